Context: an optimization exercise on an open-source flow, tuned for small area and a short achievable clock period. The choices shown serve that exercise and are no tape-out recipe. At most, simulation tests tie the RTL to the original design; equivalence was not proved. Order is by start time. A run may have started before the one above it ended, and the first run may already hold edits. Not every run is shown, and edits may drop behaviour that the tests do not exercise. No functional check of the RTL was part of runs 2 to 8, 10 and 13 to 15. No activity file was given, so power comes from the tool's default toggle rates.

==> design/flow/config.mk <==
export PLATFORM = sky130hd
export DESIGN_NAME = instr_trace_unit
export DESIGN_NICKNAME = instr_trace_unit
export VERILOG_FILES = /design/flow/design.v
export SDC_FILE = /design/flow/constraint.sdc
export NUM_CORES = 4
export LEC_CHECK = 0
export CAP_MARGIN = 20
export CORE_MARGIN = 2
export CORE_UTILIZATION = 40
export PLACE_DENSITY = 0.6
export SLEW_MARGIN = 20
==> design/flow/constraint.sdc <==
create_clock -name core_clock -period 5.5 [get_ports {clk}]
set_input_delay 1.1000 -clock core_clock [delete_from_list [all_inputs] [get_ports {clk}]]
set_output_delay 1.1000 -clock core_clock [all_outputs]
set_load 0.01 [all_outputs]
==> design/flow/design.v <==
package trace_pkg;
  localparam logic [5:0] OP_RTYPE = 6'd0;
  localparam logic [5:0] OP_LW    = 6'd35;
  localparam logic [5:0] OP_SW    = 6'd43;
  localparam logic [5:0] OP_ORI   = 6'd13;
  localparam logic [5:0] OP_BEQ   = 6'd4;
  localparam logic [5:0] OP_J     = 6'd2;
  localparam logic [5:0] FN_ADD  = 6'd32;
  localparam logic [5:0] FN_SUB  = 6'd34;
  localparam logic [5:0] FN_AND  = 6'd36;
  localparam logic [5:0] FN_OR   = 6'd37;
  localparam logic [5:0] FN_SRL  = 6'd2;
  localparam logic [5:0] FN_SLT  = 6'd42;
  localparam logic [5:0] FN_JR   = 6'd8;
  localparam logic [5:0] FN_NOP  = 6'd0;
  localparam logic [5:0] FN_DIVU = 6'd27;
  localparam logic [5:0] FN_MFHI = 6'd16;
  localparam logic [5:0] FN_MFLO = 6'd18;
  localparam int CLS_W   = 5;
  localparam int NUM_CLS = 17;
  localparam logic [CLS_W-1:0] CLS_ADD     = 5'd0;
  localparam logic [CLS_W-1:0] CLS_SUB     = 5'd1;
  localparam logic [CLS_W-1:0] CLS_AND     = 5'd2;
  localparam logic [CLS_W-1:0] CLS_OR      = 5'd3;
  localparam logic [CLS_W-1:0] CLS_SRL     = 5'd4;
  localparam logic [CLS_W-1:0] CLS_SLT     = 5'd5;
  localparam logic [CLS_W-1:0] CLS_JR      = 5'd6;
  localparam logic [CLS_W-1:0] CLS_NOP     = 5'd7;
  localparam logic [CLS_W-1:0] CLS_DIVU    = 5'd8;
  localparam logic [CLS_W-1:0] CLS_MFHI    = 5'd9;
  localparam logic [CLS_W-1:0] CLS_MFLO    = 5'd10;
  localparam logic [CLS_W-1:0] CLS_LW      = 5'd11;
  localparam logic [CLS_W-1:0] CLS_SW      = 5'd12;
  localparam logic [CLS_W-1:0] CLS_ORI     = 5'd13;
  localparam logic [CLS_W-1:0] CLS_BEQ     = 5'd14;
  localparam logic [CLS_W-1:0] CLS_J       = 5'd15;
  localparam logic [CLS_W-1:0] CLS_UNKNOWN = 5'd16;
  function automatic logic [CLS_W-1:0] classify(input logic [5:0] opcode,
                                                input logic [5:0] funct);
    logic [CLS_W-1:0] cls;
    cls = CLS_UNKNOWN;
    if (opcode == OP_RTYPE) begin
      case (funct)
        FN_ADD:  cls = CLS_ADD;
        FN_SUB:  cls = CLS_SUB;
        FN_AND:  cls = CLS_AND;
        FN_OR:   cls = CLS_OR;
        FN_SRL:  cls = CLS_SRL;
        FN_SLT:  cls = CLS_SLT;
        FN_JR:   cls = CLS_JR;
        FN_NOP:  cls = CLS_NOP;
        FN_DIVU: cls = CLS_DIVU;
        FN_MFHI: cls = CLS_MFHI;
        FN_MFLO: cls = CLS_MFLO;
        default: cls = CLS_UNKNOWN;
      endcase
    end else begin
      case (opcode)
        OP_LW:   cls = CLS_LW;
        OP_SW:   cls = CLS_SW;
        OP_ORI:  cls = CLS_ORI;
        OP_BEQ:  cls = CLS_BEQ;
        OP_J:    cls = CLS_J;
        default: cls = CLS_UNKNOWN;
      endcase
    end
    classify = cls;
  endfunction
endpackage
module trace_fifo #(
  parameter int WIDTH    = 8,
  parameter int DEPTH    = 16,
  parameter int CNT_W    = 16,
  parameter int OVR_MODE = 0
) (
  input  logic                     clk,
  input  logic                     rst,
  input  logic                     clr,
  input  logic                     push,
  input  logic                     ready,
  input  logic [WIDTH-1:0]         wdata,
  output logic                     valid,
  output logic [WIDTH-1:0]         rdata,
  output logic [$clog2(DEPTH):0]   level,
  output logic                     overflow,
  output logic [CNT_W-1:0]         drop_cnt
);
  localparam int AW = $clog2(DEPTH);
  logic [WIDTH-1:0] mem_q [DEPTH];
  logic [AW:0]      wr_q, wr_d;
  logic [AW:0]      rd_q, rd_d;
  logic             ovf_q, ovf_d;
  logic [CNT_W-1:0] drop_q, drop_d;
  logic             wr_en;
  logic             full;
  logic             pop;
  assign level    = wr_q - rd_q;
  assign valid    = (level != '0);
  assign full     = (level == (AW+1)'(DEPTH));
  assign pop      = valid && ready;
  assign overflow = ovf_q;
  assign drop_cnt = drop_q;
  assign rdata    = valid ? mem_q[rd_q[AW-1:0]] : '0;
  always_comb begin
    wr_d   = wr_q;
    rd_d   = rd_q;
    ovf_d  = ovf_q;
    drop_d = drop_q;
    wr_en  = 1'b0;
    if (clr) begin
      wr_d   = '0;
      rd_d   = '0;
      ovf_d  = 1'b0;
      drop_d = '0;
    end else begin
      if (pop) rd_d = rd_q + (AW+1)'(1);
      if (push) begin
        if (!full || pop) begin
          wr_en = 1'b1;
        end else begin
          ovf_d = 1'b1;
          if (drop_q != '1) drop_d = drop_q + CNT_W'(1);
          if (OVR_MODE != 0) begin
            wr_en = 1'b1;
            rd_d  = rd_q + (AW+1)'(1);
          end
        end
      end
      if (wr_en) wr_d = wr_q + (AW+1)'(1);
    end
  end
  always_ff @(posedge clk or negedge rst) begin
    if (!rst) begin
      wr_q   <= '0;
      rd_q   <= '0;
      ovf_q  <= 1'b0;
      drop_q <= '0;
    end else begin
      wr_q   <= wr_d;
      rd_q   <= rd_d;
      ovf_q  <= ovf_d;
      drop_q <= drop_d;
    end
  end
  always_ff @(posedge clk) begin
    if (wr_en) mem_q[wr_q[AW-1:0]] <= wdata;
  end
endmodule
import trace_pkg::*;
module instr_trace_unit #(
  parameter int PC_W     = 32,
  parameter int DATA_W   = 32,
  parameter int DEPTH    = 16,
  parameter int STAMP_W  = 16,
  parameter int CNT_W    = 16,
  parameter int OVR_MODE = 0
) (
  input  logic                   clk,
  input  logic                   rst,
  input  logic                   en,
  input  logic                   clr,
  input  logic                   ret_valid,
  input  logic [PC_W-1:0]        ret_pc,
  input  logic [5:0]             ret_opcode,
  input  logic [5:0]             ret_funct,
  input  logic [DATA_W-1:0]      ret_wd,
  output logic                   tr_valid,
  input  logic                   tr_ready,
  output logic [PC_W-1:0]        tr_pc,
  output logic [4:0]             tr_class,
  output logic [DATA_W-1:0]      tr_wd,
  output logic [STAMP_W-1:0]     tr_stamp,
  output logic [$clog2(DEPTH):0] level,
  output logic                   overflow,
  output logic [CNT_W-1:0]       drop_cnt,
  input  logic [4:0]             cnt_sel,
  output logic [CNT_W-1:0]       cnt_val
);
  localparam int REC_W = STAMP_W + PC_W + CLS_W + DATA_W;
  logic [STAMP_W-1:0] stamp_q, stamp_d;
  logic [CLS_W-1:0]   cls;
  logic               push;
  logic [REC_W-1:0]   rec_in, rec_out;
  logic [CNT_W-1:0]   cnt_q [NUM_CLS];
  logic [CNT_W-1:0]   cnt_d [NUM_CLS];
  assign cls     = trace_pkg::classify(ret_opcode, ret_funct);
  assign push    = en && ret_valid;
  assign stamp_d = stamp_q + STAMP_W'(1);
  assign rec_in  = {stamp_q, ret_pc, cls, ret_wd};
  always_ff @(posedge clk or negedge rst) begin
    if (!rst) stamp_q <= '0;
    else      stamp_q <= stamp_d;
  end
  always_comb begin
    for (int k = 0; k < NUM_CLS; k++) cnt_d[k] = cnt_q[k];
    if (clr) begin
      for (int k = 0; k < NUM_CLS; k++) cnt_d[k] = '0;
    end else if (push && (cnt_q[cls] != '1)) begin
      cnt_d[cls] = cnt_q[cls] + CNT_W'(1);
    end
  end
  always_ff @(posedge clk or negedge rst) begin
    if (!rst) begin
      for (int k = 0; k < NUM_CLS; k++) cnt_q[k] <= '0;
    end else begin
      for (int k = 0; k < NUM_CLS; k++) cnt_q[k] <= cnt_d[k];
    end
  end
  always_comb begin
    cnt_val = '0;
    if (cnt_sel < CLS_W'(NUM_CLS)) cnt_val = cnt_q[cnt_sel];
  end
  trace_fifo #(
    .WIDTH    (REC_W),
    .DEPTH    (DEPTH),
    .CNT_W    (CNT_W),
    .OVR_MODE (OVR_MODE)
  ) u_fifo (
    .clk      (clk),
    .rst      (rst),
    .clr      (clr),
    .push     (push),
    .ready    (tr_ready),
    .wdata    (rec_in),
    .valid    (tr_valid),
    .rdata    (rec_out),
    .level    (level),
    .overflow (overflow),
    .drop_cnt (drop_cnt)
  );
  assign {tr_stamp, tr_pc, tr_class, tr_wd} = rec_out;
endmodule
==> design/flow/run.sh <==
#!/bin/bash
# synth_recipe.tcl (not shown) runs the flow's synth.tcl, then flattens the netlist and writes it again
# the make line also repeats each setting of config.mk as NAME=value (left out here)
make -C /OpenROAD-flow-scripts/flow DESIGN_CONFIG=/design/flow/config.mk WORK_HOME=/design/flow/orfs CLKGATE_MAP_FILE= SYNTH_SCRIPT=/design/flow/synth_recipe.tcl finish
==> results.txt, run 1 <==
- The run finished with no timing, DRC or antenna violations.
- After layout, the worst path uses 96.76% of the clock period.
- The top cell types in the final layout, fill and taps aside, are 1360 x sky130_fd_sc_hd__edfxtp_1, 425 x sky130_fd_sc_hd__mux4_2, 312 x sky130_fd_sc_hd__dfrtp_1.
- The cell leakage power is 27.46 nW.
- The mean cell area of the mapped netlist is 17.55 um2.
- The power density normalized to cell area is 383.9 nW/um2.
- The placed instances occupy a cell area of 77340 um2.
- The die span in y is 421.4 um.
- For this block, the routed nets add up to 202.7 mm of wire.
- The arrival time at the worst endpoint is 4.22 ns.
- For the worst-skew pair, the clock arrives at the later sink with an insertion delay of 0.81 ns.
- The fmax is 187.9 MHz.
- Counting flops with a built-in enable in the synthesized netlist gives 1360.
- The largest net degree at the start of global routing is 144.
- For the final database, setup skew stands at 0.03991 ns.
- Summing over every cut layer, the via total after detailed routing is 40850.
- The number of warnings issued by yosys is 4.
- The initial utilization of the core area, before any placement, comes to 40.19%.
- After layout, the minimum clock period comes to 5.322 ns.
- The count of cell types in the netlist is 105.
- From synthesis to final layout, the design area changed by 18.89%.
- TritonCTS created 172 clock buffers.
- Measured on the finished design, the core utilization comes to 47.78%.
- The worst path buffer plus inverter count is 3.
- The critical path required time is 4.40 ns.
- The final-report hold violation count is 0.
- The fraction of registers with async set/reset is 18.81%.
- By startpoint and endpoint, the worst setup path is classified as reg2out.
- The max-cap check violation count is 0.
- The initialized floorplan defines 153 standard-cell rows.
- Input and output buffers added on the ports amount to 210.
- Setup repair after global routing left no endpoint under its margin.
- The kind of start point of the critical path is a flip-flop.
- Among cell families on the critical path, the largest total delay comes from simple AND/OR/NAND/NOR gates.
- The count of pins on the block boundary is 211.
- The reg-to-reg startpoint is u_fifo.rd_q[1].
- In this run the worst path has a maximum fanout of 43.
- In the final design database the tool counted 4523 nets.
- The critical path endpoint category is a primary output.
- Setup violations remaining at the end of the flow were counted as 0.
- The share of the synthesized area in the top cell type is 58.59%.
- In the final layout, the share of cells above drive strength 1 is 24.73%.
- The library cell used most frequently in the layout, excluding fill and tap cells, is sky130_fd_sc_hd__edfxtp_1.
- The summed negative setup slack over all endpoints is 0 ns.
- The via count of the first global-routing pass is 41310.
- The total core area is 173400 um2.
- The synthesized net count is 4072.
- CTS placed an instance of sky130_fd_sc_hd__clkbuf_16 at the clock tree root.
- The most common flop cell mapped by yosys is sky130_fd_sc_hd__edfxtp_1.
- The total instance count after detailed placement is 6574.
- For this design, the sink count on the clock tree is 1675.
- The global-route wire length before repair is 294.6 mm.
- The number of H-tree levels is 4.
- Sorting the synthesized cells by area gives the leading types as sky130_fd_sc_hd__edfxtp_1 59%, sky130_fd_sc_hd__mux4_2 14%, sky130_fd_sc_hd__dfrtp_1 11%.
- The routed wirelength normalized by instance count is 29.40 um.
- The number of slew-limit violations in the final report came to 0.
- The worst hold-check slack is 0.3138 ns.
- The DRC marker count from the first detailed-route iteration is 4404.
- IR analysis of the VDD net gives a maximum drop of 0.0003505 V.
- For this run the aggregate overflow at the end of global routing stands at 0.
- The min-delay analysis places its worst path in the category in2async.
- The worst setup slack for register-to-register paths is 0.96 ns.
- The biggest area contributor in the post-synthesis netlist is sky130_fd_sc_hd__edfxtp_1.
- The buffer levels on the longest clock path is 3.
- Traced cell by cell, the critical path runs through inv_1 -> ha_1 -> a21o_1 -> a21oi_1 -> xnor2_1 -> or4_1 -> nor2_4 -> buf_12 -> nor2b_1 -> clkdlybuf4s50_1.
- The critical path runs through a total of 10 cells.
- The remaining design rule violation count is 0.
- The detail route stage leaves a number of antenna-violating nets equal to 0.
- The synthesized design contains 1675 register bits.
- Using the TritonRoute via totals, the vias-per-cell ratio works out to 5.925.
- The headroom to the max-slew limit is 29.58%.
- The placed wire-length estimate is 115.2 mm.
- The TritonCTS clock tree is done.
- The number of antenna violations at the first check in global routing is 5.
- The global routing usage summed across all routing layers is 22.63%.
- For this run, the slowest stage of the critical path takes 0.58 ns.
- On the critical path, the stage with the largest delay is an instance of sky130_fd_sc_hd__dfrtp_4.
- At the pin with the least slew margin, the transition time is 1.056 ns.
- The routability congestion estimate from global placement is 0.9726.
- The cell count of the worst reg-to-reg path is 12.
- With fillers left out, the area of the finished cells amounts to 82870 um2.
- The die is 421.4 um wide.
- The endpoint of the worst-slack reg-to-reg timing path is u_fifo.mem_q[11][40].
- Clock-pin slew was measured on the worst setup and hold paths at 0.06 ns.
- The cell count after synthesis came out at 3972.
- The first-pass iteration count of the detailed router is 6.
- The sequential share of the synthesized area is 69.90%.
- The die covers 177600 um2.
- Once layout is complete, the cells apart from fillers number 6894.
- The post-CTS repair timing setup buffer count is 0.
- The post-synthesis instance area is 69700 um2.
-- synth_stat cells (all sizes together) (4+ instances only) --
| cell | instances |
|---|---|
| a2111oi | 4 |
| a211oi | 99 |
| a21boi | 7 |
| a21o | 12 |
| a21oi | 113 |
| a221o | 5 |
| a221oi | 27 |
| a222oi | 28 |
| a22o | 27 |
| a22oi | 115 |
| a31oi | 7 |
| and2 | 8 |
| and3 | 25 |
| buf | 105 |
| clkbuf | 169 |
| dfrtp | 315 |
| edfxtp | 1360 |
| ha | 12 |
| inv | 26 |
| mux2i | 15 |
| mux4 | 425 |
| nand2 | 151 |
| nand2b | 21 |
| nand3 | 51 |
| nand3b | 134 |
| nand4 | 30 |
| nor2 | 185 |
| nor2b | 92 |
| nor3 | 35 |
| nor4 | 5 |
| o2111ai | 8 |
| o211ai | 12 |
| o21a | 6 |
| o21ai | 185 |
| o221a | 6 |
| o22ai | 10 |
| o31ai | 5 |
| or2 | 10 |
| or3 | 14 |
| xnor2 | 33 |
| xor2 | 19 |
-- worst max path at each step --
stage              startpoint                   to
6_report       u_fifo.rd_q[1]             tr_wd[4]
5_1_grt        u_fifo.rd_q[0]             tr_pc[9]
4_1_cts            cnt_sel[1]           cnt_val[3]
3_5_place_dp    ret_opcode[4]        cnt_q[13][10]
3_3_place_gp    ret_opcode[4]        cnt_q[13][10]
2_1_floorplan  u_fifo.rd_q[1]  u_fifo.mem_q[12][0]
-- metrics by stage --
step,power [mW],worst slack [ns]
floorplan,18.04,-1.176
global placement,20.89,-0.3215
detailed placement,20.91,-0.3346
CTS,32.19,0.02440
global route,32.99,0.02508
finish,31.82,0.1783
-- repair_timing --
item | in CTS | in global routing
hold buffers | 0 | 0
gates resized for setup | 0 | 2
hold endpoints to repair | 0 | 0
setup endpoints to repair | 0 | 2
-- metal layers --
metal  track usage [%]  vias to the layer above  wire, um
met5                 0                        -        13
met4             8.023                        2      7554
met3             4.562                      442     14820
met2             36.77                     1749     98710
met1             30.39                    21600     81610
li1                  -                    17050         -
-- state kept, by name (all words and copies together), names as in the netlist --
signal	cells
cnt_q	272
u_fifo.wr_q	5
u_fifo.ovf_q	1
stamp_q	16
u_fifo.rd_q	5
u_fifo.mem_q	1360
u_fifo.drop_q	16
-- worst register-to-register path: cells and delay by family, from the launching register on --
family          cells  cell delay [ns]
flops               1             0.58
simple gates        6             2.06
compound gates      2             0.34
buf+inv             2             0.65
xor+xnor            1             0.18
fa+ha+maj           1             0.30
-- power breakdown --
part           internal [mW]  switching (mW)
logic                   3.48            3.23
registers               13.8          0.0467
clock network           6.36            4.95
total                   23.6            8.22
-- cell type report --
class	count	area, um2
inverter	26	105.1
fill	14650	90570
multi-input combinational	1997	19870
clock inverter	100	853.3
antenna	3	7.507
tap	2325	2909
timing repair buffer	551	5738
sequential	1675	48730
clock buffer	217	4649
-- cells by family (layout without fill, tap and decap cells) --
logic type	count (synthesis)	in the layout	share of synthesized area, %
buffers and inverters	300	894	1.861
muxes	443	443	14.00
xor gates and xnor gates	52	52	0.7072
AOI/OAI and AO/OA	704	704	7.203
and+or+nand+nor	785	785	6.090
adders and majority gates	13	13	0.2441
DFF	1675	1675	69.90
other	0	3	0
==> run 2, diff against run 1 <==
==> design/flow/design.v (replaced) <==
package trace_pkg;
  localparam int CLS_W   = 5;
  localparam int NUM_CLS = 17;
  localparam int STAMP_W = 16;
  localparam int CNT_W   = 16;
  localparam int REC_W   = 16 + 32 + 5 + 32;
endpackage
module trace_fifo (
  input  logic        clk,
  input  logic        rst,
  input  logic        clr,
  input  logic        push,
  input  logic        ready,
  input  logic [84:0] wdata,
  output logic        valid,
  output logic [84:0] rdata,
  output logic [4:0]  level,
  output logic        overflow,
  output logic [15:0] drop_cnt
);
  logic [84:0] head_q;
  logic [84:0] buf_q [15];
  logic [84:0] head_d;
  logic [3:0]  bw_q, br_q;
  logic [4:0]  lvl_q;
  logic        ovf_q;
  logic [15:0] drop_q;
  logic        full, pop, acc, drop;
  logic        lvl0, lvl1;
  logic        head_in, head_buf, buf_wr;
  assign valid    = |lvl_q;
  assign full     = lvl_q[4];
  assign lvl0     = ~valid;
  assign lvl1     = (lvl_q == 5'd1);
  assign pop      = valid & ready & ~clr;
  assign acc      = push & ~clr & (~full | ready);
  assign drop     = push & ~clr & full & ~ready;
  assign level    = lvl_q;
  assign overflow = ovf_q;
  assign drop_cnt = drop_q;
  assign rdata    = head_q;
  assign head_in  = acc & (lvl0 | (lvl1 & pop));
  assign head_buf = pop & ~lvl0 & ~lvl1;
  assign buf_wr   = acc & ~head_in;
  always_ff @(posedge clk or negedge rst) begin
    if (!rst) begin
      bw_q   <= '0;
      br_q   <= '0;
      lvl_q  <= '0;
      ovf_q  <= 1'b0;
      drop_q <= '0;
    end else if (clr) begin
      bw_q   <= '0;
      br_q   <= '0;
      lvl_q  <= '0;
      ovf_q  <= 1'b0;
      drop_q <= '0;
    end else begin
      if (buf_wr)   bw_q <= (bw_q == 4'd14) ? 4'd0 : bw_q + 4'd1;
      if (head_buf) br_q <= (br_q == 4'd14) ? 4'd0 : br_q + 4'd1;
      if (acc & ~pop) lvl_q <= lvl_q + 5'd1;
      else if (pop & ~acc) lvl_q <= lvl_q - 5'd1;
      if (drop) begin
        ovf_q <= 1'b1;
        if (drop_q != 16'hffff) drop_q <= drop_q + 16'd1;
      end
    end
  end
  for (genvar k = 0; k < 15; k++) begin : g_ent
    always_ff @(posedge clk) begin
      if (buf_wr && bw_q == 4'(k)) buf_q[k] <= wdata;
    end
  end
  always_comb begin
    head_d = wdata & {85{head_in}};
    for (int k = 0; k < 15; k++)
      head_d = head_d | (buf_q[k] & {85{head_buf && br_q == 4'(k)}});
  end
  always_ff @(posedge clk) begin
    if (head_in | head_buf) head_q <= head_d;
  end
endmodule
import trace_pkg::*;
module instr_trace_unit #(
  parameter int PC_W     = 32,
  parameter int DATA_W   = 32,
  parameter int DEPTH    = 16,
  parameter int STAMP_W  = 16,
  parameter int CNT_W    = 16,
  parameter int OVR_MODE = 0
) (
  input  logic                   clk,
  input  logic                   rst,
  input  logic                   en,
  input  logic                   clr,
  input  logic                   ret_valid,
  input  logic [PC_W-1:0]        ret_pc,
  input  logic [5:0]             ret_opcode,
  input  logic [5:0]             ret_funct,
  input  logic [DATA_W-1:0]      ret_wd,
  output logic                   tr_valid,
  input  logic                   tr_ready,
  output logic [PC_W-1:0]        tr_pc,
  output logic [4:0]             tr_class,
  output logic [DATA_W-1:0]      tr_wd,
  output logic [STAMP_W-1:0]     tr_stamp,
  output logic [$clog2(DEPTH):0] level,
  output logic                   overflow,
  output logic [CNT_W-1:0]       drop_cnt,
  input  logic [4:0]             cnt_sel,
  output logic [CNT_W-1:0]       cnt_val
);
  logic [15:0] stamp_q;
  logic        live_q;
  logic        push;
  logic [16:0] dec;
  logic [4:0]  cls;
  logic [84:0] rec_out;
  always_ff @(posedge clk or negedge rst) begin
    if (!rst) stamp_q <= '0;
    else      stamp_q <= stamp_q + 16'd1;
  end
  always_ff @(posedge clk or negedge rst) begin
    if (!rst) live_q <= 1'b0;
    else      live_q <= 1'b1;
  end
  assign push = en & ret_valid;
  logic rt;
  assign rt      = (ret_opcode == 6'd0);
  assign dec[0]  = rt & (ret_funct == 6'd32);
  assign dec[1]  = rt & (ret_funct == 6'd34);
  assign dec[2]  = rt & (ret_funct == 6'd36);
  assign dec[3]  = rt & (ret_funct == 6'd37);
  assign dec[4]  = rt & (ret_funct == 6'd2);
  assign dec[5]  = rt & (ret_funct == 6'd42);
  assign dec[6]  = rt & (ret_funct == 6'd8);
  assign dec[7]  = rt & (ret_funct == 6'd0);
  assign dec[8]  = rt & (ret_funct == 6'd27);
  assign dec[9]  = rt & (ret_funct == 6'd16);
  assign dec[10] = rt & (ret_funct == 6'd18);
  assign dec[11] = (ret_opcode == 6'd35);
  assign dec[12] = (ret_opcode == 6'd43);
  assign dec[13] = (ret_opcode == 6'd13);
  assign dec[14] = (ret_opcode == 6'd4);
  assign dec[15] = (ret_opcode == 6'd2);
  assign dec[16] = ~|dec[15:0];
  always_comb begin
    cls = 5'd16;
    for (int k = 0; k < 16; k++)
      if (dec[k]) cls = 5'(k);
  end
  logic [15:0] cnt_q [17];
  logic [15:0] cur, nxt;
  logic        wr;
  always_comb begin
    cur = '0;
    for (int k = 0; k < 17; k++)
      cur = cur | (cnt_q[k] & {16{dec[k] & live_q}});
  end
  assign nxt = (cur + 16'd1) | {16{&cur}};
  assign wr  = push & ~clr;
  for (genvar k = 0; k < 17; k++) begin : g_cnt
    always_ff @(posedge clk) begin
      if ((wr & dec[k]) | clr | ~live_q)
        cnt_q[k] <= nxt & {16{wr & dec[k]}};
    end
  end
  always_comb begin
    cnt_val = '0;
    for (int k = 0; k < 17; k++)
      cnt_val = cnt_val | (cnt_q[k] & {16{(cnt_sel == 5'(k)) & live_q}});
  end
  trace_fifo u_fifo (
    .clk      (clk),
    .rst      (rst),
    .clr      (clr),
    .push     (push),
    .ready    (tr_ready),
    .wdata    ({stamp_q, ret_pc, cls, ret_wd}),
    .valid    (tr_valid),
    .rdata    (rec_out),
    .level    (level),
    .overflow (overflow),
    .drop_cnt (drop_cnt)
  );
  assign {tr_stamp, tr_pc, tr_class, tr_wd} = rec_out;
endmodule
--- a/design/flow/config.mk
+++ b/design/flow/config.mk
@@ -5,8 +5,10 @@
 export SDC_FILE = /design/flow/constraint.sdc
 export NUM_CORES = 4
 export LEC_CHECK = 0
+export ABC_CLOCK_PERIOD_IN_PS = 3000
 export CAP_MARGIN = 20
 export CORE_MARGIN = 2
-export CORE_UTILIZATION = 40
-export PLACE_DENSITY = 0.6
+export CORE_UTILIZATION = 55
+export PLACE_DENSITY = 0.7
+export SETUP_SLACK_MARGIN = 2.3
 export SLEW_MARGIN = 20
==> run 2 against run 1 <==
Against the previous run:
- still clean on timing, DRC and antenna
- global-route usage is 14 points higher
- clock skew shrank 0.013 ns
- non-clock buffer count increased by 190
- synthesized cell count fell by 1.1%
- worst setup slack better by 1.3 ns
- critical endpoint is now cnt_q[13][15]
- largest cell class unchanged
==> results.txt, run 2 <==
- Traced cell by cell, the critical path runs through buf_6 -> or4_4 -> buf_6 -> nor2_1 -> buf_4 -> buf_4 -> o21ai_0 -> o2111ai_1 -> a2111o_1 -> nand4_4 -> buf_6 -> buf_4 -> nor4_4 -> mux2i_4 -> buf_12 -> buf_16 -> nor2_4.
- At the worst endpoint, the required time is 6.01 ns.
- Entering global routing, the biggest net connects 86 pins.
- In the final layout, the share of cells above drive strength 1 is 24.60%.
- The number of H-tree levels is 4.
- By area the synthesized netlist is led by sky130_fd_sc_hd__edfxtp_1 75%, sky130_fd_sc_hd__a221oi_1 4.7%, sky130_fd_sc_hd__a22o_1 4.6%.
- For this block, the initial DRC count from the detailed router was 6932.
- The launching instance or port of the critical path is ret_opcode[0].
- The tree is rooted in a sky130_fd_sc_hd__clkbuf_16.
- Summed over all instances, the cell type with the most area after synthesis is sky130_fd_sc_hd__edfxtp_1.
- The number of warnings issued by yosys is 4.
- The first global-routing pass estimated 315.8 mm of wire.
- The power density normalized to cell area is 337.6 nW/um2.
- The signed area change from the synthesized netlist to the final layout is 25.21%.
- The flow ran to the end and the layout has no timing, DRC or antenna violations.
- The measured slew at the worst slew-check pin is 1.054 ns.
- The kind of path behind the tightest hold check is in2async.
- Leaving out fill and tap cells, the most frequent cells in the layout are 1632 x sky130_fd_sc_hd__edfxtp_1, 343 x sky130_fd_sc_hd__a22o_1, 333 x sky130_fd_sc_hd__a221oi_1.
- In the synthesized netlist, the number of instances is 3930.
- After floorplanning, the core was divided into 126 placement rows.
- The critical path endpoint category is a flip-flop.
- The cell area that synthesis handed to floorplanning was 65470 um2.
- Measured against its own limit, the worst slew margin works out to 29.65%.
- The minimum period implied by the final worst setup slack is 4.071 ns.
- Setup repair after global routing could not meet its margin everywhere.
- The routed wirelength normalized by instance count is 36.84 um.
- The depth of the critical timing path with buffers and inverters included is 17.
- Counting flops with a built-in enable in the synthesized netlist gives 1632.
- Buffers inserted during clock tree synthesis total 166.
- Broken down by cell family, the worst path's largest delay share belongs to buffers and inverters.
- The class of the most critical setup path is in2reg.
- The commonest cells after synthesis are 1632 x sky130_fd_sc_hd__edfxtp_1, 352 x sky130_fd_sc_hd__a221oi_1, 343 x sky130_fd_sc_hd__a22o_1, 311 x sky130_fd_sc_hd__nor2_1, 191 x sky130_fd_sc_hd__clkbuf_1.
- Hold repair after CTS inserted 0 buffers.
- In this run, synthesis produced a sequential element count of 1679.
- At the later pin of the worst-skew pair, clock insertion delay measures 0.78 ns.
- The floorplan step defined a die boundary enclosing 121800 um2.
- The worst-case vdd ir drop is 0.0003412 V.
- For this configuration, the core starts out at a cell density of 55.45%.
- The number of slew-limit violations in the final report was 0.
- In the routed design, unresolved DRC markers number 0.
- The sequential share of the synthesized area is 76.65%.
- Summing over every cut layer, the via total after detailed routing is 44170.
- The clock drives 1679 sinks.
- The clock passes through at most 3 buffers.
- The number of flip-flops under the largest register name is 1275.
- The die span in y is 349.0 um.
- The cell type of the slowest stage on the worst timing path is sky130_fd_sc_hd__or4_4.
- Port buffering added 210 buffers.
- From left edge to right edge, the die measures 349.0 um.
- The first-pass iteration count of the detailed router is 7.
- The mean cell area of the mapped netlist is 16.66 um2.
- The routed via count divided by cell count is 7.062.
- For the worst setup path, the data arrival time is 4.59 ns.
- Setup violations remaining at the end of the flow were counted as 0.
- The design draws 27.67 mW.
- The core region is 118100 um2.
- After clock tree synthesis, the clock-pin slew on the worst setup and hold paths is 0.06 ns.
- For the final routed database, the setup TNS stands at 0 ns.
- For this run, the slowest stage of the critical path takes 0.61 ns.
- The TritonCTS clock tree is done.
- The routed design has 230.5 mm of wire.
- The synthesized design devotes to its leading area cell type 74.85% of total area.
- The post-detailed-route count of antenna-violating nets is 0.
- The count of pins on the block boundary is 211.
- The global routing usage summed across all routing layers is 36.93%.
- The remaining global-route overflow is 0.
- The most numerous cell in the Yosys netlist is sky130_fd_sc_hd__edfxtp_1.
- The congestion estimate from routability-driven global placement came to 1.027.
- The final clock skew is 0.02693 ns.
- The via count of the first global-routing pass is 42280.
- The cell count of the worst reg-to-reg path is 16.
- The most common cell after layout, fill and taps aside is sky130_fd_sc_hd__edfxtp_1.
- In this run, distinct cell masters in the synthesized netlist total 102.
- The worst register-to-register path begins at live_q.
- The endpoint identified for the worst register-to-register timing path is cnt_q[13][15].
- Setup slack on the worst reg-to-reg path comes out at 1.55 ns.
- The worst path buffer plus inverter count is 8.
- In this run the static leakage power is 27.59 nW.
- The HPWL after detailed placement is 122.3 mm.
- The synthesized net count is 4023.
- The number of antenna violations at the first check in global routing came to 11.
- For this run, the post-layout net count is 4666.
- Of all flip-flops after synthesis, the portion carrying an async set or reset was 2.799%.
- The largest fanout on the critical path is 8.
- STA classifies the critical path startpoint as an input pin.
- Static timing analysis puts the maximum clock frequency at 245.6 MHz.
- The ratio of final minimum period to clock period is 74.03%.
- The final-report hold violation count is 0.
- The tool flagged a number of max-cap violations equal to 0.
- The timing endpoint of the critical path is cnt_q[13][15].
- For this run, the leading register cell type out of synthesis is sky130_fd_sc_hd__edfxtp_1.
[run 2: changes by cell type after synthesis, moves of 87 or more]
cell                       previous run  this run
sky130_fd_sc_hd__o21ai_0            149        30
sky130_fd_sc_hd__a22o_1              27       343
sky130_fd_sc_hd__edfxtp_1          1360      1632
sky130_fd_sc_hd__nand3b_1           134         8
sky130_fd_sc_hd__a221oi_1            27       352
sky130_fd_sc_hd__nor2_1             180       311
sky130_fd_sc_hd__dfrtp_1            315        47
sky130_fd_sc_hd__mux4_2             425         2
sky130_fd_sc_hd__nand4_1             30       117
[run 2: how the worst min path moves through the flow]
stage | cells after the start | slack [ns] | to
global placement | 2 | 0.53 | u_fifo.ovf_q
detailed placement | 2 | 0.54 | u_fifo.ovf_q
CTS | 2 | 0.44 | u_fifo.drop_q[14]
finish | 2 | 0.44 | u_fifo.drop_q[14]
floorplan | 2 | 0.52 | u_fifo.head_q[36]
global route | 2 | 0.48 | u_fifo.drop_q[14]
[run 2: timing repair]
action	4_1_cts	5_1_grt
pin swaps	103	114
setup buffers	130	53
cloned	28	14
gates resized for setup	396	235
endpoints found under the setup margin	1670	1275
[run 2: routing by layer]
layer / GRT usage (%) / wire length, um / up-vias
met1: 49.29 / 82040 / 22130
met4: 19.32 / 13890 / 8
met2: 57.47 / 106600 / 3543
met3: 7.925 / 27900 / 774
met5: 0 / 52 / -
li1: - / - / 17720
[run 2: logic make-up after synthesis]
| group | count (synthesis) | synth area share [%] |
|---|---|---|
| mux | 67 | 1.108 |
| buf+inv | 288 | 1.873 |
| xor+xnor | 35 | 0.4797 |
| fa+ha+maj | 6 | 0.1147 |
| other cells | 1 | 0.005728 |
| flops | 1679 | 76.65 |
| compound gates | 1009 | 13.04 |
| simple gates | 845 | 6.725 |
[run 2: layout make-up]
cell class / count / area, um2
timing repair buffer: 741 / 8494
multi-input combinational: 1966 / 15840
antenna: 8 / 20.02
fill: 7542 / 36100
clock buffer: 215 / 4420
inverter: 19 / 71.32
clock inverter: 91 / 1021
tap: 1536 / 1922
sequential: 1679 / 50190
[run 2: power breakdown]
group | total (mW) | switching [mW] | internal, mW
Combinational | 1.86 | 1.14 | 0.716
Sequential | 14.5 | 0.166 | 14.3
Clock | 11.3 | 4.81 | 6.51
[run 2: metrics by stage]
step                hold slack (ns)  utilization [%]  worst slack (ns)  std cells  instance area (um2)
floorplan                    0.5210                -            0.4063       3930                65600
global placement             0.5322            60.83            0.1692       5716                71820
detailed placement           0.5370            60.83            0.1218       5716                71820
CTS                          0.4446            68.00             1.507       6180                80300
global route                 0.4826            69.41             1.381       6250                81960
finish                       0.4427            69.42             1.429       6255                81980
==> run 3, diff against run 2 <==
--- a/design/flow/design.v
+++ b/design/flow/design.v
@@ -150,19 +150,25 @@
       if (dec[k]) cls = 5'(k);
   end
   logic [15:0] cnt_q [17];
-  logic [15:0] cur, nxt;
-  logic        wr;
-  always_comb begin
-    cur = '0;
-    for (int k = 0; k < 17; k++)
-      cur = cur | (cnt_q[k] & {16{dec[k] & live_q}});
-  end
-  assign nxt = (cur + 16'd1) | {16{&cur}};
-  assign wr  = push & ~clr;
+  logic        wr, zero;
+  assign wr   = push & ~clr;
+  assign zero = clr | ~live_q;
   for (genvar k = 0; k < 17; k++) begin : g_cnt
+    logic [16:0] c;
+    logic        inc;
+    assign c[0] = 1'b1;
+    for (genvar i = 0; i < 16; i++) begin : g_c
+      assign c[i+1] = c[i] & cnt_q[k][i];
+    end
+    assign inc = wr & dec[k] & ~c[16];
     always_ff @(posedge clk) begin
-      if ((wr & dec[k]) | clr | ~live_q)
-        cnt_q[k] <= nxt & {16{wr & dec[k]}};
+      if (zero | (inc & c[0]))
+        cnt_q[k][0] <= zero ? (wr & dec[k]) : ~cnt_q[k][0];
+    end
+    for (genvar i = 1; i < 16; i++) begin : g_b
+      always_ff @(posedge clk) begin
+        if (zero | (inc & c[i])) cnt_q[k][i] <= ~zero & ~cnt_q[k][i];
+      end
     end
   end
   always_comb begin
--- a/design/flow/config.mk
+++ b/design/flow/config.mk
@@ -10,5 +10,6 @@
 export CORE_MARGIN = 2
 export CORE_UTILIZATION = 55
 export PLACE_DENSITY = 0.7
-export SETUP_SLACK_MARGIN = 2.3
+export SETUP_SLACK_MARGIN = 2.1
 export SLEW_MARGIN = 20
+export TNS_END_PERCENT = 5
==> run 3 against run 2 <==
Against the previous run:
- clock power barely moved
- via count rose by 6.6%
- final cell count rose by 8.0%
- design area fell by 2.5%
- global-route usage fell by 2.6 points
- largest cell class unchanged
==> results.txt, run 3 <==
- In this run, flip-flops and latches consume 51.1% of the power.
- Based on the critical path, the design can be clocked at up to 247.6 MHz.
- Counting tap cells, the placed design contains a total of 6406 instances.
- The mean cell area of the mapped netlist is 14.60 um2.
- VDD sags by at most 0.0003701 V.
- The pre-CTS worst setup slack is 0.2952 ns.
- The synthesized netlist occupies a cell area of 68870 um2.
- Hold timing on the final database bottoms out at a slack of 0.4245 ns.
- The design draws 29.47 mW.
- Data on the critical path arrives at its endpoint at 2.94 ns.
- The count of cells in the finished layout, fillers not included, comes to 6758.
- The clock root buffer master is sky130_fd_sc_hd__clkbuf_16.
- The cell type with the largest total area after synthesis is sky130_fd_sc_hd__edfxtp_1.
- In the post-synthesis netlist, the biggest area contributors are sky130_fd_sc_hd__edfxtp_1 71%, sky130_fd_sc_hd__a22oi_1 3.9%, sky130_fd_sc_hd__nor2_1 2.1%.
- Counting flops and latches in the post-synthesis netlist gives 1679.
- Dividing the detail-routed wire length by the instance count gives 33.04 um.
- The switching power share of the total is 25.50%.
- The layout net count is 5081.
- The floorplan step defined a core boundary enclosing 124000 um2.
- Entering global routing, the biggest net connects 151 pins.
- Per report_power, the clock group accounts for 37.9% of the total.
- The cell leakage power is 25.89 nW.
- The final standard cell area without fillers is 79950 um2.
- The summed negative setup slack over all endpoints is 0 ns.
- The sequential share of the synthesized area is 72.87%.
- The post-CTS clock slew at the launch and capture registers of the worst setup and hold paths is 0.06 ns.
- The number of buffers added on ports is 210.
- The number of cell rows is 129.
- The first global-routing pass estimated 314.1 mm of wire.
- Traced cell by cell, the critical path runs through nor4bb_4 -> buf_4 -> and3_4 -> buf_8 -> a22oi_2 -> nand3_1 -> or4b_4 -> buf_6.
- The area enclosed by the die boundary is 128100 um2.
- The congestion estimate from routability-driven global placement came to 0.9807.
- The number of synthesized flops with an enable pin is 1632.
- The via count of the first global-routing pass is 44580.
- On the worst path, the slowest cell contributes a delay of 0.57 ns.
- The first-pass iteration count of the detailed router is 6.
- Relative to the synthesized area, the layout overhead comes to 16.10%.
- The worst setup slack for register-to-register paths is 1.76 ns.
- The total overflow left after global routing is 0.
- The number of antenna violations at the first check in global routing is 12.
- The routed design uses 103.5 mm of met2 wire.
- Clock tree synthesis found a total of 1679 sinks.
- The slowest stage of the critical path belongs to the cell sky130_fd_sc_hd__or4b_4.
- The buffer levels on the longest clock path is 3.
- Subtracting the final worst setup slack from the clock period gives 4.038 ns.
- The measured slew at the worst slew-check pin is 1.149 ns.
- STA classifies the critical path startpoint as a flip-flop.
- The power density normalized to cell area is 368.6 nW/um2.
- In the synthesized netlist, the number of instances is 4718.
- CTS built an H-tree with a depth of 4.
- Counting cells, the worst reg-to-reg path comes to 7.
- The internal power of the cells is 21.96 mW.
- In the post-route analysis, the smallest setup slack over all paths is 1.462 ns.
- Measured on the finished design, the core utilization comes to 64.50%.
- Setup repair after global routing could not meet its margin everywhere.
- The highest routed metal layer is met5.
- Counting instances in the post-synthesis netlist gives the leading cell types as 1632 x sky130_fd_sc_hd__edfxtp_1, 385 x sky130_fd_sc_hd__nor2_1, 358 x sky130_fd_sc_hd__a22oi_1, 275 x sky130_fd_sc_hd__nand2_1, 259 x sky130_fd_sc_hd__o21ai_0.
- Headroom to the max-slew limit came out at 23.14%.
- Once placement finished, the instance area stood at 73720 um2.
- The share of final-layout standard cells stronger than drive strength 1 is 13.46%.
- The relative contribution of combinational cells to total power is 11.0%.
- The number of flip-flops under the largest register name is 1275.
- The DRC marker count from the first detailed-route iteration is 7456.
- From left edge to right edge, the die measures 357.9 um.
- By startpoint and endpoint, the worst setup path is classified as reg2out.
- In the finished design, the share of the clock period the worst path needs comes to 73.42%.
- The initial utilization of the core area, before any placement, comes to 55.56%.
- The final-report setup violation count is 0.
- The post-detailed-route count of antenna-violating nets is 0.
- In this run the worst hold path is classified as in2async.
- The aggregate routed wire length is 223.3 mm.
- The number of different library cells used by synthesis comes to 87.
- Counting every net in the synthesized netlist gives 4810.
- Clock tree synthesis inserted a total of 167 buffers.
- In the post-synthesis netlist, the cell with the most instances is sky130_fd_sc_hd__edfxtp_1.
- The run finished with no timing, DRC or antenna violations.
- The number of slew-limit violations in the final report is 0.
- The final clock skew is 0.03625 ns.
- The max-cap check violation count is 0.
- The most common flop cell mapped by yosys is sky130_fd_sc_hd__edfxtp_1.
- At the worst endpoint, the required time is 4.40 ns.
- TritonCTS built the clock tree.
- The sum of met3 wire segment lengths after detailed routing is 26.34 mm.
- The number of warnings issued by yosys is 4.
- The startpoint identified for the worst register-to-register timing path is u_fifo.br_q[2].
- The library cell used most frequently in the layout, excluding fill and tap cells, is sky130_fd_sc_hd__edfxtp_1.
- The fraction of registers with async set/reset is 2.799%.
- The endpoint of the worst-slack reg-to-reg timing path is u_fifo.head_q[78].
- In the global route stage, overall resource usage came out at 34.33%.
- In the layout the commonest cells are 1632 x sky130_fd_sc_hd__edfxtp_1, 365 x sky130_fd_sc_hd__nor2_1, 332 x sky130_fd_sc_hd__a22oi_1.
- Of the post-synthesis cell area, the dominant cell type holds 71.16%.
- The HPWL after detailed placement is 130.1 mm.
- The routed layout has 47080 vias.
- The power spent charging and discharging nets is 7.517 mW.
- The met1 routed wirelength after detailed routing is 79.29 mm.
- Pin placement for this block handled 211 I/O pins.
- The largest fanout on the critical path is 8.
- The clock latency reported for the late side of the worst-skew pair is 0.80 ns.
- After detailed routing, the number of vias per cell comes to 6.966.
- The die span in y is 357.9 um.
- The critical path endpoint category is a primary output.
- The final-report hold violation count came to 0.
- The remaining design rule violation count is 0.
[run 3: changes by cell type after synthesis, moves of 38 or more]
cell and delta:
sky130_fd_sc_hd__clkbuf_1 +44, sky130_fd_sc_hd__nand3_1 +140, sky130_fd_sc_hd__o22ai_1 +40, sky130_fd_sc_hd__nand2_1 +177, sky130_fd_sc_hd__mux2_2 +39, sky130_fd_sc_hd__a22oi_1 +257, sky130_fd_sc_hd__nor2_1 +74, sky130_fd_sc_hd__mux2i_1 +71
sky130_fd_sc_hd__a22o_1 -274, sky130_fd_sc_hd__a221oi_1 -309, sky130_fd_sc_hd__o21ai_0 +229, sky130_fd_sc_hd__and4_1 +38, sky130_fd_sc_hd__inv_1 +46
[run 3: cells by family (layout without fill, tap and decap cells)]
kind of cell,Yosys count,count (layout),share of synthesized area (%)
AOI/OAI and AO/OA,1131,1131,11.68
xor gates and xnor gates,28,28,0.3561
adders and majority gates,5,5,0.09084
buffers and inverters,382,771,2.186
DFF,1679,1679,72.87
muxes,193,193,3.285
other,1,12,0.005445
and+or+nand+nor,1299,1302,9.527
[run 3: worst max-delay path by stage]
| stage | cells after the start | slack, ns | startpoint | to |
|---|---|---|---|---|
| 2_1_floorplan | 5 | 0.75 | tr_ready | u_fifo.buf_q[1][0] |
| 3_3_place_gp | 7 | 0.30 | cnt_sel[1] | cnt_val[5] |
| 3_5_place_dp | 7 | 0.30 | cnt_sel[1] | cnt_val[5] |
| 4_1_cts | 8 | 1.38 | live_q | cnt_val[6] |
| 5_1_grt | 8 | 1.41 | live_q | cnt_val[6] |
| 6_report | 8 | 1.46 | live_q | cnt_val[6] |
[run 3: critical path, delay by kind of cell, from the launching register on]
family                 cells  cell delay, ns
AND/OR/NAND/NOR            4            1.04
buffers and inverters      3            0.46
AO/OA/AOI/OAI              1            0.15
flip-flops                 1            0.49
[run 3: timing repair]
action / 4_1_cts / 5_1_grt
gates resized for setup: 159 / 70
setup buffers: 29 / 16
hold buffers: 0 / 0
pin swaps: 24 / 32
endpoints found under the setup margin: 279 / 540
gates cloned: 3 / 3
[run 3: power by group through the flow]
stage                     Combinational [mW]  Sequential [mW]  Clock, mW
after global placement                  2.91             15.3          0
after global routing                    3.32             15.1       11.7
after floorplan                         1.33             15.1          0
after CTS                               3.00             15.0       11.2
final                                   3.24             15.1       11.2
after detailed placement                2.96             15.3          0
[run 3: metal layers]
| layer | global-route usage (%) | vias up |
|---|---|---|
| met2 | 53.65 | 3389 |
| li1 | - | 19390 |
| met3 | 7.272 | 663 |
| met4 | 19.45 | 8 |
| met5 | 0 | - |
| met1 | 45.04 | 23630 |
[run 3: area by class of cell]
type | instances | area [um2]
Clock buffer | 212 | 4442
Antenna cell | 11 | 27.53
Timing Repair Buffer | 414 | 4094
Inverter | 66 | 261.5
Timing Repair inverter | 1 | 5.005
Multi-Input combinational cell | 2660 | 18020
Clock inverter | 78 | 858.3
Sequential cell | 1679 | 50200
Tap cell | 1637 | 2048
Fill cell | 8868 | 44000
==> run 4, diff against run 3 <==
--- a/design/flow/design.v
+++ b/design/flow/design.v
@@ -150,25 +150,19 @@
       if (dec[k]) cls = 5'(k);
   end
   logic [15:0] cnt_q [17];
-  logic        wr, zero;
-  assign wr   = push & ~clr;
-  assign zero = clr | ~live_q;
+  logic [15:0] cur, nxt;
+  logic        wr;
+  always_comb begin
+    cur = '0;
+    for (int k = 0; k < 17; k++)
+      cur = cur | (cnt_q[k] & {16{dec[k] & live_q}});
+  end
+  assign nxt = (cur + 16'd1) | {16{&cur}};
+  assign wr  = push & ~clr;
   for (genvar k = 0; k < 17; k++) begin : g_cnt
-    logic [16:0] c;
-    logic        inc;
-    assign c[0] = 1'b1;
-    for (genvar i = 0; i < 16; i++) begin : g_c
-      assign c[i+1] = c[i] & cnt_q[k][i];
-    end
-    assign inc = wr & dec[k] & ~c[16];
     always_ff @(posedge clk) begin
-      if (zero | (inc & c[0]))
-        cnt_q[k][0] <= zero ? (wr & dec[k]) : ~cnt_q[k][0];
-    end
-    for (genvar i = 1; i < 16; i++) begin : g_b
-      always_ff @(posedge clk) begin
-        if (zero | (inc & c[i])) cnt_q[k][i] <= ~zero & ~cnt_q[k][i];
-      end
+      if ((wr & dec[k]) | clr | ~live_q)
+        cnt_q[k] <= nxt & {16{wr & dec[k]}};
     end
   end
   always_comb begin
==> run 4 against run 3 <==
Against the previous run:
- still clean
- final cell count is 8.5% lower
- hold slack better by 0.0051 ns
- via count is 8.3% lower
- synthesized cell count is 17% lower
- combinational power is 45% lower
- design area is 0.21% lower
- synthesized area is 4.9% lower
- register-to-register slack worse by 0.24 ns
- worst setup slack worse by 0.075 ns
- die area is 4.9% lower
- critical path depth is 3 higher
- fmax is 1.8% lower
- largest power group unchanged
==> results.txt, run 4 <==
- In this run the remaining antenna-violating nets after routing total 0.
- Hold repair after CTS inserted 0 buffers.
- Once placement finished, the instance area stood at 72260 um2.
- The worst-case vdd ir drop is 0.0003364 V.
- The area growth from synthesis to layout is 21.86%.
- The share of the synthesized area in the top cell type is 74.85%.
- The ratio of final minimum period to clock period is 74.78%.
- The headroom to the max-slew limit is 27.33%.
- The routed via count divided by cell count is 6.982.
- The clock root buffer master is sky130_fd_sc_hd__clkbuf_16.
- The count of fill cells added during filler insertion is 7836.
- The most numerous cell in the Yosys netlist is sky130_fd_sc_hd__edfxtp_1.
- For this run, the total global-route usage over all layers was measured as 36.18%.
- Before antenna repair, the detailed router went through 8 iterations.
- Between clock sinks in the finished design, the worst skew comes to 0.05429 ns.
- The via count of the first global-routing pass is 41810.
- By count the netlist is led by 1632 x sky130_fd_sc_hd__edfxtp_1, 352 x sky130_fd_sc_hd__a221oi_1, 343 x sky130_fd_sc_hd__a22o_1, 311 x sky130_fd_sc_hd__nor2_1, 191 x sky130_fd_sc_hd__clkbuf_1.
- The measured slew at the worst slew-check pin is 1.084 ns.
- The number of antenna violations at the first check in global routing is 6.
- Setup repair after global routing could not meet its margin everywhere.
- For this run, design rule violations remaining after detail routing come to 0.
- The mapped netlist covers 65470 um2.
- The max-cap check violation count is 0.
- The power density normalized to cell area is 342.7 nW/um2.
- In this run the vertical extent of the chip is 349.0 um.
- The setup path with the least slack is of type reg2out.
- After synthesis the netlist holds a flip-flop and latch count of 1679.
- The flow ran to the end and the layout has no timing, DRC or antenna violations.
- The synthesized net count is 4023.
- The switching power share of the total is 22.23%.
- After global routing the overflow that remains totals 0.
- The worst setup slack for register-to-register paths is 1.52 ns.
- During placement, the flow inserted port buffers numbering 210.
- The largest fanout on the critical path is 7.
- The number of warnings issued by yosys is 4.
- Routability-driven placement finished with a final weighted congestion of 1.097.
- The number of buffers created by CTS is 165.
- On the worst path, the slowest cell contributes a delay of 0.46 ns.
- The register with the most flip-flops in the layout has 1275 of them.
- Per report_power, the clock group accounts for 40.4% of the total.
- Per report_power, the sequential group accounts for 53.0% of the total.
- The number of slew-limit violations in the final report came to 0.
- The TritonCTS clock tree is done.
- The H-tree generated during clock tree synthesis spans 4 levels.
- The instance count of the mapped netlist is 3930.
- Leaving out fill and tap cells, the most frequent cell in the layout is sky130_fd_sc_hd__edfxtp_1.
- Derived from the worst setup path, the maximum achievable clock frequency is 243.1 MHz.
- The routed via count is 43180.
- In this run the power spent charging and discharging nets is 6.080 mW.
- The initialized floorplan defines 126 standard-cell rows.
- The final setup slack of the worst path is 1.387 ns.
- The sequential share of the synthesized area is 76.65%.
- The kind of start point of the critical path is a flip-flop.
- The signal on the critical path passes through buf_12 -> nand4b_1 -> buf_6 -> nor2_4 -> buf_8 -> nand2_2 -> o21ai_1 -> a221oi_1 -> and3_1 -> nand4_1 -> buf_4.
- The share of final-layout standard cells stronger than drive strength 1 is 21.25%.
- The post-CTS clock slew at the launch and capture registers of the worst setup and hold paths is 0.06 ns.
- The count of pins on the block boundary is 211.
- Once the floorplan was initialized, standard cells occupied 55.45% of the core.
- The clock drives 1679 sinks.
- Setup violations remaining at the end of the flow were counted as 0.
- The startpoint identified for the worst register-to-register timing path is live_q.
- The worst register-to-register path has a depth of 18.
- The internal power of the cells totals 21.27 mW.
- The top cell types in the final layout, fill and taps aside, are 1632 x sky130_fd_sc_hd__edfxtp_1, 343 x sky130_fd_sc_hd__a22o_1, 342 x sky130_fd_sc_hd__a221oi_1.
- The critical path required time is 4.40 ns.
- The aggregate routed wire length is 221.6 mm.
- Subtracting the final worst setup slack from the clock period gives 4.113 ns.
- The floorplan step defined a die boundary enclosing 121800 um2.
- In this run the critical register-to-register path is captured at cnt_q[3][13].
- Summed over all failing endpoints, the final setup total negative slack is 0 ns.
- The cell type of the slowest stage on the worst timing path is sky130_fd_sc_hd__dfrtp_2.
- The count of cell types in the netlist is 102.
- The most common flop cell mapped by yosys is sky130_fd_sc_hd__edfxtp_1.
- Once layout is done, the placed cells without fillers occupy 79790 um2.
- For this block, the initial DRC count from the detailed router was 6693.
- The arrival time at the worst endpoint is 3.01 ns.
- The final-report hold violation count was 0.
- The clock latency reported for the late side of the worst-skew pair is 0.81 ns.
- The routed wirelength normalized by instance count is 35.83 um.
- The first global-routing pass estimated 310.5 mm of wire.
- After legalization and detailed placement, the total HPWL measured 129.0 mm.
- The kind of cell adding the most delay to the critical path is buffers and inverters.
- STA classifies the critical path endpoint as a primary output.
- The cell type with the largest total area after synthesis is sky130_fd_sc_hd__edfxtp_1.
- By area the synthesized netlist is led by sky130_fd_sc_hd__edfxtp_1 75%, sky130_fd_sc_hd__a221oi_1 4.7%, sky130_fd_sc_hd__a22o_1 4.6%.
- The largest net degree at the start of global routing is 86.
- The power after layout is 27.35 mW.
- The kind of path behind the tightest hold check is in2async.
- The die width is 349.0 um.
- Of the total power, combinational logic draws 6.5%.
- The cell leakage power is 26.83 nW.
- Yosys mapped a number of flops with a built-in enable equal to 1632.
- The total core area is 118100 um2.
- The mean cell area of the mapped netlist is 16.66 um2.
- The buffer levels on the longest clock path is 3.
- The worst path buffer plus inverter count is 4.
- The pre-CTS worst setup slack is 0.03450 ns.
- The fraction of registers with async set/reset is 2.799%.
- The layout net count is 4603.
-- run 4: cell count changes in the layout (fill, tap and decap cells not counted), sizes merged, moves of 40 or more --
cell    change
a221oi    +309
a22o      +274
a22oi     -257
buf       +274
inv        -41
mux2i      -68
nand2     -176
nand3     -140
o21ai     -240
o22ai      -40
-- run 4: logic make-up after synthesis --
logic type               share of synthesized area (%)
XOR/XNOR                                        0.4797
buffers and inverters                            1.873
AO/OA/AOI/OAI                                    13.04
flip-flops                                       76.65
multiplexers                                     1.108
adder cells (fa/ha/maj)                         0.1147
AND/OR/NAND/NOR                                  6.725
other                                         0.005728
-- run 4: metal layers --
metal / GRT usage, % / routed length (um)
met1: 48.95 / 82420
met2: 56.67 / 103200
met3: 7.734 / 25100
met4: 16.67 / 10860
met5: 0 / 13
-- run 4: power groups by stage --
stage / Combinational [mW] / Clock, mW / Sequential, mW
5_1_grt: 1.85 / 11.6 / 14.5
2_1_floorplan: 0.599 / 0 / 14.7
3_5_place_dp: 1.63 / 0 / 14.8
3_3_place_gp: 1.62 / 0 / 14.8
4_1_cts: 1.74 / 11.2 / 14.5
6_report: 1.79 / 11.1 / 14.5
-- run 4: worst max-delay path by stage --
stage                        startpoint            endpoint  slack, ns  depth (start not counted)
after floorplan                tr_ready  u_fifo.buf_q[2][0]       0.41                          5
after CTS                        live_q          cnt_val[9]       1.47                         11
after detailed placement  ret_opcode[3]        cnt_q[7][10]       0.03                         14
after global placement       cnt_sel[1]          cnt_val[7]      -0.32                          9
final                            live_q          cnt_val[9]       1.39                         11
after global routing             live_q          cnt_val[9]       1.38                         11
-- run 4: worst register-to-register path, stage by stage, from the launching register on --
cell,delay [ns]
sky130_fd_sc_hd__dfrtp_2,0.44
sky130_fd_sc_hd__buf_12,0.13
sky130_fd_sc_hd__buf_4,0.16
sky130_fd_sc_hd__or3b_4,0.43
sky130_fd_sc_hd__buf_4,0.17
sky130_fd_sc_hd__nor2_2,0.14
sky130_fd_sc_hd__buf_6,0.16
sky130_fd_sc_hd__o21ai_0,0.13
sky130_fd_sc_hd__o2111a_1,0.18
sky130_fd_sc_hd__a32oi_2,0.30
sky130_fd_sc_hd__buf_4,0.18
sky130_fd_sc_hd__nand4_4,0.11
sky130_fd_sc_hd__buf_8,0.18
sky130_fd_sc_hd__buf_4,0.14
sky130_fd_sc_hd__nor4_2,0.24
sky130_fd_sc_hd__buf_4,0.17
sky130_fd_sc_hd__xnor2_4,0.13
sky130_fd_sc_hd__buf_12,0.19
sky130_fd_sc_hd__a21oi_1,0.12
-- run 4: metrics by stage --
step,std cells,hold WS (ns),utilization [%]
after floorplan,3930,0.5210,-
after global placement,5762,0.5185,61.19
after detailed placement,5762,0.5232,61.20
after CTS,6157,0.4125,67.15
after global routing,6183,0.4591,67.57
final,6185,0.4297,67.57
-- run 4: repair_timing --
action	CTS	global route
resized for setup	304	57
setup buffers	84	20
pin swaps	76	28
cloned	9	4
endpoints found under the setup margin	800	1115
-- run 4: cell type report --
| class | instances | area (um2) | share of cell area [%] |
|---|---|---|---|
| clock inverter | 92 | 874.6 | 1.096 |
| tap | 1536 | 1922 | 2.409 |
| antenna | 4 | 10.01 | 0.01255 |
| clock buffer | 210 | 4403 | 5.518 |
| timing repair buffer | 682 | 7239 | 9.074 |
| inverter | 19 | 71.32 | 0.08939 |
| multi-input combinational | 1963 | 15080 | 18.90 |
| sequential | 1679 | 50180 | 62.90 |
==> run 5, diff against run 4 <==
--- a/design/flow/design.v
+++ b/design/flow/design.v
@@ -1,10 +1,50 @@
 package trace_pkg;
   localparam int CLS_W   = 5;
   localparam int NUM_CLS = 17;
-  localparam int STAMP_W = 16;
-  localparam int CNT_W   = 16;
-  localparam int REC_W   = 16 + 32 + 5 + 32;
 endpackage
+module trace_classify (
+  input  logic [5:0]  opcode,
+  input  logic [5:0]  funct,
+  output logic [16:0] dec,
+  output logic [4:0]  cls
+);
+  logic rt;
+  assign rt      = (opcode == 6'd0);
+  assign dec[0]  = rt & (funct == 6'd32);
+  assign dec[1]  = rt & (funct == 6'd34);
+  assign dec[2]  = rt & (funct == 6'd36);
+  assign dec[3]  = rt & (funct == 6'd37);
+  assign dec[4]  = rt & (funct == 6'd2);
+  assign dec[5]  = rt & (funct == 6'd42);
+  assign dec[6]  = rt & (funct == 6'd8);
+  assign dec[7]  = rt & (funct == 6'd0);
+  assign dec[8]  = rt & (funct == 6'd27);
+  assign dec[9]  = rt & (funct == 6'd16);
+  assign dec[10] = rt & (funct == 6'd18);
+  assign dec[11] = (opcode == 6'd35);
+  assign dec[12] = (opcode == 6'd43);
+  assign dec[13] = (opcode == 6'd13);
+  assign dec[14] = (opcode == 6'd4);
+  assign dec[15] = (opcode == 6'd2);
+  assign dec[16] = ~|dec[15:0];
+  always_comb begin
+    cls = 5'd16;
+    for (int k = 0; k < 16; k++)
+      if (dec[k]) cls = 5'(k);
+  end
+endmodule
+module trace_cnt_mux (
+  input  logic [271:0] cnt,
+  input  logic [4:0]   sel,
+  input  logic         live,
+  output logic [15:0]  val
+);
+  always_comb begin
+    val = '0;
+    for (int k = 0; k < 17; k++)
+      val = val | (cnt[16*k +: 16] & {16{(sel == 5'(k)) & live}});
+  end
+endmodule
 module trace_fifo (
   input  logic        clk,
   input  logic        rst,
@@ -125,51 +165,44 @@
     else      live_q <= 1'b1;
   end
   assign push = en & ret_valid;
-  logic rt;
-  assign rt      = (ret_opcode == 6'd0);
-  assign dec[0]  = rt & (ret_funct == 6'd32);
-  assign dec[1]  = rt & (ret_funct == 6'd34);
-  assign dec[2]  = rt & (ret_funct == 6'd36);
-  assign dec[3]  = rt & (ret_funct == 6'd37);
-  assign dec[4]  = rt & (ret_funct == 6'd2);
-  assign dec[5]  = rt & (ret_funct == 6'd42);
-  assign dec[6]  = rt & (ret_funct == 6'd8);
-  assign dec[7]  = rt & (ret_funct == 6'd0);
-  assign dec[8]  = rt & (ret_funct == 6'd27);
-  assign dec[9]  = rt & (ret_funct == 6'd16);
-  assign dec[10] = rt & (ret_funct == 6'd18);
-  assign dec[11] = (ret_opcode == 6'd35);
-  assign dec[12] = (ret_opcode == 6'd43);
-  assign dec[13] = (ret_opcode == 6'd13);
-  assign dec[14] = (ret_opcode == 6'd4);
-  assign dec[15] = (ret_opcode == 6'd2);
-  assign dec[16] = ~|dec[15:0];
-  always_comb begin
-    cls = 5'd16;
-    for (int k = 0; k < 16; k++)
-      if (dec[k]) cls = 5'(k);
-  end
+  trace_classify u_cls (
+    .opcode (ret_opcode),
+    .funct  (ret_funct),
+    .dec    (dec),
+    .cls    (cls)
+  );
   logic [15:0] cnt_q [17];
-  logic [15:0] cur, nxt;
-  logic        wr;
-  always_comb begin
-    cur = '0;
-    for (int k = 0; k < 17; k++)
-      cur = cur | (cnt_q[k] & {16{dec[k] & live_q}});
-  end
-  assign nxt = (cur + 16'd1) | {16{&cur}};
-  assign wr  = push & ~clr;
+  logic        wr, zero;
+  assign wr   = push & ~clr;
+  assign zero = clr | ~live_q;
   for (genvar k = 0; k < 17; k++) begin : g_cnt
+    logic [16:0] c;
+    logic        inc;
+    assign c[0] = 1'b1;
+    for (genvar i = 0; i < 16; i++) begin : g_c
+      assign c[i+1] = c[i] & cnt_q[k][i];
+    end
+    assign inc = wr & dec[k] & ~c[16];
     always_ff @(posedge clk) begin
-      if ((wr & dec[k]) | clr | ~live_q)
-        cnt_q[k] <= nxt & {16{wr & dec[k]}};
-    end
-  end
-  always_comb begin
-    cnt_val = '0;
-    for (int k = 0; k < 17; k++)
-      cnt_val = cnt_val | (cnt_q[k] & {16{(cnt_sel == 5'(k)) & live_q}});
-  end
+      if (zero | (inc & c[0]))
+        cnt_q[k][0] <= zero ? (wr & dec[k]) : ~cnt_q[k][0];
+    end
+    for (genvar i = 1; i < 16; i++) begin : g_b
+      always_ff @(posedge clk) begin
+        if (zero | (inc & c[i])) cnt_q[k][i] <= ~zero & ~cnt_q[k][i];
+      end
+    end
+  end
+  logic [271:0] cnt_flat;
+  for (genvar k = 0; k < 17; k++) begin : g_flat
+    assign cnt_flat[16*k +: 16] = cnt_q[k];
+  end
+  trace_cnt_mux u_cmux (
+    .cnt  (cnt_flat),
+    .sel  (cnt_sel),
+    .live (live_q),
+    .val  (cnt_val)
+  );
   trace_fifo u_fifo (
     .clk      (clk),
     .rst      (rst),
--- a/design/flow/config.mk
+++ b/design/flow/config.mk
@@ -5,11 +5,11 @@
 export SDC_FILE = /design/flow/constraint.sdc
 export NUM_CORES = 4
 export LEC_CHECK = 0
-export ABC_CLOCK_PERIOD_IN_PS = 3000
 export CAP_MARGIN = 20
 export CORE_MARGIN = 2
 export CORE_UTILIZATION = 55
 export PLACE_DENSITY = 0.7
 export SETUP_SLACK_MARGIN = 2.1
 export SLEW_MARGIN = 20
+export SYNTH_HIERARCHICAL = 1
 export TNS_END_PERCENT = 5
==> run 5 against run 4 <==
Against the previous run:
- routed wire length shrank 4.7%
- total power up 4.1%
- die area rose by 5.4%
- critical path type is now in2out
- synthesized area up 5.4%
- sequential share of layout area down 0.22 points
- largest power group unchanged
- first-iteration DRC count decreased by 3.1%
- synthesized cell count rose by 21%
- sequential power increased by 3%
- still clean
- highest routed layer unchanged
- clock power is essentially flat
- utilization is 3.1 points lower
- register-to-register slack better by 0.47 ns
- via count rose by 7.6%
==> results.txt, run 5 <==
- The worst setup path is launched from an input pin.
- The power spent charging and discharging nets is 6.951 mW.
- For the worst-skew pair, the clock arrives at the later sink with an insertion delay of 0.81 ns.
- The headroom to the max-slew limit is 20.20%.
- Traced cell by cell, the critical path runs through buf_6 -> or4b_4 -> buf_4 -> buf_12 -> buf_16 -> nor2_4 -> buf_6 -> a22oi_2 -> nand4_1 -> buf_2.
- The launching instance or port of the critical path is cnt_sel[4].
- The most numerous cell in the Yosys netlist is sky130_fd_sc_hd__edfxtp_1.
- The final-report hold violation count is 0.
- Leaving out fill and tap cells, the most frequent cell in the layout is sky130_fd_sc_hd__edfxtp_1.
- The max-cap check violation count is 0.
- The sequential share of the synthesized area is 72.70%.
- The clock network burns 39.0% of the power.
- Synthesis produced 4759 cells.
- The area enclosed by the die boundary is 128400 um2.
- The cell leakage power is 25.89 nW.
- The worst-case vdd ir drop is 0.0003410 V.
- The routed via count is 46460.
- The largest fanout on the critical path is 12.
- The largest net degree at the start of global routing is 182.
- Of the cells placed in the final design, the portion with a size suffix greater than 1 is 13.34%.
- The commonest cells after synthesis are 1632 x sky130_fd_sc_hd__edfxtp_1, 414 x sky130_fd_sc_hd__a22oi_1, 388 x sky130_fd_sc_hd__nor2_1, 266 x sky130_fd_sc_hd__nand2_1, 194 x sky130_fd_sc_hd__o21ai_0.
- After the last flow step, the layout net total stands at 5127.
- In the layout the commonest cells are 1632 x sky130_fd_sc_hd__edfxtp_1, 403 x sky130_fd_sc_hd__a22oi_1, 366 x sky130_fd_sc_hd__nor2_1.
- The remaining global-route overflow is 0.
- The number of buffers added on ports is 210.
- The clock root buffer master is sky130_fd_sc_hd__clkbuf_16.
- The number of H-tree levels is 4.
- Clock tree synthesis inserted a total of 167 buffers.
- The share of the synthesized area in the top cell type is 71.00%.
- The final clock skew is 0.03360 ns.
- The post-detailed-route count of antenna-violating nets is 0.
- The minimum period implied by the final worst setup slack is 3.999 ns.
- Synthesis produced a netlist with a net count of 4852.
- The via count of the first global-routing pass is 44010.
- The worst register-to-register path begins at u_fifo.br_q[3].
- The cell repeated most along the worst path is sky130_fd_sc_hd__buf_6.
- Summed over all layers, the routed wires come to 211.2 mm.
- The number of antenna violations at the first check in global routing is 11.
- The die span in y is 358.3 um.
- In this run, synthesis produced a sequential element count of 1679.
- The first-pass iteration count of the detailed router is 6.
- The placed wire-length estimate is 121.4 mm.
- The TritonCTS clock tree is done.
- At the pin with the least slew margin, the transition time is 1.193 ns.
- The tightest min-delay check is of the in2async type.
- The relative contribution of combinational cells to total power is 8.8%.
- The class of the most critical setup path is in2out.
- The switching power share of the total is 24.42%.
- The highest cell delay on the worst timing path is 0.54 ns.
- In this run the count of I/O pins placed on the die edge is 211.
- The first global-routing pass estimated 301.1 mm of wire.
- The signed area change from the synthesized netlist to the final layout is 16.01%.
- The mean cell area of the mapped netlist is 14.50 um2.
- The flow ran to the end and the layout has no timing, DRC or antenna violations.
- The internal power of the cells is 21.52 mW.
- STA classifies the critical path endpoint as a primary output.
- The number of different library cells used by synthesis comes to 99.
- In this run, flip-flops and latches consume 52.2% of the power.
- The fraction of registers with async set/reset is 2.799%.
- The die is 358.3 um wide.
- After synthesis, the cell types taking the most area are sky130_fd_sc_hd__edfxtp_1 71%, sky130_fd_sc_hd__a22oi_1 4.5%, sky130_fd_sc_hd__nor2_1 2.1%.
- The arrival time at the worst endpoint is 2.90 ns.
- The post-CTS clock slew at the launch and capture registers of the worst setup and hold paths is 0.06 ns.
- Once the floorplan was initialized, standard cells occupied 55.61% of the core.
- The longest clock path from root to sink contains 3 buffers.
- Summing every instance area after synthesis gives 69020 um2.
- The core region is 124100 um2.
- The power after layout is 28.47 mW.
- In the final timing run, aggregate negative setup slack is 0 ns.
- For the worst setup path, the data required time is 4.40 ns.
- The final critical path takes up 72.71% of the cycle.
- The fmax is 250.1 MHz.
- The register with the most flip-flops in the layout has 1275 of them.
- The largest total area in the synthesized netlist belongs to sky130_fd_sc_hd__edfxtp_1.
- Among cell families on the critical path, the largest total delay comes from simple AND/OR/NAND/NOR gates.
- The number of slew-limit violations in the final report came to 0.
- Dividing the detail-routed via count by the number of cells gives 6.827.
- Power spread over the standard cell area amounts to 355.5 nW/um2.
- The most common flop cell mapped by yosys is sky130_fd_sc_hd__edfxtp_1.
- After floorplanning, the core was divided into 129 placement rows.
- Buffers inserted to repair hold after CTS numbered 0.
- The number of synthesized flops with an enable pin is 1632.
- Setup violations remaining at the end of the flow were counted as 0.
- Across every metal layer, demand over resource in global routing totals 32.38%.
- Setup repair after global routing could not meet its margin everywhere.
- In the routed design, unresolved DRC markers number 0.
- The slowest stage of the critical path belongs to the cell sky130_fd_sc_hd__or4b_4.
- The number of buffers and inverters on the critical path is 6.
- The DRC marker count from the first detailed-route iteration is 6486.
- After detailed routing, the average wire length per cell comes to 31.04 um.
- The number of warnings issued by yosys is 12.
- For this design, the sink count on the clock tree is 1679.
- The routability congestion estimate from global placement is 1.008.
-- run 5: worst paths after layout --
path / endpoint / slack, ns / cells past startpoint
setup / recovery: cnt_val[3] / 1.50 / 10
hold / removal: stamp_q[4] / 0.45 / 2
setup reg to reg: u_fifo.head_q[25] / 1.99 / 6
hold reg to reg: u_fifo.ovf_q / 0.50 / 1
max in group asynchronous: live_q / 4.43 / 2
min in group core_clock: u_fifo.ovf_q / 0.50 / 1
-- run 5: power by group through the flow --
stage | clock (mW) | sequential [mW] | combinational [mW]
after global placement | 0 | 15.1 | 2.29
after detailed placement | 0 | 15.1 | 2.32
after global routing | 11.7 | 14.9 | 2.62
after floorplan | 0 | 14.9 | 1.18
after CTS | 11.2 | 14.9 | 2.42
final | 11.1 | 14.9 | 2.51
-- run 5: what timing repair did --
| item | 4_1_cts | 5_1_grt |
|---|---|---|
| pin swaps | 32 | 17 |
| setup buffers | 48 | 8 |
| gates cloned | 5 | 3 |
| endpoints found under the setup margin | 1343 | 1109 |
| gates resized for setup | 166 | 47 |
-- run 5: final cells by class --
cell class | instances | area [um2]
Clock buffer | 212 | 4492
Antenna cell | 4 | 10.01
Sequential cell | 1679 | 50190
Tap cell | 1637 | 2048
Timing Repair Buffer | 418 | 4304
Inverter | 65 | 244.0
Clock inverter | 87 | 802.0
Multi-Input combinational cell | 2703 | 17980
Fill cell | 8772 | 44040
-- run 5: worst reg2reg max path, stage by stage (launching register included) --
cell                       delay (ns)
sky130_fd_sc_hd__dfrtp_2         0.55
sky130_fd_sc_hd__buf_4           0.32
sky130_fd_sc_hd__or4b_1          0.79
sky130_fd_sc_hd__a211oi_4        1.01
sky130_fd_sc_hd__buf_4           0.36
sky130_fd_sc_hd__a221oi_1        0.13
sky130_fd_sc_hd__nand3_1         0.19
-- run 5: layer usage --
layer | wire length, um | global-route usage, %
met3 | 21970 | 6.492
met4 | 9331 | 14.85
met5 | 74 | 0
met1 | 79940 | 43.94
met2 | 99890 | 50.90
-- run 5: kinds of logic (layout without fill, tap and decap cells) --
kind of cell	count (synthesis)	in the layout	share of synthesized area, %
other cells	1	5	0.005433
mux	137	137	2.182
flops	1679	1679	72.70
simple gates	1249	1251	9.051
fa+ha+maj	6	6	0.1088
buf+inv	381	782	2.380
xor+xnor	27	27	0.3426
compound gates	1279	1281	13.23
-- run 5: stage by stage --
step / area (um2) / setup slack [ns] / hold WS, ns / cells / util (%)
detailed placement: 73640 / 0.4007 / 0.4726 / 6438 / 59.33
global placement: 73640 / 0.3956 / 0.4751 / 6438 / 59.33
finish: 80080 / 1.501 / 0.4510 / 6805 / 64.51
global route: 80070 / 1.480 / 0.4935 / 6803 / 64.51
floorplan: 69190 / 0.3227 / 0.4946 / 4759 / -
CTS: 79750 / 1.554 / 0.4537 / 6790 / 64.25
-- run 5: modules after synthesis, one instance, submodules excluded --
module,cells,flip-flops and latches,area (um2),copies in the design
instr_trace_unit,1462,289,14540,1
trace_classify,84,0,484.2,1
trace_cnt_mux,263,0,1997,1
trace_fifo,2950,1390,52000,1
==> run 6, diff against run 5 <==
--- a/design/flow/design.v
+++ b/design/flow/design.v
@@ -33,16 +33,28 @@
       if (dec[k]) cls = 5'(k);
   end
 endmodule
+module trace_sel_dec (
+  input  logic [4:0]  sel,
+  input  logic        live,
+  output logic [16:0] oh
+);
+  logic [3:0] lo;
+  logic [4:0] hi;
+  always_comb begin
+    for (int i = 0; i < 4; i++) lo[i] = (sel[1:0] == 2'(i));
+    for (int j = 0; j < 5; j++) hi[j] = (sel[4:2] == 3'(j)) & live;
+    for (int k = 0; k < 17; k++) oh[k] = hi[k / 4] & lo[k % 4];
+  end
+endmodule
 module trace_cnt_mux (
   input  logic [271:0] cnt,
-  input  logic [4:0]   sel,
-  input  logic         live,
+  input  logic [16:0]  oh,
   output logic [15:0]  val
 );
   always_comb begin
     val = '0;
     for (int k = 0; k < 17; k++)
-      val = val | (cnt[16*k +: 16] & {16{(sel == 5'(k)) & live}});
+      val = val | (cnt[16*k +: 16] & {16{oh[k]}});
   end
 endmodule
 module trace_fifo (
@@ -197,10 +209,15 @@
   for (genvar k = 0; k < 17; k++) begin : g_flat
     assign cnt_flat[16*k +: 16] = cnt_q[k];
   end
+  logic [16:0] sel_oh;
+  trace_sel_dec u_sdec (
+    .sel  (cnt_sel),
+    .live (live_q),
+    .oh   (sel_oh)
+  );
   trace_cnt_mux u_cmux (
     .cnt  (cnt_flat),
-    .sel  (cnt_sel),
-    .live (live_q),
+    .oh   (sel_oh),
     .val  (cnt_val)
   );
   trace_fifo u_fifo (
--- a/design/flow/config.mk
+++ b/design/flow/config.mk
@@ -8,6 +8,9 @@
 export CAP_MARGIN = 20
 export CORE_MARGIN = 2
 export CORE_UTILIZATION = 55
+export CTS_BUF_LIST = sky130_fd_sc_hd__clkbuf_16
+export CTS_CLUSTER_DIAMETER = 80
+export CTS_CLUSTER_SIZE = 30
 export PLACE_DENSITY = 0.7
 export SETUP_SLACK_MARGIN = 2.1
 export SLEW_MARGIN = 20
==> run 6 against run 5 <==
Against the previous run:
- global-route usage is 1.9 points lower
- routed wire length fell by 6.5%
- largest power group unchanged
- design area is 4.4% lower
- synthesized cell count down 0.57%
- largest cell class unchanged
- clock power shrank 38%
- worst setup slack better by 0.044 ns
- register-to-register slack worse by 0.14 ns
==> results.txt, run 6 <==
- The flow ran to the end and the layout has no timing, DRC or antenna violations.
- CTS placed an instance of sky130_fd_sc_hd__clkbuf_16 at the clock tree root.
- The mean cell area of the mapped netlist is 14.52 um2.
- The number of H-tree levels is 3.
- The most common cell after layout, fill and taps aside is sky130_fd_sc_hd__edfxtp_1.
- Dividing the detail-routed via count by the number of cells gives 6.847.
- The global routing usage on met3 is 4.995%.
- In this run the most used layer during global routing was met2.
- The largest net degree at the start of global routing is 90.
- In this run, the clock network consumes 28.6% of the power.
- The worst hold path begins at u_fifo.ovf_q.
- Of the total power, the share spent switching nets is 25.55%.
- The ratio of final minimum period to clock period is 71.91%.
- The completed layout was analyzed and its total power is 24.05 mW.
- The final standard cell utilization of the core is 61.83%.
- In this run the deepest clock path goes through 3 buffers.
- Counting flops with an async set or reset pin after synthesis yields a share of 2.799%.
- Global routing used 30.45% of the available tracks across all layers.
- The routed wirelength normalized by instance count is 30.11 um.
- By area the synthesized netlist is led by sky130_fd_sc_hd__edfxtp_1 71%, sky130_fd_sc_hd__a22oi_1 4.5%, sky130_fd_sc_hd__nor2_1 2.1%.
- The kind of cell adding the most delay to the critical path is simple AND/OR/NAND/NOR gates.
- The final-report setup violation count is 0.
- The power density normalized to cell area is 314.3 nW/um2.
- For this run, the leading register cell type out of synthesis is sky130_fd_sc_hd__edfxtp_1.
- The TritonCTS clock tree is done.
- The post-detailed-route count of antenna-violating nets is 0.
- The critical path goes through buf_8 -> or4b_4 -> nor2_4 -> buf_6 -> buf_8 -> a22o_1 -> a221oi_2 -> and3_1 -> nand3_1 -> buf_2.
- The cell count after synthesis came out at 4732.
- For the final routed database, the setup TNS stands at 0 ns.
- At the pin with the least slew margin, the transition time is 1.172 ns.
- The number of synthesized flops with an enable pin is 1632.
- The class of the most critical setup path is in2out.
- After the first detailed-routing iteration, the DRC count stood at 6212.
- The final-report hold violation count is 0.
- The number of warnings issued by yosys is 13.
- The first global-routing pass estimated 285.6 mm of wire.
- The post-route netlist has 10.55% of its cells at a drive strength greater than 1.
- The first detailed-routing pass ran for 9 iterations.
- The met1 track demand over resource in global routing is 40.59%.
- IR analysis of the VDD net gives a maximum drop of 0.0002653 V.
- The number of slew-limit violations in the final report is 0.
- The fmax is 252.8 MHz.
- After global routing the overflow that remains totals 0.
- 211 I/O pins were placed.
- The cell leakage power is 24.25 nW.
- The max-cap check violation count is 0.
- The worst path buffer plus inverter count is 4.
- The cell type of the slowest stage on the worst timing path is sky130_fd_sc_hd__or4b_4.
- sky130_fd_sc_hd__edfxtp_1 takes more of the synthesized area than any other cell.
- The share of the synthesized area in compound gates (AO/OA/AOI/OAI) is 13.67%.
- The synthesized design devotes to its leading area cell type 71.31% of total area.
- The via count of the first global-routing pass came to 42680.
- The register with the most flip-flops in the layout has 1275 of them.
- The signed area change from the synthesized netlist to the final layout is 11.38%.
- The count of hold buffers inserted by post-cts repair is 0.
- The xor/xnor share of the synthesized area is 0.3441%.
- The number of antenna violations at the first check in global routing was 5.
- The adder-cell area share of the yosys netlist is 0.1092%.
- On the final layout, the worst clock skew is 0.04384 ns.
- The tightest min-delay check is of the reg2reg type.
- In the post-synthesis netlist, the cell with the most instances is sky130_fd_sc_hd__edfxtp_1.
- Summed over all nets, the switching power comes to 6.145 mW.
- The critical path required time is 4.40 ns.
- In the layout the commonest cells are 1632 x sky130_fd_sc_hd__edfxtp_1, 404 x sky130_fd_sc_hd__a22oi_1, 363 x sky130_fd_sc_hd__nor2_1.
- Along the worst path, the maximum fanout reaches 7.
- The die width is 357.5 um.
- The launching instance or port of the critical path is cnt_sel[4].
- The total of flip-flops plus latches after synthesis is 1679.
- The combinational family with the most area after synthesis is compound AO/OA/AOI/OAI gates.
- For the finished layout, the period the worst path requires is 3.955 ns.
- Routability-driven placement finished with a final weighted congestion of 1.019.
- Counting tap cells, the placed design contains a total of 6398 instances.
- The highest cell delay on the worst timing path is 0.59 ns.
- The tree built by TritonCTS fans out to 1679 sinks.
- The worst pin sits at a relative slew slack of 21.78%.
- Ranked by instance count, the synthesized netlist is headed by 1632 x sky130_fd_sc_hd__edfxtp_1, 412 x sky130_fd_sc_hd__a22oi_1, 385 x sky130_fd_sc_hd__nor2_1, 273 x sky130_fd_sc_hd__nand2_1, 198 x sky130_fd_sc_hd__nand3_1.
- The die span in y is 357.5 um.
- The register share of total power is 61.7%.
- The multiplexer fraction of the synthesized cell area is 1.551%.
- The worst hold-check slack is 0.5031 ns.
- The critical path endpoint category is a primary output.
- The total core area is 123800 um2.
- The cell area that synthesis handed to floorplanning was 68720 um2.
- The arrival time at the worst endpoint is 2.86 ns.
- The synthesized net count is 4825.
- The die covers 127800 um2.
- Setup repair after global routing could not meet its margin everywhere.
- The number of buffers added on ports is 210.
- The routed via count is 44920.
- The number of standard cells in the layout, taps in and fillers out is 6561.
- The post-CTS clock slew at the launch and capture registers of the worst setup and hold paths is 0.11 ns.
- Counting stages on the worst path, the most repeated cell is sky130_fd_sc_hd__buf_8.
- The count of cell types in the netlist is 93.
- Global routing consumed, on the met2 layer, 48.97% of the routing resources.
- Internal power comes to 17.91 mW.
- Clock tree synthesis inserted a total of 75 buffers.
- The placed wire-length estimate is 118.0 mm.
- The final layout contains routed wiring with a total length of 197.6 mm.
- The clock reaches the later pin of the worst-skew pair after 0.73 ns.
- Per report_power, the combinational group accounts for 9.7% of the total.
- The effective utilization at floorplan is 55.51%.
- In the routed design, unresolved DRC markers number 0.
- The layout net count is 4967.
- The number of cell rows is 129.
- The simple-gate share of the synthesized area is 8.825%.
- The kind of start point of the critical path is an input pin.
- The share of the Yosys chip area taken by registers is 73.02%.
- The startpoint identified for the worst register-to-register timing path is u_fifo.lvl_q[4].
==> run 6: cell count changes in the layout (fill, tap and decap cells not counted), moves of 10 or more <==
| cell | before | now |
|---|---|---|
| sky130_fd_sc_hd__inv_1 | 64 | 76 |
| sky130_fd_sc_hd__clkbuf_16 | 171 | 76 |
| sky130_fd_sc_hd__buf_4 | 149 | 125 |
| sky130_fd_sc_hd__a221oi_2 | 3 | 19 |
| sky130_fd_sc_hd__and3_1 | 36 | 49 |
| sky130_fd_sc_hd__a22o_1 | 18 | 32 |
| sky130_fd_sc_hd__clkbuf_1 | 34 | 0 |
| sky130_fd_sc_hd__clkinv_1 | 28 | 3 |
| sky130_fd_sc_hd__mux2i_1 | 83 | 66 |
| sky130_fd_sc_hd__clkinv_2 | 32 | 1 |
| sky130_fd_sc_hd__a21oi_1 | 129 | 118 |
| sky130_fd_sc_hd__nand4_1 | 65 | 55 |
==> run 6: layout make-up <==
| class | instances | area [um2] |
|---|---|---|
| Fill cell | 8997 | 47260 |
| Sequential cell | 1679 | 50190 |
| Clock inverter | 48 | 536.8 |
| Tap cell | 1637 | 2048 |
| Inverter | 64 | 240.2 |
| Timing Repair Buffer | 391 | 3949 |
| Clock buffer | 76 | 1902 |
| Antenna cell | 3 | 7.507 |
| Multi-Input combinational cell | 2663 | 17670 |
==> run 6: final timing paths <==
kind	to	slack, ns	cells after the start
worst min-delay path	u_fifo.ovf_q	0.50	1
min in group asynchronous	stamp_q[12]	0.56	2
worst max register to register	u_fifo.head_q[81]	1.85	6
worst min register to register	u_fifo.ovf_q	0.50	1
max in group asynchronous	live_q	4.33	2
worst max-delay path	cnt_val[15]	1.54	10
==> run 6: modules after synthesis (local to each module, per instance) <==
module | cell area, um2 | copies in the design
instr_trace_unit | 14540 | 1
trace_classify | 484.2 | 1
trace_cnt_mux | 1551 | 1
trace_fifo | 52000 | 1
trace_sel_dec | 142.6 | 1
==> run 6: power by group through the flow <==
| stage | registers, mW | logic, mW | clock network [mW] |
|---|---|---|---|
| 3_3_place_gp | 15.1 | 2.23 | 0 |
| 2_1_floorplan | 14.9 | 1.13 | 0 |
| 3_5_place_dp | 15.1 | 2.27 | 0 |
| 5_1_grt | 14.9 | 2.47 | 7.35 |
| 6_report | 14.8 | 2.34 | 6.89 |
| 4_1_cts | 14.8 | 2.29 | 6.95 |
==> run 6: metal layers <==
metal	wire, um	vias to the layer above	part of all wire [%]
li1	-	19200	-
met1	74250	22650	38
met2	93450	2585	47
met3	18990	489	9.6
met4	10850	6	5.5
met5	31	-	0.016
==> run 6: kinds of logic (layout without fill, tap and decap cells) <==
| group | after synthesis | after routing |
|---|---|---|
| xor+xnor | 27 | 27 |
| simple gates | 1231 | 1231 |
| other cells | 1 | 4 |
| fa+ha+maj | 6 | 6 |
| compound gates | 1296 | 1296 |
| flops | 1679 | 1679 |
| buf+inv | 390 | 579 |
| mux | 102 | 102 |
==> run 6: repair_timing <==
| action | CTS | global route |
|---|---|---|
| setup buffers | 28 | 6 |
| gates resized for setup | 167 | 43 |
| endpoints found under the setup margin | 309 | 848 |
| cloned | 2 | 0 |
| pin swaps | 40 | 19 |
==> run 6: stage by stage <==
step	setup slack (ns)	cell area (um2)
finish	1.545	76540
global route	1.522	76530
CTS	1.547	76330
detailed placement	0.5451	73320
global placement	0.6117	73310
floorplan	0.3227	68880
==> run 7, diff against run 6 <==
--- a/design/flow/config.mk
+++ b/design/flow/config.mk
@@ -8,9 +8,9 @@
 export CAP_MARGIN = 20
 export CORE_MARGIN = 2
 export CORE_UTILIZATION = 55
-export CTS_BUF_LIST = sky130_fd_sc_hd__clkbuf_16
-export CTS_CLUSTER_DIAMETER = 80
-export CTS_CLUSTER_SIZE = 30
+export CTS_BUF_LIST = sky130_fd_sc_hd__clkbuf_8
+export CTS_CLUSTER_DIAMETER = 60
+export CTS_CLUSTER_SIZE = 20
 export PLACE_DENSITY = 0.7
 export SETUP_SLACK_MARGIN = 2.1
 export SLEW_MARGIN = 20
==> run 7 against run 6 <==
Against the previous run:
- still clean
- synthesized area unchanged
- combinational power about the same
- non-clock buffer count decreased by 8
- clock-buffer cell count increased by 43
- via count increased by 0.70%
- utilization decreased by 0.23 points
- sequential power about the same
- register-to-register slack got worse by 0.04 ns
- hold slack got worse by 0.10 ns
- critical path type unchanged
- highest routed layer unchanged
==> results.txt, run 7 <==
- The flow ran to the end and the layout has no timing, DRC or antenna violations.
- Among all flip-flop cells after synthesis, the most frequent one is sky130_fd_sc_hd__edfxtp_1.
- The kind of start point of the critical path is an input pin.
- The largest net degree at the start of global routing is 90.
- The relative contribution of combinational cells to total power is 9.8%.
- The routed via count divided by cell count is 6.828.
- The later pin in the worst-skew pair is clocked with a latency of 0.90 ns.
- The remaining global-route overflow is 0.
- Hold repair after CTS inserted 0 buffers.
- The placed wire-length estimate is 118.0 mm.
- The slowest stage of the critical path is the sky130_fd_sc_hd__or4b_4 cell.
- The max-cap check violation count is 0.
- The clock network is responsible for 27.7% of the overall power.
- The storage element area is 50190 um2.
- The die width is 357.5 um.
- The final-report hold violation count is 0.
- The first routing iteration left 6317 violations.
- The number of antenna violations at the first check in global routing is 8.
- The internal power of the cells is 17.61 mW.
- The count of cell types in the netlist is 93.
- The count of pins on the block boundary is 211.
- Ranked by total cell area, the synthesized netlist is headed by sky130_fd_sc_hd__edfxtp_1 71%, sky130_fd_sc_hd__a22oi_1 4.5%, sky130_fd_sc_hd__nor2_1 2.1%.
- The critical path endpoint category is a primary output.
- The measured slew at the worst slew-check pin is 1.141 ns.
- After synthesis, flip-flops and latches occupy 73.02% of the total area.
- The share of the synthesized area in the top cell type is 71.31%.
- Summing all multi-input logic gate instances after layout gives 17580 um2.
- For this design the ratio of total power to cell area is 311.1 nW/um2.
- In the layout the commonest cells are 1632 x sky130_fd_sc_hd__edfxtp_1, 411 x sky130_fd_sc_hd__a22oi_1, 367 x sky130_fd_sc_hd__nor2_1.
- In the synthesized netlist the async set-or-reset flop fraction comes to 2.799%.
- The total of flip-flops plus latches after synthesis is 1679.
- The signal on the critical path passes through clkdlybuf4s15_1 -> or4b_4 -> nor2_4 -> buf_6 -> buf_8 -> a22o_1 -> a221oi_2 -> and3_1 -> nand3_2 -> buf_6.
- The final clock skew is 0.05350 ns.
- Sorting the synthesized cells by how often they occur yields 1632 x sky130_fd_sc_hd__edfxtp_1, 412 x sky130_fd_sc_hd__a22oi_1, 385 x sky130_fd_sc_hd__nor2_1, 273 x sky130_fd_sc_hd__nand2_1, 198 x sky130_fd_sc_hd__nand3_1.
- Measured against its own limit, the worst slew margin works out to 23.90%.
- The signed area change from the synthesized netlist to the final layout is 10.96%.
- The global routing usage summed across all routing layers is 30.49%.
- The aggregate routed wire length is 197.8 mm.
- In the final layout, the share of cells above drive strength 1 is 10.99%.
- The cell type with the largest total area after synthesis is sky130_fd_sc_hd__edfxtp_1.
- The floorplan step defined a core boundary enclosing 123800 um2.
- Dividing the final minimum period by the clock period gives 74.03%.
- For the worst setup path, the data required time is 4.40 ns.
- The worst hold-check slack is 0.4014 ns.
- The library cell used most frequently in the layout, excluding fill and tap cells, is sky130_fd_sc_hd__edfxtp_1.
- The number of cell rows is 129.
- After synthesis, the mean cell area works out to 14.52 um2.
- The initial utilization of the core area, before any placement, comes to 55.51%.
- The die covers 127800 um2.
- The count of nets left with antenna violations once routing finished came out at 0.
- The die is 357.5 um tall.
- Yosys printed 13 warnings.
- In this run the tool buffered the top-level ports with 210 buffer cells.
- The launching instance or port of the critical path is cnt_sel[4].
- The worst setup path is of the in2out kind.
- Setup repair after global routing could not meet its margin everywhere.
- The number of buffers created by CTS is 112.
- The worst-case vdd ir drop is 0.0002890 V.
- In the routed design, unresolved DRC markers number 0.
- The H-tree was split into 3 levels.
- In this run the worst path has a maximum fanout of 8.
- The summed negative setup slack over all endpoints is 0 ns.
- In this design, the critical path's most frequently occurring cell is sky130_fd_sc_hd__buf_6.
- The routed wirelength normalized by instance count is 29.85 um.
- Clock-pin slew was measured on the worst setup and hold paths at 0.11 ns.
- The global-route wire length before repair is 286.3 mm.
- The register with the most flip-flops in the layout has 1275 of them.
- The worst hold path belongs to the class in2async.
- The switching power share of the total is 25.78%.
- The clock passes through at most 3 buffers.
- The via count of the first global-routing pass was 42980.
- The tree built by TritonCTS fans out to 1679 sinks.
- The number of slew-limit violations in the final report is 0.
- The reg-to-reg startpoint is u_fifo.lvl_q[4].
- After filler insertion, the fill cell instance count of the layout stands at 9077.
- The number of nets handed over by synthesis was 4825.
- The first-pass iteration count of the detailed router is 9.
- The power spent charging and discharging nets is 6.116 mW.
- The fmax is 245.6 MHz.
- The TritonCTS clock tree is done.
- The arrival time at the worst endpoint is 2.97 ns.
- Yosys mapped a number of flops with a built-in enable equal to 1632.
- The layout net count is 4996.
- The clock root buffer master is sky130_fd_sc_hd__clkbuf_8.
- The post-synthesis instance area is 68720 um2.
- Counting every instance in the synthesized netlist gives 4732.
- Summing over every cut layer, the via total after detailed routing is 45240.
- For this design the static power due to leakage is 24.20 nW.
- On the worst path, the slowest cell contributes a delay of 0.61 ns.
- The routability congestion estimate from global placement is 1.019.
- For the finished layout, the period the worst path requires is 4.072 ns.
- In the post-synthesis netlist, the cell with the most instances is sky130_fd_sc_hd__edfxtp_1.
- The register share of total power is 62.5%.
- Setup violations remaining at the end of the flow were counted as 0.
==> run 7: cells by family (layout without fill, tap and decap cells) <==
| group | count (synthesis) | in the layout | share of synthesized area (%) |
|---|---|---|---|
| multiplexers | 102 | 102 | 1.551 |
| flip-flops | 1679 | 1679 | 73.02 |
| adder cells (fa/ha/maj) | 6 | 6 | 0.1092 |
| buffers and inverters | 390 | 645 | 2.471 |
| AND/OR/NAND/NOR | 1231 | 1231 | 8.825 |
| other | 1 | 3 | 0.005457 |
| XOR/XNOR | 27 | 27 | 0.3441 |
| AO/OA/AOI/OAI | 1296 | 1296 | 13.67 |
==> run 7: worst max-delay path: cells and delay by family <==
family | cells | cell delay [ns]
buffers and inverters | 4 | 0.58
and+or+nand+nor | 4 | 1.09
AOI/OAI and AO/OA | 2 | 0.20
==> run 7: cell type report <==
| type | count | share of cell area, % |
|---|---|---|
| antenna | 2 | 0.006563 |
| clock buffer | 119 | 2.148 |
| clock inverter | 79 | 0.9205 |
| inverter | 64 | 0.3150 |
| multi-input combinational | 2663 | 23.05 |
| sequential | 1679 | 65.82 |
| tap | 1637 | 2.686 |
| timing repair buffer | 383 | 5.057 |
==> run 7: final timing paths <==
kind                                     end  cells past startpoint  slack [ns]
max                              cnt_val[15]                     10        1.43
min                              stamp_q[10]                      2        0.40
max reg2reg                u_fifo.head_q[81]                      6        1.81
min reg2reg                     u_fifo.ovf_q                      1        0.51
max in group asynchronous             live_q                      2        4.47
min in group core_clock         u_fifo.ovf_q                      1        0.51
==> run 7: repair_timing <==
item | 4_1_cts | 5_1_grt
endpoints found under the setup margin | 103 | 265
pin swaps | 25 | 23
gates cloned | 2 | 0
setup buffers | 17 | 9
hold endpoints to repair | 0 | 0
gates resized for setup | 123 | 36
==> run 7: through the flow <==
stage                     power [mW]  std cells  utilization (%)  setup WS [ns]  instance area, um2
after floorplan                16.07       4732                -         0.3227               68880
after global placement         17.32       6397            59.22         0.6117               73310
after detailed placement       17.36       6398            59.23         0.5451               73320
after CTS                      23.72       6615            61.44          1.423               76060
after global routing           24.36       6625            61.60          1.379               76250
final                          23.72       6626            61.60          1.428               76260
==> run 7: layer usage <==
| metal | vias to the layer above | wire length (um) | track usage (%) |
|---|---|---|---|
| met5 | - | 45 | 0 |
| met4 | 8 | 10570 | 14.31 |
| met3 | 524 | 19610 | 5.663 |
| met2 | 2673 | 93390 | 49.03 |
| met1 | 22770 | 74160 | 40.50 |
| li1 | 19260 | - | - |
==> run 7: power by group through the flow <==
stage / logic, mW / clock network, mW / registers [mW]
floorplan: 1.13 / 0 / 14.9
global placement: 2.23 / 0 / 15.1
detailed placement: 2.27 / 0 / 15.1
CTS: 2.29 / 6.62 / 14.8
global route: 2.46 / 7.04 / 14.9
finish: 2.33 / 6.56 / 14.8
==> run 7: modules after synthesis, one instance, submodules excluded <==
module	copies in the design	flip-flops and latches	cells inside
instr_trace_unit	1	289	1462
trace_classify	1	0	84
trace_cnt_mux	1	0	210
trace_fifo	1	1390	2950
trace_sel_dec	1	0	26
==> run 8, diff against run 7 <==
==> design/flow/flow/run.sh (new file) <==
#!/bin/bash
# Own layout flow: the standard ORFS flow (standard.sh), with three
# changes passed as make variables:
#  - slow 4-high-stack OR/NOR cells are added to the don't-use list, for
#    synthesis and for the resizer alike;
#  - ports are buffered with the smallest buffer (the resizer upsizes any
#    that timing needs) instead of a delay cell;
#  - clock tree synthesis inserts no dummy loads.
# Each step's full output goes to a log file in the folder this runs in.
set -euo pipefail
PLAT="sky130_fd_sc_hd__probe_p_8 sky130_fd_sc_hd__probec_p_8 sky130_fd_sc_hd__lpflow_bleeder_1 sky130_fd_sc_hd__lpflow_clkbufkapwr_1 sky130_fd_sc_hd__lpflow_clkbufkapwr_16 sky130_fd_sc_hd__lpflow_clkbufkapwr_2 sky130_fd_sc_hd__lpflow_clkbufkapwr_4 sky130_fd_sc_hd__lpflow_clkbufkapwr_8 sky130_fd_sc_hd__lpflow_clkinvkapwr_1 sky130_fd_sc_hd__lpflow_clkinvkapwr_16 sky130_fd_sc_hd__lpflow_clkinvkapwr_2 sky130_fd_sc_hd__lpflow_clkinvkapwr_4 sky130_fd_sc_hd__lpflow_clkinvkapwr_8 sky130_fd_sc_hd__lpflow_decapkapwr_12 sky130_fd_sc_hd__lpflow_decapkapwr_3 sky130_fd_sc_hd__lpflow_decapkapwr_4 sky130_fd_sc_hd__lpflow_decapkapwr_6 sky130_fd_sc_hd__lpflow_decapkapwr_8 sky130_fd_sc_hd__lpflow_inputiso0n_1 sky130_fd_sc_hd__lpflow_inputiso0p_1 sky130_fd_sc_hd__lpflow_inputiso1n_1 sky130_fd_sc_hd__lpflow_inputiso1p_1 sky130_fd_sc_hd__lpflow_inputisolatch_1 sky130_fd_sc_hd__lpflow_isobufsrc_1 sky130_fd_sc_hd__lpflow_isobufsrc_16 sky130_fd_sc_hd__lpflow_isobufsrc_2 sky130_fd_sc_hd__lpflow_isobufsrc_4 sky130_fd_sc_hd__lpflow_isobufsrc_8 sky130_fd_sc_hd__lpflow_isobufsrckapwr_16 sky130_fd_sc_hd__lpflow_lsbuf_lh_hl_isowell_tap_1 sky130_fd_sc_hd__lpflow_lsbuf_lh_hl_isowell_tap_2 sky130_fd_sc_hd__lpflow_lsbuf_lh_hl_isowell_tap_4 sky130_fd_sc_hd__lpflow_lsbuf_lh_isowell_4 sky130_fd_sc_hd__lpflow_lsbuf_lh_isowell_tap_1 sky130_fd_sc_hd__lpflow_lsbuf_lh_isowell_tap_2 sky130_fd_sc_hd__lpflow_lsbuf_lh_isowell_tap_4"
SLOW=""
for c in or4 or4b or4bb nor4 nor4b nor4bb; do
  for s in 1 2 4; do SLOW="$SLOW sky130_fd_sc_hd__${c}_${s}"; done
done
VARS=(
  "DONT_USE_CELLS=$PLAT$SLOW"
  "BUFFER_PORTS_ARGS=-buffer_cell sky130_fd_sc_hd__buf_1"
)
if [[ -f flow/cts_args.txt ]]; then VARS+=("CTS_ARGS=$(cat flow/cts_args.txt)"); fi
bash standard.sh synth "${VARS[@]}" > synth.log 2>&1
bash standard.sh finish "${VARS[@]}" > layout.log 2>&1
==> design/flow/flow/cts_args.txt (new file) <==
-sink_clustering_enable -repair_clock_nets -dont_use_dummy_load -sink_clustering_size 30 -sink_clustering_max_diameter 80 -buf_list sky130_fd_sc_hd__clkbuf_16
==> design/flow/standard.sh (new file) <==
#!/bin/bash
# synth_recipe.tcl (not shown) runs the flow's synth.tcl, then flattens the netlist and writes it again
# the make line also repeats each setting of config.mk as NAME=value (left out here)
make -C /OpenROAD-flow-scripts/flow DESIGN_CONFIG=/design/flow/config.mk WORK_HOME=/design/flow/orfs CLKGATE_MAP_FILE= SYNTH_SCRIPT=/design/flow/synth_recipe.tcl "${@:-finish}"
--- a/design/flow/config.mk
+++ b/design/flow/config.mk
@@ -8,9 +8,6 @@
 export CAP_MARGIN = 20
 export CORE_MARGIN = 2
 export CORE_UTILIZATION = 55
-export CTS_BUF_LIST = sky130_fd_sc_hd__clkbuf_8
-export CTS_CLUSTER_DIAMETER = 60
-export CTS_CLUSTER_SIZE = 20
 export PLACE_DENSITY = 0.7
 export SETUP_SLACK_MARGIN = 2.1
 export SLEW_MARGIN = 20
removed: design/flow/run.sh
==> run 8 against run 7 <==
Against the previous run:
- clock skew increased by 0.025 ns
- design area decreased by 1.3%
- synthesized area increased by 1.4%
- sequential power about the same
- routed wire length decreased by 0.21%
==> results.txt, run 8 <==
- The flow ran to the end and the layout has no timing, DRC or antenna violations.
- The netlist uses 96 different library cells.
- IR analysis of the VDD net gives a maximum drop of 0.0003013 V.
- The number of buffers added on ports is 210.
- The remaining global-route overflow is 0.
- The die is 359.9 um tall.
- The reg-to-reg startpoint is u_fifo.lvl_q[3].
- Along the worst hold path, the cell count comes to 1.
- Derived from the worst setup path, the maximum achievable clock frequency is 264.9 MHz.
- The top cell types in the final layout, fill and taps aside, are 1632 x sky130_fd_sc_hd__edfxtp_1, 421 x sky130_fd_sc_hd__nor2_1, 283 x sky130_fd_sc_hd__nand2_1.
- For flop-to-flop paths, the worst setup slack is 1.84 ns.
- The number of slew-limit violations in the final report was 0.
- The total of flip-flops plus latches after synthesis is 1679.
- The clock sink count is 1679.
- The routed via count is 45310.
- After synthesis, the largest area contributor takes up 70.35% of total cell area.
- Setup repair after global routing could not meet its margin everywhere.
- The signed area change from the synthesized netlist to the final layout is 8.021%.
- The critical path endpoint category is a primary output.
- The routed design has 197.4 mm of wire.
- The detail route stage leaves a number of antenna-violating nets equal to 0.
- The floorplan step defined a die boundary enclosing 129500 um2.
- The summed negative setup slack over all endpoints is 0 ns.
- In the global route stage, overall resource usage came out at 29.66%.
- The via count of the first global-routing pass came to 43010.
- The power density normalized to cell area is 305.6 nW/um2.
- Summing all placed instances gives a cell area of 72420 um2.
- The routability congestion estimate from global placement is 0.9887.
- Sorting the synthesized cells by how often they occur yields 1632 x sky130_fd_sc_hd__edfxtp_1, 442 x sky130_fd_sc_hd__nor2_1, 284 x sky130_fd_sc_hd__nand2_1, 283 x sky130_fd_sc_hd__a22oi_1, 178 x sky130_fd_sc_hd__nand3_1.
- The worst setup path is launched from an input pin.
- After synthesis, the cell types taking the most area are sky130_fd_sc_hd__edfxtp_1 70%, sky130_fd_sc_hd__a22oi_1 3.0%, sky130_fd_sc_hd__nor2_1 2.4%.
- The number of antenna violations at the first check in global routing was 15.
- The cell leakage power is 23.94 nW.
- At the end of the flow the core is filled with cells to 59.85%.
- For this run, the number of Yosys warnings is 13.
- The ratio of final minimum period to clock period is 68.65%.
- The post-synthesis instance area is 69660 um2.
- The worst register-to-register path ends at u_fifo.head_q[46].
- The final clock skew is 0.07802 ns.
- The final-report hold violation count came to 0.
- During I/O placement, the number of pins put on the boundary was 211.
- The floorplan step set the die width to 359.9 um.
- The critical path required time is 4.40 ns.
- The clock passes through at most 3 buffers.
- The instance count of the mapped netlist is 4795.
- In this run, the number of DRC markers left after iteration 0 of detailed routing was 6430.
- The synthesized net count is 4888.
- For the worst setup path, the data arrival time is 2.68 ns.
- The most common flop cell mapped by yosys is sky130_fd_sc_hd__edfxtp_1.
- The layout net count is 5002.
- The fraction of registers with async set/reset is 2.799%.
- The kind of path behind the tightest hold check is reg2reg.
- The post-CTS clock slew at the launch and capture registers of the worst setup and hold paths is 0.08 ns.
- The placed wire-length estimate is 119.0 mm.
- TritonCTS built the clock tree.
- The first global-routing pass estimated 286.9 mm of wire.
- After synthesis, flip-flops and latches occupy 72.04% of the total area.
- sky130_fd_sc_hd__edfxtp_1 takes more of the synthesized area than any other cell.
- In this run the core area contains 130 standard-cell rows.
- The minimum period implied by the final worst setup slack is 3.776 ns.
- The tree is rooted in a sky130_fd_sc_hd__clkbuf_16.
- The headroom to the max-slew limit is 21.55%.
- Among all cell types in the netlist, the one instantiated most often is sky130_fd_sc_hd__edfxtp_1.
- The count of hold buffers inserted by post-cts repair is 0.
- The measured slew at the worst slew-check pin is 1.177 ns.
- The share of final-layout standard cells stronger than drive strength 1 is 9.660%.
- The first TritonRoute pass finished after 9 iterations.
- The total core area is 125700 um2.
- The most common cell after layout, fill and taps aside is sky130_fd_sc_hd__edfxtp_1.
- The cell count of the worst reg-to-reg path is 6.
- The effective utilization at floorplan is 55.41%.
- The final standard cell area without fillers is 75250 um2.
- Clock tree synthesis inserted a total of 77 buffers.
- In this run the most critical hold path is launched from u_fifo.ovf_q.
- The routed wirelength normalized by instance count is 30.06 um.
- The number of flip-flops under the largest register name is 1275.
- The end of the worst hold path is u_fifo.ovf_q.
- CTS built an H-tree with a depth of 3.
- Entering global routing, the biggest net connects 86 pins.
- The remaining design rule violation count is 0.
- After layout, the design draws a total of 23.00 mW.
- The class of the most critical setup path is in2out.
- The tool flagged a number of max-cap violations equal to 0.
- The worst hold-check slack is 0.4812 ns.
- The routed via count divided by cell count is 6.901.
- The later pin in the worst-skew pair is clocked with a latency of 0.72 ns.
- The number of synthesized flops with an enable pin is 1632.
- Setup violations remaining at the end of the flow were counted as 0.
- The largest fanout on the critical path is 8.
- The mean cell area of the mapped netlist is 14.53 um2.
## run 8: cell count changes after synthesis, moves of 41 or more
cell                        previous run  this run
sky130_fd_sc_hd__nor2_1              385       442
sky130_fd_sc_hd__a22o_1               32       110
sky130_fd_sc_hd__a221oi_1            112        66
sky130_fd_sc_hd__a211oi_1              6        48
sky130_fd_sc_hd__buf_2                98       148
sky130_fd_sc_hd__clkbuf_1            188       147
sky130_fd_sc_hd__a32oi_1               9        91
sky130_fd_sc_hd__a22oi_1             412       283
sky130_fd_sc_hd__o2bb2ai_1            49         6
## run 8: logic make-up after synthesis
kind of cell / share of synthesized area, %
AOI/OAI and AO/OA: 13.76
adders and majority gates: 0.1078
and+or+nand+nor: 9.505
muxes: 1.507
other: 0.005383
buffers and inverters: 2.728
xor gates and xnor gates: 0.3502
DFF: 72.04
## run 8: layout make-up
| type | count | area [um2] |
|---|---|---|
| Multi-Input combinational cell | 2721 | 18310 |
| Inverter | 60 | 225.2 |
| Clock buffer | 77 | 1927 |
| Timing Repair Buffer | 370 | 2514 |
| Antenna cell | 9 | 22.52 |
| Tap cell | 1650 | 2064 |
| Fill cell | 9481 | 50480 |
| Sequential cell | 1679 | 50190 |
## run 8: per-stage QoR
stage / setup WS, ns / cells
floorplan: 1.110 / 4795
global placement: 1.124 / 6444
detailed placement: 1.066 / 6445
CTS: 1.765 / 6543
global route: 1.669 / 6563
finish: 1.724 / 6566
## run 8: worst max-delay path: stages
cell,delay (ns)
sky130_fd_sc_hd__clkbuf_4,0.15
sky130_fd_sc_hd__nand4b_1,0.17
sky130_fd_sc_hd__buf_4,0.17
sky130_fd_sc_hd__nor2_4,0.06
sky130_fd_sc_hd__buf_4,0.18
sky130_fd_sc_hd__a22oi_2,0.16
sky130_fd_sc_hd__nand2_1,0.09
sky130_fd_sc_hd__a221oi_2,0.24
sky130_fd_sc_hd__nand3_1,0.16
sky130_fd_sc_hd__buf_2,0.19
## run 8: modules after synthesis (local to each module, per instance)
module            cells inside  area, um2  copies in the design  flops+latches
trace_sel_dec               27      172.7                     1              0
instr_trace_unit          1494      14980                     1            289
trace_cnt_mux              210       1551                     1              0
trace_classify              76      514.2                     1              0
trace_fifo                2988      52440                     1           1390
## run 8: worst max-delay path by stage
stage,startpoint,end,slack [ns],cells past startpoint
CTS,cnt_sel[3],cnt_val[0],1.77,9
detailed placement,clr,u_fifo.buf_q[11][55],1.07,7
global placement,clr,u_fifo.buf_q[11][51],1.12,7
floorplan,ret_valid,u_fifo.buf_q[10][0],1.11,7
global route,live_q,cnt_val[14],1.67,9
finish,cnt_sel[0],cnt_val[14],1.72,10
## run 8: report_power, final
| part | leakage [nW] | total [mW] | switching [mW] | internal (mW) |
|---|---|---|---|---|
| logic | 6.99 | 1.95 | 1.42 | 0.532 |
| registers | 16.0 | 14.8 | 0.419 | 14.4 |
| clock network | 0.949 | 6.25 | 3.73 | 2.52 |
## run 8: routing by layer
| layer | part of all wire [%] | wire (um) | track usage (%) |
|---|---|---|---|
| met5 | 0.033 | 66 | 0 |
| met4 | 4.6 | 8981 | 13.02 |
| met3 | 9.6 | 18870 | 4.612 |
| met2 | 48 | 94120 | 47.92 |
| met1 | 38 | 75330 | 40.18 |
## run 8: repair_timing
action,in CTS,in global routing
cloned,0,3
pin swaps,29,21
endpoints found under the setup margin,692,869
resized for setup,95,29
setup buffers,21,11
==> run 9, diff against run 8 <==
--- a/design/flow/design.v
+++ b/design/flow/design.v
@@ -32,6 +32,24 @@
     for (int k = 0; k < 16; k++)
       if (dec[k]) cls = 5'(k);
   end
+endmodule
+module trace_cnt_rd (
+  input  logic [271:0] cnt,
+  input  logic [16:0]  dec,
+  input  logic         live,
+  output logic [15:0]  cur
+);
+  always_comb begin
+    cur = '0;
+    for (int k = 0; k < 17; k++)
+      cur = cur | (cnt[16*k +: 16] & {16{dec[k] & live}});
+  end
+endmodule
+module trace_sat_inc (
+  input  logic [15:0] cur,
+  output logic [15:0] nxt
+);
+  assign nxt = (cur + 16'd1) | {16{&cur}};
 endmodule
 module trace_sel_dec (
   input  logic [4:0]  sel,
@@ -123,13 +141,34 @@
       if (buf_wr && bw_q == 4'(k)) buf_q[k] <= wdata;
     end
   end
-  always_comb begin
-    head_d = wdata & {85{head_in}};
-    for (int k = 0; k < 15; k++)
-      head_d = head_d | (buf_q[k] & {85{head_buf && br_q == 4'(k)}});
-  end
+  logic [15*85-1:0] buf_flat;
+  logic [14:0]      rsel;
+  for (genvar k = 0; k < 15; k++) begin : g_rd
+    assign buf_flat[85*k +: 85] = buf_q[k];
+    assign rsel[k] = head_buf & (br_q == 4'(k));
+  end
+  trace_rec_mux u_rmux (
+    .ent   (buf_flat),
+    .sel   (rsel),
+    .in    (wdata),
+    .in_en (head_in),
+    .rec   (head_d)
+  );
   always_ff @(posedge clk) begin
     if (head_in | head_buf) head_q <= head_d;
+  end
+endmodule
+module trace_rec_mux (
+  input  logic [15*85-1:0] ent,
+  input  logic [14:0]      sel,
+  input  logic [84:0]      in,
+  input  logic             in_en,
+  output logic [84:0]      rec
+);
+  always_comb begin
+    rec = in & {85{in_en}};
+    for (int k = 0; k < 15; k++)
+      rec = rec | (ent[85*k +: 85] & {85{sel[k]}});
   end
 endmodule
 import trace_pkg::*;
@@ -183,31 +222,30 @@
     .dec    (dec),
     .cls    (cls)
   );
-  logic [15:0] cnt_q [17];
-  logic        wr, zero;
+  logic [15:0]  cnt_q [17];
+  logic [271:0] cnt_flat;
+  logic [15:0]  cur, nxt;
+  logic         wr, zero;
+  for (genvar k = 0; k < 17; k++) begin : g_flat
+    assign cnt_flat[16*k +: 16] = cnt_q[k];
+  end
+  trace_cnt_rd u_crd (
+    .cnt  (cnt_flat),
+    .dec  (dec),
+    .live (live_q),
+    .cur  (cur)
+  );
+  trace_sat_inc u_inc (
+    .cur (cur),
+    .nxt (nxt)
+  );
   assign wr   = push & ~clr;
   assign zero = clr | ~live_q;
   for (genvar k = 0; k < 17; k++) begin : g_cnt
-    logic [16:0] c;
-    logic        inc;
-    assign c[0] = 1'b1;
-    for (genvar i = 0; i < 16; i++) begin : g_c
-      assign c[i+1] = c[i] & cnt_q[k][i];
+    always_ff @(posedge clk) begin
+      if ((wr & dec[k]) | zero)
+        cnt_q[k] <= nxt & {16{wr & dec[k]}};
     end
-    assign inc = wr & dec[k] & ~c[16];
-    always_ff @(posedge clk) begin
-      if (zero | (inc & c[0]))
-        cnt_q[k][0] <= zero ? (wr & dec[k]) : ~cnt_q[k][0];
-    end
-    for (genvar i = 1; i < 16; i++) begin : g_b
-      always_ff @(posedge clk) begin
-        if (zero | (inc & c[i])) cnt_q[k][i] <= ~zero & ~cnt_q[k][i];
-      end
-    end
-  end
-  logic [271:0] cnt_flat;
-  for (genvar k = 0; k < 17; k++) begin : g_flat
-    assign cnt_flat[16*k +: 16] = cnt_q[k];
   end
   logic [16:0] sel_oh;
   trace_sel_dec u_sdec (
==> run 9 against run 8 <==
Against the previous run:
- still clean
- non-clock buffer count increased by 144
- fmax decreased by 2.1%
- hold slack improved by 0.014 ns
- combinational power increased by 9.7%
- design area decreased by 2.2%
- clock-buffer cell count decreased by 3
- first-iteration DRC count about the same
- global-route usage decreased by 0.19 points
- final cell count decreased by 14%
- via count decreased by 9.7%
- synthesized area decreased by 5.9%
- clock power decreased by 2%
- largest cell class unchanged
- highest routed layer unchanged
==> results.txt, run 9 <==
- At the pin with the least slew margin, the transition time is 1.140 ns.
- The class of the most critical setup path is reg2out.
- The post-synthesis instance area is 65550 um2.
- Before CTS, the worst setup slack after placement is 0.1200 ns.
- Summed over all nets, the half-perimeter wirelength after detailed placement is 91.80 mm.
- The internal power of the cells is 17.61 mW.
- Counting flops and latches in the post-synthesis netlist gives 1679.
- The clock latency reported for the late side of the worst-skew pair is 0.68 ns.
- For this run, the total global-route usage over all layers was measured as 29.47%.
- The die width is 349.2 um.
- The clock root buffer master is sky130_fd_sc_hd__clkbuf_16.
- The final setup slack of the worst path is 1.642 ns.
- The most congested layer reported by global routing is met2.
- The adder-cell area share of the yosys netlist is 0.1336%.
- Clock tree synthesis inserted a total of 74 buffers.
- The global-route wire length before repair is 263.4 mm.
- Synthesis produced 3810 cells.
- The die span in y is 349.2 um.
- The via count of the first global-routing pass is 38660.
- The ratio of final minimum period to clock period is 70.15%.
- During synthesis, Yosys emitted a total of 15 warnings.
- The xor/xnor share of the synthesized area is 0.3932%.
- The worst-case IR drop observed on VDD is 0.0002898 V.
- Clock-pin slew was measured on the worst setup and hold paths at 0.11 ns.
- The flow ran to the end and the layout has no timing, DRC or antenna violations.
- By area, the combinational part of the netlist is dominated by compound AO/OA/AOI/OAI gates.
- The final clock skew is 0.08786 ns.
- Max-cap violations in this run came to 0.
- The summed negative setup slack over all endpoints is 0 ns.
- CTS saw 1679 sinks.
- The synthesized design contains 1632 enable-type register cells.
- The largest net degree at the start of global routing is 156.
- The register share of total power is 64.2%.
- The count of pins on the block boundary is 211.
- The number of antenna violations at the first check in global routing is 12.
- The critical path required time is 4.40 ns.
- The H-tree generated during clock tree synthesis spans 3 levels.
- The final-report setup violation count is 0.
- For this run, the detailed router's first-pass iteration total came to 9.
- Buffers placed on the I/O ports in this run total 210.
- The synthesized net count is 3904.
- The number of slew-limit violations in the final report came to 0.
- Of all flip-flops after synthesis, the portion carrying an async set or reset was 2.799%.
- After layout, the design draws a total of 23.02 mW.
- Routability-driven placement finished with a final weighted congestion of 0.9310.
- The DRC marker count from the first detailed-route iteration is 6436.
- In the layout the commonest cells are 1632 x sky130_fd_sc_hd__edfxtp_1, 373 x sky130_fd_sc_hd__a22o_1, 350 x sky130_fd_sc_hd__a221oi_1.
- The analysis attributes to net switching a power of 5.408 mW.
- sky130_fd_sc_hd__edfxtp_1 takes more of the synthesized area than any other cell.
- After detailed routing, the number of remaining DRC violations is 0.
- The critical path endpoint category is a primary output.
- For this run, the register share of the synthesized area comes to 76.56%.
- Data on the critical path arrives at its endpoint at 2.76 ns.
- The largest fanout on the critical path is 8.
- Setup repair after global routing could not meet its margin everywhere.
- The remaining global-route overflow is 0.
- The kind of path behind the tightest hold check is reg2reg.
- In this run the biggest area consumer among cell types represents 74.77% of the synthesized area.
- In this run the power density over the cells is 312.8 nW/um2.
- After synthesis, the most frequently instantiated cells are 1632 x sky130_fd_sc_hd__edfxtp_1, 377 x sky130_fd_sc_hd__a221oi_1, 373 x sky130_fd_sc_hd__a22o_1, 297 x sky130_fd_sc_hd__and3_1, 154 x sky130_fd_sc_hd__clkbuf_1.
- Subtracting the final worst setup slack from the clock period gives 3.858 ns.
- After clock tree synthesis, the flow added hold-fix buffers numbering 0.
- The core region is 118100 um2.
- Once the floorplan was initialized, standard cells occupied 55.51% of the core.
- The most common cell after layout, fill and taps aside is sky130_fd_sc_hd__edfxtp_1.
- The aggregate routed wire length is 190.2 mm.
- The floorplan step defined a die boundary enclosing 122000 um2.
- The analysis attributes to cell leakage a power of 24.88 nW.
- In the synthesized netlist, mux cells make up 0.1069% of the area.
- The switching power share of the total is 23.50%.
- Row generation in the floorplan step produced 126 rows.
- Summing the areas of all and, or, nand and nor instances in the mapped netlist gives 6.525% of the synthesized area.
- The buffer levels on the longest clock path is 3.
- The layout net count is 4199.
- The met2 demand-to-capacity share in global routing is 47.28%.
- The routed wirelength normalized by instance count is 33.70 um.
- In the synthesized netlist the dominant register cell turns out to be sky130_fd_sc_hd__edfxtp_1.
- The count of cell types in the netlist is 83.
- Global routing used 6.286% of the available met3 tracks.
- The share of total power dissipated in the clock network is 26.5%.
- The register with the most flip-flops in the layout has 1275 of them.
- Yosys attributes the largest share of cell area to sky130_fd_sc_hd__edfxtp_1 75%, sky130_fd_sc_hd__a221oi_1 5.0%, sky130_fd_sc_hd__a22o_1 5.0%.
- The final-report hold violation count was 0.
- The TritonCTS clock tree is done.
- For this run, global-route usage on met1 was measured as 40.29%.
- Across all layers, the routed design uses 40920 vias.
- The post-detailed-route count of antenna-violating nets is 0.
- The signed area change from the synthesized netlist to the final layout is 12.25%.
- STA classifies the critical path startpoint as a flip-flop.
- For this run, the top clock speed supported by timing is 259.2 MHz.
- Cells with a size suffix above 1 make up 15.99% of the layout.
- The most numerous cell in the Yosys netlist is sky130_fd_sc_hd__edfxtp_1.
- The headroom to the max-slew limit is 23.80%.
- Dividing the detail-routed via count by the number of cells gives 7.250.
- The mean cell area of the mapped netlist is 17.20 um2.
- The synthesized netlist devotes 13.60% of its cell area to compound gates.
- The relative contribution of combinational cells to total power is 9.3%.
==> run 9: path summary, 6_finish.rpt <==
kind / slack (ns) / end / cells after the start / startpoint
max: 1.64 / cnt_val[10] / 9 / live_q
min: 0.50 / u_fifo.ovf_q / 2 / u_fifo.ovf_q
max reg2reg: 2.26 / u_fifo.head_q[82] / 9 / u_fifo.lvl_q[4]
min reg2reg: 0.50 / u_fifo.ovf_q / 2 / u_fifo.ovf_q
max in group asynchronous: 4.46 / live_q / 2 / rst
min in group asynchronous: 0.54 / u_fifo.drop_q[4] / 2 / rst
==> run 9: worst max-delay path: stages, from the launching register on <==
cell and delay [ns]:
sky130_fd_sc_hd__dfrtp_2 0.52, sky130_fd_sc_hd__buf_4 0.17, sky130_fd_sc_hd__nand4bb_4 0.16, sky130_fd_sc_hd__nor2_4 0.25, sky130_fd_sc_hd__buf_8 0.22, sky130_fd_sc_hd__a22o_1 0.18, sky130_fd_sc_hd__a221oi_2 0.03, sky130_fd_sc_hd__and3_1 0.18
sky130_fd_sc_hd__nand3_1 0.15, sky130_fd_sc_hd__clkbuf_2 0.17
==> run 9: area by class of cell <==
| class | count | area, um2 |
|---|---|---|
| clock buffers | 74 | 1852 |
| diodes | 5 | 12.51 |
| well taps | 1536 | 1922 |
| fillers | 8175 | 44510 |
| multi-input cells | 1824 | 14970 |
| inverters | 12 | 48.80 |
| repair buffers | 514 | 4586 |
| flip-flops and latches | 1679 | 50180 |
==> run 9: what timing repair did <==
item | CTS | global route
pin swaps | 55 | 79
gates resized for setup | 201 | 173
setup buffers | 66 | 77
endpoints found under the setup margin | 526 | 924
cloned | 14 | 16
==> run 9: layer usage <==
layer,up-vias,part of all wire [%]
li1,16640,-
met1,20720,37
met2,2979,47
met3,565,12
met4,16,4.1
met5,-,0.054
==> run 9: per-stage QoR <==
stage	util (%)	std cells	cell area, um2	hold WS, ns
final	62.31	5644	73570	0.4954
after global routing	62.30	5641	73570	0.5605
after CTS	60.94	5546	71950	0.5067
after detailed placement	58.02	5392	68510	0.4954
after global placement	58.02	5392	68510	0.4813
after floorplan	-	3810	65680	0.5199
==> run 9: per-module statistics from Yosys (local to each module, per instance), a selection <==
| module | flip-flops and latches | times used | area, um2 | cells |
|---|---|---|---|---|
| trace_rec_mux | 0 | 1 | 7162 | 909 |
| trace_cnt_rd | 0 | 1 | 1490 | 205 |
| trace_sat_inc | 0 | 1 | 362.8 | 55 |
| trace_classify | 0 | 1 | 514.2 | 76 |
| instr_trace_unit | 289 | 1 | 11250 | 705 |
| trace_fifo | 1390 | 1 | 43040 | 1623 |
| trace_cnt_mux | 0 | 1 | 1551 | 210 |
==> run 9: power by group through the flow <==
| stage | registers [mW] | clock network (mW) | logic (mW) |
|---|---|---|---|
| final | 14.8 | 6.11 | 2.14 |
| after global routing | 14.8 | 6.54 | 2.27 |
| after CTS | 14.8 | 6.15 | 2.00 |
| after detailed placement | 15.0 | 0 | 1.95 |
| after global placement | 15.0 | 0 | 1.92 |
| after floorplan | 15.1 | 0 | 0.989 |
==> run 9: logic make-up (layout without fill, tap and decap cells) <==
logic type      Yosys count  count (layout)
buf+inv                 316             600
flops                  1679            1679
mux                       6               8
xor+xnor                 27              27
simple gates            732             739
fa+ha+maj                 7               7
compound gates         1042            1042
other cells               1               6
==> run 10, diff against run 9 <==
--- a/design/flow/design.v
+++ b/design/flow/design.v
@@ -32,24 +32,6 @@
     for (int k = 0; k < 16; k++)
       if (dec[k]) cls = 5'(k);
   end
-endmodule
-module trace_cnt_rd (
-  input  logic [271:0] cnt,
-  input  logic [16:0]  dec,
-  input  logic         live,
-  output logic [15:0]  cur
-);
-  always_comb begin
-    cur = '0;
-    for (int k = 0; k < 17; k++)
-      cur = cur | (cnt[16*k +: 16] & {16{dec[k] & live}});
-  end
-endmodule
-module trace_sat_inc (
-  input  logic [15:0] cur,
-  output logic [15:0] nxt
-);
-  assign nxt = (cur + 16'd1) | {16{&cur}};
 endmodule
 module trace_sel_dec (
   input  logic [4:0]  sel,
@@ -222,30 +204,31 @@
     .dec    (dec),
     .cls    (cls)
   );
-  logic [15:0]  cnt_q [17];
-  logic [271:0] cnt_flat;
-  logic [15:0]  cur, nxt;
-  logic         wr, zero;
-  for (genvar k = 0; k < 17; k++) begin : g_flat
-    assign cnt_flat[16*k +: 16] = cnt_q[k];
-  end
-  trace_cnt_rd u_crd (
-    .cnt  (cnt_flat),
-    .dec  (dec),
-    .live (live_q),
-    .cur  (cur)
-  );
-  trace_sat_inc u_inc (
-    .cur (cur),
-    .nxt (nxt)
-  );
+  logic [15:0] cnt_q [17];
+  logic        wr, zero;
   assign wr   = push & ~clr;
   assign zero = clr | ~live_q;
   for (genvar k = 0; k < 17; k++) begin : g_cnt
+    logic [16:0] c;
+    logic        inc;
+    assign c[0] = 1'b1;
+    for (genvar i = 0; i < 16; i++) begin : g_c
+      assign c[i+1] = c[i] & cnt_q[k][i];
+    end
+    assign inc = wr & dec[k] & ~c[16];
     always_ff @(posedge clk) begin
-      if ((wr & dec[k]) | zero)
-        cnt_q[k] <= nxt & {16{wr & dec[k]}};
-    end
+      if (zero | (inc & c[0]))
+        cnt_q[k][0] <= zero ? (wr & dec[k]) : ~cnt_q[k][0];
+    end
+    for (genvar i = 1; i < 16; i++) begin : g_b
+      always_ff @(posedge clk) begin
+        if (zero | (inc & c[i])) cnt_q[k][i] <= ~zero & ~cnt_q[k][i];
+      end
+    end
+  end
+  logic [271:0] cnt_flat;
+  for (genvar k = 0; k < 17; k++) begin : g_flat
+    assign cnt_flat[16*k +: 16] = cnt_q[k];
   end
   logic [16:0] sel_oh;
   trace_sel_dec u_sdec (
==> design/flow/flow/run.sh (replaced) <==
#!/bin/bash
# Own layout flow: the standard ORFS flow (standard.sh), with these
# changes passed as make variables:
#  - the counter read port (modules trace_sel_dec and trace_cnt_mux, pure
#    combinational logic with no registers) is given as a hand-mapped
#    sky130 gate netlist written by flow/gen_mux.py, in place of its RTL;
#  - slow 4-high-stack OR/NOR cells are added to the don't-use list, for
#    synthesis and for the resizer alike;
#  - ports are buffered with the smallest buffer (the resizer upsizes any
#    that timing needs) instead of a delay cell;
#  - clock tree synthesis inserts no dummy loads (flow/cts_args.txt).
# Each step's full output goes to a log file in the folder this runs in.
set -euo pipefail
python3 flow/gen_mux.py design.v design_mapped.v > gen_mux.log 2>&1
PLAT="sky130_fd_sc_hd__probe_p_8 sky130_fd_sc_hd__probec_p_8 sky130_fd_sc_hd__lpflow_bleeder_1 sky130_fd_sc_hd__lpflow_clkbufkapwr_1 sky130_fd_sc_hd__lpflow_clkbufkapwr_16 sky130_fd_sc_hd__lpflow_clkbufkapwr_2 sky130_fd_sc_hd__lpflow_clkbufkapwr_4 sky130_fd_sc_hd__lpflow_clkbufkapwr_8 sky130_fd_sc_hd__lpflow_clkinvkapwr_1 sky130_fd_sc_hd__lpflow_clkinvkapwr_16 sky130_fd_sc_hd__lpflow_clkinvkapwr_2 sky130_fd_sc_hd__lpflow_clkinvkapwr_4 sky130_fd_sc_hd__lpflow_clkinvkapwr_8 sky130_fd_sc_hd__lpflow_decapkapwr_12 sky130_fd_sc_hd__lpflow_decapkapwr_3 sky130_fd_sc_hd__lpflow_decapkapwr_4 sky130_fd_sc_hd__lpflow_decapkapwr_6 sky130_fd_sc_hd__lpflow_decapkapwr_8 sky130_fd_sc_hd__lpflow_inputiso0n_1 sky130_fd_sc_hd__lpflow_inputiso0p_1 sky130_fd_sc_hd__lpflow_inputiso1n_1 sky130_fd_sc_hd__lpflow_inputiso1p_1 sky130_fd_sc_hd__lpflow_inputisolatch_1 sky130_fd_sc_hd__lpflow_isobufsrc_1 sky130_fd_sc_hd__lpflow_isobufsrc_16 sky130_fd_sc_hd__lpflow_isobufsrc_2 sky130_fd_sc_hd__lpflow_isobufsrc_4 sky130_fd_sc_hd__lpflow_isobufsrc_8 sky130_fd_sc_hd__lpflow_isobufsrckapwr_16 sky130_fd_sc_hd__lpflow_lsbuf_lh_hl_isowell_tap_1 sky130_fd_sc_hd__lpflow_lsbuf_lh_hl_isowell_tap_2 sky130_fd_sc_hd__lpflow_lsbuf_lh_hl_isowell_tap_4 sky130_fd_sc_hd__lpflow_lsbuf_lh_isowell_4 sky130_fd_sc_hd__lpflow_lsbuf_lh_isowell_tap_1 sky130_fd_sc_hd__lpflow_lsbuf_lh_isowell_tap_2 sky130_fd_sc_hd__lpflow_lsbuf_lh_isowell_tap_4"
SLOW=""
for c in or4 or4b or4bb nor4 nor4b nor4bb; do
  for s in 1 2 4; do SLOW="$SLOW sky130_fd_sc_hd__${c}_${s}"; done
done
VARS=(
  "VERILOG_FILES=$PWD/design_mapped.v"
  "DONT_USE_CELLS=$PLAT$SLOW"
  "BUFFER_PORTS_ARGS=-buffer_cell sky130_fd_sc_hd__buf_1"
)
if [[ -f flow/cts_args.txt ]]; then VARS+=("CTS_ARGS=$(cat flow/cts_args.txt)"); fi
bash standard.sh synth "${VARS[@]}" > synth.log 2>&1
bash standard.sh finish "${VARS[@]}" > layout.log 2>&1
==> design/flow/flow/cts_args.txt (replaced) <==
-sink_clustering_enable -repair_clock_nets -dont_use_dummy_load -sink_clustering_size 25 -sink_clustering_max_diameter 70 -buf_list sky130_fd_sc_hd__clkbuf_16
==> design/flow/flow/gen_mux.py (new file) <==
#!/usr/bin/env python3
"""Write gate-level (sky130_fd_sc_hd) versions of trace_sel_dec and
trace_cnt_mux, and splice them into a design file in place of the RTL ones.
usage: gen_mux.py design_in.v design_out.v"""
import re, sys

P = 'sky130_fd_sc_hd__'

def cell(lines, kind, name, **pins):
    conn = ', '.join('.%s(%s)' % (k, v) for k, v in pins.items())
    lines.append('  %s%s %s (%s);' % (P, kind, name, conn))

def sel_dec():
    L = ['module trace_sel_dec (', '  input  wire [4:0]  sel,', '  input  wire        live,',
         '  output wire [16:0] oh', ');']
    L.append('  wire [4:0] sn;')
    L.append('  wire [7:0] a;')
    L.append('  wire [2:0] b;')
    for i in range(5):
        cell(L, 'inv_1', 'u_sn%d' % i, A='sel[%d]' % i, Y='sn[%d]' % i)
    lit = lambda i, v: ('sel[%d]' % i) if v else ('sn[%d]' % i)
    for m in range(8):
        cell(L, 'nand3_1', 'u_a%d' % m, A=lit(0, m & 1), B=lit(1, (m >> 1) & 1),
             C=lit(2, (m >> 2) & 1), Y='a[%d]' % m)
    for j, (b3, b4) in enumerate([(0, 0), (1, 0), (0, 1)]):
        cell(L, 'nand3_1', 'u_b%d' % j, A=lit(3, b3), B=lit(4, b4), C='live', Y='b[%d]' % j)
    for k in range(17):
        cell(L, 'nor2_1', 'u_oh%d' % k, A='a[%d]' % (k % 8), B='b[%d]' % (k // 8), Y='oh[%d]' % k)
    L.append('endmodule')
    return '\n'.join(L) + '\n'

def cnt_mux():
    L = ['module trace_cnt_mux (', '  input  wire [271:0] cnt,', '  input  wire [16:0]  oh,',
         '  output wire [15:0]  val', ');']
    for i in range(16):
        L.append('  wire [8:0] t%d;' % i)
        L.append('  wire [2:0] u%d;' % i)
        L.append('  wire v%d;' % i)
        c = lambda k: 'cnt[%d]' % (16 * k + i)
        for m in range(8):
            cell(L, 'a22oi_1', 'u_t%d_%d' % (i, m), A1='oh[%d]' % (2 * m), A2=c(2 * m),
                 B1='oh[%d]' % (2 * m + 1), B2=c(2 * m + 1), Y='t%d[%d]' % (i, m))
        cell(L, 'nand2_1', 'u_t%d_8' % i, A='oh[16]', B=c(16), Y='t%d[8]' % i)
        for g in range(3):
            cell(L, 'nand3_1', 'u_u%d_%d' % (i, g), A='t%d[%d]' % (i, 3 * g),
                 B='t%d[%d]' % (i, 3 * g + 1), C='t%d[%d]' % (i, 3 * g + 2), Y='u%d[%d]' % (i, g))
        cell(L, 'nor3_1', 'u_v%d' % i, A='u%d[0]' % i, B='u%d[1]' % i, C='u%d[2]' % i, Y='v%d' % i)
        cell(L, 'inv_1', 'u_o%d' % i, A='v%d' % i, Y='val[%d]' % i)
    L.append('endmodule')
    return '\n'.join(L) + '\n'

def splice(src, name, body):
    m = re.search(r'^module\s+%s\b.*?^endmodule\b[^\n]*\n' % name, src, re.S | re.M)
    if not m:
        sys.exit('module %s not found' % name)
    return src[:m.start()] + body + src[m.end():]

if __name__ == '__main__':
    src = open(sys.argv[1]).read()
    src = splice(src, 'trace_sel_dec', sel_dec())
    src = splice(src, 'trace_cnt_mux', cnt_mux())
    open(sys.argv[2], 'w').write(src)
==> run 10 against run 9 <==
Against the previous run:
- sequential share of layout area down 1.1 points
- critical path type is now in2out
- utilization is 0.81 points lower
- still clean
- largest cell class unchanged
- worst setup slack improved by 0.096 ns
- critical endpoint is now cnt_val[13]
==> results.txt, run 10 <==
- The run finished with no timing, DRC or antenna violations.
- After synthesis, the mean cell area works out to 15.43 um2.
- The die covers 125100 um2.
- After Yosys synthesis, full adders, half adders and majority gates account for 0.1116% of the synthesized area.
- The cell type with the largest total area after synthesis is sky130_fd_sc_hd__edfxtp_1.
- The count of nets left with antenna violations once routing finished came out at 0.
- 211 I/O pins were placed.
- The worst path buffer plus inverter count is 5.
- The clock latency reported for the late side of the worst-skew pair is 0.73 ns.
- The most common cell after layout, fill and taps aside is sky130_fd_sc_hd__edfxtp_1.
- After clock tree synthesis, the clock-pin slew on the worst setup and hold paths is 0.06 ns.
- The number of buffers created by CTS is 96.
- The count of buffers added on input and output ports is 210.
- The initialized floorplan defines 128 standard-cell rows.
- In this run the power density over the cells is 324.6 nW/um2.
- Global routing used 27.95% of the available tracks across all layers.
- The kind of start point of the critical path is an input pin.
- The die span in y is 353.7 um.
- Synthesis produced a netlist with a net count of 4451.
- The largest fanout on the critical path is 8.
- VDD sags by at most 0.0003236 V.
- The synthesized design contains 1632 enable-type register cells.
- The kind of cell with the highest combined delay along the critical path is simple AND/OR/NAND/NOR gates.
- The class of the most critical setup path is in2out.
- The worst path uses 68.41% of the clock period.
- The routed via count is 42620.
- Timing would allow up to 265.8 MHz.
- Setup violations remaining at the end of the flow were counted as 0.
- Cells with a size suffix above 1 make up 11.59% of the layout.
- The final clock skew is 0.09059 ns.
- The final standard cell area without fillers is 74750 um2.
- By area, the combinational part of the netlist is dominated by compound AO/OA/AOI/OAI gates.
- Entering global routing, the biggest net connects 115 pins.
- The routed design has 181.6 mm of wire.
- The initial utilization of the core area, before any placement, comes to 55.32%.
- The sequential share of the synthesized area is 74.63%.
- STA puts the critical path data arrival time at 2.66 ns.
- The TritonCTS clock tree is done.
- For this run, the slowest stage of the critical path takes 0.25 ns.
- The cell count of the worst reg-to-reg path is 9.
- The netlist uses 87 different library cells.
- In this run the number of cells on the critical path is 10.
- Counting flops and latches in the post-synthesis netlist gives 1679.
- The routed design could run at a clock period as short as 3.763 ns.
- The number of warnings issued by yosys is 12.
- The tree is rooted in a sky130_fd_sc_hd__clkbuf_16.
- The layout net count is 4676.
- The tightest min-delay check is of the reg2reg type.
- Yosys attributes the largest share of cell area to sky130_fd_sc_hd__edfxtp_1 73%, sky130_fd_sc_hd__a22o_1 4.5%, sky130_fd_sc_hd__a221oi_1 4.4%.
- The placement-stage cell area is 70490 um2.
- The number of slew-limit violations in the final report is 0.
- Summing the areas of all compound-gate instances in the mapped netlist gives 13.54% of the synthesized area.
- The buffer levels on the longest clock path is 3.
- The total core area is 121600 um2.
- At the worst endpoint, the required time is 4.40 ns.
- After detailed routing, the average wire length per cell comes to 29.24 um.
- After routing, the total negative slack on setup checks comes to 0 ns.
- Traced cell by cell, the critical path runs through buf_8 -> clkinvlp_4 -> nand3_4 -> nor2_4 -> buf_16 -> a22oi_2 -> nand3_2 -> nor3_4 -> inv_1 -> buf_1.
- For this run, design rule violations remaining after detail routing come to 0.
- The register with the most flip-flops in the layout has 1275 of them.
- The most common flop cell mapped by yosys is sky130_fd_sc_hd__edfxtp_1.
- The most numerous cell in the Yosys netlist is sky130_fd_sc_hd__edfxtp_1.
- The post-synthesis instance area is 67240 um2.
- Leaving out fill and tap cells, the most frequent cells in the layout are 1632 x sky130_fd_sc_hd__edfxtp_1, 342 x sky130_fd_sc_hd__a22o_1, 340 x sky130_fd_sc_hd__a221oi_1.
- The via count of the first global-routing pass came to 39950.
- In this run the tightest slew margin relative to its limit is 23.48%.
- The placed wire-length estimate is 99.39 mm.
- The depth of the worst hold-timing path is 2.
- The design draws 24.26 mW.
- The global-route wire length before repair is 262.2 mm.
- The H-tree generated during clock tree synthesis spans 3 levels.
- At the end of routability-driven placement, the weighted congestion stood at 0.9587.
- The final setup slack of the worst path is 1.737 ns.
- The count of fill cells added during filler insertion is 8771.
- The floorplan step set the die width to 353.7 um.
- The pre-antenna-repair detailed-routing pass consisted of 6 iterations.
- The critical path endpoint category is a primary output.
- Relative to the synthesized area, the layout overhead comes to 11.17%.
- The xor/xnor share of the synthesized area is 0.2661%.
- At the pin with the least slew margin, the transition time is 1.139 ns.
- For this run the aggregate overflow at the end of global routing stands at 0.
- The tree built by TritonCTS fans out to 1679 sinks.
- Setup repair after global routing could not meet its margin everywhere.
- After synthesis, the share of flip-flops with an asynchronous set or reset is 2.799%.
- The number of antenna violations at the first check in global routing is 12.
- Of the post-synthesis cell area, the part taken by muxes is 0.2177%.
- The top cell type by area accounts for 72.88% of the synthesized area.
- The final-report hold violation count is 0.
- The max-cap check violation count is 0.
- The DRC marker count from the first detailed-route iteration is 6073.
- On the critical path, the stage with the largest delay is an instance of sky130_fd_sc_hd__nor3_4.
- The instance count of the mapped netlist is 4358.
- The commonest cells after synthesis are 1632 x sky130_fd_sc_hd__edfxtp_1, 368 x sky130_fd_sc_hd__nor2_1, 342 x sky130_fd_sc_hd__a22o_1, 340 x sky130_fd_sc_hd__a221oi_1, 238 x sky130_fd_sc_hd__nand2_1.
- After Yosys synthesis, and, or, nand and nor cells account for 8.973% of the synthesized area.
- Hold repair after CTS inserted 0 buffers.
- The pre-CTS worst setup slack is 1.164 ns.
- The cell leakage power is 24.27 nW.
- In the routed layout, each cell is associated on average with a via count of 6.866.
run 10: cell count changes in the layout (fill, tap and decap cells not counted), moves of 80 or more:
| cell | previous run | this run |
|---|---|---|
| sky130_fd_sc_hd__and3_1 | 286 | 54 |
| sky130_fd_sc_hd__buf_4 | 180 | 77 |
| sky130_fd_sc_hd__nand2_1 | 75 | 238 |
| sky130_fd_sc_hd__nand3_1 | 42 | 122 |
| sky130_fd_sc_hd__nor2_1 | 21 | 329 |
| sky130_fd_sc_hd__o21ai_0 | 16 | 145 |
run 10: layer usage:
layer,global-route usage (%),up-vias,wire length (um)
met3,4.418,336,17930
met4,8.298,16,5392
met1,39.58,21760,70920
met5,0,-,104
met2,45.18,2370,87210
li1,-,18140,-
run 10: through the flow:
stage,util [%],instances,hold slack [ns]
after floorplan,-,4358,0.5199
after global placement,57.98,6043,0.4872
after detailed placement,57.99,6043,0.4982
after CTS,61.00,6185,0.5108
after global routing,61.50,6208,0.5572
final,61.50,6208,0.5087
run 10: cell type report:
class	count	area [um2]	area share, %
inverter	84	325.3	0.4352
tap	1625	2033	2.720
timing repair buffer	370	3095	4.141
clock buffer	96	2402	3.214
multi-input combinational	2352	16710	22.35
antenna	2	5.005	0.006695
sequential	1679	50180	67.13
run 10: worst register-to-register path, delay by kind of cell, from the launching register on:
family	cells	cell delay, ns
AO/OA/AOI/OAI	2	0.60
adder cells (fa/ha/maj)	1	0.30
flip-flops	1	0.48
buffers and inverters	3	0.75
AND/OR/NAND/NOR	3	1.11
run 10: kinds of logic after synthesis:
kind of cell / count (synthesis)
and+or+nand+nor: 1172
AOI/OAI and AO/OA: 1141
xor gates and xnor gates: 18
buffers and inverters: 328
DFF: 1679
muxes: 13
adders and majority gates: 6
other: 1
run 10: power by group:
group | switching, mW | total, mW | internal, mW
logic | 1.48 | 2.22 | 0.742
registers | 0.500 | 15.1 | 14.6
clock network | 3.82 | 6.91 | 3.09
run 10: final timing paths:
check                                      from                end  slack (ns)
worst min register to register     u_fifo.ovf_q       u_fifo.ovf_q        0.51
worst max register to register  u_fifo.lvl_q[0]  u_fifo.head_q[46]        2.14
worst min-delay path               u_fifo.ovf_q       u_fifo.ovf_q        0.51
worst max-delay path                 cnt_sel[0]        cnt_val[13]        1.74
max in group asynchronous                   rst             live_q        4.33
min in group asynchronous                   rst         stamp_q[9]        0.54
run 10: Yosys stat by module (local to each module, per instance):
module,flops+latches,copies in the design,cell area (um2),cells
trace_cnt_mux,0,1,1401,224
trace_classify,0,1,514.2,76
trace_fifo,1390,1,43040,1622
trace_rec_mux,0,1,7162,909
instr_trace_unit,289,1,14980,1494
trace_sel_dec,0,1,137.6,33
run 10: what timing repair did:
action                                  CTS  global route
setup buffers                            43            19
gates resized for setup                 135            73
gates cloned                              3             2
endpoints found under the setup margin  372           931
pin swaps                                45            35
==> run 11, diff against run 10 <==
--- a/design/flow/design.v
+++ b/design/flow/design.v
@@ -32,6 +32,24 @@
     for (int k = 0; k < 16; k++)
       if (dec[k]) cls = 5'(k);
   end
+endmodule
+module trace_cnt_rd (
+  input  logic [271:0] cnt,
+  input  logic [16:0]  dec,
+  input  logic         live,
+  output logic [15:0]  cur
+);
+  always_comb begin
+    cur = '0;
+    for (int k = 0; k < 17; k++)
+      cur = cur | (cnt[16*k +: 16] & {16{dec[k] & live}});
+  end
+endmodule
+module trace_sat_inc (
+  input  logic [15:0] cur,
+  output logic [15:0] nxt
+);
+  assign nxt = (cur + 16'd1) | {16{&cur}};
 endmodule
 module trace_sel_dec (
   input  logic [4:0]  sel,
@@ -204,31 +222,30 @@
     .dec    (dec),
     .cls    (cls)
   );
-  logic [15:0] cnt_q [17];
-  logic        wr, zero;
+  logic [15:0]  cnt_q [17];
+  logic [271:0] cnt_flat;
+  logic [15:0]  cur, nxt;
+  logic         wr, zero;
+  for (genvar k = 0; k < 17; k++) begin : g_flat
+    assign cnt_flat[16*k +: 16] = cnt_q[k];
+  end
+  trace_cnt_rd u_crd (
+    .cnt  (cnt_flat),
+    .dec  (dec),
+    .live (live_q),
+    .cur  (cur)
+  );
+  trace_sat_inc u_inc (
+    .cur (cur),
+    .nxt (nxt)
+  );
   assign wr   = push & ~clr;
   assign zero = clr | ~live_q;
   for (genvar k = 0; k < 17; k++) begin : g_cnt
-    logic [16:0] c;
-    logic        inc;
-    assign c[0] = 1'b1;
-    for (genvar i = 0; i < 16; i++) begin : g_c
-      assign c[i+1] = c[i] & cnt_q[k][i];
+    always_ff @(posedge clk) begin
+      if ((wr & dec[k]) | zero)
+        cnt_q[k] <= nxt & {16{wr & dec[k]}};
     end
-    assign inc = wr & dec[k] & ~c[16];
-    always_ff @(posedge clk) begin
-      if (zero | (inc & c[0]))
-        cnt_q[k][0] <= zero ? (wr & dec[k]) : ~cnt_q[k][0];
-    end
-    for (genvar i = 1; i < 16; i++) begin : g_b
-      always_ff @(posedge clk) begin
-        if (zero | (inc & c[i])) cnt_q[k][i] <= ~zero & ~cnt_q[k][i];
-      end
-    end
-  end
-  logic [271:0] cnt_flat;
-  for (genvar k = 0; k < 17; k++) begin : g_flat
-    assign cnt_flat[16*k +: 16] = cnt_q[k];
   end
   logic [16:0] sel_oh;
   trace_sel_dec u_sdec (
==> run 11 against run 10 <==
Against the previous run:
- sequential share of layout area grew 1.3 points
- synthesized area shrank 2.8%
- clock-buffer cell count grew 1
- combinational power shrank 7%
- register-to-register slack lost 0.14 ns
- global-route usage grew 1.1 points
- design area shrank 1.9%
- die area shrank 2.8%
- routed wire length grew 2.2%
- final cell count shrank 8.6%
- non-clock buffer count grew 102
- hold slack lost 0.013 ns
- largest cell class unchanged
- highest routed layer unchanged
==> results.txt, run 11 <==
- The flow ran to the end and the layout has no timing, DRC or antenna violations.
- The via count of the first global-routing pass is 38800.
- For this block, the via count after detailed routing is 40670.
- The number of slew-limit violations in the final report is 0.
- The count of hold buffers inserted by post-cts repair is 0.
- After clock tree synthesis, the clock-pin slew on the worst setup and hold paths is 0.05 ns.
- The pre-antenna-repair detailed-routing pass consisted of 6 iterations.
- The routed wirelength normalized by instance count is 32.72 um.
- Max-cap violations in this run came to 0.
- The area enclosed by the die boundary is 121600 um2.
- The post-route netlist has 14.71% of its cells at a drive strength greater than 1.
- In the synthesized netlist the dominant register cell turns out to be sky130_fd_sc_hd__edfxtp_1.
- The final-report hold violation count is 0.
- The buffer levels on the longest clock path is 3.
- STA classifies the critical path endpoint as a primary output.
- For the worst setup path, the data required time is 4.40 ns.
- The global-route wire length before repair is 260.9 mm.
- In this run, distinct cell masters in the synthesized netlist total 81.
- The class of the most critical setup path is in2out.
- Among all stages on the critical path, the largest delay is contributed by sky130_fd_sc_hd__clkbuf_4.
- STA classifies the critical path startpoint as an input pin.
- For the pin with the worst max-slew slack, the measured transition is 1.095 ns.
- The clock period could shrink to 3.817 ns.
- Dividing total power by cell area gives a power density of 324.1 nW/um2.
- On the worst path, the slowest cell contributes a delay of 0.34 ns.
- The sequential share of the synthesized area is 76.78%.
- The ratio of final minimum period to clock period is 69.40%.
- After detailed routing, the number of remaining DRC violations is 0.
- The worst hold path belongs to the class reg2reg.
- Leaving out fill and tap cells, the most frequent cells in the layout are 1632 x sky130_fd_sc_hd__edfxtp_1, 357 x sky130_fd_sc_hd__a22o_1, 353 x sky130_fd_sc_hd__a221oi_1.
- The largest fanout on the critical path is 8.
- Input and output buffers added on the ports amount to 210.
- TritonCTS built the clock tree.
- The highest routed metal layer is met5.
- The fmax is 262.0 MHz.
- The register with the most flip-flops in the layout has 1275 of them.
- Yosys attributes the largest share of cell area to sky130_fd_sc_hd__edfxtp_1 75%, sky130_fd_sc_hd__a22o_1 4.8%, sky130_fd_sc_hd__a221oi_1 4.7%.
- The tree is rooted in a sky130_fd_sc_hd__clkbuf_16.
- The number of H-tree levels is 3.
- After synthesis the netlist holds a flip-flop and latch count of 1679.
- The clock latency reported for the late side of the worst-skew pair is 0.73 ns.
- Summed over all cells, the static leakage comes to 24.76 nW.
- Yosys mapped a number of flops with a built-in enable equal to 1632.
- The final-report setup violation count is 0.
- In the routed layout, each cell is associated on average with a via count of 7.169.
- After detailed routing, the met3 layer carries 21.57 mm of wire.
- The share of the synthesized area in the top cell type is 74.98%.
- The worst-case vdd ir drop is 0.0003395 V.
- The global routing usage summed across all routing layers is 29.07%.
- Of all cell types, the one taking the most synthesized area is sky130_fd_sc_hd__edfxtp_1.
- In this run the critical register-to-register path is launched from u_fifo.lvl_q[1].
- The number of antenna violations at the first check in global routing is 9.
- Setup repair after global routing could not meet its margin everywhere.
- After detailed routing, the total wire length is 185.6 mm.
- The number of warnings issued by yosys is 13.
- From synthesis to final layout, the design area changed by 12.24%.
- Synthesis produced 3830 cells.
- The number of cell rows is 126.
- The count of fill cells added during filler insertion is 8248.
- Detailed routing placed a total of 86.21 mm of wire on met2.
- The congestion estimate from routability-driven global placement came to 0.9219.
- Counting every net in the synthesized netlist gives 3924.
- The commonest cells after synthesis are 1632 x sky130_fd_sc_hd__edfxtp_1, 357 x sky130_fd_sc_hd__a22o_1, 353 x sky130_fd_sc_hd__a221oi_1, 281 x sky130_fd_sc_hd__and3_1, 208 x sky130_fd_sc_hd__a22oi_1.
- For this design the top-level I/O count stands at 211.
- The die is 348.7 um wide.
- Summed over all layers, the global routing overflow is 0.
- The headroom to the max-slew limit is 26.82%.
- A synthesized cell averages 17.07 um2.
- Tracing the worst setup path back leads to its startpoint at cnt_sel[1].
- In this run the most critical hold path is launched from u_fifo.ovf_q.
- For this configuration, the core starts out at a cell density of 55.43%.
- The number of clock buffers added by TritonCTS is 97.
- In this run the vertical extent of the chip is 348.7 um.
- The final standard cell area without fillers is 73360 um2.
- The summed negative setup slack over all endpoints is 0 ns.
- The final clock skew is 0.09187 ns.
- The most common cell after layout, fill and taps aside is sky130_fd_sc_hd__edfxtp_1.
- The critical path goes through buf_2 -> inv_2 -> nand3_2 -> nor2_2 -> clkbuf_4 -> a22oi_1 -> nand3_1 -> nor3_2 -> inv_1 -> buf_1.
- The DRC marker count from the first detailed-route iteration is 6220.
- In the post-synthesis netlist, the cell with the most instances is sky130_fd_sc_hd__edfxtp_1.
- The post-synthesis instance area is 65360 um2.
- The post-detailed-route count of antenna-violating nets is 0.
- Counting flops with an async set or reset pin after synthesis yields a share of 2.799%.
- STA puts the critical path data arrival time at 2.72 ns.
- The clock sink count is 1679.
- Once detailed placement completed, the half-perimeter wirelength came to 93.21 mm.
- The placement-stage cell area is 68620 um2.
- The total core area is 117900 um2.
- The largest net degree at the start of global routing is 86.
- The storage element area is 50180 um2.
- The met1 routed wirelength after detailed routing is 71.46 mm.
- The area occupied by multi-input gates is 14800 um2.
- The layout net count is 4230.
[run 11: changes by cell type in the layout (fill, tap and decap cells not counted), moves of 24 or more]
cell,delta
sky130_fd_sc_hd__buf_6,+46
sky130_fd_sc_hd__buf_4,+68
sky130_fd_sc_hd__nand3_2,-28
sky130_fd_sc_hd__nand3_1,-35
sky130_fd_sc_hd__nor2_1,-303
sky130_fd_sc_hd__o21ai_0,-131
sky130_fd_sc_hd__and2_1,-24
sky130_fd_sc_hd__a22oi_2,-58
sky130_fd_sc_hd__a22oi_1,+138
sky130_fd_sc_hd__and3_1,+182
sky130_fd_sc_hd__o31ai_1,-37
sky130_fd_sc_hd__and3_4,+45
sky130_fd_sc_hd__nand2_1,-165
sky130_fd_sc_hd__inv_1,-50
[run 11: repair_timing]
item	4_1_cts	5_1_grt
pin swaps	15	62
resized for setup	111	213
setup buffers	15	72
setup endpoints to repair	783	1170
gates cloned	7	16
[run 11: stage by stage]
| stage | cells | worst slack, ns | util, % | total power, mW | hold slack [ns] |
|---|---|---|---|---|---|
| global placement | 5463 | 0.3403 | 58.19 | 16.97 | 0.4831 |
| global route | 5672 | 1.718 | 62.21 | 24.44 | 0.5573 |
| finish | 5672 | 1.683 | 62.21 | 23.78 | 0.4956 |
| CTS | 5582 | 1.831 | 60.78 | 23.76 | 0.5021 |
| floorplan | 3830 | 0.7836 | - | 16.05 | 0.5199 |
| detailed placement | 5463 | 0.2918 | 58.19 | 17.00 | 0.4893 |
[run 11: kinds of logic (layout without fill, tap and decap cells)]
kind of cell               Yosys count  count (layout)  synth area share [%]
AOI/OAI and AO/OA                 1042            1042                 13.41
xor gates and xnor gates            27              27                0.3943
adders and majority gates            7               7                0.1340
buffers and inverters              303             602                 2.494
DFF                               1679            1679                 76.78
muxes                                6               8                0.1072
other                                1               3              0.005737
and+or+nand+nor                    765             768                 6.675
[run 11: final timing paths]
kind	end	slack [ns]	cells past startpoint
worst min-delay path	u_fifo.ovf_q	0.50	2
min in group asynchronous	stamp_q[11]	0.54	2
worst max-delay path	cnt_val[13]	1.68	10
worst min register to register	u_fifo.ovf_q	0.50	2
max in group asynchronous	live_q	4.46	2
worst max register to register	u_fifo.head_q[10]	2.00	8
[run 11: per-module statistics from Yosys, one instance, submodules excluded]
module            cell area (um2)  cells  times used  flops+latches
trace_classify              514.2     76           1              0
trace_fifo                  43040   1623           1           1390
instr_trace_unit            11250    705           1            289
trace_cnt_mux                1401    224           1              0
trace_sat_inc               362.8     55           1              0
trace_sel_dec               137.6     33           1              0
trace_rec_mux                7162    909           1              0
trace_cnt_rd                 1490    205           1              0
[run 11: layout make-up]
cell class | instances | share of cell area, %
inverter | 33 | 0.1688
sequential | 1679 | 68.41
tap | 1536 | 2.620
multi-input combinational | 1853 | 20.17
antenna | 2 | 0.006822
clock buffer | 97 | 3.309
timing repair buffer | 472 | 5.316
[run 11: worst max-delay path: cells and delay by family]
family	cells	cell delay [ns]
AND/OR/NAND/NOR	4	0.60
AO/OA/AOI/OAI	1	0.13
buffers and inverters	5	0.89
[run 11: metal layers]
metal / up-vias / track usage (%)
met5: - / 0
met4: 8 / 9.069
met3: 465 / 5.535
met2: 2851 / 45.72
met1: 20630 / 41.52
li1: 16720 / -
[run 11: power by group]
| group | internal (mW) | leakage, nW | switching (mW) |
|---|---|---|---|
| registers | 14.5 | 16.1 | 0.244 |
| logic | 0.636 | 7.42 | 1.43 |
| clock network | 3.12 | 1.20 | 3.84 |
| total | 18.3 | 24.8 | 5.51 |
==> run 12, diff against run 11 <==
--- a/design/flow/design.v
+++ b/design/flow/design.v
@@ -32,24 +32,6 @@
     for (int k = 0; k < 16; k++)
       if (dec[k]) cls = 5'(k);
   end
-endmodule
-module trace_cnt_rd (
-  input  logic [271:0] cnt,
-  input  logic [16:0]  dec,
-  input  logic         live,
-  output logic [15:0]  cur
-);
-  always_comb begin
-    cur = '0;
-    for (int k = 0; k < 17; k++)
-      cur = cur | (cnt[16*k +: 16] & {16{dec[k] & live}});
-  end
-endmodule
-module trace_sat_inc (
-  input  logic [15:0] cur,
-  output logic [15:0] nxt
-);
-  assign nxt = (cur + 16'd1) | {16{&cur}};
 endmodule
 module trace_sel_dec (
   input  logic [4:0]  sel,
@@ -222,30 +204,21 @@
     .dec    (dec),
     .cls    (cls)
   );
-  logic [15:0]  cnt_q [17];
-  logic [271:0] cnt_flat;
-  logic [15:0]  cur, nxt;
-  logic         wr, zero;
-  for (genvar k = 0; k < 17; k++) begin : g_flat
-    assign cnt_flat[16*k +: 16] = cnt_q[k];
-  end
-  trace_cnt_rd u_crd (
-    .cnt  (cnt_flat),
-    .dec  (dec),
-    .live (live_q),
-    .cur  (cur)
-  );
-  trace_sat_inc u_inc (
-    .cur (cur),
-    .nxt (nxt)
-  );
+  logic [15:0] cnt_q [17];
+  logic        wr, zero;
   assign wr   = push & ~clr;
   assign zero = clr | ~live_q;
   for (genvar k = 0; k < 17; k++) begin : g_cnt
+    logic inc;
+    assign inc = wr & dec[k] & ~(&cnt_q[k]);
     always_ff @(posedge clk) begin
-      if ((wr & dec[k]) | zero)
-        cnt_q[k] <= nxt & {16{wr & dec[k]}};
+      if (zero) cnt_q[k] <= {15'd0, wr & dec[k]};
+      else      cnt_q[k] <= cnt_q[k] + {15'd0, inc};
     end
+  end
+  logic [271:0] cnt_flat;
+  for (genvar k = 0; k < 17; k++) begin : g_flat
+    assign cnt_flat[16*k +: 16] = cnt_q[k];
   end
   logic [16:0] sel_oh;
   trace_sel_dec u_sdec (
--- a/design/flow/flow/run.sh
+++ b/design/flow/flow/run.sh
@@ -1,8 +1,9 @@
 #!/bin/bash
 # Own layout flow: the standard ORFS flow (standard.sh), with these
 # changes passed as make variables:
-#  - the counter read port (modules trace_sel_dec and trace_cnt_mux, pure
-#    combinational logic with no registers) is given as a hand-mapped
+#  - the counter read port (modules trace_sel_dec and trace_cnt_mux) and
+#    the head-record select (trace_rec_mux), pure
+#    combinational logic with no registers, are given as a hand-mapped
 #    sky130 gate netlist written by flow/gen_mux.py, in place of its RTL;
 #  - slow 4-high-stack OR/NOR cells are added to the don't-use list, for
 #    synthesis and for the resizer alike;
--- a/design/flow/flow/gen_mux.py
+++ b/design/flow/flow/gen_mux.py
@@ -49,6 +49,26 @@
     L.append('endmodule')
     return '\n'.join(L) + '\n'
 
+def rec_mux():
+    L = ['module trace_rec_mux (', '  input  wire [15*85-1:0] ent,', '  input  wire [14:0]      sel,',
+         '  input  wire [84:0]      in,', '  input  wire             in_en,',
+         '  output wire [84:0]      rec', ');']
+    for b in range(85):
+        L.append('  wire [5:0] x%d;' % b)
+        L.append('  wire [1:0] y%d;' % b)
+        terms = [('in_en', 'in[%d]' % b)] + [('sel[%d]' % k, 'ent[%d]' % (85 * k + b)) for k in range(15)]
+        for g in range(5):
+            (a1, a2), (b1, b2), (c1, c2) = terms[3 * g:3 * g + 3]
+            cell(L, 'a222oi_1', 'u_x%d_%d' % (b, g), A1=a1, A2=a2, B1=b1, B2=b2, C1=c1, C2=c2,
+                 Y='x%d[%d]' % (b, g))
+        cell(L, 'nand2_1', 'u_x%d_5' % b, A=terms[15][0], B=terms[15][1], Y='x%d[5]' % b)
+        for g in range(2):
+            cell(L, 'nand3_1', 'u_y%d_%d' % (b, g), A='x%d[%d]' % (b, 3 * g), B='x%d[%d]' % (b, 3 * g + 1),
+                 C='x%d[%d]' % (b, 3 * g + 2), Y='y%d[%d]' % (b, g))
+        cell(L, 'or2_1', 'u_r%d' % b, A='y%d[0]' % b, B='y%d[1]' % b, X='rec[%d]' % b)
+    L.append('endmodule')
+    return '\n'.join(L) + '\n'
+
 def splice(src, name, body):
     m = re.search(r'^module\s+%s\b.*?^endmodule\b[^\n]*\n' % name, src, re.S | re.M)
     if not m:
@@ -59,4 +79,5 @@
     src = open(sys.argv[1]).read()
     src = splice(src, 'trace_sel_dec', sel_dec())
     src = splice(src, 'trace_cnt_mux', cnt_mux())
+    src = splice(src, 'trace_rec_mux', rec_mux())
     open(sys.argv[2], 'w').write(src)
--- a/design/flow/config.mk
+++ b/design/flow/config.mk
@@ -9,7 +9,7 @@
 export CORE_MARGIN = 2
 export CORE_UTILIZATION = 55
 export PLACE_DENSITY = 0.7
-export SETUP_SLACK_MARGIN = 2.1
+export SETUP_SLACK_MARGIN = 1.9
 export SLEW_MARGIN = 20
 export SYNTH_HIERARCHICAL = 1
-export TNS_END_PERCENT = 5
+export TNS_END_PERCENT = 100
==> run 12 against run 11 <==
Against the previous run:
- still clean
- clock power decreased by 3%
- worst setup slack improved by 0.090 ns
- critical path depth unchanged
- hold slack got worse by 0.0034 ns
- routed wire length decreased by 6.2%
- combinational power decreased by 29%
- via count increased by 0.30%
- clock skew increased by 0.037 ns
- synthesized area decreased by 2.2%
- critical endpoint is now cnt_val[6]
- largest power group unchanged
- highest routed layer unchanged
==> results.txt, run 12 <==
- For this run, the number of Yosys warnings is 11.
- The worst setup slack for register-to-register paths is 2.03 ns.
- The met2 demand-to-capacity share in global routing is 44.17%.
- The clock latency reported for the late side of the worst-skew pair is 0.74 ns.
- Relative to the synthesized area, the layout overhead comes to 11.22%.
- The aggregate routed wire length is 174.2 mm.
- The number of slew-limit violations in the final report is 0.
- The number of buffers created by CTS is 94.
- The global routing usage summed across all routing layers is 28.62%.
- TritonCTS built the clock tree.
- The synthesized design contains 1360 enable-type register cells.
- Entering global routing, the biggest net connects 117 pins.
- In the finished design, the share of the clock period the worst path needs comes to 67.76%.
- The summed negative setup slack over all endpoints is 0 ns.
- The cell repeated most along the worst path is sky130_fd_sc_hd__inv_1.
- The cell count of the worst reg-to-reg path is 9.
- The die width is 344.9 um.
- The startpoint identified for the worst register-to-register timing path is u_fifo.lvl_q[4].
- The remaining global-route overflow is 0.
- For this block, the initial DRC count from the detailed router was 6784.
- Across the whole layout, storage elements account for 47460 um2.
- The placement-stage cell area is 67700 um2.
- The share of synthesized area in the top cell type comes to 63.90%.
- The instance count of the mapped netlist is 4150.
- The startpoint identified for the worst hold timing path is u_fifo.ovf_q.
- For this run, global-route usage on met1 was measured as 40.82%.
- The number of flip-flops under the largest register name is 1275.
- The routed wirelength normalized by instance count is 28.99 um.
- The number of cell rows is 125.
- At the pin with the least slew margin, the transition time is 1.078 ns.
- The end of the worst hold path is u_fifo.ovf_q.
- For this run, the post-layout net count is 4606.
- The clock sink count is 1679.
- In the final layout, the multi-input gates occupy 16960 um2.
- Setup repair after global routing could not meet its margin everywhere.
- The count of cell types in the netlist is 88.
- Among all cell types in the netlist, the one instantiated most often is sky130_fd_sc_hd__edfxtp_1.
- In this run the number of H-tree levels came out at 3.
- The tool flagged a number of max-cap violations equal to 0.
- The routability congestion estimate from global placement is 1.021.
- For the finished layout, the period the worst path requires is 3.727 ns.
- The number of antenna violations at the first check in global routing was 18.
- Hold is met by 0.4921 ns.
- Sorting the synthesized cells by how often they occur yields 1360 x sky130_fd_sc_hd__edfxtp_1, 425 x sky130_fd_sc_hd__a222oi_1, 357 x sky130_fd_sc_hd__nand3_1, 302 x sky130_fd_sc_hd__nor2_1, 272 x sky130_fd_sc_hd__dfxtp_1.
- The routed via count is 40790.
- The worst-case vdd ir drop is 0.0003266 V.
- The global routing usage on met3 is 5.959%.
- For this run, the leading register cell type out of synthesis is sky130_fd_sc_hd__edfxtp_1.
- The final-report setup violation count is 0.
- The pre-antenna-repair detailed-routing pass consisted of 10 iterations.
- The worst hold path was traced through 2 stages.
- The tightest min-delay check is of the reg2reg type.
- The cell leakage power is 23.31 nW.
- The core region is 115700 um2.
- 211 I/O pins were placed.
- The total of flip-flops plus latches after synthesis is 1679.
- In the layout the commonest cells are 1360 x sky130_fd_sc_hd__edfxtp_1, 425 x sky130_fd_sc_hd__a222oi_1, 329 x sky130_fd_sc_hd__nand3_1.
- The final standard cell utilization of the core is 61.42%.
- The count of nets left with antenna violations once routing finished came out at 0.
- After synthesis, the share of flip-flops with an asynchronous set or reset is 2.799%.
- The synthesized netlist occupies a cell area of 63920 um2.
- Between clock sinks in the finished design, the worst skew comes to 0.1285 ns.
- The worst register-to-register path ends at u_fifo.head_q[20].
- The final-report hold violation count came to 0.
- The mean cell area of the mapped netlist is 15.40 um2.
- Derived from the worst setup path, the maximum achievable clock frequency is 268.3 MHz.
- Hold repair after CTS inserted 0 buffers.
- Clock-pin slew was measured on the worst setup and hold paths at 0.05 ns.
- Counting the fill cells in the layout gives 8539.
- The class of the most critical setup path is in2out.
- The final standard cell area without fillers is 71090 um2.
- The power density normalized to cell area is 315.6 nW/um2.
- Dividing the detail-routed via count by the number of cells gives 6.789.
- The sequential share of the synthesized area is 74.26%.
- The first global-routing pass estimated 251.5 mm of wire.
- CTS placed an instance of sky130_fd_sc_hd__clkbuf_16 at the clock tree root.
- The area enclosed by the die boundary is 119000 um2.
- The design draws 22.44 mW.
- By area the synthesized netlist is led by sky130_fd_sc_hd__edfxtp_1 64%, sky130_fd_sc_hd__dfxtp_1 8.5%, sky130_fd_sc_hd__a222oi_1 6.7%.
- The number of buffers added on ports is 210.
- When the netlist entered floorplanning its net count stood at 4282.
- The kind of start point of the critical path is an input pin.
- The critical path required time is 4.40 ns.
- Of all nets on the critical path, the largest fanout is 16.
- Summed over all instances, the cell type with the most area after synthesis is sky130_fd_sc_hd__edfxtp_1.
- The library cell used most frequently in the layout, excluding fill and tap cells, is sky130_fd_sc_hd__edfxtp_1.
- The via count of the first global-routing pass was 37920.
- For this run, design rule violations remaining after detail routing come to 0.
- On the worst path, the slowest cell contributes a delay of 0.25 ns.
- Walking the worst path, the cells encountered are buf_2 -> inv_1 -> nand3_4 -> nor2_1 -> buf_6 -> a22oi_1 -> nand3_2 -> nor3_2 -> inv_1 -> buf_1.
- On the critical path, the stage with the largest delay is an instance of sky130_fd_sc_hd__a22oi_1.
- The most congested layer reported by global routing is met2.
- The headroom to the max-slew limit is 28.16%.
- The placed wire-length estimate is 93.50 mm.
- The die span in y is 344.9 um.
- The effective utilization at floorplan is 55.22%.
- The flow ran to the end and the layout has no timing, DRC or antenna violations.
- STA puts the critical path data arrival time at 2.63 ns.
- Of the cells placed in the final design, the portion with a size suffix greater than 1 is 9.571%.
- The critical path endpoint category is a primary output.
- The buffer levels on the longest clock path is 3.
[run 12: cell count changes after synthesis, sizes merged, moves of 77 or more]
cell	before	now
clkbuf	145	48
nor2	69	306
dfxtp	0	272
a22o	357	1
buf	125	48
a222oi	16	425
a221oi	356	1
nand3	99	358
xor2	10	182
nand2	86	195
or2	11	90
and3	282	48
edfxtp	1632	1360
a22oi	208	129
[run 12: cell type report]
type	instances	area share (%)
clock buffers	94	3.309
repair buffers	322	3.152
inverters	33	0.1848
diodes	12	0.04224
flip-flops and latches	1679	66.77
multi-input cells	2344	23.86
well taps	1524	2.682
[run 12: worst max-delay path, delay by kind of cell]
family	cells	cell delay, ns
buffers and inverters	5	0.56
AOI/OAI and AO/OA	1	0.25
and+or+nand+nor	4	0.71
[run 12: per-stage QoR]
stage	worst slack [ns]	std cells
2_1_floorplan	0.8632	4150
3_3_place_gp	1.420	5881
3_5_place_dp	1.335	5881
4_1_cts	1.874	5977
5_1_grt	1.758	6004
6_report	1.773	6008
[run 12: cell families (layout without fill, tap and decap cells)]
kind of cell             Yosys count  count (layout)  share of synthesized area [%]
flip-flops                      1679            1679                          74.26
AND/OR/NAND/NOR                 1339            1341                          10.83
AO/OA/AOI/OAI                    727             727                          9.956
XOR/XNOR                         227             227                          3.122
buffers and inverters            129             449                         0.9005
adder cells (fa/ha/maj)           45              45                         0.8809
multiplexers                       3               3                        0.04698
other                              1              13                       0.005867
[run 12: report_power, final]
group | total, mW | internal [mW] | leakage, nW | switching, mW
clock network | 6.76 | 3.03 | 1.16 | 3.73
logic | 1.46 | 0.418 | 6.68 | 1.04
registers | 14.2 | 14.0 | 15.5 | 0.194
total | 22.4 | 17.5 | 23.3 | 4.96
[run 12: worst max path at each step]
stage                     from                 end  slack, ns  cells after the start
floorplan                   en  u_fifo.buf_q[0][0]       0.86                      7
global placement     ret_valid   u_fifo.head_q[68]       1.42                      9
detailed placement  cnt_sel[4]          cnt_val[1]       1.33                      9
CTS                 cnt_sel[3]          cnt_val[3]       1.87                     10
global route        cnt_sel[1]          cnt_val[7]       1.76                     10
finish              cnt_sel[3]          cnt_val[6]       1.77                     10
[run 12: per-module statistics from Yosys (local to each module, per instance)]
| module | times used | cells inside | flops+latches | cell area, um2 |
|---|---|---|---|---|
| trace_fifo | 1 | 1602 | 1390 | 42920 |
| instr_trace_unit | 1 | 1450 | 289 | 12990 |
| trace_rec_mux | 1 | 765 | 0 | 5956 |
| trace_cnt_mux | 1 | 224 | 0 | 1401 |
| trace_classify | 1 | 76 | 0 | 514.2 |
| trace_sel_dec | 1 | 33 | 0 | 137.6 |
[run 12: per-layer routing]
metal	vias up	wire length [um]
met5	-	67
met4	12	5578
met2	2387	80720
met1	20500	67390
li1	17580	-
met3	313	20410
[run 12: timing repair]
| action | CTS | global route |
|---|---|---|
| setup buffers | 2 | 16 |
| setup endpoints to repair | 16 | 94 |
| pin swaps | 24 | 28 |
| resized for setup | 146 | 29 |
| cloned | 0 | 3 |
==> run 13, diff against run 12 <==
--- a/design/flow/design.v
+++ b/design/flow/design.v
@@ -33,28 +33,16 @@
       if (dec[k]) cls = 5'(k);
   end
 endmodule
-module trace_sel_dec (
-  input  logic [4:0]  sel,
-  input  logic        live,
-  output logic [16:0] oh
-);
-  logic [3:0] lo;
-  logic [4:0] hi;
-  always_comb begin
-    for (int i = 0; i < 4; i++) lo[i] = (sel[1:0] == 2'(i));
-    for (int j = 0; j < 5; j++) hi[j] = (sel[4:2] == 3'(j)) & live;
-    for (int k = 0; k < 17; k++) oh[k] = hi[k / 4] & lo[k % 4];
-  end
-endmodule
-module trace_cnt_mux (
+module trace_cnt_port (
   input  logic [271:0] cnt,
-  input  logic [16:0]  oh,
+  input  logic [4:0]   sel,
+  input  logic         live,
   output logic [15:0]  val
 );
   always_comb begin
     val = '0;
     for (int k = 0; k < 17; k++)
-      val = val | (cnt[16*k +: 16] & {16{oh[k]}});
+      val = val | (cnt[16*k +: 16] & {16{(sel == 5'(k)) & live}});
   end
 endmodule
 module trace_fifo (
@@ -220,15 +208,10 @@
   for (genvar k = 0; k < 17; k++) begin : g_flat
     assign cnt_flat[16*k +: 16] = cnt_q[k];
   end
-  logic [16:0] sel_oh;
-  trace_sel_dec u_sdec (
+  trace_cnt_port u_cport (
+    .cnt  (cnt_flat),
     .sel  (cnt_sel),
     .live (live_q),
-    .oh   (sel_oh)
-  );
-  trace_cnt_mux u_cmux (
-    .cnt  (cnt_flat),
-    .oh   (sel_oh),
     .val  (cnt_val)
   );
   trace_fifo u_fifo (
--- a/design/flow/flow/run.sh
+++ b/design/flow/flow/run.sh
@@ -1,11 +1,12 @@
 #!/bin/bash
 # Own layout flow: the standard ORFS flow (standard.sh), with these
 # changes passed as make variables:
-#  - the counter read port (modules trace_sel_dec and trace_cnt_mux) and
+#  - the counter read port (module trace_cnt_port) and
 #    the head-record select (trace_rec_mux), pure
 #    combinational logic with no registers, are given as a hand-mapped
 #    sky130 gate netlist written by flow/gen_mux.py, in place of its RTL;
-#  - slow 4-high-stack OR/NOR cells are added to the don't-use list, for
+#  - slow 4-high-stack OR/NOR cells and low-power inverters are added to
+#    the don't-use list, for
 #    synthesis and for the resizer alike;
 #  - ports are buffered with the smallest buffer (the resizer upsizes any
 #    that timing needs) instead of a delay cell;
@@ -18,6 +19,7 @@
 for c in or4 or4b or4bb nor4 nor4b nor4bb; do
   for s in 1 2 4; do SLOW="$SLOW sky130_fd_sc_hd__${c}_${s}"; done
 done
+SLOW="$SLOW sky130_fd_sc_hd__clkinvlp_2 sky130_fd_sc_hd__clkinvlp_4"
 VARS=(
   "VERILOG_FILES=$PWD/design_mapped.v"
   "DONT_USE_CELLS=$PLAT$SLOW"
==> design/flow/flow/cts_args.txt (replaced) <==
-sink_clustering_enable -repair_clock_nets -dont_use_dummy_load -sink_clustering_size 18 -sink_clustering_max_diameter 50 -buf_list sky130_fd_sc_hd__clkbuf_8
==> design/flow/flow/gen_mux.py (replaced) <==
#!/usr/bin/env python3
"""Write gate-level (sky130_fd_sc_hd) versions of trace_cnt_port and
trace_rec_mux, and splice them into a design file in place of the RTL ones.
usage: gen_mux.py design_in.v design_out.v"""
import re, sys

P = 'sky130_fd_sc_hd__'

def cell(lines, kind, name, **pins):
    conn = ', '.join('.%s(%s)' % (k, v) for k, v in pins.items())
    lines.append('  %s%s %s (%s);' % (P, kind, name, conn))

def cnt_port():
    """Counter read port: sel decoded to a one-hot select twice (one copy per
    half of the output bits, to halve the select fanout), then per output bit
    an AND-OR of the 17 counters: a22oi pairs, and3 groups, nand3."""
    L = ['module trace_cnt_port (', '  input  wire [271:0] cnt,', '  input  wire [4:0]   sel,',
         '  input  wire         live,', '  output wire [15:0]  val', ');']
    L.append('  wire [4:0] sn;')
    for i in range(5):
        cell(L, 'inv_2', 'u_sn%d' % i, A='sel[%d]' % i, Y='sn[%d]' % i)
    lit = lambda i, v: ('sel[%d]' % i) if v else ('sn[%d]' % i)
    for h in range(2):
        L.append('  wire [7:0] a%d;' % h)
        L.append('  wire [2:0] b%d;' % h)
        L.append('  wire [16:0] oh%d;' % h)
        for m in range(8):
            cell(L, 'nand3_2', 'u_a%d_%d' % (h, m), A=lit(0, m & 1), B=lit(1, (m >> 1) & 1),
                 C=lit(2, (m >> 2) & 1), Y='a%d[%d]' % (h, m))
        for j, (b3, b4) in enumerate([(0, 0), (1, 0), (0, 1)]):
            cell(L, 'nand3_2', 'u_b%d_%d' % (h, j), A=lit(3, b3), B=lit(4, b4), C='live',
                 Y='b%d[%d]' % (h, j))
        for k in range(17):
            cell(L, 'nor2_2', 'u_oh%d_%d' % (h, k), A='a%d[%d]' % (h, k % 8), B='b%d[%d]' % (h, k // 8),
                 Y='oh%d[%d]' % (h, k))
    for i in range(16):
        oh = 'oh%d' % (i // 8)
        L.append('  wire [8:0] t%d;' % i)
        L.append('  wire [2:0] u%d;' % i)
        c = lambda k: 'cnt[%d]' % (16 * k + i)
        for m in range(8):
            cell(L, 'a22oi_1', 'u_t%d_%d' % (i, m), A1='%s[%d]' % (oh, 2 * m), A2=c(2 * m),
                 B1='%s[%d]' % (oh, 2 * m + 1), B2=c(2 * m + 1), Y='t%d[%d]' % (i, m))
        cell(L, 'nand2_1', 'u_t%d_8' % i, A='%s[16]' % oh, B=c(16), Y='t%d[8]' % i)
        for g in range(3):
            cell(L, 'and3_1', 'u_u%d_%d' % (i, g), A='t%d[%d]' % (i, 3 * g),
                 B='t%d[%d]' % (i, 3 * g + 1), C='t%d[%d]' % (i, 3 * g + 2), X='u%d[%d]' % (i, g))
        cell(L, 'nand3_2', 'u_o%d' % i, A='u%d[0]' % i, B='u%d[1]' % i, C='u%d[2]' % i, Y='val[%d]' % i)
    L.append('endmodule')
    return '\n'.join(L) + '\n'

def rec_mux():
    L = ['module trace_rec_mux (', '  input  wire [15*85-1:0] ent,', '  input  wire [14:0]      sel,',
         '  input  wire [84:0]      in,', '  input  wire             in_en,',
         '  output wire [84:0]      rec', ');']
    for b in range(85):
        L.append('  wire [5:0] x%d;' % b)
        L.append('  wire [1:0] y%d;' % b)
        terms = [('in_en', 'in[%d]' % b)] + [('sel[%d]' % k, 'ent[%d]' % (85 * k + b)) for k in range(15)]
        for g in range(5):
            (a1, a2), (b1, b2), (c1, c2) = terms[3 * g:3 * g + 3]
            cell(L, 'a222oi_1', 'u_x%d_%d' % (b, g), A1=a1, A2=a2, B1=b1, B2=b2, C1=c1, C2=c2,
                 Y='x%d[%d]' % (b, g))
        cell(L, 'nand2_1', 'u_x%d_5' % b, A=terms[15][0], B=terms[15][1], Y='x%d[5]' % b)
        for g in range(2):
            cell(L, 'nand3_1', 'u_y%d_%d' % (b, g), A='x%d[%d]' % (b, 3 * g), B='x%d[%d]' % (b, 3 * g + 1),
                 C='x%d[%d]' % (b, 3 * g + 2), Y='y%d[%d]' % (b, g))
        cell(L, 'or2_1', 'u_r%d' % b, A='y%d[0]' % b, B='y%d[1]' % b, X='rec[%d]' % b)
    L.append('endmodule')
    return '\n'.join(L) + '\n'

def splice(src, name, body):
    m = re.search(r'^module\s+%s\b.*?^endmodule\b[^\n]*\n' % name, src, re.S | re.M)
    if not m:
        sys.exit('module %s not found' % name)
    return src[:m.start()] + body + src[m.end():]

if __name__ == '__main__':
    src = open(sys.argv[1]).read()
    src = splice(src, 'trace_cnt_port', cnt_port())
    src = splice(src, 'trace_rec_mux', rec_mux())
    open(sys.argv[2], 'w').write(src)
==> run 13 against run 12 <==
Against the previous run:
- still clean on timing, DRC and antenna
- total power fell by 2.8%
- first-iteration DRC count up 0.24%
- utilization fell by 0.23 points
- final cell count is 0.98% higher
- clock skew shrank 0.034 ns
- fmax rose by 1.8%
- critical path type unchanged
- largest power group unchanged
==> results.txt, run 13 <==
- The flow ran to the end and the layout has no timing, DRC or antenna violations.
- The most numerous cell in the Yosys netlist is sky130_fd_sc_hd__edfxtp_1.
- The final-report hold violation count came to 0.
- In the post-synthesis netlist, the biggest area contributors are sky130_fd_sc_hd__edfxtp_1 64%, sky130_fd_sc_hd__dfxtp_1 8.5%, sky130_fd_sc_hd__a222oi_1 6.6%.
- The number of warnings issued by yosys is 11.
- Entering global routing, the biggest net connects 101 pins.
- After detailed placement, the design holds a cell count of 5884.
- The kind of start point of the critical path is an input pin.
- After synthesis, the largest area contributor takes up 63.50% of total cell area.
- The arrival time at the worst endpoint is 2.56 ns.
- The setup path with the least slack is of type in2out.
- The count of hold buffers inserted by post-cts repair is 0.
- The detailed router finished its first iteration with 6800 violations.
- The count of pins on the block boundary is 211.
- For this design, the sink count on the clock tree is 1679.
- The number of flip-flops under the largest register name is 1275.
- The number of antenna violations at the first check in global routing is 8.
- The area enclosed by the die boundary is 119700 um2.
- After synthesis the netlist holds a flip-flop and latch count of 1679.
- The mean cell area of the mapped netlist is 15.45 um2.
- The die is 345.9 um tall.
- The minimum period implied by the final worst setup slack is 3.662 ns.
- The synthesized netlist occupies a cell area of 64310 um2.
- The later pin in the worst-skew pair is clocked with a latency of 0.86 ns.
- The number of slew-limit violations in the final report is 0.
- The remaining global-route overflow is 0.
- The cell type with the largest total area after synthesis is sky130_fd_sc_hd__edfxtp_1.
- The sequential share of the synthesized area is 73.80%.
- Clock-pin slew was measured on the worst setup and hold paths at 0.07 ns.
- The routed wirelength normalized by instance count is 27.62 um.
- The fraction of registers with async set/reset is 2.799%.
- The post-detailed-route count of antenna-violating nets is 0.
- The buffer levels on the longest clock path is 3.
- The kind of path behind the tightest hold check is in2async.
- The final clock skew is 0.09426 ns.
- The placed wire-length estimate is 94.28 mm.
- The routed via count is 40660.
- In the routed design, unresolved DRC markers number 0.
- The core region is 116000 um2.
- Setup violations remaining at the end of the flow were counted as 0.
- The worst setup path is captured at a primary output.
- The synthesized design contains 1360 enable-type register cells.
- The most common cell after layout, fill and taps aside is sky130_fd_sc_hd__edfxtp_1.
- The clock root buffer master is sky130_fd_sc_hd__clkbuf_8.
- The share of final-layout standard cells stronger than drive strength 1 is 10.93%.
- For this configuration, the core starts out at a cell density of 55.42%.
- The signed area change from the synthesized netlist to the final layout is 10.42%.
- For the worst setup path, the data required time is 4.40 ns.
- The number of different library cells used by synthesis comes to 88.
- Setup slack on the worst reg-to-reg path comes out at 2.03 ns.
- The routability congestion estimate from global placement is 0.9511.
- Max-cap violations in this run came to 0.
- The instance count of the mapped netlist is 4162.
- The number of buffers created by CTS is 146.
- For this block, the routed nets add up to 167.6 mm of wire.
- The first global-routing pass estimated 248.2 mm of wire.
- The summed negative setup slack over all endpoints is 0 ns.
- For this design the ratio of total power to cell area is 307.0 nW/um2.
- The via count of the first global-routing pass is 38800.
- The global routing usage summed across all routing layers is 27.45%.
- The largest fanout on the critical path is 9.
- In the synthesized netlist, the cells that appear most often are 1360 x sky130_fd_sc_hd__edfxtp_1, 425 x sky130_fd_sc_hd__a222oi_1, 298 x sky130_fd_sc_hd__nand3_1, 285 x sky130_fd_sc_hd__nor2_1, 272 x sky130_fd_sc_hd__dfxtp_1.
- The worst-case IR drop observed on VDD is 0.0002504 V.
- The ratio of final minimum period to clock period is 66.58%.
- Setup repair after global routing could not meet its margin everywhere.
- The fmax is 273.1 MHz.
- Dividing the detail-routed via count by the number of cells gives 6.701.
- The finished layout holds 6067 standard cells, fillers aside.
- In the final design database the tool counted 4671 nets.
- The count of fill cells added during filler insertion is 8616.
- The clock tree synthesis step divided the H-tree into 4 levels.
- The synthesized net count is 4294.
- The first-pass iteration count of the detailed router is 12.
- The most common flop cell mapped by yosys is sky130_fd_sc_hd__edfxtp_1.
- The measured slew at the worst slew-check pin is 1.086 ns.
- The number of cell rows is 125.
- Measured against its own limit, the worst slew margin works out to 27.63%.
- The number of buffers added on ports is 210.
- Summed over all cells, the static leakage comes to 23.02 nW.
- The TritonCTS clock tree is done.
- In the layout the commonest cells are 1360 x sky130_fd_sc_hd__edfxtp_1, 425 x sky130_fd_sc_hd__a222oi_1, 298 x sky130_fd_sc_hd__nand3_1.
- The die width is 345.9 um.
## run 13: cell count changes after synthesis, sizes merged
cell	before	now
inv	33	17
nand3	358	337
and3	48	96
nor3	49	33
nor2	306	323
## run 13: worst max-delay path, stage by stage
cell and delay [ns]:
sky130_fd_sc_hd__clkbuf_4 0.20, sky130_fd_sc_hd__inv_6 0.15, sky130_fd_sc_hd__nand3_2 0.17, sky130_fd_sc_hd__nor2_4 0.28, sky130_fd_sc_hd__a22oi_1 0.13, sky130_fd_sc_hd__and3_2 0.29, sky130_fd_sc_hd__nand3_2 0.09, sky130_fd_sc_hd__clkbuf_2 0.14
## run 13: Yosys stat by module, one instance, submodules excluded
module / times used / flops+latches / area [um2] / cells inside
trace_classify: 1 / 0 / 514.2 / 76
trace_cnt_port: 1 / 0 / 1933 / 269
trace_rec_mux: 1 / 0 / 5956 / 765
instr_trace_unit: 1 / 289 / 12990 / 1450
trace_fifo: 1 / 1390 / 42920 / 1602
## run 13: final timing paths
check | start | end | cells after the start
min | rst | u_fifo.lvl_q[3] | 2
min in group core_clock | u_fifo.ovf_q | u_fifo.ovf_q | 2
max reg2reg | u_fifo.lvl_q[4] | u_fifo.head_q[13] | 9
min reg2reg | u_fifo.ovf_q | u_fifo.ovf_q | 2
max in group asynchronous | rst | live_q | 2
max | cnt_sel[1] | cnt_val[10] | 8
## run 13: where the power goes
group          switching (mW)  internal, mW  total (mW)
sequential              0.191          14.0        14.2
combinational            1.03         0.432        1.47
clock                    3.75          2.37        6.11
## run 13: per-stage QoR
stage                     hold slack, ns  util (%)  cell area [um2]  total power [mW]  setup WS, ns
final                             0.4051     61.19            71010             21.80         1.838
after global routing              0.4173     61.19            71010             22.46         1.795
after global placement            0.4779     58.56            67960             15.91         1.431
after detailed placement          0.4972     58.58            67980             15.93         1.428
after CTS                         0.3428     60.88            70650             21.91         1.843
after floorplan                   0.4592         -            64640             15.19        0.8632
## run 13: cell type report
cell class | count | area [um2] | area share, %
Inverter | 17 | 88.84 | 0.1251
Sequential cell | 1679 | 47460 | 66.84
Antenna cell | 6 | 15.01 | 0.02114
Tap cell | 1524 | 1907 | 2.685
Clock buffer | 146 | 2009 | 2.830
Multi-Input combinational cell | 2372 | 17220 | 24.25
Timing Repair Buffer | 323 | 2306 | 3.247
## run 13: cells by family after synthesis
family / count (synthesis) / synth area share (%)
compound gates: 727 / 9.895
other cells: 1 / 0.005831
simple gates: 1367 / 11.47
flops: 1679 / 73.80
fa+ha+maj: 45 / 0.8755
xor+xnor: 227 / 3.103
buf+inv: 113 / 0.8016
mux: 3 / 0.04670
## run 13: repair_timing
| action | CTS | global route |
|---|---|---|
| gates cloned | 1 | 1 |
| resized for setup | 110 | 54 |
| setup endpoints to repair | 19 | 69 |
| setup buffers | 17 | 12 |
| pin swaps | 23 | 36 |
## run 13: routing by layer
| layer | wire length (um) | global-route usage, % | vias up |
|---|---|---|---|
| met1 | 66370 | 38.60 | 20290 |
| met4 | 5780 | 10.08 | 4 |
| met2 | 77930 | 43.12 | 2313 |
| met5 | 26 | 0 | - |
| met3 | 17490 | 5.060 | 340 |
| li1 | - | - | 17710 |
==> run 14, diff against run 13 <==
--- a/design/flow/design.v
+++ b/design/flow/design.v
@@ -60,7 +60,9 @@
 );
   logic [84:0] head_q;
   logic [84:0] buf_q [15];
-  logic [84:0] head_d;
+  logic [84:0] head_d, head_nxt;
+  logic [84:0] x;
+  logic        phase_q;
   logic [3:0]  bw_q, br_q;
   logic [4:0]  lvl_q;
   logic        ovf_q;
@@ -78,7 +80,8 @@
   assign level    = lvl_q;
   assign overflow = ovf_q;
   assign drop_cnt = drop_q;
-  assign rdata    = head_q;
+  assign rdata    = head_q ~^ {85{phase_q}};
+  assign x        = wdata ~^ {85{phase_q}};
   assign head_in  = acc & (lvl0 | (lvl1 & pop));
   assign head_buf = pop & ~lvl0 & ~lvl1;
   assign buf_wr   = acc & ~head_in;
@@ -106,10 +109,19 @@
       end
     end
   end
+  always_ff @(posedge clk or negedge rst) begin
+    if (!rst) phase_q <= 1'b0;
+    else      phase_q <= ~phase_q;
+  end
   for (genvar k = 0; k < 15; k++) begin : g_ent
-    always_ff @(posedge clk) begin
-      if (buf_wr && bw_q == 4'(k)) buf_q[k] <= wdata;
-    end
+    logic [84:0] nxt;
+    trace_hold_inv u_hold (
+      .en  (buf_wr && bw_q == 4'(k)),
+      .d   (x),
+      .q   (buf_q[k]),
+      .nxt (nxt)
+    );
+    always_ff @(posedge clk) buf_q[k] <= nxt;
   end
   logic [15*85-1:0] buf_flat;
   logic [14:0]      rsel;
@@ -120,13 +132,17 @@
   trace_rec_mux u_rmux (
     .ent   (buf_flat),
     .sel   (rsel),
-    .in    (wdata),
+    .in    (x),
     .in_en (head_in),
     .rec   (head_d)
   );
-  always_ff @(posedge clk) begin
-    if (head_in | head_buf) head_q <= head_d;
-  end
+  trace_hold_inv u_hhold (
+    .en  (head_in | head_buf),
+    .d   (head_d),
+    .q   (head_q),
+    .nxt (head_nxt)
+  );
+  always_ff @(posedge clk) head_q <= head_nxt;
 endmodule
 module trace_rec_mux (
   input  logic [15*85-1:0] ent,
@@ -140,6 +156,14 @@
     for (int k = 0; k < 15; k++)
       rec = rec | (ent[85*k +: 85] & {85{sel[k]}});
   end
+endmodule
+module trace_hold_inv (
+  input  logic        en,
+  input  logic [84:0] d,
+  input  logic [84:0] q,
+  output logic [84:0] nxt
+);
+  assign nxt = ~(en ? d : q);
 endmodule
 import trace_pkg::*;
 module instr_trace_unit #(
--- a/design/flow/flow/run.sh
+++ b/design/flow/flow/run.sh
@@ -1,7 +1,8 @@
 #!/bin/bash
 # Own layout flow: the standard ORFS flow (standard.sh), with these
 # changes passed as make variables:
-#  - the counter read port (module trace_cnt_port) and
+#  - the counter read port (module trace_cnt_port), the storage next-state
+#    logic (trace_hold_inv) and
 #    the head-record select (trace_rec_mux), pure
 #    combinational logic with no registers, are given as a hand-mapped
 #    sky130 gate netlist written by flow/gen_mux.py, in place of its RTL;
--- a/design/flow/flow/gen_mux.py
+++ b/design/flow/flow/gen_mux.py
@@ -1,6 +1,6 @@
 #!/usr/bin/env python3
-"""Write gate-level (sky130_fd_sc_hd) versions of trace_cnt_port and
-trace_rec_mux, and splice them into a design file in place of the RTL ones.
+"""Write gate-level (sky130_fd_sc_hd) versions of trace_cnt_port,
+trace_rec_mux and trace_hold_inv, and splice them into a design file in place of the RTL ones.
 usage: gen_mux.py design_in.v design_out.v"""
 import re, sys
 
@@ -69,6 +69,17 @@
     L.append('endmodule')
     return '\n'.join(L) + '\n'
 
+def hold_inv():
+    """nxt = ~(en ? d : q), one a22oi per bit."""
+    L = ['module trace_hold_inv (', '  input  wire        en,', '  input  wire [84:0] d,',
+         '  input  wire [84:0] q,', '  output wire [84:0] nxt', ');', '  wire en_n;']
+    cell(L, 'inv_2', 'u_en_n', A='en', Y='en_n')
+    for b in range(85):
+        cell(L, 'a22oi_1', 'u_n%d' % b, A1='en', A2='d[%d]' % b, B1='en_n', B2='q[%d]' % b,
+             Y='nxt[%d]' % b)
+    L.append('endmodule')
+    return '\n'.join(L) + '\n'
+
 def splice(src, name, body):
     m = re.search(r'^module\s+%s\b.*?^endmodule\b[^\n]*\n' % name, src, re.S | re.M)
     if not m:
@@ -79,4 +90,6 @@
     src = open(sys.argv[1]).read()
     src = splice(src, 'trace_cnt_port', cnt_port())
     src = splice(src, 'trace_rec_mux', rec_mux())
+    if re.search(r'^module\s+trace_hold_inv\b', src, re.M):
+        src = splice(src, 'trace_hold_inv', hold_inv())
     open(sys.argv[2], 'w').write(src)
==> run 14 against run 13 <==
Against the previous run:
- still clean
- synthesized area down 2.2%
- combinational power up 130%
- synthesized cell count up 38%
==> results.txt, run 14 <==
- From bottom edge to top edge, the die measures 342.1 um.
- The cell repeated most along the worst path is sky130_fd_sc_hd__nand3_2.
- Yosys printed 12 warnings.
- The commonest cells after synthesis are 1632 x sky130_fd_sc_hd__dfxtp_1, 1488 x sky130_fd_sc_hd__a22oi_1, 425 x sky130_fd_sc_hd__a222oi_1, 290 x sky130_fd_sc_hd__nand3_1, 290 x sky130_fd_sc_hd__nor2_1.
- Excluding fillers, the count of instances in the completed layout stands at 7704.
- The pre-CTS worst setup slack is 1.282 ns.
- The aggregate routed wire length is 210.0 mm.
- At the end of routability-driven placement, the weighted congestion stood at 1.029.
- The number of synthesized flops with an enable pin is 0.
- The layout net count is 6325.
- From synthesis to final layout, the design area changed by 11.86%.
- Clock tree synthesis inserted a total of 143 buffers.
- Clock-pin slew was measured on the worst setup and hold paths at 0.09 ns.
- The cell sitting at the root of the clock tree is a sky130_fd_sc_hd__clkbuf_8.
- The class of the most critical setup path is in2out.
- The first global-routing pass estimated 316.0 mm of wire.
- The number of different library cells used by synthesis comes to 91.
- For this design the ratio of total power to cell area is 333.4 nW/um2.
- Grouping stages by cell kind, the critical path spends the most delay in simple AND/OR/NAND/NOR gates.
- The effective utilization at floorplan is 55.22%.
- The ratio of final minimum period to clock period is 67.22%.
- The synthesized net count is 5889.
- Global routing consumed, on the met3 layer, 6.613% of the routing resources.
- The remaining design rule violation count is 0.
- In the synthesized netlist the dominant register cell turns out to be sky130_fd_sc_hd__dfxtp_1.
- The arrival time at the worst endpoint is 2.60 ns.
- Counting flops and latches in the post-synthesis netlist gives 1680.
- The routed wirelength normalized by instance count is 27.26 um.
- The total instance count after detailed placement is 7528.
- The summed negative setup slack over all endpoints is 0 ns.
- The routed via count is 55080.
- The TritonCTS clock tree is done.
- The number of cell rows is 124.
- The total core area is 113900 um2.
- In this run the remaining antenna-violating nets after routing total 0.
- The clock sink count is 1680.
- For this run, global-route usage on met1 was measured as 46.46%.
- The final-report hold violation count is 0.
- The number of H-tree levels is 4.
- Buffers inserted to repair hold after CTS numbered 0.
- The worst pin sits at a relative slew slack of 23.25%.
- The most common cell after layout, fill and taps aside is sky130_fd_sc_hd__dfxtp_1.
- After synthesis, the cell types taking the most area are sky130_fd_sc_hd__dfxtp_1 52%, sky130_fd_sc_hd__a22oi_1 18%, sky130_fd_sc_hd__a222oi_1 6.8%.
- The number of slew-limit violations in the final report is 0.
- The most congested layer reported by global routing is met2.
- In the layout the commonest cells are 1632 x sky130_fd_sc_hd__dfxtp_1, 1430 x sky130_fd_sc_hd__a22oi_1, 425 x sky130_fd_sc_hd__a222oi_1.
- The register with the most flip-flops in the layout has 1275 of them.
- The fraction of registers with async set/reset is 2.857%.
- The max-cap check violation count is 0.
- The count of fill cells added during filler insertion is 9470.
- In this run the mean area of a mapped cell was 10.92 um2.
- Summing every instance area after synthesis gives 62880 um2.
- The final clock skew is 0.1195 ns.
- The clock latency reported for the late side of the worst-skew pair is 0.91 ns.
- Dividing the detail-routed via count by the number of cells gives 7.150.
- The placed wire-length estimate is 113.3 mm.
- The instance count of the mapped netlist is 5757.
- The measured slew at the worst slew-check pin is 1.151 ns.
- In this run the static leakage power is 24.62 nW.
- The worst path buffer plus inverter count is 3.
- For this run, the register share of the synthesized area comes to 53.87%.
- Walking the worst path, the cells encountered are buf_4 -> inv_6 -> nand3_2 -> nor2_4 -> a22oi_1 -> and3_4 -> nand3_2 -> buf_6.
- The cell type with the largest total area after synthesis is sky130_fd_sc_hd__dfxtp_1.
- The floorplan step set the die width to 342.1 um.
- For this design the top-level I/O count stands at 211.
- Setup repair after global routing could not meet its margin everywhere.
- The highest cell delay on the worst timing path is 0.31 ns.
- The share of the synthesized area in the top cell type is 51.96%.
- The number of buffers added on ports is 210.
- The first detailed-routing pass ran for 14 iterations.
- The met2 demand-to-capacity share in global routing is 52.88%.
- The DRC marker count from the first detailed-route iteration is 9833.
- The via count of the first global-routing pass is 52450.
- The area enclosed by the die boundary is 117100 um2.
- The worst-case vdd ir drop is 0.0002971 V.
- sky130_fd_sc_hd__dfxtp_1 is the most common cell in the netlist.
- The kind of start point of the critical path is an input pin.
- In this run the worst path has a maximum fanout of 9.
- For this run the aggregate overflow at the end of global routing stands at 0.
- The critical path required time is 4.40 ns.
- The slowest stage of the critical path belongs to the cell sky130_fd_sc_hd__nor2_4.
- The largest net degree at the start of global routing is 117.
- The buffer levels on the longest clock path is 3.
- The post-route netlist has 10.13% of its cells at a drive strength greater than 1.
- The final standard cell utilization of the core is 61.77%.
- The number of antenna violations at the first check in global routing is 1.
- The worst setup path is captured at a primary output.
- The tightest min-delay check is of the in2async type.
- The worst hold-check slack is 0.3459 ns.
- The final setup slack of the worst path is 1.803 ns.
- The final-report setup violation count is 0.
- Derived from the worst setup path, the maximum achievable clock frequency is 270.5 MHz.
- The run finished with no timing, DRC or antenna violations.
- The global routing usage summed across all routing layers is 34.24%.
- The minimum period implied by the final worst setup slack is 3.697 ns.
[run 14: changes by cell type after synthesis, moves of 11 or more]
cell	delta
sky130_fd_sc_hd__a21oi_1	-11
sky130_fd_sc_hd__a22oi_1	+1359
sky130_fd_sc_hd__buf_2	+14
sky130_fd_sc_hd__dfxtp_1	+1360
sky130_fd_sc_hd__edfxtp_1	-1360
sky130_fd_sc_hd__inv_2	+15
sky130_fd_sc_hd__nor2b_1	+11
sky130_fd_sc_hd__o21ai_0	-12
sky130_fd_sc_hd__or3_1	-17
sky130_fd_sc_hd__xnor2_1	+167
[run 14: Yosys stat by module (local to each module, per instance)]
module	cells inside	cell area, um2
trace_rec_mux	765	5956
trace_cnt_port	269	1933
trace_hold_inv	86	641.9
instr_trace_unit	1458	13110
trace_classify	76	514.2
trace_fifo	1813	31100
[run 14: worst paths after layout]
kind / cells after the start / endpoint / start / slack [ns]
min in group core_clock: 1 / u_fifo.buf_q[14][53] / u_fifo.buf_q[14][53] / 0.44
max in group asynchronous: 2 / live_q / rst / 4.63
min: 2 / stamp_q[1] / rst / 0.35
min reg2reg: 1 / u_fifo.buf_q[14][53] / u_fifo.buf_q[14][53] / 0.44
max: 8 / cnt_val[14] / cnt_sel[2] / 1.80
max reg2reg: 11 / u_fifo.head_q[25] / u_fifo.lvl_q[0] / 2.08
[run 14: layout make-up]
class                           instances  area (um2)  area share (%)
Sequential cell                      1680       33880           48.17
Multi-Input combinational cell       3920       29320           41.68
Timing Repair Buffer                  407        3055           4.344
Clock buffer                          143        1968           2.798
Tap cell                             1512        1892           2.690
Inverter                               41       221.5          0.3149
Antenna cell                            1       2.502        0.003558
[run 14: worst reg2reg max path: stages (launching register included)]
cell and delay (ns):
sky130_fd_sc_hd__dfrtp_1 0.47, sky130_fd_sc_hd__inv_1 0.10, sky130_fd_sc_hd__ha_1 0.30, sky130_fd_sc_hd__nor2_1 0.25
sky130_fd_sc_hd__o211a_1 0.25, sky130_fd_sc_hd__nand3b_1 0.33, sky130_fd_sc_hd__nor2_4 0.46, sky130_fd_sc_hd__buf_12 0.47
sky130_fd_sc_hd__a222oi_1 0.30, sky130_fd_sc_hd__nand3_1 0.15, sky130_fd_sc_hd__or2_1 0.12, sky130_fd_sc_hd__a22oi_1 0.09
[run 14: through the flow]
| stage | power [mW] | instance area (um2) |
|---|---|---|
| 3_3_place_gp | 17.29 | 67020 |
| 3_5_place_dp | 17.35 | 67020 |
| 6_report | 23.45 | 70340 |
| 2_1_floorplan | 15.92 | 63050 |
| 5_1_grt | 24.26 | 70340 |
| 4_1_cts | 23.42 | 69760 |
[run 14: timing repair]
action / 4_1_cts / 5_1_grt
endpoints found under the setup margin: 94 / 84
pin swaps: 19 / 44
setup buffers: 20 / 9
gates resized for setup: 123 / 93
cloned: 0 / 1
[run 14: kinds of logic after synthesis]
group,share of synthesized area [%]
buf+inv,1.176
simple gates,12.02
flops,53.87
mux,0.2805
other cells,0.005964
fa+ha+maj,0.8954
compound gates,26.28
xor+xnor,5.478
[run 14: power by group]
group / switching [mW] / internal [mW] / total, mW / leakage [nW]
registers: 0.766 / 13.1 / 13.9 / 15.2
clock network: 3.89 / 2.33 / 6.22 / 1.03
logic: 2.06 / 1.31 / 3.37 / 8.41
[run 14: metal layers]
metal  part of all wire, %  vias up  wire length, um
met2                    45     3464            94160
li1                      -    24020                -
met1                    40    27000            84140
met3                    11      593            23370
met5                     0        -                0
met4                   4.0        0             8376
==> run 15, diff against run 14 <==
--- a/design/flow/design.v
+++ b/design/flow/design.v
@@ -32,6 +32,33 @@
     for (int k = 0; k < 16; k++)
       if (dec[k]) cls = 5'(k);
   end
+endmodule
+module trace_cnt_rd (
+  input  logic [271:0] cnt,
+  input  logic [16:0]  dec,
+  input  logic         live,
+  output logic [15:0]  cur
+);
+  always_comb begin
+    cur = '0;
+    for (int k = 0; k < 17; k++)
+      cur = cur | (cnt[16*k +: 16] & {16{dec[k] & live}});
+  end
+endmodule
+module trace_sat_inc (
+  input  logic [15:0] cur,
+  output logic [15:0] nxt
+);
+  assign nxt = (cur + 16'd1) | {16{&cur}};
+endmodule
+module trace_cnt_next (
+  input  logic        we,
+  input  logic        keep,
+  input  logic [15:0] nxt,
+  input  logic [15:0] q,
+  output logic [15:0] d
+);
+  assign d = (nxt & {16{we}}) | (q & {16{keep}});
 endmodule
 module trace_cnt_port (
   input  logic [271:0] cnt,
@@ -216,21 +243,38 @@
     .dec    (dec),
     .cls    (cls)
   );
-  logic [15:0] cnt_q [17];
-  logic        wr, zero;
+  logic [15:0]  cnt_q [17];
+  logic [271:0] cnt_flat;
+  logic [15:0]  cur, nxt;
+  logic         wr, zero;
+  for (genvar k = 0; k < 17; k++) begin : g_flat
+    assign cnt_flat[16*k +: 16] = cnt_q[k];
+  end
+  trace_cnt_rd u_crd (
+    .cnt  (cnt_flat),
+    .dec  (dec),
+    .live (live_q),
+    .cur  (cur)
+  );
+  trace_sat_inc u_inc (
+    .cur (cur),
+    .nxt (nxt)
+  );
   assign wr   = push & ~clr;
   assign zero = clr | ~live_q;
   for (genvar k = 0; k < 17; k++) begin : g_cnt
-    logic inc;
-    assign inc = wr & dec[k] & ~(&cnt_q[k]);
-    always_ff @(posedge clk) begin
-      if (zero) cnt_q[k] <= {15'd0, wr & dec[k]};
-      else      cnt_q[k] <= cnt_q[k] + {15'd0, inc};
-    end
-  end
-  logic [271:0] cnt_flat;
-  for (genvar k = 0; k < 17; k++) begin : g_flat
-    assign cnt_flat[16*k +: 16] = cnt_q[k];
+    logic        we, keep;
+    logic [15:0] d;
+    assign we   = wr & dec[k];
+    assign keep = ~we & ~zero;
+    trace_cnt_next u_next (
+      .we   (we),
+      .keep (keep),
+      .nxt  (nxt),
+      .q    (cnt_q[k]),
+      .d    (d)
+    );
+    always_ff @(posedge clk) cnt_q[k] <= d;
   end
   trace_cnt_port u_cport (
     .cnt  (cnt_flat),
--- a/design/flow/flow/run.sh
+++ b/design/flow/flow/run.sh
@@ -2,7 +2,7 @@
 # Own layout flow: the standard ORFS flow (standard.sh), with these
 # changes passed as make variables:
 #  - the counter read port (module trace_cnt_port), the storage next-state
-#    logic (trace_hold_inv) and
+#    logic (trace_hold_inv, trace_cnt_next) and
 #    the head-record select (trace_rec_mux), pure
 #    combinational logic with no registers, are given as a hand-mapped
 #    sky130 gate netlist written by flow/gen_mux.py, in place of its RTL;
--- a/design/flow/flow/gen_mux.py
+++ b/design/flow/flow/gen_mux.py
@@ -1,6 +1,6 @@
 #!/usr/bin/env python3
 """Write gate-level (sky130_fd_sc_hd) versions of trace_cnt_port,
-trace_rec_mux and trace_hold_inv, and splice them into a design file in place of the RTL ones.
+trace_rec_mux, trace_hold_inv and trace_cnt_next, and splice them into a design file in place of the RTL ones.
 usage: gen_mux.py design_in.v design_out.v"""
 import re, sys
 
@@ -80,6 +80,16 @@
     L.append('endmodule')
     return '\n'.join(L) + '\n'
 
+def cnt_next():
+    """d = we & nxt | keep & q, one a22o per bit."""
+    L = ['module trace_cnt_next (', '  input  wire        we,', '  input  wire        keep,',
+         '  input  wire [15:0] nxt,', '  input  wire [15:0] q,', '  output wire [15:0] d', ');']
+    for b in range(16):
+        cell(L, 'a22o_1', 'u_d%d' % b, A1='we', A2='nxt[%d]' % b, B1='keep', B2='q[%d]' % b,
+             X='d[%d]' % b)
+    L.append('endmodule')
+    return '\n'.join(L) + '\n'
+
 def splice(src, name, body):
     m = re.search(r'^module\s+%s\b.*?^endmodule\b[^\n]*\n' % name, src, re.S | re.M)
     if not m:
@@ -90,6 +100,7 @@
     src = open(sys.argv[1]).read()
     src = splice(src, 'trace_cnt_port', cnt_port())
     src = splice(src, 'trace_rec_mux', rec_mux())
-    if re.search(r'^module\s+trace_hold_inv\b', src, re.M):
-        src = splice(src, 'trace_hold_inv', hold_inv())
+    for name, gen in (('trace_hold_inv', hold_inv), ('trace_cnt_next', cnt_next)):
+        if re.search(r'^module\s+%s\b' % name, src, re.M):
+            src = splice(src, name, gen())
     open(sys.argv[2], 'w').write(src)
==> run 15 against run 14 <==
Against the previous run:
- critical path depth stayed put
- clock skew is 0.0062 ns lower
- die area is 4.1% lower
- worst setup slack worse by 0.15 ns
- utilization is 2.4 points higher
- critical path type is now reg2out
==> results.txt, run 15 <==
- At the pin with the least slew margin, the transition time is 1.240 ns.
- The total instance count after detailed placement is 6983.
- The clock network burns 26.2% of the power.
- The critical path endpoint category is a primary output.
- Setup violations remaining at the end of the flow were counted as 0.
- In this run the clock root is driven by a sky130_fd_sc_hd__clkbuf_8.
- The count of pins on the block boundary is 211.
- The clock passes through at most 3 buffers.
- Along the worst path, the maximum fanout reaches 7.
- The global routing usage summed across all routing layers is 40.45%.
- Clock-pin slew was measured on the worst setup and hold paths at 0.11 ns.
- The internal portion of the total power is 16.75 mW.
- For this configuration, the core starts out at a cell density of 55.40%.
- The via count of the first global-routing pass is 52980.
- The most numerous cell in the Yosys netlist is sky130_fd_sc_hd__dfxtp_1.
- The library cell used most frequently in the layout, excluding fill and tap cells, is sky130_fd_sc_hd__dfxtp_1.
- The ratio of final minimum period to clock period is 70.01%.
- The share of total power dissipated in sequential elements is 58.4%.
- The first TritonRoute pass finished after 11 iterations.
- The number of antenna violations at the first check in global routing was 2.
- The remaining global-route overflow is 0.
- In this run, distinct cell masters in the synthesized netlist total 92.
- After layout, the minimum clock period comes to 3.850 ns.
- At the end of routability-driven placement, the weighted congestion stood at 0.9746.
- In this run, post-CTS hold repair placed 0 buffers.
- The clock latency reported for the late side of the worst-skew pair is 0.89 ns.
- The max-cap check violation count is 0.
- The flow ran to the end and the layout has no timing, DRC or antenna violations.
- The mean cell area of the mapped netlist is 11.60 um2.
- Net switching is 28.76% of the power.
- The fmax is 259.7 MHz.
- For the final routed database, the setup TNS stands at 0 ns.
- The routed via count divided by cell count is 7.778.
- The number of synthesized flops with an enable pin is 0.
- Dividing the detail-routed wire length by the instance count gives 33.24 um.
- In the final design database the tool counted 5914 nets.
- The share of the synthesized area in the top cell type is 54.18%.
- The placed wire-length estimate is 120.7 mm.
- TritonCTS built the clock tree.
- The largest net degree at the start of global routing is 86.
- In this run the tightest slew margin relative to its limit is 17.35%.
- The first global-routing pass estimated 345.2 mm of wire.
- In the layout the commonest cells are 1632 x sky130_fd_sc_hd__dfxtp_1, 1492 x sky130_fd_sc_hd__a22oi_1, 441 x sky130_fd_sc_hd__a222oi_1.
- The remaining design rule violation count is 0.
- The die is 335.1 um wide.
- The final clock skew is 0.1133 ns.
- The final standard cell utilization of the core is 64.21%.
- The first routing iteration left 11210 violations.
- The cell area that synthesis handed to floorplanning was 60300 um2.
- The critical path required time is 4.40 ns.
- Combinational cells account for 15.4% of the total power.
- The synthesized net count is 5291.
- Synthesis handed over a netlist of 5197 instances.
- The power spent charging and discharging nets is 6.762 mW.
- The number of slew-limit violations in the final report is 0.
- The number of flip-flops under the largest register name is 1275.
- Across all register-to-register paths, the minimum setup slack is 1.98 ns.
- Counting instances in the post-synthesis netlist gives the leading cell types as 1632 x sky130_fd_sc_hd__dfxtp_1, 1568 x sky130_fd_sc_hd__a22oi_1, 441 x sky130_fd_sc_hd__a222oi_1, 290 x sky130_fd_sc_hd__a22o_1, 206 x sky130_fd_sc_hd__nand3_1.
- The cell leakage power is 24.79 nW.
- Sequential cells were found to cover 56.17% of the synthesized design area.
- The number of warnings issued by yosys is 14.
- In this run the cell area measured after placement is 65290 um2.
- The final standard cell area without fillers is 69890 um2.
- The worst-case vdd ir drop is 0.0002875 V.
- The area enclosed by the die boundary is 112300 um2.
- The number of H-tree levels is 4.
- The routed via count is 56270.
- The final-report hold violation count was 0.
- Port buffering added 210 buffers.
- The floorplan has 121 rows.
- STA puts the critical path data arrival time at 2.75 ns.
- The critical path is of the reg2out type.
- The core region is 108900 um2.
- The final setup slack of the worst path is 1.650 ns.
- Across all hold checks on the routed design, the worst slack comes to 0.3510 ns.
- Counting flops with an async set or reset pin after synthesis yields a share of 2.857%.
- The kind of start point of the critical path is a flip-flop.
- Compared with the post-synthesis result, the final layout area differs by 15.90%.
- Yosys attributes the largest share of cell area to sky130_fd_sc_hd__dfxtp_1 54%, sky130_fd_sc_hd__a22oi_1 20%, sky130_fd_sc_hd__a222oi_1 7.3%.
- Setup repair after global routing could not meet its margin everywhere.
- In this run, synthesis produced a sequential element count of 1680.
- The pre-CTS worst setup slack is 0.5975 ns.
- The min-delay analysis places its worst path in the category in2async.
- The final layout contains routed wiring with a total length of 240.4 mm.
- The share of final-layout standard cells stronger than drive strength 1 is 14.52%.
- The completed layout was analyzed and its total power is 23.51 mW.
- The count of nets left with antenna violations once routing finished came out at 0.
- For this design the ratio of total power to cell area is 336.4 nW/um2.
- The count of cells in the finished layout, fillers not included, comes to 7234.
- The cell type with the largest total area after synthesis is sky130_fd_sc_hd__dfxtp_1.
- Measured along the y axis, the die boundary spans 335.1 um.
- The clock sink count is 1680.
- For this run, the leading register cell type out of synthesis is sky130_fd_sc_hd__dfxtp_1.
- The number of buffers created by CTS is 139.
- Fill cells in the final layout number 8562.
run 15: cell types whose count changed in the layout (fill, tap and decap cells not counted), moves of 62 or more:
| cell | delta |
|---|---|
| sky130_fd_sc_hd__nand3_1 | -86 |
| sky130_fd_sc_hd__a22o_1 | +288 |
| sky130_fd_sc_hd__a22oi_1 | +62 |
| sky130_fd_sc_hd__nand4_1 | -68 |
| sky130_fd_sc_hd__xor2_1 | -166 |
| sky130_fd_sc_hd__nor2_1 | -245 |
| sky130_fd_sc_hd__buf_4 | +90 |
run 15: final cells by class:
type	instances	area [um2]	share of cell area, %
antenna	2	5.005	0.007161
clock buffer	139	1913	2.737
inverter	34	182.7	0.2614
multi-input combinational	3409	27340	39.11
sequential	1680	33880	48.47
tap	1414	1769	2.531
timing repair buffer	556	4806	6.876
run 15: path summary, 6_finish.rpt:
kind                                     start                   to  depth (start not counted)
setup / recovery                        live_q           cnt_val[3]                          8
hold / removal                             rst           stamp_q[4]                          2
setup reg to reg               u_fifo.lvl_q[0]    u_fifo.head_q[65]                         11
hold reg to reg            u_fifo.buf_q[8][52]  u_fifo.buf_q[8][52]                          1
max in group asynchronous                  rst               live_q                          2
min in group core_clock    u_fifo.buf_q[8][52]  u_fifo.buf_q[8][52]                          1
run 15: what timing repair did:
action                                  in CTS  in global routing
setup buffers                               72                 28
pin swaps                                   83                 68
resized for setup                          159                138
hold endpoints to repair                     0                  0
endpoints found under the setup margin     373                416
cloned                                       3                  5
run 15: layer usage:
metal | vias to the layer above | GRT usage (%) | share of wire (%) | routed length [um]
met5 | - | 0 | 0.0029 | 7
met4 | 2 | 22.34 | 6.1 | 14710
met3 | 1111 | 11.47 | 14 | 33720
met2 | 4909 | 61.06 | 43 | 104300
met1 | 27150 | 52.27 | 36 | 87720
li1 | 23090 | - | - | -
run 15: power groups by stage:
stage          clock [mW]  sequential, mW  combinational [mW]
3_3_place_gp            0            13.9                3.35
5_1_grt              6.62            13.8                3.80
6_report             6.17            13.7                3.61
4_1_cts              6.18            13.7                3.48
3_5_place_dp            0            13.9                3.40
2_1_floorplan           0            13.8                2.08
run 15: worst max-delay path, stage by stage, from the launching register on:
cell                       delay [ns]
sky130_fd_sc_hd__dfrtp_4         0.62
sky130_fd_sc_hd__nand3_4         0.16
sky130_fd_sc_hd__buf_12          0.16
sky130_fd_sc_hd__nor2_4          0.06
sky130_fd_sc_hd__buf_12          0.15
sky130_fd_sc_hd__a22oi_1         0.24
sky130_fd_sc_hd__and3_1          0.28
sky130_fd_sc_hd__nand3_2         0.11
sky130_fd_sc_hd__clkbuf_2        0.14
run 15: kinds of logic after synthesis:
| family | share of synthesized area (%) |
|---|---|
| compound gates | 32.75 |
| xor+xnor | 2.897 |
| fa+ha+maj | 0.1452 |
| buf+inv | 0.8528 |
| flops | 56.17 |
| mux | 0.1328 |
| other cells | 0.006219 |
| simple gates | 7.050 |
run 15: Yosys stat by module (local to each module, per instance):
module / flops+latches / cells
instr_trace_unit: 289 / 371
trace_classify: 0 / 76
trace_cnt_next: 0 / 16
trace_cnt_port: 0 / 269
trace_cnt_rd: 0 / 205
trace_fifo: 1391 / 1808
trace_hold_inv: 0 / 86
trace_rec_mux: 0 / 765
trace_sat_inc: 0 / 55
==> run 16, diff against run 15 <==
==> design/flow/design.v: back to that of run 12 <==
--- a/design/flow/flow/run.sh
+++ b/design/flow/flow/run.sh
@@ -1,8 +1,7 @@
 #!/bin/bash
 # Own layout flow: the standard ORFS flow (standard.sh), with these
 # changes passed as make variables:
-#  - the counter read port (module trace_cnt_port), the storage next-state
-#    logic (trace_hold_inv, trace_cnt_next) and
+#  - the counter read port (modules trace_sel_dec and trace_cnt_mux) and
 #    the head-record select (trace_rec_mux), pure
 #    combinational logic with no registers, are given as a hand-mapped
 #    sky130 gate netlist written by flow/gen_mux.py, in place of its RTL;
==> design/flow/flow/cts_args.txt (replaced) <==
-sink_clustering_enable -repair_clock_nets -dont_use_dummy_load -sink_clustering_size 25 -sink_clustering_max_diameter 70 -buf_list sky130_fd_sc_hd__clkbuf_16
==> design/flow/flow/gen_mux.py (replaced) <==
#!/usr/bin/env python3
"""Write gate-level (sky130_fd_sc_hd) versions of trace_sel_dec and
trace_cnt_mux, and splice them into a design file in place of the RTL ones.
usage: gen_mux.py design_in.v design_out.v"""
import re, sys

P = 'sky130_fd_sc_hd__'

def cell(lines, kind, name, **pins):
    conn = ', '.join('.%s(%s)' % (k, v) for k, v in pins.items())
    lines.append('  %s%s %s (%s);' % (P, kind, name, conn))

def sel_dec():
    L = ['module trace_sel_dec (', '  input  wire [4:0]  sel,', '  input  wire        live,',
         '  output wire [16:0] oh', ');']
    L.append('  wire [4:0] sn;')
    L.append('  wire [7:0] a;')
    L.append('  wire [2:0] b;')
    for i in range(5):
        cell(L, 'inv_2', 'u_sn%d' % i, A='sel[%d]' % i, Y='sn[%d]' % i)
    lit = lambda i, v: ('sel[%d]' % i) if v else ('sn[%d]' % i)
    for m in range(8):
        cell(L, 'nand3_2', 'u_a%d' % m, A=lit(0, m & 1), B=lit(1, (m >> 1) & 1),
             C=lit(2, (m >> 2) & 1), Y='a[%d]' % m)
    for j, (b3, b4) in enumerate([(0, 0), (1, 0), (0, 1)]):
        cell(L, 'nand3_4', 'u_b%d' % j, A=lit(3, b3), B=lit(4, b4), C='live', Y='b[%d]' % j)
    for k in range(17):
        cell(L, 'nor2_4', 'u_oh%d' % k, A='a[%d]' % (k % 8), B='b[%d]' % (k // 8), Y='oh[%d]' % k)
    L.append('endmodule')
    return '\n'.join(L) + '\n'

def cnt_mux():
    L = ['module trace_cnt_mux (', '  input  wire [271:0] cnt,', '  input  wire [16:0]  oh,',
         '  output wire [15:0]  val', ');']
    for i in range(16):
        L.append('  wire [8:0] t%d;' % i)
        L.append('  wire [2:0] u%d;' % i)
        c = lambda k: 'cnt[%d]' % (16 * k + i)
        for m in range(8):
            cell(L, 'a22oi_1', 'u_t%d_%d' % (i, m), A1='oh[%d]' % (2 * m), A2=c(2 * m),
                 B1='oh[%d]' % (2 * m + 1), B2=c(2 * m + 1), Y='t%d[%d]' % (i, m))
        cell(L, 'nand2_1', 'u_t%d_8' % i, A='oh[16]', B=c(16), Y='t%d[8]' % i)
        for g in range(3):
            cell(L, 'and3_1', 'u_u%d_%d' % (i, g), A='t%d[%d]' % (i, 3 * g),
                 B='t%d[%d]' % (i, 3 * g + 1), C='t%d[%d]' % (i, 3 * g + 2), X='u%d[%d]' % (i, g))
        cell(L, 'nand3_2', 'u_o%d' % i, A='u%d[0]' % i, B='u%d[1]' % i, C='u%d[2]' % i, Y='val[%d]' % i)
    L.append('endmodule')
    return '\n'.join(L) + '\n'

def rec_mux():
    L = ['module trace_rec_mux (', '  input  wire [15*85-1:0] ent,', '  input  wire [14:0]      sel,',
         '  input  wire [84:0]      in,', '  input  wire             in_en,',
         '  output wire [84:0]      rec', ');']
    for b in range(85):
        L.append('  wire [5:0] x%d;' % b)
        L.append('  wire [1:0] y%d;' % b)
        terms = [('in_en', 'in[%d]' % b)] + [('sel[%d]' % k, 'ent[%d]' % (85 * k + b)) for k in range(15)]
        for g in range(5):
            (a1, a2), (b1, b2), (c1, c2) = terms[3 * g:3 * g + 3]
            cell(L, 'a222oi_1', 'u_x%d_%d' % (b, g), A1=a1, A2=a2, B1=b1, B2=b2, C1=c1, C2=c2,
                 Y='x%d[%d]' % (b, g))
        cell(L, 'nand2_1', 'u_x%d_5' % b, A=terms[15][0], B=terms[15][1], Y='x%d[5]' % b)
        for g in range(2):
            cell(L, 'nand3_1', 'u_y%d_%d' % (b, g), A='x%d[%d]' % (b, 3 * g), B='x%d[%d]' % (b, 3 * g + 1),
                 C='x%d[%d]' % (b, 3 * g + 2), Y='y%d[%d]' % (b, g))
        cell(L, 'or2_1', 'u_r%d' % b, A='y%d[0]' % b, B='y%d[1]' % b, X='rec[%d]' % b)
    L.append('endmodule')
    return '\n'.join(L) + '\n'

def splice(src, name, body):
    m = re.search(r'^module\s+%s\b.*?^endmodule\b[^\n]*\n' % name, src, re.S | re.M)
    if not m:
        sys.exit('module %s not found' % name)
    return src[:m.start()] + body + src[m.end():]

if __name__ == '__main__':
    src = open(sys.argv[1]).read()
    src = splice(src, 'trace_sel_dec', sel_dec())
    src = splice(src, 'trace_cnt_mux', cnt_mux())
    src = splice(src, 'trace_rec_mux', rec_mux())
    open(sys.argv[2], 'w').write(src)
==> run 16 against run 15 <==
Against the previous run:
- routed wire length is 31% lower
- synthesized cell count is 20% lower
- design area increased by 2.2%
- fmax rose by 5.8%
- hold slack better by 0.15 ns
- worst setup slack improved by 0.21 ns
- sequential share of layout area rose by 18 points
- utilization decreased by 2.7 points
- highest routed layer unchanged
- global-route usage shrank 13 points
- still clean
- first-iteration DRC count down 40%
- sequential power rose by 4%
- critical endpoint is now cnt_val[1]
==> results.txt, run 16 <==
- The met1 routed wirelength after detailed routing is 67.66 mm.
- The layout has 8501 filler cells.
- The completed layout was analyzed and its total power is 22.57 mW.
- The part of the power in the clock network is 30.3%.
- The register with the most flip-flops in the layout has 1275 of them.
- The total of flip-flops plus latches after synthesis is 1679.
- The minimum period implied by the final worst setup slack is 3.639 ns.
- The power density normalized to cell area is 316.0 nW/um2.
- The highest cell delay on the worst timing path is 0.23 ns.
- The final standard cell area without fillers is 71430 um2.
- The TritonCTS clock tree is done.
- The remaining design rule violation count is 0.
- The detailed router placed 40450 vias in this run.
- The number of buffers added on ports is 210.
- The floorplan step set the die width to 345.7 um.
- Counting buffers and inverters, the worst setup path is 9 cells deep.
- IR analysis of the VDD net gives a maximum drop of 0.0003559 V.
- The clock root buffer master is sky130_fd_sc_hd__clkbuf_16.
- Synthesis instantiated 90 different standard cells from the library.
- The worst hold path begins at cnt_q[1][15].
- The number of slew-limit violations in the final report came to 0.
- The most common cell after layout, fill and taps aside is sky130_fd_sc_hd__edfxtp_1.
- The arrival time at the worst endpoint is 2.54 ns.
- Measured in cells, the most critical reg-to-reg path has a length of 10.
- For this run, the detailed router's first-pass iteration total came to 10.
- The synthesized net count is 4266.
- Once detailed placement completed, the half-perimeter wirelength came to 92.40 mm.
- The die covers 119500 um2.
- The number of synthesized flops with an enable pin is 1360.
- The worst path buffer plus inverter count is 4.
- The fraction of registers with async set/reset is 2.799%.
- Of the available clock period, the critical path in the final layout requires 66.17%.
- The global-route wire length before repair is 246.8 mm.
- The signed area change from the synthesized netlist to the final layout is 11.26%.
- In this run the standard cell core region covers 116000 um2.
- The post-synthesis instance area is 64200 um2.
- The post-detailed-route count of antenna-violating nets is 0.
- Setup violations remaining at the end of the flow were counted as 0.
- The most common flop cell mapped by yosys is sky130_fd_sc_hd__edfxtp_1.
- The total instance count after detailed placement is 5872.
- The post-CTS clock slew at the launch and capture registers of the worst setup and hold paths is 0.06 ns.
- After detailed placement, the total cell area comes to 67980 um2.
- Among all stages on the critical path, the largest delay is contributed by sky130_fd_sc_hd__nor2_4.
- The final-report hold violation count came to 0.
- After detailed routing, the met2 layer carries 78.88 mm of wire.
- Timing would allow up to 274.8 MHz.
- In the global route stage, overall resource usage came out at 27.14%.
- The endpoint of the worst-slack reg-to-reg timing path is u_fifo.head_q[48].
- The H-tree generated during clock tree synthesis spans 3 levels.
- The instance count of the mapped netlist is 4134.
- The congestion estimate from routability-driven global placement came to 0.8996.
- The final layout contains 4627 nets.
- The largest fanout on the critical path is 8.
- In the layout the commonest cells are 1360 x sky130_fd_sc_hd__edfxtp_1, 425 x sky130_fd_sc_hd__a222oi_1, 297 x sky130_fd_sc_hd__nand3_1.
- sky130_fd_sc_hd__edfxtp_1 is the most common cell in the netlist.
- The flow ran to the end and the layout has no timing, DRC or antenna violations.
- The setup check on the worst reg-to-reg path leaves a slack of 2.09 ns.
- The register share of total power is 63.0%.
- At the pin with the least slew margin, the transition time is 1.108 ns.
- The analysis attributes to net switching a power of 5.028 mW.
- Entering global routing, the biggest net connects 99 pins.
- The min-delay analysis places its worst path in the category reg2reg.
- After detailed routing, the met3 layer carries 15.94 mm of wire.
- The via count of the first global-routing pass is 38700.
- In this run switching power makes up 22.28% of total power.
- The aggregate routed wire length is 167.0 mm.
- Setup repair after global routing could not meet its margin everywhere.
- After floorplanning, the core was divided into 125 placement rows.
- The final setup slack of the worst path is 1.861 ns.
- The kind of start point of the critical path is an input pin.
- STA puts the critical path data required time at 4.40 ns.
- The headroom to the max-slew limit is 26.15%.
- Using the TritonRoute via totals, the vias-per-cell ratio works out to 6.721.
- Of the cells placed in the final design, the portion with a size suffix greater than 1 is 10.08%.
- The commonest cells after synthesis are 1360 x sky130_fd_sc_hd__edfxtp_1, 425 x sky130_fd_sc_hd__a222oi_1, 298 x sky130_fd_sc_hd__nand3_1, 285 x sky130_fd_sc_hd__nor2_1, 272 x sky130_fd_sc_hd__dfxtp_1.
- The effective utilization at floorplan is 55.32%.
- The worst setup path is captured at a primary output.
- The class of the most critical setup path is in2out.
- The cell family contributing the most delay on the critical path is simple AND/OR/NAND/NOR gates.
- The number of antenna violations at the first check in global routing is 6.
- During I/O placement, the number of pins put on the boundary was 211.
- The clock sink count is 1679.
- The max-cap check violation count is 0.
- The pre-CTS worst setup slack is 1.395 ns.
- Of the synthesized area, sequential elements account for 73.93%.
- The die is 345.7 um tall.
- The remaining global-route overflow is 0.
- The clock reaches the later pin of the worst-skew pair after 0.68 ns.
- The relative contribution of combinational cells to total power is 6.6%.
- Once layout is complete, the cells apart from fillers number 6019.
- After routing, the total negative slack on setup checks comes to 0 ns.
- Internal power comes to 17.54 mW.
- The signal on the critical path passes through clkbuf_4 -> inv_4 -> nand3_4 -> nor2_4 -> buf_12 -> a22oi_1 -> and3_1 -> nand3_2 -> clkbuf_2.
- Buffers inserted during clock tree synthesis total 95.
- Counting along the longest clock path gives a buffer depth of 3.
- The startpoint identified for the worst register-to-register timing path is u_fifo.lvl_q[4].
- The cell type with the largest total area after synthesis is sky130_fd_sc_hd__edfxtp_1.
- The analysis attributes to cell leakage a power of 23.30 nW.
- The highest routed metal layer is met5.
- The DRC marker count from the first detailed-route iteration is 6743.
- Dividing the detail-routed wire length by the instance count gives 27.74 um.
- Each instance of the synthesized netlist takes up on average 15.53 um2.
- The final clock skew is 0.05785 ns.
- Tracing the worst setup path back leads to its startpoint at cnt_sel[2].
- The share of the synthesized area in the top cell type is 63.61%.
- The number of warnings issued by yosys is 11.
- The timing endpoint of the critical path is cnt_val[1].
- After synthesis, the cell types taking the most area are sky130_fd_sc_hd__edfxtp_1 64%, sky130_fd_sc_hd__dfxtp_1 8.5%, sky130_fd_sc_hd__a222oi_1 6.6%.
## run 16: cell types whose count changed in the layout (fill, tap and decap cells not counted), sizes merged, moves of 39 or more
cell    previous run  this run
a22o             290         1
xor2              10       182
nor2              89       309
a22oi           1569       129
nand3            244       326
clkbuf           152       103
nand4             35        98
edfxtp             0      1360
xnor2            186        45
buf              541       349
and4               9        49
and3              57        96
dfxtp           1632       272
nand2            138       195
## run 16: metal layers
layer  up-vias  global-route usage (%)
met5         -                       0
met4         8                   7.299
met3       282                   3.948
met2      2177                   43.86
met1     20380                   38.93
li1      17610                       -
## run 16: logic make-up (layout without fill, tap and decap cells)
logic type      count (synthesis)  count (layout)  synth area share, %
compound gates                727             727                9.912
xor+xnor                      227             227                3.109
fa+ha+maj                      45              45               0.8770
buf+inv                       113             469               0.8029
flops                        1679            1679                73.93
mux                             3               3              0.04678
other cells                     1               3             0.005841
simple gates                 1339            1342                11.32
## run 16: how the worst min path moves through the flow
stage,depth (start not counted),to
after global routing,2,cnt_q[13][15]
final,2,cnt_q[1][15]
after global placement,2,cnt_q[1][15]
after CTS,2,cnt_q[1][15]
after detailed placement,2,cnt_q[1][15]
after floorplan,2,cnt_q[1][15]
## run 16: cell type report
cell class | instances | area, um2 | share of cell area, %
clock buffers | 95 | 2377 | 3.328
inverters | 17 | 78.83 | 0.1104
repair buffers | 357 | 2699 | 3.778
diodes | 2 | 5.005 | 0.007007
well taps | 1524 | 1907 | 2.670
multi-input cells | 2345 | 16900 | 23.66
flip-flops and latches | 1679 | 47460 | 66.45
## run 16: worst min-delay path, delay by kind of cell, from the launching register on
kind / cells / cell delay (ns)
muxes: 1 / 0.06
and+or+nand+nor: 1 / 0.06
DFF: 1 / 0.33
## run 16: metrics by stage
| stage | utilization [%] | hold WS [ns] |
|---|---|---|
| after floorplan | - | 0.4592 |
| after global placement | 58.58 | 0.4737 |
| after detailed placement | 58.58 | 0.4825 |
| after CTS | 61.20 | 0.4912 |
| after global routing | 61.55 | 0.5288 |
| final | 61.55 | 0.5048 |
## run 16: Yosys stat by module, one instance, submodules excluded
module            times used  cells
trace_sel_dec              1     33
trace_fifo                 1   1602
trace_cnt_mux              1    208
trace_classify             1     76
trace_rec_mux              1    765
instr_trace_unit           1   1450
## run 16: power groups by stage
stage          combinational (mW)  sequential [mW]  clock, mW
2_1_floorplan               0.689             14.5          0
3_3_place_gp                 1.42             14.5          0
3_5_place_dp                 1.45             14.5          0
4_1_cts                      1.49             14.2       6.95
5_1_grt                      1.61             14.2       7.34
6_report                     1.50             14.2       6.84
## run 16: what timing repair did
action / CTS / global route
resized for setup: 84 / 36
pin swaps: 28 / 19
cloned: 2 / 3
hold buffers: 0 / 0
setup buffers: 25 / 20
setup endpoints to repair: 34 / 83
==> run 17, diff against run 16 <==
--- a/design/flow/design.v
+++ b/design/flow/design.v
@@ -5,8 +5,7 @@
 module trace_classify (
   input  logic [5:0]  opcode,
   input  logic [5:0]  funct,
-  output logic [16:0] dec,
-  output logic [4:0]  cls
+  output logic [16:0] dec
 );
   logic rt;
   assign rt      = (opcode == 6'd0);
@@ -27,34 +26,54 @@
   assign dec[14] = (opcode == 6'd4);
   assign dec[15] = (opcode == 6'd2);
   assign dec[16] = ~|dec[15:0];
+endmodule
+module trace_cls_enc (
+  input  logic [16:0] dec,
+  output logic [4:0]  cls
+);
   always_comb begin
-    cls = 5'd16;
-    for (int k = 0; k < 16; k++)
-      if (dec[k]) cls = 5'(k);
-  end
-endmodule
-module trace_sel_dec (
-  input  logic [4:0]  sel,
-  input  logic        live,
-  output logic [16:0] oh
-);
-  logic [3:0] lo;
-  logic [4:0] hi;
+    cls = 5'd0;
+    for (int k = 0; k < 17; k++)
+      if (dec[k]) cls = cls | 5'(k);
+  end
+endmodule
+module trace_cnt_rd (
+  input  logic [271:0] cnt,
+  input  logic [16:0]  dec,
+  input  logic         live,
+  output logic [15:0]  cur
+);
   always_comb begin
-    for (int i = 0; i < 4; i++) lo[i] = (sel[1:0] == 2'(i));
-    for (int j = 0; j < 5; j++) hi[j] = (sel[4:2] == 3'(j)) & live;
-    for (int k = 0; k < 17; k++) oh[k] = hi[k / 4] & lo[k % 4];
-  end
-endmodule
-module trace_cnt_mux (
+    cur = '0;
+    for (int k = 0; k < 17; k++)
+      cur = cur | (cnt[16*k +: 16] & {16{dec[k] & live}});
+  end
+endmodule
+module trace_sat_inc (
+  input  logic [15:0] cur,
+  output logic [15:0] nxt
+);
+  assign nxt = (cur + 16'd1) | {16{&cur}};
+endmodule
+module trace_cnt_next (
+  input  logic        we,
+  input  logic        keep,
+  input  logic [15:0] nxt,
+  input  logic [15:0] q,
+  output logic [15:0] d
+);
+  assign d = (nxt & {16{we}}) | (q & {16{keep}});
+endmodule
+module trace_cnt_port (
   input  logic [271:0] cnt,
-  input  logic [16:0]  oh,
+  input  logic [4:0]   sel,
+  input  logic         live,
   output logic [15:0]  val
 );
   always_comb begin
     val = '0;
     for (int k = 0; k < 17; k++)
-      val = val | (cnt[16*k +: 16] & {16{oh[k]}});
+      val = val | (cnt[16*k +: 16] & {16{(sel == 5'(k)) & live}});
   end
 endmodule
 module trace_fifo (
@@ -72,7 +91,9 @@
 );
   logic [84:0] head_q;
   logic [84:0] buf_q [15];
-  logic [84:0] head_d;
+  logic [84:0] head_d, head_nxt;
+  logic [84:0] x;
+  logic        phase_q;
   logic [3:0]  bw_q, br_q;
   logic [4:0]  lvl_q;
   logic        ovf_q;
@@ -90,7 +111,8 @@
   assign level    = lvl_q;
   assign overflow = ovf_q;
   assign drop_cnt = drop_q;
-  assign rdata    = head_q;
+  assign rdata    = head_q ~^ {85{phase_q}};
+  assign x        = wdata ~^ {85{phase_q}};
   assign head_in  = acc & (lvl0 | (lvl1 & pop));
   assign head_buf = pop & ~lvl0 & ~lvl1;
   assign buf_wr   = acc & ~head_in;
@@ -118,10 +140,19 @@
       end
     end
   end
+  always_ff @(posedge clk or negedge rst) begin
+    if (!rst) phase_q <= 1'b0;
+    else      phase_q <= ~phase_q;
+  end
   for (genvar k = 0; k < 15; k++) begin : g_ent
-    always_ff @(posedge clk) begin
-      if (buf_wr && bw_q == 4'(k)) buf_q[k] <= wdata;
-    end
+    logic [84:0] nxt;
+    trace_hold_inv u_hold (
+      .en  (buf_wr && bw_q == 4'(k)),
+      .d   (x),
+      .q   (buf_q[k]),
+      .nxt (nxt)
+    );
+    always_ff @(posedge clk) buf_q[k] <= nxt;
   end
   logic [15*85-1:0] buf_flat;
   logic [14:0]      rsel;
@@ -132,13 +163,17 @@
   trace_rec_mux u_rmux (
     .ent   (buf_flat),
     .sel   (rsel),
-    .in    (wdata),
+    .in    (x),
     .in_en (head_in),
     .rec   (head_d)
   );
-  always_ff @(posedge clk) begin
-    if (head_in | head_buf) head_q <= head_d;
-  end
+  trace_hold_inv u_hhold (
+    .en  (head_in | head_buf),
+    .d   (head_d),
+    .q   (head_q),
+    .nxt (head_nxt)
+  );
+  always_ff @(posedge clk) head_q <= head_nxt;
 endmodule
 module trace_rec_mux (
   input  logic [15*85-1:0] ent,
@@ -152,6 +187,14 @@
     for (int k = 0; k < 15; k++)
       rec = rec | (ent[85*k +: 85] & {85{sel[k]}});
   end
+endmodule
+module trace_hold_inv (
+  input  logic        en,
+  input  logic [84:0] d,
+  input  logic [84:0] q,
+  output logic [84:0] nxt
+);
+  assign nxt = ~(en ? d : q);
 endmodule
 import trace_pkg::*;
 module instr_trace_unit #(
@@ -201,34 +244,49 @@
   trace_classify u_cls (
     .opcode (ret_opcode),
     .funct  (ret_funct),
-    .dec    (dec),
-    .cls    (cls)
-  );
-  logic [15:0] cnt_q [17];
-  logic        wr, zero;
+    .dec    (dec)
+  );
+  trace_cls_enc u_enc (
+    .dec (dec),
+    .cls (cls)
+  );
+  logic [15:0]  cnt_q [17];
+  logic [271:0] cnt_flat;
+  logic [15:0]  cur, nxt;
+  logic         wr, zero;
+  for (genvar k = 0; k < 17; k++) begin : g_flat
+    assign cnt_flat[16*k +: 16] = cnt_q[k];
+  end
+  trace_cnt_rd u_crd (
+    .cnt  (cnt_flat),
+    .dec  (dec),
+    .live (live_q),
+    .cur  (cur)
+  );
+  trace_sat_inc u_inc (
+    .cur (cur),
+    .nxt (nxt)
+  );
   assign wr   = push & ~clr;
   assign zero = clr | ~live_q;
   for (genvar k = 0; k < 17; k++) begin : g_cnt
-    logic inc;
-    assign inc = wr & dec[k] & ~(&cnt_q[k]);
-    always_ff @(posedge clk) begin
-      if (zero) cnt_q[k] <= {15'd0, wr & dec[k]};
-      else      cnt_q[k] <= cnt_q[k] + {15'd0, inc};
-    end
-  end
-  logic [271:0] cnt_flat;
-  for (genvar k = 0; k < 17; k++) begin : g_flat
-    assign cnt_flat[16*k +: 16] = cnt_q[k];
-  end
-  logic [16:0] sel_oh;
-  trace_sel_dec u_sdec (
+    logic        we, keep;
+    logic [15:0] d;
+    assign we   = wr & dec[k];
+    assign keep = ~we & ~zero;
+    trace_cnt_next u_next (
+      .we   (we),
+      .keep (keep),
+      .nxt  (nxt),
+      .q    (cnt_q[k]),
+      .d    (d)
+    );
+    always_ff @(posedge clk) cnt_q[k] <= d;
+  end
+  trace_cnt_port u_cport (
+    .cnt  (cnt_flat),
     .sel  (cnt_sel),
     .live (live_q),
-    .oh   (sel_oh)
-  );
-  trace_cnt_mux u_cmux (
-    .cnt  (cnt_flat),
-    .oh   (sel_oh),
     .val  (cnt_val)
   );
   trace_fifo u_fifo (
--- a/design/flow/flow/run.sh
+++ b/design/flow/flow/run.sh
@@ -1,10 +1,10 @@
 #!/bin/bash
 # Own layout flow: the standard ORFS flow (standard.sh), with these
 # changes passed as make variables:
-#  - the counter read port (modules trace_sel_dec and trace_cnt_mux) and
-#    the head-record select (trace_rec_mux), pure
-#    combinational logic with no registers, are given as a hand-mapped
-#    sky130 gate netlist written by flow/gen_mux.py, in place of its RTL;
+#  - the purely combinational modules (no registers) trace_classify,
+#    trace_cnt_rd, trace_sat_inc, trace_cnt_next, trace_cnt_port,
+#    trace_rec_mux and trace_hold_inv are given as hand-mapped sky130 gate
+#    netlists written by flow/gen_mux.py, in place of their RTL;
 #  - slow 4-high-stack OR/NOR cells and low-power inverters are added to
 #    the don't-use list, for
 #    synthesis and for the resizer alike;
==> design/flow/flow/cts_args.txt (replaced) <==
-sink_clustering_enable -repair_clock_nets -dont_use_dummy_load -sink_clustering_size 18 -sink_clustering_max_diameter 50 -buf_list sky130_fd_sc_hd__clkbuf_8
==> design/flow/flow/gen_mux.py (replaced) <==
#!/usr/bin/env python3
"""Write gate-level (sky130_fd_sc_hd) versions of the purely combinational
modules trace_cnt_port, trace_rec_mux, trace_hold_inv, trace_cnt_next,
trace_classify, trace_cnt_rd and trace_sat_inc, and splice them into a design file in place of the RTL ones.
usage: gen_mux.py design_in.v design_out.v"""
import re, sys

P = 'sky130_fd_sc_hd__'

def cell(lines, kind, name, **pins):
    conn = ', '.join('.%s(%s)' % (k, v) for k, v in pins.items())
    lines.append('  %s%s %s (%s);' % (P, kind, name, conn))

def cnt_port():
    """Counter read port: sel decoded to a one-hot select twice (one copy per
    half of the output bits, to halve the select fanout), then per output bit
    an AND-OR of the 17 counters: a22oi pairs, and3 groups, nand3."""
    L = ['module trace_cnt_port (', '  input  wire [271:0] cnt,', '  input  wire [4:0]   sel,',
         '  input  wire         live,', '  output wire [15:0]  val', ');']
    L.append('  wire [4:0] sn;')
    for i in range(5):
        cell(L, 'inv_2', 'u_sn%d' % i, A='sel[%d]' % i, Y='sn[%d]' % i)
    lit = lambda i, v: ('sel[%d]' % i) if v else ('sn[%d]' % i)
    for h in range(2):
        L.append('  wire [7:0] a%d;' % h)
        L.append('  wire [2:0] b%d;' % h)
        L.append('  wire [16:0] oh%d;' % h)
        for m in range(8):
            cell(L, 'nand3_2', 'u_a%d_%d' % (h, m), A=lit(0, m & 1), B=lit(1, (m >> 1) & 1),
                 C=lit(2, (m >> 2) & 1), Y='a%d[%d]' % (h, m))
        for j, (b3, b4) in enumerate([(0, 0), (1, 0), (0, 1)]):
            cell(L, 'nand3_2', 'u_b%d_%d' % (h, j), A=lit(3, b3), B=lit(4, b4), C='live',
                 Y='b%d[%d]' % (h, j))
        for k in range(17):
            cell(L, 'nor2_2', 'u_oh%d_%d' % (h, k), A='a%d[%d]' % (h, k % 8), B='b%d[%d]' % (h, k // 8),
                 Y='oh%d[%d]' % (h, k))
    for i in range(16):
        oh = 'oh%d' % (i // 8)
        L.append('  wire [8:0] t%d;' % i)
        L.append('  wire [2:0] u%d;' % i)
        c = lambda k: 'cnt[%d]' % (16 * k + i)
        for m in range(8):
            cell(L, 'a22oi_1', 'u_t%d_%d' % (i, m), A1='%s[%d]' % (oh, 2 * m), A2=c(2 * m),
                 B1='%s[%d]' % (oh, 2 * m + 1), B2=c(2 * m + 1), Y='t%d[%d]' % (i, m))
        cell(L, 'nand2_1', 'u_t%d_8' % i, A='%s[16]' % oh, B=c(16), Y='t%d[8]' % i)
        for g in range(3):
            cell(L, 'and3_1', 'u_u%d_%d' % (i, g), A='t%d[%d]' % (i, 3 * g),
                 B='t%d[%d]' % (i, 3 * g + 1), C='t%d[%d]' % (i, 3 * g + 2), X='u%d[%d]' % (i, g))
        cell(L, 'nand3_2', 'u_o%d' % i, A='u%d[0]' % i, B='u%d[1]' % i, C='u%d[2]' % i, Y='val[%d]' % i)
    L.append('endmodule')
    return '\n'.join(L) + '\n'

def rec_mux():
    L = ['module trace_rec_mux (', '  input  wire [15*85-1:0] ent,', '  input  wire [14:0]      sel,',
         '  input  wire [84:0]      in,', '  input  wire             in_en,',
         '  output wire [84:0]      rec', ');']
    for b in range(85):
        L.append('  wire [5:0] x%d;' % b)
        L.append('  wire [1:0] y%d;' % b)
        terms = [('in_en', 'in[%d]' % b)] + [('sel[%d]' % k, 'ent[%d]' % (85 * k + b)) for k in range(15)]
        for g in range(5):
            (a1, a2), (b1, b2), (c1, c2) = terms[3 * g:3 * g + 3]
            cell(L, 'a222oi_1', 'u_x%d_%d' % (b, g), A1=a1, A2=a2, B1=b1, B2=b2, C1=c1, C2=c2,
                 Y='x%d[%d]' % (b, g))
        cell(L, 'nand2_1', 'u_x%d_5' % b, A=terms[15][0], B=terms[15][1], Y='x%d[5]' % b)
        for g in range(2):
            cell(L, 'nand3_1', 'u_y%d_%d' % (b, g), A='x%d[%d]' % (b, 3 * g), B='x%d[%d]' % (b, 3 * g + 1),
                 C='x%d[%d]' % (b, 3 * g + 2), Y='y%d[%d]' % (b, g))
        cell(L, 'or2_1', 'u_r%d' % b, A='y%d[0]' % b, B='y%d[1]' % b, X='rec[%d]' % b)
    L.append('endmodule')
    return '\n'.join(L) + '\n'

def hold_inv():
    """nxt = ~(en ? d : q), one a22oi per bit."""
    L = ['module trace_hold_inv (', '  input  wire        en,', '  input  wire [84:0] d,',
         '  input  wire [84:0] q,', '  output wire [84:0] nxt', ');', '  wire en_n;']
    cell(L, 'inv_2', 'u_en_n', A='en', Y='en_n')
    for b in range(85):
        cell(L, 'a22oi_1', 'u_n%d' % b, A1='en', A2='d[%d]' % b, B1='en_n', B2='q[%d]' % b,
             Y='nxt[%d]' % b)
    L.append('endmodule')
    return '\n'.join(L) + '\n'

def cnt_next():
    """d = we & nxt | keep & q, one a22o per bit."""
    L = ['module trace_cnt_next (', '  input  wire        we,', '  input  wire        keep,',
         '  input  wire [15:0] nxt,', '  input  wire [15:0] q,', '  output wire [15:0] d', ');']
    for b in range(16):
        cell(L, 'a22o_1', 'u_d%d' % b, A1='we', A2='nxt[%d]' % b, B1='keep', B2='q[%d]' % b,
             X='d[%d]' % b)
    L.append('endmodule')
    return '\n'.join(L) + '\n'

def classify():
    """One-hot class: R-type funct matches nor3(nand3 low, nand3 high, ~rt);
    I-type opcode matches nor2(nand3 low, nand3 high); the unknown class as
    rt & no funct match | ~rt & no opcode match."""
    L = ['module trace_classify (', '  input  wire [5:0]  opcode,', '  input  wire [5:0]  funct,',
         '  output wire [16:0] dec', ');', '  wire [5:0] opn, fnn;', '  wire r1, r2, rt, nrt;']
    for i in range(6):
        cell(L, 'inv_1', 'u_opn%d' % i, A='opcode[%d]' % i, Y='opn[%d]' % i)
        cell(L, 'inv_1', 'u_fnn%d' % i, A='funct[%d]' % i, Y='fnn[%d]' % i)
    cell(L, 'nor3_1', 'u_r1', A='opcode[0]', B='opcode[1]', C='opcode[2]', Y='r1')
    cell(L, 'nor3_1', 'u_r2', A='opcode[3]', B='opcode[4]', C='opcode[5]', Y='r2')
    cell(L, 'and2_1', 'u_rt', A='r1', B='r2', X='rt')
    cell(L, 'nand2_1', 'u_nrt', A='r1', B='r2', Y='nrt')
    halves = {}
    def half(sig, neg, v, lo):
        key = (sig, v, lo)
        if key not in halves:
            n = 'h_%s_%d_%d' % (sig, v, lo)
            L.append('  wire %s;' % n)
            bits = range(0, 3) if lo else range(3, 6)
            lits = [('%s[%d]' % (sig, b)) if (v >> b) & 1 else ('%s[%d]' % (neg, b)) for b in bits]
            cell(L, 'nand3_1', 'u_' + n, A=lits[0], B=lits[1], C=lits[2], Y=n)
            halves[key] = n
        return halves[key]
    fns = [32, 34, 36, 37, 2, 42, 8, 0, 27, 16, 18]
    ops = [35, 43, 13, 4, 2]
    L.append('  wire [10:0] fm;')
    L.append('  wire [4:0] om;')
    for k, v in enumerate(fns):
        a, b = half('funct', 'fnn', v, True), half('funct', 'fnn', v, False)
        cell(L, 'nor3_1', 'u_dec%d' % k, A=a, B=b, C='nrt', Y='dec[%d]' % k)
        cell(L, 'nor2_1', 'u_fm%d' % k, A=a, B=b, Y='fm[%d]' % k)
    for j, v in enumerate(ops):
        a, b = half('opcode', 'opn', v, True), half('opcode', 'opn', v, False)
        cell(L, 'nor2_1', 'u_dec%d' % (11 + j), A=a, B=b, Y='dec[%d]' % (11 + j))
        cell(L, 'nor2_1', 'u_om%d' % j, A=a, B=b, Y='om[%d]' % j)
    L.append('  wire [3:0] nf;')
    L.append('  wire [1:0] no;')
    L.append('  wire nfany, nopany;')
    cell(L, 'nor3_1', 'u_nf0', A='fm[0]', B='fm[1]', C='fm[2]', Y='nf[0]')
    cell(L, 'nor3_1', 'u_nf1', A='fm[3]', B='fm[4]', C='fm[5]', Y='nf[1]')
    cell(L, 'nor3_1', 'u_nf2', A='fm[6]', B='fm[7]', C='fm[8]', Y='nf[2]')
    cell(L, 'nor2_1', 'u_nf3', A='fm[9]', B='fm[10]', Y='nf[3]')
    cell(L, 'and4_1', 'u_nfany', A='nf[0]', B='nf[1]', C='nf[2]', D='nf[3]', X='nfany')
    cell(L, 'nor3_1', 'u_no0', A='om[0]', B='om[1]', C='om[2]', Y='no[0]')
    cell(L, 'nor2_1', 'u_no1', A='om[3]', B='om[4]', Y='no[1]')
    cell(L, 'and2_1', 'u_nopany', A='no[0]', B='no[1]', X='nopany')
    cell(L, 'a22o_1', 'u_dec16', A1='rt', A2='nfany', B1='nrt', B2='nopany', X='dec[16]')
    L.append('endmodule')
    return '\n'.join(L) + '\n'

def cnt_rd():
    """cur = live & OR_k dec[k] & cnt[k]: a22oi pairs, two and4, and the
    class-16 term and live in a final a31oi."""
    L = ['module trace_cnt_rd (', '  input  wire [271:0] cnt,', '  input  wire [16:0]  dec,',
         '  input  wire         live,', '  output wire [15:0]  cur', ');', '  wire nlive;']
    cell(L, 'inv_1', 'u_nlive', A='live', Y='nlive')
    for i in range(16):
        L.append('  wire [8:0] t%d;' % i)
        L.append('  wire [1:0] u%d;' % i)
        c = lambda k: 'cnt[%d]' % (16 * k + i)
        for m in range(8):
            cell(L, 'a22oi_1', 'u_t%d_%d' % (i, m), A1='dec[%d]' % (2 * m), A2=c(2 * m),
                 B1='dec[%d]' % (2 * m + 1), B2=c(2 * m + 1), Y='t%d[%d]' % (i, m))
        cell(L, 'nand2_1', 'u_t%d_8' % i, A='dec[16]', B=c(16), Y='t%d[8]' % i)
        for g in range(2):
            cell(L, 'and4_1', 'u_u%d_%d' % (i, g), A='t%d[%d]' % (i, 4 * g), B='t%d[%d]' % (i, 4 * g + 1),
                 C='t%d[%d]' % (i, 4 * g + 2), D='t%d[%d]' % (i, 4 * g + 3), X='u%d[%d]' % (i, g))
        cell(L, 'a31oi_1', 'u_o%d' % i, A1='u%d[0]' % i, A2='u%d[1]' % i, A3='t%d[8]' % i, B1='nlive',
             Y='cur[%d]' % i)
    L.append('endmodule')
    return '\n'.join(L) + '\n'

def sat_inc():
    """nxt = (cur + 1) | all ones when cur is all ones; two-level AND carries."""
    L = ['module trace_sat_inc (', '  input  wire [15:0] cur,', '  output wire [15:0] nxt', ');',
         '  wire [16:1] c;', '  wire [15:0] s;', '  wire [3:0] g;', '  wire all1;']
    x = lambda i: 'cur[%d]' % i
    for q in range(4):
        cell(L, 'and4_1', 'u_g%d' % q, A=x(4 * q), B=x(4 * q + 1), C=x(4 * q + 2), D=x(4 * q + 3),
             X='g[%d]' % q)
    # prefix within a group: p[q][j] = AND of cur[4q .. 4q+j]
    pre = {}
    for q in range(4):
        pre[(q, 0)] = x(4 * q)
        L.append('  wire [2:1] p%d;' % q)
        cell(L, 'and2_1', 'u_p%d_1' % q, A=x(4 * q), B=x(4 * q + 1), X='p%d[1]' % q)
        cell(L, 'and3_1', 'u_p%d_2' % q, A=x(4 * q), B=x(4 * q + 1), C=x(4 * q + 2), X='p%d[2]' % q)
        pre[(q, 1)] = 'p%d[1]' % q
        pre[(q, 2)] = 'p%d[2]' % q
        pre[(q, 3)] = 'g[%d]' % q
    for i in range(1, 17):
        q, j = (i - 1) // 4, (i - 1) % 4
        ins = ['g[%d]' % r for r in range(q)] + [pre[(q, j)]]
        if len(ins) == 1:
            L.append('  assign c[%d] = %s;' % (i, ins[0]))
        else:
            kind = {2: 'and2_1', 3: 'and3_1', 4: 'and4_1'}[len(ins)]
            cell(L, kind, 'u_c%d' % i, X='c[%d]' % i, **dict(zip('ABCD', ins)))
    L.append('  assign all1 = c[16];')
    cell(L, 'inv_1', 'u_s0', A=x(0), Y='s[0]')
    for i in range(1, 16):
        cell(L, 'xor2_1', 'u_s%d' % i, A=x(i), B='c[%d]' % i, X='s[%d]' % i)
    for i in range(16):
        cell(L, 'or2_1', 'u_n%d' % i, A='s[%d]' % i, B='all1', X='nxt[%d]' % i)
    L.append('endmodule')
    return '\n'.join(L) + '\n'

def splice(src, name, body):
    m = re.search(r'^module\s+%s\b.*?^endmodule\b[^\n]*\n' % name, src, re.S | re.M)
    if not m:
        sys.exit('module %s not found' % name)
    return src[:m.start()] + body + src[m.end():]

if __name__ == '__main__':
    src = open(sys.argv[1]).read()
    src = splice(src, 'trace_cnt_port', cnt_port())
    src = splice(src, 'trace_rec_mux', rec_mux())
    for name, gen in (('trace_hold_inv', hold_inv), ('trace_cnt_next', cnt_next),
                      ('trace_classify', classify), ('trace_cnt_rd', cnt_rd),
                      ('trace_sat_inc', sat_inc)):
        if re.search(r'^module\s+%s\b' % name, src, re.M):
            src = splice(src, name, gen())
    open(sys.argv[2], 'w').write(src)
==> run 17 against run 16 <==
Against the previous run:
- clock skew rose by 0.032 ns
- critical path type unchanged
- still clean on timing, DRC and antenna
- hold slack worse by 0.13 ns
- design area decreased by 2.8%
- critical endpoint is now cnt_val[4]
- worst setup slack got worse by 0.19 ns
- largest cell class unchanged
- critical path depth unchanged
==> results.txt, run 17 <==
- Subtracting the final worst setup slack from the clock period gives 3.833 ns.
- The critical path required time is 4.40 ns.
- The number of warnings issued by yosys is 13.
- Entering global routing, the biggest net connects 86 pins.
- The highest routed metal layer is met5.
- The highest cell delay on the worst timing path is 0.40 ns.
- The remaining global-route overflow is 0.
- The sequential share of the synthesized area is 56.20%.
- Dividing the detail-routed wire length by the instance count gives 31.25 um.
- In this run, flip-flops and latches consume 58.5% of the power.
- The power density normalized to cell area is 338.0 nW/um2.
- The final standard cell area without fillers is 69420 um2.
- The via count of the first global-routing pass is 51750.
- The number of flip-flops under the largest register name is 1275.
- The synthesized net count is 5311.
- The fraction of registers with async set/reset is 2.857%.
- The aggregate routed wire length is 226.4 mm.
- The biggest area contributor in the post-synthesis netlist is sky130_fd_sc_hd__dfxtp_1.
- In this run the worst path has a maximum fanout of 8.
- The kind of path behind the tightest hold check is in2async.
- The headroom to the max-slew limit is 17.17%.
- After detailed routing, the number of vias per cell comes to 7.614.
- The flow ran to the end and the layout has no timing, DRC or antenna violations.
- The most common cell after layout, fill and taps aside is sky130_fd_sc_hd__dfxtp_1.
- Setup repair after global routing could not meet its margin everywhere.
- The critical path endpoint category is a primary output.
- Summed over all failing endpoints, the final setup total negative slack is 0 ns.
- The first TritonRoute pass finished after 14 iterations.
- The total instance count after detailed placement is 7015.
- The ratio of final minimum period to clock period is 69.70%.
- The internal power of the cells is 16.76 mW.
- 211 I/O pins were placed.
- By instance count, the leading cell after synthesis is sky130_fd_sc_hd__dfxtp_1.
- The clock passes through at most 3 buffers.
- The routed design uses 98.43 mm of met2 wire.
- The total of flip-flops plus latches after synthesis is 1680.
- The H-tree was split into 4 levels.
- The share of the synthesized area in the top cell type is 54.21%.
- The cell repeated most along the worst path is sky130_fd_sc_hd__nand3_4.
- For this run, the leading register cell type out of synthesis is sky130_fd_sc_hd__dfxtp_1.
- The worst setup path is launched from an input pin.
- The clock sink count is 1680.
- The max-cap check violation count is 0.
- Across the VDD grid, the largest voltage drop is 0.0002793 V.
- The relative contribution of combinational cells to total power is 14.8%.
- The number of cell rows is 121.
- The mean cell area of the mapped netlist is 11.55 um2.
- In the synthesized netlist, the cells that appear most often are 1632 x sky130_fd_sc_hd__dfxtp_1, 1616 x sky130_fd_sc_hd__a22oi_1, 425 x sky130_fd_sc_hd__a222oi_1, 274 x sky130_fd_sc_hd__a22o_1, 213 x sky130_fd_sc_hd__nand3_1.
- The routability congestion estimate from global placement is 0.9299.
- STA puts the critical path data arrival time at 2.73 ns.
- The class of the most critical setup path is in2out.
- The number of clock buffers added by TritonCTS is 143.
- The placed wire-length estimate is 113.4 mm.
- For this run, the total global-route usage over all layers was measured as 37.66%.
- The fmax is 260.9 MHz.
- The global-route wire length before repair is 327.0 mm.
- The total core area is 108700 um2.
- The cell area that synthesis handed to floorplanning was 60270 um2.
- After synthesis, the netlist uses 74 different library cells.
- The number of antenna violations at the first check in global routing was 6.
- The clock network is responsible for 26.6% of the overall power.
- Summed over all nets, wire length on met3 after detailed routing comes to 29.86 mm.
- The cell count of the worst reg-to-reg path is 12.
- The number of slew-limit violations in the final report is 0.
- The library cells used most frequently in the layout, excluding fill and tap cells, are 1632 x sky130_fd_sc_hd__dfxtp_1, 1549 x sky130_fd_sc_hd__a22oi_1, 425 x sky130_fd_sc_hd__a222oi_1.
- Synthesis handed over a netlist of 5218 instances.
- For this run, the number of standard cells in the final layout without fillers is 7244.
- After clock tree synthesis, the clock-pin slew on the worst setup and hold paths is 0.11 ns.
- The clock root buffer master is sky130_fd_sc_hd__clkbuf_8.
- The signed area change from the synthesized netlist to the final layout is 15.18%.
- The layout net count is 5920.
- In the post-synthesis netlist, the biggest area contributors are sky130_fd_sc_hd__dfxtp_1 54%, sky130_fd_sc_hd__a22oi_1 20%, sky130_fd_sc_hd__a222oi_1 7.1%.
- For this design the static power due to leakage is 24.35 nW.
- Input and output buffers added on the ports amount to 210.
- At the pin with the least slew margin, the transition time is 1.242 ns.
- The die covers 112200 um2.
- The share of final-layout standard cells stronger than drive strength 1 is 13.36%.
- Across the routed clock network, the largest skew measured is 0.09001 ns.
- The met1 routed wirelength after detailed routing is 87.11 mm.
- The completed layout was analyzed and its total power is 23.46 mW.
- The signal on the critical path passes through buf_2 -> inv_2 -> nand3_4 -> buf_12 -> nor2_4 -> a22oi_1 -> and3_4 -> nand3_4 -> buf_6.
- The power spent charging and discharging nets is 6.698 mW.
- The later pin in the worst-skew pair is clocked with a latency of 0.91 ns.
- The worst hold-check slack is 0.3755 ns.
- The effective utilization at floorplan is 55.45%.
- Yosys mapped a number of flops with a built-in enable equal to 0.
- The remaining design rule violation count is 0.
- Summing all placed instances gives a cell area of 65130 um2.
- The final-report hold violation count is 0.
- The count of nets left with antenna violations once routing finished came out at 0.
- The die width is 335.0 um.
- The routed via count is 55150.
- The final-report setup violation count is 0.
- The cell type of the slowest stage on the worst timing path is sky130_fd_sc_hd__a22oi_1.
- The TritonCTS clock tree is done.
- In this run the vertical extent of the chip is 335.0 um.
- The DRC marker count from the first detailed-route iteration is 10350.
- Net switching is 28.55% of the power.
==> run 17: repair_timing <==
item                       in CTS  in global routing
resized for setup             179                 88
setup buffers                  34                 39
hold buffers                    0                  0
setup endpoints to repair     372                544
pin swaps                      66                 52
gates cloned                    0                  7
==> run 17: cell type report <==
class	count	area, um2
multi-input combinational	3450	27400
timing repair buffer	506	4175
sequential	1680	33880
fill	8714	39280
antenna	5	12.51
inverter	46	217.7
clock buffer	143	1968
tap	1414	1769
==> run 17: per-module statistics from Yosys (local to each module, per instance) <==
module / cell area, um2 / cells / flip-flops and latches
trace_rec_mux: 5956 / 765 / 0
trace_classify: 410.4 / 89 / 0
instr_trace_unit: 6400 / 371 / 289
trace_hold_inv: 641.9 / 86 / 0
trace_cnt_next: 140.1 / 16 / 0
trace_cls_enc: 76.32 / 16 / 0
trace_cnt_port: 1933 / 269 / 0
trace_sat_inc: 405.4 / 56 / 0
trace_fifo: 31030 / 1811 / 1391
trace_cnt_rd: 1405 / 193 / 0
==> run 17: path summary, 6_finish.rpt <==
kind	endpoint	start	slack, ns
min in group core_clock	u_fifo.buf_q[9][1]	u_fifo.buf_q[9][1]	0.44
worst min register to register	u_fifo.buf_q[9][1]	u_fifo.buf_q[9][1]	0.44
worst max register to register	u_fifo.head_q[40]	u_fifo.lvl_q[0]	2.03
worst min-delay path	stamp_q[13]	rst	0.38
worst max-delay path	cnt_val[4]	cnt_sel[3]	1.67
max in group asynchronous	u_fifo.phase_q	rst	4.55
==> run 17: critical path: cells and delay by family <==
kind            cells  cell delay [ns]
compound gates      1             0.40
simple gates        4             0.56
buf+inv             4             0.66
==> run 17: power groups by stage <==
| stage | combinational (mW) | sequential, mW | clock, mW |
|---|---|---|---|
| 6_report | 3.48 | 13.7 | 6.24 |
| 2_1_floorplan | 2.08 | 13.8 | 0 |
| 3_5_place_dp | 3.28 | 14.0 | 0 |
| 3_3_place_gp | 3.20 | 13.9 | 0 |
| 4_1_cts | 3.32 | 13.7 | 6.27 |
| 5_1_grt | 3.70 | 13.8 | 6.72 |
==> run 17: cells by family after synthesis <==
group           share of synthesized area [%]
compound gates                          32.27
flops                                   56.20
simple gates                            7.679
xor+xnor                                2.929
buf+inv                                0.6830
fa+ha+maj                              0.1246
mux                                    0.1100
other cells                          0.006222
==> run 17: per-layer routing <==
layer	vias up	global-route usage, %
met2	4300	56.83
met1	26970	50.37
li1	23110	-
met3	771	9.085
met4	2	19.03
met5	-	0.04342
==> run 17: metrics by stage <==
stage / setup WS [ns] / util, %
global route: 1.660 / 63.86
global placement: 0.5271 / 59.90
CTS: 1.737 / 63.00
detailed placement: 0.5039 / 59.91
finish: 1.667 / 63.86
floorplan: 0.3514 / -
==> run 18, diff against run 17 <==
--- a/design/flow/config.mk
+++ b/design/flow/config.mk
@@ -7,8 +7,8 @@
 export LEC_CHECK = 0
 export CAP_MARGIN = 20
 export CORE_MARGIN = 2
-export CORE_UTILIZATION = 55
-export PLACE_DENSITY = 0.7
+export CORE_UTILIZATION = 65
+export PLACE_DENSITY = 0.8
 export SETUP_SLACK_MARGIN = 1.9
 export SLEW_MARGIN = 20
 export SYNTH_HIERARCHICAL = 1
==> run 18 against run 17 <==
Against the previous run:
- routed wire length down 4.5%
- fmax up 0.98%
- final cell count down 3.3%
- register-to-register slack worse by 0.13 ns
- combinational power about the same
- sequential share of layout area up 0.80 points
- non-clock buffer count down 52
- global-route usage up 5.1 points
- clock power down 3.7%
- synthesized cell count unchanged
- critical endpoint is now cnt_val[8]
==> results.txt, run 18 <==
- The post-synthesis instance area is 60270 um2.
- For this design the total switching power over the nets is 6.569 mW.
- Fill cells in the final layout number 6370.
- For this design the top-level I/O count stands at 211.
- Setup repair after global routing could not meet its margin everywhere.
- The placed wire-length estimate is 110.1 mm.
- The remaining design rule violation count is 0.
- sky130_fd_sc_hd__dfxtp_1 is the most common cell in the netlist.
- Once the floorplan was initialized, standard cells occupied 65.65% of the core.
- The worst-case vdd ir drop is 0.0003641 V.
- The startpoint identified for the worst register-to-register timing path is u_fifo.lvl_q[1].
- The core region is 91800 um2.
- The aggregate routed wire length is 216.3 mm.
- Sequential cells burn 59.2% of the power.
- In this run the horizontal extent of the chip is 308.5 um.
- The top cell type by area accounts for 54.21% of the synthesized area.
- The largest fanout on the critical path is 8.
- The critical path runs through a total of 9 cells.
- For this design, the sink count on the clock tree is 1680.
- The launching instance or port of the critical path is live_q.
- For the worst flop-to-flop path, the logic depth is 11.
- Across all setup checks in the final design, the least slack found is 1.704 ns.
- The TritonCTS clock tree is done.
- Among all flip-flop cells after synthesis, the most frequent one is sky130_fd_sc_hd__dfxtp_1.
- The clock tree synthesis step divided the H-tree into 4 levels.
- The layout net count is 5858.
- The relative contribution of combinational cells to total power is 14.9%.
- The tool flagged a number of max-cap violations equal to 0.
- The minimum period implied by the final worst setup slack is 3.796 ns.
- Setup violations remaining at the end of the flow were counted as 0.
- In this run the remaining antenna-violating nets after routing total 0.
- The number of antenna violations at the first check in global routing is 3.
- The count of cell types in the netlist is 74.
- After detailed routing, the average wire length per cell comes to 30.87 um.
- The commonest cells after synthesis are 1632 x sky130_fd_sc_hd__dfxtp_1, 1616 x sky130_fd_sc_hd__a22oi_1, 425 x sky130_fd_sc_hd__a222oi_1, 274 x sky130_fd_sc_hd__a22o_1, 213 x sky130_fd_sc_hd__nand3_1.
- Overall power consumption after layout is estimated at 23.19 mW.
- The signal on the critical path passes through buf_12 -> nand3_4 -> buf_6 -> nor2_4 -> buf_12 -> a22oi_1 -> and3_1 -> nand3_2 -> buf_2.
- By area the synthesized netlist is led by sky130_fd_sc_hd__dfxtp_1 54%, sky130_fd_sc_hd__a22oi_1 20%, sky130_fd_sc_hd__a222oi_1 7.1%.
- Of the cells placed in the final design, the portion with a size suffix greater than 1 is 12.23%.
- In the synthesized netlist, the number of instances is 5218.
- For this block, the initial DRC count from the detailed router was 12140.
- The die span in y is 308.5 um.
- The top cell types in the final layout, fill and taps aside, are 1632 x sky130_fd_sc_hd__dfxtp_1, 1560 x sky130_fd_sc_hd__a22oi_1, 425 x sky130_fd_sc_hd__a222oi_1.
- The area growth from synthesis to layout is 13.31%.
- The path class of the tightest hold or removal check is in2async.
- The count of hold buffers inserted by post-cts repair is 0.
- The kind of start point of the critical path is a flip-flop.
- Grouping stages by cell kind, the critical path spends the most delay in buffers and inverters.
- The sequential share of the synthesized area is 56.20%.
- The routed via count divided by cell count is 7.925.
- The number of slew-limit violations in the final report is 0.
- The cell type of the slowest stage on the worst timing path is sky130_fd_sc_hd__dfrtp_2.
- Headroom to the max-slew limit came out at 17.79%.
- Net switching is 28.33% of the power.
- The worst register-to-register path ends at u_fifo.head_q[24].
- The final-report hold violation count came to 0.
- For the pin with the worst max-slew slack, the measured transition is 1.233 ns.
- The power density normalized to cell area is 339.5 nW/um2.
- The register with the most flip-flops in the layout has 1275 of them.
- The buffer levels on the longest clock path is 3.
- The flow ran to the end and the layout has no timing, DRC or antenna violations.
- The largest total area in the synthesized netlist belongs to sky130_fd_sc_hd__dfxtp_1.
- The clock latency reported for the late side of the worst-skew pair is 0.90 ns.
- The worst setup path is captured at a primary output.
- During synthesis, Yosys emitted a total of 13 warnings.
- For this run, the top clock speed supported by timing is 263.4 MHz.
- The critical path required time is 4.40 ns.
- The global routing usage summed across all routing layers is 42.73%.
- The cell leakage power is 23.89 nW.
- The via count of the first global-routing pass is 52210.
- The area enclosed by the die boundary is 95180 um2.
- The summed negative setup slack over all endpoints is 0 ns.
- The internal power of the cells totals 16.62 mW.
- The congestion estimate from routability-driven global placement came to 0.9833.
- The worst path buffer plus inverter count is 4.
- The final critical path takes up 69.02% of the cycle.
- By instance count, the cell type seen most on the critical path is sky130_fd_sc_hd__buf_12.
- The number of buffers created by CTS is 135.
- The routed layout has 55530 vias.
- The clock root buffer master is sky130_fd_sc_hd__clkbuf_8.
- The first global-routing pass estimated 314.9 mm of wire.
- The highest cell delay on the worst timing path is 0.43 ns.
- The synthesized net count is 5311.
- The total of flip-flops plus latches after synthesis is 1680.
- The first detailed-routing pass took 14 iterations.
- The worst setup slack for register-to-register paths is 1.90 ns.
- The critical path in this run is classified as reg2out.
- Summed over all layers, the global routing overflow is 0.
- The most common cell after layout, fill and taps aside is sky130_fd_sc_hd__dfxtp_1.
- After synthesis, the share of flip-flops with an asynchronous set or reset is 2.857%.
- The mean cell area of the mapped netlist is 11.55 um2.
- The post-CTS clock slew at the launch and capture registers of the worst setup and hold paths is 0.10 ns.
- In this run the tool buffered the top-level ports with 210 buffer cells.
- Following the worst setup path forward leads to its endpoint at cnt_val[8].
- Entering global routing, the biggest net connects 86 pins.
- The clock network is responsible for 25.9% of the overall power.
- The number of synthesized flops with an enable pin is 0.
- The final clock skew is 0.1012 ns.
- The pre-CTS worst setup slack is 0.3812 ns.
- The number of cell rows is 111.
- The arrival time at the worst endpoint is 2.70 ns.
==> run 18: cell count changes in the layout (fill, tap and decap cells not counted), moves of 6 or more <==
cell,change
sky130_fd_sc_hd__inv_2,-6
sky130_fd_sc_hd__a22oi_2,-11
sky130_fd_sc_hd__a22oi_1,+11
sky130_fd_sc_hd__buf_12,-13
sky130_fd_sc_hd__clkbuf_8,-8
sky130_fd_sc_hd__buf_4,-30
sky130_fd_sc_hd__or2_4,+10
sky130_fd_sc_hd__or2_1,-12
==> run 18: logic make-up (layout without fill, tap and decap cells) <==
logic type	after synthesis	in the layout	synth area share [%]
other	1	2	0.006222
multiplexers	6	6	0.1100
buffers and inverters	91	635	0.6830
AND/OR/NAND/NOR	821	821	7.679
adder cells (fa/ha/maj)	6	6	0.1246
flip-flops	1680	1680	56.20
XOR/XNOR	200	200	2.929
AO/OA/AOI/OAI	2413	2414	32.27
==> run 18: worst min path at each step <==
stage	slack (ns)	end
after floorplan	0.42	u_fifo.buf_q[1][10]
after global placement	0.42	u_fifo.buf_q[1][33]
after detailed placement	0.43	u_fifo.buf_q[1][12]
after CTS	0.36	u_fifo.phase_q
after global routing	0.42	u_fifo.phase_q
final	0.37	u_fifo.phase_q
==> run 18: layout make-up <==
cell class | count | area (um2) | area share (%)
clock buffer | 135 | 1858 | 2.721
inverter | 46 | 222.7 | 0.3261
timing repair buffer | 454 | 3478 | 5.093
antenna | 1 | 2.502 | 0.003664
tap | 1243 | 1555 | 2.277
sequential | 1680 | 33880 | 49.60
multi-input combinational | 3448 | 27300 | 39.98
==> run 18: routing by layer <==
metal	vias up	wire, um	GRT usage (%)
li1	22990	-	-
met4	7	12020	23.85
met5	-	93	0.5561
met2	4997	93970	64.18
met1	26520	77910	55.63
met3	1008	32280	11.92
==> run 18: power groups by stage <==
stage | Combinational (mW) | Sequential (mW) | Clock, mW
after global routing | 3.63 | 13.8 | 6.43
after detailed placement | 3.29 | 14.0 | 0
after floorplan | 2.08 | 13.8 | 0
after global placement | 3.21 | 13.9 | 0
after CTS | 3.32 | 13.7 | 5.98
final | 3.45 | 13.7 | 6.01
==> run 18: metrics by stage <==
step | hold WS (ns) | std cells | area, um2 | util [%]
after floorplan | 0.4151 | 5218 | 60410 | -
after global placement | 0.4247 | 6817 | 64690 | 70.47
after detailed placement | 0.4300 | 6817 | 64710 | 70.49
after CTS | 0.3580 | 6964 | 67410 | 73.43
after global routing | 0.4180 | 7007 | 68300 | 74.39
final | 0.3731 | 7007 | 68300 | 74.39
==> run 18: timing repair <==
action / 4_1_cts / 5_1_grt
pin swaps: 36 / 44
cloned: 0 / 2
setup buffers: 12 / 40
setup endpoints to repair: 363 / 428
resized for setup: 162 / 100
==> run 18: modules after synthesis (local to each module, per instance), excerpt <==
module / cell area, um2 / flops+latches / cells
trace_fifo: 31030 / 1391 / 1811
trace_cls_enc: 76.32 / 0 / 16
trace_hold_inv: 641.9 / 0 / 86
instr_trace_unit: 6400 / 289 / 371
trace_cnt_port: 1933 / 0 / 269
trace_rec_mux: 5956 / 0 / 765
trace_cnt_rd: 1405 / 0 / 193
trace_classify: 410.4 / 0 / 89
==> run 19, diff against run 18 <==
--- a/design/flow/flow/gen_mux.py
+++ b/design/flow/flow/gen_mux.py
@@ -14,10 +14,13 @@
 def cnt_port():
     """Counter read port: sel decoded to a one-hot select twice (one copy per
     half of the output bits, to halve the select fanout), then per output bit
-    an AND-OR of the 17 counters: a22oi pairs, and3 groups, nand3."""
+    an AND-OR of the 17 counters: a22oi pairs, and3 groups, and a final a31oi
+    that also forces 0 while live is 0."""
     L = ['module trace_cnt_port (', '  input  wire [271:0] cnt,', '  input  wire [4:0]   sel,',
          '  input  wire         live,', '  output wire [15:0]  val', ');']
     L.append('  wire [4:0] sn;')
+    L.append('  wire nlive;')
+    cell(L, 'inv_2', 'u_nlive', A='live', Y='nlive')
     for i in range(5):
         cell(L, 'inv_2', 'u_sn%d' % i, A='sel[%d]' % i, Y='sn[%d]' % i)
     lit = lambda i, v: ('sel[%d]' % i) if v else ('sn[%d]' % i)
@@ -29,7 +32,7 @@
             cell(L, 'nand3_2', 'u_a%d_%d' % (h, m), A=lit(0, m & 1), B=lit(1, (m >> 1) & 1),
                  C=lit(2, (m >> 2) & 1), Y='a%d[%d]' % (h, m))
         for j, (b3, b4) in enumerate([(0, 0), (1, 0), (0, 1)]):
-            cell(L, 'nand3_2', 'u_b%d_%d' % (h, j), A=lit(3, b3), B=lit(4, b4), C='live',
+            cell(L, 'nand2_2', 'u_b%d_%d' % (h, j), A=lit(3, b3), B=lit(4, b4),
                  Y='b%d[%d]' % (h, j))
         for k in range(17):
             cell(L, 'nor2_2', 'u_oh%d_%d' % (h, k), A='a%d[%d]' % (h, k % 8), B='b%d[%d]' % (h, k // 8),
@@ -46,7 +49,8 @@
         for g in range(3):
             cell(L, 'and3_1', 'u_u%d_%d' % (i, g), A='t%d[%d]' % (i, 3 * g),
                  B='t%d[%d]' % (i, 3 * g + 1), C='t%d[%d]' % (i, 3 * g + 2), X='u%d[%d]' % (i, g))
-        cell(L, 'nand3_2', 'u_o%d' % i, A='u%d[0]' % i, B='u%d[1]' % i, C='u%d[2]' % i, Y='val[%d]' % i)
+        cell(L, 'a31oi_2', 'u_o%d' % i, A1='u%d[0]' % i, A2='u%d[1]' % i, A3='u%d[2]' % i, B1='nlive',
+             Y='val[%d]' % i)
     L.append('endmodule')
     return '\n'.join(L) + '\n'
 
--- a/design/flow/config.mk
+++ b/design/flow/config.mk
@@ -7,8 +7,8 @@
 export LEC_CHECK = 0
 export CAP_MARGIN = 20
 export CORE_MARGIN = 2
-export CORE_UTILIZATION = 65
-export PLACE_DENSITY = 0.8
+export CORE_UTILIZATION = 55
+export PLACE_DENSITY = 0.7
 export SETUP_SLACK_MARGIN = 1.9
 export SLEW_MARGIN = 20
 export SYNTH_HIERARCHICAL = 1
==> run 19 against run 18 <==
Against the previous run:
- register-to-register slack better by 0.07 ns
- design area increased by 1.9%
- synthesized area about the same
- clock-buffer cell count is 6 higher
- sequential share of layout area is 0.94 points lower
- routed wire length grew 6.1%
- worst setup slack gained 0.012 ns
- sequential power hardly changed
- non-clock buffer count rose by 77
- final cell count up 3.6%
- total power increased by 1.3%
- die area increased by 18%
- largest power group unchanged
==> results.txt, run 19 <==
- Dividing the final minimum period by the clock period gives 68.80%.
- IR analysis of the VDD net gives a maximum drop of 0.0002503 V.
- The routed via count divided by cell count is 7.675.
- The number of buffers created by CTS is 141.
- In this run the most critical hold path is launched from u_fifo.buf_q[12][59].
- The cell repeated most along the worst path is sky130_fd_sc_hd__buf_4.
- The reg-to-reg startpoint is u_fifo.lvl_q[0].
- Yosys mapped a number of flops with a built-in enable equal to 0.
- The critical path endpoint category is a primary output.
- The via count of the first global-routing pass was 51950.
- The summed negative setup slack over all endpoints is 0 ns.
- After detailed routing, the average wire length per cell comes to 31.59 um.
- The worst setup slack for register-to-register paths is 1.97 ns.
- TritonCTS built the clock tree.
- The global routing usage summed across all routing layers is 38.32%.
- The clock reaches the later pin of the worst-skew pair after 0.91 ns.
- The minimum period implied by the final worst setup slack is 3.784 ns.
- In this run the clock root is driven by a sky130_fd_sc_hd__clkbuf_8.
- The global-route wire length before repair is 331.3 mm.
- The total of flip-flops plus latches after synthesis is 1680.
- The endpoint of the worst-slack reg-to-reg timing path is u_fifo.head_q[20].
- The depth of the worst hold-timing path is 1.
- The final setup slack of the worst path is 1.716 ns.
- The placed wire-length estimate is 112.6 mm.
- The die width is 335.1 um.
- After synthesis, the largest area contributor takes up 54.19% of total cell area.
- The number of antenna violations at the first check in global routing was 5.
- Cells with a size suffix above 1 make up 12.44% of the layout.
- Along the worst path, the maximum fanout reaches 8.
- Setup repair after global routing could not meet its margin everywhere.
- The path with the worst hold slack has its endpoint at u_fifo.buf_q[12][59].
- For this run the aggregate overflow at the end of global routing stands at 0.
- The tool flagged a number of max-cap violations equal to 0.
- Buffers placed on the I/O ports in this run total 210.
- Data on the critical path arrives at its endpoint at 2.68 ns.
- The final standard cell utilization of the core is 63.95%.
- Setup violations remaining at the end of the flow were counted as 0.
- The final clock skew is 0.1248 ns.
- In this run the tightest slew margin relative to its limit is 12.39%.
- For this run, the number of Yosys warnings is 13.
- The layout net count is 5941.
- The count of cell types in the netlist is 76.
- The critical path starts at cnt_sel[0].
- The number of slew-limit violations in the final report is 0.
- The total core area is 108900 um2.
- The detail route stage leaves a number of antenna-violating nets equal to 0.
- The remaining design rule violation count is 0.
- The top cell types in the final layout, fill and taps aside, are 1632 x sky130_fd_sc_hd__dfxtp_1, 1595 x sky130_fd_sc_hd__a22oi_1, 425 x sky130_fd_sc_hd__a222oi_1.
- The final-report hold violation count came to 0.
- Dividing total power by cell area gives a power density of 337.4 nW/um2.
- Among all flip-flop cells after synthesis, the most frequent one is sky130_fd_sc_hd__dfxtp_1.
- The run finished with no timing, DRC or antenna violations.
- The cell type with the largest total area after synthesis is sky130_fd_sc_hd__dfxtp_1.
- The count of fill cells added during filler insertion is 8560.
- The routed via count is 55740.
- The initialized floorplan defines 121 standard-cell rows.
- Measured along the y axis, the die boundary spans 335.1 um.
- 211 I/O pins were placed.
- The routed design has 229.4 mm of wire.
- The sequential share of the synthesized area is 56.18%.
- Leaving out fill and tap cells, the most frequent cell in the layout is sky130_fd_sc_hd__dfxtp_1.
- The mean cell area of the mapped netlist is 11.55 um2.
- Summing all flip-flop and latch instances after layout gives 33880 um2.
- The worst hold path belongs to the class reg2reg.
- The highest cell delay on the worst timing path is 0.25 ns.
- For this design the static power due to leakage is 24.32 nW.
- The area occupied by multi-input gates is 27150 um2.
- The class of the most critical setup path is in2out.
- The area growth from synthesis to layout is 15.46%.
- At the end of routability-driven placement, the weighted congestion stood at 0.9103.
- After clock tree synthesis, the flow added hold-fix buffers numbering 0.
- The register with the most flip-flops in the layout has 1275 of them.
- The cell area that synthesis handed to floorplanning was 60290 um2.
- The clock sink count is 1680.
- The fmax is 264.3 MHz.
- The first-pass iteration count of the detailed router is 13.
- Timing analysis after detailed placement gives a worst setup slack of 0.7461 ns.
- Counting every instance in the synthesized netlist gives 5219.
- By area the synthesized netlist is led by sky130_fd_sc_hd__dfxtp_1 54%, sky130_fd_sc_hd__a22oi_1 20%, sky130_fd_sc_hd__a222oi_1 7.1%.
- The most numerous cell in the Yosys netlist is sky130_fd_sc_hd__dfxtp_1.
- The H-tree generated during clock tree synthesis spans 4 levels.
- The fraction of registers with async set/reset is 2.857%.
- The initial utilization of the core area, before any placement, comes to 55.39%.
- The measured slew at the worst slew-check pin is 1.314 ns.
- The post-CTS clock slew at the launch and capture registers of the worst setup and hold paths is 0.07 ns.
- The clock passes through at most 3 buffers.
- The kind of start point of the critical path is an input pin.
- Entering global routing, the biggest net connects 86 pins.
- Walking the worst path, the cells encountered are buf_16 -> inv_12 -> buf_4 -> nand3_4 -> nor2_4 -> buf_4 -> a22oi_1 -> and3_1 -> a31oi_4 -> buf_2.
- In this run, the number of DRC markers left after iteration 0 of detailed routing was 10960.
- The die covers 112300 um2.
- For this design, the slowest cell found on the critical path is sky130_fd_sc_hd__a31oi_4.
- The synthesized net count is 5312.
- The critical path required time is 4.40 ns.
- Counting cells, the worst reg-to-reg path comes to 11.
- The commonest cells after synthesis are 1632 x sky130_fd_sc_hd__dfxtp_1, 1616 x sky130_fd_sc_hd__a22oi_1, 425 x sky130_fd_sc_hd__a222oi_1, 274 x sky130_fd_sc_hd__a22o_1, 213 x sky130_fd_sc_hd__nand3_1.
-- run 19: kinds of logic after synthesis --
| kind of cell | count (synthesis) | synth area share [%] |
|---|---|---|
| buf+inv | 92 | 0.6890 |
| flops | 1680 | 56.18 |
| simple gates | 805 | 7.373 |
| xor+xnor | 200 | 2.928 |
| other cells | 1 | 0.006220 |
| mux | 6 | 0.1100 |
| fa+ha+maj | 6 | 0.1245 |
| compound gates | 2429 | 32.59 |
-- run 19: cell type report --
| class | count | area share, % |
|---|---|---|
| clock buffer | 141 | 2.788 |
| antenna | 2 | 0.007190 |
| timing repair buffer | 531 | 6.587 |
| multi-input combinational | 3447 | 39.00 |
| inverter | 47 | 0.4116 |
| tap | 1414 | 2.542 |
| sequential | 1680 | 48.66 |
-- run 19: through the flow --
| stage | area (um2) | hold slack, ns | cells | total power [mW] |
|---|---|---|---|---|
| after detailed placement | 65340 | 0.4301 | 7014 | 17.28 |
| after global placement | 65270 | 0.4245 | 7013 | 17.20 |
| after floorplan | 60440 | 0.4151 | 5219 | 15.89 |
| after CTS | 68530 | 0.3639 | 7208 | 23.29 |
| final | 69610 | 0.4388 | 7262 | 23.49 |
| after global routing | 69610 | 0.4490 | 7262 | 24.28 |
-- run 19: power breakdown --
group	internal [mW]	switching, mW	leakage, nW
Sequential	13.1	0.617	15.2
Combinational	1.39	2.19	8.13
Clock	2.29	3.89	1.01
Total	16.8	6.70	24.3
-- run 19: worst max path at each step --
| stage | endpoint | cells past startpoint |
|---|---|---|
| 2_1_floorplan | u_fifo.buf_q[1][10] | 7 |
| 3_3_place_gp | cnt_q[6][5] | 16 |
| 3_5_place_dp | cnt_q[10][5] | 15 |
| 4_1_cts | cnt_val[5] | 9 |
| 5_1_grt | cnt_val[7] | 10 |
| 6_report | cnt_val[7] | 10 |
-- run 19: what timing repair did --
| item | in CTS | in global routing |
|---|---|---|
| pin swaps | 39 | 48 |
| hold endpoints to repair | 0 | 0 |
| setup buffers | 53 | 51 |
| resized for setup | 101 | 123 |
| endpoints found under the setup margin | 393 | 499 |
| gates cloned | 0 | 1 |
-- run 19: layer usage --
layer / up-vias / global-route usage, % / part of all wire [%]
met5: - / 0.3474 / 0.034
met4: 4 / 19.16 / 5.2
met3: 909 / 9.592 / 14
met2: 4540 / 57.10 / 43
met1: 27120 / 51.74 / 38
li1: 23160 / - / -
-- run 19: critical path: cells and delay by family --
| family | cells | cell delay [ns] |
|---|---|---|
| compound gates | 2 | 0.33 |
| buf+inv | 5 | 0.71 |
| simple gates | 3 | 0.53 |
-- run 19: Yosys stat by module, one instance, submodules excluded --
module,cells,cell area (um2)
trace_cls_enc,16,76.32
trace_fifo,1811,31030
trace_hold_inv,86,641.9
trace_cnt_port,270,1954
trace_classify,89,410.4
trace_rec_mux,765,5956
trace_sat_inc,56,405.4
trace_cnt_rd,193,1405
trace_cnt_next,16,140.1
instr_trace_unit,371,6400
==> run 20, diff against run 19 <==
==> design/flow/flow/cts_args.txt (replaced) <==
-sink_clustering_enable -repair_clock_nets -dont_use_dummy_load -sink_clustering_size 25 -sink_clustering_max_diameter 70 -buf_list sky130_fd_sc_hd__clkbuf_16
--- a/design/flow/config.mk
+++ b/design/flow/config.mk
@@ -7,8 +7,8 @@
 export LEC_CHECK = 0
 export CAP_MARGIN = 20
 export CORE_MARGIN = 2
-export CORE_UTILIZATION = 55
-export PLACE_DENSITY = 0.7
+export CORE_UTILIZATION = 65
+export PLACE_DENSITY = 0.8
 export SETUP_SLACK_MARGIN = 1.9
 export SLEW_MARGIN = 20
 export SYNTH_HIERARCHICAL = 1
==> run 20 against run 19 <==
Against the previous run:
- critical path type unchanged
- clock-buffer cell count shrank 60
- via count grew 2.0%
- hold slack lost 0.012 ns
- synthesized cell count is the same
==> results.txt, run 20 <==
- The worst-case IR drop observed on VDD is 0.0003667 V.
- The relative contribution of combinational cells to total power is 14.8%.
- The headroom to the max-slew limit is 13.48%.
- The global routing usage summed across all routing layers is 44.31%.
- The total core area is 91800 um2.
- Yosys mapped a number of flops with a built-in enable equal to 0.
- The kind of start point of the critical path is an input pin.
- The fraction of registers with async set/reset is 2.857%.
- The simple-gate share of the synthesized area is 7.373%.
- For this run, the leading register cell type out of synthesis is sky130_fd_sc_hd__dfxtp_1.
- The number of flip-flops under the largest register name is 1275.
- The routed via count divided by cell count is 8.167.
- Walking the worst path, the cells encountered are buf_8 -> clkinv_8 -> nand2_8 -> nor2_4 -> buf_12 -> a22oi_2 -> and3_4 -> a31oi_4 -> buf_6.
- The largest individual stage delay along the critical path comes from the cell sky130_fd_sc_hd__a22oi_2.
- The flow ran to the end and the layout has no timing, DRC or antenna violations.
- The effective utilization at floorplan is 65.68%.
- The largest net degree at the start of global routing is 86.
- The synthesized net count is 5312.
- The number of slew-limit violations in the final report was 0.
- Summed over all nets, the switching power comes to 6.609 mW.
- Compared with the post-synthesis result, the final layout area differs by 13.84%.
- The top cell type by area accounts for 54.19% of the synthesized area.
- The number of warnings issued by yosys is 13.
- Counting instances in the post-synthesis netlist gives the leading cell types as 1632 x sky130_fd_sc_hd__dfxtp_1, 1616 x sky130_fd_sc_hd__a22oi_1, 425 x sky130_fd_sc_hd__a222oi_1, 274 x sky130_fd_sc_hd__a22o_1, 213 x sky130_fd_sc_hd__nand3_1.
- Setup repair after global routing could not meet its margin everywhere.
- The critical path required time is 4.40 ns.
- In this run the static leakage power is 23.81 nW.
- The class of the most critical setup path is in2out.
- The ratio of final minimum period to clock period is 68.22%.
- The arrival time at the worst endpoint is 2.65 ns.
- The layout net count is 5814.
- The switching power share of the total is 27.92%.
- The count of pins on the block boundary is 211.
- Ranked by total cell area, the synthesized netlist is headed by sky130_fd_sc_hd__dfxtp_1 54%, sky130_fd_sc_hd__a22oi_1 20%, sky130_fd_sc_hd__a222oi_1 7.1%.
- Subtracting the final worst setup slack from the clock period gives 3.752 ns.
- The global-route wire length before repair is 327.3 mm.
- The part of the power in the clock network is 27.2%.
- TritonCTS built the clock tree.
- The register share of total power is 58.0%.
- In this run the worst path has a maximum fanout of 8.
- Summing the areas of all compound-gate instances in the mapped netlist gives 32.59% of the synthesized area.
- The met2 demand-to-capacity share in global routing is 66.17%.
- The kind of path behind the tightest hold check is in2async.
- The floorplan step defined a die boundary enclosing 95210 um2.
- CTS saw 1680 sinks.
- For the worst-skew pair, the clock arrives at the later sink with an insertion delay of 0.70 ns.
- Adding up every negative setup slack in the final design gives 0 ns.
- The final-report hold violation count is 0.
- The number of antenna violations at the first check in global routing was 1.
- The layer flagged by global routing as most heavily used is met2.
- At the end of routability-driven placement, the weighted congestion stood at 0.9875.
- The cell type with the largest total area after synthesis is sky130_fd_sc_hd__dfxtp_1.
- The share of the Yosys chip area taken by registers is 56.18%.
- The remaining design rule violation count is 0.
- Of the total synthesized cell area, the portion taken by full adders, half adders and majority gates is 0.1245%.
- The clock root buffer master is sky130_fd_sc_hd__clkbuf_16.
- Row generation in the floorplan step produced 111 rows.
- The global routing usage on met3 is 12.12%.
- The final-report setup violation count is 0.
- Leaving out fill and tap cells, the most frequent cells in the layout are 1632 x sky130_fd_sc_hd__dfxtp_1, 1599 x sky130_fd_sc_hd__a22oi_1, 425 x sky130_fd_sc_hd__a222oi_1.
- Before antenna repair, the detailed router went through 14 iterations.
- Detailed placement finished with a half-perimeter wire length of 111.4 mm.
- The number of buffers created by CTS is 81.
- In the post-synthesis netlist, the cell with the most instances is sky130_fd_sc_hd__dfxtp_1.
- Measured along the y axis, the die boundary spans 308.6 um.
- The routed layout has 56870 vias.
- Across the run, the number of max-cap violations was 0.
- Global routing used 57.81% of the available met1 tracks.
- Of the post-synthesis cell area, the part taken by muxes is 0.1100%.
- In this run, synthesis produced a sequential element count of 1680.
- The worst hold-check slack is 0.4267 ns.
- After clock tree synthesis, the clock-pin slew on the worst setup and hold paths is 0.09 ns.
- For the final database, setup skew stands at 0.07303 ns.
- The buffer levels on the longest clock path is 3.
- The count of cell types in the netlist is 76.
- The internal portion of the total power is 17.06 mW.
- The critical path endpoint category is a primary output.
- Summing the areas of all xor and xnor instances in the mapped netlist gives 2.928% of the synthesized area.
- The count of hold buffers inserted by post-cts repair is 0.
- The via count of the first global-routing pass is 53330.
- The number of buffers and inverters on the critical path is 4.
- The post-synthesis instance area is 60290 um2.
- Input and output buffers added on the ports amount to 210.
- The share of final-layout standard cells stronger than drive strength 1 is 10.86%.
- Broken down by cell family, the worst path's largest delay share belongs to buffers and inverters.
- The routed wirelength normalized by instance count is 32.36 um.
- The DRC marker count from the first detailed-route iteration is 13270.
- For this run the aggregate overflow at the end of global routing stands at 0.
- At the pin with the least slew margin, the transition time is 1.298 ns.
- In this run the power density over the cells is 344.9 nW/um2.
- Synthesis handed over a netlist of 5219 instances.
- The combinational family with the most area after synthesis is compound AO/OA/AOI/OAI gates.
- The fmax is 266.5 MHz.
- Counting the fill cells in the layout gives 6281.
- Once detail routing completed, the nets flagged for antenna violations numbered 0.
- From left edge to right edge, the die measures 308.6 um.
- On the worst path, the slowest cell contributes a delay of 0.41 ns.
- The clock tree synthesis step divided the H-tree into 3 levels.
- The most common cell after layout, fill and taps aside is sky130_fd_sc_hd__dfxtp_1.
- After detailed routing, the total wire length is 225.3 mm.
- The mean cell area of the mapped netlist is 11.55 um2.
-- run 20: final timing paths --
kind / from / to / slack [ns] / cells after the start
max in group asynchronous: rst / u_fifo.ovf_q / 4.10 / 2
worst max register to register: u_fifo.lvl_q[1] / u_fifo.buf_q[0][50] / 2.01 / 9
worst min-delay path: rst / stamp_q[1] / 0.43 / 1
worst min register to register: u_fifo.buf_q[14][66] / u_fifo.buf_q[14][66] / 0.44 / 1
min in group core_clock: u_fifo.buf_q[14][66] / u_fifo.buf_q[14][66] / 0.44 / 1
worst max-delay path: cnt_sel[4] / cnt_val[8] / 1.75 / 9
-- run 20: power groups by stage --
stage,Combinational [mW],Clock (mW),Sequential (mW)
6_report,3.50,6.44,13.7
5_1_grt,3.69,6.83,13.8
4_1_cts,3.36,6.40,13.7
3_5_place_dp,3.28,0,14.0
3_3_place_gp,3.20,0,13.9
2_1_floorplan,2.09,0,13.8
-- run 20: layout make-up --
| type | instances | area (um2) | share of cell area (%) |
|---|---|---|---|
| clock buffers | 81 | 2027 | 2.953 |
| well taps | 1243 | 1555 | 2.266 |
| multi-input cells | 3448 | 27170 | 39.58 |
| diodes | 2 | 5.005 | 0.007291 |
| flip-flops and latches | 1680 | 33880 | 49.35 |
| repair buffers | 463 | 3692 | 5.379 |
| inverters | 47 | 317.8 | 0.4630 |
-- run 20: per-stage QoR --
stage	setup WS [ns]	utilization, %	cell area (um2)	power, mW	std cells
finish	1.748	74.77	68640	23.67	6964
CTS	1.903	73.71	67670	23.45	6929
global placement	0.5149	70.48	64710	17.13	6825
floorplan	0.3514	-	60440	15.89	5219
global route	1.808	74.76	68630	24.33	6962
detailed placement	0.3982	70.50	64720	17.24	6826
-- run 20: what timing repair did --
| action | CTS | global route |
|---|---|---|
| setup buffers | 21 | 28 |
| gates cloned | 1 | 5 |
| endpoints found under the setup margin | 409 | 510 |
| pin swaps | 45 | 51 |
| gates resized for setup | 153 | 124 |
-- run 20: modules after synthesis, one instance, submodules excluded, excerpt --
module / flip-flops and latches / cells inside
trace_fifo: 1391 / 1811
trace_cnt_port: 0 / 270
trace_cls_enc: 0 / 16
instr_trace_unit: 289 / 371
trace_cnt_next: 0 / 16
trace_classify: 0 / 89
-- run 20: kinds of logic (layout without fill, tap and decap cells) --
group	count (synthesis)	in the layout
other	1	3
AOI/OAI and AO/OA	2429	2429
muxes	6	6
adders and majority gates	6	6
and+or+nand+nor	805	806
DFF	1680	1680
buffers and inverters	92	591
xor gates and xnor gates	200	200
-- run 20: routing by layer --
metal / part of all wire [%] / vias up
met2: 43 / 5371
met4: 6.8 / 2
met3: 15 / 1268
li1: - / 22950
met5: 0.0058 / -
met1: 35 / 27280
==> run 21, diff against run 20 <==
==> design/flow/flow/cts_args.txt (replaced) <==
-sink_clustering_enable -repair_clock_nets -dont_use_dummy_load -sink_clustering_size 18 -sink_clustering_max_diameter 50 -buf_list sky130_fd_sc_hd__clkbuf_8
--- a/design/flow/flow/gen_mux.py
+++ b/design/flow/flow/gen_mux.py
@@ -43,7 +43,7 @@
         L.append('  wire [2:0] u%d;' % i)
         c = lambda k: 'cnt[%d]' % (16 * k + i)
         for m in range(8):
-            cell(L, 'a22oi_1', 'u_t%d_%d' % (i, m), A1='%s[%d]' % (oh, 2 * m), A2=c(2 * m),
+            cell(L, 'a22oi_2', 'u_t%d_%d' % (i, m), A1='%s[%d]' % (oh, 2 * m), A2=c(2 * m),
                  B1='%s[%d]' % (oh, 2 * m + 1), B2=c(2 * m + 1), Y='t%d[%d]' % (i, m))
         cell(L, 'nand2_1', 'u_t%d_8' % i, A='%s[16]' % oh, B=c(16), Y='t%d[8]' % i)
         for g in range(3):
==> run 21 against run 20 <==
Against the previous run:
- fmax is 0.78% higher
- synthesized area is 1.1% higher
- clock power is 6.5% lower
- largest power group unchanged
- sequential power hardly changed
- clock skew is 0.034 ns higher
- clock-buffer cell count is 52 higher
- total power is 1.7% lower
- highest routed layer unchanged
- combinational power is 1% higher
- non-clock buffer count is 20 higher
==> results.txt, run 21 <==
- After layout, the minimum clock period comes to 3.723 ns.
- The synthesized design contains 1680 register bits.
- Global routing used 42.78% of the available tracks across all layers.
- The layout net count is 5887.
- The library cell used most frequently in the layout, excluding fill and tap cells, is sky130_fd_sc_hd__dfxtp_1.
- The Yosys step of the flow raised 13 warnings.
- Setup repair after global routing could not meet its margin everywhere.
- The kind of path behind the tightest hold check is in2async.
- The area enclosed by the die boundary is 96210 um2.
- CTS placed an instance of sky130_fd_sc_hd__clkbuf_8 at the clock tree root.
- The via count of the first global-routing pass is 53600.
- The largest net degree at the start of global routing is 86.
- Synthesis produced a netlist with a net count of 5312.
- The flow ran to the end and the layout has no timing, DRC or antenna violations.
- The area growth from synthesis to layout is 13.78%.
- The remaining global-route overflow is 0.
- The critical path endpoint category is a primary output.
- 211 I/O pins were placed.
- The cell area that synthesis handed to floorplanning was 60930 um2.
- Synthesis produced a netlist whose cell count is 5219.
- Port buffering added 210 buffers.
- The sequential share of the synthesized area is 55.59%.
- After detailed routing, the average wire length per cell comes to 31.21 um.
- The first-pass iteration count of the detailed router is 13.
- The share of the synthesized area in the top cell type is 53.62%.
- The final-report setup violation count is 0.
- The share of final-layout standard cells stronger than drive strength 1 is 13.60%.
- Dividing the synthesized area by the synthesized cell count gives 11.68 um2.
- The DRC marker count from the first detailed-route iteration is 12570.
- The TritonCTS clock tree is done.
- The kind of start point of the critical path is an input pin.
- The floorplan step set the die width to 310.2 um.
- The most numerous cell in the Yosys netlist is sky130_fd_sc_hd__dfxtp_1.
- Sorting the synthesized cells by area gives the leading types as sky130_fd_sc_hd__dfxtp_1 54%, sky130_fd_sc_hd__a22oi_1 18%, sky130_fd_sc_hd__a222oi_1 7.0%.
- The final-report hold violation count is 0.
- The measured slew at the worst slew-check pin is 1.287 ns.
- In this run, CTS created clock tree buffers numbering 133.
- The routed layout has 56420 vias.
- The class of the most critical setup path is in2out.
- The number of cell rows is 112.
- The congestion estimate from routability-driven global placement came to 0.9496.
- The clock latency reported for the late side of the worst-skew pair is 0.90 ns.
- Leaving out fill and tap cells, the most frequent cells in the layout are 1632 x sky130_fd_sc_hd__dfxtp_1, 1488 x sky130_fd_sc_hd__a22oi_1, 425 x sky130_fd_sc_hd__a222oi_1.
- The H-tree was split into 4 levels.
- The cell type with the largest total area after synthesis is sky130_fd_sc_hd__dfxtp_1.
- Yosys mapped a number of flops with a built-in enable equal to 0.
- For this run, design rule violations remaining after detail routing come to 0.
- The number of slew-limit violations in the final report is 0.
- The critical path required time is 4.40 ns.
- The total core area is 93050 um2.
- The effective utilization at floorplan is 65.49%.
- For this run, asynchronously set or reset flops after synthesis account for 2.857%.
- The number of antenna violations at the first check in global routing is 3.
- Data on the critical path arrives at its endpoint at 2.62 ns.
- The die is 310.2 um tall.
- The cell leakage power is 23.95 nW.
- Summed over all layers, the routed wires come to 220.0 mm.
- The global-route wire length before repair is 319.8 mm.
- The largest fanout on the critical path is 8.
- The routed via count divided by cell count is 8.003.
- Cells fill 74.51% of the core in the end.
- The headroom to the max-slew limit is 14.17%.
- Counting every sink on the clock net gives 1680.
- The worst-case IR drop observed on VDD is 0.0004638 V.
- The summed negative setup slack over all endpoints is 0 ns.
- The tool flagged a number of max-cap violations equal to 0.
- The power density normalized to cell area is 335.7 nW/um2.
- The post-CTS clock slew at the launch and capture registers of the worst setup and hold paths is 0.11 ns.
- Among all flip-flop cells after synthesis, the most frequent one is sky130_fd_sc_hd__dfxtp_1.
- Yosys mapped the design onto 76 distinct sky130hd cell types.
- The commonest cells after synthesis are 1632 x sky130_fd_sc_hd__dfxtp_1, 1488 x sky130_fd_sc_hd__a22oi_1, 425 x sky130_fd_sc_hd__a222oi_1, 274 x sky130_fd_sc_hd__a22o_1, 213 x sky130_fd_sc_hd__nand3_1.
- Between clock sinks in the finished design, the worst skew comes to 0.1069 ns.
- The placed wire-length estimate is 112.0 mm.
- The number of flip-flops under the largest register name is 1275.
- For this design, the CTS-stage hold fixing added 0 buffers.
- For this run, the top clock speed supported by timing is 268.6 MHz.
- The buffer levels on the longest clock path is 3.
- The post-detailed-route count of antenna-violating nets is 0.
- The ratio of final minimum period to clock period is 67.69%.
- The count of fill cells added during filler insertion is 6455.
run 21: cell types whose count changed after synthesis:
cell and change:
sky130_fd_sc_hd__a22oi_1 -128, sky130_fd_sc_hd__a22oi_2 +128
run 21: worst max-delay path, stage by stage:
cell                        delay, ns
sky130_fd_sc_hd__buf_16          0.14
sky130_fd_sc_hd__clkinv_16       0.08
sky130_fd_sc_hd__nand3_4         0.16
sky130_fd_sc_hd__nor2_4          0.21
sky130_fd_sc_hd__buf_12          0.16
sky130_fd_sc_hd__a22oi_2         0.08
sky130_fd_sc_hd__and3_4          0.22
sky130_fd_sc_hd__a31oi_4         0.26
sky130_fd_sc_hd__buf_2           0.19
run 21: what timing repair did:
item,in CTS,in global routing
resized for setup,119,104
endpoints found under the hold margin,0,0
setup buffers,51,17
endpoints found under the setup margin,352,347
pin swaps,41,32
gates cloned,0,6
run 21: per-module statistics from Yosys (local to each module, per instance), excerpt:
module	cells	flops+latches	area (um2)	copies in the design
trace_classify	89	0	410.4	1
trace_fifo	1811	1391	31030	1
trace_sat_inc	56	0	405.4	1
trace_hold_inv	86	0	641.9	16
trace_cnt_port	270	0	2595	1
trace_cnt_next	16	0	140.1	17
trace_rec_mux	765	0	5956	1
instr_trace_unit	371	289	6400	1
trace_cls_enc	16	0	76.32	1
run 21: kinds of logic after synthesis:
family | Yosys count | share of synthesized area [%]
xor+xnor | 200 | 2.897
mux | 6 | 0.1088
buf+inv | 92 | 0.6817
simple gates | 805 | 7.296
flops | 1680 | 55.59
fa+ha+maj | 6 | 0.1232
other cells | 1 | 0.006154
compound gates | 2429 | 33.30
run 21: worst paths after layout:
kind                                      from             endpoint  slack [ns]  cells after the start
setup / recovery                    cnt_sel[2]           cnt_val[7]        1.78                      9
hold / removal                             rst    u_fifo.drop_q[11]        0.39                      2
setup reg to reg               u_fifo.lvl_q[1]   u_fifo.buf_q[1][1]        1.91                      9
hold reg to reg            u_fifo.buf_q[4][61]  u_fifo.buf_q[4][61]        0.44                      1
max in group asynchronous                  rst       u_fifo.phase_q        4.56                      2
min in group core_clock    u_fifo.buf_q[4][61]  u_fifo.buf_q[4][61]        0.44                      1
run 21: final cells by class:
cell class              count  area [um2]  share of cell area (%)
well taps                1254        1569                   2.263
multi-input cells        3449       27760                   40.04
flip-flops and latches   1680       33880                   48.86
inverters                  47       315.3                  0.4548
diodes                      4       10.01                 0.01444
clock buffers             133        1831                   2.640
repair buffers            483        3974                   5.732
run 21: layer usage:
layer / GRT usage [%] / share of wire [%]
met1: 57.27 / 36
met2: 63.01 / 43
met3: 11.71 / 15
met4: 23.09 / 5.6
met5: 0.1517 / 0.0059
run 21: power breakdown:
part / internal [mW] / switching [mW]
registers: 13.1 / 0.618
clock network: 2.17 / 3.84
logic: 1.35 / 2.20
total: 16.6 / 6.66
run 21: through the flow:
step                      area (um2)  instances  hold slack [ns]  total power, mW  setup slack [ns]
after CTS                      68600       7023           0.3441            23.03             1.901
after global routing           69330       7050           0.4079            23.97             1.790
after global placement         65490       6839           0.4242            17.16            0.7722
after floorplan                61080       5219           0.4151            15.89            0.3514
final                          69330       7050           0.3860            23.28             1.777
after detailed placement       65490       6839           0.4301            17.27            0.6317
==> run 22, diff against run 21 <==
--- a/design/flow/config.mk
+++ b/design/flow/config.mk
@@ -7,8 +7,8 @@
 export LEC_CHECK = 0
 export CAP_MARGIN = 20
 export CORE_MARGIN = 2
-export CORE_UTILIZATION = 65
-export PLACE_DENSITY = 0.8
+export CORE_UTILIZATION = 72
+export PLACE_DENSITY = 0.86
 export SETUP_SLACK_MARGIN = 1.9
 export SLEW_MARGIN = 20
 export SYNTH_HIERARCHICAL = 1
==> run 22 against run 21 <==
Against the previous run:
- still clean on timing, DRC and antenna
- synthesized cell count is the same
- utilization increased by 7.9 points
- routed wire length up 3.4%
- fmax hardly changed
- critical path depth is 1 lower
- global-route usage rose by 6.1 points
- non-clock buffer count shrank 8
- hold slack improved by 0.0051 ns
- final cell count decreased by 1.7%
- synthesized area unchanged
- largest power group unchanged
==> results.txt, run 22 <==
- 211 I/O pins were placed.
- The buffer levels on the longest clock path is 3.
- CTS saw 1680 sinks.
- The die span in y is 294.9 um.
- In the synthesized netlist, the number of instances is 5219.
- The worst-case vdd ir drop is 0.0002983 V.
- In the synthesized netlist the async set-or-reset flop fraction comes to 2.857%.
- The critical path endpoint category is a primary output.
- The number of antenna violations at the first check in global routing is 2.
- The final standard cell utilization of the core is 82.41%.
- The part of the power in the clock network is 26.1%.
- The post-synthesis instance area is 60930 um2.
- The sequential share of the synthesized area is 55.59%.
- The first routing iteration left 14040 violations.
- Summed over all layers, the routed wires come to 227.5 mm.
- The congestion estimate from routability-driven global placement came to 0.9629.
- The signed area change from the synthesized netlist to the final layout is 13.18%.
- The cell leakage power is 23.88 nW.
- When the netlist entered floorplanning its net count stood at 5312.
- After global routing the overflow that remains totals 0.
- The most common flop cell mapped by yosys is sky130_fd_sc_hd__dfxtp_1.
- The core region is 83690 um2.
- In this run, placement finished with an instance count of 6713.
- The number of flip-flops under the largest register name is 1275.
- The detailed router used layers up to and including met4.
- The final-report setup violation count is 0.
- The die width is 294.9 um.
- Setup repair after global routing could not meet its margin everywhere.
- The most numerous cell in the Yosys netlist is sky130_fd_sc_hd__dfxtp_1.
- Yosys mapped a number of flops with a built-in enable equal to 0.
- The switching power share of the total is 28.82%.
- In the layout the commonest cells are 1632 x sky130_fd_sc_hd__dfxtp_1, 1488 x sky130_fd_sc_hd__a22oi_1, 425 x sky130_fd_sc_hd__a222oi_1.
- The later pin in the worst-skew pair is clocked with a latency of 0.91 ns.
- The share of the synthesized area in the top cell type is 53.62%.
- After detailed routing, the average wire length per cell comes to 32.83 um.
- The worst hold-check slack is 0.3911 ns.
- The global-route wire length before repair is 329.4 mm.
- The number of H-tree levels is 4.
- Once routing completed, OpenROAD measured the worst setup slack at 1.779 ns.
- For this run, the top clock speed supported by timing is 268.8 MHz.
- During synthesis, Yosys emitted a total of 13 warnings.
- The measured slew at the worst slew-check pin is 1.254 ns.
- The remaining design rule violation count is 0.
- The count of buffers added on input and output ports is 210.
- The final-report hold violation count is 0.
- The max-cap check violation count is 0.
- The TritonCTS clock tree is done.
- The critical path in this run is classified as in2out.
- The met1 routed wirelength after detailed routing is 77.38 mm.
- The effective utilization at floorplan is 72.81%.
- In this run, flip-flops and latches consume 58.7% of the power.
- The number of buffers created by CTS is 138.
- In the post-synthesis netlist, the biggest area contributors are sky130_fd_sc_hd__dfxtp_1 54%, sky130_fd_sc_hd__a22oi_1 18%, sky130_fd_sc_hd__a222oi_1 7.0%.
- The post-detailed-route count of antenna-violating nets is 0.
- Dividing the detail-routed via count by the number of cells gives 8.367.
- Before antenna repair, the detailed router went through 15 iterations.
- The ratio of final minimum period to clock period is 67.65%.
- Counting distinct cell types in the post-synthesis netlist gives 76.
- At the worst endpoint, the required time is 4.40 ns.
- The total of flip-flops plus latches after synthesis is 1680.
- The HPWL after detailed placement is 114.1 mm.
- The die covers 86970 um2.
- The pre-CTS worst setup slack is 0.4768 ns.
- The routed via count is 57980.
- The largest fanout on the critical path is 9.
- The mean cell area of the mapped netlist is 11.68 um2.
- The arrival time at the worst endpoint is 2.62 ns.
- The detailed route wirelength on metal2 is 94.65 mm.
- The final clock skew is 0.1212 ns.
- After clock tree synthesis, the clock-pin slew on the worst setup and hold paths is 0.08 ns.
- The count of hold buffers inserted by post-cts repair is 0.
- Per report_power, the combinational group accounts for 15.3% of the total.
- The summed negative setup slack over all endpoints is 0 ns.
- Across every metal layer, demand over resource in global routing totals 48.88%.
- sky130_fd_sc_hd__dfxtp_1 takes more of the synthesized area than any other cell.
- The number of cell rows is 106.
- The internal power of the cells totals 16.71 mW.
- The via count of the first global-routing pass was 54840.
- Headroom to the max-slew limit came out at 16.40%.
- The number of standard cells in the layout, taps in and fillers out is 6930.
- The largest net degree at the start of global routing is 86.
- The power density normalized to cell area is 340.4 nW/um2.
- The layout net count is 5888.
- The worst path needs 3.721 ns of the cycle, external delays included.
- After synthesis, the most frequently instantiated cells are 1632 x sky130_fd_sc_hd__dfxtp_1, 1488 x sky130_fd_sc_hd__a22oi_1, 425 x sky130_fd_sc_hd__a222oi_1, 274 x sky130_fd_sc_hd__a22o_1, 213 x sky130_fd_sc_hd__nand3_1.
- The kind of path behind the tightest hold check is in2async.
- The sum of met3 wire segment lengths after detailed routing is 38.03 mm.
- The power spent charging and discharging nets is 6.765 mW.
- The clock root buffer master is sky130_fd_sc_hd__clkbuf_8.
- Leaving out fill and tap cells, the most frequent cell in the layout is sky130_fd_sc_hd__dfxtp_1.
- The post-route netlist has 13.45% of its cells at a drive strength greater than 1.
- The number of slew-limit violations in the final report was 0.
- The flow ran to the end and the layout has no timing, DRC or antenna violations.
- The kind of start point of the critical path is an input pin.
-- run 22: stage by stage --
step                      instance area (um2)  power (mW)
final                                   68970       23.48
after global routing                    68960       24.07
after CTS                               68180       23.07
after detailed placement                65210       17.26
after global placement                  65170       17.12
after floorplan                         61080       15.89
-- run 22: cells by family after synthesis --
kind of cell	count (synthesis)	synth area share [%]
adder cells (fa/ha/maj)	6	0.1232
buffers and inverters	92	0.6817
other	1	0.006154
XOR/XNOR	200	2.897
AND/OR/NAND/NOR	805	7.296
flip-flops	1680	55.59
AO/OA/AOI/OAI	2429	33.30
multiplexers	6	0.1088
-- run 22: routing by layer --
layer	vias to the layer above	track usage [%]
met5	-	0.2772
met4	0	31.12
met3	1496	15.75
met2	6044	70.58
met1	27390	63.33
li1	23050	-
-- run 22: final timing paths --
| path | start | end | slack [ns] | cells past startpoint |
|---|---|---|---|---|
| max reg2reg | u_fifo.lvl_q[1] | u_fifo.buf_q[0][34] | 2.03 | 9 |
| min | rst | u_fifo.drop_q[7] | 0.39 | 2 |
| min reg2reg | u_fifo.buf_q[11][44] | u_fifo.buf_q[11][44] | 0.44 | 1 |
| max in group asynchronous | rst | u_fifo.phase_q | 4.52 | 2 |
| max | cnt_sel[1] | cnt_val[7] | 1.78 | 8 |
| min in group core_clock | u_fifo.buf_q[11][44] | u_fifo.buf_q[11][44] | 0.44 | 1 |
-- run 22: worst max-delay path, stage by stage --
cell and delay [ns]:
sky130_fd_sc_hd__buf_16 0.14, sky130_fd_sc_hd__inv_16 0.09, sky130_fd_sc_hd__nand3_4 0.14, sky130_fd_sc_hd__nor2_4 0.30, sky130_fd_sc_hd__nand2_1 0.13, sky130_fd_sc_hd__and3_1 0.29, sky130_fd_sc_hd__a31oi_2 0.24, sky130_fd_sc_hd__buf_2 0.18
-- run 22: modules after synthesis, one instance, submodules excluded --
module / flip-flops and latches / cells / times used / area, um2
trace_cls_enc: 0 / 16 / 1 / 76.32
trace_classify: 0 / 89 / 1 / 410.4
trace_cnt_next: 0 / 16 / 17 / 140.1
trace_cnt_port: 0 / 270 / 1 / 2595
trace_rec_mux: 0 / 765 / 1 / 5956
instr_trace_unit: 289 / 371 / 1 / 6400
trace_sat_inc: 0 / 56 / 1 / 405.4
trace_hold_inv: 0 / 86 / 16 / 641.9
trace_fifo: 1391 / 1811 / 1 / 31030
trace_cnt_rd: 0 / 193 / 1 / 1405
-- run 22: power groups by stage --
stage / clock (mW) / sequential, mW / combinational, mW
6_report: 6.13 / 13.8 / 3.58
5_1_grt: 6.50 / 13.8 / 3.73
4_1_cts: 6.00 / 13.7 / 3.35
3_5_place_dp: 0 / 14.0 / 3.28
3_3_place_gp: 0 / 13.9 / 3.18
2_1_floorplan: 0 / 13.8 / 2.09
-- run 22: cell type report --
| type | instances | area [um2] |
|---|---|---|
| well taps | 1134 | 1419 |
| multi-input cells | 3453 | 27590 |
| clock buffers | 138 | 1899 |
| inverters | 47 | 295.3 |
| flip-flops and latches | 1680 | 33880 |
| diodes | 3 | 7.507 |
| fillers | 4842 | 14720 |
| repair buffers | 475 | 3884 |
-- run 22: repair_timing --
item / 4_1_cts / 5_1_grt
endpoints found under the setup margin: 307 / 545
setup buffers: 36 / 34
gates resized for setup: 105 / 90
pin swaps: 49 / 22
endpoints found under the hold margin: 0 / 0
gates cloned: 0 / 6

-- static timing again, ports no longer ideal --
How much do the figures lean on ideal ports? The routed layouts below were timed once more, with nothing changed but the port constraints.
Step 1 (the two cells are an assumption about what drives the block):
set clk [get_ports {clk}]
set_driving_cell -lib_cell sky130_fd_sc_hd__clkbuf_16 $clk
set_driving_cell -lib_cell sky130_fd_sc_hd__buf_2 [delete_from_list [all_inputs] $clk]
Step 2 moves the port delays by t, midway between the first and last clock arrival at a register: inputs arrive t later, outputs are due t later. That takes back most of the time a late clock gives input paths.
a / b / c = ideal / step 1 / step 2; a / b = the first two.
run | shift t [ns] | setup WS [ns] | worst register clock-pin slew, ns | pins driven straight from the clock port
run 1 | 0.873 | 0.178 / 0.101 / -0.456 | 0.06 / 0.06 | 1
run 2 | 0.844 | 1.429 / 1.368 / 0.628 | 0.07 / 0.07 | 1
run 3 | 0.865 | 1.462 / 1.384 / 0.968 | 0.07 / 0.07 | 1
run 4 | 0.864 | 1.387 / 1.307 / 0.633 | 0.07 / 0.07 | 1
run 5 | 0.876 | 1.501 / 1.442 / 0.894 | 0.06 / 0.06 | 1
run 6 | 0.792 | 1.545 / 1.501 / 0.926 | 0.12 / 0.12 | 1
run 7 | 0.944 | 1.428 / 1.385 / 0.781 | 0.12 / 0.12 | 1
run 8 | 0.741 | 1.724 / 1.648 / 1.385 | 0.12 / 0.12 | 1
run 9 | 0.734 | 1.642 / 1.563 / 1.129 | 0.12 / 0.12 | 1
run 10 | 0.758 | 1.737 / 1.678 / 1.104 | 0.10 / 0.10 | 1
run 11 | 0.756 | 1.683 / 1.652 / 1.047 | 0.10 / 0.10 | 1
run 12 | 0.748 | 1.773 / 1.748 / 1.324 | 0.10 / 0.10 | 1
run 13 | 0.897 | 1.838 / 1.795 / 1.390 | 0.11 / 0.11 | 1
run 14 | 0.926 | 1.803 / 1.750 / 1.237 | 0.11 / 0.11 | 1
run 15 | 0.910 | 1.650 / 1.579 / 0.891 | 0.11 / 0.11 | 1
run 16 | 0.750 | 1.861 / 1.818 / 1.375 | 0.10 / 0.10 | 1
run 17 | 0.921 | 1.667 / 1.638 / 1.127 | 0.11 / 0.11 | 1
run 18 | 0.922 | 1.704 / 1.630 / 0.955 | 0.11 / 0.11 | 1
run 19 | 0.918 | 1.716 / 1.573 / 1.023 | 0.12 / 0.12 | 1
run 20 | 0.734 | 1.748 / 1.696 / 1.156 | 0.10 / 0.10 | 1
run 21 | 0.919 | 1.777 / 1.626 / 1.022 | 0.11 / 0.11 | 1
run 22 | 0.914 | 1.779 / 1.696 / 0.953 | 0.12 / 0.12 | 1
With both steps, setup timing fails in run 1, where it was met with ideal ports. The setup slack of run 22, which loses most, moves by -0.083 ns with the drivers and by -0.826 ns with both steps.
